This design comes from an exercise in tuning for a short achievable clock period and few clock cycles on the open sky130 flow, not from production work. The RTL was checked by simulation tests, not by an equivalence proof against the original design. Runs are listed by start time; runs that overlapped did not see each other's results, and the first one shown may already differ from the original design. Not every run is shown, and edits may drop behaviour that the tests do not exercise. Power figures rest on the tool's default switching activity, not on a simulated workload.

## run.sh

```bash
#!/bin/bash
# synth_recipe.tcl (not shown) runs the flow's synth.tcl, then flattens the netlist and writes it again
# the make line also repeats each setting of config.mk as NAME=value (left out here)
make -C /OpenROAD-flow-scripts/flow DESIGN_CONFIG=/design/flow/config.mk WORK_HOME=/design/flow/orfs CLKGATE_MAP_FILE= SYNTH_SCRIPT=/design/flow/synth_recipe.tcl finish
```

## config.mk

```make
export PLATFORM = sky130hd
export DESIGN_NAME = processor
export DESIGN_NICKNAME = processor
export VERILOG_FILES = /design/flow/design.v
export SDC_FILE = /design/flow/constraint.sdc
export NUM_CORES = 4
export LEC_CHECK = 0
export CAP_MARGIN = 20
export CELL_PAD_IN_SITES_DETAIL_PLACEMENT = 1
export CELL_PAD_IN_SITES_GLOBAL_PLACEMENT = 2
export CORE_MARGIN = 2
export CORE_UTILIZATION = 30
export PLACE_DENSITY = 0.45
export SETUP_SLACK_MARGIN = 4.5
export SLEW_MARGIN = 20
export SYNTH_HIERARCHICAL = 1
export TNS_END_PERCENT = 100
```

## constraint.sdc

```tcl
create_clock -name core_clock -period 8.0 [get_ports {clock}]
set_input_delay 1.6000 -clock core_clock [delete_from_list [all_inputs] [get_ports {clock}]]
set_output_delay 1.6000 -clock core_clock [all_outputs]
set_load 0.01 [all_outputs]
```

## design.v

```verilog
`default_nettype none
package cpuPkg;
    typedef logic [31:0] wordT;      
    typedef logic [4:0]  regIdxT;    
    typedef logic [4:0]  opcodeT;    
    typedef logic [4:0]  aluOpT;     
    localparam opcodeT opAlu  = 5'b00000;
    localparam opcodeT opJ    = 5'b00001;
    localparam opcodeT opBne  = 5'b00010;
    localparam opcodeT opAddi = 5'b00101;
    localparam opcodeT opBlt  = 5'b00110;
    localparam opcodeT opSw   = 5'b00111;
    localparam opcodeT opLw   = 5'b01000;
    localparam aluOpT aluAdd = 5'd0;
    localparam aluOpT aluSub = 5'd1;
    localparam aluOpT aluAnd = 5'd2;
    localparam aluOpT aluOr  = 5'd3;
    localparam aluOpT aluSll = 5'd4;
    localparam aluOpT aluSra = 5'd5;
    localparam aluOpT aluMul = 5'd6;
    localparam wordT nopWord = '0;       
endpackage
`default_nettype wire
`timescale 1ns/1ps
`default_nettype none
module cellXor2 (input wire a, input wire b, output wire y);
    assign y = a ^ b;
endmodule
module cellXnor2 (input wire a, input wire b, output wire y);
    assign y = ~(a ^ b);
endmodule
module cellAnd2 (input wire a, input wire b, output wire y);
    assign y = a & b;
endmodule
module cellNor2 (input wire a, input wire b, output wire y);
    assign y = ~(a | b);
endmodule
module cellOr2 (input wire a, input wire b, output wire y);
    assign y = a | b;
endmodule
module cellAndN (input wire a, input wire b, output wire y);     
    assign y = a & ~b;
endmodule
module cellOrN (input wire a, input wire b, output wire y);      
    assign y = a | ~b;
endmodule
module cellMaj3 (input wire a, input wire b, input wire c, output wire y);
    assign y = (a & b) | (a & c) | (b & c);
endmodule
module cellAo21 (input wire g, input wire p, input wire gl, output wire y);
    assign y = g | (p & gl);
endmodule
module ksAdd #(
    parameter int SUB = 0,
    parameter int INV = 0
) (
    input  wire [31:0] a,
    input  wire [31:0] b,
    output wire [31:0] s
);
    wire [31:0]  p0;
    wire [31:0]  g0;
    wire [191:0] g;          
    wire [191:0] p;
    genvar l, i;
    generate
        for (i = 0; i < 32; i++) begin : gPg
            if (SUB && INV) begin : gSubInv
                cellXnor2 uP (.a(a[i]), .b(b[i]), .y(p0[i]));
                if (i == 0) begin : gCin
                    cellOrN uG (.a(b[i]), .b(a[i]), .y(g0[i]));    
                end else begin : gNoCin
                    cellAndN uG (.a(b[i]), .b(a[i]), .y(g0[i]));
                end
            end else if (SUB) begin : gSub
                cellXnor2 uP (.a(a[i]), .b(b[i]), .y(p0[i]));
                if (i == 0) begin : gCin
                    cellOrN uG (.a(a[i]), .b(b[i]), .y(g0[i]));    
                end else begin : gNoCin
                    cellAndN uG (.a(a[i]), .b(b[i]), .y(g0[i]));
                end
            end else if (INV) begin : gAddInv
                cellXor2 uP (.a(a[i]), .b(b[i]), .y(p0[i]));
                cellNor2 uG (.a(a[i]), .b(b[i]), .y(g0[i]));
            end else begin : gAdd
                cellXor2 uP (.a(a[i]), .b(b[i]), .y(p0[i]));
                cellAnd2 uG (.a(a[i]), .b(b[i]), .y(g0[i]));
            end
        end
        assign g[31:0] = g0;
        assign p[31:0] = p0;
        for (l = 0; l < 5; l++) begin : gLevel
            for (i = 0; i < 32; i++) begin : gBit
                if (i >= (1 << l)) begin : gMerge
                    cellAo21 uG (.g(g[l*32+i]), .p(p[l*32+i]), .gl(g[l*32+i-(1<<l)]),
                                 .y(g[(l+1)*32+i]));
                    if (i >= (2 << l)) begin : gProp
                        cellAnd2 uP (.a(p[l*32+i]), .b(p[l*32+i-(1<<l)]), .y(p[(l+1)*32+i]));
                    end else begin : gNoProp
                        assign p[(l+1)*32+i] = 1'b0;
                    end
                end else begin : gPass
                    assign g[(l+1)*32+i] = g[l*32+i];
                    assign p[(l+1)*32+i] = 1'b0;
                end
            end
        end
        assign s[0] = SUB ? ~p0[0] : p0[0];
        for (i = 1; i < 32; i++) begin : gSum
            cellXor2 uS (.a(p0[i]), .b(g[160+i-1]), .y(s[i]));
        end
    endgenerate
endmodule
module bypass5n (
    input  wire [4:0]  sel,
    input  wire [31:0] r,
    input  wire [31:0] mSum,
    input  wire [31:0] mDif,
    input  wire [31:0] mRest,
    input  wire [31:0] w,
    output wire [31:0] ny
);
    assign ny = ~(({32{sel[0]}} & r) | ({32{sel[1]}} & mSum) | ({32{sel[2]}} & mDif) |
                  ({32{sel[3]}} & mRest) | ({32{sel[4]}} & w));
endmodule
module alu (
    input  wire [31:0] na,
    input  wire [31:0] nb,
    input  wire [4:0]  shamt,
    input  wire [3:0]  sel,       
    output wire [31:0] sum,
    output wire [31:0] dif,
    output wire [31:0] rest
);
    wire [31:0] a   = ~na;
    wire [31:0] b   = ~nb;
    wire [31:0] sll = a << shamt;
    wire [31:0] sra = $signed(a) >>> shamt;
    ksAdd #(.SUB(0), .INV(1)) uAdd (.a(na), .b(nb), .s(sum));
    ksAdd #(.SUB(1), .INV(1)) uSub (.a(na), .b(nb), .s(dif));
    assign rest = ({32{sel[0]}} & (a & b)) | ({32{sel[1]}} & (a | b)) |
                  ({32{sel[2]}} & sll) | ({32{sel[3]}} & sra);
endmodule
`default_nettype wire
`timescale 1ns/1ps
`default_nettype none
module mulStage2 (
    input  wire [166:0] bits,
    output wire [31:0] product
);
    wire u1;
    cellXor2 uu1 (.a(bits[16]), .b(bits[15]), .y(u1));
    wire u2;
    cellAnd2 uu2 (.a(bits[16]), .b(bits[15]), .y(u2));
    wire u3;
    cellXor2 uu3 (.a(bits[21]), .b(bits[20]), .y(u3));
    wire u4;
    cellAnd2 uu4 (.a(bits[21]), .b(bits[20]), .y(u4));
    wire u5, u6;
    cellXor2 uu5 (.a(bits[25]), .b(bits[24]), .y(u5));
    cellXor2 uu6 (.a(bits[26]), .b(u5), .y(u6));
    wire u7;
    cellMaj3 uu7 (.a(bits[26]), .b(bits[25]), .c(bits[24]), .y(u7));
    wire u8;
    cellXor2 uu8 (.a(bits[28]), .b(bits[27]), .y(u8));
    wire u9;
    cellAnd2 uu9 (.a(bits[28]), .b(bits[27]), .y(u9));
    wire u10, u11;
    cellXor2 uu10 (.a(bits[31]), .b(bits[30]), .y(u10));
    cellXor2 uu11 (.a(bits[32]), .b(u10), .y(u11));
    wire u12;
    cellMaj3 uu12 (.a(bits[32]), .b(bits[31]), .c(bits[30]), .y(u12));
    wire u13;
    cellXor2 uu13 (.a(bits[34]), .b(bits[33]), .y(u13));
    wire u14;
    cellAnd2 uu14 (.a(bits[34]), .b(bits[33]), .y(u14));
    wire u15, u16;
    cellXor2 uu15 (.a(bits[36]), .b(bits[35]), .y(u15));
    cellXor2 uu16 (.a(bits[37]), .b(u15), .y(u16));
    wire u17;
    cellMaj3 uu17 (.a(bits[37]), .b(bits[36]), .c(bits[35]), .y(u17));
    wire u18, u19;
    cellXor2 uu18 (.a(bits[39]), .b(bits[38]), .y(u18));
    cellXor2 uu19 (.a(bits[40]), .b(u18), .y(u19));
    wire u20;
    cellMaj3 uu20 (.a(bits[40]), .b(bits[39]), .c(bits[38]), .y(u20));
    wire u21, u22;
    cellXor2 uu21 (.a(bits[42]), .b(bits[41]), .y(u21));
    cellXor2 uu22 (.a(bits[43]), .b(u21), .y(u22));
    wire u23;
    cellMaj3 uu23 (.a(bits[43]), .b(bits[42]), .c(bits[41]), .y(u23));
    wire u24, u25;
    cellXor2 uu24 (.a(bits[45]), .b(bits[44]), .y(u24));
    cellXor2 uu25 (.a(bits[46]), .b(u24), .y(u25));
    wire u26;
    cellMaj3 uu26 (.a(bits[46]), .b(bits[45]), .c(bits[44]), .y(u26));
    wire u27, u28;
    cellXor2 uu27 (.a(bits[48]), .b(bits[47]), .y(u27));
    cellXor2 uu28 (.a(bits[49]), .b(u27), .y(u28));
    wire u29;
    cellMaj3 uu29 (.a(bits[49]), .b(bits[48]), .c(bits[47]), .y(u29));
    wire u30, u31;
    cellXor2 uu30 (.a(bits[51]), .b(bits[50]), .y(u30));
    cellXor2 uu31 (.a(bits[52]), .b(u30), .y(u31));
    wire u32;
    cellMaj3 uu32 (.a(bits[52]), .b(bits[51]), .c(bits[50]), .y(u32));
    wire u33, u34;
    cellXor2 uu33 (.a(bits[54]), .b(bits[53]), .y(u33));
    cellXor2 uu34 (.a(bits[55]), .b(u33), .y(u34));
    wire u35;
    cellMaj3 uu35 (.a(bits[55]), .b(bits[54]), .c(bits[53]), .y(u35));
    wire u36, u37;
    cellXor2 uu36 (.a(bits[57]), .b(bits[56]), .y(u36));
    cellXor2 uu37 (.a(bits[58]), .b(u36), .y(u37));
    wire u38;
    cellMaj3 uu38 (.a(bits[58]), .b(bits[57]), .c(bits[56]), .y(u38));
    wire u39, u40;
    cellXor2 uu39 (.a(bits[60]), .b(bits[59]), .y(u39));
    cellXor2 uu40 (.a(bits[61]), .b(u39), .y(u40));
    wire u41;
    cellMaj3 uu41 (.a(bits[61]), .b(bits[60]), .c(bits[59]), .y(u41));
    wire u42, u43;
    cellXor2 uu42 (.a(bits[63]), .b(bits[62]), .y(u42));
    cellXor2 uu43 (.a(bits[64]), .b(u42), .y(u43));
    wire u44;
    cellMaj3 uu44 (.a(bits[64]), .b(bits[63]), .c(bits[62]), .y(u44));
    wire u45, u46;
    cellXor2 uu45 (.a(bits[66]), .b(bits[65]), .y(u45));
    cellXor2 uu46 (.a(bits[67]), .b(u45), .y(u46));
    wire u47;
    cellMaj3 uu47 (.a(bits[67]), .b(bits[66]), .c(bits[65]), .y(u47));
    wire u48, u49;
    cellXor2 uu48 (.a(bits[69]), .b(bits[68]), .y(u48));
    cellXor2 uu49 (.a(bits[70]), .b(u48), .y(u49));
    wire u50;
    cellMaj3 uu50 (.a(bits[70]), .b(bits[69]), .c(bits[68]), .y(u50));
    wire u51, u52;
    cellXor2 uu51 (.a(bits[72]), .b(bits[71]), .y(u51));
    cellXor2 uu52 (.a(bits[73]), .b(u51), .y(u52));
    wire u53;
    cellMaj3 uu53 (.a(bits[73]), .b(bits[72]), .c(bits[71]), .y(u53));
    wire u54, u55;
    cellXor2 uu54 (.a(bits[75]), .b(bits[74]), .y(u54));
    cellXor2 uu55 (.a(bits[76]), .b(u54), .y(u55));
    wire u56;
    cellMaj3 uu56 (.a(bits[76]), .b(bits[75]), .c(bits[74]), .y(u56));
    wire u57, u58;
    cellXor2 uu57 (.a(bits[78]), .b(bits[77]), .y(u57));
    cellXor2 uu58 (.a(bits[79]), .b(u57), .y(u58));
    wire u59;
    cellMaj3 uu59 (.a(bits[79]), .b(bits[78]), .c(bits[77]), .y(u59));
    wire u60, u61;
    cellXor2 uu60 (.a(bits[81]), .b(bits[80]), .y(u60));
    cellXor2 uu61 (.a(bits[82]), .b(u60), .y(u61));
    wire u62;
    cellMaj3 uu62 (.a(bits[82]), .b(bits[81]), .c(bits[80]), .y(u62));
    wire u63, u64;
    cellXor2 uu63 (.a(bits[84]), .b(bits[83]), .y(u63));
    cellXor2 uu64 (.a(bits[85]), .b(u63), .y(u64));
    wire u65;
    cellMaj3 uu65 (.a(bits[85]), .b(bits[84]), .c(bits[83]), .y(u65));
    wire u66, u67;
    cellXor2 uu66 (.a(bits[87]), .b(bits[86]), .y(u66));
    cellXor2 uu67 (.a(bits[88]), .b(u66), .y(u67));
    wire u68;
    cellMaj3 uu68 (.a(bits[88]), .b(bits[87]), .c(bits[86]), .y(u68));
    wire u69, u70;
    cellXor2 uu69 (.a(bits[90]), .b(bits[89]), .y(u69));
    cellXor2 uu70 (.a(bits[91]), .b(u69), .y(u70));
    wire u71;
    cellMaj3 uu71 (.a(bits[91]), .b(bits[90]), .c(bits[89]), .y(u71));
    wire u72, u73;
    cellXor2 uu72 (.a(bits[93]), .b(bits[92]), .y(u72));
    cellXor2 uu73 (.a(bits[94]), .b(u72), .y(u73));
    wire u74;
    cellMaj3 uu74 (.a(bits[94]), .b(bits[93]), .c(bits[92]), .y(u74));
    wire u75, u76;
    cellXor2 uu75 (.a(bits[95]), .b(bits[100]), .y(u75));
    cellXor2 uu76 (.a(bits[96]), .b(u75), .y(u76));
    wire u77;
    cellMaj3 uu77 (.a(bits[96]), .b(bits[95]), .c(bits[100]), .y(u77));
    wire u78, u79;
    cellXor2 uu78 (.a(bits[98]), .b(bits[97]), .y(u78));
    cellXor2 uu79 (.a(bits[99]), .b(u78), .y(u79));
    wire u80;
    cellMaj3 uu80 (.a(bits[99]), .b(bits[98]), .c(bits[97]), .y(u80));
    wire u81, u82;
    cellXor2 uu81 (.a(bits[102]), .b(bits[101]), .y(u81));
    cellXor2 uu82 (.a(bits[103]), .b(u81), .y(u82));
    wire u83;
    cellMaj3 uu83 (.a(bits[103]), .b(bits[102]), .c(bits[101]), .y(u83));
    wire u84, u85;
    cellXor2 uu84 (.a(bits[105]), .b(bits[104]), .y(u84));
    cellXor2 uu85 (.a(bits[106]), .b(u84), .y(u85));
    wire u86;
    cellMaj3 uu86 (.a(bits[106]), .b(bits[105]), .c(bits[104]), .y(u86));
    wire u87, u88;
    cellXor2 uu87 (.a(bits[108]), .b(bits[107]), .y(u87));
    cellXor2 uu88 (.a(bits[109]), .b(u87), .y(u88));
    wire u89;
    cellMaj3 uu89 (.a(bits[109]), .b(bits[108]), .c(bits[107]), .y(u89));
    wire u90, u91;
    cellXor2 uu90 (.a(bits[111]), .b(bits[110]), .y(u90));
    cellXor2 uu91 (.a(bits[112]), .b(u90), .y(u91));
    wire u92;
    cellMaj3 uu92 (.a(bits[112]), .b(bits[111]), .c(bits[110]), .y(u92));
    wire u93, u94;
    cellXor2 uu93 (.a(bits[114]), .b(bits[113]), .y(u93));
    cellXor2 uu94 (.a(bits[115]), .b(u93), .y(u94));
    wire u95;
    cellMaj3 uu95 (.a(bits[115]), .b(bits[114]), .c(bits[113]), .y(u95));
    wire u96, u97;
    cellXor2 uu96 (.a(bits[117]), .b(bits[116]), .y(u96));
    cellXor2 uu97 (.a(bits[118]), .b(u96), .y(u97));
    wire u98;
    cellMaj3 uu98 (.a(bits[118]), .b(bits[117]), .c(bits[116]), .y(u98));
    wire u99, u100;
    cellXor2 uu99 (.a(bits[120]), .b(bits[119]), .y(u99));
    cellXor2 uu100 (.a(bits[121]), .b(u99), .y(u100));
    wire u101;
    cellMaj3 uu101 (.a(bits[121]), .b(bits[120]), .c(bits[119]), .y(u101));
    wire u102, u103;
    cellXor2 uu102 (.a(bits[123]), .b(bits[122]), .y(u102));
    cellXor2 uu103 (.a(bits[124]), .b(u102), .y(u103));
    wire u104;
    cellMaj3 uu104 (.a(bits[124]), .b(bits[123]), .c(bits[122]), .y(u104));
    wire u105, u106;
    cellXor2 uu105 (.a(bits[126]), .b(bits[125]), .y(u105));
    cellXor2 uu106 (.a(bits[127]), .b(u105), .y(u106));
    wire u107;
    cellMaj3 uu107 (.a(bits[127]), .b(bits[126]), .c(bits[125]), .y(u107));
    wire u108, u109;
    cellXor2 uu108 (.a(bits[129]), .b(bits[128]), .y(u108));
    cellXor2 uu109 (.a(bits[130]), .b(u108), .y(u109));
    wire u110;
    cellMaj3 uu110 (.a(bits[130]), .b(bits[129]), .c(bits[128]), .y(u110));
    wire u111, u112;
    cellXor2 uu111 (.a(bits[132]), .b(bits[131]), .y(u111));
    cellXor2 uu112 (.a(bits[133]), .b(u111), .y(u112));
    wire u113;
    cellMaj3 uu113 (.a(bits[133]), .b(bits[132]), .c(bits[131]), .y(u113));
    wire u114, u115;
    cellXor2 uu114 (.a(bits[135]), .b(bits[134]), .y(u114));
    cellXor2 uu115 (.a(bits[136]), .b(u114), .y(u115));
    wire u116;
    cellMaj3 uu116 (.a(bits[136]), .b(bits[135]), .c(bits[134]), .y(u116));
    wire u117, u118;
    cellXor2 uu117 (.a(bits[138]), .b(bits[137]), .y(u117));
    cellXor2 uu118 (.a(bits[139]), .b(u117), .y(u118));
    wire u119;
    cellMaj3 uu119 (.a(bits[139]), .b(bits[138]), .c(bits[137]), .y(u119));
    wire u120, u121;
    cellXor2 uu120 (.a(bits[141]), .b(bits[140]), .y(u120));
    cellXor2 uu121 (.a(bits[142]), .b(u120), .y(u121));
    wire u122;
    cellMaj3 uu122 (.a(bits[142]), .b(bits[141]), .c(bits[140]), .y(u122));
    wire u123, u124;
    cellXor2 uu123 (.a(bits[144]), .b(bits[143]), .y(u123));
    cellXor2 uu124 (.a(bits[145]), .b(u123), .y(u124));
    wire u125;
    cellMaj3 uu125 (.a(bits[145]), .b(bits[144]), .c(bits[143]), .y(u125));
    wire u126, u127;
    cellXor2 uu126 (.a(bits[147]), .b(bits[146]), .y(u126));
    cellXor2 uu127 (.a(bits[148]), .b(u126), .y(u127));
    wire u128;
    cellMaj3 uu128 (.a(bits[148]), .b(bits[147]), .c(bits[146]), .y(u128));
    wire u129, u130;
    cellXor2 uu129 (.a(bits[150]), .b(bits[149]), .y(u129));
    cellXor2 uu130 (.a(bits[151]), .b(u129), .y(u130));
    wire u131;
    cellMaj3 uu131 (.a(bits[151]), .b(bits[150]), .c(bits[149]), .y(u131));
    wire u132, u133;
    cellXor2 uu132 (.a(bits[153]), .b(bits[152]), .y(u132));
    cellXor2 uu133 (.a(bits[154]), .b(u132), .y(u133));
    wire u134;
    cellMaj3 uu134 (.a(bits[154]), .b(bits[153]), .c(bits[152]), .y(u134));
    wire u135, u136;
    cellXor2 uu135 (.a(bits[156]), .b(bits[155]), .y(u135));
    cellXor2 uu136 (.a(bits[157]), .b(u135), .y(u136));
    wire u137;
    cellMaj3 uu137 (.a(bits[157]), .b(bits[156]), .c(bits[155]), .y(u137));
    wire u138, u139;
    cellXor2 uu138 (.a(bits[159]), .b(bits[158]), .y(u138));
    cellXor2 uu139 (.a(bits[160]), .b(u138), .y(u139));
    wire u140;
    cellMaj3 uu140 (.a(bits[160]), .b(bits[159]), .c(bits[158]), .y(u140));
    wire u141, u142;
    cellXor2 uu141 (.a(bits[162]), .b(bits[161]), .y(u141));
    cellXor2 uu142 (.a(bits[163]), .b(u141), .y(u142));
    wire u144, u145;
    cellXor2 uu144 (.a(bits[165]), .b(bits[164]), .y(u144));
    cellXor2 uu145 (.a(bits[166]), .b(u144), .y(u145));
    wire u147;
    cellXor2 uu147 (.a(bits[11]), .b(bits[10]), .y(u147));
    wire u148;
    cellAnd2 uu148 (.a(bits[11]), .b(bits[10]), .y(u148));
    wire u149;
    cellXor2 uu149 (.a(bits[13]), .b(bits[12]), .y(u149));
    wire u150;
    cellAnd2 uu150 (.a(bits[13]), .b(bits[12]), .y(u150));
    wire u151, u152;
    cellXor2 uu151 (.a(bits[18]), .b(bits[17]), .y(u151));
    cellXor2 uu152 (.a(bits[19]), .b(u151), .y(u152));
    wire u153;
    cellMaj3 uu153 (.a(bits[19]), .b(bits[18]), .c(bits[17]), .y(u153));
    wire u154, u155;
    cellXor2 uu154 (.a(bits[23]), .b(bits[22]), .y(u154));
    cellXor2 uu155 (.a(u2), .b(u154), .y(u155));
    wire u156;
    cellMaj3 uu156 (.a(u2), .b(bits[23]), .c(bits[22]), .y(u156));
    wire u157, u158;
    cellXor2 uu157 (.a(u4), .b(bits[29]), .y(u157));
    cellXor2 uu158 (.a(u8), .b(u157), .y(u158));
    wire u159;
    cellMaj3 uu159 (.a(u8), .b(u4), .c(bits[29]), .y(u159));
    wire u160, u161;
    cellXor2 uu160 (.a(u13), .b(u9), .y(u160));
    cellXor2 uu161 (.a(u7), .b(u160), .y(u161));
    wire u162;
    cellMaj3 uu162 (.a(u7), .b(u13), .c(u9), .y(u162));
    wire u163, u164;
    cellXor2 uu163 (.a(u12), .b(u14), .y(u163));
    cellXor2 uu164 (.a(u16), .b(u163), .y(u164));
    wire u165;
    cellMaj3 uu165 (.a(u16), .b(u12), .c(u14), .y(u165));
    wire u166, u167;
    cellXor2 uu166 (.a(u20), .b(u17), .y(u166));
    cellXor2 uu167 (.a(u22), .b(u166), .y(u167));
    wire u168;
    cellMaj3 uu168 (.a(u22), .b(u20), .c(u17), .y(u168));
    wire u169, u170;
    cellXor2 uu169 (.a(u26), .b(u23), .y(u169));
    cellXor2 uu170 (.a(u28), .b(u169), .y(u170));
    wire u171;
    cellMaj3 uu171 (.a(u28), .b(u26), .c(u23), .y(u171));
    wire u172, u173;
    cellXor2 uu172 (.a(u32), .b(u29), .y(u172));
    cellXor2 uu173 (.a(u34), .b(u172), .y(u173));
    wire u174;
    cellMaj3 uu174 (.a(u34), .b(u32), .c(u29), .y(u174));
    wire u175, u176;
    cellXor2 uu175 (.a(u38), .b(u35), .y(u175));
    cellXor2 uu176 (.a(u40), .b(u175), .y(u176));
    wire u177;
    cellMaj3 uu177 (.a(u40), .b(u38), .c(u35), .y(u177));
    wire u178, u179;
    cellXor2 uu178 (.a(u44), .b(u41), .y(u178));
    cellXor2 uu179 (.a(u46), .b(u178), .y(u179));
    wire u180;
    cellMaj3 uu180 (.a(u46), .b(u44), .c(u41), .y(u180));
    wire u181, u182;
    cellXor2 uu181 (.a(u50), .b(u47), .y(u181));
    cellXor2 uu182 (.a(u52), .b(u181), .y(u182));
    wire u183;
    cellMaj3 uu183 (.a(u52), .b(u50), .c(u47), .y(u183));
    wire u184, u185;
    cellXor2 uu184 (.a(u56), .b(u53), .y(u184));
    cellXor2 uu185 (.a(u58), .b(u184), .y(u185));
    wire u186;
    cellMaj3 uu186 (.a(u58), .b(u56), .c(u53), .y(u186));
    wire u187, u188;
    cellXor2 uu187 (.a(u62), .b(u59), .y(u187));
    cellXor2 uu188 (.a(u64), .b(u187), .y(u188));
    wire u189;
    cellMaj3 uu189 (.a(u64), .b(u62), .c(u59), .y(u189));
    wire u190, u191;
    cellXor2 uu190 (.a(u68), .b(u65), .y(u190));
    cellXor2 uu191 (.a(u70), .b(u190), .y(u191));
    wire u192;
    cellMaj3 uu192 (.a(u70), .b(u68), .c(u65), .y(u192));
    wire u193, u194;
    cellXor2 uu193 (.a(u74), .b(u71), .y(u193));
    cellXor2 uu194 (.a(u76), .b(u193), .y(u194));
    wire u195;
    cellMaj3 uu195 (.a(u76), .b(u74), .c(u71), .y(u195));
    wire u196, u197;
    cellXor2 uu196 (.a(u80), .b(u77), .y(u196));
    cellXor2 uu197 (.a(u82), .b(u196), .y(u197));
    wire u198;
    cellMaj3 uu198 (.a(u82), .b(u80), .c(u77), .y(u198));
    wire u199, u200;
    cellXor2 uu199 (.a(u86), .b(u83), .y(u199));
    cellXor2 uu200 (.a(u88), .b(u199), .y(u200));
    wire u201;
    cellMaj3 uu201 (.a(u88), .b(u86), .c(u83), .y(u201));
    wire u202, u203;
    cellXor2 uu202 (.a(u92), .b(u89), .y(u202));
    cellXor2 uu203 (.a(u94), .b(u202), .y(u203));
    wire u204;
    cellMaj3 uu204 (.a(u94), .b(u92), .c(u89), .y(u204));
    wire u205, u206;
    cellXor2 uu205 (.a(u98), .b(u95), .y(u205));
    cellXor2 uu206 (.a(u100), .b(u205), .y(u206));
    wire u207;
    cellMaj3 uu207 (.a(u100), .b(u98), .c(u95), .y(u207));
    wire u208, u209;
    cellXor2 uu208 (.a(u104), .b(u101), .y(u208));
    cellXor2 uu209 (.a(u106), .b(u208), .y(u209));
    wire u210;
    cellMaj3 uu210 (.a(u106), .b(u104), .c(u101), .y(u210));
    wire u211, u212;
    cellXor2 uu211 (.a(u110), .b(u107), .y(u211));
    cellXor2 uu212 (.a(u112), .b(u211), .y(u212));
    wire u213;
    cellMaj3 uu213 (.a(u112), .b(u110), .c(u107), .y(u213));
    wire u214, u215;
    cellXor2 uu214 (.a(u116), .b(u113), .y(u214));
    cellXor2 uu215 (.a(u118), .b(u214), .y(u215));
    wire u216;
    cellMaj3 uu216 (.a(u118), .b(u116), .c(u113), .y(u216));
    wire u217, u218;
    cellXor2 uu217 (.a(u122), .b(u119), .y(u217));
    cellXor2 uu218 (.a(u124), .b(u217), .y(u218));
    wire u219;
    cellMaj3 uu219 (.a(u124), .b(u122), .c(u119), .y(u219));
    wire u220, u221;
    cellXor2 uu220 (.a(u128), .b(u125), .y(u220));
    cellXor2 uu221 (.a(u130), .b(u220), .y(u221));
    wire u222;
    cellMaj3 uu222 (.a(u130), .b(u128), .c(u125), .y(u222));
    wire u223, u224;
    cellXor2 uu223 (.a(u134), .b(u131), .y(u223));
    cellXor2 uu224 (.a(u136), .b(u223), .y(u224));
    wire u225;
    cellMaj3 uu225 (.a(u136), .b(u134), .c(u131), .y(u225));
    wire u226, u227;
    cellXor2 uu226 (.a(u140), .b(u137), .y(u226));
    cellXor2 uu227 (.a(u142), .b(u226), .y(u227));
    wire u229;
    cellXor2 uu229 (.a(bits[4]), .b(bits[3]), .y(u229));
    wire u230;
    cellAnd2 uu230 (.a(bits[4]), .b(bits[3]), .y(u230));
    wire u231;
    cellXor2 uu231 (.a(bits[7]), .b(bits[6]), .y(u231));
    wire u232;
    cellAnd2 uu232 (.a(bits[7]), .b(bits[6]), .y(u232));
    wire u233, u234;
    cellXor2 uu233 (.a(bits[9]), .b(bits[8]), .y(u233));
    cellXor2 uu234 (.a(u232), .b(u233), .y(u234));
    wire u235;
    cellMaj3 uu235 (.a(u232), .b(bits[9]), .c(bits[8]), .y(u235));
    wire u236, u237;
    cellXor2 uu236 (.a(u148), .b(bits[14]), .y(u236));
    cellXor2 uu237 (.a(u149), .b(u236), .y(u237));
    wire u238;
    cellMaj3 uu238 (.a(u149), .b(u148), .c(bits[14]), .y(u238));
    wire u239, u240;
    cellXor2 uu239 (.a(u1), .b(u150), .y(u239));
    cellXor2 uu240 (.a(u152), .b(u239), .y(u240));
    wire u241;
    cellMaj3 uu241 (.a(u152), .b(u1), .c(u150), .y(u241));
    wire u242, u243;
    cellXor2 uu242 (.a(u153), .b(u3), .y(u242));
    cellXor2 uu243 (.a(u155), .b(u242), .y(u243));
    wire u244;
    cellMaj3 uu244 (.a(u155), .b(u153), .c(u3), .y(u244));
    wire u245, u246;
    cellXor2 uu245 (.a(u156), .b(u6), .y(u245));
    cellXor2 uu246 (.a(u158), .b(u245), .y(u246));
    wire u247;
    cellMaj3 uu247 (.a(u158), .b(u156), .c(u6), .y(u247));
    wire u248, u249;
    cellXor2 uu248 (.a(u159), .b(u11), .y(u248));
    cellXor2 uu249 (.a(u161), .b(u248), .y(u249));
    wire u250;
    cellMaj3 uu250 (.a(u161), .b(u159), .c(u11), .y(u250));
    wire u251, u252;
    cellXor2 uu251 (.a(u162), .b(u19), .y(u251));
    cellXor2 uu252 (.a(u164), .b(u251), .y(u252));
    wire u253;
    cellMaj3 uu253 (.a(u164), .b(u162), .c(u19), .y(u253));
    wire u254, u255;
    cellXor2 uu254 (.a(u165), .b(u25), .y(u254));
    cellXor2 uu255 (.a(u167), .b(u254), .y(u255));
    wire u256;
    cellMaj3 uu256 (.a(u167), .b(u165), .c(u25), .y(u256));
    wire u257, u258;
    cellXor2 uu257 (.a(u168), .b(u31), .y(u257));
    cellXor2 uu258 (.a(u170), .b(u257), .y(u258));
    wire u259;
    cellMaj3 uu259 (.a(u170), .b(u168), .c(u31), .y(u259));
    wire u260, u261;
    cellXor2 uu260 (.a(u171), .b(u37), .y(u260));
    cellXor2 uu261 (.a(u173), .b(u260), .y(u261));
    wire u262;
    cellMaj3 uu262 (.a(u173), .b(u171), .c(u37), .y(u262));
    wire u263, u264;
    cellXor2 uu263 (.a(u174), .b(u43), .y(u263));
    cellXor2 uu264 (.a(u176), .b(u263), .y(u264));
    wire u265;
    cellMaj3 uu265 (.a(u176), .b(u174), .c(u43), .y(u265));
    wire u266, u267;
    cellXor2 uu266 (.a(u177), .b(u49), .y(u266));
    cellXor2 uu267 (.a(u179), .b(u266), .y(u267));
    wire u268;
    cellMaj3 uu268 (.a(u179), .b(u177), .c(u49), .y(u268));
    wire u269, u270;
    cellXor2 uu269 (.a(u180), .b(u55), .y(u269));
    cellXor2 uu270 (.a(u182), .b(u269), .y(u270));
    wire u271;
    cellMaj3 uu271 (.a(u182), .b(u180), .c(u55), .y(u271));
    wire u272, u273;
    cellXor2 uu272 (.a(u183), .b(u61), .y(u272));
    cellXor2 uu273 (.a(u185), .b(u272), .y(u273));
    wire u274;
    cellMaj3 uu274 (.a(u185), .b(u183), .c(u61), .y(u274));
    wire u275, u276;
    cellXor2 uu275 (.a(u186), .b(u67), .y(u275));
    cellXor2 uu276 (.a(u188), .b(u275), .y(u276));
    wire u277;
    cellMaj3 uu277 (.a(u188), .b(u186), .c(u67), .y(u277));
    wire u278, u279;
    cellXor2 uu278 (.a(u189), .b(u73), .y(u278));
    cellXor2 uu279 (.a(u191), .b(u278), .y(u279));
    wire u280;
    cellMaj3 uu280 (.a(u191), .b(u189), .c(u73), .y(u280));
    wire u281, u282;
    cellXor2 uu281 (.a(u192), .b(u79), .y(u281));
    cellXor2 uu282 (.a(u194), .b(u281), .y(u282));
    wire u283;
    cellMaj3 uu283 (.a(u194), .b(u192), .c(u79), .y(u283));
    wire u284, u285;
    cellXor2 uu284 (.a(u195), .b(u85), .y(u284));
    cellXor2 uu285 (.a(u197), .b(u284), .y(u285));
    wire u286;
    cellMaj3 uu286 (.a(u197), .b(u195), .c(u85), .y(u286));
    wire u287, u288;
    cellXor2 uu287 (.a(u198), .b(u91), .y(u287));
    cellXor2 uu288 (.a(u200), .b(u287), .y(u288));
    wire u289;
    cellMaj3 uu289 (.a(u200), .b(u198), .c(u91), .y(u289));
    wire u290, u291;
    cellXor2 uu290 (.a(u201), .b(u97), .y(u290));
    cellXor2 uu291 (.a(u203), .b(u290), .y(u291));
    wire u292;
    cellMaj3 uu292 (.a(u203), .b(u201), .c(u97), .y(u292));
    wire u293, u294;
    cellXor2 uu293 (.a(u204), .b(u103), .y(u293));
    cellXor2 uu294 (.a(u206), .b(u293), .y(u294));
    wire u295;
    cellMaj3 uu295 (.a(u206), .b(u204), .c(u103), .y(u295));
    wire u296, u297;
    cellXor2 uu296 (.a(u207), .b(u109), .y(u296));
    cellXor2 uu297 (.a(u209), .b(u296), .y(u297));
    wire u298;
    cellMaj3 uu298 (.a(u209), .b(u207), .c(u109), .y(u298));
    wire u299, u300;
    cellXor2 uu299 (.a(u210), .b(u115), .y(u299));
    cellXor2 uu300 (.a(u212), .b(u299), .y(u300));
    wire u301;
    cellMaj3 uu301 (.a(u212), .b(u210), .c(u115), .y(u301));
    wire u302, u303;
    cellXor2 uu302 (.a(u213), .b(u121), .y(u302));
    cellXor2 uu303 (.a(u215), .b(u302), .y(u303));
    wire u304;
    cellMaj3 uu304 (.a(u215), .b(u213), .c(u121), .y(u304));
    wire u305, u306;
    cellXor2 uu305 (.a(u216), .b(u127), .y(u305));
    cellXor2 uu306 (.a(u218), .b(u305), .y(u306));
    wire u307;
    cellMaj3 uu307 (.a(u218), .b(u216), .c(u127), .y(u307));
    wire u308, u309;
    cellXor2 uu308 (.a(u219), .b(u133), .y(u308));
    cellXor2 uu309 (.a(u221), .b(u308), .y(u309));
    wire u310;
    cellMaj3 uu310 (.a(u221), .b(u219), .c(u133), .y(u310));
    wire u311, u312;
    cellXor2 uu311 (.a(u222), .b(u139), .y(u311));
    cellXor2 uu312 (.a(u224), .b(u311), .y(u312));
    wire u313;
    cellMaj3 uu313 (.a(u224), .b(u222), .c(u139), .y(u313));
    wire u314, u315;
    cellXor2 uu314 (.a(u225), .b(u145), .y(u314));
    cellXor2 uu315 (.a(u227), .b(u314), .y(u315));
    wire [31:0] r0 = {u313, u310, u307, u304, u301, u298, u295, u292, u289, u286, u283, u280, u277, u274, u271, u268, u265, u262, u259, u256, u253, u250, u247, u244, u241, u238, u235, u147, u230, bits[5], bits[2], bits[0]};
    wire [31:0] r1 = {u315, u312, u309, u306, u303, u300, u297, u294, u291, u288, u285, u282, u279, u276, u273, u270, u267, u264, u261, u258, u255, u252, u249, u246, u243, u240, u237, u234, u231, u229, 1'b0, bits[1]};
    ksAdd #(.SUB(0), .INV(0)) uAdd (.a(r0), .b(r1), .s(product));
endmodule
`default_nettype wire
`timescale 1ns/1ps
`default_nettype none
module mulStage1 (
    input  wire [31:0] na,              
    input  wire [31:0] nb,
    output wire [166:0] bits
);
    wire [31:0] a = ~na;
    wire [31:0] b = ~nb;
    wire one0 = b[0] ^ 1'b0;
    wire two0 = (b[1] & ~b[0] & ~1'b0) | (~b[1] & b[0] & 1'b0);
    wire neg0 = b[1];
    wire pp0_0 = (one0 & a[0]) ^ neg0;
    wire pp0_1 = ((one0 & a[1]) | (two0 & a[0])) ^ neg0;
    wire pp0_2 = ((one0 & a[2]) | (two0 & a[1])) ^ neg0;
    wire pp0_3 = ((one0 & a[3]) | (two0 & a[2])) ^ neg0;
    wire pp0_4 = ((one0 & a[4]) | (two0 & a[3])) ^ neg0;
    wire pp0_5 = ((one0 & a[5]) | (two0 & a[4])) ^ neg0;
    wire pp0_6 = ((one0 & a[6]) | (two0 & a[5])) ^ neg0;
    wire pp0_7 = ((one0 & a[7]) | (two0 & a[6])) ^ neg0;
    wire pp0_8 = ((one0 & a[8]) | (two0 & a[7])) ^ neg0;
    wire pp0_9 = ((one0 & a[9]) | (two0 & a[8])) ^ neg0;
    wire pp0_10 = ((one0 & a[10]) | (two0 & a[9])) ^ neg0;
    wire pp0_11 = ((one0 & a[11]) | (two0 & a[10])) ^ neg0;
    wire pp0_12 = ((one0 & a[12]) | (two0 & a[11])) ^ neg0;
    wire pp0_13 = ((one0 & a[13]) | (two0 & a[12])) ^ neg0;
    wire pp0_14 = ((one0 & a[14]) | (two0 & a[13])) ^ neg0;
    wire pp0_15 = ((one0 & a[15]) | (two0 & a[14])) ^ neg0;
    wire pp0_16 = ((one0 & a[16]) | (two0 & a[15])) ^ neg0;
    wire pp0_17 = ((one0 & a[17]) | (two0 & a[16])) ^ neg0;
    wire pp0_18 = ((one0 & a[18]) | (two0 & a[17])) ^ neg0;
    wire pp0_19 = ((one0 & a[19]) | (two0 & a[18])) ^ neg0;
    wire pp0_20 = ((one0 & a[20]) | (two0 & a[19])) ^ neg0;
    wire pp0_21 = ((one0 & a[21]) | (two0 & a[20])) ^ neg0;
    wire pp0_22 = ((one0 & a[22]) | (two0 & a[21])) ^ neg0;
    wire pp0_23 = ((one0 & a[23]) | (two0 & a[22])) ^ neg0;
    wire pp0_24 = ((one0 & a[24]) | (two0 & a[23])) ^ neg0;
    wire pp0_25 = ((one0 & a[25]) | (two0 & a[24])) ^ neg0;
    wire pp0_26 = ((one0 & a[26]) | (two0 & a[25])) ^ neg0;
    wire pp0_27 = ((one0 & a[27]) | (two0 & a[26])) ^ neg0;
    wire pp0_28 = ((one0 & a[28]) | (two0 & a[27])) ^ neg0;
    wire pp0_29 = ((one0 & a[29]) | (two0 & a[28])) ^ neg0;
    wire pp0_30 = ((one0 & a[30]) | (two0 & a[29])) ^ neg0;
    wire pp0_31 = ((one0 & a[31]) | (two0 & a[30])) ^ neg0;
    wire one1 = b[2] ^ b[1];
    wire two1 = (b[3] & ~b[2] & ~b[1]) | (~b[3] & b[2] & b[1]);
    wire neg1 = b[3];
    wire pp1_0 = (one1 & a[0]) ^ neg1;
    wire pp1_1 = ((one1 & a[1]) | (two1 & a[0])) ^ neg1;
    wire pp1_2 = ((one1 & a[2]) | (two1 & a[1])) ^ neg1;
    wire pp1_3 = ((one1 & a[3]) | (two1 & a[2])) ^ neg1;
    wire pp1_4 = ((one1 & a[4]) | (two1 & a[3])) ^ neg1;
    wire pp1_5 = ((one1 & a[5]) | (two1 & a[4])) ^ neg1;
    wire pp1_6 = ((one1 & a[6]) | (two1 & a[5])) ^ neg1;
    wire pp1_7 = ((one1 & a[7]) | (two1 & a[6])) ^ neg1;
    wire pp1_8 = ((one1 & a[8]) | (two1 & a[7])) ^ neg1;
    wire pp1_9 = ((one1 & a[9]) | (two1 & a[8])) ^ neg1;
    wire pp1_10 = ((one1 & a[10]) | (two1 & a[9])) ^ neg1;
    wire pp1_11 = ((one1 & a[11]) | (two1 & a[10])) ^ neg1;
    wire pp1_12 = ((one1 & a[12]) | (two1 & a[11])) ^ neg1;
    wire pp1_13 = ((one1 & a[13]) | (two1 & a[12])) ^ neg1;
    wire pp1_14 = ((one1 & a[14]) | (two1 & a[13])) ^ neg1;
    wire pp1_15 = ((one1 & a[15]) | (two1 & a[14])) ^ neg1;
    wire pp1_16 = ((one1 & a[16]) | (two1 & a[15])) ^ neg1;
    wire pp1_17 = ((one1 & a[17]) | (two1 & a[16])) ^ neg1;
    wire pp1_18 = ((one1 & a[18]) | (two1 & a[17])) ^ neg1;
    wire pp1_19 = ((one1 & a[19]) | (two1 & a[18])) ^ neg1;
    wire pp1_20 = ((one1 & a[20]) | (two1 & a[19])) ^ neg1;
    wire pp1_21 = ((one1 & a[21]) | (two1 & a[20])) ^ neg1;
    wire pp1_22 = ((one1 & a[22]) | (two1 & a[21])) ^ neg1;
    wire pp1_23 = ((one1 & a[23]) | (two1 & a[22])) ^ neg1;
    wire pp1_24 = ((one1 & a[24]) | (two1 & a[23])) ^ neg1;
    wire pp1_25 = ((one1 & a[25]) | (two1 & a[24])) ^ neg1;
    wire pp1_26 = ((one1 & a[26]) | (two1 & a[25])) ^ neg1;
    wire pp1_27 = ((one1 & a[27]) | (two1 & a[26])) ^ neg1;
    wire pp1_28 = ((one1 & a[28]) | (two1 & a[27])) ^ neg1;
    wire pp1_29 = ((one1 & a[29]) | (two1 & a[28])) ^ neg1;
    wire one2 = b[4] ^ b[3];
    wire two2 = (b[5] & ~b[4] & ~b[3]) | (~b[5] & b[4] & b[3]);
    wire neg2 = b[5];
    wire pp2_0 = (one2 & a[0]) ^ neg2;
    wire pp2_1 = ((one2 & a[1]) | (two2 & a[0])) ^ neg2;
    wire pp2_2 = ((one2 & a[2]) | (two2 & a[1])) ^ neg2;
    wire pp2_3 = ((one2 & a[3]) | (two2 & a[2])) ^ neg2;
    wire pp2_4 = ((one2 & a[4]) | (two2 & a[3])) ^ neg2;
    wire pp2_5 = ((one2 & a[5]) | (two2 & a[4])) ^ neg2;
    wire pp2_6 = ((one2 & a[6]) | (two2 & a[5])) ^ neg2;
    wire pp2_7 = ((one2 & a[7]) | (two2 & a[6])) ^ neg2;
    wire pp2_8 = ((one2 & a[8]) | (two2 & a[7])) ^ neg2;
    wire pp2_9 = ((one2 & a[9]) | (two2 & a[8])) ^ neg2;
    wire pp2_10 = ((one2 & a[10]) | (two2 & a[9])) ^ neg2;
    wire pp2_11 = ((one2 & a[11]) | (two2 & a[10])) ^ neg2;
    wire pp2_12 = ((one2 & a[12]) | (two2 & a[11])) ^ neg2;
    wire pp2_13 = ((one2 & a[13]) | (two2 & a[12])) ^ neg2;
    wire pp2_14 = ((one2 & a[14]) | (two2 & a[13])) ^ neg2;
    wire pp2_15 = ((one2 & a[15]) | (two2 & a[14])) ^ neg2;
    wire pp2_16 = ((one2 & a[16]) | (two2 & a[15])) ^ neg2;
    wire pp2_17 = ((one2 & a[17]) | (two2 & a[16])) ^ neg2;
    wire pp2_18 = ((one2 & a[18]) | (two2 & a[17])) ^ neg2;
    wire pp2_19 = ((one2 & a[19]) | (two2 & a[18])) ^ neg2;
    wire pp2_20 = ((one2 & a[20]) | (two2 & a[19])) ^ neg2;
    wire pp2_21 = ((one2 & a[21]) | (two2 & a[20])) ^ neg2;
    wire pp2_22 = ((one2 & a[22]) | (two2 & a[21])) ^ neg2;
    wire pp2_23 = ((one2 & a[23]) | (two2 & a[22])) ^ neg2;
    wire pp2_24 = ((one2 & a[24]) | (two2 & a[23])) ^ neg2;
    wire pp2_25 = ((one2 & a[25]) | (two2 & a[24])) ^ neg2;
    wire pp2_26 = ((one2 & a[26]) | (two2 & a[25])) ^ neg2;
    wire pp2_27 = ((one2 & a[27]) | (two2 & a[26])) ^ neg2;
    wire one3 = b[6] ^ b[5];
    wire two3 = (b[7] & ~b[6] & ~b[5]) | (~b[7] & b[6] & b[5]);
    wire neg3 = b[7];
    wire pp3_0 = (one3 & a[0]) ^ neg3;
    wire pp3_1 = ((one3 & a[1]) | (two3 & a[0])) ^ neg3;
    wire pp3_2 = ((one3 & a[2]) | (two3 & a[1])) ^ neg3;
    wire pp3_3 = ((one3 & a[3]) | (two3 & a[2])) ^ neg3;
    wire pp3_4 = ((one3 & a[4]) | (two3 & a[3])) ^ neg3;
    wire pp3_5 = ((one3 & a[5]) | (two3 & a[4])) ^ neg3;
    wire pp3_6 = ((one3 & a[6]) | (two3 & a[5])) ^ neg3;
    wire pp3_7 = ((one3 & a[7]) | (two3 & a[6])) ^ neg3;
    wire pp3_8 = ((one3 & a[8]) | (two3 & a[7])) ^ neg3;
    wire pp3_9 = ((one3 & a[9]) | (two3 & a[8])) ^ neg3;
    wire pp3_10 = ((one3 & a[10]) | (two3 & a[9])) ^ neg3;
    wire pp3_11 = ((one3 & a[11]) | (two3 & a[10])) ^ neg3;
    wire pp3_12 = ((one3 & a[12]) | (two3 & a[11])) ^ neg3;
    wire pp3_13 = ((one3 & a[13]) | (two3 & a[12])) ^ neg3;
    wire pp3_14 = ((one3 & a[14]) | (two3 & a[13])) ^ neg3;
    wire pp3_15 = ((one3 & a[15]) | (two3 & a[14])) ^ neg3;
    wire pp3_16 = ((one3 & a[16]) | (two3 & a[15])) ^ neg3;
    wire pp3_17 = ((one3 & a[17]) | (two3 & a[16])) ^ neg3;
    wire pp3_18 = ((one3 & a[18]) | (two3 & a[17])) ^ neg3;
    wire pp3_19 = ((one3 & a[19]) | (two3 & a[18])) ^ neg3;
    wire pp3_20 = ((one3 & a[20]) | (two3 & a[19])) ^ neg3;
    wire pp3_21 = ((one3 & a[21]) | (two3 & a[20])) ^ neg3;
    wire pp3_22 = ((one3 & a[22]) | (two3 & a[21])) ^ neg3;
    wire pp3_23 = ((one3 & a[23]) | (two3 & a[22])) ^ neg3;
    wire pp3_24 = ((one3 & a[24]) | (two3 & a[23])) ^ neg3;
    wire pp3_25 = ((one3 & a[25]) | (two3 & a[24])) ^ neg3;
    wire one4 = b[8] ^ b[7];
    wire two4 = (b[9] & ~b[8] & ~b[7]) | (~b[9] & b[8] & b[7]);
    wire neg4 = b[9];
    wire pp4_0 = (one4 & a[0]) ^ neg4;
    wire pp4_1 = ((one4 & a[1]) | (two4 & a[0])) ^ neg4;
    wire pp4_2 = ((one4 & a[2]) | (two4 & a[1])) ^ neg4;
    wire pp4_3 = ((one4 & a[3]) | (two4 & a[2])) ^ neg4;
    wire pp4_4 = ((one4 & a[4]) | (two4 & a[3])) ^ neg4;
    wire pp4_5 = ((one4 & a[5]) | (two4 & a[4])) ^ neg4;
    wire pp4_6 = ((one4 & a[6]) | (two4 & a[5])) ^ neg4;
    wire pp4_7 = ((one4 & a[7]) | (two4 & a[6])) ^ neg4;
    wire pp4_8 = ((one4 & a[8]) | (two4 & a[7])) ^ neg4;
    wire pp4_9 = ((one4 & a[9]) | (two4 & a[8])) ^ neg4;
    wire pp4_10 = ((one4 & a[10]) | (two4 & a[9])) ^ neg4;
    wire pp4_11 = ((one4 & a[11]) | (two4 & a[10])) ^ neg4;
    wire pp4_12 = ((one4 & a[12]) | (two4 & a[11])) ^ neg4;
    wire pp4_13 = ((one4 & a[13]) | (two4 & a[12])) ^ neg4;
    wire pp4_14 = ((one4 & a[14]) | (two4 & a[13])) ^ neg4;
    wire pp4_15 = ((one4 & a[15]) | (two4 & a[14])) ^ neg4;
    wire pp4_16 = ((one4 & a[16]) | (two4 & a[15])) ^ neg4;
    wire pp4_17 = ((one4 & a[17]) | (two4 & a[16])) ^ neg4;
    wire pp4_18 = ((one4 & a[18]) | (two4 & a[17])) ^ neg4;
    wire pp4_19 = ((one4 & a[19]) | (two4 & a[18])) ^ neg4;
    wire pp4_20 = ((one4 & a[20]) | (two4 & a[19])) ^ neg4;
    wire pp4_21 = ((one4 & a[21]) | (two4 & a[20])) ^ neg4;
    wire pp4_22 = ((one4 & a[22]) | (two4 & a[21])) ^ neg4;
    wire pp4_23 = ((one4 & a[23]) | (two4 & a[22])) ^ neg4;
    wire one5 = b[10] ^ b[9];
    wire two5 = (b[11] & ~b[10] & ~b[9]) | (~b[11] & b[10] & b[9]);
    wire neg5 = b[11];
    wire pp5_0 = (one5 & a[0]) ^ neg5;
    wire pp5_1 = ((one5 & a[1]) | (two5 & a[0])) ^ neg5;
    wire pp5_2 = ((one5 & a[2]) | (two5 & a[1])) ^ neg5;
    wire pp5_3 = ((one5 & a[3]) | (two5 & a[2])) ^ neg5;
    wire pp5_4 = ((one5 & a[4]) | (two5 & a[3])) ^ neg5;
    wire pp5_5 = ((one5 & a[5]) | (two5 & a[4])) ^ neg5;
    wire pp5_6 = ((one5 & a[6]) | (two5 & a[5])) ^ neg5;
    wire pp5_7 = ((one5 & a[7]) | (two5 & a[6])) ^ neg5;
    wire pp5_8 = ((one5 & a[8]) | (two5 & a[7])) ^ neg5;
    wire pp5_9 = ((one5 & a[9]) | (two5 & a[8])) ^ neg5;
    wire pp5_10 = ((one5 & a[10]) | (two5 & a[9])) ^ neg5;
    wire pp5_11 = ((one5 & a[11]) | (two5 & a[10])) ^ neg5;
    wire pp5_12 = ((one5 & a[12]) | (two5 & a[11])) ^ neg5;
    wire pp5_13 = ((one5 & a[13]) | (two5 & a[12])) ^ neg5;
    wire pp5_14 = ((one5 & a[14]) | (two5 & a[13])) ^ neg5;
    wire pp5_15 = ((one5 & a[15]) | (two5 & a[14])) ^ neg5;
    wire pp5_16 = ((one5 & a[16]) | (two5 & a[15])) ^ neg5;
    wire pp5_17 = ((one5 & a[17]) | (two5 & a[16])) ^ neg5;
    wire pp5_18 = ((one5 & a[18]) | (two5 & a[17])) ^ neg5;
    wire pp5_19 = ((one5 & a[19]) | (two5 & a[18])) ^ neg5;
    wire pp5_20 = ((one5 & a[20]) | (two5 & a[19])) ^ neg5;
    wire pp5_21 = ((one5 & a[21]) | (two5 & a[20])) ^ neg5;
    wire one6 = b[12] ^ b[11];
    wire two6 = (b[13] & ~b[12] & ~b[11]) | (~b[13] & b[12] & b[11]);
    wire neg6 = b[13];
    wire pp6_0 = (one6 & a[0]) ^ neg6;
    wire pp6_1 = ((one6 & a[1]) | (two6 & a[0])) ^ neg6;
    wire pp6_2 = ((one6 & a[2]) | (two6 & a[1])) ^ neg6;
    wire pp6_3 = ((one6 & a[3]) | (two6 & a[2])) ^ neg6;
    wire pp6_4 = ((one6 & a[4]) | (two6 & a[3])) ^ neg6;
    wire pp6_5 = ((one6 & a[5]) | (two6 & a[4])) ^ neg6;
    wire pp6_6 = ((one6 & a[6]) | (two6 & a[5])) ^ neg6;
    wire pp6_7 = ((one6 & a[7]) | (two6 & a[6])) ^ neg6;
    wire pp6_8 = ((one6 & a[8]) | (two6 & a[7])) ^ neg6;
    wire pp6_9 = ((one6 & a[9]) | (two6 & a[8])) ^ neg6;
    wire pp6_10 = ((one6 & a[10]) | (two6 & a[9])) ^ neg6;
    wire pp6_11 = ((one6 & a[11]) | (two6 & a[10])) ^ neg6;
    wire pp6_12 = ((one6 & a[12]) | (two6 & a[11])) ^ neg6;
    wire pp6_13 = ((one6 & a[13]) | (two6 & a[12])) ^ neg6;
    wire pp6_14 = ((one6 & a[14]) | (two6 & a[13])) ^ neg6;
    wire pp6_15 = ((one6 & a[15]) | (two6 & a[14])) ^ neg6;
    wire pp6_16 = ((one6 & a[16]) | (two6 & a[15])) ^ neg6;
    wire pp6_17 = ((one6 & a[17]) | (two6 & a[16])) ^ neg6;
    wire pp6_18 = ((one6 & a[18]) | (two6 & a[17])) ^ neg6;
    wire pp6_19 = ((one6 & a[19]) | (two6 & a[18])) ^ neg6;
    wire one7 = b[14] ^ b[13];
    wire two7 = (b[15] & ~b[14] & ~b[13]) | (~b[15] & b[14] & b[13]);
    wire neg7 = b[15];
    wire pp7_0 = (one7 & a[0]) ^ neg7;
    wire pp7_1 = ((one7 & a[1]) | (two7 & a[0])) ^ neg7;
    wire pp7_2 = ((one7 & a[2]) | (two7 & a[1])) ^ neg7;
    wire pp7_3 = ((one7 & a[3]) | (two7 & a[2])) ^ neg7;
    wire pp7_4 = ((one7 & a[4]) | (two7 & a[3])) ^ neg7;
    wire pp7_5 = ((one7 & a[5]) | (two7 & a[4])) ^ neg7;
    wire pp7_6 = ((one7 & a[6]) | (two7 & a[5])) ^ neg7;
    wire pp7_7 = ((one7 & a[7]) | (two7 & a[6])) ^ neg7;
    wire pp7_8 = ((one7 & a[8]) | (two7 & a[7])) ^ neg7;
    wire pp7_9 = ((one7 & a[9]) | (two7 & a[8])) ^ neg7;
    wire pp7_10 = ((one7 & a[10]) | (two7 & a[9])) ^ neg7;
    wire pp7_11 = ((one7 & a[11]) | (two7 & a[10])) ^ neg7;
    wire pp7_12 = ((one7 & a[12]) | (two7 & a[11])) ^ neg7;
    wire pp7_13 = ((one7 & a[13]) | (two7 & a[12])) ^ neg7;
    wire pp7_14 = ((one7 & a[14]) | (two7 & a[13])) ^ neg7;
    wire pp7_15 = ((one7 & a[15]) | (two7 & a[14])) ^ neg7;
    wire pp7_16 = ((one7 & a[16]) | (two7 & a[15])) ^ neg7;
    wire pp7_17 = ((one7 & a[17]) | (two7 & a[16])) ^ neg7;
    wire one8 = b[16] ^ b[15];
    wire two8 = (b[17] & ~b[16] & ~b[15]) | (~b[17] & b[16] & b[15]);
    wire neg8 = b[17];
    wire pp8_0 = (one8 & a[0]) ^ neg8;
    wire pp8_1 = ((one8 & a[1]) | (two8 & a[0])) ^ neg8;
    wire pp8_2 = ((one8 & a[2]) | (two8 & a[1])) ^ neg8;
    wire pp8_3 = ((one8 & a[3]) | (two8 & a[2])) ^ neg8;
    wire pp8_4 = ((one8 & a[4]) | (two8 & a[3])) ^ neg8;
    wire pp8_5 = ((one8 & a[5]) | (two8 & a[4])) ^ neg8;
    wire pp8_6 = ((one8 & a[6]) | (two8 & a[5])) ^ neg8;
    wire pp8_7 = ((one8 & a[7]) | (two8 & a[6])) ^ neg8;
    wire pp8_8 = ((one8 & a[8]) | (two8 & a[7])) ^ neg8;
    wire pp8_9 = ((one8 & a[9]) | (two8 & a[8])) ^ neg8;
    wire pp8_10 = ((one8 & a[10]) | (two8 & a[9])) ^ neg8;
    wire pp8_11 = ((one8 & a[11]) | (two8 & a[10])) ^ neg8;
    wire pp8_12 = ((one8 & a[12]) | (two8 & a[11])) ^ neg8;
    wire pp8_13 = ((one8 & a[13]) | (two8 & a[12])) ^ neg8;
    wire pp8_14 = ((one8 & a[14]) | (two8 & a[13])) ^ neg8;
    wire pp8_15 = ((one8 & a[15]) | (two8 & a[14])) ^ neg8;
    wire one9 = b[18] ^ b[17];
    wire two9 = (b[19] & ~b[18] & ~b[17]) | (~b[19] & b[18] & b[17]);
    wire neg9 = b[19];
    wire pp9_0 = (one9 & a[0]) ^ neg9;
    wire pp9_1 = ((one9 & a[1]) | (two9 & a[0])) ^ neg9;
    wire pp9_2 = ((one9 & a[2]) | (two9 & a[1])) ^ neg9;
    wire pp9_3 = ((one9 & a[3]) | (two9 & a[2])) ^ neg9;
    wire pp9_4 = ((one9 & a[4]) | (two9 & a[3])) ^ neg9;
    wire pp9_5 = ((one9 & a[5]) | (two9 & a[4])) ^ neg9;
    wire pp9_6 = ((one9 & a[6]) | (two9 & a[5])) ^ neg9;
    wire pp9_7 = ((one9 & a[7]) | (two9 & a[6])) ^ neg9;
    wire pp9_8 = ((one9 & a[8]) | (two9 & a[7])) ^ neg9;
    wire pp9_9 = ((one9 & a[9]) | (two9 & a[8])) ^ neg9;
    wire pp9_10 = ((one9 & a[10]) | (two9 & a[9])) ^ neg9;
    wire pp9_11 = ((one9 & a[11]) | (two9 & a[10])) ^ neg9;
    wire pp9_12 = ((one9 & a[12]) | (two9 & a[11])) ^ neg9;
    wire pp9_13 = ((one9 & a[13]) | (two9 & a[12])) ^ neg9;
    wire one10 = b[20] ^ b[19];
    wire two10 = (b[21] & ~b[20] & ~b[19]) | (~b[21] & b[20] & b[19]);
    wire neg10 = b[21];
    wire pp10_0 = (one10 & a[0]) ^ neg10;
    wire pp10_1 = ((one10 & a[1]) | (two10 & a[0])) ^ neg10;
    wire pp10_2 = ((one10 & a[2]) | (two10 & a[1])) ^ neg10;
    wire pp10_3 = ((one10 & a[3]) | (two10 & a[2])) ^ neg10;
    wire pp10_4 = ((one10 & a[4]) | (two10 & a[3])) ^ neg10;
    wire pp10_5 = ((one10 & a[5]) | (two10 & a[4])) ^ neg10;
    wire pp10_6 = ((one10 & a[6]) | (two10 & a[5])) ^ neg10;
    wire pp10_7 = ((one10 & a[7]) | (two10 & a[6])) ^ neg10;
    wire pp10_8 = ((one10 & a[8]) | (two10 & a[7])) ^ neg10;
    wire pp10_9 = ((one10 & a[9]) | (two10 & a[8])) ^ neg10;
    wire pp10_10 = ((one10 & a[10]) | (two10 & a[9])) ^ neg10;
    wire pp10_11 = ((one10 & a[11]) | (two10 & a[10])) ^ neg10;
    wire one11 = b[22] ^ b[21];
    wire two11 = (b[23] & ~b[22] & ~b[21]) | (~b[23] & b[22] & b[21]);
    wire neg11 = b[23];
    wire pp11_0 = (one11 & a[0]) ^ neg11;
    wire pp11_1 = ((one11 & a[1]) | (two11 & a[0])) ^ neg11;
    wire pp11_2 = ((one11 & a[2]) | (two11 & a[1])) ^ neg11;
    wire pp11_3 = ((one11 & a[3]) | (two11 & a[2])) ^ neg11;
    wire pp11_4 = ((one11 & a[4]) | (two11 & a[3])) ^ neg11;
    wire pp11_5 = ((one11 & a[5]) | (two11 & a[4])) ^ neg11;
    wire pp11_6 = ((one11 & a[6]) | (two11 & a[5])) ^ neg11;
    wire pp11_7 = ((one11 & a[7]) | (two11 & a[6])) ^ neg11;
    wire pp11_8 = ((one11 & a[8]) | (two11 & a[7])) ^ neg11;
    wire pp11_9 = ((one11 & a[9]) | (two11 & a[8])) ^ neg11;
    wire one12 = b[24] ^ b[23];
    wire two12 = (b[25] & ~b[24] & ~b[23]) | (~b[25] & b[24] & b[23]);
    wire neg12 = b[25];
    wire pp12_0 = (one12 & a[0]) ^ neg12;
    wire pp12_1 = ((one12 & a[1]) | (two12 & a[0])) ^ neg12;
    wire pp12_2 = ((one12 & a[2]) | (two12 & a[1])) ^ neg12;
    wire pp12_3 = ((one12 & a[3]) | (two12 & a[2])) ^ neg12;
    wire pp12_4 = ((one12 & a[4]) | (two12 & a[3])) ^ neg12;
    wire pp12_5 = ((one12 & a[5]) | (two12 & a[4])) ^ neg12;
    wire pp12_6 = ((one12 & a[6]) | (two12 & a[5])) ^ neg12;
    wire pp12_7 = ((one12 & a[7]) | (two12 & a[6])) ^ neg12;
    wire one13 = b[26] ^ b[25];
    wire two13 = (b[27] & ~b[26] & ~b[25]) | (~b[27] & b[26] & b[25]);
    wire neg13 = b[27];
    wire pp13_0 = (one13 & a[0]) ^ neg13;
    wire pp13_1 = ((one13 & a[1]) | (two13 & a[0])) ^ neg13;
    wire pp13_2 = ((one13 & a[2]) | (two13 & a[1])) ^ neg13;
    wire pp13_3 = ((one13 & a[3]) | (two13 & a[2])) ^ neg13;
    wire pp13_4 = ((one13 & a[4]) | (two13 & a[3])) ^ neg13;
    wire pp13_5 = ((one13 & a[5]) | (two13 & a[4])) ^ neg13;
    wire one14 = b[28] ^ b[27];
    wire two14 = (b[29] & ~b[28] & ~b[27]) | (~b[29] & b[28] & b[27]);
    wire neg14 = b[29];
    wire pp14_0 = (one14 & a[0]) ^ neg14;
    wire pp14_1 = ((one14 & a[1]) | (two14 & a[0])) ^ neg14;
    wire pp14_2 = ((one14 & a[2]) | (two14 & a[1])) ^ neg14;
    wire pp14_3 = ((one14 & a[3]) | (two14 & a[2])) ^ neg14;
    wire one15 = b[30] ^ b[29];
    wire two15 = (b[31] & ~b[30] & ~b[29]) | (~b[31] & b[30] & b[29]);
    wire neg15 = b[31];
    wire pp15_0 = (one15 & a[0]) ^ neg15;
    wire pp15_1 = ((one15 & a[1]) | (two15 & a[0])) ^ neg15;
    wire t1;
    cellXor2 ut1 (.a(pp0_24), .b(neg12), .y(t1));
    wire t2;
    cellAnd2 ut2 (.a(pp0_24), .b(neg12), .y(t2));
    wire t3;
    cellXor2 ut3 (.a(pp10_5), .b(pp0_25), .y(t3));
    wire t4;
    cellAnd2 ut4 (.a(pp10_5), .b(pp0_25), .y(t4));
    wire t5, t6;
    cellXor2 ut5 (.a(pp0_26), .b(neg13), .y(t5));
    cellXor2 ut6 (.a(pp10_6), .b(t5), .y(t6));
    wire t7;
    cellMaj3 ut7 (.a(pp10_6), .b(pp0_26), .c(neg13), .y(t7));
    wire t8;
    cellXor2 ut8 (.a(pp12_2), .b(pp11_4), .y(t8));
    wire t9;
    cellAnd2 ut9 (.a(pp12_2), .b(pp11_4), .y(t9));
    wire t10, t11;
    cellXor2 ut10 (.a(pp10_7), .b(pp0_27), .y(t10));
    cellXor2 ut11 (.a(pp11_5), .b(t10), .y(t11));
    wire t12;
    cellMaj3 ut12 (.a(pp11_5), .b(pp10_7), .c(pp0_27), .y(t12));
    wire t13;
    cellXor2 ut13 (.a(pp13_1), .b(pp12_3), .y(t13));
    wire t14;
    cellAnd2 ut14 (.a(pp13_1), .b(pp12_3), .y(t14));
    wire t15, t16;
    cellXor2 ut15 (.a(pp0_28), .b(neg14), .y(t15));
    cellXor2 ut16 (.a(pp10_8), .b(t15), .y(t16));
    wire t17;
    cellMaj3 ut17 (.a(pp10_8), .b(pp0_28), .c(neg14), .y(t17));
    wire t18, t19;
    cellXor2 ut18 (.a(pp12_4), .b(pp11_6), .y(t18));
    cellXor2 ut19 (.a(pp13_2), .b(t18), .y(t19));
    wire t20;
    cellMaj3 ut20 (.a(pp13_2), .b(pp12_4), .c(pp11_6), .y(t20));
    wire t21;
    cellXor2 ut21 (.a(pp1_26), .b(pp14_0), .y(t21));
    wire t22;
    cellAnd2 ut22 (.a(pp1_26), .b(pp14_0), .y(t22));
    wire t23, t24;
    cellXor2 ut23 (.a(pp10_9), .b(pp0_29), .y(t23));
    cellXor2 ut24 (.a(pp11_7), .b(t23), .y(t24));
    wire t25;
    cellMaj3 ut25 (.a(pp11_7), .b(pp10_9), .c(pp0_29), .y(t25));
    wire t26, t27;
    cellXor2 ut26 (.a(pp13_3), .b(pp12_5), .y(t26));
    cellXor2 ut27 (.a(pp14_1), .b(t26), .y(t27));
    wire t28;
    cellMaj3 ut28 (.a(pp14_1), .b(pp13_3), .c(pp12_5), .y(t28));
    wire t29;
    cellXor2 ut29 (.a(pp2_25), .b(pp1_27), .y(t29));
    wire t30;
    cellAnd2 ut30 (.a(pp2_25), .b(pp1_27), .y(t30));
    wire t31, t32;
    cellXor2 ut31 (.a(pp0_30), .b(neg15), .y(t31));
    cellXor2 ut32 (.a(pp10_10), .b(t31), .y(t32));
    wire t33;
    cellMaj3 ut33 (.a(pp10_10), .b(pp0_30), .c(neg15), .y(t33));
    wire t34, t35;
    cellXor2 ut34 (.a(pp12_6), .b(pp11_8), .y(t34));
    cellXor2 ut35 (.a(pp13_4), .b(t34), .y(t35));
    wire t36;
    cellMaj3 ut36 (.a(pp13_4), .b(pp12_6), .c(pp11_8), .y(t36));
    wire t37, t38;
    cellXor2 ut37 (.a(pp15_0), .b(pp14_2), .y(t37));
    cellXor2 ut38 (.a(pp1_28), .b(t37), .y(t38));
    wire t39;
    cellMaj3 ut39 (.a(pp1_28), .b(pp15_0), .c(pp14_2), .y(t39));
    wire t40;
    cellXor2 ut40 (.a(pp3_24), .b(pp2_26), .y(t40));
    wire t41;
    cellAnd2 ut41 (.a(pp3_24), .b(pp2_26), .y(t41));
    wire t42, t43;
    cellXor2 ut42 (.a(pp10_11), .b(pp0_31), .y(t42));
    cellXor2 ut43 (.a(pp11_9), .b(t42), .y(t43));
    wire t45, t46;
    cellXor2 ut45 (.a(pp13_5), .b(pp12_7), .y(t45));
    cellXor2 ut46 (.a(pp14_3), .b(t45), .y(t46));
    wire t48, t49;
    cellXor2 ut48 (.a(pp1_29), .b(pp15_1), .y(t48));
    cellXor2 ut49 (.a(pp2_27), .b(t48), .y(t49));
    wire t51;
    cellXor2 ut51 (.a(pp4_23), .b(pp3_25), .y(t51));
    wire t53;
    cellXor2 ut53 (.a(pp0_16), .b(neg8), .y(t53));
    wire t54;
    cellAnd2 ut54 (.a(pp0_16), .b(neg8), .y(t54));
    wire t55;
    cellXor2 ut55 (.a(pp1_15), .b(pp0_17), .y(t55));
    wire t56;
    cellAnd2 ut56 (.a(pp1_15), .b(pp0_17), .y(t56));
    wire t57, t58;
    cellXor2 ut57 (.a(pp0_18), .b(neg9), .y(t57));
    cellXor2 ut58 (.a(pp1_16), .b(t57), .y(t58));
    wire t59;
    cellMaj3 ut59 (.a(pp1_16), .b(pp0_18), .c(neg9), .y(t59));
    wire t60;
    cellXor2 ut60 (.a(pp3_12), .b(pp2_14), .y(t60));
    wire t61;
    cellAnd2 ut61 (.a(pp3_12), .b(pp2_14), .y(t61));
    wire t62, t63;
    cellXor2 ut62 (.a(pp1_17), .b(pp0_19), .y(t62));
    cellXor2 ut63 (.a(pp2_15), .b(t62), .y(t63));
    wire t64;
    cellMaj3 ut64 (.a(pp2_15), .b(pp1_17), .c(pp0_19), .y(t64));
    wire t65;
    cellXor2 ut65 (.a(pp4_11), .b(pp3_13), .y(t65));
    wire t66;
    cellAnd2 ut66 (.a(pp4_11), .b(pp3_13), .y(t66));
    wire t67, t68;
    cellXor2 ut67 (.a(pp0_20), .b(neg10), .y(t67));
    cellXor2 ut68 (.a(pp10_0), .b(t67), .y(t68));
    wire t69;
    cellMaj3 ut69 (.a(pp10_0), .b(pp0_20), .c(neg10), .y(t69));
    wire t70, t71;
    cellXor2 ut70 (.a(pp2_16), .b(pp1_18), .y(t70));
    cellXor2 ut71 (.a(pp3_14), .b(t70), .y(t71));
    wire t72;
    cellMaj3 ut72 (.a(pp3_14), .b(pp2_16), .c(pp1_18), .y(t72));
    wire t73;
    cellXor2 ut73 (.a(pp5_10), .b(pp4_12), .y(t73));
    wire t74;
    cellAnd2 ut74 (.a(pp5_10), .b(pp4_12), .y(t74));
    wire t75, t76;
    cellXor2 ut75 (.a(pp10_1), .b(pp0_21), .y(t75));
    cellXor2 ut76 (.a(pp1_19), .b(t75), .y(t76));
    wire t77;
    cellMaj3 ut77 (.a(pp1_19), .b(pp10_1), .c(pp0_21), .y(t77));
    wire t78, t79;
    cellXor2 ut78 (.a(pp3_15), .b(pp2_17), .y(t78));
    cellXor2 ut79 (.a(pp4_13), .b(t78), .y(t79));
    wire t80;
    cellMaj3 ut80 (.a(pp4_13), .b(pp3_15), .c(pp2_17), .y(t80));
    wire t81;
    cellXor2 ut81 (.a(pp6_9), .b(pp5_11), .y(t81));
    wire t82;
    cellAnd2 ut82 (.a(pp6_9), .b(pp5_11), .y(t82));
    wire t83, t84;
    cellXor2 ut83 (.a(pp0_22), .b(neg11), .y(t83));
    cellXor2 ut84 (.a(pp10_2), .b(t83), .y(t84));
    wire t85;
    cellMaj3 ut85 (.a(pp10_2), .b(pp0_22), .c(neg11), .y(t85));
    wire t86, t87;
    cellXor2 ut86 (.a(pp1_20), .b(pp11_0), .y(t86));
    cellXor2 ut87 (.a(pp2_18), .b(t86), .y(t87));
    wire t88;
    cellMaj3 ut88 (.a(pp2_18), .b(pp1_20), .c(pp11_0), .y(t88));
    wire t89, t90;
    cellXor2 ut89 (.a(pp4_14), .b(pp3_16), .y(t89));
    cellXor2 ut90 (.a(pp5_12), .b(t89), .y(t90));
    wire t91;
    cellMaj3 ut91 (.a(pp5_12), .b(pp4_14), .c(pp3_16), .y(t91));
    wire t92;
    cellXor2 ut92 (.a(pp7_8), .b(pp6_10), .y(t92));
    wire t93;
    cellAnd2 ut93 (.a(pp7_8), .b(pp6_10), .y(t93));
    wire t94, t95;
    cellXor2 ut94 (.a(pp10_3), .b(pp0_23), .y(t94));
    cellXor2 ut95 (.a(pp11_1), .b(t94), .y(t95));
    wire t96;
    cellMaj3 ut96 (.a(pp11_1), .b(pp10_3), .c(pp0_23), .y(t96));
    wire t97, t98;
    cellXor2 ut97 (.a(pp2_19), .b(pp1_21), .y(t97));
    cellXor2 ut98 (.a(pp3_17), .b(t97), .y(t98));
    wire t99;
    cellMaj3 ut99 (.a(pp3_17), .b(pp2_19), .c(pp1_21), .y(t99));
    wire t100, t101;
    cellXor2 ut100 (.a(pp5_13), .b(pp4_15), .y(t100));
    cellXor2 ut101 (.a(pp6_11), .b(t100), .y(t101));
    wire t102;
    cellMaj3 ut102 (.a(pp6_11), .b(pp5_13), .c(pp4_15), .y(t102));
    wire t103;
    cellXor2 ut103 (.a(pp8_7), .b(pp7_9), .y(t103));
    wire t104;
    cellAnd2 ut104 (.a(pp8_7), .b(pp7_9), .y(t104));
    wire t105, t106;
    cellXor2 ut105 (.a(pp11_2), .b(pp10_4), .y(t105));
    cellXor2 ut106 (.a(pp12_0), .b(t105), .y(t106));
    wire t107;
    cellMaj3 ut107 (.a(pp12_0), .b(pp11_2), .c(pp10_4), .y(t107));
    wire t108, t109;
    cellXor2 ut108 (.a(pp2_20), .b(pp1_22), .y(t108));
    cellXor2 ut109 (.a(pp3_18), .b(t108), .y(t109));
    wire t110;
    cellMaj3 ut110 (.a(pp3_18), .b(pp2_20), .c(pp1_22), .y(t110));
    wire t111, t112;
    cellXor2 ut111 (.a(pp5_14), .b(pp4_16), .y(t111));
    cellXor2 ut112 (.a(pp6_12), .b(t111), .y(t112));
    wire t113;
    cellMaj3 ut113 (.a(pp6_12), .b(pp5_14), .c(pp4_16), .y(t113));
    wire t114, t115;
    cellXor2 ut114 (.a(pp8_8), .b(pp7_10), .y(t114));
    cellXor2 ut115 (.a(pp9_6), .b(t114), .y(t115));
    wire t116;
    cellMaj3 ut116 (.a(pp9_6), .b(pp8_8), .c(pp7_10), .y(t116));
    wire t117, t118;
    cellXor2 ut117 (.a(pp12_1), .b(pp11_3), .y(t117));
    cellXor2 ut118 (.a(pp1_23), .b(t117), .y(t118));
    wire t119;
    cellMaj3 ut119 (.a(pp1_23), .b(pp12_1), .c(pp11_3), .y(t119));
    wire t120, t121;
    cellXor2 ut120 (.a(pp3_19), .b(pp2_21), .y(t120));
    cellXor2 ut121 (.a(pp4_17), .b(t120), .y(t121));
    wire t122;
    cellMaj3 ut122 (.a(pp4_17), .b(pp3_19), .c(pp2_21), .y(t122));
    wire t123, t124;
    cellXor2 ut123 (.a(pp6_13), .b(pp5_15), .y(t123));
    cellXor2 ut124 (.a(pp7_11), .b(t123), .y(t124));
    wire t125;
    cellMaj3 ut125 (.a(pp7_11), .b(pp6_13), .c(pp5_15), .y(t125));
    wire t126, t127;
    cellXor2 ut126 (.a(pp9_7), .b(pp8_9), .y(t126));
    cellXor2 ut127 (.a(t2), .b(t126), .y(t127));
    wire t128;
    cellMaj3 ut128 (.a(t2), .b(pp9_7), .c(pp8_9), .y(t128));
    wire t129, t130;
    cellXor2 ut129 (.a(pp1_24), .b(pp13_0), .y(t129));
    cellXor2 ut130 (.a(pp2_22), .b(t129), .y(t130));
    wire t131;
    cellMaj3 ut131 (.a(pp2_22), .b(pp1_24), .c(pp13_0), .y(t131));
    wire t132, t133;
    cellXor2 ut132 (.a(pp4_18), .b(pp3_20), .y(t132));
    cellXor2 ut133 (.a(pp5_16), .b(t132), .y(t133));
    wire t134;
    cellMaj3 ut134 (.a(pp5_16), .b(pp4_18), .c(pp3_20), .y(t134));
    wire t135, t136;
    cellXor2 ut135 (.a(pp7_12), .b(pp6_14), .y(t135));
    cellXor2 ut136 (.a(pp8_10), .b(t135), .y(t136));
    wire t137;
    cellMaj3 ut137 (.a(pp8_10), .b(pp7_12), .c(pp6_14), .y(t137));
    wire t138, t139;
    cellXor2 ut138 (.a(t4), .b(pp9_8), .y(t138));
    cellXor2 ut139 (.a(t8), .b(t138), .y(t139));
    wire t140;
    cellMaj3 ut140 (.a(t8), .b(t4), .c(pp9_8), .y(t140));
    wire t141, t142;
    cellXor2 ut141 (.a(pp2_23), .b(pp1_25), .y(t141));
    cellXor2 ut142 (.a(pp3_21), .b(t141), .y(t142));
    wire t143;
    cellMaj3 ut143 (.a(pp3_21), .b(pp2_23), .c(pp1_25), .y(t143));
    wire t144, t145;
    cellXor2 ut144 (.a(pp5_17), .b(pp4_19), .y(t144));
    cellXor2 ut145 (.a(pp6_15), .b(t144), .y(t145));
    wire t146;
    cellMaj3 ut146 (.a(pp6_15), .b(pp5_17), .c(pp4_19), .y(t146));
    wire t147, t148;
    cellXor2 ut147 (.a(pp8_11), .b(pp7_13), .y(t147));
    cellXor2 ut148 (.a(pp9_9), .b(t147), .y(t148));
    wire t149;
    cellMaj3 ut149 (.a(pp9_9), .b(pp8_11), .c(pp7_13), .y(t149));
    wire t150, t151;
    cellXor2 ut150 (.a(t13), .b(t9), .y(t150));
    cellXor2 ut151 (.a(t131), .b(t150), .y(t151));
    wire t152;
    cellMaj3 ut152 (.a(t131), .b(t13), .c(t9), .y(t152));
    wire t153, t154;
    cellXor2 ut153 (.a(pp3_22), .b(pp2_24), .y(t153));
    cellXor2 ut154 (.a(pp4_20), .b(t153), .y(t154));
    wire t155;
    cellMaj3 ut155 (.a(pp4_20), .b(pp3_22), .c(pp2_24), .y(t155));
    wire t156, t157;
    cellXor2 ut156 (.a(pp6_16), .b(pp5_18), .y(t156));
    cellXor2 ut157 (.a(pp7_14), .b(t156), .y(t157));
    wire t158;
    cellMaj3 ut158 (.a(pp7_14), .b(pp6_16), .c(pp5_18), .y(t158));
    wire t159, t160;
    cellXor2 ut159 (.a(pp9_10), .b(pp8_12), .y(t159));
    cellXor2 ut160 (.a(t14), .b(t159), .y(t160));
    wire t161;
    cellMaj3 ut161 (.a(t14), .b(pp9_10), .c(pp8_12), .y(t161));
    wire t162, t163;
    cellXor2 ut162 (.a(t12), .b(t21), .y(t162));
    cellXor2 ut163 (.a(t143), .b(t162), .y(t163));
    wire t164;
    cellMaj3 ut164 (.a(t143), .b(t12), .c(t21), .y(t164));
    wire t165, t166;
    cellXor2 ut165 (.a(pp4_21), .b(pp3_23), .y(t165));
    cellXor2 ut166 (.a(pp5_19), .b(t165), .y(t166));
    wire t167;
    cellMaj3 ut167 (.a(pp5_19), .b(pp4_21), .c(pp3_23), .y(t167));
    wire t168, t169;
    cellXor2 ut168 (.a(pp7_15), .b(pp6_17), .y(t168));
    cellXor2 ut169 (.a(pp8_13), .b(t168), .y(t169));
    wire t170;
    cellMaj3 ut170 (.a(pp8_13), .b(pp7_15), .c(pp6_17), .y(t170));
    wire t171, t172;
    cellXor2 ut171 (.a(t22), .b(pp9_11), .y(t171));
    cellXor2 ut172 (.a(t29), .b(t171), .y(t172));
    wire t173;
    cellMaj3 ut173 (.a(t29), .b(t22), .c(pp9_11), .y(t173));
    wire t174, t175;
    cellXor2 ut174 (.a(t158), .b(t155), .y(t174));
    cellXor2 ut175 (.a(t17), .b(t174), .y(t175));
    wire t176;
    cellMaj3 ut176 (.a(t17), .b(t158), .c(t155), .y(t176));
    wire t177, t178;
    cellXor2 ut177 (.a(pp5_20), .b(pp4_22), .y(t177));
    cellXor2 ut178 (.a(pp6_18), .b(t177), .y(t178));
    wire t179;
    cellMaj3 ut179 (.a(pp6_18), .b(pp5_20), .c(pp4_22), .y(t179));
    wire t180, t181;
    cellXor2 ut180 (.a(pp8_14), .b(pp7_16), .y(t180));
    cellXor2 ut181 (.a(pp9_12), .b(t180), .y(t181));
    wire t182;
    cellMaj3 ut182 (.a(pp9_12), .b(pp8_14), .c(pp7_16), .y(t182));
    wire t183, t184;
    cellXor2 ut183 (.a(t40), .b(t30), .y(t183));
    cellXor2 ut184 (.a(t167), .b(t183), .y(t184));
    wire t185;
    cellMaj3 ut185 (.a(t167), .b(t40), .c(t30), .y(t185));
    wire t186, t187;
    cellXor2 ut186 (.a(t25), .b(t170), .y(t186));
    cellXor2 ut187 (.a(t28), .b(t186), .y(t187));
    wire t188;
    cellMaj3 ut188 (.a(t28), .b(t25), .c(t170), .y(t188));
    wire t189, t190;
    cellXor2 ut189 (.a(pp6_19), .b(pp5_21), .y(t189));
    cellXor2 ut190 (.a(pp7_17), .b(t189), .y(t190));
    wire t192, t193;
    cellXor2 ut192 (.a(pp9_13), .b(pp8_15), .y(t192));
    cellXor2 ut193 (.a(t41), .b(t192), .y(t193));
    wire t195, t196;
    cellXor2 ut195 (.a(t179), .b(t51), .y(t195));
    cellXor2 ut196 (.a(t182), .b(t195), .y(t196));
    wire t198, t199;
    cellXor2 ut198 (.a(t36), .b(t33), .y(t198));
    cellXor2 ut199 (.a(t39), .b(t198), .y(t199));
    wire t201;
    cellXor2 ut201 (.a(pp0_10), .b(neg5), .y(t201));
    wire t202;
    cellAnd2 ut202 (.a(pp0_10), .b(neg5), .y(t202));
    wire t203;
    cellXor2 ut203 (.a(pp1_9), .b(pp0_11), .y(t203));
    wire t204;
    cellAnd2 ut204 (.a(pp1_9), .b(pp0_11), .y(t204));
    wire t205, t206;
    cellXor2 ut205 (.a(pp0_12), .b(neg6), .y(t205));
    cellXor2 ut206 (.a(pp1_10), .b(t205), .y(t206));
    wire t207;
    cellMaj3 ut207 (.a(pp1_10), .b(pp0_12), .c(neg6), .y(t207));
    wire t208;
    cellXor2 ut208 (.a(pp3_6), .b(pp2_8), .y(t208));
    wire t209;
    cellAnd2 ut209 (.a(pp3_6), .b(pp2_8), .y(t209));
    wire t210, t211;
    cellXor2 ut210 (.a(pp1_11), .b(pp0_13), .y(t210));
    cellXor2 ut211 (.a(pp2_9), .b(t210), .y(t211));
    wire t212;
    cellMaj3 ut212 (.a(pp2_9), .b(pp1_11), .c(pp0_13), .y(t212));
    wire t213;
    cellXor2 ut213 (.a(pp4_5), .b(pp3_7), .y(t213));
    wire t214;
    cellAnd2 ut214 (.a(pp4_5), .b(pp3_7), .y(t214));
    wire t215, t216;
    cellXor2 ut215 (.a(pp0_14), .b(neg7), .y(t215));
    cellXor2 ut216 (.a(pp1_12), .b(t215), .y(t216));
    wire t217;
    cellMaj3 ut217 (.a(pp1_12), .b(pp0_14), .c(neg7), .y(t217));
    wire t218, t219;
    cellXor2 ut218 (.a(pp3_8), .b(pp2_10), .y(t218));
    cellXor2 ut219 (.a(pp4_6), .b(t218), .y(t219));
    wire t220;
    cellMaj3 ut220 (.a(pp4_6), .b(pp3_8), .c(pp2_10), .y(t220));
    wire t221;
    cellXor2 ut221 (.a(pp6_2), .b(pp5_4), .y(t221));
    wire t222;
    cellAnd2 ut222 (.a(pp6_2), .b(pp5_4), .y(t222));
    wire t223, t224;
    cellXor2 ut223 (.a(pp1_13), .b(pp0_15), .y(t223));
    cellXor2 ut224 (.a(pp2_11), .b(t223), .y(t224));
    wire t225;
    cellMaj3 ut225 (.a(pp2_11), .b(pp1_13), .c(pp0_15), .y(t225));
    wire t226, t227;
    cellXor2 ut226 (.a(pp4_7), .b(pp3_9), .y(t226));
    cellXor2 ut227 (.a(pp5_5), .b(t226), .y(t227));
    wire t228;
    cellMaj3 ut228 (.a(pp5_5), .b(pp4_7), .c(pp3_9), .y(t228));
    wire t229;
    cellXor2 ut229 (.a(pp7_1), .b(pp6_3), .y(t229));
    wire t230;
    cellAnd2 ut230 (.a(pp7_1), .b(pp6_3), .y(t230));
    wire t231, t232;
    cellXor2 ut231 (.a(pp2_12), .b(pp1_14), .y(t231));
    cellXor2 ut232 (.a(pp3_10), .b(t231), .y(t232));
    wire t233;
    cellMaj3 ut233 (.a(pp3_10), .b(pp2_12), .c(pp1_14), .y(t233));
    wire t234, t235;
    cellXor2 ut234 (.a(pp5_6), .b(pp4_8), .y(t234));
    cellXor2 ut235 (.a(pp6_4), .b(t234), .y(t235));
    wire t236;
    cellMaj3 ut236 (.a(pp6_4), .b(pp5_6), .c(pp4_8), .y(t236));
    wire t237, t238;
    cellXor2 ut237 (.a(pp8_0), .b(pp7_2), .y(t237));
    cellXor2 ut238 (.a(t230), .b(t237), .y(t238));
    wire t239;
    cellMaj3 ut239 (.a(t230), .b(pp8_0), .c(pp7_2), .y(t239));
    wire t240, t241;
    cellXor2 ut240 (.a(pp3_11), .b(pp2_13), .y(t240));
    cellXor2 ut241 (.a(pp4_9), .b(t240), .y(t241));
    wire t242;
    cellMaj3 ut242 (.a(pp4_9), .b(pp3_11), .c(pp2_13), .y(t242));
    wire t243, t244;
    cellXor2 ut243 (.a(pp6_5), .b(pp5_7), .y(t243));
    cellXor2 ut244 (.a(pp7_3), .b(t243), .y(t244));
    wire t245;
    cellMaj3 ut245 (.a(pp7_3), .b(pp6_5), .c(pp5_7), .y(t245));
    wire t246, t247;
    cellXor2 ut246 (.a(t54), .b(pp8_1), .y(t246));
    cellXor2 ut247 (.a(t55), .b(t246), .y(t247));
    wire t248;
    cellMaj3 ut248 (.a(t55), .b(t54), .c(pp8_1), .y(t248));
    wire t249, t250;
    cellXor2 ut249 (.a(pp5_8), .b(pp4_10), .y(t249));
    cellXor2 ut250 (.a(pp6_6), .b(t249), .y(t250));
    wire t251;
    cellMaj3 ut251 (.a(pp6_6), .b(pp5_8), .c(pp4_10), .y(t251));
    wire t252, t253;
    cellXor2 ut252 (.a(pp8_2), .b(pp7_4), .y(t252));
    cellXor2 ut253 (.a(pp9_0), .b(t252), .y(t253));
    wire t254;
    cellMaj3 ut254 (.a(pp9_0), .b(pp8_2), .c(pp7_4), .y(t254));
    wire t255, t256;
    cellXor2 ut255 (.a(t60), .b(t56), .y(t255));
    cellXor2 ut256 (.a(t242), .b(t255), .y(t256));
    wire t257;
    cellMaj3 ut257 (.a(t242), .b(t60), .c(t56), .y(t257));
    wire t258, t259;
    cellXor2 ut258 (.a(pp6_7), .b(pp5_9), .y(t258));
    cellXor2 ut259 (.a(pp7_5), .b(t258), .y(t259));
    wire t260;
    cellMaj3 ut260 (.a(pp7_5), .b(pp6_7), .c(pp5_9), .y(t260));
    wire t261, t262;
    cellXor2 ut261 (.a(pp9_1), .b(pp8_3), .y(t261));
    cellXor2 ut262 (.a(t61), .b(t261), .y(t262));
    wire t263;
    cellMaj3 ut263 (.a(t61), .b(pp9_1), .c(pp8_3), .y(t263));
    wire t264, t265;
    cellXor2 ut264 (.a(t251), .b(t65), .y(t264));
    cellXor2 ut265 (.a(t254), .b(t264), .y(t265));
    wire t266;
    cellMaj3 ut266 (.a(t254), .b(t251), .c(t65), .y(t266));
    wire t267, t268;
    cellXor2 ut267 (.a(pp7_6), .b(pp6_8), .y(t267));
    cellXor2 ut268 (.a(pp8_4), .b(t267), .y(t268));
    wire t269;
    cellMaj3 ut269 (.a(pp8_4), .b(pp7_6), .c(pp6_8), .y(t269));
    wire t270, t271;
    cellXor2 ut270 (.a(t66), .b(pp9_2), .y(t270));
    cellXor2 ut271 (.a(t73), .b(t270), .y(t271));
    wire t272;
    cellMaj3 ut272 (.a(t73), .b(t66), .c(pp9_2), .y(t272));
    wire t273, t274;
    cellXor2 ut273 (.a(t64), .b(t260), .y(t273));
    cellXor2 ut274 (.a(t68), .b(t273), .y(t274));
    wire t275;
    cellMaj3 ut275 (.a(t68), .b(t64), .c(t260), .y(t275));
    wire t276, t277;
    cellXor2 ut276 (.a(pp8_5), .b(pp7_7), .y(t276));
    cellXor2 ut277 (.a(pp9_3), .b(t276), .y(t277));
    wire t278;
    cellMaj3 ut278 (.a(pp9_3), .b(pp8_5), .c(pp7_7), .y(t278));
    wire t279, t280;
    cellXor2 ut279 (.a(t81), .b(t74), .y(t279));
    cellXor2 ut280 (.a(t269), .b(t279), .y(t280));
    wire t281;
    cellMaj3 ut281 (.a(t269), .b(t81), .c(t74), .y(t281));
    wire t282, t283;
    cellXor2 ut282 (.a(t72), .b(t69), .y(t282));
    cellXor2 ut283 (.a(t76), .b(t282), .y(t283));
    wire t284;
    cellMaj3 ut284 (.a(t76), .b(t72), .c(t69), .y(t284));
    wire t285, t286;
    cellXor2 ut285 (.a(pp9_4), .b(pp8_6), .y(t285));
    cellXor2 ut286 (.a(t82), .b(t285), .y(t286));
    wire t287;
    cellMaj3 ut287 (.a(t82), .b(pp9_4), .c(pp8_6), .y(t287));
    wire t288, t289;
    cellXor2 ut288 (.a(t278), .b(t92), .y(t288));
    cellXor2 ut289 (.a(t77), .b(t288), .y(t289));
    wire t290;
    cellMaj3 ut290 (.a(t77), .b(t278), .c(t92), .y(t290));
    wire t291, t292;
    cellXor2 ut291 (.a(t84), .b(t80), .y(t291));
    cellXor2 ut292 (.a(t87), .b(t291), .y(t292));
    wire t293;
    cellMaj3 ut293 (.a(t87), .b(t84), .c(t80), .y(t293));
    wire t294, t295;
    cellXor2 ut294 (.a(t93), .b(pp9_5), .y(t294));
    cellXor2 ut295 (.a(t103), .b(t294), .y(t295));
    wire t296;
    cellMaj3 ut296 (.a(t103), .b(t93), .c(pp9_5), .y(t296));
    wire t297, t298;
    cellXor2 ut297 (.a(t88), .b(t85), .y(t297));
    cellXor2 ut298 (.a(t91), .b(t297), .y(t298));
    wire t299;
    cellMaj3 ut299 (.a(t91), .b(t88), .c(t85), .y(t299));
    wire t300, t301;
    cellXor2 ut300 (.a(t95), .b(t101), .y(t300));
    cellXor2 ut301 (.a(t98), .b(t300), .y(t301));
    wire t302;
    cellMaj3 ut302 (.a(t98), .b(t95), .c(t101), .y(t302));
    wire t303, t304;
    cellXor2 ut303 (.a(t1), .b(t104), .y(t303));
    cellXor2 ut304 (.a(t102), .b(t303), .y(t304));
    wire t305;
    cellMaj3 ut305 (.a(t102), .b(t1), .c(t104), .y(t305));
    wire t306, t307;
    cellXor2 ut306 (.a(t99), .b(t96), .y(t306));
    cellXor2 ut307 (.a(t106), .b(t306), .y(t307));
    wire t308;
    cellMaj3 ut308 (.a(t106), .b(t99), .c(t96), .y(t308));
    wire t309, t310;
    cellXor2 ut309 (.a(t112), .b(t109), .y(t309));
    cellXor2 ut310 (.a(t115), .b(t309), .y(t310));
    wire t311;
    cellMaj3 ut311 (.a(t115), .b(t112), .c(t109), .y(t311));
    wire t312, t313;
    cellXor2 ut312 (.a(t107), .b(t3), .y(t312));
    cellXor2 ut313 (.a(t110), .b(t312), .y(t313));
    wire t314;
    cellMaj3 ut314 (.a(t110), .b(t107), .c(t3), .y(t314));
    wire t315, t316;
    cellXor2 ut315 (.a(t116), .b(t113), .y(t315));
    cellXor2 ut316 (.a(t118), .b(t315), .y(t316));
    wire t317;
    cellMaj3 ut317 (.a(t118), .b(t116), .c(t113), .y(t317));
    wire t318, t319;
    cellXor2 ut318 (.a(t124), .b(t121), .y(t318));
    cellXor2 ut319 (.a(t127), .b(t318), .y(t319));
    wire t320;
    cellMaj3 ut320 (.a(t127), .b(t124), .c(t121), .y(t320));
    wire t321, t322;
    cellXor2 ut321 (.a(t122), .b(t119), .y(t321));
    cellXor2 ut322 (.a(t125), .b(t321), .y(t322));
    wire t323;
    cellMaj3 ut323 (.a(t125), .b(t122), .c(t119), .y(t323));
    wire t324, t325;
    cellXor2 ut324 (.a(t133), .b(t130), .y(t324));
    cellXor2 ut325 (.a(t136), .b(t324), .y(t325));
    wire t326;
    cellMaj3 ut326 (.a(t136), .b(t133), .c(t130), .y(t326));
    wire t327, t328;
    cellXor2 ut327 (.a(t128), .b(t6), .y(t327));
    cellXor2 ut328 (.a(t139), .b(t327), .y(t328));
    wire t329;
    cellMaj3 ut329 (.a(t139), .b(t128), .c(t6), .y(t329));
    wire t330, t331;
    cellXor2 ut330 (.a(t137), .b(t134), .y(t330));
    cellXor2 ut331 (.a(t7), .b(t330), .y(t331));
    wire t332;
    cellMaj3 ut332 (.a(t7), .b(t137), .c(t134), .y(t332));
    wire t333, t334;
    cellXor2 ut333 (.a(t142), .b(t11), .y(t333));
    cellXor2 ut334 (.a(t145), .b(t333), .y(t334));
    wire t335;
    cellMaj3 ut335 (.a(t145), .b(t142), .c(t11), .y(t335));
    wire t336, t337;
    cellXor2 ut336 (.a(t140), .b(t148), .y(t336));
    cellXor2 ut337 (.a(t151), .b(t336), .y(t337));
    wire t338;
    cellMaj3 ut338 (.a(t151), .b(t140), .c(t148), .y(t338));
    wire t339, t340;
    cellXor2 ut339 (.a(t149), .b(t146), .y(t339));
    cellXor2 ut340 (.a(t154), .b(t339), .y(t340));
    wire t341;
    cellMaj3 ut341 (.a(t154), .b(t149), .c(t146), .y(t341));
    wire t342, t343;
    cellXor2 ut342 (.a(t16), .b(t157), .y(t342));
    cellXor2 ut343 (.a(t160), .b(t342), .y(t343));
    wire t344;
    cellMaj3 ut344 (.a(t160), .b(t16), .c(t157), .y(t344));
    wire t345, t346;
    cellXor2 ut345 (.a(t152), .b(t19), .y(t345));
    cellXor2 ut346 (.a(t332), .b(t345), .y(t346));
    wire t347;
    cellMaj3 ut347 (.a(t332), .b(t152), .c(t19), .y(t347));
    wire t348, t349;
    cellXor2 ut348 (.a(t166), .b(t20), .y(t348));
    cellXor2 ut349 (.a(t169), .b(t348), .y(t349));
    wire t350;
    cellMaj3 ut350 (.a(t169), .b(t166), .c(t20), .y(t350));
    wire t351, t352;
    cellXor2 ut351 (.a(t27), .b(t24), .y(t351));
    cellXor2 ut352 (.a(t161), .b(t351), .y(t352));
    wire t353;
    cellMaj3 ut353 (.a(t161), .b(t27), .c(t24), .y(t353));
    wire t354, t355;
    cellXor2 ut354 (.a(t164), .b(t172), .y(t354));
    cellXor2 ut355 (.a(t175), .b(t354), .y(t355));
    wire t356;
    cellMaj3 ut356 (.a(t175), .b(t164), .c(t172), .y(t356));
    wire t357, t358;
    cellXor2 ut357 (.a(t181), .b(t178), .y(t357));
    cellXor2 ut358 (.a(t32), .b(t357), .y(t358));
    wire t359;
    cellMaj3 ut359 (.a(t32), .b(t181), .c(t178), .y(t359));
    wire t360, t361;
    cellXor2 ut360 (.a(t38), .b(t35), .y(t360));
    cellXor2 ut361 (.a(t173), .b(t360), .y(t361));
    wire t362;
    cellMaj3 ut362 (.a(t173), .b(t38), .c(t35), .y(t362));
    wire t363, t364;
    cellXor2 ut363 (.a(t176), .b(t184), .y(t363));
    cellXor2 ut364 (.a(t187), .b(t363), .y(t364));
    wire t365;
    cellMaj3 ut365 (.a(t187), .b(t176), .c(t184), .y(t365));
    wire t366, t367;
    cellXor2 ut366 (.a(t193), .b(t190), .y(t366));
    cellXor2 ut367 (.a(t43), .b(t366), .y(t367));
    wire t369, t370;
    cellXor2 ut369 (.a(t49), .b(t46), .y(t369));
    cellXor2 ut370 (.a(t185), .b(t369), .y(t370));
    wire t372, t373;
    cellXor2 ut372 (.a(t196), .b(t188), .y(t372));
    cellXor2 ut373 (.a(t199), .b(t372), .y(t373));
    assign bits[0] = neg0;
    assign bits[1] = pp0_0;
    assign bits[2] = pp0_1;
    assign bits[3] = neg1;
    assign bits[4] = pp0_2;
    assign bits[5] = pp1_0;
    assign bits[6] = pp0_3;
    assign bits[7] = pp1_1;
    assign bits[8] = neg2;
    assign bits[9] = pp0_4;
    assign bits[10] = pp1_2;
    assign bits[11] = pp2_0;
    assign bits[12] = pp0_5;
    assign bits[13] = pp1_3;
    assign bits[14] = pp2_1;
    assign bits[15] = neg3;
    assign bits[16] = pp0_6;
    assign bits[17] = pp1_4;
    assign bits[18] = pp2_2;
    assign bits[19] = pp3_0;
    assign bits[20] = pp0_7;
    assign bits[21] = pp1_5;
    assign bits[22] = pp2_3;
    assign bits[23] = pp3_1;
    assign bits[24] = neg4;
    assign bits[25] = pp0_8;
    assign bits[26] = pp1_6;
    assign bits[27] = pp2_4;
    assign bits[28] = pp3_2;
    assign bits[29] = pp4_0;
    assign bits[30] = pp0_9;
    assign bits[31] = pp1_7;
    assign bits[32] = pp2_5;
    assign bits[33] = pp3_3;
    assign bits[34] = pp4_1;
    assign bits[35] = pp1_8;
    assign bits[36] = pp2_6;
    assign bits[37] = pp3_4;
    assign bits[38] = pp4_2;
    assign bits[39] = pp5_0;
    assign bits[40] = t201;
    assign bits[41] = pp2_7;
    assign bits[42] = pp3_5;
    assign bits[43] = pp4_3;
    assign bits[44] = pp5_1;
    assign bits[45] = t202;
    assign bits[46] = t203;
    assign bits[47] = pp4_4;
    assign bits[48] = pp5_2;
    assign bits[49] = pp6_0;
    assign bits[50] = t204;
    assign bits[51] = t208;
    assign bits[52] = t206;
    assign bits[53] = pp5_3;
    assign bits[54] = pp6_1;
    assign bits[55] = t209;
    assign bits[56] = t213;
    assign bits[57] = t207;
    assign bits[58] = t211;
    assign bits[59] = pp7_0;
    assign bits[60] = t214;
    assign bits[61] = t221;
    assign bits[62] = t212;
    assign bits[63] = t216;
    assign bits[64] = t219;
    assign bits[65] = t222;
    assign bits[66] = t229;
    assign bits[67] = t217;
    assign bits[68] = t220;
    assign bits[69] = t224;
    assign bits[70] = t227;
    assign bits[71] = t53;
    assign bits[72] = t225;
    assign bits[73] = t228;
    assign bits[74] = t232;
    assign bits[75] = t235;
    assign bits[76] = t238;
    assign bits[77] = t233;
    assign bits[78] = t236;
    assign bits[79] = t241;
    assign bits[80] = t244;
    assign bits[81] = t239;
    assign bits[82] = t247;
    assign bits[83] = t245;
    assign bits[84] = t250;
    assign bits[85] = t253;
    assign bits[86] = t58;
    assign bits[87] = t248;
    assign bits[88] = t256;
    assign bits[89] = t59;
    assign bits[90] = t259;
    assign bits[91] = t262;
    assign bits[92] = t63;
    assign bits[93] = t257;
    assign bits[94] = t265;
    assign bits[95] = t268;
    assign bits[96] = t71;
    assign bits[97] = t263;
    assign bits[98] = t271;
    assign bits[99] = t266;
    assign bits[100] = t274;
    assign bits[101] = t277;
    assign bits[102] = t79;
    assign bits[103] = t272;
    assign bits[104] = t280;
    assign bits[105] = t283;
    assign bits[106] = t275;
    assign bits[107] = t286;
    assign bits[108] = t90;
    assign bits[109] = t281;
    assign bits[110] = t289;
    assign bits[111] = t284;
    assign bits[112] = t292;
    assign bits[113] = t287;
    assign bits[114] = t295;
    assign bits[115] = t290;
    assign bits[116] = t298;
    assign bits[117] = t293;
    assign bits[118] = t301;
    assign bits[119] = t296;
    assign bits[120] = t304;
    assign bits[121] = t299;
    assign bits[122] = t307;
    assign bits[123] = t302;
    assign bits[124] = t310;
    assign bits[125] = t305;
    assign bits[126] = t313;
    assign bits[127] = t316;
    assign bits[128] = t308;
    assign bits[129] = t311;
    assign bits[130] = t319;
    assign bits[131] = t314;
    assign bits[132] = t322;
    assign bits[133] = t317;
    assign bits[134] = t320;
    assign bits[135] = t325;
    assign bits[136] = t328;
    assign bits[137] = t323;
    assign bits[138] = t331;
    assign bits[139] = t326;
    assign bits[140] = t334;
    assign bits[141] = t329;
    assign bits[142] = t337;
    assign bits[143] = t163;
    assign bits[144] = t340;
    assign bits[145] = t335;
    assign bits[146] = t343;
    assign bits[147] = t338;
    assign bits[148] = t346;
    assign bits[149] = t341;
    assign bits[150] = t344;
    assign bits[151] = t349;
    assign bits[152] = t352;
    assign bits[153] = t347;
    assign bits[154] = t355;
    assign bits[155] = t350;
    assign bits[156] = t358;
    assign bits[157] = t361;
    assign bits[158] = t353;
    assign bits[159] = t356;
    assign bits[160] = t364;
    assign bits[161] = t359;
    assign bits[162] = t367;
    assign bits[163] = t370;
    assign bits[164] = t362;
    assign bits[165] = t365;
    assign bits[166] = t373;
endmodule
`default_nettype wire
`timescale 1ns/1ps
`default_nettype none
import cpuPkg::*;
module fetchSel (
    input  wire        selJump,
    input  wire        selTakenSame,   
    input  wire        selTakenBelow,  
    input  wire        selTakenAbove,  
    input  wire        selSeq,
    input  wire [31:0] jumpPc,
    input  wire [23:0] pcHi,
    input  wire [23:0] pcHiLess,
    input  wire [23:0] pcHiMore,
    input  wire [7:0]  takenLo,
    input  wire [31:0] seqPc,
    output wire [31:0] y
);
    wire selTaken = selTakenSame || selTakenBelow || selTakenAbove;
    assign y[31:8] = ({24{selJump}} & jumpPc[31:8]) | ({24{selTakenSame}} & pcHi) |
                     ({24{selTakenBelow}} & pcHiLess) | ({24{selTakenAbove}} & pcHiMore) |
                     ({24{selSeq}} & seqPc[31:8]);
    assign y[7:0]  = ({8{selJump}} & jumpPc[7:0]) | ({8{selTaken}} & takenLo) |
                     ({8{selSeq}} & seqPc[7:0]);
endmodule
module incAdd8 (
    input  wire [7:0] a,
    input  wire [7:0] b,
    output wire [7:0] s,
    output wire       cout
);
    wire [7:0]  p0;
    wire [31:0] g;           
    wire [31:0] p;
    genvar l, i;
    generate
        for (i = 0; i < 8; i++) begin : gPg
            cellXor2 uP (.a(a[i]), .b(b[i]), .y(p0[i]));
            if (i == 0) begin : gCin
                cellOr2 uG (.a(a[i]), .b(b[i]), .y(g[i]));        
            end else begin : gNoCin
                cellAnd2 uG (.a(a[i]), .b(b[i]), .y(g[i]));
            end
        end
        assign p[7:0] = p0;
        for (l = 0; l < 3; l++) begin : gLevel
            for (i = 0; i < 8; i++) begin : gBit
                if (i >= (1 << l)) begin : gMerge
                    cellAo21 uG (.g(g[l*8+i]), .p(p[l*8+i]), .gl(g[l*8+i-(1<<l)]), .y(g[(l+1)*8+i]));
                    if (i >= (2 << l)) begin : gProp
                        cellAnd2 uP (.a(p[l*8+i]), .b(p[l*8+i-(1<<l)]), .y(p[(l+1)*8+i]));
                    end else begin : gNoProp
                        assign p[(l+1)*8+i] = 1'b0;
                    end
                end else begin : gPass
                    assign g[(l+1)*8+i] = g[l*8+i];
                    assign p[(l+1)*8+i] = 1'b0;
                end
            end
        end
        assign s[0] = ~p0[0];
        for (i = 1; i < 8; i++) begin : gSum
            cellXor2 uS (.a(p0[i]), .b(g[24+i-1]), .y(s[i]));
        end
    endgenerate
    assign cout = g[31];
endmodule
module fetchDecode (
    input  wire [31:0] qImem,
    input  wire [31:0] pc,
    input  wire [23:0] pcHiLess,       
    input  wire [23:0] pcHiMore,       
    input  wire [31:0] seqPc,          
    input  wire        stall,
    output wire [31:0] fetchNext,      
    output wire        isJump,
    output wire        predTaken,      
    output wire [4:0]  srcB            
);
    wire [4:0] op = qImem[31:27];
    wire       isBranch = op == cpuPkg::opBne || op == cpuPkg::opBlt;
    wire       shortBack = qImem[16] & (&qImem[15:8]);      
    wire       shortFwd  = !(|qImem[16:8]) && (|qImem[7:0]);  
    wire       twoRegs   = qImem[26:22] != qImem[21:17];
    wire [7:0] lo;
    wire       carry;
    incAdd8 uLo (.a(pc[7:0]), .b(qImem[7:0]), .s(lo), .cout(carry));
    assign isJump    = op == cpuPkg::opJ;
    assign predTaken = isBranch && twoRegs && (shortBack || shortFwd);
    assign srcB      = (op == cpuPkg::opSw || isBranch) ? qImem[26:22] : qImem[16:12];
    wire selJump  = isJump && !stall;
    wire selTaken = predTaken && !stall;
    fetchSel uSel (
        .selJump, .selTakenSame(selTaken && (carry == qImem[16])),
        .selTakenBelow(selTaken && qImem[16] && !carry), .selTakenAbove(selTaken && !qImem[16] && carry),
        .selSeq(!selJump && !selTaken), .jumpPc({5'b0, qImem[26:0]}), .pcHi(pc[31:8]),
        .pcHiLess, .pcHiMore, .takenLo(lo), .seqPc, .y(fetchNext)
    );
endmodule
`default_nettype wire
`timescale 1ns/1ps
`default_nettype none
module lessThan (
    input  wire [31:0] nrs,
    input  wire [31:0] nrd,
    output wire        lt
);
    wire [62:0]  g;          
    wire [62:0]  p;
    genvar i;
    generate
        for (i = 0; i < 31; i++) begin : gLeaf
            cellAndN uG (.a(nrd[i]), .b(nrs[i]), .y(g[i]));
            cellOrN  uP (.a(nrd[i]), .b(nrs[i]), .y(p[i]));
        end
        cellAndN uG31 (.a(nrs[31]), .b(nrd[31]), .y(g[31]));
        cellOrN  uP31 (.a(nrs[31]), .b(nrd[31]), .y(p[31]));
        for (i = 32; i < 63; i++) begin : gNode
            cellAo21 uG (.g(g[2*(i-32)+1]), .p(p[2*(i-32)+1]), .gl(g[2*(i-32)]), .y(g[i]));
            cellAnd2 uP (.a(p[2*(i-32)+1]), .b(p[2*(i-32)]), .y(p[i]));
        end
    endgenerate
    assign lt = g[62];
endmodule
module executeStage (
    input  wire [31:0] nA,             
    input  wire [31:0] nB,             
    output wire        eq,
    output wire        lt              
);
    wire [31:0] same;
    genvar i;
    generate
        for (i = 0; i < 32; i++) begin : gEq
            cellXnor2 uX (.a(nA[i]), .b(nB[i]), .y(same[i]));
        end
    endgenerate
    lessThan uLt (.nrs(nA), .nrd(nB), .lt);
    assign eq = &same;
endmodule
module mispredictGate (
    input  wire [3:0] kind,            
    input  wire       eq,
    input  wire       lt,
    output wire       y
);
    assign y = (kind[0] && eq) || (kind[1] && !eq) || (kind[2] && !lt) || (kind[3] && lt);
endmodule
module pcSelect (
    input  wire       redirect,
    input  wire [7:0] redirPc,
    input  wire [7:0] nextPc,
    output wire [7:0] y
);
    assign y = redirect ? redirPc : nextPc;
endmodule
`default_nettype wire
`timescale 1ns/1ps
`default_nettype none
module hazardUnit (
    input  wire [4:0] rs,
    input  wire [4:0] srcB,
    input  wire       usesA,
    input  wire       usesB,           
    input  wire       bImm,            
    input  wire       xWrites,         
    input  wire       xLate,           
    input  wire [2:0] xCat,            
    input  wire [4:0] xRd,
    input  wire       mWrites,         
    input  wire [4:0] mRd,
    output wire       stall,
    output wire [4:0] selA,            
    output wire [4:0] selB,            
    output wire [4:0] selBAlu          
);
    wire xA = xWrites && xRd == rs;
    wire xB = xWrites && xRd == srcB;
    wire mA = mWrites && mRd == rs;
    wire mB = mWrites && mRd == srcB;
    wire fA = xA && !xLate;
    wire fB = xB && !xLate;
    assign stall = xLate && ((usesA && xA) || (usesB && xB));
    assign selA    = {!fA && mA, {3{fA}} & xCat, !fA && !mA};
    assign selB    = {!fB && mB, {3{fB}} & xCat, !fB && !mB};
    assign selBAlu = bImm ? 5'b00001 : selB;
endmodule
`default_nettype wire
`timescale 1ns/1ps
`default_nettype none
module lateSel (
    input  wire [31:0] late,
    input  wire        selLate,
    input  wire [31:0] rest,
    output wire [31:0] y
);
    assign y = ({32{selLate}} & late) | rest;
endmodule
module memWriteback (
    input  wire        isLoad,
    input  wire        isMul,
    input  wire [31:0] qDmem,
    input  wire [31:0] product,
    input  wire [31:0] aluResult,
    output wire [31:0] result
);
    wire [31:0] rest = isLoad ? qDmem : isMul ? 32'd0 : aluResult;
    lateSel uSel (.late(product), .selLate(isMul), .rest, .y(result));
endmodule
`default_nettype wire
`timescale 1ns/1ps
`default_nettype none
import cpuPkg::*;
module processor (
    input  logic           clock,
    input  logic           rstN,
    output cpuPkg::wordT   addressImem,
    input  cpuPkg::wordT   qImem,
    output cpuPkg::wordT   addressDmem,
    output cpuPkg::wordT   data,
    output logic           wren,
    input  cpuPkg::wordT   qDmem,
    output logic           ctrlWriteEnable,
    output cpuPkg::regIdxT ctrlWriteReg,
    output cpuPkg::regIdxT ctrlReadRegA,
    output cpuPkg::regIdxT ctrlReadRegB,
    output cpuPkg::wordT   dataWriteReg,
    input  cpuPkg::wordT   dataReadRegA,
    input  cpuPkg::wordT   dataReadRegB
);
    logic [31:0] pc;
    logic [31:0] pcPlusOne;
    logic [23:0] pcHiLess;
    logic [23:0] pcHiMore;
    logic [31:0] fetchNext;
    logic [31:0] pcNext;
    logic        fIsJump;
    logic        fPred;
    logic [31:0] dxRedir;               
    logic        stall;                 
    logic [31:0] seqPc;
    logic [4:0]  fSrcB;
    logic [3:0]  xBrKind;
    logic        xKill;                 
    logic        brEq, brLt;
    logic [3:0]  redirPart;             
    logic        redirect;              
    assign pcPlusOne   = pc + 32'd1;
    assign pcHiLess    = pc[31:8] - 24'd1;
    assign pcHiMore    = pc[31:8] + 24'd1;
    assign addressImem = pc;
    assign seqPc       = stall ? pc : pcPlusOne;
    fetchDecode uFetch (
        .qImem, .pc, .pcHiLess, .pcHiMore, .seqPc, .stall, .fetchNext, .isJump(fIsJump),
        .predTaken(fPred), .srcB(fSrcB)
    );
    genvar gi;
    generate
        for (gi = 0; gi < 4; gi++) begin : gPc
            mispredictGate uMis (
                .kind(xBrKind & {4{!xKill}}), .eq(brEq), .lt(brLt), .y(redirPart[gi])
            );
            pcSelect uPcSel (
                .redirect(redirPart[gi]), .redirPc(dxRedir[gi*8 +: 8]),
                .nextPc(fetchNext[gi*8 +: 8]), .y(pcNext[gi*8 +: 8])
            );
        end
    endgenerate
    mispredictGate uMis (.kind(xBrKind & {4{!xKill}}), .eq(brEq), .lt(brLt), .y(redirect));
    always_ff @(posedge clock or negedge rstN) begin
        if (!rstN) begin
            pc <= '0;
        end else begin
            pc <= pcNext;
        end
    end
    logic [31:0] fdIr;
    logic        fdValid;
    logic        fdPred;
    logic [4:0]  fdSrcB;                
    logic [31:0] fdPc;                  
    always_ff @(posedge clock or negedge rstN) begin
        if (!rstN) begin
            fdIr    <= nopWord;
            fdPred  <= 1'b0;
            fdSrcB  <= '0;
            fdValid <= 1'b0;
        end else begin
            if (!stall) begin
                fdIr   <= fIsJump ? nopWord : qImem;
                fdPred <= fPred;
                fdSrcB <= fIsJump ? 5'd0 : fSrcB;
            end
            fdValid <= !redirect && (fdValid || !stall);
        end
    end
    always_ff @(posedge clock) begin
        if (!stall) begin
            fdPc <= pcPlusOne;
        end
    end
    logic [4:0] dOp, dRd, dRs, dRt, dFn, dSrcB;
    logic       dIsAlu, dIsAddi, dIsLw, dIsSw, dIsBne, dIsBlt, dIsMul, dIsShift;
    logic       dWrites, dUsesA, dUsesB, dImmNZ, dUseImm;
    logic [2:0] dCat;                   
    logic [31:0] dImm;
    assign dOp  = fdIr[31:27];
    assign dRd  = fdIr[26:22];
    assign dRs  = fdIr[21:17];
    assign dRt  = fdIr[16:12];
    assign dFn  = fdIr[6:2];
    assign dImm = {{15{fdIr[16]}}, fdIr[16:0]};
    assign dImmNZ = |fdIr[16:0];
    assign dIsAlu   = fdValid && dOp == opAlu;
    assign dIsAddi  = fdValid && dOp == opAddi;
    assign dIsLw    = fdValid && dOp == opLw;
    assign dIsSw    = fdValid && dOp == opSw;
    assign dIsBne   = fdValid && dOp == opBne;
    assign dIsBlt   = fdValid && dOp == opBlt;
    assign dIsMul   = dIsAlu && dFn == aluMul;
    assign dIsShift = dIsAlu && (dFn == aluSll || dFn == aluSra);
    assign dWrites  = (dIsAlu || dIsAddi || dIsLw) && dRd != 5'd0;
    assign dSrcB    = fdSrcB;
    assign dUsesA   = dIsAlu || dIsAddi || dIsLw || dIsSw || dIsBne || dIsBlt;
    assign dUsesB   = (dIsAlu && !dIsShift) || dIsBne || dIsBlt;
    assign dUseImm  = dOp == opAddi || dOp == opLw || dOp == opSw;
    assign dCat     = {dOp == opAlu && (dFn == aluAnd || dFn == aluOr || dFn == aluSll || dFn == aluSra),
                       dOp == opAlu && dFn == aluSub,
                       (dOp == opAlu && dFn == aluAdd) || dUseImm};
    assign ctrlReadRegA = dRs;
    assign ctrlReadRegB = dSrcB;
    logic        xWrites, xLate, xIsLoad, xIsMul, xIsSw;
    logic [2:0]  xCat;
    logic [4:0]  xRd;
    logic [31:0] dxA, dxB, dxBAlu;      
    logic [4:0]  xSelA, xSelB;          
    logic [4:0]  xSelAc, xSelBc;        
    logic [4:0]  xSelAm, xSelBm;        
    logic [3:0]  xAluSel;
    logic [4:0]  xShamt;
    logic        xWritesE, xLateE;      
    logic        mWrites, mLate, mIsLoad, mIsMul, mIsSw, mStFwd;
    logic [2:0]  mCat;
    logic [4:0]  mRd;
    logic [4:0]  dSelA, dSelB, dSelBAlu, dSelAc, dSelBc, dSelAm, dSelBm;
    logic [4:0]  unusedC, unusedM;
    logic        stallC, stallM;
    assign xWritesE = xWrites && !xKill;
    assign xLateE   = xLate && !xKill;
    hazardUnit uHazard (
        .rs(dRs), .srcB(dSrcB), .usesA(dUsesA), .usesB(dUsesB), .bImm(dUseImm),
        .xWrites(xWritesE), .xLate(xLateE), .xCat, .xRd, .mWrites, .mRd,
        .stall, .selA(dSelA), .selB(), .selBAlu(dSelBAlu)
    );
    hazardUnit uHazardC (
        .rs(dRs), .srcB(dSrcB), .usesA(dUsesA), .usesB(dUsesB), .bImm(dUseImm),
        .xWrites(xWritesE), .xLate(xLateE), .xCat, .xRd, .mWrites, .mRd,
        .stall(stallC), .selA(dSelAc), .selB(dSelBc), .selBAlu(unusedC)
    );
    hazardUnit uHazardM (
        .rs(dRs), .srcB(dSrcB), .usesA(dUsesA), .usesB(dUsesB), .bImm(dUseImm),
        .xWrites(xWritesE), .xLate(xLateE), .xCat, .xRd, .mWrites, .mRd,
        .stall(stallM), .selA(dSelAm), .selB(dSelBm), .selBAlu(unusedM)
    );
    always_ff @(posedge clock or negedge rstN) begin
        if (!rstN) begin
            xKill   <= 1'b0;
            xWrites <= 1'b0;
            xLate   <= 1'b0;
            xIsLoad <= 1'b0;
            xIsMul  <= 1'b0;
            xIsSw   <= 1'b0;
            xBrKind <= '0;
            xCat    <= '0;
            xRd     <= '0;
        end else begin
            xKill <= redirect;
            if (stall) begin
                xWrites <= 1'b0;
                xLate   <= 1'b0;
                xIsLoad <= 1'b0;
                xIsMul  <= 1'b0;
                xIsSw   <= 1'b0;
                xBrKind <= '0;
                xCat    <= '0;
                xRd     <= '0;
            end else begin
                xWrites <= dWrites;
                xLate   <= dWrites && (dIsLw || dIsMul);
                xIsLoad <= dIsLw;
                xIsMul  <= dIsMul;
                xIsSw   <= dIsSw;
                xBrKind <= {dIsBlt && !fdPred && dImmNZ, dIsBlt && fdPred,
                            dIsBne && !fdPred && dImmNZ, dIsBne && fdPred};
                xCat    <= dCat;
                xRd     <= dRd;
            end
        end
    end
    always_ff @(posedge clock) begin
        dxA     <= dataReadRegA;
        dxB     <= dataReadRegB;
        dxBAlu  <= dUseImm ? dImm : dataReadRegB;
        dxRedir <= fdPred ? fdPc : fdPc + dImm;
        xSelA   <= dSelA;
        xSelB   <= dSelBAlu;
        xSelAc  <= dSelAc;
        xSelBc  <= dSelBc;
        xSelAm  <= dSelAm;
        xSelBm  <= dSelBm;
        xAluSel <= {dFn == aluSra, dFn == aluSll, dFn == aluOr, dFn == aluAnd};
        xShamt  <= fdIr[11:7];
    end
    logic [31:0] xmSum, xmDif, xmRest, mwO;
    logic [31:0] nAluA, nAluB, nCmpA, nCmpB, nMulA, nMulB;
    logic [31:0] aluSum, aluDif, aluRest;
    bypass5n uBypAluA (.sel(xSelA),  .r(dxA),    .mSum(xmSum), .mDif(xmDif), .mRest(xmRest), .w(mwO), .ny(nAluA));
    bypass5n uBypAluB (.sel(xSelB),  .r(dxBAlu), .mSum(xmSum), .mDif(xmDif), .mRest(xmRest), .w(mwO), .ny(nAluB));
    bypass5n uBypCmpA (.sel(xSelAc), .r(dxA),    .mSum(xmSum), .mDif(xmDif), .mRest(xmRest), .w(mwO), .ny(nCmpA));
    bypass5n uBypCmpB (.sel(xSelBc), .r(dxB),    .mSum(xmSum), .mDif(xmDif), .mRest(xmRest), .w(mwO), .ny(nCmpB));
    bypass5n uBypMulA (.sel(xSelAm), .r(dxA),    .mSum(xmSum), .mDif(xmDif), .mRest(xmRest), .w(mwO), .ny(nMulA));
    bypass5n uBypMulB (.sel(xSelBm), .r(dxB),    .mSum(xmSum), .mDif(xmDif), .mRest(xmRest), .w(mwO), .ny(nMulB));
    alu uAlu (
        .na(nAluA), .nb(nAluB), .shamt(xShamt), .sel(xAluSel),
        .sum(aluSum), .dif(aluDif), .rest(aluRest)
    );
    executeStage uBranch (.nA(nCmpA), .nB(nCmpB), .eq(brEq), .lt(brLt));
    localparam int mulBitsW = 167;
    logic [mulBitsW-1:0] mulBits, xmMulBits;
    mulStage1 uMul1 (.na(nMulA), .nb(nMulB), .bits(mulBits));
    logic [31:0] xmB;
    always_ff @(posedge clock or negedge rstN) begin
        if (!rstN) begin
            mWrites <= 1'b0;
            mLate   <= 1'b0;
            mIsLoad <= 1'b0;
            mIsMul  <= 1'b0;
            mIsSw   <= 1'b0;
            mStFwd  <= 1'b0;
            mCat    <= '0;
            mRd     <= '0;
        end else begin
            mWrites <= xWritesE;
            mLate   <= xLateE;
            mIsLoad <= xIsLoad && !xKill;
            mIsMul  <= xIsMul && !xKill;
            mIsSw   <= xIsSw && !xKill;
            mStFwd  <= xIsSw && !xKill && mLate && mRd == xRd;   
            mCat    <= xCat;
            mRd     <= xRd;
        end
    end
    always_ff @(posedge clock) begin
        xmSum     <= aluSum;
        xmDif     <= aluDif;
        xmRest    <= aluRest;
        xmB       <= ~nCmpB;
        xmMulBits <= mulBits;
    end
    logic [31:0] product, mResult, mAlu;
    logic        wWrites;
    logic [4:0]  wRd;
    mulStage2 uMul2 (.bits(xmMulBits), .product);
    assign mAlu = ({32{mCat[0]}} & xmSum) | ({32{mCat[1]}} & xmDif) | ({32{mCat[2]}} & xmRest);
    memWriteback uMemWb (
        .isLoad(mIsLoad), .isMul(mIsMul), .qDmem, .product, .aluResult(mAlu), .result(mResult)
    );
    assign addressDmem = xmSum;         
    assign wren        = mIsSw;
    assign data        = mStFwd ? mwO : xmB;
    always_ff @(posedge clock or negedge rstN) begin
        if (!rstN) begin
            wWrites <= 1'b0;
            wRd     <= '0;
        end else begin
            wWrites <= mWrites;
            wRd     <= mRd;
        end
    end
    always_ff @(posedge clock) begin
        mwO <= mResult;
    end
    assign dataWriteReg    = mwO;
    assign ctrlWriteEnable = wWrites;
    assign ctrlWriteReg    = wRd;
endmodule
`default_nettype wire
```

==> impl_metrics.toml, run 1 <==
[run_status]
status = "timing/DRC/antenna clean"

[timing]
hold_ws_ns = 0.467
max_freq_mhz = 258
period_minus_slack_ns = 3.88
rsz0062_at_grt = "yes"
slew_violations = 0
finalClockSkew_ns = 0.0469
setup_slack_ns = 4.12
hold_viol_final = 0
worst_slew_pin_slew_ns = 1.22
setup_tns_ns = 0
max_slew_margin_pct = 18.6
fin_crit_sh_pct = 48.5
setup_viol = 0

[final_layout]
fin_cells = 10249
postLayoutCoreUtil_pct = 36.1
num-fill-cells = 23837
multi_input_area_um2 = 46600
layout.nets = 7514
register_area_um2 = 13900
drive_above_1_share_pct = 22.9
area_growth_pct = 19.4

[power]
vdd_drop_max_mv = 1.78
leakage_nw = 31.8
powerDensity_nw_per_um2 = 412

[placed_design]
pre_cts_slack_ns = 3.28
port_buffers = 274
dp_hpwl_um = 248000
post-place-cells = 9767
gp_congestion = 0.922

[worst_setup_path]
reg2reg_depth = 11
path_cells = "buf_16 > mux2_2 > clkdlybuf4s50_1"
startpoint_type = "flip-flop"
criticalPathCategory = "reg -> out"
timing.rr.start = "xSelAc[0]"
crit_slowest_cell = "clkdlybuf4s50_1"
path_max_fanout = 14
crit_required_ns = 6.40
crit_path_end_kind = "output pin"
cp.arrival_ns = 2.28
r2r_setup_slack_ns = 4.14
r2r_end = "pc[27]"
cpPeakStageDelay_ns = 0.48

[floorplan]
row_count = 168
dieArea_um2 = 215000
top_level_ports = 275
coreArea_um2 = 210000
initial_core_util_pct = 30.2
die_w_um = 464
fp.dieH_um = 464

[routing]
drt_wl_total_um = 369000
wl_per_cell_um = 36.0
drt_iter0_markers = 7269
vias = 61814
drc = 0
vias_per_cell = 6.03
drt.antenna.violating_nets = 0
firstDrtPassIters = 11

[worst_hold_path]
hold-path-cell-count = 1
min_path_type = "reg -> reg"
whs_endpoint = "mIsMul"
hp-start = "xIsMul"

[clocking]
cts_tree = "built"
clk_path_buf_depth = 3
clkTransAtPathRegs_ns = 0.06
cts_buffers = 90
cts_root_buffer = "clkbuf_16"
clk_latency_ns = 0.76
cts_sinks = 635
cts_hold_buf = 0
h-tree-depth = 3

[synthesis]
syn_area_um2 = 63400
syn_inst = 7343
avgSynthCellArea_um2 = 8.64
yosysWarnings = 7

[grt]
grt_usage_pct = 31.9
grt_pass1_wl_um = 492000
grt_max_degree = 83
antenna_found_initial = 45
grt_pass1_vias = 59435
grt.overflow.total = 0

[job]
drv_cap = 0
-- layer usage --
metal,vias to the layer above,share of wire (%),global-route usage (%)
met3,501,7.1,5.38
met4,28,3.5,9.48
met5,-,0.053,0
met1,32095,46,45.4
met2,2495,43,48.9
li1,26695,-,-
-- flip-flops by register name, indices dropped and copies added, names as in the netlist, 32 cells and up --
register   flops
xmB           32
dxA           32
fdIr          32
xmDif         32
xmSum         32
dxRedir       32
dxBAlu        32
pc            32
fdPc          32
xmRest        32
dxB           32
xmMulBits    167
mwO           32
-- area by class of cell --
cell class / instances / area share [%]
Antenna cell: 19 / 0.0628
Clock buffer: 129 / 3.50
Clock inverter: 39 / 0.611
Inverter: 150 / 0.834
Multi-Input combinational cell: 5755 / 61.6
Sequential cell: 635 / 18.3
Tap cell: 2805 / 4.63
Timing Repair Buffer: 716 / 10.4
Timing Repair inverter: 1 / 0.00661
-- report_power, final --
part	switching (W)	leakage [nW]	internal, W	total (W)
logic	0.0132	24.5	0.00858	0.0217
registers	0.00122	5.78	0.00400	0.00522
clock network	0.00177	1.52	0.00252	0.00429
-- per-stage QoR --
step                area [µm²]  power (W)
finish                   75700     0.0312
global route             75700     0.0326
CTS                      72800     0.0303
detailed placement       66100     0.0229
global placement         66100     0.0229
floorplan                63500     0.0159
-- critical path: cells and delay by family (launching register included) --
family                 cells  cell delay [ns]
flip-flops                 1             0.45
buffers and inverters      2             0.66
multiplexers               1             0.37
-- worst max-delay path by stage --
| stage | cells after the start | startpoint | endpoint |
|---|---|---|---|
| after floorplan | 11 | qImem[0] | pc[11] |
| after global placement | 10 | xSelAc[0] | pc[28] |
| after detailed placement | 9 | qImem[26] | pc[1] |
| after CTS | 3 | mStFwd | data[17] |
| after global routing | 3 | mStFwd | data[27] |
| final | 3 | mStFwd | data[28] |
-- cell usage in the layout, fill, tap and decap left out, types with 42 or more instances in the layout --
cell and n:
dfxtp_1 409, inv_1 126, a22oi_1 42, a21o_1 468, maj3_2 320, o21ai_1 106
mux4_2 46, a21oi_1 66, and3_1 132, and2_1 398, nand2b_1 47, maj3_1 100
a22o_1 67, o221ai_1 180, a222oi_1 250, dfxtp_4 51, dfrtp_1 66, xor2_1 609
nand2_1 629, o21ai_0 190, and3b_1 224, nor3b_1 227, clkdlybuf4s50_1 217, and3_4 47
mux2_2 68, and3_2 62, buf_4 295, nor2_1 216, buf_12 55, clkbuf_16 114
nor2b_4 63, o22a_1 222, mux2i_1 78, buf_6 42, xor2_2 88, xnor2_1 197
-- repair_timing --
item | CTS | global route
pin swaps | 80 | 139
setup buffers | 133 | 105
gates resized for setup | 645 | 298
endpoints found under the hold margin | 0 | 0
endpoints found under the setup margin | 417 | 204
cloned | 29 | 28
Testbench counts, summed over its fixed seeds: cycles 16,498.
==> inputs of run 2 (changes only) <==
==> flow/run.sh (new file) <==
#!/bin/bash
# Standard layout (standard.sh, standard synthesis unchanged) with two
# changes: the port buffers use buf_6 instead of the smallest buffer the
# resizer picks by default, and timing repair may change a cell's footprint
# (sizing across cell variants). Every tool's output goes to flow_make.log
# here; ORFS keeps its per-step logs under orfs/logs.
set -euo pipefail
bash standard.sh MATCH_CELL_FOOTPRINT=0 "BUFFER_PORTS_ARGS=-buffer_cell sky130_fd_sc_hd__buf_6" finish > flow_make.log 2>&1
==> standard.sh (new file) <==
#!/bin/bash
# synth_recipe.tcl (not shown) runs the flow's synth.tcl, then flattens the netlist and writes it again
# the make line also repeats each setting of config.mk as NAME=value (left out here)
make -C /OpenROAD-flow-scripts/flow DESIGN_CONFIG=/design/flow/config.mk WORK_HOME=/design/flow/orfs CLKGATE_MAP_FILE= SYNTH_SCRIPT=/design/flow/synth_recipe.tcl "${@:-finish}"
removed: run.sh
==> run 2 against run 1 <==
Power decreased by 2.1%. Maximum frequency increased by 6.4%. Sequential cell count unchanged. Critical path depth increased by 7. Via count decreased by 2.4%. First-iteration DRC count decreased by 7.8%. Sequential share of layout area decreased by 0.073 points. Non-clock buffer count decreased by 86. Cell area decreased by 1.2%. Cell count decreased by 1.0%. Critical path type is now reg -> reg. Largest power group unchanged.
==> impl_metrics.toml, run 2 <==
[run_status]
status = "timing/DRC/antenna clean"

[worst_setup_path]
cpPeakStageDelay_ns = 0.94
worst-path-buf-inv = 3
cp.arrival_ns = 4.22
crit_slowest_cell = "a222oi_1"
crit_family = "compound AO/OA/AOI/OAI gates"
criticalPathCategory = "reg -> reg"
crit_path_end_kind = "flip-flop"
path_cells = "buf_8 > a222oi_1 > and3_4 > buf_4 > clkbuf_16 > mux4_1 > mux2i_1 > a22oi_1 > nand3_1 > or3_1"
crit_required_ns = 8.57
startpoint_type = "flip-flop"
path_max_fanout = 33

[final_layout]
drive_above_1_share_pct = 24.6
area_growth_pct = 17.9
mostFrequentLayoutCells = "nand2_1, xor2_1, a21o_1"
layout_commonest_cell = "nand2_1"
layout.nets = 7419
top_register = "xmMulBits"
largest_register_ffs = 167
postLayoutCoreUtil_pct = 35.6

[routing]
drt.antenna.violating_nets = 0
drt_iter0_markers = 6702
vias_per_cell = 5.95
wl_per_cell_um = 35.3
drc = 0
vias = 60342
firstDrtPassIters = 13
drt_wl_total_um = 358000

[power]
switching_share_pct = 51.9
p_sw_w = 0.0159
power_frac_clock_pct = 13.3
leakage_nw = 31.5
vdd_drop_max_mv = 1.57
p_int_w = 0.0147
power_frac_seq_pct = 17.3
comb_power_share_pct = 69.4
powerDensity_nw_per_um2 = 409

[synthesis]
avgSynthCellArea_um2 = 8.64
syn_inst = 7343
syn_area_um2 = 63400
yosysWarnings = 7

[floorplan]
dieArea_um2 = 215000
fp.dieH_um = 464
die_w_um = 464
coreArea_um2 = 210000
initial_core_util_pct = 30.2
row_count = 168
top_level_ports = 275

[clocking]
clk_path_buf_depth = 3
cts_hold_buf = 0
clkTransAtPathRegs_ns = 0.06
cts_sinks = 635
clk_latency_ns = 0.76
cts_tree = "built"
h-tree-depth = 3
cts_root_buffer = "clkbuf_16"
cts_buffers = 84

[grt]
grt.overflow.total = 0
grt_usage_pct = 31.2
grt_pass1_vias = 58857
grt_pass1_wl_um = 484000
antenna_found_initial = 28
grt_max_degree = 88

[timing]
max_freq_mhz = 274
fin_crit_sh_pct = 45.6
period_minus_slack_ns = 3.65
setup_viol = 0
setup_tns_ns = 0
rsz0062_at_grt = "yes"
finalClockSkew_ns = 0.0674
slew_violations = 0
hold_ws_ns = 0.486
hold_viol_final = 0
max_slew_margin_pct = 18.8
worst_slew_pin_slew_ns = 1.20

[job]
drv_cap = 0

[placed_design]
gp_congestion = 0.917
dp_hpwl_um = 248000
port_buffers = 274

[worst_hold_path]
min_path_type = "reg -> reg"
## run 2: path summary, 6_finish.rpt
check	slack, ns	from	depth (start not counted)	endpoint
worst min register to register	0.49	dxRedir[24]	1	pc[24]
max in group asynchronous	5.79	rstN	2	fdPred
min in group asynchronous	0.78	rstN	1	wRd[0]
worst min-delay path	0.49	dxRedir[24]	1	pc[24]
worst max register to register	4.35	xSelA[0]	10	xmRest[25]
worst max-delay path	4.35	xSelA[0]	10	xmRest[25]
## run 2: per-layer routing
layer | track usage, % | wire (µm) | up-vias
met5 | 0 | 63 | -
met4 | 9.86 | 14800 | 10
met2 | 48.0 | 155000 | 2115
met1 | 44.5 | 166000 | 31299
met3 | 4.48 | 22700 | 411
li1 | - | - | 26507
## run 2: power by group through the flow
| stage | Sequential, W | Combinational [W] | Clock [W] |
|---|---|---|---|
| finish | 0.00531 | 0.0212 | 0.00406 |
| global route | 0.00537 | 0.0225 | 0.00428 |
| CTS | 0.00524 | 0.0205 | 0.00415 |
| detailed placement | 0.00529 | 0.0178 | 0 |
| global placement | 0.00530 | 0.0177 | 0 |
| floorplan | 0.00460 | 0.0113 | 0 |
## run 2: worst reg2reg max path, delay by kind of cell, from the launching register on
| kind | cells | cell delay [ns] |
|---|---|---|
| muxes | 2 | 0.33 |
| buffers and inverters | 3 | 0.53 |
| AOI/OAI and AO/OA | 2 | 1.28 |
| and+or+nand+nor | 3 | 1.03 |
| DFF | 1 | 0.32 |
## run 2: per-stage QoR
| step | worst slack, ns | total power (W) | area [µm²] | std cells |
|---|---|---|---|---|
| detailed placement | 3.09 | 0.0231 | 66400 | 9757 |
| finish | 4.35 | 0.0306 | 74800 | 10145 |
| global placement | 3.13 | 0.0230 | 66400 | 9757 |
| CTS | 4.29 | 0.0299 | 71900 | 9998 |
| global route | 4.32 | 0.0321 | 74800 | 10130 |
| floorplan | 4.47 | 0.0159 | 63500 | 7348 |
## run 2: repair_timing
action / CTS / global route
setup buffers: 67 / 106
endpoints found under the setup margin: 285 / 208
cloned: 21 / 20
resized for setup: 430 / 316
pin swaps: 98 / 162
## run 2: layout make-up
class	count	area, µm²
tap	2805	3510
multi-input combinational	5752	47000
timing repair inverter	1	5.00
clock inverter	33	434
fill	23817	135000
sequential	635	13700
inverter	150	628
antenna	19	47.5
timing repair buffer	630	7160
clock buffer	120	2430
==> inputs of run 3 (changes only) <==
--- a/design.v
+++ b/design.v
@@ -2026,6 +2026,8 @@
     logic [23:0] pcHiMore;
     logic [31:0] fetchNext;
     logic [31:0] pcNext;
+    logic [31:0] pcOutNext;
+    logic [31:0] pcOut;                 
     logic        fIsJump;
     logic        fPred;
     logic [31:0] dxRedir;               
@@ -2040,7 +2042,7 @@
     assign pcPlusOne   = pc + 32'd1;
     assign pcHiLess    = pc[31:8] - 24'd1;
     assign pcHiMore    = pc[31:8] + 24'd1;
-    assign addressImem = pc;
+    assign addressImem = pcOut;
     assign seqPc       = stall ? pc : pcPlusOne;
     fetchDecode uFetch (
         .qImem, .pc, .pcHiLess, .pcHiMore, .seqPc, .stall, .fetchNext, .isJump(fIsJump),
@@ -2056,32 +2058,41 @@
                 .redirect(redirPart[gi]), .redirPc(dxRedir[gi*8 +: 8]),
                 .nextPc(fetchNext[gi*8 +: 8]), .y(pcNext[gi*8 +: 8])
             );
+            pcSelect uPcSelOut (
+                .redirect(redirPart[gi]), .redirPc(dxRedir[gi*8 +: 8]),
+                .nextPc(fetchNext[gi*8 +: 8]), .y(pcOutNext[gi*8 +: 8])
+            );
         end
     endgenerate
     mispredictGate uMis (.kind(xBrKind & {4{!xKill}}), .eq(brEq), .lt(brLt), .y(redirect));
     always_ff @(posedge clock or negedge rstN) begin
         if (!rstN) begin
-            pc <= '0;
+            pc    <= '0;
+            pcOut <= '0;
         end else begin
-            pc <= pcNext;
+            pc    <= pcNext;
+            pcOut <= pcOutNext;
         end
     end
     logic [31:0] fdIr;
     logic        fdValid;
     logic        fdPred;
     logic [4:0]  fdSrcB;                
+    logic [4:0]  fdRs;                  
     logic [31:0] fdPc;                  
     always_ff @(posedge clock or negedge rstN) begin
         if (!rstN) begin
             fdIr    <= nopWord;
             fdPred  <= 1'b0;
             fdSrcB  <= '0;
+            fdRs    <= '0;
             fdValid <= 1'b0;
         end else begin
             if (!stall) begin
                 fdIr   <= fIsJump ? nopWord : qImem;
                 fdPred <= fPred;
                 fdSrcB <= fIsJump ? 5'd0 : fSrcB;
+                fdRs   <= qImem[21:17];
             end
             fdValid <= !redirect && (fdValid || !stall);
         end
@@ -2114,12 +2125,12 @@
     assign dWrites  = (dIsAlu || dIsAddi || dIsLw) && dRd != 5'd0;
     assign dSrcB    = fdSrcB;
     assign dUsesA   = dIsAlu || dIsAddi || dIsLw || dIsSw || dIsBne || dIsBlt;
-    assign dUsesB   = (dIsAlu && !dIsShift) || dIsBne || dIsBlt;
+    assign dUsesB   = (dIsAlu && !dIsShift) || dIsBne || dIsBlt || dIsSw;
     assign dUseImm  = dOp == opAddi || dOp == opLw || dOp == opSw;
     assign dCat     = {dOp == opAlu && (dFn == aluAnd || dFn == aluOr || dFn == aluSll || dFn == aluSra),
                        dOp == opAlu && dFn == aluSub,
                        (dOp == opAlu && dFn == aluAdd) || dUseImm};
-    assign ctrlReadRegA = dRs;
+    assign ctrlReadRegA = fdRs;
     assign ctrlReadRegB = dSrcB;
     logic        xWrites, xLate, xIsLoad, xIsMul, xIsSw;
     logic [2:0]  xCat;
@@ -2131,7 +2142,7 @@
     logic [3:0]  xAluSel;
     logic [4:0]  xShamt;
     logic        xWritesE, xLateE;      
-    logic        mWrites, mLate, mIsLoad, mIsMul, mIsSw, mStFwd;
+    logic        mWrites, mLate, mIsLoad, mIsMul, mIsSw;
     logic [2:0]  mCat;
     logic [4:0]  mRd;
     logic [4:0]  dSelA, dSelB, dSelBAlu, dSelAc, dSelBc, dSelAm, dSelBm;
@@ -2228,7 +2239,6 @@
             mIsLoad <= 1'b0;
             mIsMul  <= 1'b0;
             mIsSw   <= 1'b0;
-            mStFwd  <= 1'b0;
             mCat    <= '0;
             mRd     <= '0;
         end else begin
@@ -2237,7 +2247,6 @@
             mIsLoad <= xIsLoad && !xKill;
             mIsMul  <= xIsMul && !xKill;
             mIsSw   <= xIsSw && !xKill;
-            mStFwd  <= xIsSw && !xKill && mLate && mRd == xRd;   
             mCat    <= xCat;
             mRd     <= xRd;
         end
@@ -2259,7 +2268,7 @@
     );
     assign addressDmem = xmSum;         
     assign wren        = mIsSw;
-    assign data        = mStFwd ? mwO : xmB;
+    assign data        = xmB;
     always_ff @(posedge clock or negedge rstN) begin
         if (!rstN) begin
             wWrites <= 1'b0;
==> run 3 against run 2 <==
Combinational power up 6%. Via count up 3.1%. Power up 6.6%. First-iteration DRC count up 4.2%. Worst setup slack worse by 0.14 ns. Sequential power up 3.8%. Hold slack worse by 0.033 ns. Critical endpoint is now xmDif[25]. Highest routed layer unchanged.
==> impl_metrics.toml, run 3 <==
[run_status]
status = "timing/DRC/antenna clean"

[worst_setup_path]
startpoint_type = "flip-flop"
r2r_setup_slack_ns = 4.21
criticalPathCategory = "reg -> reg"
crit_required_ns = 8.63
r2r_end = "xmDif[25]"
cp.arrival_ns = 4.42
timing.rr.start = "xSelA[0]"
critPathLaunch = "xSelA[0]"
path_max_fanout = 7
crit_path_end_kind = "flip-flop"
reg2reg_depth = 15
endpoint = "xmDif[25]"

[timing]
setup_tns_ns = 0
finalClockSkew_ns = 0.0538
max_slew_margin_pct = 23.9
setup_viol = 0
hold_viol_final = 0
rsz0062_at_grt = "yes"
max_freq_mhz = 264
hold_ws_ns = 0.453
worst_slew_pin_slew_ns = 1.14
fin_crit_sh_pct = 47.4
period_minus_slack_ns = 3.79
slew_violations = 0

[grt]
grt_max_degree = 89
grt_usage_pct = 32.3
grt_pass1_wl_um = 501000
grt_pass1_vias = 60413
grt.overflow.total = 0
antenna_found_initial = 61

[clocking]
clk_path_buf_depth = 3
cts_buffers = 90
cts_root_buffer = "clkbuf_16"
cts_tree = "built"
h-tree-depth = 3
cts_hold_buf = 0
cts_sinks = 670
clk_latency_ns = 0.78
clkTransAtPathRegs_ns = 0.06

[power]
vdd_drop_max_mv = 0.745
p_total_w = 0.0326
powerDensity_nw_per_um2 = 413
leakage_nw = 33.3

[final_layout]
area_growth_pct = 22.9
layout.nets = 7572
stdcell_area_um2 = 78900
postLayoutCoreUtil_pct = 37.2
top_register = "xmMulBits"
layout_commonest_cell = "nand2_1"
drive_above_1_share_pct = 27.3
largest_register_ffs = 167
mostFrequentLayoutCells = "nand2_1, xor2_1, dfxtp_1"

[floorplan]
dieArea_um2 = 218000
die_w_um = 467
initial_core_util_pct = 30.2
fp.dieH_um = 467
row_count = 169
top_level_ports = 275
coreArea_um2 = 212000

[routing]
drt_iter0_markers = 6984
drc = 0
wl_per_cell_um = 36.3
firstDrtPassIters = 13
drt.antenna.violating_nets = 0
drt_wl_total_um = 375000
vias = 62209
vias_per_cell = 6.02

[worst_hold_path]
min_path_type = "reg -> reg"

[synthesis]
yosysWarnings = 7
syn_area_um2 = 64200
avgSynthCellArea_um2 = 8.72
syn_inst = 7358

[job]
drv_cap = 0

[placed_design]
post_dp_cell_area_um2 = 67500
gp_congestion = 0.931
port_buffers = 274
dp_hpwl_um = 254000
-- run 3: stage by stage --
step | std cells | setup WS [ns]
floorplan | 7363 | 4.45
global placement | 9820 | 3.12
detailed placement | 9820 | 3.09
CTS | 10134 | 4.42
global route | 10319 | 4.21
finish | 10333 | 4.21
-- run 3: layer usage --
metal  wire, µm  vias to the layer above  share of wire [%]  global-route usage, %
li1           -                    26796                  -                      -
met1     168000                    32231                 45                   45.6
met2     159000                     2577                 42                   48.5
met3      30700                      581                8.2                   6.06
met4      17600                       24                4.7                   11.8
met5        161                        -              0.043                      0
-- run 3: timing repair --
action,in CTS,in global routing
gates resized for setup,548,454
gates cloned,30,29
setup buffers,117,139
endpoints found under the setup margin,330,191
pin swaps,127,218
-- run 3: how the worst min path moves through the flow --
| stage | slack (ns) | from | to | depth (start not counted) |
|---|---|---|---|---|
| finish | 0.45 | fdPc[31] | dxRedir[31] | 1 |
| global route | 0.50 | fdPc[31] | dxRedir[31] | 1 |
| CTS | 0.46 | fdPc[31] | dxRedir[31] | 1 |
| detailed placement | 0.44 | fdPc[31] | dxRedir[31] | 1 |
| global placement | 0.44 | fdPc[31] | dxRedir[31] | 1 |
| floorplan | 0.41 | xCat[0] | mCat[0] | 0 |
-- run 3: final cells by class --
class,instances,area (µm²)
clock buffers,116,2530
clock inverters,51,815
inverters,141,601
repair buffers,760,8890
multi-input cells,5744,48000
fillers,23899,133000
well taps,2821,3530
flip-flops and latches,670,14500
diodes,30,75.1
-- run 3: where the power goes --
group | total [W] | switching [W] | leakage [nW] | internal [W]
clock | 0.00468 | 0.00190 | 1.62 | 0.00278
sequential | 0.00551 | 0.00130 | 6.19 | 0.00422
combinational | 0.0224 | 0.0136 | 25.5 | 0.00883
total | 0.0326 | 0.0168 | 33.3 | 0.0158
-- run 3: worst max-delay path, stage by stage, from the launching register on --
cell and delay (ns):
dfxtp_4 0.35, buf_12 0.15, buf_12 0.13, buf_8 0.12, a222oi_1 0.85, and3_1 0.35
buf_12 0.18, buf_6 0.12, nor2b_4 0.03, a21o_1 0.17, a21o_1 0.18, buf_6 0.12
a21o_1 0.18, a21o_1 0.17, a21o_4 0.22, xor2_4 0.30
Testbench counts for the RTL of run 3, summed over its fixed seeds: cycles 16,529.
==> inputs of run 4 (changes only) <==
--- a/design.v
+++ b/design.v
@@ -32,6 +32,15 @@
 module cellAnd2 (input wire a, input wire b, output wire y);
     assign y = a & b;
 endmodule
+module cellNand2 (input wire a, input wire b, output wire y);
+    assign y = ~(a & b);
+endmodule
+module cellNand4 (input wire a, input wire b, input wire c, input wire d, output wire y);
+    assign y = ~(a & b & c & d);
+endmodule
+module cellA22oi (input wire a, input wire b, input wire c, input wire d, output wire y);
+    assign y = ~((a & b) | (c & d));
+endmodule
 module cellNor2 (input wire a, input wire b, output wire y);
     assign y = ~(a | b);
 endmodule
@@ -52,12 +61,15 @@
 endmodule
 module ksAdd #(
     parameter int SUB = 0,
-    parameter int INV = 0
+    parameter int INV = 0,
+    parameter int CIN = 0
 ) (
     input  wire [31:0] a,
     input  wire [31:0] b,
+    input  wire        cin,
     output wire [31:0] s
 );
+    wire [31:0]  gRaw;
     wire [31:0]  p0;
     wire [31:0]  g0;
     wire [191:0] g;          
@@ -81,10 +93,17 @@
                 end
             end else if (INV) begin : gAddInv
                 cellXor2 uP (.a(a[i]), .b(b[i]), .y(p0[i]));
-                cellNor2 uG (.a(a[i]), .b(b[i]), .y(g0[i]));
+                cellNor2 uG (.a(a[i]), .b(b[i]), .y(gRaw[i]));
             end else begin : gAdd
                 cellXor2 uP (.a(a[i]), .b(b[i]), .y(p0[i]));
-                cellAnd2 uG (.a(a[i]), .b(b[i]), .y(g0[i]));
+                cellAnd2 uG (.a(a[i]), .b(b[i]), .y(gRaw[i]));
+            end
+            if (!SUB) begin : gCinAdd
+                if (i == 0 && CIN) begin : gDyn
+                    cellAo21 uC (.g(gRaw[0]), .p(p0[0]), .gl(cin), .y(g0[0]));
+                end else begin : gNone
+                    assign g0[i] = gRaw[i];
+                end
             end
         end
         assign g[31:0] = g0;
@@ -105,39 +124,71 @@
                 end
             end
         end
-        assign s[0] = SUB ? ~p0[0] : p0[0];
+        if (SUB) begin : gS0Sub
+            assign s[0] = ~p0[0];
+        end else if (CIN) begin : gS0Cin
+            cellXor2 uS0 (.a(p0[0]), .b(cin), .y(s[0]));
+        end else begin : gS0
+            assign s[0] = p0[0];
+        end
         for (i = 1; i < 32; i++) begin : gSum
             cellXor2 uS (.a(p0[i]), .b(g[160+i-1]), .y(s[i]));
         end
     endgenerate
 endmodule
-module bypass5n (
-    input  wire [4:0]  sel,
+module bypass4n (
+    input  wire [3:0]  sel,
     input  wire [31:0] r,
     input  wire [31:0] mSum,
-    input  wire [31:0] mDif,
     input  wire [31:0] mRest,
     input  wire [31:0] w,
     output wire [31:0] ny
 );
-    assign ny = ~(({32{sel[0]}} & r) | ({32{sel[1]}} & mSum) | ({32{sel[2]}} & mDif) |
-                  ({32{sel[3]}} & mRest) | ({32{sel[4]}} & w));
+    wire [31:0] lo;
+    wire [31:0] hi;
+    genvar i;
+    generate
+        for (i = 0; i < 32; i++) begin : gBit
+            cellA22oi uLo (.a(sel[0]), .b(r[i]), .c(sel[1]), .d(mSum[i]), .y(lo[i]));
+            cellA22oi uHi (.a(sel[2]), .b(mRest[i]), .c(sel[3]), .d(w[i]), .y(hi[i]));
+            cellAnd2 uY (.a(lo[i]), .b(hi[i]), .y(ny[i]));
+        end
+    endgenerate
+endmodule
+module bypass2n (
+    input  wire [1:0]  sel,
+    input  wire [31:0] r,
+    input  wire [31:0] w,
+    output wire [31:0] ny
+);
+    genvar i;
+    generate
+        for (i = 0; i < 32; i++) begin : gBit
+            cellA22oi uY (.a(sel[0]), .b(r[i]), .c(sel[1]), .d(w[i]), .y(ny[i]));
+        end
+    endgenerate
 endmodule
 module alu (
     input  wire [31:0] na,
     input  wire [31:0] nb,
+    input  wire        sub,
     input  wire [4:0]  shamt,
     input  wire [3:0]  sel,       
-    output wire [31:0] sum,
-    output wire [31:0] dif,
+    output wire [31:0] sum,       
     output wire [31:0] rest
 );
     wire [31:0] a   = ~na;
     wire [31:0] b   = ~nb;
     wire [31:0] sll = a << shamt;
     wire [31:0] sra = $signed(a) >>> shamt;
-    ksAdd #(.SUB(0), .INV(1)) uAdd (.a(na), .b(nb), .s(sum));
-    ksAdd #(.SUB(1), .INV(1)) uSub (.a(na), .b(nb), .s(dif));
+    wire [31:0] t;                
+    genvar i;
+    generate
+        for (i = 0; i < 32; i++) begin : gT
+            cellXor2 uT (.a(nb[i]), .b(sub), .y(t[i]));
+        end
+    endgenerate
+    ksAdd #(.SUB(0), .INV(1), .CIN(1)) uAdd (.a(na), .b(t), .cin(sub), .s(sum));
     assign rest = ({32{sel[0]}} & (a & b)) | ({32{sel[1]}} & (a | b)) |
                   ({32{sel[2]}} & sll) | ({32{sel[3]}} & sra);
 endmodule
@@ -145,536 +196,294 @@
 `timescale 1ns/1ps
 `default_nettype none
 module mulStage2 (
-    input  wire [166:0] bits,
+    input  wire [118:0] bits,
     output wire [31:0] product
 );
     wire u1;
-    cellXor2 uu1 (.a(bits[16]), .b(bits[15]), .y(u1));
+    cellXor2 uu1 (.a(bits[11]), .b(bits[10]), .y(u1));
     wire u2;
-    cellAnd2 uu2 (.a(bits[16]), .b(bits[15]), .y(u2));
+    cellAnd2 uu2 (.a(bits[11]), .b(bits[10]), .y(u2));
     wire u3;
-    cellXor2 uu3 (.a(bits[21]), .b(bits[20]), .y(u3));
+    cellXor2 uu3 (.a(bits[13]), .b(bits[12]), .y(u3));
     wire u4;
-    cellAnd2 uu4 (.a(bits[21]), .b(bits[20]), .y(u4));
+    cellAnd2 uu4 (.a(bits[13]), .b(bits[12]), .y(u4));
     wire u5, u6;
-    cellXor2 uu5 (.a(bits[25]), .b(bits[24]), .y(u5));
-    cellXor2 uu6 (.a(bits[26]), .b(u5), .y(u6));
+    cellXor2 uu5 (.a(bits[16]), .b(bits[15]), .y(u5));
+    cellXor2 uu6 (.a(bits[17]), .b(u5), .y(u6));
     wire u7;
-    cellMaj3 uu7 (.a(bits[26]), .b(bits[25]), .c(bits[24]), .y(u7));
-    wire u8;
-    cellXor2 uu8 (.a(bits[28]), .b(bits[27]), .y(u8));
-    wire u9;
-    cellAnd2 uu9 (.a(bits[28]), .b(bits[27]), .y(u9));
-    wire u10, u11;
-    cellXor2 uu10 (.a(bits[31]), .b(bits[30]), .y(u10));
-    cellXor2 uu11 (.a(bits[32]), .b(u10), .y(u11));
-    wire u12;
-    cellMaj3 uu12 (.a(bits[32]), .b(bits[31]), .c(bits[30]), .y(u12));
+    cellMaj3 uu7 (.a(bits[17]), .b(bits[16]), .c(bits[15]), .y(u7));
+    wire u8, u9;
+    cellXor2 uu8 (.a(bits[20]), .b(bits[19]), .y(u8));
+    cellXor2 uu9 (.a(bits[21]), .b(u8), .y(u9));
+    wire u10;
+    cellMaj3 uu10 (.a(bits[21]), .b(bits[20]), .c(bits[19]), .y(u10));
+    wire u11, u12;
+    cellXor2 uu11 (.a(bits[24]), .b(bits[23]), .y(u11));
+    cellXor2 uu12 (.a(bits[25]), .b(u11), .y(u12));
     wire u13;
-    cellXor2 uu13 (.a(bits[34]), .b(bits[33]), .y(u13));
-    wire u14;
-    cellAnd2 uu14 (.a(bits[34]), .b(bits[33]), .y(u14));
-    wire u15, u16;
-    cellXor2 uu15 (.a(bits[36]), .b(bits[35]), .y(u15));
-    cellXor2 uu16 (.a(bits[37]), .b(u15), .y(u16));
-    wire u17;
-    cellMaj3 uu17 (.a(bits[37]), .b(bits[36]), .c(bits[35]), .y(u17));
-    wire u18, u19;
-    cellXor2 uu18 (.a(bits[39]), .b(bits[38]), .y(u18));
-    cellXor2 uu19 (.a(bits[40]), .b(u18), .y(u19));
-    wire u20;
-    cellMaj3 uu20 (.a(bits[40]), .b(bits[39]), .c(bits[38]), .y(u20));
-    wire u21, u22;
-    cellXor2 uu21 (.a(bits[42]), .b(bits[41]), .y(u21));
-    cellXor2 uu22 (.a(bits[43]), .b(u21), .y(u22));
-    wire u23;
-    cellMaj3 uu23 (.a(bits[43]), .b(bits[42]), .c(bits[41]), .y(u23));
-    wire u24, u25;
-    cellXor2 uu24 (.a(bits[45]), .b(bits[44]), .y(u24));
-    cellXor2 uu25 (.a(bits[46]), .b(u24), .y(u25));
-    wire u26;
-    cellMaj3 uu26 (.a(bits[46]), .b(bits[45]), .c(bits[44]), .y(u26));
-    wire u27, u28;
-    cellXor2 uu27 (.a(bits[48]), .b(bits[47]), .y(u27));
-    cellXor2 uu28 (.a(bits[49]), .b(u27), .y(u28));
-    wire u29;
-    cellMaj3 uu29 (.a(bits[49]), .b(bits[48]), .c(bits[47]), .y(u29));
-    wire u30, u31;
-    cellXor2 uu30 (.a(bits[51]), .b(bits[50]), .y(u30));
-    cellXor2 uu31 (.a(bits[52]), .b(u30), .y(u31));
-    wire u32;
-    cellMaj3 uu32 (.a(bits[52]), .b(bits[51]), .c(bits[50]), .y(u32));
-    wire u33, u34;
-    cellXor2 uu33 (.a(bits[54]), .b(bits[53]), .y(u33));
-    cellXor2 uu34 (.a(bits[55]), .b(u33), .y(u34));
-    wire u35;
-    cellMaj3 uu35 (.a(bits[55]), .b(bits[54]), .c(bits[53]), .y(u35));
-    wire u36, u37;
-    cellXor2 uu36 (.a(bits[57]), .b(bits[56]), .y(u36));
-    cellXor2 uu37 (.a(bits[58]), .b(u36), .y(u37));
-    wire u38;
-    cellMaj3 uu38 (.a(bits[58]), .b(bits[57]), .c(bits[56]), .y(u38));
-    wire u39, u40;
-    cellXor2 uu39 (.a(bits[60]), .b(bits[59]), .y(u39));
-    cellXor2 uu40 (.a(bits[61]), .b(u39), .y(u40));
-    wire u41;
-    cellMaj3 uu41 (.a(bits[61]), .b(bits[60]), .c(bits[59]), .y(u41));
-    wire u42, u43;
-    cellXor2 uu42 (.a(bits[63]), .b(bits[62]), .y(u42));
-    cellXor2 uu43 (.a(bits[64]), .b(u42), .y(u43));
-    wire u44;
-    cellMaj3 uu44 (.a(bits[64]), .b(bits[63]), .c(bits[62]), .y(u44));
-    wire u45, u46;
-    cellXor2 uu45 (.a(bits[66]), .b(bits[65]), .y(u45));
-    cellXor2 uu46 (.a(bits[67]), .b(u45), .y(u46));
-    wire u47;
-    cellMaj3 uu47 (.a(bits[67]), .b(bits[66]), .c(bits[65]), .y(u47));
-    wire u48, u49;
-    cellXor2 uu48 (.a(bits[69]), .b(bits[68]), .y(u48));
-    cellXor2 uu49 (.a(bits[70]), .b(u48), .y(u49));
-    wire u50;
-    cellMaj3 uu50 (.a(bits[70]), .b(bits[69]), .c(bits[68]), .y(u50));
-    wire u51, u52;
-    cellXor2 uu51 (.a(bits[72]), .b(bits[71]), .y(u51));
-    cellXor2 uu52 (.a(bits[73]), .b(u51), .y(u52));
-    wire u53;
-    cellMaj3 uu53 (.a(bits[73]), .b(bits[72]), .c(bits[71]), .y(u53));
-    wire u54, u55;
-    cellXor2 uu54 (.a(bits[75]), .b(bits[74]), .y(u54));
-    cellXor2 uu55 (.a(bits[76]), .b(u54), .y(u55));
-    wire u56;
-    cellMaj3 uu56 (.a(bits[76]), .b(bits[75]), .c(bits[74]), .y(u56));
-    wire u57, u58;
-    cellXor2 uu57 (.a(bits[78]), .b(bits[77]), .y(u57));
-    cellXor2 uu58 (.a(bits[79]), .b(u57), .y(u58));
-    wire u59;
-    cellMaj3 uu59 (.a(bits[79]), .b(bits[78]), .c(bits[77]), .y(u59));
-    wire u60, u61;
-    cellXor2 uu60 (.a(bits[81]), .b(bits[80]), .y(u60));
-    cellXor2 uu61 (.a(bits[82]), .b(u60), .y(u61));
-    wire u62;
-    cellMaj3 uu62 (.a(bits[82]), .b(bits[81]), .c(bits[80]), .y(u62));
-    wire u63, u64;
-    cellXor2 uu63 (.a(bits[84]), .b(bits[83]), .y(u63));
-    cellXor2 uu64 (.a(bits[85]), .b(u63), .y(u64));
-    wire u65;
-    cellMaj3 uu65 (.a(bits[85]), .b(bits[84]), .c(bits[83]), .y(u65));
-    wire u66, u67;
-    cellXor2 uu66 (.a(bits[87]), .b(bits[86]), .y(u66));
-    cellXor2 uu67 (.a(bits[88]), .b(u66), .y(u67));
-    wire u68;
-    cellMaj3 uu68 (.a(bits[88]), .b(bits[87]), .c(bits[86]), .y(u68));
-    wire u69, u70;
-    cellXor2 uu69 (.a(bits[90]), .b(bits[89]), .y(u69));
-    cellXor2 uu70 (.a(bits[91]), .b(u69), .y(u70));
-    wire u71;
-    cellMaj3 uu71 (.a(bits[91]), .b(bits[90]), .c(bits[89]), .y(u71));
-    wire u72, u73;
-    cellXor2 uu72 (.a(bits[93]), .b(bits[92]), .y(u72));
-    cellXor2 uu73 (.a(bits[94]), .b(u72), .y(u73));
-    wire u74;
-    cellMaj3 uu74 (.a(bits[94]), .b(bits[93]), .c(bits[92]), .y(u74));
-    wire u75, u76;
-    cellXor2 uu75 (.a(bits[95]), .b(bits[100]), .y(u75));
-    cellXor2 uu76 (.a(bits[96]), .b(u75), .y(u76));
-    wire u77;
-    cellMaj3 uu77 (.a(bits[96]), .b(bits[95]), .c(bits[100]), .y(u77));
-    wire u78, u79;
-    cellXor2 uu78 (.a(bits[98]), .b(bits[97]), .y(u78));
-    cellXor2 uu79 (.a(bits[99]), .b(u78), .y(u79));
-    wire u80;
-    cellMaj3 uu80 (.a(bits[99]), .b(bits[98]), .c(bits[97]), .y(u80));
-    wire u81, u82;
-    cellXor2 uu81 (.a(bits[102]), .b(bits[101]), .y(u81));
-    cellXor2 uu82 (.a(bits[103]), .b(u81), .y(u82));
+    cellMaj3 uu13 (.a(bits[25]), .b(bits[24]), .c(bits[23]), .y(u13));
+    wire u14, u15;
+    cellXor2 uu14 (.a(bits[28]), .b(bits[27]), .y(u14));
+    cellXor2 uu15 (.a(bits[29]), .b(u14), .y(u15));
+    wire u16;
+    cellMaj3 uu16 (.a(bits[29]), .b(bits[28]), .c(bits[27]), .y(u16));
+    wire u17, u18;
+    cellXor2 uu17 (.a(bits[32]), .b(bits[31]), .y(u17));
+    cellXor2 uu18 (.a(bits[33]), .b(u17), .y(u18));
+    wire u19;
+    cellMaj3 uu19 (.a(bits[33]), .b(bits[32]), .c(bits[31]), .y(u19));
+    wire u20, u21;
+    cellXor2 uu20 (.a(bits[36]), .b(bits[35]), .y(u20));
+    cellXor2 uu21 (.a(bits[37]), .b(u20), .y(u21));
+    wire u22;
+    cellMaj3 uu22 (.a(bits[37]), .b(bits[36]), .c(bits[35]), .y(u22));
+    wire u23, u24;
+    cellXor2 uu23 (.a(bits[40]), .b(bits[39]), .y(u23));
+    cellXor2 uu24 (.a(bits[41]), .b(u23), .y(u24));
+    wire u25;
+    cellMaj3 uu25 (.a(bits[41]), .b(bits[40]), .c(bits[39]), .y(u25));
+    wire u26, u27;
+    cellXor2 uu26 (.a(bits[44]), .b(bits[43]), .y(u26));
+    cellXor2 uu27 (.a(bits[45]), .b(u26), .y(u27));
+    wire u28;
+    cellMaj3 uu28 (.a(bits[45]), .b(bits[44]), .c(bits[43]), .y(u28));
+    wire u29, u30;
+    cellXor2 uu29 (.a(bits[48]), .b(bits[47]), .y(u29));
+    cellXor2 uu30 (.a(bits[49]), .b(u29), .y(u30));
+    wire u31;
+    cellMaj3 uu31 (.a(bits[49]), .b(bits[48]), .c(bits[47]), .y(u31));
+    wire u32, u33;
+    cellXor2 uu32 (.a(bits[52]), .b(bits[51]), .y(u32));
+    cellXor2 uu33 (.a(bits[53]), .b(u32), .y(u33));
+    wire u34;
+    cellMaj3 uu34 (.a(bits[53]), .b(bits[52]), .c(bits[51]), .y(u34));
+    wire u35, u36;
+    cellXor2 uu35 (.a(bits[56]), .b(bits[55]), .y(u35));
+    cellXor2 uu36 (.a(bits[57]), .b(u35), .y(u36));
+    wire u37;
+    cellMaj3 uu37 (.a(bits[57]), .b(bits[56]), .c(bits[55]), .y(u37));
+    wire u38, u39;
+    cellXor2 uu38 (.a(bits[60]), .b(bits[59]), .y(u38));
+    cellXor2 uu39 (.a(bits[61]), .b(u38), .y(u39));
+    wire u40;
+    cellMaj3 uu40 (.a(bits[61]), .b(bits[60]), .c(bits[59]), .y(u40));
+    wire u41, u42;
+    cellXor2 uu41 (.a(bits[64]), .b(bits[63]), .y(u41));
+    cellXor2 uu42 (.a(bits[65]), .b(u41), .y(u42));
+    wire u43;
+    cellMaj3 uu43 (.a(bits[65]), .b(bits[64]), .c(bits[63]), .y(u43));
+    wire u44, u45;
+    cellXor2 uu44 (.a(bits[68]), .b(bits[67]), .y(u44));
+    cellXor2 uu45 (.a(bits[69]), .b(u44), .y(u45));
+    wire u46;
+    cellMaj3 uu46 (.a(bits[69]), .b(bits[68]), .c(bits[67]), .y(u46));
+    wire u47, u48;
+    cellXor2 uu47 (.a(bits[72]), .b(bits[71]), .y(u47));
+    cellXor2 uu48 (.a(bits[73]), .b(u47), .y(u48));
+    wire u49;
+    cellMaj3 uu49 (.a(bits[73]), .b(bits[72]), .c(bits[71]), .y(u49));
+    wire u50, u51;
+    cellXor2 uu50 (.a(bits[76]), .b(bits[75]), .y(u50));
+    cellXor2 uu51 (.a(bits[77]), .b(u50), .y(u51));
+    wire u52;
+    cellMaj3 uu52 (.a(bits[77]), .b(bits[76]), .c(bits[75]), .y(u52));
+    wire u53, u54;
+    cellXor2 uu53 (.a(bits[80]), .b(bits[79]), .y(u53));
+    cellXor2 uu54 (.a(bits[81]), .b(u53), .y(u54));
+    wire u55;
+    cellMaj3 uu55 (.a(bits[81]), .b(bits[80]), .c(bits[79]), .y(u55));
+    wire u56, u57;
+    cellXor2 uu56 (.a(bits[84]), .b(bits[83]), .y(u56));
+    cellXor2 uu57 (.a(bits[85]), .b(u56), .y(u57));
+    wire u58;
+    cellMaj3 uu58 (.a(bits[85]), .b(bits[84]), .c(bits[83]), .y(u58));
+    wire u59, u60;
+    cellXor2 uu59 (.a(bits[88]), .b(bits[87]), .y(u59));
+    cellXor2 uu60 (.a(bits[89]), .b(u59), .y(u60));
+    wire u61;
+    cellMaj3 uu61 (.a(bits[89]), .b(bits[88]), .c(bits[87]), .y(u61));
+    wire u62, u63;
+    cellXor2 uu62 (.a(bits[92]), .b(bits[91]), .y(u62));
+    cellXor2 uu63 (.a(bits[93]), .b(u62), .y(u63));
+    wire u64;
+    cellMaj3 uu64 (.a(bits[93]), .b(bits[92]), .c(bits[91]), .y(u64));
+    wire u65, u66;
+    cellXor2 uu65 (.a(bits[96]), .b(bits[95]), .y(u65));
+    cellXor2 uu66 (.a(bits[97]), .b(u65), .y(u66));
+    wire u67;
+    cellMaj3 uu67 (.a(bits[97]), .b(bits[96]), .c(bits[95]), .y(u67));
+    wire u68, u69;
+    cellXor2 uu68 (.a(bits[101]), .b(bits[100]), .y(u68));
+    cellXor2 uu69 (.a(bits[102]), .b(u68), .y(u69));
+    wire u70;
+    cellMaj3 uu70 (.a(bits[102]), .b(bits[101]), .c(bits[100]), .y(u70));
+    wire u71, u72;
+    cellXor2 uu71 (.a(bits[104]), .b(bits[103]), .y(u71));
+    cellXor2 uu72 (.a(bits[105]), .b(u71), .y(u72));
+    wire u73;
+    cellMaj3 uu73 (.a(bits[105]), .b(bits[104]), .c(bits[103]), .y(u73));
+    wire u74, u75;
+    cellXor2 uu74 (.a(bits[108]), .b(bits[107]), .y(u74));
+    cellXor2 uu75 (.a(bits[109]), .b(u74), .y(u75));
+    wire u76;
+    cellMaj3 uu76 (.a(bits[109]), .b(bits[108]), .c(bits[107]), .y(u76));
+    wire u77, u78;
+    cellXor2 uu77 (.a(bits[112]), .b(bits[111]), .y(u77));
+    cellXor2 uu78 (.a(bits[113]), .b(u77), .y(u78));
+    wire u79;
+    cellMaj3 uu79 (.a(bits[113]), .b(bits[112]), .c(bits[111]), .y(u79));
+    wire u80, u81;
+    cellXor2 uu80 (.a(bits[116]), .b(bits[115]), .y(u80));
+    cellXor2 uu81 (.a(bits[117]), .b(u80), .y(u81));
     wire u83;
-    cellMaj3 uu83 (.a(bits[103]), .b(bits[102]), .c(bits[101]), .y(u83));
-    wire u84, u85;
-    cellXor2 uu84 (.a(bits[105]), .b(bits[104]), .y(u84));
-    cellXor2 uu85 (.a(bits[106]), .b(u84), .y(u85));
+    cellXor2 uu83 (.a(bits[4]), .b(bits[3]), .y(u83));
+    wire u84;
+    cellAnd2 uu84 (.a(bits[4]), .b(bits[3]), .y(u84));
+    wire u85;
+    cellXor2 uu85 (.a(bits[7]), .b(bits[6]), .y(u85));
     wire u86;
-    cellMaj3 uu86 (.a(bits[106]), .b(bits[105]), .c(bits[104]), .y(u86));
+    cellAnd2 uu86 (.a(bits[7]), .b(bits[6]), .y(u86));
     wire u87, u88;
-    cellXor2 uu87 (.a(bits[108]), .b(bits[107]), .y(u87));
-    cellXor2 uu88 (.a(bits[109]), .b(u87), .y(u88));
+    cellXor2 uu87 (.a(bits[9]), .b(bits[8]), .y(u87));
+    cellXor2 uu88 (.a(u86), .b(u87), .y(u88));
     wire u89;
-    cellMaj3 uu89 (.a(bits[109]), .b(bits[108]), .c(bits[107]), .y(u89));
+    cellMaj3 uu89 (.a(u86), .b(bits[9]), .c(bits[8]), .y(u89));
     wire u90, u91;
-    cellXor2 uu90 (.a(bits[111]), .b(bits[110]), .y(u90));
-    cellXor2 uu91 (.a(bits[112]), .b(u90), .y(u91));
+    cellXor2 uu90 (.a(u2), .b(bits[14]), .y(u90));
+    cellXor2 uu91 (.a(u3), .b(u90), .y(u91));
     wire u92;
-    cellMaj3 uu92 (.a(bits[112]), .b(bits[111]), .c(bits[110]), .y(u92));
+    cellMaj3 uu92 (.a(u3), .b(u2), .c(bits[14]), .y(u92));
     wire u93, u94;
-    cellXor2 uu93 (.a(bits[114]), .b(bits[113]), .y(u93));
-    cellXor2 uu94 (.a(bits[115]), .b(u93), .y(u94));
+    cellXor2 uu93 (.a(u4), .b(bits[18]), .y(u93));
+    cellXor2 uu94 (.a(u6), .b(u93), .y(u94));
     wire u95;
-    cellMaj3 uu95 (.a(bits[115]), .b(bits[114]), .c(bits[113]), .y(u95));
+    cellMaj3 uu95 (.a(u6), .b(u4), .c(bits[18]), .y(u95));
     wire u96, u97;
-    cellXor2 uu96 (.a(bits[117]), .b(bits[116]), .y(u96));
-    cellXor2 uu97 (.a(bits[118]), .b(u96), .y(u97));
+    cellXor2 uu96 (.a(u7), .b(bits[22]), .y(u96));
+    cellXor2 uu97 (.a(u9), .b(u96), .y(u97));
     wire u98;
-    cellMaj3 uu98 (.a(bits[118]), .b(bits[117]), .c(bits[116]), .y(u98));
+    cellMaj3 uu98 (.a(u9), .b(u7), .c(bits[22]), .y(u98));
     wire u99, u100;
-    cellXor2 uu99 (.a(bits[120]), .b(bits[119]), .y(u99));
-    cellXor2 uu100 (.a(bits[121]), .b(u99), .y(u100));
+    cellXor2 uu99 (.a(u10), .b(bits[26]), .y(u99));
+    cellXor2 uu100 (.a(u12), .b(u99), .y(u100));
     wire u101;
-    cellMaj3 uu101 (.a(bits[121]), .b(bits[120]), .c(bits[119]), .y(u101));
+    cellMaj3 uu101 (.a(u12), .b(u10), .c(bits[26]), .y(u101));
     wire u102, u103;
-    cellXor2 uu102 (.a(bits[123]), .b(bits[122]), .y(u102));
-    cellXor2 uu103 (.a(bits[124]), .b(u102), .y(u103));
+    cellXor2 uu102 (.a(u13), .b(bits[30]), .y(u102));
+    cellXor2 uu103 (.a(u15), .b(u102), .y(u103));
     wire u104;
-    cellMaj3 uu104 (.a(bits[124]), .b(bits[123]), .c(bits[122]), .y(u104));
+    cellMaj3 uu104 (.a(u15), .b(u13), .c(bits[30]), .y(u104));
     wire u105, u106;
-    cellXor2 uu105 (.a(bits[126]), .b(bits[125]), .y(u105));
-    cellXor2 uu106 (.a(bits[127]), .b(u105), .y(u106));
+    cellXor2 uu105 (.a(u16), .b(bits[34]), .y(u105));
+    cellXor2 uu106 (.a(u18), .b(u105), .y(u106));
     wire u107;
-    cellMaj3 uu107 (.a(bits[127]), .b(bits[126]), .c(bits[125]), .y(u107));
+    cellMaj3 uu107 (.a(u18), .b(u16), .c(bits[34]), .y(u107));
     wire u108, u109;
-    cellXor2 uu108 (.a(bits[129]), .b(bits[128]), .y(u108));
-    cellXor2 uu109 (.a(bits[130]), .b(u108), .y(u109));
+    cellXor2 uu108 (.a(u19), .b(bits[38]), .y(u108));
+    cellXor2 uu109 (.a(u21), .b(u108), .y(u109));
     wire u110;
-    cellMaj3 uu110 (.a(bits[130]), .b(bits[129]), .c(bits[128]), .y(u110));
+    cellMaj3 uu110 (.a(u21), .b(u19), .c(bits[38]), .y(u110));
     wire u111, u112;
-    cellXor2 uu111 (.a(bits[132]), .b(bits[131]), .y(u111));
-    cellXor2 uu112 (.a(bits[133]), .b(u111), .y(u112));
+    cellXor2 uu111 (.a(u22), .b(bits[42]), .y(u111));
+    cellXor2 uu112 (.a(u24), .b(u111), .y(u112));
     wire u113;
-    cellMaj3 uu113 (.a(bits[133]), .b(bits[132]), .c(bits[131]), .y(u113));
+    cellMaj3 uu113 (.a(u24), .b(u22), .c(bits[42]), .y(u113));
     wire u114, u115;
-    cellXor2 uu114 (.a(bits[135]), .b(bits[134]), .y(u114));
-    cellXor2 uu115 (.a(bits[136]), .b(u114), .y(u115));
+    cellXor2 uu114 (.a(u25), .b(bits[46]), .y(u114));
+    cellXor2 uu115 (.a(u27), .b(u114), .y(u115));
     wire u116;
-    cellMaj3 uu116 (.a(bits[136]), .b(bits[135]), .c(bits[134]), .y(u116));
+    cellMaj3 uu116 (.a(u27), .b(u25), .c(bits[46]), .y(u116));
     wire u117, u118;
-    cellXor2 uu117 (.a(bits[138]), .b(bits[137]), .y(u117));
-    cellXor2 uu118 (.a(bits[139]), .b(u117), .y(u118));
+    cellXor2 uu117 (.a(u28), .b(bits[50]), .y(u117));
+    cellXor2 uu118 (.a(u30), .b(u117), .y(u118));
     wire u119;
-    cellMaj3 uu119 (.a(bits[139]), .b(bits[138]), .c(bits[137]), .y(u119));
+    cellMaj3 uu119 (.a(u30), .b(u28), .c(bits[50]), .y(u119));
     wire u120, u121;
-    cellXor2 uu120 (.a(bits[141]), .b(bits[140]), .y(u120));
-    cellXor2 uu121 (.a(bits[142]), .b(u120), .y(u121));
+    cellXor2 uu120 (.a(u31), .b(bits[54]), .y(u120));
+    cellXor2 uu121 (.a(u33), .b(u120), .y(u121));
     wire u122;
-    cellMaj3 uu122 (.a(bits[142]), .b(bits[141]), .c(bits[140]), .y(u122));
+    cellMaj3 uu122 (.a(u33), .b(u31), .c(bits[54]), .y(u122));
     wire u123, u124;
-    cellXor2 uu123 (.a(bits[144]), .b(bits[143]), .y(u123));
-    cellXor2 uu124 (.a(bits[145]), .b(u123), .y(u124));
+    cellXor2 uu123 (.a(u34), .b(bits[58]), .y(u123));
+    cellXor2 uu124 (.a(u36), .b(u123), .y(u124));
     wire u125;
-    cellMaj3 uu125 (.a(bits[145]), .b(bits[144]), .c(bits[143]), .y(u125));
+    cellMaj3 uu125 (.a(u36), .b(u34), .c(bits[58]), .y(u125));
     wire u126, u127;
-    cellXor2 uu126 (.a(bits[147]), .b(bits[146]), .y(u126));
-    cellXor2 uu127 (.a(bits[148]), .b(u126), .y(u127));
+    cellXor2 uu126 (.a(u37), .b(bits[62]), .y(u126));
+    cellXor2 uu127 (.a(u39), .b(u126), .y(u127));
     wire u128;
-    cellMaj3 uu128 (.a(bits[148]), .b(bits[147]), .c(bits[146]), .y(u128));
+    cellMaj3 uu128 (.a(u39), .b(u37), .c(bits[62]), .y(u128));
     wire u129, u130;
-    cellXor2 uu129 (.a(bits[150]), .b(bits[149]), .y(u129));
-    cellXor2 uu130 (.a(bits[151]), .b(u129), .y(u130));
+    cellXor2 uu129 (.a(u40), .b(bits[66]), .y(u129));
+    cellXor2 uu130 (.a(u42), .b(u129), .y(u130));
     wire u131;
-    cellMaj3 uu131 (.a(bits[151]), .b(bits[150]), .c(bits[149]), .y(u131));
+    cellMaj3 uu131 (.a(u42), .b(u40), .c(bits[66]), .y(u131));
     wire u132, u133;
-    cellXor2 uu132 (.a(bits[153]), .b(bits[152]), .y(u132));
-    cellXor2 uu133 (.a(bits[154]), .b(u132), .y(u133));
+    cellXor2 uu132 (.a(u43), .b(bits[70]), .y(u132));
+    cellXor2 uu133 (.a(u45), .b(u132), .y(u133));
     wire u134;
-    cellMaj3 uu134 (.a(bits[154]), .b(bits[153]), .c(bits[152]), .y(u134));
+    cellMaj3 uu134 (.a(u45), .b(u43), .c(bits[70]), .y(u134));
     wire u135, u136;
-    cellXor2 uu135 (.a(bits[156]), .b(bits[155]), .y(u135));
-    cellXor2 uu136 (.a(bits[157]), .b(u135), .y(u136));
+    cellXor2 uu135 (.a(u46), .b(bits[74]), .y(u135));
+    cellXor2 uu136 (.a(u48), .b(u135), .y(u136));
     wire u137;
-    cellMaj3 uu137 (.a(bits[157]), .b(bits[156]), .c(bits[155]), .y(u137));
+    cellMaj3 uu137 (.a(u48), .b(u46), .c(bits[74]), .y(u137));
     wire u138, u139;
-    cellXor2 uu138 (.a(bits[159]), .b(bits[158]), .y(u138));
-    cellXor2 uu139 (.a(bits[160]), .b(u138), .y(u139));
+    cellXor2 uu138 (.a(u49), .b(bits[78]), .y(u138));
+    cellXor2 uu139 (.a(u51), .b(u138), .y(u139));
     wire u140;
-    cellMaj3 uu140 (.a(bits[160]), .b(bits[159]), .c(bits[158]), .y(u140));
+    cellMaj3 uu140 (.a(u51), .b(u49), .c(bits[78]), .y(u140));
     wire u141, u142;
-    cellXor2 uu141 (.a(bits[162]), .b(bits[161]), .y(u141));
-    cellXor2 uu142 (.a(bits[163]), .b(u141), .y(u142));
+    cellXor2 uu141 (.a(u52), .b(bits[82]), .y(u141));
+    cellXor2 uu142 (.a(u54), .b(u141), .y(u142));
+    wire u143;
+    cellMaj3 uu143 (.a(u54), .b(u52), .c(bits[82]), .y(u143));
     wire u144, u145;
-    cellXor2 uu144 (.a(bits[165]), .b(bits[164]), .y(u144));
-    cellXor2 uu145 (.a(bits[166]), .b(u144), .y(u145));
-    wire u147;
-    cellXor2 uu147 (.a(bits[11]), .b(bits[10]), .y(u147));
-    wire u148;
-    cellAnd2 uu148 (.a(bits[11]), .b(bits[10]), .y(u148));
+    cellXor2 uu144 (.a(u55), .b(bits[86]), .y(u144));
+    cellXor2 uu145 (.a(u57), .b(u144), .y(u145));
+    wire u146;
+    cellMaj3 uu146 (.a(u57), .b(u55), .c(bits[86]), .y(u146));
+    wire u147, u148;
+    cellXor2 uu147 (.a(u58), .b(bits[90]), .y(u147));
+    cellXor2 uu148 (.a(u60), .b(u147), .y(u148));
     wire u149;
-    cellXor2 uu149 (.a(bits[13]), .b(bits[12]), .y(u149));
-    wire u150;
-    cellAnd2 uu150 (.a(bits[13]), .b(bits[12]), .y(u150));
-    wire u151, u152;
-    cellXor2 uu151 (.a(bits[18]), .b(bits[17]), .y(u151));
-    cellXor2 uu152 (.a(bits[19]), .b(u151), .y(u152));
-    wire u153;
-    cellMaj3 uu153 (.a(bits[19]), .b(bits[18]), .c(bits[17]), .y(u153));
-    wire u154, u155;
-    cellXor2 uu154 (.a(bits[23]), .b(bits[22]), .y(u154));
-    cellXor2 uu155 (.a(u2), .b(u154), .y(u155));
-    wire u156;
-    cellMaj3 uu156 (.a(u2), .b(bits[23]), .c(bits[22]), .y(u156));
-    wire u157, u158;
-    cellXor2 uu157 (.a(u4), .b(bits[29]), .y(u157));
-    cellXor2 uu158 (.a(u8), .b(u157), .y(u158));
-    wire u159;
-    cellMaj3 uu159 (.a(u8), .b(u4), .c(bits[29]), .y(u159));
-    wire u160, u161;
-    cellXor2 uu160 (.a(u13), .b(u9), .y(u160));
-    cellXor2 uu161 (.a(u7), .b(u160), .y(u161));
-    wire u162;
-    cellMaj3 uu162 (.a(u7), .b(u13), .c(u9), .y(u162));
-    wire u163, u164;
-    cellXor2 uu163 (.a(u12), .b(u14), .y(u163));
-    cellXor2 uu164 (.a(u16), .b(u163), .y(u164));
-    wire u165;
-    cellMaj3 uu165 (.a(u16), .b(u12), .c(u14), .y(u165));
-    wire u166, u167;
-    cellXor2 uu166 (.a(u20), .b(u17), .y(u166));
-    cellXor2 uu167 (.a(u22), .b(u166), .y(u167));
-    wire u168;
-    cellMaj3 uu168 (.a(u22), .b(u20), .c(u17), .y(u168));
-    wire u169, u170;
-    cellXor2 uu169 (.a(u26), .b(u23), .y(u169));
-    cellXor2 uu170 (.a(u28), .b(u169), .y(u170));
-    wire u171;
-    cellMaj3 uu171 (.a(u28), .b(u26), .c(u23), .y(u171));
-    wire u172, u173;
-    cellXor2 uu172 (.a(u32), .b(u29), .y(u172));
-    cellXor2 uu173 (.a(u34), .b(u172), .y(u173));
-    wire u174;
-    cellMaj3 uu174 (.a(u34), .b(u32), .c(u29), .y(u174));
-    wire u175, u176;
-    cellXor2 uu175 (.a(u38), .b(u35), .y(u175));
-    cellXor2 uu176 (.a(u40), .b(u175), .y(u176));
-    wire u177;
-    cellMaj3 uu177 (.a(u40), .b(u38), .c(u35), .y(u177));
-    wire u178, u179;
-    cellXor2 uu178 (.a(u44), .b(u41), .y(u178));
-    cellXor2 uu179 (.a(u46), .b(u178), .y(u179));
-    wire u180;
-    cellMaj3 uu180 (.a(u46), .b(u44), .c(u41), .y(u180));
-    wire u181, u182;
-    cellXor2 uu181 (.a(u50), .b(u47), .y(u181));
-    cellXor2 uu182 (.a(u52), .b(u181), .y(u182));
-    wire u183;
-    cellMaj3 uu183 (.a(u52), .b(u50), .c(u47), .y(u183));
-    wire u184, u185;
-    cellXor2 uu184 (.a(u56), .b(u53), .y(u184));
-    cellXor2 uu185 (.a(u58), .b(u184), .y(u185));
-    wire u186;
-    cellMaj3 uu186 (.a(u58), .b(u56), .c(u53), .y(u186));
-    wire u187, u188;
-    cellXor2 uu187 (.a(u62), .b(u59), .y(u187));
-    cellXor2 uu188 (.a(u64), .b(u187), .y(u188));
-    wire u189;
-    cellMaj3 uu189 (.a(u64), .b(u62), .c(u59), .y(u189));
-    wire u190, u191;
-    cellXor2 uu190 (.a(u68), .b(u65), .y(u190));
-    cellXor2 uu191 (.a(u70), .b(u190), .y(u191));
-    wire u192;
-    cellMaj3 uu192 (.a(u70), .b(u68), .c(u65), .y(u192));
-    wire u193, u194;
-    cellXor2 uu193 (.a(u74), .b(u71), .y(u193));
-    cellXor2 uu194 (.a(u76), .b(u193), .y(u194));
-    wire u195;
-    cellMaj3 uu195 (.a(u76), .b(u74), .c(u71), .y(u195));
-    wire u196, u197;
-    cellXor2 uu196 (.a(u80), .b(u77), .y(u196));
-    cellXor2 uu197 (.a(u82), .b(u196), .y(u197));
-    wire u198;
-    cellMaj3 uu198 (.a(u82), .b(u80), .c(u77), .y(u198));
-    wire u199, u200;
-    cellXor2 uu199 (.a(u86), .b(u83), .y(u199));
-    cellXor2 uu200 (.a(u88), .b(u199), .y(u200));
-    wire u201;
-    cellMaj3 uu201 (.a(u88), .b(u86), .c(u83), .y(u201));
-    wire u202, u203;
-    cellXor2 uu202 (.a(u92), .b(u89), .y(u202));
-    cellXor2 uu203 (.a(u94), .b(u202), .y(u203));
-    wire u204;
-    cellMaj3 uu204 (.a(u94), .b(u92), .c(u89), .y(u204));
-    wire u205, u206;
-    cellXor2 uu205 (.a(u98), .b(u95), .y(u205));
-    cellXor2 uu206 (.a(u100), .b(u205), .y(u206));
-    wire u207;
-    cellMaj3 uu207 (.a(u100), .b(u98), .c(u95), .y(u207));
-    wire u208, u209;
-    cellXor2 uu208 (.a(u104), .b(u101), .y(u208));
-    cellXor2 uu209 (.a(u106), .b(u208), .y(u209));
-    wire u210;
-    cellMaj3 uu210 (.a(u106), .b(u104), .c(u101), .y(u210));
-    wire u211, u212;
-    cellXor2 uu211 (.a(u110), .b(u107), .y(u211));
-    cellXor2 uu212 (.a(u112), .b(u211), .y(u212));
-    wire u213;
-    cellMaj3 uu213 (.a(u112), .b(u110), .c(u107), .y(u213));
-    wire u214, u215;
-    cellXor2 uu214 (.a(u116), .b(u113), .y(u214));
-    cellXor2 uu215 (.a(u118), .b(u214), .y(u215));
-    wire u216;
-    cellMaj3 uu216 (.a(u118), .b(u116), .c(u113), .y(u216));
-    wire u217, u218;
-    cellXor2 uu217 (.a(u122), .b(u119), .y(u217));
-    cellXor2 uu218 (.a(u124), .b(u217), .y(u218));
-    wire u219;
-    cellMaj3 uu219 (.a(u124), .b(u122), .c(u119), .y(u219));
-    wire u220, u221;
-    cellXor2 uu220 (.a(u128), .b(u125), .y(u220));
-    cellXor2 uu221 (.a(u130), .b(u220), .y(u221));
-    wire u222;
-    cellMaj3 uu222 (.a(u130), .b(u128), .c(u125), .y(u222));
-    wire u223, u224;
-    cellXor2 uu223 (.a(u134), .b(u131), .y(u223));
-    cellXor2 uu224 (.a(u136), .b(u223), .y(u224));
-    wire u225;
-    cellMaj3 uu225 (.a(u136), .b(u134), .c(u131), .y(u225));
-    wire u226, u227;
-    cellXor2 uu226 (.a(u140), .b(u137), .y(u226));
-    cellXor2 uu227 (.a(u142), .b(u226), .y(u227));
-    wire u229;
-    cellXor2 uu229 (.a(bits[4]), .b(bits[3]), .y(u229));
-    wire u230;
-    cellAnd2 uu230 (.a(bits[4]), .b(bits[3]), .y(u230));
-    wire u231;
-    cellXor2 uu231 (.a(bits[7]), .b(bits[6]), .y(u231));
-    wire u232;
-    cellAnd2 uu232 (.a(bits[7]), .b(bits[6]), .y(u232));
-    wire u233, u234;
-    cellXor2 uu233 (.a(bits[9]), .b(bits[8]), .y(u233));
-    cellXor2 uu234 (.a(u232), .b(u233), .y(u234));
-    wire u235;
-    cellMaj3 uu235 (.a(u232), .b(bits[9]), .c(bits[8]), .y(u235));
-    wire u236, u237;
-    cellXor2 uu236 (.a(u148), .b(bits[14]), .y(u236));
-    cellXor2 uu237 (.a(u149), .b(u236), .y(u237));
-    wire u238;
-    cellMaj3 uu238 (.a(u149), .b(u148), .c(bits[14]), .y(u238));
-    wire u239, u240;
-    cellXor2 uu239 (.a(u1), .b(u150), .y(u239));
-    cellXor2 uu240 (.a(u152), .b(u239), .y(u240));
-    wire u241;
-    cellMaj3 uu241 (.a(u152), .b(u1), .c(u150), .y(u241));
-    wire u242, u243;
-    cellXor2 uu242 (.a(u153), .b(u3), .y(u242));
-    cellXor2 uu243 (.a(u155), .b(u242), .y(u243));
-    wire u244;
-    cellMaj3 uu244 (.a(u155), .b(u153), .c(u3), .y(u244));
-    wire u245, u246;
-    cellXor2 uu245 (.a(u156), .b(u6), .y(u245));
-    cellXor2 uu246 (.a(u158), .b(u245), .y(u246));
-    wire u247;
-    cellMaj3 uu247 (.a(u158), .b(u156), .c(u6), .y(u247));
-    wire u248, u249;
-    cellXor2 uu248 (.a(u159), .b(u11), .y(u248));
-    cellXor2 uu249 (.a(u161), .b(u248), .y(u249));
-    wire u250;
-    cellMaj3 uu250 (.a(u161), .b(u159), .c(u11), .y(u250));
-    wire u251, u252;
-    cellXor2 uu251 (.a(u162), .b(u19), .y(u251));
-    cellXor2 uu252 (.a(u164), .b(u251), .y(u252));
-    wire u253;
-    cellMaj3 uu253 (.a(u164), .b(u162), .c(u19), .y(u253));
-    wire u254, u255;
-    cellXor2 uu254 (.a(u165), .b(u25), .y(u254));
-    cellXor2 uu255 (.a(u167), .b(u254), .y(u255));
-    wire u256;
-    cellMaj3 uu256 (.a(u167), .b(u165), .c(u25), .y(u256));
-    wire u257, u258;
-    cellXor2 uu257 (.a(u168), .b(u31), .y(u257));
-    cellXor2 uu258 (.a(u170), .b(u257), .y(u258));
-    wire u259;
-    cellMaj3 uu259 (.a(u170), .b(u168), .c(u31), .y(u259));
-    wire u260, u261;
-    cellXor2 uu260 (.a(u171), .b(u37), .y(u260));
-    cellXor2 uu261 (.a(u173), .b(u260), .y(u261));
-    wire u262;
-    cellMaj3 uu262 (.a(u173), .b(u171), .c(u37), .y(u262));
-    wire u263, u264;
-    cellXor2 uu263 (.a(u174), .b(u43), .y(u263));
-    cellXor2 uu264 (.a(u176), .b(u263), .y(u264));
-    wire u265;
-    cellMaj3 uu265 (.a(u176), .b(u174), .c(u43), .y(u265));
-    wire u266, u267;
-    cellXor2 uu266 (.a(u177), .b(u49), .y(u266));
-    cellXor2 uu267 (.a(u179), .b(u266), .y(u267));
-    wire u268;
-    cellMaj3 uu268 (.a(u179), .b(u177), .c(u49), .y(u268));
-    wire u269, u270;
-    cellXor2 uu269 (.a(u180), .b(u55), .y(u269));
-    cellXor2 uu270 (.a(u182), .b(u269), .y(u270));
-    wire u271;
-    cellMaj3 uu271 (.a(u182), .b(u180), .c(u55), .y(u271));
-    wire u272, u273;
-    cellXor2 uu272 (.a(u183), .b(u61), .y(u272));
-    cellXor2 uu273 (.a(u185), .b(u272), .y(u273));
-    wire u274;
-    cellMaj3 uu274 (.a(u185), .b(u183), .c(u61), .y(u274));
-    wire u275, u276;
-    cellXor2 uu275 (.a(u186), .b(u67), .y(u275));
-    cellXor2 uu276 (.a(u188), .b(u275), .y(u276));
-    wire u277;
-    cellMaj3 uu277 (.a(u188), .b(u186), .c(u67), .y(u277));
-    wire u278, u279;
-    cellXor2 uu278 (.a(u189), .b(u73), .y(u278));
-    cellXor2 uu279 (.a(u191), .b(u278), .y(u279));
-    wire u280;
-    cellMaj3 uu280 (.a(u191), .b(u189), .c(u73), .y(u280));
-    wire u281, u282;
-    cellXor2 uu281 (.a(u192), .b(u79), .y(u281));
-    cellXor2 uu282 (.a(u194), .b(u281), .y(u282));
-    wire u283;
-    cellMaj3 uu283 (.a(u194), .b(u192), .c(u79), .y(u283));
-    wire u284, u285;
-    cellXor2 uu284 (.a(u195), .b(u85), .y(u284));
-    cellXor2 uu285 (.a(u197), .b(u284), .y(u285));
-    wire u286;
-    cellMaj3 uu286 (.a(u197), .b(u195), .c(u85), .y(u286));
-    wire u287, u288;
-    cellXor2 uu287 (.a(u198), .b(u91), .y(u287));
-    cellXor2 uu288 (.a(u200), .b(u287), .y(u288));
-    wire u289;
-    cellMaj3 uu289 (.a(u200), .b(u198), .c(u91), .y(u289));
-    wire u290, u291;
-    cellXor2 uu290 (.a(u201), .b(u97), .y(u290));
-    cellXor2 uu291 (.a(u203), .b(u290), .y(u291));
-    wire u292;
-    cellMaj3 uu292 (.a(u203), .b(u201), .c(u97), .y(u292));
-    wire u293, u294;
-    cellXor2 uu293 (.a(u204), .b(u103), .y(u293));
-    cellXor2 uu294 (.a(u206), .b(u293), .y(u294));
-    wire u295;
-    cellMaj3 uu295 (.a(u206), .b(u204), .c(u103), .y(u295));
-    wire u296, u297;
-    cellXor2 uu296 (.a(u207), .b(u109), .y(u296));
-    cellXor2 uu297 (.a(u209), .b(u296), .y(u297));
-    wire u298;
-    cellMaj3 uu298 (.a(u209), .b(u207), .c(u109), .y(u298));
-    wire u299, u300;
-    cellXor2 uu299 (.a(u210), .b(u115), .y(u299));
-    cellXor2 uu300 (.a(u212), .b(u299), .y(u300));
-    wire u301;
-    cellMaj3 uu301 (.a(u212), .b(u210), .c(u115), .y(u301));
-    wire u302, u303;
-    cellXor2 uu302 (.a(u213), .b(u121), .y(u302));
-    cellXor2 uu303 (.a(u215), .b(u302), .y(u303));
-    wire u304;
-    cellMaj3 uu304 (.a(u215), .b(u213), .c(u121), .y(u304));
-    wire u305, u306;
-    cellXor2 uu305 (.a(u216), .b(u127), .y(u305));
-    cellXor2 uu306 (.a(u218), .b(u305), .y(u306));
-    wire u307;
-    cellMaj3 uu307 (.a(u218), .b(u216), .c(u127), .y(u307));
-    wire u308, u309;
-    cellXor2 uu308 (.a(u219), .b(u133), .y(u308));
-    cellXor2 uu309 (.a(u221), .b(u308), .y(u309));
-    wire u310;
-    cellMaj3 uu310 (.a(u221), .b(u219), .c(u133), .y(u310));
-    wire u311, u312;
-    cellXor2 uu311 (.a(u222), .b(u139), .y(u311));
-    cellXor2 uu312 (.a(u224), .b(u311), .y(u312));
-    wire u313;
-    cellMaj3 uu313 (.a(u224), .b(u222), .c(u139), .y(u313));
-    wire u314, u315;
-    cellXor2 uu314 (.a(u225), .b(u145), .y(u314));
-    cellXor2 uu315 (.a(u227), .b(u314), .y(u315));
-    wire [31:0] r0 = {u313, u310, u307, u304, u301, u298, u295, u292, u289, u286, u283, u280, u277, u274, u271, u268, u265, u262, u259, u256, u253, u250, u247, u244, u241, u238, u235, u147, u230, bits[5], bits[2], bits[0]};
-    wire [31:0] r1 = {u315, u312, u309, u306, u303, u300, u297, u294, u291, u288, u285, u282, u279, u276, u273, u270, u267, u264, u261, u258, u255, u252, u249, u246, u243, u240, u237, u234, u231, u229, 1'b0, bits[1]};
-    ksAdd #(.SUB(0), .INV(0)) uAdd (.a(r0), .b(r1), .s(product));
+    cellMaj3 uu149 (.a(u60), .b(u58), .c(bits[90]), .y(u149));
+    wire u150, u151;
+    cellXor2 uu150 (.a(u61), .b(bits[94]), .y(u150));
+    cellXor2 uu151 (.a(u63), .b(u150), .y(u151));
+    wire u152;
+    cellMaj3 uu152 (.a(u63), .b(u61), .c(bits[94]), .y(u152));
+    wire u153, u154;
+    cellXor2 uu153 (.a(u64), .b(bits[98]), .y(u153));
+    cellXor2 uu154 (.a(u66), .b(u153), .y(u154));
+    wire u155;
+    cellMaj3 uu155 (.a(u66), .b(u64), .c(bits[98]), .y(u155));
+    wire u156, u157;
+    cellXor2 uu156 (.a(u67), .b(bits[99]), .y(u156));
+    cellXor2 uu157 (.a(u69), .b(u156), .y(u157));
+    wire u158;
+    cellMaj3 uu158 (.a(u69), .b(u67), .c(bits[99]), .y(u158));
+    wire u159, u160;
+    cellXor2 uu159 (.a(u70), .b(bits[106]), .y(u159));
+    cellXor2 uu160 (.a(u72), .b(u159), .y(u160));
+    wire u161;
+    cellMaj3 uu161 (.a(u72), .b(u70), .c(bits[106]), .y(u161));
+    wire u162, u163;
+    cellXor2 uu162 (.a(u73), .b(bits[110]), .y(u162));
+    cellXor2 uu163 (.a(u75), .b(u162), .y(u163));
+    wire u164;
+    cellMaj3 uu164 (.a(u75), .b(u73), .c(bits[110]), .y(u164));
+    wire u165, u166;
+    cellXor2 uu165 (.a(u76), .b(bits[114]), .y(u165));
+    cellXor2 uu166 (.a(u78), .b(u165), .y(u166));
+    wire u167;
+    cellMaj3 uu167 (.a(u78), .b(u76), .c(bits[114]), .y(u167));
+    wire u168, u169;
+    cellXor2 uu168 (.a(u79), .b(bits[118]), .y(u168));
+    cellXor2 uu169 (.a(u81), .b(u168), .y(u169));
+    wire [31:0] r0 = {u167, u164, u161, u158, u155, u152, u149, u146, u143, u140, u137, u134, u131, u128, u125, u122, u119, u116, u113, u110, u107, u104, u101, u98, u95, u92, u89, u1, u84, bits[5], bits[2], bits[0]};
+    wire [31:0] r1 = {u169, u166, u163, u160, u157, u154, u151, u148, u145, u142, u139, u136, u133, u130, u127, u124, u121, u118, u115, u112, u109, u106, u103, u100, u97, u94, u91, u88, u85, u83, 1'b0, bits[1]};
+    ksAdd #(.SUB(0)) uAdd (.a(r0), .b(r1), .s(product));
 endmodule
 `default_nettype wire
 `timescale 1ns/1ps
@@ -682,7 +491,7 @@
 module mulStage1 (
     input  wire [31:0] na,              
     input  wire [31:0] nb,
-    output wire [166:0] bits
+    output wire [118:0] bits
 );
     wire [31:0] a = ~na;
     wire [31:0] b = ~nb;
@@ -1622,6 +1431,248 @@
     wire t372, t373;
     cellXor2 ut372 (.a(t196), .b(t188), .y(t372));
     cellXor2 ut373 (.a(t199), .b(t372), .y(t373));
+    wire t375;
+    cellXor2 ut375 (.a(pp0_6), .b(neg3), .y(t375));
+    wire t376;
+    cellAnd2 ut376 (.a(pp0_6), .b(neg3), .y(t376));
+    wire t377;
+    cellXor2 ut377 (.a(pp1_5), .b(pp0_7), .y(t377));
+    wire t378;
+    cellAnd2 ut378 (.a(pp1_5), .b(pp0_7), .y(t378));
+    wire t379, t380;
+    cellXor2 ut379 (.a(pp0_8), .b(neg4), .y(t379));
+    cellXor2 ut380 (.a(pp1_6), .b(t379), .y(t380));
+    wire t381;
+    cellMaj3 ut381 (.a(pp1_6), .b(pp0_8), .c(neg4), .y(t381));
+    wire t382;
+    cellXor2 ut382 (.a(pp3_2), .b(pp2_4), .y(t382));
+    wire t383;
+    cellAnd2 ut383 (.a(pp3_2), .b(pp2_4), .y(t383));
+    wire t384, t385;
+    cellXor2 ut384 (.a(pp1_7), .b(pp0_9), .y(t384));
+    cellXor2 ut385 (.a(pp2_5), .b(t384), .y(t385));
+    wire t386;
+    cellMaj3 ut386 (.a(pp2_5), .b(pp1_7), .c(pp0_9), .y(t386));
+    wire t387;
+    cellXor2 ut387 (.a(pp4_1), .b(pp3_3), .y(t387));
+    wire t388;
+    cellAnd2 ut388 (.a(pp4_1), .b(pp3_3), .y(t388));
+    wire t389, t390;
+    cellXor2 ut389 (.a(pp2_6), .b(pp1_8), .y(t389));
+    cellXor2 ut390 (.a(pp3_4), .b(t389), .y(t390));
+    wire t391;
+    cellMaj3 ut391 (.a(pp3_4), .b(pp2_6), .c(pp1_8), .y(t391));
+    wire t392, t393;
+    cellXor2 ut392 (.a(pp5_0), .b(pp4_2), .y(t392));
+    cellXor2 ut393 (.a(t388), .b(t392), .y(t393));
+    wire t394;
+    cellMaj3 ut394 (.a(t388), .b(pp5_0), .c(pp4_2), .y(t394));
+    wire t395, t396;
+    cellXor2 ut395 (.a(pp3_5), .b(pp2_7), .y(t395));
+    cellXor2 ut396 (.a(pp4_3), .b(t395), .y(t396));
+    wire t397;
+    cellMaj3 ut397 (.a(pp4_3), .b(pp3_5), .c(pp2_7), .y(t397));
+    wire t398, t399;
+    cellXor2 ut398 (.a(t202), .b(pp5_1), .y(t398));
+    cellXor2 ut399 (.a(t203), .b(t398), .y(t399));
+    wire t400;
+    cellMaj3 ut400 (.a(t203), .b(t202), .c(pp5_1), .y(t400));
+    wire t401, t402;
+    cellXor2 ut401 (.a(pp5_2), .b(pp4_4), .y(t401));
+    cellXor2 ut402 (.a(pp6_0), .b(t401), .y(t402));
+    wire t403;
+    cellMaj3 ut403 (.a(pp6_0), .b(pp5_2), .c(pp4_4), .y(t403));
+    wire t404, t405;
+    cellXor2 ut404 (.a(t208), .b(t204), .y(t404));
+    cellXor2 ut405 (.a(t397), .b(t404), .y(t405));
+    wire t406;
+    cellMaj3 ut406 (.a(t397), .b(t208), .c(t204), .y(t406));
+    wire t407, t408;
+    cellXor2 ut407 (.a(pp6_1), .b(pp5_3), .y(t407));
+    cellXor2 ut408 (.a(t209), .b(t407), .y(t408));
+    wire t409;
+    cellMaj3 ut409 (.a(t209), .b(pp6_1), .c(pp5_3), .y(t409));
+    wire t410, t411;
+    cellXor2 ut410 (.a(t207), .b(t213), .y(t410));
+    cellXor2 ut411 (.a(t403), .b(t410), .y(t411));
+    wire t412;
+    cellMaj3 ut412 (.a(t403), .b(t207), .c(t213), .y(t412));
+    wire t413, t414;
+    cellXor2 ut413 (.a(t214), .b(pp7_0), .y(t413));
+    cellXor2 ut414 (.a(t221), .b(t413), .y(t414));
+    wire t415;
+    cellMaj3 ut415 (.a(t221), .b(t214), .c(pp7_0), .y(t415));
+    wire t416, t417;
+    cellXor2 ut416 (.a(t216), .b(t212), .y(t416));
+    cellXor2 ut417 (.a(t219), .b(t416), .y(t417));
+    wire t418;
+    cellMaj3 ut418 (.a(t219), .b(t216), .c(t212), .y(t418));
+    wire t419, t420;
+    cellXor2 ut419 (.a(t229), .b(t222), .y(t419));
+    cellXor2 ut420 (.a(t217), .b(t419), .y(t420));
+    wire t421;
+    cellMaj3 ut421 (.a(t217), .b(t229), .c(t222), .y(t421));
+    wire t422, t423;
+    cellXor2 ut422 (.a(t224), .b(t220), .y(t422));
+    cellXor2 ut423 (.a(t227), .b(t422), .y(t423));
+    wire t424;
+    cellMaj3 ut424 (.a(t227), .b(t224), .c(t220), .y(t424));
+    wire t425, t426;
+    cellXor2 ut425 (.a(t225), .b(t53), .y(t425));
+    cellXor2 ut426 (.a(t228), .b(t425), .y(t426));
+    wire t427;
+    cellMaj3 ut427 (.a(t228), .b(t225), .c(t53), .y(t427));
+    wire t428, t429;
+    cellXor2 ut428 (.a(t235), .b(t232), .y(t428));
+    cellXor2 ut429 (.a(t238), .b(t428), .y(t429));
+    wire t430;
+    cellMaj3 ut430 (.a(t238), .b(t235), .c(t232), .y(t430));
+    wire t431, t432;
+    cellXor2 ut431 (.a(t236), .b(t233), .y(t431));
+    cellXor2 ut432 (.a(t241), .b(t431), .y(t432));
+    wire t433;
+    cellMaj3 ut433 (.a(t241), .b(t236), .c(t233), .y(t433));
+    wire t434, t435;
+    cellXor2 ut434 (.a(t239), .b(t244), .y(t434));
+    cellXor2 ut435 (.a(t247), .b(t434), .y(t435));
+    wire t436;
+    cellMaj3 ut436 (.a(t247), .b(t239), .c(t244), .y(t436));
+    wire t437, t438;
+    cellXor2 ut437 (.a(t250), .b(t245), .y(t437));
+    cellXor2 ut438 (.a(t253), .b(t437), .y(t438));
+    wire t439;
+    cellMaj3 ut439 (.a(t253), .b(t250), .c(t245), .y(t439));
+    wire t440, t441;
+    cellXor2 ut440 (.a(t248), .b(t58), .y(t440));
+    cellXor2 ut441 (.a(t256), .b(t440), .y(t441));
+    wire t442;
+    cellMaj3 ut442 (.a(t256), .b(t248), .c(t58), .y(t442));
+    wire t443, t444;
+    cellXor2 ut443 (.a(t259), .b(t59), .y(t443));
+    cellXor2 ut444 (.a(t262), .b(t443), .y(t444));
+    wire t445;
+    cellMaj3 ut445 (.a(t262), .b(t259), .c(t59), .y(t445));
+    wire t446, t447;
+    cellXor2 ut446 (.a(t257), .b(t63), .y(t446));
+    cellXor2 ut447 (.a(t265), .b(t446), .y(t447));
+    wire t448;
+    cellMaj3 ut448 (.a(t265), .b(t257), .c(t63), .y(t448));
+    wire t449, t450;
+    cellXor2 ut449 (.a(t71), .b(t268), .y(t449));
+    cellXor2 ut450 (.a(t263), .b(t449), .y(t450));
+    wire t451;
+    cellMaj3 ut451 (.a(t263), .b(t71), .c(t268), .y(t451));
+    wire t452, t453;
+    cellXor2 ut452 (.a(t266), .b(t271), .y(t452));
+    cellXor2 ut453 (.a(t274), .b(t452), .y(t453));
+    wire t454;
+    cellMaj3 ut454 (.a(t274), .b(t266), .c(t271), .y(t454));
+    wire t455, t456;
+    cellXor2 ut455 (.a(t79), .b(t277), .y(t455));
+    cellXor2 ut456 (.a(t272), .b(t455), .y(t456));
+    wire t457;
+    cellMaj3 ut457 (.a(t272), .b(t79), .c(t277), .y(t457));
+    wire t458, t459;
+    cellXor2 ut458 (.a(t283), .b(t280), .y(t458));
+    cellXor2 ut459 (.a(t275), .b(t458), .y(t459));
+    wire t460;
+    cellMaj3 ut460 (.a(t275), .b(t283), .c(t280), .y(t460));
+    wire t461, t462;
+    cellXor2 ut461 (.a(t90), .b(t286), .y(t461));
+    cellXor2 ut462 (.a(t281), .b(t461), .y(t462));
+    wire t463;
+    cellMaj3 ut463 (.a(t281), .b(t90), .c(t286), .y(t463));
+    wire t464, t465;
+    cellXor2 ut464 (.a(t284), .b(t289), .y(t464));
+    cellXor2 ut465 (.a(t292), .b(t464), .y(t465));
+    wire t466;
+    cellMaj3 ut466 (.a(t292), .b(t284), .c(t289), .y(t466));
+    wire t467, t468;
+    cellXor2 ut467 (.a(t295), .b(t287), .y(t467));
+    cellXor2 ut468 (.a(t290), .b(t467), .y(t468));
+    wire t469;
+    cellMaj3 ut469 (.a(t290), .b(t295), .c(t287), .y(t469));
+    wire t470, t471;
+    cellXor2 ut470 (.a(t293), .b(t298), .y(t470));
+    cellXor2 ut471 (.a(t301), .b(t470), .y(t471));
+    wire t472;
+    cellMaj3 ut472 (.a(t301), .b(t293), .c(t298), .y(t472));
+    wire t473, t474;
+    cellXor2 ut473 (.a(t304), .b(t296), .y(t473));
+    cellXor2 ut474 (.a(t299), .b(t473), .y(t474));
+    wire t475;
+    cellMaj3 ut475 (.a(t299), .b(t304), .c(t296), .y(t475));
+    wire t476, t477;
+    cellXor2 ut476 (.a(t302), .b(t307), .y(t476));
+    cellXor2 ut477 (.a(t310), .b(t476), .y(t477));
+    wire t478;
+    cellMaj3 ut478 (.a(t310), .b(t302), .c(t307), .y(t478));
+    wire t479, t480;
+    cellXor2 ut479 (.a(t313), .b(t305), .y(t479));
+    cellXor2 ut480 (.a(t316), .b(t479), .y(t480));
+    wire t481;
+    cellMaj3 ut481 (.a(t316), .b(t313), .c(t305), .y(t481));
+    wire t482, t483;
+    cellXor2 ut482 (.a(t311), .b(t308), .y(t482));
+    cellXor2 ut483 (.a(t319), .b(t482), .y(t483));
+    wire t484;
+    cellMaj3 ut484 (.a(t319), .b(t311), .c(t308), .y(t484));
+    wire t485, t486;
+    cellXor2 ut485 (.a(t322), .b(t314), .y(t485));
+    cellXor2 ut486 (.a(t317), .b(t485), .y(t486));
+    wire t487;
+    cellMaj3 ut487 (.a(t317), .b(t322), .c(t314), .y(t487));
+    wire t488, t489;
+    cellXor2 ut488 (.a(t325), .b(t320), .y(t488));
+    cellXor2 ut489 (.a(t328), .b(t488), .y(t489));
+    wire t490;
+    cellMaj3 ut490 (.a(t328), .b(t325), .c(t320), .y(t490));
+    wire t491, t492;
+    cellXor2 ut491 (.a(t331), .b(t323), .y(t491));
+    cellXor2 ut492 (.a(t326), .b(t491), .y(t492));
+    wire t493;
+    cellMaj3 ut493 (.a(t326), .b(t331), .c(t323), .y(t493));
+    wire t494, t495;
+    cellXor2 ut494 (.a(t329), .b(t334), .y(t494));
+    cellXor2 ut495 (.a(t337), .b(t494), .y(t495));
+    wire t496;
+    cellMaj3 ut496 (.a(t337), .b(t329), .c(t334), .y(t496));
+    wire t497, t498;
+    cellXor2 ut497 (.a(t340), .b(t163), .y(t497));
+    cellXor2 ut498 (.a(t335), .b(t497), .y(t498));
+    wire t499;
+    cellMaj3 ut499 (.a(t335), .b(t340), .c(t163), .y(t499));
+    wire t500, t501;
+    cellXor2 ut500 (.a(t338), .b(t343), .y(t500));
+    cellXor2 ut501 (.a(t346), .b(t500), .y(t501));
+    wire t502;
+    cellMaj3 ut502 (.a(t346), .b(t338), .c(t343), .y(t502));
+    wire t503, t504;
+    cellXor2 ut503 (.a(t344), .b(t341), .y(t503));
+    cellXor2 ut504 (.a(t349), .b(t503), .y(t504));
+    wire t505;
+    cellMaj3 ut505 (.a(t349), .b(t344), .c(t341), .y(t505));
+    wire t506, t507;
+    cellXor2 ut506 (.a(t347), .b(t352), .y(t506));
+    cellXor2 ut507 (.a(t355), .b(t506), .y(t507));
+    wire t508;
+    cellMaj3 ut508 (.a(t355), .b(t347), .c(t352), .y(t508));
+    wire t509, t510;
+    cellXor2 ut509 (.a(t358), .b(t350), .y(t509));
+    cellXor2 ut510 (.a(t361), .b(t509), .y(t510));
+    wire t511;
+    cellMaj3 ut511 (.a(t361), .b(t358), .c(t350), .y(t511));
+    wire t512, t513;
+    cellXor2 ut512 (.a(t356), .b(t353), .y(t512));
+    cellXor2 ut513 (.a(t364), .b(t512), .y(t513));
+    wire t514;
+    cellMaj3 ut514 (.a(t364), .b(t356), .c(t353), .y(t514));
+    wire t515, t516;
+    cellXor2 ut515 (.a(t367), .b(t359), .y(t515));
+    cellXor2 ut516 (.a(t370), .b(t515), .y(t516));
+    wire t518, t519;
+    cellXor2 ut518 (.a(t365), .b(t362), .y(t518));
+    cellXor2 ut519 (.a(t373), .b(t518), .y(t519));
     assign bits[0] = neg0;
     assign bits[1] = pp0_0;
     assign bits[2] = pp0_1;
@@ -1637,158 +1688,110 @@
     assign bits[12] = pp0_5;
     assign bits[13] = pp1_3;
     assign bits[14] = pp2_1;
-    assign bits[15] = neg3;
-    assign bits[16] = pp0_6;
-    assign bits[17] = pp1_4;
-    assign bits[18] = pp2_2;
-    assign bits[19] = pp3_0;
-    assign bits[20] = pp0_7;
-    assign bits[21] = pp1_5;
-    assign bits[22] = pp2_3;
-    assign bits[23] = pp3_1;
-    assign bits[24] = neg4;
-    assign bits[25] = pp0_8;
-    assign bits[26] = pp1_6;
-    assign bits[27] = pp2_4;
-    assign bits[28] = pp3_2;
-    assign bits[29] = pp4_0;
-    assign bits[30] = pp0_9;
-    assign bits[31] = pp1_7;
-    assign bits[32] = pp2_5;
-    assign bits[33] = pp3_3;
-    assign bits[34] = pp4_1;
-    assign bits[35] = pp1_8;
-    assign bits[36] = pp2_6;
-    assign bits[37] = pp3_4;
-    assign bits[38] = pp4_2;
-    assign bits[39] = pp5_0;
-    assign bits[40] = t201;
-    assign bits[41] = pp2_7;
-    assign bits[42] = pp3_5;
-    assign bits[43] = pp4_3;
-    assign bits[44] = pp5_1;
-    assign bits[45] = t202;
-    assign bits[46] = t203;
-    assign bits[47] = pp4_4;
-    assign bits[48] = pp5_2;
-    assign bits[49] = pp6_0;
-    assign bits[50] = t204;
-    assign bits[51] = t208;
-    assign bits[52] = t206;
-    assign bits[53] = pp5_3;
-    assign bits[54] = pp6_1;
-    assign bits[55] = t209;
-    assign bits[56] = t213;
-    assign bits[57] = t207;
-    assign bits[58] = t211;
-    assign bits[59] = pp7_0;
-    assign bits[60] = t214;
-    assign bits[61] = t221;
-    assign bits[62] = t212;
-    assign bits[63] = t216;
-    assign bits[64] = t219;
-    assign bits[65] = t222;
-    assign bits[66] = t229;
-    assign bits[67] = t217;
-    assign bits[68] = t220;
-    assign bits[69] = t224;
-    assign bits[70] = t227;
-    assign bits[71] = t53;
-    assign bits[72] = t225;
-    assign bits[73] = t228;
-    assign bits[74] = t232;
-    assign bits[75] = t235;
-    assign bits[76] = t238;
-    assign bits[77] = t233;
-    assign bits[78] = t236;
-    assign bits[79] = t241;
-    assign bits[80] = t244;
-    assign bits[81] = t239;
-    assign bits[82] = t247;
-    assign bits[83] = t245;
-    assign bits[84] = t250;
-    assign bits[85] = t253;
-    assign bits[86] = t58;
-    assign bits[87] = t248;
-    assign bits[88] = t256;
-    assign bits[89] = t59;
-    assign bits[90] = t259;
-    assign bits[91] = t262;
-    assign bits[92] = t63;
-    assign bits[93] = t257;
-    assign bits[94] = t265;
-    assign bits[95] = t268;
-    assign bits[96] = t71;
-    assign bits[97] = t263;
-    assign bits[98] = t271;
-    assign bits[99] = t266;
-    assign bits[100] = t274;
-    assign bits[101] = t277;
-    assign bits[102] = t79;
-    assign bits[103] = t272;
-    assign bits[104] = t280;
-    assign bits[105] = t283;
-    assign bits[106] = t275;
-    assign bits[107] = t286;
-    assign bits[108] = t90;
-    assign bits[109] = t281;
-    assign bits[110] = t289;
-    assign bits[111] = t284;
-    assign bits[112] = t292;
-    assign bits[113] = t287;
-    assign bits[114] = t295;
-    assign bits[115] = t290;
-    assign bits[116] = t298;
-    assign bits[117] = t293;
-    assign bits[118] = t301;
-    assign bits[119] = t296;
-    assign bits[120] = t304;
-    assign bits[121] = t299;
-    assign bits[122] = t307;
-    assign bits[123] = t302;
-    assign bits[124] = t310;
-    assign bits[125] = t305;
-    assign bits[126] = t313;
-    assign bits[127] = t316;
-    assign bits[128] = t308;
-    assign bits[129] = t311;
-    assign bits[130] = t319;
-    assign bits[131] = t314;
-    assign bits[132] = t322;
-    assign bits[133] = t317;
-    assign bits[134] = t320;
-    assign bits[135] = t325;
-    assign bits[136] = t328;
-    assign bits[137] = t323;
-    assign bits[138] = t331;
-    assign bits[139] = t326;
-    assign bits[140] = t334;
-    assign bits[141] = t329;
-    assign bits[142] = t337;
-    assign bits[143] = t163;
-    assign bits[144] = t340;
-    assign bits[145] = t335;
-    assign bits[146] = t343;
-    assign bits[147] = t338;
-    assign bits[148] = t346;
-    assign bits[149] = t341;
-    assign bits[150] = t344;
-    assign bits[151] = t349;
-    assign bits[152] = t352;
-    assign bits[153] = t347;
-    assign bits[154] = t355;
-    assign bits[155] = t350;
-    assign bits[156] = t358;
-    assign bits[157] = t361;
-    assign bits[158] = t353;
-    assign bits[159] = t356;
-    assign bits[160] = t364;
-    assign bits[161] = t359;
-    assign bits[162] = t367;
-    assign bits[163] = t370;
-    assign bits[164] = t362;
-    assign bits[165] = t365;
-    assign bits[166] = t373;
+    assign bits[15] = pp1_4;
+    assign bits[16] = pp2_2;
+    assign bits[17] = pp3_0;
+    assign bits[18] = t375;
+    assign bits[19] = pp2_3;
+    assign bits[20] = pp3_1;
+    assign bits[21] = t376;
+    assign bits[22] = t377;
+    assign bits[23] = pp4_0;
+    assign bits[24] = t378;
+    assign bits[25] = t382;
+    assign bits[26] = t380;
+    assign bits[27] = t383;
+    assign bits[28] = t387;
+    assign bits[29] = t381;
+    assign bits[30] = t385;
+    assign bits[31] = t201;
+    assign bits[32] = t386;
+    assign bits[33] = t390;
+    assign bits[34] = t393;
+    assign bits[35] = t391;
+    assign bits[36] = t396;
+    assign bits[37] = t394;
+    assign bits[38] = t399;
+    assign bits[39] = t206;
+    assign bits[40] = t402;
+    assign bits[41] = t400;
+    assign bits[42] = t405;
+    assign bits[43] = t211;
+    assign bits[44] = t408;
+    assign bits[45] = t406;
+    assign bits[46] = t411;
+    assign bits[47] = t409;
+    assign bits[48] = t414;
+    assign bits[49] = t412;
+    assign bits[50] = t417;
+    assign bits[51] = t415;
+    assign bits[52] = t420;
+    assign bits[53] = t418;
+    assign bits[54] = t423;
+    assign bits[55] = t421;
+    assign bits[56] = t426;
+    assign bits[57] = t424;
+    assign bits[58] = t429;
+    assign bits[59] = t427;
+    assign bits[60] = t432;
+    assign bits[61] = t430;
+    assign bits[62] = t435;
+    assign bits[63] = t433;
+    assign bits[64] = t438;
+    assign bits[65] = t436;
+    assign bits[66] = t441;
+    assign bits[67] = t439;
+    assign bits[68] = t444;
+    assign bits[69] = t442;
+    assign bits[70] = t447;
+    assign bits[71] = t445;
+    assign bits[72] = t450;
+    assign bits[73] = t448;
+    assign bits[74] = t453;
+    assign bits[75] = t456;
+    assign bits[76] = t451;
+    assign bits[77] = t454;
+    assign bits[78] = t459;
+    assign bits[79] = t462;
+    assign bits[80] = t457;
+    assign bits[81] = t460;
+    assign bits[82] = t465;
+    assign bits[83] = t468;
+    assign bits[84] = t463;
+    assign bits[85] = t466;
+    assign bits[86] = t471;
+    assign bits[87] = t469;
+    assign bits[88] = t474;
+    assign bits[89] = t472;
+    assign bits[90] = t477;
+    assign bits[91] = t475;
+    assign bits[92] = t480;
+    assign bits[93] = t478;
+    assign bits[94] = t483;
+    assign bits[95] = t481;
+    assign bits[96] = t486;
+    assign bits[97] = t484;
+    assign bits[98] = t489;
+    assign bits[99] = t487;
+    assign bits[100] = t492;
+    assign bits[101] = t490;
+    assign bits[102] = t495;
+    assign bits[103] = t493;
+    assign bits[104] = t498;
+    assign bits[105] = t496;
+    assign bits[106] = t501;
+    assign bits[107] = t499;
+    assign bits[108] = t504;
+    assign bits[109] = t507;
+    assign bits[110] = t502;
+    assign bits[111] = t505;
+    assign bits[112] = t510;
+    assign bits[113] = t508;
+    assign bits[114] = t513;
+    assign bits[115] = t511;
+    assign bits[116] = t516;
+    assign bits[117] = t514;
+    assign bits[118] = t519;
 endmodule
 `default_nettype wire
 `timescale 1ns/1ps
@@ -1928,7 +1931,21 @@
         end
     endgenerate
     lessThan uLt (.nrs(nA), .nrd(nB), .lt);
-    assign eq = &same;
+    wire [7:0] n4;
+    wire [3:0] a8;
+    wire [1:0] n16;
+    generate
+        for (i = 0; i < 8; i++) begin : gN4
+            cellNand4 uN (.a(same[4*i]), .b(same[4*i+1]), .c(same[4*i+2]), .d(same[4*i+3]), .y(n4[i]));
+        end
+        for (i = 0; i < 4; i++) begin : gA8
+            cellNor2 uA (.a(n4[2*i]), .b(n4[2*i+1]), .y(a8[i]));
+        end
+        for (i = 0; i < 2; i++) begin : gN16
+            cellNand2 uN (.a(a8[2*i]), .b(a8[2*i+1]), .y(n16[i]));
+        end
+    endgenerate
+    cellNor2 uEq (.a(n16[0]), .b(n16[1]), .y(eq));
 endmodule
 module mispredictGate (
     input  wire [3:0] kind,            
@@ -1954,17 +1971,20 @@
     input  wire [4:0] srcB,
     input  wire       usesA,
     input  wire       usesB,           
+    input  wire       isMul,           
     input  wire       bImm,            
     input  wire       xWrites,         
     input  wire       xLate,           
-    input  wire [2:0] xCat,            
+    input  wire [1:0] xCat,            
     input  wire [4:0] xRd,
     input  wire       mWrites,         
     input  wire [4:0] mRd,
     output wire       stall,
-    output wire [4:0] selA,            
-    output wire [4:0] selB,            
-    output wire [4:0] selBAlu          
+    output wire [3:0] selA,            
+    output wire [3:0] selB,            
+    output wire [3:0] selBAlu,         
+    output wire [1:0] selAMul,         
+    output wire [1:0] selBMul
 );
     wire xA = xWrites && xRd == rs;
     wire xB = xWrites && xRd == srcB;
@@ -1972,10 +1992,12 @@
     wire mB = mWrites && mRd == srcB;
     wire fA = xA && !xLate;
     wire fB = xB && !xLate;
-    assign stall = xLate && ((usesA && xA) || (usesB && xB));
-    assign selA    = {!fA && mA, {3{fA}} & xCat, !fA && !mA};
-    assign selB    = {!fB && mB, {3{fB}} & xCat, !fB && !mB};
-    assign selBAlu = bImm ? 5'b00001 : selB;
+    assign stall = (xLate || isMul) && ((usesA && xA) || (usesB && xB));
+    assign selA    = {!fA && mA, {2{fA}} & xCat, !fA && !mA};
+    assign selB    = {!fB && mB, {2{fB}} & xCat, !fB && !mB};
+    assign selBAlu = bImm ? 4'b0001 : selB;
+    assign selAMul = {mA, !mA};
+    assign selBMul = {mB, !mB};
 endmodule
 `default_nettype wire
 `timescale 1ns/1ps
@@ -2105,7 +2127,8 @@
     logic [4:0] dOp, dRd, dRs, dRt, dFn, dSrcB;
     logic       dIsAlu, dIsAddi, dIsLw, dIsSw, dIsBne, dIsBlt, dIsMul, dIsShift;
     logic       dWrites, dUsesA, dUsesB, dImmNZ, dUseImm;
-    logic [2:0] dCat;                   
+    logic [1:0] dCat;                   
+    logic [31:0] dRedirSum;
     logic [31:0] dImm;
     assign dOp  = fdIr[31:27];
     assign dRd  = fdIr[26:22];
@@ -2128,43 +2151,44 @@
     assign dUsesB   = (dIsAlu && !dIsShift) || dIsBne || dIsBlt || dIsSw;
     assign dUseImm  = dOp == opAddi || dOp == opLw || dOp == opSw;
     assign dCat     = {dOp == opAlu && (dFn == aluAnd || dFn == aluOr || dFn == aluSll || dFn == aluSra),
-                       dOp == opAlu && dFn == aluSub,
-                       (dOp == opAlu && dFn == aluAdd) || dUseImm};
+                       (dOp == opAlu && (dFn == aluAdd || dFn == aluSub)) || dUseImm};
     assign ctrlReadRegA = fdRs;
     assign ctrlReadRegB = dSrcB;
     logic        xWrites, xLate, xIsLoad, xIsMul, xIsSw;
-    logic [2:0]  xCat;
+    logic [1:0]  xCat;
+    logic        xSub;
     logic [4:0]  xRd;
     logic [31:0] dxA, dxB, dxBAlu;      
-    logic [4:0]  xSelA, xSelB;          
-    logic [4:0]  xSelAc, xSelBc;        
-    logic [4:0]  xSelAm, xSelBm;        
+    logic [3:0]  xSelA, xSelB;          
+    logic [3:0]  xSelAc, xSelBc;        
+    logic [1:0]  xSelAm, xSelBm;        
     logic [3:0]  xAluSel;
     logic [4:0]  xShamt;
     logic        xWritesE, xLateE;      
     logic        mWrites, mLate, mIsLoad, mIsMul, mIsSw;
-    logic [2:0]  mCat;
+    logic [1:0]  mCat;
     logic [4:0]  mRd;
-    logic [4:0]  dSelA, dSelB, dSelBAlu, dSelAc, dSelBc, dSelAm, dSelBm;
-    logic [4:0]  unusedC, unusedM;
+    logic [3:0]  dSelA, dSelBAlu, dSelAc, dSelBc;
+    logic [1:0]  dSelAm, dSelBm;
     logic        stallC, stallM;
     assign xWritesE = xWrites && !xKill;
     assign xLateE   = xLate && !xKill;
     hazardUnit uHazard (
-        .rs(dRs), .srcB(dSrcB), .usesA(dUsesA), .usesB(dUsesB), .bImm(dUseImm),
+        .rs(dRs), .srcB(dSrcB), .usesA(dUsesA), .usesB(dUsesB), .isMul(dIsMul), .bImm(dUseImm),
         .xWrites(xWritesE), .xLate(xLateE), .xCat, .xRd, .mWrites, .mRd,
-        .stall, .selA(dSelA), .selB(), .selBAlu(dSelBAlu)
+        .stall, .selA(dSelA), .selB(), .selBAlu(dSelBAlu), .selAMul(), .selBMul()
     );
     hazardUnit uHazardC (
-        .rs(dRs), .srcB(dSrcB), .usesA(dUsesA), .usesB(dUsesB), .bImm(dUseImm),
+        .rs(dRs), .srcB(dSrcB), .usesA(dUsesA), .usesB(dUsesB), .isMul(dIsMul), .bImm(dUseImm),
         .xWrites(xWritesE), .xLate(xLateE), .xCat, .xRd, .mWrites, .mRd,
-        .stall(stallC), .selA(dSelAc), .selB(dSelBc), .selBAlu(unusedC)
+        .stall(stallC), .selA(dSelAc), .selB(dSelBc), .selBAlu(), .selAMul(), .selBMul()
     );
     hazardUnit uHazardM (
-        .rs(dRs), .srcB(dSrcB), .usesA(dUsesA), .usesB(dUsesB), .bImm(dUseImm),
+        .rs(dRs), .srcB(dSrcB), .usesA(dUsesA), .usesB(dUsesB), .isMul(dIsMul), .bImm(dUseImm),
         .xWrites(xWritesE), .xLate(xLateE), .xCat, .xRd, .mWrites, .mRd,
-        .stall(stallM), .selA(dSelAm), .selB(dSelBm), .selBAlu(unusedM)
+        .stall(stallM), .selA(), .selB(), .selBAlu(), .selAMul(dSelAm), .selBMul(dSelBm)
     );
+    ksAdd #(.SUB(0), .INV(0), .CIN(0)) uRedir (.a(fdPc), .b(dImm), .cin(1'b0), .s(dRedirSum));
     always_ff @(posedge clock or negedge rstN) begin
         if (!rstN) begin
             xKill   <= 1'b0;
@@ -2204,7 +2228,8 @@
         dxA     <= dataReadRegA;
         dxB     <= dataReadRegB;
         dxBAlu  <= dUseImm ? dImm : dataReadRegB;
-        dxRedir <= fdPred ? fdPc : fdPc + dImm;
+        dxRedir <= fdPred ? fdPc : dRedirSum;
+        xSub    <= dOp == opAlu && dFn == aluSub;
         xSelA   <= dSelA;
         xSelB   <= dSelBAlu;
         xSelAc  <= dSelAc;
@@ -2214,21 +2239,21 @@
         xAluSel <= {dFn == aluSra, dFn == aluSll, dFn == aluOr, dFn == aluAnd};
         xShamt  <= fdIr[11:7];
     end
-    logic [31:0] xmSum, xmDif, xmRest, mwO;
+    logic [31:0] xmSum, xmRest, mwO;
     logic [31:0] nAluA, nAluB, nCmpA, nCmpB, nMulA, nMulB;
-    logic [31:0] aluSum, aluDif, aluRest;
-    bypass5n uBypAluA (.sel(xSelA),  .r(dxA),    .mSum(xmSum), .mDif(xmDif), .mRest(xmRest), .w(mwO), .ny(nAluA));
-    bypass5n uBypAluB (.sel(xSelB),  .r(dxBAlu), .mSum(xmSum), .mDif(xmDif), .mRest(xmRest), .w(mwO), .ny(nAluB));
-    bypass5n uBypCmpA (.sel(xSelAc), .r(dxA),    .mSum(xmSum), .mDif(xmDif), .mRest(xmRest), .w(mwO), .ny(nCmpA));
-    bypass5n uBypCmpB (.sel(xSelBc), .r(dxB),    .mSum(xmSum), .mDif(xmDif), .mRest(xmRest), .w(mwO), .ny(nCmpB));
-    bypass5n uBypMulA (.sel(xSelAm), .r(dxA),    .mSum(xmSum), .mDif(xmDif), .mRest(xmRest), .w(mwO), .ny(nMulA));
-    bypass5n uBypMulB (.sel(xSelBm), .r(dxB),    .mSum(xmSum), .mDif(xmDif), .mRest(xmRest), .w(mwO), .ny(nMulB));
+    logic [31:0] aluSum, aluRest;
+    bypass4n uBypAluA (.sel(xSelA),  .r(dxA),    .mSum(xmSum), .mRest(xmRest), .w(mwO), .ny(nAluA));
+    bypass4n uBypAluB (.sel(xSelB),  .r(dxBAlu), .mSum(xmSum), .mRest(xmRest), .w(mwO), .ny(nAluB));
+    bypass4n uBypCmpA (.sel(xSelAc), .r(dxA),    .mSum(xmSum), .mRest(xmRest), .w(mwO), .ny(nCmpA));
+    bypass4n uBypCmpB (.sel(xSelBc), .r(dxB),    .mSum(xmSum), .mRest(xmRest), .w(mwO), .ny(nCmpB));
+    bypass2n uBypMulA (.sel(xSelAm), .r(dxA), .w(mwO), .ny(nMulA));
+    bypass2n uBypMulB (.sel(xSelBm), .r(dxB), .w(mwO), .ny(nMulB));
     alu uAlu (
-        .na(nAluA), .nb(nAluB), .shamt(xShamt), .sel(xAluSel),
-        .sum(aluSum), .dif(aluDif), .rest(aluRest)
+        .na(nAluA), .nb(nAluB), .sub(xSub), .shamt(xShamt), .sel(xAluSel),
+        .sum(aluSum), .rest(aluRest)
     );
     executeStage uBranch (.nA(nCmpA), .nB(nCmpB), .eq(brEq), .lt(brLt));
-    localparam int mulBitsW = 167;
+    localparam int mulBitsW = 119;
     logic [mulBitsW-1:0] mulBits, xmMulBits;
     mulStage1 uMul1 (.na(nMulA), .nb(nMulB), .bits(mulBits));
     logic [31:0] xmB;
@@ -2253,7 +2278,6 @@
     end
     always_ff @(posedge clock) begin
         xmSum     <= aluSum;
-        xmDif     <= aluDif;
         xmRest    <= aluRest;
         xmB       <= ~nCmpB;
         xmMulBits <= mulBits;
@@ -2262,7 +2286,7 @@
     logic        wWrites;
     logic [4:0]  wRd;
     mulStage2 uMul2 (.bits(xmMulBits), .product);
-    assign mAlu = ({32{mCat[0]}} & xmSum) | ({32{mCat[1]}} & xmDif) | ({32{mCat[2]}} & xmRest);
+    assign mAlu = mCat[0] ? xmSum : xmRest;
     memWriteback uMemWb (
         .isLoad(mIsLoad), .isMul(mIsMul), .qDmem, .product, .aluResult(mAlu), .result(mResult)
     );
--- a/config.mk
+++ b/config.mk
@@ -11,7 +11,7 @@
 export CORE_MARGIN = 2
 export CORE_UTILIZATION = 30
 export PLACE_DENSITY = 0.45
-export SETUP_SLACK_MARGIN = 4.5
+export SETUP_SLACK_MARGIN = 5.0
 export SLEW_MARGIN = 20
 export SYNTH_HIERARCHICAL = 1
-export TNS_END_PERCENT = 100
+export TNS_END_PERCENT = 25
==> run 4 against run 3 <==
Clock skew fell by 0.0089 ns. Largest cell class unchanged. Worst setup slack improved by 0.27 ns. Maximum frequency rose by 7.8%. Still clean. Sequential share of layout area fell by 1.9 points. Hold slack improved by 0.0066 ns.
==> impl_metrics.toml, run 4 <==
[timing]
fin_crit_sh_pct = 43.9
slew_violations = 0
worst_slew_pin_slew_ns = 0.943
setup_tns_ns = 0
rsz0062_at_grt = "yes"
setup_slack_ns = 4.48
max_freq_mhz = 284
finalClockSkew_ns = 0.0450
hold_ws_ns = 0.460
hold_viol_final = 0
max_slew_margin_pct = 37.0
period_minus_slack_ns = 3.52
setup_viol = 0

[worst_setup_path]
path_cells = "buf_12 > a22oi_2 > buf_12 > clkinvlp_4 > buf_12 > maj3_2 > o221ai_4 > maj3_2 > xor2_2 > xor2_1 > buf_4 > maj3_2 > xor2_1 > xor2_1"
startpoint_type = "flip-flop"
path_max_fanout = 8
r2r_setup_slack_ns = 4.48
crit_required_ns = 8.62
crit_family = "adder cells"
reg2reg_depth = 14
r2r_end = "xmMulBits[118]"
critPathLaunch = "xSelAm[0]"
timing.rr.start = "xSelAm[0]"
cp.arrival_ns = 4.14
cpPeakStageDelay_ns = 0.40
criticalPathCategory = "reg -> reg"
crit_slowest_cell = "dfxtp_4"
crit_path_end_kind = "flip-flop"
endpoint = "xmMulBits[118]"
cp_num_cells = 14
worst-path-buf-inv = 5

[final_layout]
mostFrequentLayoutCells = "xor2_1, and2_1, a21o_1"
area_growth_pct = 31.0
layout.nets = 7014
multi_input_area_um2 = 46200
num-fill-cells = 21588
drive_above_1_share_pct = 38.0
layout_commonest_cell = "xor2_1"
largest_register_ffs = 119
top_register = "xmMulBits"
register_area_um2 = 12800

[routing]
wl_per_cell_um = 35.0
drc = 0
drt.antenna.violating_nets = 0
drt_wl_total_um = 336000
drt_iter0_markers = 4583
vias = 55534
firstDrtPassIters = 5
vias_per_cell = 5.80

[power]
powerDensity_nw_per_um2 = 339
leakage_nw = 32.3
vdd_drop_max_mv = 0.557

[synthesis]
syn_inst = 6473
yosysWarnings = 7
syn_area_um2 = 59000
avgSynthCellArea_um2 = 9.11

[floorplan]
coreArea_um2 = 195000
dieArea_um2 = 200000
top_level_ports = 275
row_count = 162
fp.dieH_um = 447
die_w_um = 447
initial_core_util_pct = 30.2

[run_status]
status = "timing/DRC/antenna clean"

[placed_design]
port_buffers = 274
gp_congestion = 0.882
dp_hpwl_um = 222000
pre_cts_slack_ns = 3.33

[clocking]
cts_root_buffer = "clkbuf_16"
cts_tree = "built"
h-tree-depth = 3
clk_latency_ns = 0.77
clk_path_buf_depth = 3
cts_sinks = 578
clkTransAtPathRegs_ns = 0.06
cts_hold_buf = 0
cts_buffers = 83

[grt]
antenna_found_initial = 17
grt_usage_pct = 31.8
grt.overflow.total = 0
grt_pass1_wl_um = 452000
grt_max_degree = 90
grt_pass1_vias = 54529

[worst_hold_path]
min_path_type = "reg -> reg"

[job]
drv_cap = 0
==> run 4: routing by layer <==
| metal | global-route usage, % | share of wire, % | vias to the layer above | routed length, µm |
|---|---|---|---|---|
| met5 | 0 | 0 | - | 0 |
| met4 | 10.8 | 4.0 | 0 | 13400 |
| met3 | 3.90 | 5.0 | 429 | 16700 |
| met2 | 50.7 | 45 | 1670 | 152000 |
| met1 | 44.2 | 46 | 29109 | 154000 |
| li1 | - | - | 24326 | - |
==> run 4: power by group <==
part / leakage (nW) / internal, W / switching (W)
clock: 1.33 / 0.00215 / 0.00167
combinational: 25.6 / 0.00727 / 0.0102
sequential: 5.42 / 0.00371 / 0.00123
total: 32.3 / 0.0131 / 0.0131
==> run 4: stage by stage <==
step	utilization (%)	std cells	power [W]	instance area (µm²)
2_1_floorplan	-	6478	0.0136	59200
3_3_place_gp	32.3	8875	0.0188	63100
3_5_place_dp	32.3	8876	0.0188	63100
4_1_cts	37.2	9371	0.0234	72600
5_1_grt	39.6	9575	0.0271	77200
6_report	39.6	9581	0.0262	77300
==> run 4: worst reg2reg max path, cell delays in order (launching register included) <==
cell	delay, ns
dfxtp_4	0.40
buf_12	0.17
a22oi_2	0.27
buf_12	0.16
clkinvlp_4	0.20
buf_12	0.23
maj3_2	0.36
o221ai_4	0.29
maj3_2	0.30
xor2_2	0.15
xor2_1	0.09
buf_4	0.15
maj3_2	0.31
xor2_1	0.16
xor2_1	0.15
==> run 4: how the worst min path moves through the flow <==
stage / from / to / cells after the start
detailed placement: xIsLoad / mIsLoad / 1
finish: xIsMul / mIsMul / 1
CTS: xIsLoad / mIsLoad / 1
floorplan: xCat[0] / mCat / 0
global placement: xIsMul / mIsMul / 1
global route: xIsMul / mIsMul / 1
==> run 4: layout make-up <==
type	instances	area share, %
clock inverter	36	0.551
timing repair buffer	986	15.1
multi-input combinational	5114	59.8
antenna	10	0.0324
sequential	578	16.5
clock buffer	115	3.00
tap	2624	4.25
inverter	118	0.693
==> run 4: timing repair <==
action / CTS / global route
setup buffers: 276 / 180
pin swaps: 151 / 267
gates cloned: 68 / 20
endpoints found under the setup margin: 401 / 335
resized for setup: 736 / 556
Testbench counts for the RTL of run 4, summed over its fixed seeds: cycles 16,627.
==> inputs of run 5 (changes only) <==
--- a/design.v
+++ b/design.v
@@ -62,12 +62,14 @@
 module ksAdd #(
     parameter int SUB = 0,
     parameter int INV = 0,
-    parameter int CIN = 0
+    parameter int CIN = 0,
+    parameter int DUP = 0
 ) (
     input  wire [31:0] a,
     input  wire [31:0] b,
     input  wire        cin,
-    output wire [31:0] s
+    output wire [31:0] s,
+    output wire [31:0] s2         
 );
     wire [31:0]  gRaw;
     wire [31:0]  p0;
@@ -134,6 +136,20 @@
         for (i = 1; i < 32; i++) begin : gSum
             cellXor2 uS (.a(p0[i]), .b(g[160+i-1]), .y(s[i]));
         end
+        if (DUP) begin : gDup
+            if (SUB) begin : gS0Sub
+                assign s2[0] = ~p0[0];
+            end else if (CIN) begin : gS0Cin
+                cellXor2 uS0 (.a(p0[0]), .b(cin), .y(s2[0]));
+            end else begin : gS0
+                assign s2[0] = p0[0];
+            end
+            for (i = 1; i < 32; i++) begin : gSum2
+                cellXor2 uS (.a(p0[i]), .b(g[160+i-1]), .y(s2[i]));
+            end
+        end else begin : gNoDup
+            assign s2 = s;
+        end
     endgenerate
 endmodule
 module bypass4n (
@@ -175,6 +191,7 @@
     input  wire [4:0]  shamt,
     input  wire [3:0]  sel,       
     output wire [31:0] sum,       
+    output wire [31:0] sum2,      
     output wire [31:0] rest
 );
     wire [31:0] a   = ~na;
@@ -188,7 +205,7 @@
             cellXor2 uT (.a(nb[i]), .b(sub), .y(t[i]));
         end
     endgenerate
-    ksAdd #(.SUB(0), .INV(1), .CIN(1)) uAdd (.a(na), .b(t), .cin(sub), .s(sum));
+    ksAdd #(.SUB(0), .INV(1), .CIN(1), .DUP(1)) uAdd (.a(na), .b(t), .cin(sub), .s(sum), .s2(sum2));
     assign rest = ({32{sel[0]}} & (a & b)) | ({32{sel[1]}} & (a | b)) |
                   ({32{sel[2]}} & sll) | ({32{sel[3]}} & sra);
 endmodule
@@ -1860,6 +1877,14 @@
     endgenerate
     assign cout = g[31];
 endmodule
+module srcBSel (
+    input  wire [31:0] ir,
+    output wire [4:0]  srcB
+);
+    wire [4:0] op = ir[31:27];
+    assign srcB = (op == cpuPkg::opSw || op == cpuPkg::opBne || op == cpuPkg::opBlt) ?
+                  ir[26:22] : ir[16:12];
+endmodule
 module fetchDecode (
     input  wire [31:0] qImem,
     input  wire [31:0] pc,
@@ -1870,7 +1895,8 @@
     output wire [31:0] fetchNext,      
     output wire        isJump,
     output wire        predTaken,      
-    output wire [4:0]  srcB            
+    output wire [4:0]  srcB,           
+    output wire [4:0]  srcBOut         
 );
     wire [4:0] op = qImem[31:27];
     wire       isBranch = op == cpuPkg::opBne || op == cpuPkg::opBlt;
@@ -1882,7 +1908,8 @@
     incAdd8 uLo (.a(pc[7:0]), .b(qImem[7:0]), .s(lo), .cout(carry));
     assign isJump    = op == cpuPkg::opJ;
     assign predTaken = isBranch && twoRegs && (shortBack || shortFwd);
-    assign srcB      = (op == cpuPkg::opSw || isBranch) ? qImem[26:22] : qImem[16:12];
+    srcBSel uSrcB (.ir(qImem), .srcB);
+    srcBSel uSrcBOut (.ir(qImem), .srcB(srcBOut));
     wire selJump  = isJump && !stall;
     wire selTaken = predTaken && !stall;
     fetchSel uSel (
@@ -2016,10 +2043,12 @@
     input  wire [31:0] qDmem,
     input  wire [31:0] product,
     input  wire [31:0] aluResult,
-    output wire [31:0] result
+    output wire [31:0] result,
+    output wire [31:0] result2         
 );
     wire [31:0] rest = isLoad ? qDmem : isMul ? 32'd0 : aluResult;
     lateSel uSel (.late(product), .selLate(isMul), .rest, .y(result));
+    lateSel uSel2 (.late(product), .selLate(isMul), .rest, .y(result2));
 endmodule
 `default_nettype wire
 `timescale 1ns/1ps
@@ -2056,6 +2085,7 @@
     logic        stall;                 
     logic [31:0] seqPc;
     logic [4:0]  fSrcB;
+    logic [4:0]  fSrcBOut;
     logic [3:0]  xBrKind;
     logic        xKill;                 
     logic        brEq, brLt;
@@ -2068,7 +2098,7 @@
     assign seqPc       = stall ? pc : pcPlusOne;
     fetchDecode uFetch (
         .qImem, .pc, .pcHiLess, .pcHiMore, .seqPc, .stall, .fetchNext, .isJump(fIsJump),
-        .predTaken(fPred), .srcB(fSrcB)
+        .predTaken(fPred), .srcB(fSrcB), .srcBOut(fSrcBOut)
     );
     genvar gi;
     generate
@@ -2101,6 +2131,7 @@
     logic        fdPred;
     logic [4:0]  fdSrcB;                
     logic [4:0]  fdRs;                  
+    logic [4:0]  fdSrcBOut;             
     logic [31:0] fdPc;                  
     always_ff @(posedge clock or negedge rstN) begin
         if (!rstN) begin
@@ -2108,6 +2139,7 @@
             fdPred  <= 1'b0;
             fdSrcB  <= '0;
             fdRs    <= '0;
+            fdSrcBOut <= '0;
             fdValid <= 1'b0;
         end else begin
             if (!stall) begin
@@ -2115,6 +2147,7 @@
                 fdPred <= fPred;
                 fdSrcB <= fIsJump ? 5'd0 : fSrcB;
                 fdRs   <= qImem[21:17];
+                fdSrcBOut <= fSrcBOut;
             end
             fdValid <= !redirect && (fdValid || !stall);
         end
@@ -2153,7 +2186,7 @@
     assign dCat     = {dOp == opAlu && (dFn == aluAnd || dFn == aluOr || dFn == aluSll || dFn == aluSra),
                        (dOp == opAlu && (dFn == aluAdd || dFn == aluSub)) || dUseImm};
     assign ctrlReadRegA = fdRs;
-    assign ctrlReadRegB = dSrcB;
+    assign ctrlReadRegB = fdSrcBOut;
     logic        xWrites, xLate, xIsLoad, xIsMul, xIsSw;
     logic [1:0]  xCat;
     logic        xSub;
@@ -2188,7 +2221,7 @@
         .xWrites(xWritesE), .xLate(xLateE), .xCat, .xRd, .mWrites, .mRd,
         .stall(stallM), .selA(), .selB(), .selBAlu(), .selAMul(dSelAm), .selBMul(dSelBm)
     );
-    ksAdd #(.SUB(0), .INV(0), .CIN(0)) uRedir (.a(fdPc), .b(dImm), .cin(1'b0), .s(dRedirSum));
+    ksAdd #(.SUB(0), .INV(0), .CIN(0)) uRedir (.a(fdPc), .b(dImm), .cin(1'b0), .s(dRedirSum), .s2());
     always_ff @(posedge clock or negedge rstN) begin
         if (!rstN) begin
             xKill   <= 1'b0;
@@ -2241,7 +2274,8 @@
     end
     logic [31:0] xmSum, xmRest, mwO;
     logic [31:0] nAluA, nAluB, nCmpA, nCmpB, nMulA, nMulB;
-    logic [31:0] aluSum, aluRest;
+    logic [31:0] aluSum, aluSum2, aluRest;
+    logic [31:0] xmAddr;                
     bypass4n uBypAluA (.sel(xSelA),  .r(dxA),    .mSum(xmSum), .mRest(xmRest), .w(mwO), .ny(nAluA));
     bypass4n uBypAluB (.sel(xSelB),  .r(dxBAlu), .mSum(xmSum), .mRest(xmRest), .w(mwO), .ny(nAluB));
     bypass4n uBypCmpA (.sel(xSelAc), .r(dxA),    .mSum(xmSum), .mRest(xmRest), .w(mwO), .ny(nCmpA));
@@ -2250,7 +2284,7 @@
     bypass2n uBypMulB (.sel(xSelBm), .r(dxB), .w(mwO), .ny(nMulB));
     alu uAlu (
         .na(nAluA), .nb(nAluB), .sub(xSub), .shamt(xShamt), .sel(xAluSel),
-        .sum(aluSum), .rest(aluRest)
+        .sum(aluSum), .sum2(aluSum2), .rest(aluRest)
     );
     executeStage uBranch (.nA(nCmpA), .nB(nCmpB), .eq(brEq), .lt(brLt));
     localparam int mulBitsW = 119;
@@ -2278,19 +2312,21 @@
     end
     always_ff @(posedge clock) begin
         xmSum     <= aluSum;
+        xmAddr    <= aluSum2;
         xmRest    <= aluRest;
         xmB       <= ~nCmpB;
         xmMulBits <= mulBits;
     end
-    logic [31:0] product, mResult, mAlu;
+    logic [31:0] product, mResult, mResult2, mAlu;
+    logic [31:0] mwOut;                 
     logic        wWrites;
     logic [4:0]  wRd;
     mulStage2 uMul2 (.bits(xmMulBits), .product);
     assign mAlu = mCat[0] ? xmSum : xmRest;
     memWriteback uMemWb (
-        .isLoad(mIsLoad), .isMul(mIsMul), .qDmem, .product, .aluResult(mAlu), .result(mResult)
+        .isLoad(mIsLoad), .isMul(mIsMul), .qDmem, .product, .aluResult(mAlu), .result(mResult), .result2(mResult2)
     );
-    assign addressDmem = xmSum;         
+    assign addressDmem = xmAddr;        
     assign wren        = mIsSw;
     assign data        = xmB;
     always_ff @(posedge clock or negedge rstN) begin
@@ -2303,9 +2339,10 @@
         end
     end
     always_ff @(posedge clock) begin
-        mwO <= mResult;
+        mwO   <= mResult;
+        mwOut <= mResult2;
     end
-    assign dataWriteReg    = mwO;
+    assign dataWriteReg    = mwOut;
     assign ctrlWriteEnable = wWrites;
     assign ctrlWriteReg    = wRd;
 endmodule
==> run 5 against run 4 <==
Cell count rose by 2.8%. Clock power rose by 12%. Clock skew rose by 0.014 ns. Non-clock buffer count rose by 61. Utilization rose by 0.58 points. Still clean on timing, DRC and antenna. First-iteration DRC count rose by 5.0%. Combinational power barely moved. Global-route usage rose by 0.79 points. Critical endpoint is now xmMulBits[98]. Largest power group unchanged. Highest routed layer is now met5. Maximum frequency rose by 0.88%. Die area rose by 3.8%. Largest cell class unchanged. Sequential power rose by about 10%.
==> impl_metrics.toml, run 5 <==
[run_status]
status = "timing/DRC/antenna clean"

[grt]
antenna_found_initial = 18
grt_pass1_wl_um = 484000
grt_usage_pct = 32.6
grt_max_degree = 81
grt_pass1_vias = 57554
grt.overflow.total = 0

[worst_setup_path]
cpPeakStageDelay_ns = 0.42
worst-path-buf-inv = 3
crit_path_end_kind = "flip-flop"
startpoint_type = "flip-flop"
crit_required_ns = 8.66
path_cells = "buf_8 > a22oi_2 > clkbuf_16 > buf_12 > nand2_8 > o221a_2 > o22ai_2 > xor2_1 > xor2_1 > xor2_1 > xor2_1 > xor2_1 > xor2_1"
crit_path_frequent_cell = "xor2_1"
crit_slowest_cell = "dfxtp_4"
cp.arrival_ns = 4.14
criticalPathCategory = "reg -> reg"
crit_family = "XOR/XNOR gates"
path_max_fanout = 15

[clocking]
cts_sinks = 647
cts_buffers = 88
h-tree-depth = 3
clk_path_buf_depth = 3
clk_latency_ns = 0.76
cts_hold_buf = 0
cts_root_buffer = "clkbuf_16"
cts_tree = "built"
clkTransAtPathRegs_ns = 0.06

[placed_design]
gp_congestion = 0.894
dp_hpwl_um = 229000
port_buffers = 274
post_dp_cell_area_um2 = 65300

[routing]
drt_iter0_markers = 4810
vias_per_cell = 5.84
vias = 57508
firstDrtPassIters = 6
wl_per_cell_um = 36.2
drc = 0
drt_wl_total_um = 357000
drt.antenna.violating_nets = 0

[timing]
rsz0062_at_grt = "yes"
finalClockSkew_ns = 0.0590
worst_slew_pin_slew_ns = 1.17
period_minus_slack_ns = 3.48
max_slew_margin_pct = 21.8
setup_tns_ns = 0
setup_viol = 0
hold_ws_ns = 0.464
slew_violations = 0
max_freq_mhz = 287
fin_crit_sh_pct = 43.6
hold_viol_final = 0

[floorplan]
top_level_ports = 275
fp.dieH_um = 456
dieArea_um2 = 208000
row_count = 165
coreArea_um2 = 203000
initial_core_util_pct = 30.2
die_w_um = 456

[final_layout]
area_growth_pct = 32.8
largest_register_ffs = 119
mostFrequentLayoutCells = "xor2_1, a21o_1, and2_1"
layout.nets = 7230
layout_commonest_cell = "xor2_1"
top_register = "xmMulBits"
drive_above_1_share_pct = 38.7
stdcell_area_um2 = 81300

[job]
drv_cap = 0

[power]
vdd_drop_max_mv = 0.454
powerDensity_nw_per_um2 = 337
leakage_nw = 34.4
p_total_w = 0.0274

[synthesis]
avgSynthCellArea_um2 = 9.25
syn_inst = 6618
syn_area_um2 = 61200
yosysWarnings = 7

[worst_hold_path]
min_path_type = "reg -> reg"
-- run 5: cell types whose count changed in the layout (fill, tap and decap cells not counted), sizes merged, moves of 14 or more --
cell,before,now
dfxtp,405,469
buf,917,962
a21o,459,491
xnor2,140,168
clkbuf,184,200
nand3,36,50
-- run 5: worst paths after layout --
kind | from | endpoint | slack, ns | cells after the start
min in group asynchronous | rstN | pcOut[22] | 0.95 | 1
worst max-delay path | xSelBm[1] | xmMulBits[98] | 4.52 | 13
max in group asynchronous | rstN | mIsMul | 5.50 | 2
worst max register to register | xSelBm[1] | xmMulBits[98] | 4.52 | 13
worst min-delay path | dxRedir[14] | pcOut[14] | 0.46 | 1
worst min register to register | dxRedir[14] | pcOut[14] | 0.46 | 1
-- run 5: report_power, final --
group	switching [W]	leakage [nW]	internal (W)	total, W
Sequential	0.00132	6.01	0.00412	0.00544
Combinational	0.0103	26.9	0.00738	0.0177
Clock	0.00176	1.49	0.00251	0.00428
Total	0.0134	34.4	0.0140	0.0274
-- run 5: area by class of cell --
cell class | count | area [µm²]
Timing Repair Buffer | 1047 | 12700
Antenna cell | 4 | 10.0
Tap cell | 2672 | 3340
Clock inverter | 50 | 677
Inverter | 117 | 517
Fill cell | 22201 | 121000
Clock buffer | 115 | 2410
Multi-Input combinational cell | 5196 | 47500
Sequential cell | 647 | 14200
-- run 5: through the flow --
step           util (%)  cells  worst slack, ns
3_5_place_dp       32.2   9062             3.32
6_report           40.2   9848             4.52
5_1_grt            40.2   9845             4.49
4_1_cts            38.5   9716             4.63
2_1_floorplan         -   6623             4.46
3_3_place_gp       32.2   9061             2.86
-- run 5: repair_timing --
item,4_1_cts,5_1_grt
cloned,98,17
setup endpoints to repair,390,308
setup buffers,391,110
resized for setup,957,387
pin swaps,255,257
-- run 5: per-layer routing --
| metal | vias up | GRT usage (%) | part of all wire (%) |
|---|---|---|---|
| li1 | 24919 | - | - |
| met1 | 30089 | 42.4 | 43 |
| met2 | 1908 | 53.8 | 46 |
| met3 | 582 | 3.97 | 4.9 |
| met4 | 10 | 14.9 | 5.8 |
| met5 | - | 0 | 0.020 |
Testbench counts for the RTL of run 5, summed over its fixed seeds: cycles 16,627.
==> inputs of run 6 (changes only) <==
--- a/design.v
+++ b/design.v
@@ -505,346 +505,392 @@
 `default_nettype wire
 `timescale 1ns/1ps
 `default_nettype none
+module boothEnc (
+    input  wire b2,
+    input  wire b1,
+    input  wire b0,
+    output wire one,
+    output wire two,
+    output wire neg
+);
+    assign one = b1 ^ b0;
+    assign two = (b2 & ~b1 & ~b0) | (~b2 & b1 & b0);
+    assign neg = b2;
+endmodule
 module mulStage1 (
-    input  wire [31:0] na,              
-    input  wire [31:0] nb,
+    input  wire [31:0] na0,             
+    input  wire [31:0] na1,             
+    input  wire [31:0] nb,              
     output wire [118:0] bits
 );
-    wire [31:0] a = ~na;
-    wire [31:0] b = ~nb;
-    wire one0 = b[0] ^ 1'b0;
-    wire two0 = (b[1] & ~b[0] & ~1'b0) | (~b[1] & b[0] & 1'b0);
-    wire neg0 = b[1];
-    wire pp0_0 = (one0 & a[0]) ^ neg0;
-    wire pp0_1 = ((one0 & a[1]) | (two0 & a[0])) ^ neg0;
-    wire pp0_2 = ((one0 & a[2]) | (two0 & a[1])) ^ neg0;
-    wire pp0_3 = ((one0 & a[3]) | (two0 & a[2])) ^ neg0;
-    wire pp0_4 = ((one0 & a[4]) | (two0 & a[3])) ^ neg0;
-    wire pp0_5 = ((one0 & a[5]) | (two0 & a[4])) ^ neg0;
-    wire pp0_6 = ((one0 & a[6]) | (two0 & a[5])) ^ neg0;
-    wire pp0_7 = ((one0 & a[7]) | (two0 & a[6])) ^ neg0;
-    wire pp0_8 = ((one0 & a[8]) | (two0 & a[7])) ^ neg0;
-    wire pp0_9 = ((one0 & a[9]) | (two0 & a[8])) ^ neg0;
-    wire pp0_10 = ((one0 & a[10]) | (two0 & a[9])) ^ neg0;
-    wire pp0_11 = ((one0 & a[11]) | (two0 & a[10])) ^ neg0;
-    wire pp0_12 = ((one0 & a[12]) | (two0 & a[11])) ^ neg0;
-    wire pp0_13 = ((one0 & a[13]) | (two0 & a[12])) ^ neg0;
-    wire pp0_14 = ((one0 & a[14]) | (two0 & a[13])) ^ neg0;
-    wire pp0_15 = ((one0 & a[15]) | (two0 & a[14])) ^ neg0;
-    wire pp0_16 = ((one0 & a[16]) | (two0 & a[15])) ^ neg0;
-    wire pp0_17 = ((one0 & a[17]) | (two0 & a[16])) ^ neg0;
-    wire pp0_18 = ((one0 & a[18]) | (two0 & a[17])) ^ neg0;
-    wire pp0_19 = ((one0 & a[19]) | (two0 & a[18])) ^ neg0;
-    wire pp0_20 = ((one0 & a[20]) | (two0 & a[19])) ^ neg0;
-    wire pp0_21 = ((one0 & a[21]) | (two0 & a[20])) ^ neg0;
-    wire pp0_22 = ((one0 & a[22]) | (two0 & a[21])) ^ neg0;
-    wire pp0_23 = ((one0 & a[23]) | (two0 & a[22])) ^ neg0;
-    wire pp0_24 = ((one0 & a[24]) | (two0 & a[23])) ^ neg0;
-    wire pp0_25 = ((one0 & a[25]) | (two0 & a[24])) ^ neg0;
-    wire pp0_26 = ((one0 & a[26]) | (two0 & a[25])) ^ neg0;
-    wire pp0_27 = ((one0 & a[27]) | (two0 & a[26])) ^ neg0;
-    wire pp0_28 = ((one0 & a[28]) | (two0 & a[27])) ^ neg0;
-    wire pp0_29 = ((one0 & a[29]) | (two0 & a[28])) ^ neg0;
-    wire pp0_30 = ((one0 & a[30]) | (two0 & a[29])) ^ neg0;
-    wire pp0_31 = ((one0 & a[31]) | (two0 & a[30])) ^ neg0;
-    wire one1 = b[2] ^ b[1];
-    wire two1 = (b[3] & ~b[2] & ~b[1]) | (~b[3] & b[2] & b[1]);
-    wire neg1 = b[3];
-    wire pp1_0 = (one1 & a[0]) ^ neg1;
-    wire pp1_1 = ((one1 & a[1]) | (two1 & a[0])) ^ neg1;
-    wire pp1_2 = ((one1 & a[2]) | (two1 & a[1])) ^ neg1;
-    wire pp1_3 = ((one1 & a[3]) | (two1 & a[2])) ^ neg1;
-    wire pp1_4 = ((one1 & a[4]) | (two1 & a[3])) ^ neg1;
-    wire pp1_5 = ((one1 & a[5]) | (two1 & a[4])) ^ neg1;
-    wire pp1_6 = ((one1 & a[6]) | (two1 & a[5])) ^ neg1;
-    wire pp1_7 = ((one1 & a[7]) | (two1 & a[6])) ^ neg1;
-    wire pp1_8 = ((one1 & a[8]) | (two1 & a[7])) ^ neg1;
-    wire pp1_9 = ((one1 & a[9]) | (two1 & a[8])) ^ neg1;
-    wire pp1_10 = ((one1 & a[10]) | (two1 & a[9])) ^ neg1;
-    wire pp1_11 = ((one1 & a[11]) | (two1 & a[10])) ^ neg1;
-    wire pp1_12 = ((one1 & a[12]) | (two1 & a[11])) ^ neg1;
-    wire pp1_13 = ((one1 & a[13]) | (two1 & a[12])) ^ neg1;
-    wire pp1_14 = ((one1 & a[14]) | (two1 & a[13])) ^ neg1;
-    wire pp1_15 = ((one1 & a[15]) | (two1 & a[14])) ^ neg1;
-    wire pp1_16 = ((one1 & a[16]) | (two1 & a[15])) ^ neg1;
-    wire pp1_17 = ((one1 & a[17]) | (two1 & a[16])) ^ neg1;
-    wire pp1_18 = ((one1 & a[18]) | (two1 & a[17])) ^ neg1;
-    wire pp1_19 = ((one1 & a[19]) | (two1 & a[18])) ^ neg1;
-    wire pp1_20 = ((one1 & a[20]) | (two1 & a[19])) ^ neg1;
-    wire pp1_21 = ((one1 & a[21]) | (two1 & a[20])) ^ neg1;
-    wire pp1_22 = ((one1 & a[22]) | (two1 & a[21])) ^ neg1;
-    wire pp1_23 = ((one1 & a[23]) | (two1 & a[22])) ^ neg1;
-    wire pp1_24 = ((one1 & a[24]) | (two1 & a[23])) ^ neg1;
-    wire pp1_25 = ((one1 & a[25]) | (two1 & a[24])) ^ neg1;
-    wire pp1_26 = ((one1 & a[26]) | (two1 & a[25])) ^ neg1;
-    wire pp1_27 = ((one1 & a[27]) | (two1 & a[26])) ^ neg1;
-    wire pp1_28 = ((one1 & a[28]) | (two1 & a[27])) ^ neg1;
-    wire pp1_29 = ((one1 & a[29]) | (two1 & a[28])) ^ neg1;
-    wire one2 = b[4] ^ b[3];
-    wire two2 = (b[5] & ~b[4] & ~b[3]) | (~b[5] & b[4] & b[3]);
-    wire neg2 = b[5];
-    wire pp2_0 = (one2 & a[0]) ^ neg2;
-    wire pp2_1 = ((one2 & a[1]) | (two2 & a[0])) ^ neg2;
-    wire pp2_2 = ((one2 & a[2]) | (two2 & a[1])) ^ neg2;
-    wire pp2_3 = ((one2 & a[3]) | (two2 & a[2])) ^ neg2;
-    wire pp2_4 = ((one2 & a[4]) | (two2 & a[3])) ^ neg2;
-    wire pp2_5 = ((one2 & a[5]) | (two2 & a[4])) ^ neg2;
-    wire pp2_6 = ((one2 & a[6]) | (two2 & a[5])) ^ neg2;
-    wire pp2_7 = ((one2 & a[7]) | (two2 & a[6])) ^ neg2;
-    wire pp2_8 = ((one2 & a[8]) | (two2 & a[7])) ^ neg2;
-    wire pp2_9 = ((one2 & a[9]) | (two2 & a[8])) ^ neg2;
-    wire pp2_10 = ((one2 & a[10]) | (two2 & a[9])) ^ neg2;
-    wire pp2_11 = ((one2 & a[11]) | (two2 & a[10])) ^ neg2;
-    wire pp2_12 = ((one2 & a[12]) | (two2 & a[11])) ^ neg2;
-    wire pp2_13 = ((one2 & a[13]) | (two2 & a[12])) ^ neg2;
-    wire pp2_14 = ((one2 & a[14]) | (two2 & a[13])) ^ neg2;
-    wire pp2_15 = ((one2 & a[15]) | (two2 & a[14])) ^ neg2;
-    wire pp2_16 = ((one2 & a[16]) | (two2 & a[15])) ^ neg2;
-    wire pp2_17 = ((one2 & a[17]) | (two2 & a[16])) ^ neg2;
-    wire pp2_18 = ((one2 & a[18]) | (two2 & a[17])) ^ neg2;
-    wire pp2_19 = ((one2 & a[19]) | (two2 & a[18])) ^ neg2;
-    wire pp2_20 = ((one2 & a[20]) | (two2 & a[19])) ^ neg2;
-    wire pp2_21 = ((one2 & a[21]) | (two2 & a[20])) ^ neg2;
-    wire pp2_22 = ((one2 & a[22]) | (two2 & a[21])) ^ neg2;
-    wire pp2_23 = ((one2 & a[23]) | (two2 & a[22])) ^ neg2;
-    wire pp2_24 = ((one2 & a[24]) | (two2 & a[23])) ^ neg2;
-    wire pp2_25 = ((one2 & a[25]) | (two2 & a[24])) ^ neg2;
-    wire pp2_26 = ((one2 & a[26]) | (two2 & a[25])) ^ neg2;
-    wire pp2_27 = ((one2 & a[27]) | (two2 & a[26])) ^ neg2;
-    wire one3 = b[6] ^ b[5];
-    wire two3 = (b[7] & ~b[6] & ~b[5]) | (~b[7] & b[6] & b[5]);
-    wire neg3 = b[7];
-    wire pp3_0 = (one3 & a[0]) ^ neg3;
-    wire pp3_1 = ((one3 & a[1]) | (two3 & a[0])) ^ neg3;
-    wire pp3_2 = ((one3 & a[2]) | (two3 & a[1])) ^ neg3;
-    wire pp3_3 = ((one3 & a[3]) | (two3 & a[2])) ^ neg3;
-    wire pp3_4 = ((one3 & a[4]) | (two3 & a[3])) ^ neg3;
-    wire pp3_5 = ((one3 & a[5]) | (two3 & a[4])) ^ neg3;
-    wire pp3_6 = ((one3 & a[6]) | (two3 & a[5])) ^ neg3;
-    wire pp3_7 = ((one3 & a[7]) | (two3 & a[6])) ^ neg3;
-    wire pp3_8 = ((one3 & a[8]) | (two3 & a[7])) ^ neg3;
-    wire pp3_9 = ((one3 & a[9]) | (two3 & a[8])) ^ neg3;
-    wire pp3_10 = ((one3 & a[10]) | (two3 & a[9])) ^ neg3;
-    wire pp3_11 = ((one3 & a[11]) | (two3 & a[10])) ^ neg3;
-    wire pp3_12 = ((one3 & a[12]) | (two3 & a[11])) ^ neg3;
-    wire pp3_13 = ((one3 & a[13]) | (two3 & a[12])) ^ neg3;
-    wire pp3_14 = ((one3 & a[14]) | (two3 & a[13])) ^ neg3;
-    wire pp3_15 = ((one3 & a[15]) | (two3 & a[14])) ^ neg3;
-    wire pp3_16 = ((one3 & a[16]) | (two3 & a[15])) ^ neg3;
-    wire pp3_17 = ((one3 & a[17]) | (two3 & a[16])) ^ neg3;
-    wire pp3_18 = ((one3 & a[18]) | (two3 & a[17])) ^ neg3;
-    wire pp3_19 = ((one3 & a[19]) | (two3 & a[18])) ^ neg3;
-    wire pp3_20 = ((one3 & a[20]) | (two3 & a[19])) ^ neg3;
-    wire pp3_21 = ((one3 & a[21]) | (two3 & a[20])) ^ neg3;
-    wire pp3_22 = ((one3 & a[22]) | (two3 & a[21])) ^ neg3;
-    wire pp3_23 = ((one3 & a[23]) | (two3 & a[22])) ^ neg3;
-    wire pp3_24 = ((one3 & a[24]) | (two3 & a[23])) ^ neg3;
-    wire pp3_25 = ((one3 & a[25]) | (two3 & a[24])) ^ neg3;
-    wire one4 = b[8] ^ b[7];
-    wire two4 = (b[9] & ~b[8] & ~b[7]) | (~b[9] & b[8] & b[7]);
-    wire neg4 = b[9];
-    wire pp4_0 = (one4 & a[0]) ^ neg4;
-    wire pp4_1 = ((one4 & a[1]) | (two4 & a[0])) ^ neg4;
-    wire pp4_2 = ((one4 & a[2]) | (two4 & a[1])) ^ neg4;
-    wire pp4_3 = ((one4 & a[3]) | (two4 & a[2])) ^ neg4;
-    wire pp4_4 = ((one4 & a[4]) | (two4 & a[3])) ^ neg4;
-    wire pp4_5 = ((one4 & a[5]) | (two4 & a[4])) ^ neg4;
-    wire pp4_6 = ((one4 & a[6]) | (two4 & a[5])) ^ neg4;
-    wire pp4_7 = ((one4 & a[7]) | (two4 & a[6])) ^ neg4;
-    wire pp4_8 = ((one4 & a[8]) | (two4 & a[7])) ^ neg4;
-    wire pp4_9 = ((one4 & a[9]) | (two4 & a[8])) ^ neg4;
-    wire pp4_10 = ((one4 & a[10]) | (two4 & a[9])) ^ neg4;
-    wire pp4_11 = ((one4 & a[11]) | (two4 & a[10])) ^ neg4;
-    wire pp4_12 = ((one4 & a[12]) | (two4 & a[11])) ^ neg4;
-    wire pp4_13 = ((one4 & a[13]) | (two4 & a[12])) ^ neg4;
-    wire pp4_14 = ((one4 & a[14]) | (two4 & a[13])) ^ neg4;
-    wire pp4_15 = ((one4 & a[15]) | (two4 & a[14])) ^ neg4;
-    wire pp4_16 = ((one4 & a[16]) | (two4 & a[15])) ^ neg4;
-    wire pp4_17 = ((one4 & a[17]) | (two4 & a[16])) ^ neg4;
-    wire pp4_18 = ((one4 & a[18]) | (two4 & a[17])) ^ neg4;
-    wire pp4_19 = ((one4 & a[19]) | (two4 & a[18])) ^ neg4;
-    wire pp4_20 = ((one4 & a[20]) | (two4 & a[19])) ^ neg4;
-    wire pp4_21 = ((one4 & a[21]) | (two4 & a[20])) ^ neg4;
-    wire pp4_22 = ((one4 & a[22]) | (two4 & a[21])) ^ neg4;
-    wire pp4_23 = ((one4 & a[23]) | (two4 & a[22])) ^ neg4;
-    wire one5 = b[10] ^ b[9];
-    wire two5 = (b[11] & ~b[10] & ~b[9]) | (~b[11] & b[10] & b[9]);
-    wire neg5 = b[11];
-    wire pp5_0 = (one5 & a[0]) ^ neg5;
-    wire pp5_1 = ((one5 & a[1]) | (two5 & a[0])) ^ neg5;
-    wire pp5_2 = ((one5 & a[2]) | (two5 & a[1])) ^ neg5;
-    wire pp5_3 = ((one5 & a[3]) | (two5 & a[2])) ^ neg5;
-    wire pp5_4 = ((one5 & a[4]) | (two5 & a[3])) ^ neg5;
-    wire pp5_5 = ((one5 & a[5]) | (two5 & a[4])) ^ neg5;
-    wire pp5_6 = ((one5 & a[6]) | (two5 & a[5])) ^ neg5;
-    wire pp5_7 = ((one5 & a[7]) | (two5 & a[6])) ^ neg5;
-    wire pp5_8 = ((one5 & a[8]) | (two5 & a[7])) ^ neg5;
-    wire pp5_9 = ((one5 & a[9]) | (two5 & a[8])) ^ neg5;
-    wire pp5_10 = ((one5 & a[10]) | (two5 & a[9])) ^ neg5;
-    wire pp5_11 = ((one5 & a[11]) | (two5 & a[10])) ^ neg5;
-    wire pp5_12 = ((one5 & a[12]) | (two5 & a[11])) ^ neg5;
-    wire pp5_13 = ((one5 & a[13]) | (two5 & a[12])) ^ neg5;
-    wire pp5_14 = ((one5 & a[14]) | (two5 & a[13])) ^ neg5;
-    wire pp5_15 = ((one5 & a[15]) | (two5 & a[14])) ^ neg5;
-    wire pp5_16 = ((one5 & a[16]) | (two5 & a[15])) ^ neg5;
-    wire pp5_17 = ((one5 & a[17]) | (two5 & a[16])) ^ neg5;
-    wire pp5_18 = ((one5 & a[18]) | (two5 & a[17])) ^ neg5;
-    wire pp5_19 = ((one5 & a[19]) | (two5 & a[18])) ^ neg5;
-    wire pp5_20 = ((one5 & a[20]) | (two5 & a[19])) ^ neg5;
-    wire pp5_21 = ((one5 & a[21]) | (two5 & a[20])) ^ neg5;
-    wire one6 = b[12] ^ b[11];
-    wire two6 = (b[13] & ~b[12] & ~b[11]) | (~b[13] & b[12] & b[11]);
-    wire neg6 = b[13];
-    wire pp6_0 = (one6 & a[0]) ^ neg6;
-    wire pp6_1 = ((one6 & a[1]) | (two6 & a[0])) ^ neg6;
-    wire pp6_2 = ((one6 & a[2]) | (two6 & a[1])) ^ neg6;
-    wire pp6_3 = ((one6 & a[3]) | (two6 & a[2])) ^ neg6;
-    wire pp6_4 = ((one6 & a[4]) | (two6 & a[3])) ^ neg6;
-    wire pp6_5 = ((one6 & a[5]) | (two6 & a[4])) ^ neg6;
-    wire pp6_6 = ((one6 & a[6]) | (two6 & a[5])) ^ neg6;
-    wire pp6_7 = ((one6 & a[7]) | (two6 & a[6])) ^ neg6;
-    wire pp6_8 = ((one6 & a[8]) | (two6 & a[7])) ^ neg6;
-    wire pp6_9 = ((one6 & a[9]) | (two6 & a[8])) ^ neg6;
-    wire pp6_10 = ((one6 & a[10]) | (two6 & a[9])) ^ neg6;
-    wire pp6_11 = ((one6 & a[11]) | (two6 & a[10])) ^ neg6;
-    wire pp6_12 = ((one6 & a[12]) | (two6 & a[11])) ^ neg6;
-    wire pp6_13 = ((one6 & a[13]) | (two6 & a[12])) ^ neg6;
-    wire pp6_14 = ((one6 & a[14]) | (two6 & a[13])) ^ neg6;
-    wire pp6_15 = ((one6 & a[15]) | (two6 & a[14])) ^ neg6;
-    wire pp6_16 = ((one6 & a[16]) | (two6 & a[15])) ^ neg6;
-    wire pp6_17 = ((one6 & a[17]) | (two6 & a[16])) ^ neg6;
-    wire pp6_18 = ((one6 & a[18]) | (two6 & a[17])) ^ neg6;
-    wire pp6_19 = ((one6 & a[19]) | (two6 & a[18])) ^ neg6;
-    wire one7 = b[14] ^ b[13];
-    wire two7 = (b[15] & ~b[14] & ~b[13]) | (~b[15] & b[14] & b[13]);
-    wire neg7 = b[15];
-    wire pp7_0 = (one7 & a[0]) ^ neg7;
-    wire pp7_1 = ((one7 & a[1]) | (two7 & a[0])) ^ neg7;
-    wire pp7_2 = ((one7 & a[2]) | (two7 & a[1])) ^ neg7;
-    wire pp7_3 = ((one7 & a[3]) | (two7 & a[2])) ^ neg7;
-    wire pp7_4 = ((one7 & a[4]) | (two7 & a[3])) ^ neg7;
-    wire pp7_5 = ((one7 & a[5]) | (two7 & a[4])) ^ neg7;
-    wire pp7_6 = ((one7 & a[6]) | (two7 & a[5])) ^ neg7;
-    wire pp7_7 = ((one7 & a[7]) | (two7 & a[6])) ^ neg7;
-    wire pp7_8 = ((one7 & a[8]) | (two7 & a[7])) ^ neg7;
-    wire pp7_9 = ((one7 & a[9]) | (two7 & a[8])) ^ neg7;
-    wire pp7_10 = ((one7 & a[10]) | (two7 & a[9])) ^ neg7;
-    wire pp7_11 = ((one7 & a[11]) | (two7 & a[10])) ^ neg7;
-    wire pp7_12 = ((one7 & a[12]) | (two7 & a[11])) ^ neg7;
-    wire pp7_13 = ((one7 & a[13]) | (two7 & a[12])) ^ neg7;
-    wire pp7_14 = ((one7 & a[14]) | (two7 & a[13])) ^ neg7;
-    wire pp7_15 = ((one7 & a[15]) | (two7 & a[14])) ^ neg7;
-    wire pp7_16 = ((one7 & a[16]) | (two7 & a[15])) ^ neg7;
-    wire pp7_17 = ((one7 & a[17]) | (two7 & a[16])) ^ neg7;
-    wire one8 = b[16] ^ b[15];
-    wire two8 = (b[17] & ~b[16] & ~b[15]) | (~b[17] & b[16] & b[15]);
-    wire neg8 = b[17];
-    wire pp8_0 = (one8 & a[0]) ^ neg8;
-    wire pp8_1 = ((one8 & a[1]) | (two8 & a[0])) ^ neg8;
-    wire pp8_2 = ((one8 & a[2]) | (two8 & a[1])) ^ neg8;
-    wire pp8_3 = ((one8 & a[3]) | (two8 & a[2])) ^ neg8;
-    wire pp8_4 = ((one8 & a[4]) | (two8 & a[3])) ^ neg8;
-    wire pp8_5 = ((one8 & a[5]) | (two8 & a[4])) ^ neg8;
-    wire pp8_6 = ((one8 & a[6]) | (two8 & a[5])) ^ neg8;
-    wire pp8_7 = ((one8 & a[7]) | (two8 & a[6])) ^ neg8;
-    wire pp8_8 = ((one8 & a[8]) | (two8 & a[7])) ^ neg8;
-    wire pp8_9 = ((one8 & a[9]) | (two8 & a[8])) ^ neg8;
-    wire pp8_10 = ((one8 & a[10]) | (two8 & a[9])) ^ neg8;
-    wire pp8_11 = ((one8 & a[11]) | (two8 & a[10])) ^ neg8;
-    wire pp8_12 = ((one8 & a[12]) | (two8 & a[11])) ^ neg8;
-    wire pp8_13 = ((one8 & a[13]) | (two8 & a[12])) ^ neg8;
-    wire pp8_14 = ((one8 & a[14]) | (two8 & a[13])) ^ neg8;
-    wire pp8_15 = ((one8 & a[15]) | (two8 & a[14])) ^ neg8;
-    wire one9 = b[18] ^ b[17];
-    wire two9 = (b[19] & ~b[18] & ~b[17]) | (~b[19] & b[18] & b[17]);
-    wire neg9 = b[19];
-    wire pp9_0 = (one9 & a[0]) ^ neg9;
-    wire pp9_1 = ((one9 & a[1]) | (two9 & a[0])) ^ neg9;
-    wire pp9_2 = ((one9 & a[2]) | (two9 & a[1])) ^ neg9;
-    wire pp9_3 = ((one9 & a[3]) | (two9 & a[2])) ^ neg9;
-    wire pp9_4 = ((one9 & a[4]) | (two9 & a[3])) ^ neg9;
-    wire pp9_5 = ((one9 & a[5]) | (two9 & a[4])) ^ neg9;
-    wire pp9_6 = ((one9 & a[6]) | (two9 & a[5])) ^ neg9;
-    wire pp9_7 = ((one9 & a[7]) | (two9 & a[6])) ^ neg9;
-    wire pp9_8 = ((one9 & a[8]) | (two9 & a[7])) ^ neg9;
-    wire pp9_9 = ((one9 & a[9]) | (two9 & a[8])) ^ neg9;
-    wire pp9_10 = ((one9 & a[10]) | (two9 & a[9])) ^ neg9;
-    wire pp9_11 = ((one9 & a[11]) | (two9 & a[10])) ^ neg9;
-    wire pp9_12 = ((one9 & a[12]) | (two9 & a[11])) ^ neg9;
-    wire pp9_13 = ((one9 & a[13]) | (two9 & a[12])) ^ neg9;
-    wire one10 = b[20] ^ b[19];
-    wire two10 = (b[21] & ~b[20] & ~b[19]) | (~b[21] & b[20] & b[19]);
-    wire neg10 = b[21];
-    wire pp10_0 = (one10 & a[0]) ^ neg10;
-    wire pp10_1 = ((one10 & a[1]) | (two10 & a[0])) ^ neg10;
-    wire pp10_2 = ((one10 & a[2]) | (two10 & a[1])) ^ neg10;
-    wire pp10_3 = ((one10 & a[3]) | (two10 & a[2])) ^ neg10;
-    wire pp10_4 = ((one10 & a[4]) | (two10 & a[3])) ^ neg10;
-    wire pp10_5 = ((one10 & a[5]) | (two10 & a[4])) ^ neg10;
-    wire pp10_6 = ((one10 & a[6]) | (two10 & a[5])) ^ neg10;
-    wire pp10_7 = ((one10 & a[7]) | (two10 & a[6])) ^ neg10;
-    wire pp10_8 = ((one10 & a[8]) | (two10 & a[7])) ^ neg10;
-    wire pp10_9 = ((one10 & a[9]) | (two10 & a[8])) ^ neg10;
-    wire pp10_10 = ((one10 & a[10]) | (two10 & a[9])) ^ neg10;
-    wire pp10_11 = ((one10 & a[11]) | (two10 & a[10])) ^ neg10;
-    wire one11 = b[22] ^ b[21];
-    wire two11 = (b[23] & ~b[22] & ~b[21]) | (~b[23] & b[22] & b[21]);
-    wire neg11 = b[23];
-    wire pp11_0 = (one11 & a[0]) ^ neg11;
-    wire pp11_1 = ((one11 & a[1]) | (two11 & a[0])) ^ neg11;
-    wire pp11_2 = ((one11 & a[2]) | (two11 & a[1])) ^ neg11;
-    wire pp11_3 = ((one11 & a[3]) | (two11 & a[2])) ^ neg11;
-    wire pp11_4 = ((one11 & a[4]) | (two11 & a[3])) ^ neg11;
-    wire pp11_5 = ((one11 & a[5]) | (two11 & a[4])) ^ neg11;
-    wire pp11_6 = ((one11 & a[6]) | (two11 & a[5])) ^ neg11;
-    wire pp11_7 = ((one11 & a[7]) | (two11 & a[6])) ^ neg11;
-    wire pp11_8 = ((one11 & a[8]) | (two11 & a[7])) ^ neg11;
-    wire pp11_9 = ((one11 & a[9]) | (two11 & a[8])) ^ neg11;
-    wire one12 = b[24] ^ b[23];
-    wire two12 = (b[25] & ~b[24] & ~b[23]) | (~b[25] & b[24] & b[23]);
-    wire neg12 = b[25];
-    wire pp12_0 = (one12 & a[0]) ^ neg12;
-    wire pp12_1 = ((one12 & a[1]) | (two12 & a[0])) ^ neg12;
-    wire pp12_2 = ((one12 & a[2]) | (two12 & a[1])) ^ neg12;
-    wire pp12_3 = ((one12 & a[3]) | (two12 & a[2])) ^ neg12;
-    wire pp12_4 = ((one12 & a[4]) | (two12 & a[3])) ^ neg12;
-    wire pp12_5 = ((one12 & a[5]) | (two12 & a[4])) ^ neg12;
-    wire pp12_6 = ((one12 & a[6]) | (two12 & a[5])) ^ neg12;
-    wire pp12_7 = ((one12 & a[7]) | (two12 & a[6])) ^ neg12;
-    wire one13 = b[26] ^ b[25];
-    wire two13 = (b[27] & ~b[26] & ~b[25]) | (~b[27] & b[26] & b[25]);
-    wire neg13 = b[27];
-    wire pp13_0 = (one13 & a[0]) ^ neg13;
-    wire pp13_1 = ((one13 & a[1]) | (two13 & a[0])) ^ neg13;
-    wire pp13_2 = ((one13 & a[2]) | (two13 & a[1])) ^ neg13;
-    wire pp13_3 = ((one13 & a[3]) | (two13 & a[2])) ^ neg13;
-    wire pp13_4 = ((one13 & a[4]) | (two13 & a[3])) ^ neg13;
-    wire pp13_5 = ((one13 & a[5]) | (two13 & a[4])) ^ neg13;
-    wire one14 = b[28] ^ b[27];
-    wire two14 = (b[29] & ~b[28] & ~b[27]) | (~b[29] & b[28] & b[27]);
-    wire neg14 = b[29];
-    wire pp14_0 = (one14 & a[0]) ^ neg14;
-    wire pp14_1 = ((one14 & a[1]) | (two14 & a[0])) ^ neg14;
-    wire pp14_2 = ((one14 & a[2]) | (two14 & a[1])) ^ neg14;
-    wire pp14_3 = ((one14 & a[3]) | (two14 & a[2])) ^ neg14;
-    wire one15 = b[30] ^ b[29];
-    wire two15 = (b[31] & ~b[30] & ~b[29]) | (~b[31] & b[30] & b[29]);
-    wire neg15 = b[31];
-    wire pp15_0 = (one15 & a[0]) ^ neg15;
-    wire pp15_1 = ((one15 & a[1]) | (two15 & a[0])) ^ neg15;
+    wire [31:0] a0 = ~na0;
+    wire [31:0] a1 = ~na1;
+    wire [31:0] b  = ~nb;
+    wire one0_0, two0_0, neg0_0;
+    boothEnc uEnc0_0 (.b2(b[1]), .b1(b[0]), .b0(1'b0), .one(one0_0), .two(two0_0), .neg(neg0_0));
+    wire one0_1, two0_1, neg0_1;
+    boothEnc uEnc0_1 (.b2(b[1]), .b1(b[0]), .b0(1'b0), .one(one0_1), .two(two0_1), .neg(neg0_1));
+    wire one0_2, two0_2, neg0_2;
+    boothEnc uEnc0_2 (.b2(b[1]), .b1(b[0]), .b0(1'b0), .one(one0_2), .two(two0_2), .neg(neg0_2));
+    wire one0_3, two0_3, neg0_3;
+    boothEnc uEnc0_3 (.b2(b[1]), .b1(b[0]), .b0(1'b0), .one(one0_3), .two(two0_3), .neg(neg0_3));
+    wire pp0_0 = (one0_0 & a0[0]) ^ neg0_0;
+    wire pp0_1 = ((one0_0 & a0[1]) | (two0_0 & a0[0])) ^ neg0_0;
+    wire pp0_2 = ((one0_0 & a0[2]) | (two0_0 & a0[1])) ^ neg0_0;
+    wire pp0_3 = ((one0_0 & a0[3]) | (two0_0 & a0[2])) ^ neg0_0;
+    wire pp0_4 = ((one0_0 & a0[4]) | (two0_0 & a0[3])) ^ neg0_0;
+    wire pp0_5 = ((one0_0 & a0[5]) | (two0_0 & a0[4])) ^ neg0_0;
+    wire pp0_6 = ((one0_0 & a0[6]) | (two0_0 & a0[5])) ^ neg0_0;
+    wire pp0_7 = ((one0_0 & a0[7]) | (two0_0 & a0[6])) ^ neg0_0;
+    wire pp0_8 = ((one0_1 & a0[8]) | (two0_1 & a0[7])) ^ neg0_1;
+    wire pp0_9 = ((one0_1 & a0[9]) | (two0_1 & a0[8])) ^ neg0_1;
+    wire pp0_10 = ((one0_1 & a0[10]) | (two0_1 & a0[9])) ^ neg0_1;
+    wire pp0_11 = ((one0_1 & a0[11]) | (two0_1 & a0[10])) ^ neg0_1;
+    wire pp0_12 = ((one0_1 & a0[12]) | (two0_1 & a0[11])) ^ neg0_1;
+    wire pp0_13 = ((one0_1 & a0[13]) | (two0_1 & a0[12])) ^ neg0_1;
+    wire pp0_14 = ((one0_1 & a0[14]) | (two0_1 & a0[13])) ^ neg0_1;
+    wire pp0_15 = ((one0_1 & a0[15]) | (two0_1 & a0[14])) ^ neg0_1;
+    wire pp0_16 = ((one0_2 & a0[16]) | (two0_2 & a0[15])) ^ neg0_2;
+    wire pp0_17 = ((one0_2 & a0[17]) | (two0_2 & a0[16])) ^ neg0_2;
+    wire pp0_18 = ((one0_2 & a0[18]) | (two0_2 & a0[17])) ^ neg0_2;
+    wire pp0_19 = ((one0_2 & a0[19]) | (two0_2 & a0[18])) ^ neg0_2;
+    wire pp0_20 = ((one0_2 & a0[20]) | (two0_2 & a0[19])) ^ neg0_2;
+    wire pp0_21 = ((one0_2 & a0[21]) | (two0_2 & a0[20])) ^ neg0_2;
+    wire pp0_22 = ((one0_2 & a0[22]) | (two0_2 & a0[21])) ^ neg0_2;
+    wire pp0_23 = ((one0_2 & a0[23]) | (two0_2 & a0[22])) ^ neg0_2;
+    wire pp0_24 = ((one0_3 & a0[24]) | (two0_3 & a0[23])) ^ neg0_3;
+    wire pp0_25 = ((one0_3 & a0[25]) | (two0_3 & a0[24])) ^ neg0_3;
+    wire pp0_26 = ((one0_3 & a0[26]) | (two0_3 & a0[25])) ^ neg0_3;
+    wire pp0_27 = ((one0_3 & a0[27]) | (two0_3 & a0[26])) ^ neg0_3;
+    wire pp0_28 = ((one0_3 & a0[28]) | (two0_3 & a0[27])) ^ neg0_3;
+    wire pp0_29 = ((one0_3 & a0[29]) | (two0_3 & a0[28])) ^ neg0_3;
+    wire pp0_30 = ((one0_3 & a0[30]) | (two0_3 & a0[29])) ^ neg0_3;
+    wire pp0_31 = ((one0_3 & a0[31]) | (two0_3 & a0[30])) ^ neg0_3;
+    wire one1_0, two1_0, neg1_0;
+    boothEnc uEnc1_0 (.b2(b[3]), .b1(b[2]), .b0(b[1]), .one(one1_0), .two(two1_0), .neg(neg1_0));
+    wire one1_1, two1_1, neg1_1;
+    boothEnc uEnc1_1 (.b2(b[3]), .b1(b[2]), .b0(b[1]), .one(one1_1), .two(two1_1), .neg(neg1_1));
+    wire one1_2, two1_2, neg1_2;
+    boothEnc uEnc1_2 (.b2(b[3]), .b1(b[2]), .b0(b[1]), .one(one1_2), .two(two1_2), .neg(neg1_2));
+    wire one1_3, two1_3, neg1_3;
+    boothEnc uEnc1_3 (.b2(b[3]), .b1(b[2]), .b0(b[1]), .one(one1_3), .two(two1_3), .neg(neg1_3));
+    wire pp1_0 = (one1_0 & a0[0]) ^ neg1_0;
+    wire pp1_1 = ((one1_0 & a0[1]) | (two1_0 & a0[0])) ^ neg1_0;
+    wire pp1_2 = ((one1_0 & a0[2]) | (two1_0 & a0[1])) ^ neg1_0;
+    wire pp1_3 = ((one1_0 & a0[3]) | (two1_0 & a0[2])) ^ neg1_0;
+    wire pp1_4 = ((one1_0 & a0[4]) | (two1_0 & a0[3])) ^ neg1_0;
+    wire pp1_5 = ((one1_0 & a0[5]) | (two1_0 & a0[4])) ^ neg1_0;
+    wire pp1_6 = ((one1_0 & a0[6]) | (two1_0 & a0[5])) ^ neg1_0;
+    wire pp1_7 = ((one1_0 & a0[7]) | (two1_0 & a0[6])) ^ neg1_0;
+    wire pp1_8 = ((one1_1 & a0[8]) | (two1_1 & a0[7])) ^ neg1_1;
+    wire pp1_9 = ((one1_1 & a0[9]) | (two1_1 & a0[8])) ^ neg1_1;
+    wire pp1_10 = ((one1_1 & a0[10]) | (two1_1 & a0[9])) ^ neg1_1;
+    wire pp1_11 = ((one1_1 & a0[11]) | (two1_1 & a0[10])) ^ neg1_1;
+    wire pp1_12 = ((one1_1 & a0[12]) | (two1_1 & a0[11])) ^ neg1_1;
+    wire pp1_13 = ((one1_1 & a0[13]) | (two1_1 & a0[12])) ^ neg1_1;
+    wire pp1_14 = ((one1_1 & a0[14]) | (two1_1 & a0[13])) ^ neg1_1;
+    wire pp1_15 = ((one1_1 & a0[15]) | (two1_1 & a0[14])) ^ neg1_1;
+    wire pp1_16 = ((one1_2 & a0[16]) | (two1_2 & a0[15])) ^ neg1_2;
+    wire pp1_17 = ((one1_2 & a0[17]) | (two1_2 & a0[16])) ^ neg1_2;
+    wire pp1_18 = ((one1_2 & a0[18]) | (two1_2 & a0[17])) ^ neg1_2;
+    wire pp1_19 = ((one1_2 & a0[19]) | (two1_2 & a0[18])) ^ neg1_2;
+    wire pp1_20 = ((one1_2 & a0[20]) | (two1_2 & a0[19])) ^ neg1_2;
+    wire pp1_21 = ((one1_2 & a0[21]) | (two1_2 & a0[20])) ^ neg1_2;
+    wire pp1_22 = ((one1_2 & a0[22]) | (two1_2 & a0[21])) ^ neg1_2;
+    wire pp1_23 = ((one1_2 & a0[23]) | (two1_2 & a0[22])) ^ neg1_2;
+    wire pp1_24 = ((one1_3 & a0[24]) | (two1_3 & a0[23])) ^ neg1_3;
+    wire pp1_25 = ((one1_3 & a0[25]) | (two1_3 & a0[24])) ^ neg1_3;
+    wire pp1_26 = ((one1_3 & a0[26]) | (two1_3 & a0[25])) ^ neg1_3;
+    wire pp1_27 = ((one1_3 & a0[27]) | (two1_3 & a0[26])) ^ neg1_3;
+    wire pp1_28 = ((one1_3 & a0[28]) | (two1_3 & a0[27])) ^ neg1_3;
+    wire pp1_29 = ((one1_3 & a0[29]) | (two1_3 & a0[28])) ^ neg1_3;
+    wire one2_0, two2_0, neg2_0;
+    boothEnc uEnc2_0 (.b2(b[5]), .b1(b[4]), .b0(b[3]), .one(one2_0), .two(two2_0), .neg(neg2_0));
+    wire one2_1, two2_1, neg2_1;
+    boothEnc uEnc2_1 (.b2(b[5]), .b1(b[4]), .b0(b[3]), .one(one2_1), .two(two2_1), .neg(neg2_1));
+    wire one2_2, two2_2, neg2_2;
+    boothEnc uEnc2_2 (.b2(b[5]), .b1(b[4]), .b0(b[3]), .one(one2_2), .two(two2_2), .neg(neg2_2));
+    wire one2_3, two2_3, neg2_3;
+    boothEnc uEnc2_3 (.b2(b[5]), .b1(b[4]), .b0(b[3]), .one(one2_3), .two(two2_3), .neg(neg2_3));
+    wire pp2_0 = (one2_0 & a0[0]) ^ neg2_0;
+    wire pp2_1 = ((one2_0 & a0[1]) | (two2_0 & a0[0])) ^ neg2_0;
+    wire pp2_2 = ((one2_0 & a0[2]) | (two2_0 & a0[1])) ^ neg2_0;
+    wire pp2_3 = ((one2_0 & a0[3]) | (two2_0 & a0[2])) ^ neg2_0;
+    wire pp2_4 = ((one2_0 & a0[4]) | (two2_0 & a0[3])) ^ neg2_0;
+    wire pp2_5 = ((one2_0 & a0[5]) | (two2_0 & a0[4])) ^ neg2_0;
+    wire pp2_6 = ((one2_0 & a0[6]) | (two2_0 & a0[5])) ^ neg2_0;
+    wire pp2_7 = ((one2_0 & a0[7]) | (two2_0 & a0[6])) ^ neg2_0;
+    wire pp2_8 = ((one2_1 & a0[8]) | (two2_1 & a0[7])) ^ neg2_1;
+    wire pp2_9 = ((one2_1 & a0[9]) | (two2_1 & a0[8])) ^ neg2_1;
+    wire pp2_10 = ((one2_1 & a0[10]) | (two2_1 & a0[9])) ^ neg2_1;
+    wire pp2_11 = ((one2_1 & a0[11]) | (two2_1 & a0[10])) ^ neg2_1;
+    wire pp2_12 = ((one2_1 & a0[12]) | (two2_1 & a0[11])) ^ neg2_1;
+    wire pp2_13 = ((one2_1 & a0[13]) | (two2_1 & a0[12])) ^ neg2_1;
+    wire pp2_14 = ((one2_1 & a0[14]) | (two2_1 & a0[13])) ^ neg2_1;
+    wire pp2_15 = ((one2_1 & a0[15]) | (two2_1 & a0[14])) ^ neg2_1;
+    wire pp2_16 = ((one2_2 & a0[16]) | (two2_2 & a0[15])) ^ neg2_2;
+    wire pp2_17 = ((one2_2 & a0[17]) | (two2_2 & a0[16])) ^ neg2_2;
+    wire pp2_18 = ((one2_2 & a0[18]) | (two2_2 & a0[17])) ^ neg2_2;
+    wire pp2_19 = ((one2_2 & a0[19]) | (two2_2 & a0[18])) ^ neg2_2;
+    wire pp2_20 = ((one2_2 & a0[20]) | (two2_2 & a0[19])) ^ neg2_2;
+    wire pp2_21 = ((one2_2 & a0[21]) | (two2_2 & a0[20])) ^ neg2_2;
+    wire pp2_22 = ((one2_2 & a0[22]) | (two2_2 & a0[21])) ^ neg2_2;
+    wire pp2_23 = ((one2_2 & a0[23]) | (two2_2 & a0[22])) ^ neg2_2;
+    wire pp2_24 = ((one2_3 & a0[24]) | (two2_3 & a0[23])) ^ neg2_3;
+    wire pp2_25 = ((one2_3 & a0[25]) | (two2_3 & a0[24])) ^ neg2_3;
+    wire pp2_26 = ((one2_3 & a0[26]) | (two2_3 & a0[25])) ^ neg2_3;
+    wire pp2_27 = ((one2_3 & a0[27]) | (two2_3 & a0[26])) ^ neg2_3;
+    wire one3_0, two3_0, neg3_0;
+    boothEnc uEnc3_0 (.b2(b[7]), .b1(b[6]), .b0(b[5]), .one(one3_0), .two(two3_0), .neg(neg3_0));
+    wire one3_1, two3_1, neg3_1;
+    boothEnc uEnc3_1 (.b2(b[7]), .b1(b[6]), .b0(b[5]), .one(one3_1), .two(two3_1), .neg(neg3_1));
+    wire one3_2, two3_2, neg3_2;
+    boothEnc uEnc3_2 (.b2(b[7]), .b1(b[6]), .b0(b[5]), .one(one3_2), .two(two3_2), .neg(neg3_2));
+    wire one3_3, two3_3, neg3_3;
+    boothEnc uEnc3_3 (.b2(b[7]), .b1(b[6]), .b0(b[5]), .one(one3_3), .two(two3_3), .neg(neg3_3));
+    wire pp3_0 = (one3_0 & a0[0]) ^ neg3_0;
+    wire pp3_1 = ((one3_0 & a0[1]) | (two3_0 & a0[0])) ^ neg3_0;
+    wire pp3_2 = ((one3_0 & a0[2]) | (two3_0 & a0[1])) ^ neg3_0;
+    wire pp3_3 = ((one3_0 & a0[3]) | (two3_0 & a0[2])) ^ neg3_0;
+    wire pp3_4 = ((one3_0 & a0[4]) | (two3_0 & a0[3])) ^ neg3_0;
+    wire pp3_5 = ((one3_0 & a0[5]) | (two3_0 & a0[4])) ^ neg3_0;
+    wire pp3_6 = ((one3_0 & a0[6]) | (two3_0 & a0[5])) ^ neg3_0;
+    wire pp3_7 = ((one3_0 & a0[7]) | (two3_0 & a0[6])) ^ neg3_0;
+    wire pp3_8 = ((one3_1 & a0[8]) | (two3_1 & a0[7])) ^ neg3_1;
+    wire pp3_9 = ((one3_1 & a0[9]) | (two3_1 & a0[8])) ^ neg3_1;
+    wire pp3_10 = ((one3_1 & a0[10]) | (two3_1 & a0[9])) ^ neg3_1;
+    wire pp3_11 = ((one3_1 & a0[11]) | (two3_1 & a0[10])) ^ neg3_1;
+    wire pp3_12 = ((one3_1 & a0[12]) | (two3_1 & a0[11])) ^ neg3_1;
+    wire pp3_13 = ((one3_1 & a0[13]) | (two3_1 & a0[12])) ^ neg3_1;
+    wire pp3_14 = ((one3_1 & a0[14]) | (two3_1 & a0[13])) ^ neg3_1;
+    wire pp3_15 = ((one3_1 & a0[15]) | (two3_1 & a0[14])) ^ neg3_1;
+    wire pp3_16 = ((one3_2 & a0[16]) | (two3_2 & a0[15])) ^ neg3_2;
+    wire pp3_17 = ((one3_2 & a0[17]) | (two3_2 & a0[16])) ^ neg3_2;
+    wire pp3_18 = ((one3_2 & a0[18]) | (two3_2 & a0[17])) ^ neg3_2;
+    wire pp3_19 = ((one3_2 & a0[19]) | (two3_2 & a0[18])) ^ neg3_2;
+    wire pp3_20 = ((one3_2 & a0[20]) | (two3_2 & a0[19])) ^ neg3_2;
+    wire pp3_21 = ((one3_2 & a0[21]) | (two3_2 & a0[20])) ^ neg3_2;
+    wire pp3_22 = ((one3_2 & a0[22]) | (two3_2 & a0[21])) ^ neg3_2;
+    wire pp3_23 = ((one3_2 & a0[23]) | (two3_2 & a0[22])) ^ neg3_2;
+    wire pp3_24 = ((one3_3 & a0[24]) | (two3_3 & a0[23])) ^ neg3_3;
+    wire pp3_25 = ((one3_3 & a0[25]) | (two3_3 & a0[24])) ^ neg3_3;
+    wire one4_0, two4_0, neg4_0;
+    boothEnc uEnc4_0 (.b2(b[9]), .b1(b[8]), .b0(b[7]), .one(one4_0), .two(two4_0), .neg(neg4_0));
+    wire one4_1, two4_1, neg4_1;
+    boothEnc uEnc4_1 (.b2(b[9]), .b1(b[8]), .b0(b[7]), .one(one4_1), .two(two4_1), .neg(neg4_1));
+    wire one4_2, two4_2, neg4_2;
+    boothEnc uEnc4_2 (.b2(b[9]), .b1(b[8]), .b0(b[7]), .one(one4_2), .two(two4_2), .neg(neg4_2));
+    wire pp4_0 = (one4_0 & a0[0]) ^ neg4_0;
+    wire pp4_1 = ((one4_0 & a0[1]) | (two4_0 & a0[0])) ^ neg4_0;
+    wire pp4_2 = ((one4_0 & a0[2]) | (two4_0 & a0[1])) ^ neg4_0;
+    wire pp4_3 = ((one4_0 & a0[3]) | (two4_0 & a0[2])) ^ neg4_0;
+    wire pp4_4 = ((one4_0 & a0[4]) | (two4_0 & a0[3])) ^ neg4_0;
+    wire pp4_5 = ((one4_0 & a0[5]) | (two4_0 & a0[4])) ^ neg4_0;
+    wire pp4_6 = ((one4_0 & a0[6]) | (two4_0 & a0[5])) ^ neg4_0;
+    wire pp4_7 = ((one4_0 & a0[7]) | (two4_0 & a0[6])) ^ neg4_0;
+    wire pp4_8 = ((one4_1 & a0[8]) | (two4_1 & a0[7])) ^ neg4_1;
+    wire pp4_9 = ((one4_1 & a0[9]) | (two4_1 & a0[8])) ^ neg4_1;
+    wire pp4_10 = ((one4_1 & a0[10]) | (two4_1 & a0[9])) ^ neg4_1;
+    wire pp4_11 = ((one4_1 & a0[11]) | (two4_1 & a0[10])) ^ neg4_1;
+    wire pp4_12 = ((one4_1 & a0[12]) | (two4_1 & a0[11])) ^ neg4_1;
+    wire pp4_13 = ((one4_1 & a0[13]) | (two4_1 & a0[12])) ^ neg4_1;
+    wire pp4_14 = ((one4_1 & a0[14]) | (two4_1 & a0[13])) ^ neg4_1;
+    wire pp4_15 = ((one4_1 & a0[15]) | (two4_1 & a0[14])) ^ neg4_1;
+    wire pp4_16 = ((one4_2 & a0[16]) | (two4_2 & a0[15])) ^ neg4_2;
+    wire pp4_17 = ((one4_2 & a0[17]) | (two4_2 & a0[16])) ^ neg4_2;
+    wire pp4_18 = ((one4_2 & a0[18]) | (two4_2 & a0[17])) ^ neg4_2;
+    wire pp4_19 = ((one4_2 & a0[19]) | (two4_2 & a0[18])) ^ neg4_2;
+    wire pp4_20 = ((one4_2 & a0[20]) | (two4_2 & a0[19])) ^ neg4_2;
+    wire pp4_21 = ((one4_2 & a0[21]) | (two4_2 & a0[20])) ^ neg4_2;
+    wire pp4_22 = ((one4_2 & a0[22]) | (two4_2 & a0[21])) ^ neg4_2;
+    wire pp4_23 = ((one4_2 & a0[23]) | (two4_2 & a0[22])) ^ neg4_2;
+    wire one5_0, two5_0, neg5_0;
+    boothEnc uEnc5_0 (.b2(b[11]), .b1(b[10]), .b0(b[9]), .one(one5_0), .two(two5_0), .neg(neg5_0));
+    wire one5_1, two5_1, neg5_1;
+    boothEnc uEnc5_1 (.b2(b[11]), .b1(b[10]), .b0(b[9]), .one(one5_1), .two(two5_1), .neg(neg5_1));
+    wire one5_2, two5_2, neg5_2;
+    boothEnc uEnc5_2 (.b2(b[11]), .b1(b[10]), .b0(b[9]), .one(one5_2), .two(two5_2), .neg(neg5_2));
+    wire pp5_0 = (one5_0 & a0[0]) ^ neg5_0;
+    wire pp5_1 = ((one5_0 & a0[1]) | (two5_0 & a0[0])) ^ neg5_0;
+    wire pp5_2 = ((one5_0 & a0[2]) | (two5_0 & a0[1])) ^ neg5_0;
+    wire pp5_3 = ((one5_0 & a0[3]) | (two5_0 & a0[2])) ^ neg5_0;
+    wire pp5_4 = ((one5_0 & a0[4]) | (two5_0 & a0[3])) ^ neg5_0;
+    wire pp5_5 = ((one5_0 & a0[5]) | (two5_0 & a0[4])) ^ neg5_0;
+    wire pp5_6 = ((one5_0 & a0[6]) | (two5_0 & a0[5])) ^ neg5_0;
+    wire pp5_7 = ((one5_0 & a0[7]) | (two5_0 & a0[6])) ^ neg5_0;
+    wire pp5_8 = ((one5_1 & a0[8]) | (two5_1 & a0[7])) ^ neg5_1;
+    wire pp5_9 = ((one5_1 & a0[9]) | (two5_1 & a0[8])) ^ neg5_1;
+    wire pp5_10 = ((one5_1 & a0[10]) | (two5_1 & a0[9])) ^ neg5_1;
+    wire pp5_11 = ((one5_1 & a0[11]) | (two5_1 & a0[10])) ^ neg5_1;
+    wire pp5_12 = ((one5_1 & a0[12]) | (two5_1 & a0[11])) ^ neg5_1;
+    wire pp5_13 = ((one5_1 & a0[13]) | (two5_1 & a0[12])) ^ neg5_1;
+    wire pp5_14 = ((one5_1 & a0[14]) | (two5_1 & a0[13])) ^ neg5_1;
+    wire pp5_15 = ((one5_1 & a0[15]) | (two5_1 & a0[14])) ^ neg5_1;
+    wire pp5_16 = ((one5_2 & a0[16]) | (two5_2 & a0[15])) ^ neg5_2;
+    wire pp5_17 = ((one5_2 & a0[17]) | (two5_2 & a0[16])) ^ neg5_2;
+    wire pp5_18 = ((one5_2 & a0[18]) | (two5_2 & a0[17])) ^ neg5_2;
+    wire pp5_19 = ((one5_2 & a0[19]) | (two5_2 & a0[18])) ^ neg5_2;
+    wire pp5_20 = ((one5_2 & a0[20]) | (two5_2 & a0[19])) ^ neg5_2;
+    wire pp5_21 = ((one5_2 & a0[21]) | (two5_2 & a0[20])) ^ neg5_2;
+    wire one6_0, two6_0, neg6_0;
+    boothEnc uEnc6_0 (.b2(b[13]), .b1(b[12]), .b0(b[11]), .one(one6_0), .two(two6_0), .neg(neg6_0));
+    wire one6_1, two6_1, neg6_1;
+    boothEnc uEnc6_1 (.b2(b[13]), .b1(b[12]), .b0(b[11]), .one(one6_1), .two(two6_1), .neg(neg6_1));
+    wire one6_2, two6_2, neg6_2;
+    boothEnc uEnc6_2 (.b2(b[13]), .b1(b[12]), .b0(b[11]), .one(one6_2), .two(two6_2), .neg(neg6_2));
+    wire pp6_0 = (one6_0 & a0[0]) ^ neg6_0;
+    wire pp6_1 = ((one6_0 & a0[1]) | (two6_0 & a0[0])) ^ neg6_0;
+    wire pp6_2 = ((one6_0 & a0[2]) | (two6_0 & a0[1])) ^ neg6_0;
+    wire pp6_3 = ((one6_0 & a0[3]) | (two6_0 & a0[2])) ^ neg6_0;
+    wire pp6_4 = ((one6_0 & a0[4]) | (two6_0 & a0[3])) ^ neg6_0;
+    wire pp6_5 = ((one6_0 & a0[5]) | (two6_0 & a0[4])) ^ neg6_0;
+    wire pp6_6 = ((one6_0 & a0[6]) | (two6_0 & a0[5])) ^ neg6_0;
+    wire pp6_7 = ((one6_0 & a0[7]) | (two6_0 & a0[6])) ^ neg6_0;
+    wire pp6_8 = ((one6_1 & a0[8]) | (two6_1 & a0[7])) ^ neg6_1;
+    wire pp6_9 = ((one6_1 & a0[9]) | (two6_1 & a0[8])) ^ neg6_1;
+    wire pp6_10 = ((one6_1 & a0[10]) | (two6_1 & a0[9])) ^ neg6_1;
+    wire pp6_11 = ((one6_1 & a0[11]) | (two6_1 & a0[10])) ^ neg6_1;
+    wire pp6_12 = ((one6_1 & a0[12]) | (two6_1 & a0[11])) ^ neg6_1;
+    wire pp6_13 = ((one6_1 & a0[13]) | (two6_1 & a0[12])) ^ neg6_1;
+    wire pp6_14 = ((one6_1 & a0[14]) | (two6_1 & a0[13])) ^ neg6_1;
+    wire pp6_15 = ((one6_1 & a0[15]) | (two6_1 & a0[14])) ^ neg6_1;
+    wire pp6_16 = ((one6_2 & a0[16]) | (two6_2 & a0[15])) ^ neg6_2;
+    wire pp6_17 = ((one6_2 & a0[17]) | (two6_2 & a0[16])) ^ neg6_2;
+    wire pp6_18 = ((one6_2 & a0[18]) | (two6_2 & a0[17])) ^ neg6_2;
+    wire pp6_19 = ((one6_2 & a0[19]) | (two6_2 & a0[18])) ^ neg6_2;
+    wire one7_0, two7_0, neg7_0;
+    boothEnc uEnc7_0 (.b2(b[15]), .b1(b[14]), .b0(b[13]), .one(one7_0), .two(two7_0), .neg(neg7_0));
+    wire one7_1, two7_1, neg7_1;
+    boothEnc uEnc7_1 (.b2(b[15]), .b1(b[14]), .b0(b[13]), .one(one7_1), .two(two7_1), .neg(neg7_1));
+    wire one7_2, two7_2, neg7_2;
+    boothEnc uEnc7_2 (.b2(b[15]), .b1(b[14]), .b0(b[13]), .one(one7_2), .two(two7_2), .neg(neg7_2));
+    wire pp7_0 = (one7_0 & a0[0]) ^ neg7_0;
+    wire pp7_1 = ((one7_0 & a0[1]) | (two7_0 & a0[0])) ^ neg7_0;
+    wire pp7_2 = ((one7_0 & a0[2]) | (two7_0 & a0[1])) ^ neg7_0;
+    wire pp7_3 = ((one7_0 & a0[3]) | (two7_0 & a0[2])) ^ neg7_0;
+    wire pp7_4 = ((one7_0 & a0[4]) | (two7_0 & a0[3])) ^ neg7_0;
+    wire pp7_5 = ((one7_0 & a0[5]) | (two7_0 & a0[4])) ^ neg7_0;
+    wire pp7_6 = ((one7_0 & a0[6]) | (two7_0 & a0[5])) ^ neg7_0;
+    wire pp7_7 = ((one7_0 & a0[7]) | (two7_0 & a0[6])) ^ neg7_0;
+    wire pp7_8 = ((one7_1 & a0[8]) | (two7_1 & a0[7])) ^ neg7_1;
+    wire pp7_9 = ((one7_1 & a0[9]) | (two7_1 & a0[8])) ^ neg7_1;
+    wire pp7_10 = ((one7_1 & a0[10]) | (two7_1 & a0[9])) ^ neg7_1;
+    wire pp7_11 = ((one7_1 & a0[11]) | (two7_1 & a0[10])) ^ neg7_1;
+    wire pp7_12 = ((one7_1 & a0[12]) | (two7_1 & a0[11])) ^ neg7_1;
+    wire pp7_13 = ((one7_1 & a0[13]) | (two7_1 & a0[12])) ^ neg7_1;
+    wire pp7_14 = ((one7_1 & a0[14]) | (two7_1 & a0[13])) ^ neg7_1;
+    wire pp7_15 = ((one7_1 & a0[15]) | (two7_1 & a0[14])) ^ neg7_1;
+    wire pp7_16 = ((one7_2 & a0[16]) | (two7_2 & a0[15])) ^ neg7_2;
+    wire pp7_17 = ((one7_2 & a0[17]) | (two7_2 & a0[16])) ^ neg7_2;
+    wire one8_0, two8_0, neg8_0;
+    boothEnc uEnc8_0 (.b2(b[17]), .b1(b[16]), .b0(b[15]), .one(one8_0), .two(two8_0), .neg(neg8_0));
+    wire one8_1, two8_1, neg8_1;
+    boothEnc uEnc8_1 (.b2(b[17]), .b1(b[16]), .b0(b[15]), .one(one8_1), .two(two8_1), .neg(neg8_1));
+    wire pp8_0 = (one8_0 & a1[0]) ^ neg8_0;
+    wire pp8_1 = ((one8_0 & a1[1]) | (two8_0 & a1[0])) ^ neg8_0;
+    wire pp8_2 = ((one8_0 & a1[2]) | (two8_0 & a1[1])) ^ neg8_0;
+    wire pp8_3 = ((one8_0 & a1[3]) | (two8_0 & a1[2])) ^ neg8_0;
+    wire pp8_4 = ((one8_0 & a1[4]) | (two8_0 & a1[3])) ^ neg8_0;
+    wire pp8_5 = ((one8_0 & a1[5]) | (two8_0 & a1[4])) ^ neg8_0;
+    wire pp8_6 = ((one8_0 & a1[6]) | (two8_0 & a1[5])) ^ neg8_0;
+    wire pp8_7 = ((one8_0 & a1[7]) | (two8_0 & a1[6])) ^ neg8_0;
+    wire pp8_8 = ((one8_1 & a1[8]) | (two8_1 & a1[7])) ^ neg8_1;
+    wire pp8_9 = ((one8_1 & a1[9]) | (two8_1 & a1[8])) ^ neg8_1;
+    wire pp8_10 = ((one8_1 & a1[10]) | (two8_1 & a1[9])) ^ neg8_1;
+    wire pp8_11 = ((one8_1 & a1[11]) | (two8_1 & a1[10])) ^ neg8_1;
+    wire pp8_12 = ((one8_1 & a1[12]) | (two8_1 & a1[11])) ^ neg8_1;
+    wire pp8_13 = ((one8_1 & a1[13]) | (two8_1 & a1[12])) ^ neg8_1;
+    wire pp8_14 = ((one8_1 & a1[14]) | (two8_1 & a1[13])) ^ neg8_1;
+    wire pp8_15 = ((one8_1 & a1[15]) | (two8_1 & a1[14])) ^ neg8_1;
+    wire one9_0, two9_0, neg9_0;
+    boothEnc uEnc9_0 (.b2(b[19]), .b1(b[18]), .b0(b[17]), .one(one9_0), .two(two9_0), .neg(neg9_0));
+    wire one9_1, two9_1, neg9_1;
+    boothEnc uEnc9_1 (.b2(b[19]), .b1(b[18]), .b0(b[17]), .one(one9_1), .two(two9_1), .neg(neg9_1));
+    wire pp9_0 = (one9_0 & a1[0]) ^ neg9_0;
+    wire pp9_1 = ((one9_0 & a1[1]) | (two9_0 & a1[0])) ^ neg9_0;
+    wire pp9_2 = ((one9_0 & a1[2]) | (two9_0 & a1[1])) ^ neg9_0;
+    wire pp9_3 = ((one9_0 & a1[3]) | (two9_0 & a1[2])) ^ neg9_0;
+    wire pp9_4 = ((one9_0 & a1[4]) | (two9_0 & a1[3])) ^ neg9_0;
+    wire pp9_5 = ((one9_0 & a1[5]) | (two9_0 & a1[4])) ^ neg9_0;
+    wire pp9_6 = ((one9_0 & a1[6]) | (two9_0 & a1[5])) ^ neg9_0;
+    wire pp9_7 = ((one9_0 & a1[7]) | (two9_0 & a1[6])) ^ neg9_0;
+    wire pp9_8 = ((one9_1 & a1[8]) | (two9_1 & a1[7])) ^ neg9_1;
+    wire pp9_9 = ((one9_1 & a1[9]) | (two9_1 & a1[8])) ^ neg9_1;
+    wire pp9_10 = ((one9_1 & a1[10]) | (two9_1 & a1[9])) ^ neg9_1;
+    wire pp9_11 = ((one9_1 & a1[11]) | (two9_1 & a1[10])) ^ neg9_1;
+    wire pp9_12 = ((one9_1 & a1[12]) | (two9_1 & a1[11])) ^ neg9_1;
+    wire pp9_13 = ((one9_1 & a1[13]) | (two9_1 & a1[12])) ^ neg9_1;
+    wire one10_0, two10_0, neg10_0;
+    boothEnc uEnc10_0 (.b2(b[21]), .b1(b[20]), .b0(b[19]), .one(one10_0), .two(two10_0), .neg(neg10_0));
+    wire one10_1, two10_1, neg10_1;
+    boothEnc uEnc10_1 (.b2(b[21]), .b1(b[20]), .b0(b[19]), .one(one10_1), .two(two10_1), .neg(neg10_1));
+    wire pp10_0 = (one10_0 & a1[0]) ^ neg10_0;
+    wire pp10_1 = ((one10_0 & a1[1]) | (two10_0 & a1[0])) ^ neg10_0;
+    wire pp10_2 = ((one10_0 & a1[2]) | (two10_0 & a1[1])) ^ neg10_0;
+    wire pp10_3 = ((one10_0 & a1[3]) | (two10_0 & a1[2])) ^ neg10_0;
+    wire pp10_4 = ((one10_0 & a1[4]) | (two10_0 & a1[3])) ^ neg10_0;
+    wire pp10_5 = ((one10_0 & a1[5]) | (two10_0 & a1[4])) ^ neg10_0;
+    wire pp10_6 = ((one10_0 & a1[6]) | (two10_0 & a1[5])) ^ neg10_0;
+    wire pp10_7 = ((one10_0 & a1[7]) | (two10_0 & a1[6])) ^ neg10_0;
+    wire pp10_8 = ((one10_1 & a1[8]) | (two10_1 & a1[7])) ^ neg10_1;
+    wire pp10_9 = ((one10_1 & a1[9]) | (two10_1 & a1[8])) ^ neg10_1;
+    wire pp10_10 = ((one10_1 & a1[10]) | (two10_1 & a1[9])) ^ neg10_1;
+    wire pp10_11 = ((one10_1 & a1[11]) | (two10_1 & a1[10])) ^ neg10_1;
+    wire one11_0, two11_0, neg11_0;
+    boothEnc uEnc11_0 (.b2(b[23]), .b1(b[22]), .b0(b[21]), .one(one11_0), .two(two11_0), .neg(neg11_0));
+    wire one11_1, two11_1, neg11_1;
+    boothEnc uEnc11_1 (.b2(b[23]), .b1(b[22]), .b0(b[21]), .one(one11_1), .two(two11_1), .neg(neg11_1));
+    wire pp11_0 = (one11_0 & a1[0]) ^ neg11_0;
+    wire pp11_1 = ((one11_0 & a1[1]) | (two11_0 & a1[0])) ^ neg11_0;
+    wire pp11_2 = ((one11_0 & a1[2]) | (two11_0 & a1[1])) ^ neg11_0;
+    wire pp11_3 = ((one11_0 & a1[3]) | (two11_0 & a1[2])) ^ neg11_0;
+    wire pp11_4 = ((one11_0 & a1[4]) | (two11_0 & a1[3])) ^ neg11_0;
+    wire pp11_5 = ((one11_0 & a1[5]) | (two11_0 & a1[4])) ^ neg11_0;
+    wire pp11_6 = ((one11_0 & a1[6]) | (two11_0 & a1[5])) ^ neg11_0;
+    wire pp11_7 = ((one11_0 & a1[7]) | (two11_0 & a1[6])) ^ neg11_0;
+    wire pp11_8 = ((one11_1 & a1[8]) | (two11_1 & a1[7])) ^ neg11_1;
+    wire pp11_9 = ((one11_1 & a1[9]) | (two11_1 & a1[8])) ^ neg11_1;
+    wire one12_0, two12_0, neg12_0;
+    boothEnc uEnc12_0 (.b2(b[25]), .b1(b[24]), .b0(b[23]), .one(one12_0), .two(two12_0), .neg(neg12_0));
+    wire pp12_0 = (one12_0 & a1[0]) ^ neg12_0;
+    wire pp12_1 = ((one12_0 & a1[1]) | (two12_0 & a1[0])) ^ neg12_0;
+    wire pp12_2 = ((one12_0 & a1[2]) | (two12_0 & a1[1])) ^ neg12_0;
+    wire pp12_3 = ((one12_0 & a1[3]) | (two12_0 & a1[2])) ^ neg12_0;
+    wire pp12_4 = ((one12_0 & a1[4]) | (two12_0 & a1[3])) ^ neg12_0;
+    wire pp12_5 = ((one12_0 & a1[5]) | (two12_0 & a1[4])) ^ neg12_0;
+    wire pp12_6 = ((one12_0 & a1[6]) | (two12_0 & a1[5])) ^ neg12_0;
+    wire pp12_7 = ((one12_0 & a1[7]) | (two12_0 & a1[6])) ^ neg12_0;
+    wire one13_0, two13_0, neg13_0;
+    boothEnc uEnc13_0 (.b2(b[27]), .b1(b[26]), .b0(b[25]), .one(one13_0), .two(two13_0), .neg(neg13_0));
+    wire pp13_0 = (one13_0 & a1[0]) ^ neg13_0;
+    wire pp13_1 = ((one13_0 & a1[1]) | (two13_0 & a1[0])) ^ neg13_0;
+    wire pp13_2 = ((one13_0 & a1[2]) | (two13_0 & a1[1])) ^ neg13_0;
+    wire pp13_3 = ((one13_0 & a1[3]) | (two13_0 & a1[2])) ^ neg13_0;
+    wire pp13_4 = ((one13_0 & a1[4]) | (two13_0 & a1[3])) ^ neg13_0;
+    wire pp13_5 = ((one13_0 & a1[5]) | (two13_0 & a1[4])) ^ neg13_0;
+    wire one14_0, two14_0, neg14_0;
+    boothEnc uEnc14_0 (.b2(b[29]), .b1(b[28]), .b0(b[27]), .one(one14_0), .two(two14_0), .neg(neg14_0));
+    wire pp14_0 = (one14_0 & a1[0]) ^ neg14_0;
+    wire pp14_1 = ((one14_0 & a1[1]) | (two14_0 & a1[0])) ^ neg14_0;
+    wire pp14_2 = ((one14_0 & a1[2]) | (two14_0 & a1[1])) ^ neg14_0;
+    wire pp14_3 = ((one14_0 & a1[3]) | (two14_0 & a1[2])) ^ neg14_0;
+    wire one15_0, two15_0, neg15_0;
+    boothEnc uEnc15_0 (.b2(b[31]), .b1(b[30]), .b0(b[29]), .one(one15_0), .two(two15_0), .neg(neg15_0));
+    wire pp15_0 = (one15_0 & a1[0]) ^ neg15_0;
+    wire pp15_1 = ((one15_0 & a1[1]) | (two15_0 & a1[0])) ^ neg15_0;
     wire t1;
-    cellXor2 ut1 (.a(pp0_24), .b(neg12), .y(t1));
+    cellXor2 ut1 (.a(pp0_24), .b(neg12_0), .y(t1));
     wire t2;
-    cellAnd2 ut2 (.a(pp0_24), .b(neg12), .y(t2));
+    cellAnd2 ut2 (.a(pp0_24), .b(neg12_0), .y(t2));
     wire t3;
     cellXor2 ut3 (.a(pp10_5), .b(pp0_25), .y(t3));
     wire t4;
     cellAnd2 ut4 (.a(pp10_5), .b(pp0_25), .y(t4));
     wire t5, t6;
-    cellXor2 ut5 (.a(pp0_26), .b(neg13), .y(t5));
+    cellXor2 ut5 (.a(pp0_26), .b(neg13_0), .y(t5));
     cellXor2 ut6 (.a(pp10_6), .b(t5), .y(t6));
     wire t7;
-    cellMaj3 ut7 (.a(pp10_6), .b(pp0_26), .c(neg13), .y(t7));
+    cellMaj3 ut7 (.a(pp10_6), .b(pp0_26), .c(neg13_0), .y(t7));
     wire t8;
     cellXor2 ut8 (.a(pp12_2), .b(pp11_4), .y(t8));
     wire t9;
@@ -859,10 +905,10 @@
     wire t14;
     cellAnd2 ut14 (.a(pp13_1), .b(pp12_3), .y(t14));
     wire t15, t16;
-    cellXor2 ut15 (.a(pp0_28), .b(neg14), .y(t15));
+    cellXor2 ut15 (.a(pp0_28), .b(neg14_0), .y(t15));
     cellXor2 ut16 (.a(pp10_8), .b(t15), .y(t16));
     wire t17;
-    cellMaj3 ut17 (.a(pp10_8), .b(pp0_28), .c(neg14), .y(t17));
+    cellMaj3 ut17 (.a(pp10_8), .b(pp0_28), .c(neg14_0), .y(t17));
     wire t18, t19;
     cellXor2 ut18 (.a(pp12_4), .b(pp11_6), .y(t18));
     cellXor2 ut19 (.a(pp13_2), .b(t18), .y(t19));
@@ -887,10 +933,10 @@
     wire t30;
     cellAnd2 ut30 (.a(pp2_25), .b(pp1_27), .y(t30));
     wire t31, t32;
-    cellXor2 ut31 (.a(pp0_30), .b(neg15), .y(t31));
+    cellXor2 ut31 (.a(pp0_30), .b(neg15_0), .y(t31));
     cellXor2 ut32 (.a(pp10_10), .b(t31), .y(t32));
     wire t33;
-    cellMaj3 ut33 (.a(pp10_10), .b(pp0_30), .c(neg15), .y(t33));
+    cellMaj3 ut33 (.a(pp10_10), .b(pp0_30), .c(neg15_0), .y(t33));
     wire t34, t35;
     cellXor2 ut34 (.a(pp12_6), .b(pp11_8), .y(t34));
     cellXor2 ut35 (.a(pp13_4), .b(t34), .y(t35));
@@ -917,18 +963,18 @@
     wire t51;
     cellXor2 ut51 (.a(pp4_23), .b(pp3_25), .y(t51));
     wire t53;
-    cellXor2 ut53 (.a(pp0_16), .b(neg8), .y(t53));
+    cellXor2 ut53 (.a(pp0_16), .b(neg8_0), .y(t53));
     wire t54;
-    cellAnd2 ut54 (.a(pp0_16), .b(neg8), .y(t54));
+    cellAnd2 ut54 (.a(pp0_16), .b(neg8_0), .y(t54));
     wire t55;
     cellXor2 ut55 (.a(pp1_15), .b(pp0_17), .y(t55));
     wire t56;
     cellAnd2 ut56 (.a(pp1_15), .b(pp0_17), .y(t56));
     wire t57, t58;
-    cellXor2 ut57 (.a(pp0_18), .b(neg9), .y(t57));
+    cellXor2 ut57 (.a(pp0_18), .b(neg9_0), .y(t57));
     cellXor2 ut58 (.a(pp1_16), .b(t57), .y(t58));
     wire t59;
-    cellMaj3 ut59 (.a(pp1_16), .b(pp0_18), .c(neg9), .y(t59));
+    cellMaj3 ut59 (.a(pp1_16), .b(pp0_18), .c(neg9_0), .y(t59));
     wire t60;
     cellXor2 ut60 (.a(pp3_12), .b(pp2_14), .y(t60));
     wire t61;
@@ -943,10 +989,10 @@
     wire t66;
     cellAnd2 ut66 (.a(pp4_11), .b(pp3_13), .y(t66));
     wire t67, t68;
-    cellXor2 ut67 (.a(pp0_20), .b(neg10), .y(t67));
+    cellXor2 ut67 (.a(pp0_20), .b(neg10_0), .y(t67));
     cellXor2 ut68 (.a(pp10_0), .b(t67), .y(t68));
     wire t69;
-    cellMaj3 ut69 (.a(pp10_0), .b(pp0_20), .c(neg10), .y(t69));
+    cellMaj3 ut69 (.a(pp10_0), .b(pp0_20), .c(neg10_0), .y(t69));
     wire t70, t71;
     cellXor2 ut70 (.a(pp2_16), .b(pp1_18), .y(t70));
     cellXor2 ut71 (.a(pp3_14), .b(t70), .y(t71));
@@ -971,10 +1017,10 @@
     wire t82;
     cellAnd2 ut82 (.a(pp6_9), .b(pp5_11), .y(t82));
     wire t83, t84;
-    cellXor2 ut83 (.a(pp0_22), .b(neg11), .y(t83));
+    cellXor2 ut83 (.a(pp0_22), .b(neg11_0), .y(t83));
     cellXor2 ut84 (.a(pp10_2), .b(t83), .y(t84));
     wire t85;
-    cellMaj3 ut85 (.a(pp10_2), .b(pp0_22), .c(neg11), .y(t85));
+    cellMaj3 ut85 (.a(pp10_2), .b(pp0_22), .c(neg11_0), .y(t85));
     wire t86, t87;
     cellXor2 ut86 (.a(pp1_20), .b(pp11_0), .y(t86));
     cellXor2 ut87 (.a(pp2_18), .b(t86), .y(t87));
@@ -1161,18 +1207,18 @@
     cellXor2 ut198 (.a(t36), .b(t33), .y(t198));
     cellXor2 ut199 (.a(t39), .b(t198), .y(t199));
     wire t201;
-    cellXor2 ut201 (.a(pp0_10), .b(neg5), .y(t201));
+    cellXor2 ut201 (.a(pp0_10), .b(neg5_0), .y(t201));
     wire t202;
-    cellAnd2 ut202 (.a(pp0_10), .b(neg5), .y(t202));
+    cellAnd2 ut202 (.a(pp0_10), .b(neg5_0), .y(t202));
     wire t203;
     cellXor2 ut203 (.a(pp1_9), .b(pp0_11), .y(t203));
     wire t204;
     cellAnd2 ut204 (.a(pp1_9), .b(pp0_11), .y(t204));
     wire t205, t206;
-    cellXor2 ut205 (.a(pp0_12), .b(neg6), .y(t205));
+    cellXor2 ut205 (.a(pp0_12), .b(neg6_0), .y(t205));
     cellXor2 ut206 (.a(pp1_10), .b(t205), .y(t206));
     wire t207;
-    cellMaj3 ut207 (.a(pp1_10), .b(pp0_12), .c(neg6), .y(t207));
+    cellMaj3 ut207 (.a(pp1_10), .b(pp0_12), .c(neg6_0), .y(t207));
     wire t208;
     cellXor2 ut208 (.a(pp3_6), .b(pp2_8), .y(t208));
     wire t209;
@@ -1187,10 +1233,10 @@
     wire t214;
     cellAnd2 ut214 (.a(pp4_5), .b(pp3_7), .y(t214));
     wire t215, t216;
-    cellXor2 ut215 (.a(pp0_14), .b(neg7), .y(t215));
+    cellXor2 ut215 (.a(pp0_14), .b(neg7_0), .y(t215));
     cellXor2 ut216 (.a(pp1_12), .b(t215), .y(t216));
     wire t217;
-    cellMaj3 ut217 (.a(pp1_12), .b(pp0_14), .c(neg7), .y(t217));
+    cellMaj3 ut217 (.a(pp1_12), .b(pp0_14), .c(neg7_0), .y(t217));
     wire t218, t219;
     cellXor2 ut218 (.a(pp3_8), .b(pp2_10), .y(t218));
     cellXor2 ut219 (.a(pp4_6), .b(t218), .y(t219));
@@ -1449,18 +1495,18 @@
     cellXor2 ut372 (.a(t196), .b(t188), .y(t372));
     cellXor2 ut373 (.a(t199), .b(t372), .y(t373));
     wire t375;
-    cellXor2 ut375 (.a(pp0_6), .b(neg3), .y(t375));
+    cellXor2 ut375 (.a(pp0_6), .b(neg3_0), .y(t375));
     wire t376;
-    cellAnd2 ut376 (.a(pp0_6), .b(neg3), .y(t376));
+    cellAnd2 ut376 (.a(pp0_6), .b(neg3_0), .y(t376));
     wire t377;
     cellXor2 ut377 (.a(pp1_5), .b(pp0_7), .y(t377));
     wire t378;
     cellAnd2 ut378 (.a(pp1_5), .b(pp0_7), .y(t378));
     wire t379, t380;
-    cellXor2 ut379 (.a(pp0_8), .b(neg4), .y(t379));
+    cellXor2 ut379 (.a(pp0_8), .b(neg4_0), .y(t379));
     cellXor2 ut380 (.a(pp1_6), .b(t379), .y(t380));
     wire t381;
-    cellMaj3 ut381 (.a(pp1_6), .b(pp0_8), .c(neg4), .y(t381));
+    cellMaj3 ut381 (.a(pp1_6), .b(pp0_8), .c(neg4_0), .y(t381));
     wire t382;
     cellXor2 ut382 (.a(pp3_2), .b(pp2_4), .y(t382));
     wire t383;
@@ -1690,15 +1736,15 @@
     wire t518, t519;
     cellXor2 ut518 (.a(t365), .b(t362), .y(t518));
     cellXor2 ut519 (.a(t373), .b(t518), .y(t519));
-    assign bits[0] = neg0;
+    assign bits[0] = neg0_0;
     assign bits[1] = pp0_0;
     assign bits[2] = pp0_1;
-    assign bits[3] = neg1;
+    assign bits[3] = neg1_0;
     assign bits[4] = pp0_2;
     assign bits[5] = pp1_0;
     assign bits[6] = pp0_3;
     assign bits[7] = pp1_1;
-    assign bits[8] = neg2;
+    assign bits[8] = neg2_0;
     assign bits[9] = pp0_4;
     assign bits[10] = pp1_2;
     assign bits[11] = pp2_0;
@@ -2194,7 +2240,7 @@
     logic [31:0] dxA, dxB, dxBAlu;      
     logic [3:0]  xSelA, xSelB;          
     logic [3:0]  xSelAc, xSelBc;        
-    logic [1:0]  xSelAm, xSelBm;        
+    logic [1:0]  xSelAm, xSelAm2, xSelBm;   
     logic [3:0]  xAluSel;
     logic [4:0]  xShamt;
     logic        xWritesE, xLateE;      
@@ -2202,8 +2248,8 @@
     logic [1:0]  mCat;
     logic [4:0]  mRd;
     logic [3:0]  dSelA, dSelBAlu, dSelAc, dSelBc;
-    logic [1:0]  dSelAm, dSelBm;
-    logic        stallC, stallM;
+    logic [1:0]  dSelAm, dSelAm2, dSelBm;
+    logic        stallC, stallM, stallM2;
     assign xWritesE = xWrites && !xKill;
     assign xLateE   = xLate && !xKill;
     hazardUnit uHazard (
@@ -2221,6 +2267,11 @@
         .xWrites(xWritesE), .xLate(xLateE), .xCat, .xRd, .mWrites, .mRd,
         .stall(stallM), .selA(), .selB(), .selBAlu(), .selAMul(dSelAm), .selBMul(dSelBm)
     );
+    hazardUnit uHazardM2 (
+        .rs(dRs), .srcB(dSrcB), .usesA(dUsesA), .usesB(dUsesB), .isMul(dIsMul), .bImm(dUseImm),
+        .xWrites(xWritesE), .xLate(xLateE), .xCat, .xRd, .mWrites, .mRd,
+        .stall(stallM2), .selA(), .selB(), .selBAlu(), .selAMul(dSelAm2), .selBMul()
+    );
     ksAdd #(.SUB(0), .INV(0), .CIN(0)) uRedir (.a(fdPc), .b(dImm), .cin(1'b0), .s(dRedirSum), .s2());
     always_ff @(posedge clock or negedge rstN) begin
         if (!rstN) begin
@@ -2268,12 +2319,13 @@
         xSelAc  <= dSelAc;
         xSelBc  <= dSelBc;
         xSelAm  <= dSelAm;
+        xSelAm2 <= dSelAm2;
         xSelBm  <= dSelBm;
         xAluSel <= {dFn == aluSra, dFn == aluSll, dFn == aluOr, dFn == aluAnd};
         xShamt  <= fdIr[11:7];
     end
     logic [31:0] xmSum, xmRest, mwO;
-    logic [31:0] nAluA, nAluB, nCmpA, nCmpB, nMulA, nMulB;
+    logic [31:0] nAluA, nAluB, nCmpA, nCmpB, nMulA, nMulA2, nMulB;
     logic [31:0] aluSum, aluSum2, aluRest;
     logic [31:0] xmAddr;                
     bypass4n uBypAluA (.sel(xSelA),  .r(dxA),    .mSum(xmSum), .mRest(xmRest), .w(mwO), .ny(nAluA));
@@ -2281,6 +2333,7 @@
     bypass4n uBypCmpA (.sel(xSelAc), .r(dxA),    .mSum(xmSum), .mRest(xmRest), .w(mwO), .ny(nCmpA));
     bypass4n uBypCmpB (.sel(xSelBc), .r(dxB),    .mSum(xmSum), .mRest(xmRest), .w(mwO), .ny(nCmpB));
     bypass2n uBypMulA (.sel(xSelAm), .r(dxA), .w(mwO), .ny(nMulA));
+    bypass2n uBypMulA2 (.sel(xSelAm2), .r(dxA), .w(mwO), .ny(nMulA2));
     bypass2n uBypMulB (.sel(xSelBm), .r(dxB), .w(mwO), .ny(nMulB));
     alu uAlu (
         .na(nAluA), .nb(nAluB), .sub(xSub), .shamt(xShamt), .sel(xAluSel),
@@ -2289,7 +2342,7 @@
     executeStage uBranch (.nA(nCmpA), .nB(nCmpB), .eq(brEq), .lt(brLt));
     localparam int mulBitsW = 119;
     logic [mulBitsW-1:0] mulBits, xmMulBits;
-    mulStage1 uMul1 (.na(nMulA), .nb(nMulB), .bits(mulBits));
+    mulStage1 uMul1 (.na0(nMulA), .na1(nMulA2), .nb(nMulB), .bits(mulBits));
     logic [31:0] xmB;
     always_ff @(posedge clock or negedge rstN) begin
         if (!rstN) begin
==> run 6 against run 5 <==
Worst setup slack worse by 0.091 ns. Non-clock buffer count is 201 lower. Utilization is 0.95 points lower. Power is 9.7% higher. Global-route usage is 3.5 points lower.
==> impl_metrics.toml, run 6 <==
[run_status]
status = "timing/DRC/antenna clean"

[placed_design]
port_buffers = 274
gp_congestion = 0.895
dp_hpwl_um = 209000

[synthesis]
avgSynthCellArea_um2 = 9.65
syn_inst = 5763
yosysWarnings = 7
syn_area_um2 = 55600

[worst_setup_path]
crit_required_ns = 8.60
endpoint = "xmMulBits[114]"
criticalPathCategory = "reg -> reg"
r2r_setup_slack_ns = 4.42
r2r_end = "xmMulBits[114]"
reg2reg_depth = 10
cp.arrival_ns = 4.18
critPathLaunch = "xSelAm[0]"
path_max_fanout = 32
timing.rr.start = "xSelAm[0]"
startpoint_type = "flip-flop"
crit_path_end_kind = "flip-flop"

[floorplan]
coreArea_um2 = 185000
dieArea_um2 = 189000
initial_core_util_pct = 30.1
die_w_um = 435
top_level_ports = 275
fp.dieH_um = 435
row_count = 158

[routing]
wl_per_cell_um = 32.0
firstDrtPassIters = 7
drt_wl_total_um = 284000
drt_iter0_markers = 3075
drc = 0
drt.antenna.violating_nets = 0
vias = 46854
vias_per_cell = 5.29

[clocking]
cts_hold_buf = 0
cts_sinks = 649
clk_latency_ns = 0.75
clk_path_buf_depth = 3
cts_buffers = 86
cts_tree = "built"
cts_root_buffer = "clkbuf_16"
h-tree-depth = 3
clkTransAtPathRegs_ns = 0.06

[timing]
worst_slew_pin_slew_ns = 1.10
rsz0062_at_grt = "yes"
fin_crit_sh_pct = 44.7
hold_viol_final = 0
period_minus_slack_ns = 3.58
setup_tns_ns = 0
slew_violations = 0
max_slew_margin_pct = 26.6
setup_viol = 0
max_freq_mhz = 280
finalClockSkew_ns = 0.0396

[grt]
grt_usage_pct = 29.1
grt_max_degree = 63
grt.overflow.total = 0
grt_pass1_wl_um = 387000
grt_pass1_vias = 47921
antenna_found_initial = 13

[final_layout]
area_growth_pct = 30.3
register_area_um2 = 14200
largest_register_ffs = 119
layout.nets = 6435
num-fill-cells = 20257
layout_commonest_cell = "xor2_1"
postLayoutCoreUtil_pct = 39.2
drive_above_1_share_pct = 41.8
top_register = "xmMulBits"
mostFrequentLayoutCells = "xor2_1, and2_1, a21o_1"
multi_input_area_um2 = 42100

[power]
powerDensity_nw_per_um2 = 415
vdd_drop_max_mv = 0.643
leakage_nw = 31.3
comb_power_share_pct = 67.2
power_frac_clock_pct = 14.4
power_frac_seq_pct = 18.3
switching_share_pct = 49.1
p_int_w = 0.0153
p_sw_w = 0.0148

[worst_hold_path]
hp-start = "xCat[0]"
min_path_type = "reg -> reg"

[job]
drv_cap = 0
==> run 6: through the flow <==
| step | total power [W] | hold slack [ns] | cell area, µm² | instances | setup WS (ns) |
|---|---|---|---|---|---|
| 2_1_floorplan | 0.0155 | 0.384 | 55900 | 5779 | 4.46 |
| 3_3_place_gp | 0.0218 | 0.468 | 60000 | 8238 | 3.45 |
| 3_5_place_dp | 0.0218 | 0.478 | 60000 | 8240 | 3.53 |
| 4_1_cts | 0.0270 | 0.486 | 69100 | 8719 | 4.41 |
| 5_1_grt | 0.0314 | 0.495 | 72500 | 8854 | 4.31 |
| 6_report | 0.0301 | 0.480 | 72500 | 8858 | 4.42 |
==> run 6: layer usage <==
layer,track usage [%],vias to the layer above,part of all wire (%)
li1,-,21098,-
met1,38.1,24235,44
met2,48.5,1164,48
met3,3.58,351,4.0
met4,11.2,6,4.1
met5,0,-,0.018
==> run 6: worst min path at each step <==
stage,endpoint,cells after the start
after floorplan,mCat,0
after global routing,pcOut[4],1
after detailed placement,mCat,0
after CTS,pcOut[4],1
final,mCat,0
after global placement,pc[11],1
==> run 6: critical path, cell delays in order, from the launching register on <==
cell and delay, ns:
dfxtp_2 0.31, buf_4 0.30, a22oi_2 0.95, o22ai_2 0.25, xor2_2 0.21, maj3_2 0.37, xor2_2 0.17, xor2_2 0.19
maj3_2 0.34, xor2_1 0.18, xor2_1 0.16
==> run 6: cell type report <==
class | count | area share (%)
multi-input cells | 4533 | 58.0
flip-flops and latches | 649 | 19.6
repair buffers | 846 | 12.5
well taps | 2480 | 4.28
clock buffers | 114 | 3.35
inverters | 185 | 1.14
clock inverters | 46 | 1.00
diodes | 4 | 0.0138
repair inverters | 1 | 0.0104
==> run 6: what timing repair did <==
item                                   4_1_cts  5_1_grt
resized for setup                          609      373
setup endpoints to repair                  408      341
pin swaps                                  218      238
endpoints found under the hold margin        0        0
cloned                                      23        4
setup buffers                              296      131
==> run 6: power by group through the flow <==
stage	registers [W]	logic, W	clock network (W)
6_report	0.00552	0.0202	0.00434
5_1_grt	0.00559	0.0212	0.00459
4_1_cts	0.00546	0.0171	0.00445
3_5_place_dp	0.00551	0.0163	0
3_3_place_gp	0.00551	0.0162	0
2_1_floorplan	0.00485	0.0107	0
Testbench counts for the RTL of run 6, summed over its fixed seeds: cycles 16,627.
==> inputs of run 7 (changes only) <==
--- a/design.v
+++ b/design.v
@@ -41,6 +41,9 @@
 module cellA22oi (input wire a, input wire b, input wire c, input wire d, output wire y);
     assign y = ~((a & b) | (c & d));
 endmodule
+module cellInv (input wire a, output wire y);
+    assign y = ~a;
+endmodule
 module cellNor2 (input wire a, input wire b, output wire y);
     assign y = ~(a | b);
 endmodule
@@ -171,19 +174,6 @@
         end
     endgenerate
 endmodule
-module bypass2n (
-    input  wire [1:0]  sel,
-    input  wire [31:0] r,
-    input  wire [31:0] w,
-    output wire [31:0] ny
-);
-    genvar i;
-    generate
-        for (i = 0; i < 32; i++) begin : gBit
-            cellA22oi uY (.a(sel[0]), .b(r[i]), .c(sel[1]), .d(w[i]), .y(ny[i]));
-        end
-    endgenerate
-endmodule
 module alu (
     input  wire [31:0] na,
     input  wire [31:0] nb,
@@ -2028,13 +2018,27 @@
 );
     assign y = (kind[0] && eq) || (kind[1] && !eq) || (kind[2] && !lt) || (kind[3] && lt);
 endmodule
+module cellMux2 (input wire s, input wire a1, input wire a0, output wire y);
+    assign y = s ? a1 : a0;
+endmodule
 module pcSelect (
-    input  wire       redirect,
+    input  wire [3:0] kind,            
+    input  wire       eq,
+    input  wire       lt,
     input  wire [7:0] redirPc,
     input  wire [7:0] nextPc,
     output wire [7:0] y
 );
-    assign y = redirect ? redirPc : nextPc;
+    wire redirLt = (kind[0] && eq) || (kind[1] && !eq) || kind[3];      
+    wire redirGe = (kind[0] && eq) || (kind[1] && !eq) || kind[2];      
+    wire [7:0] yLt = redirLt ? redirPc : nextPc;
+    wire [7:0] yGe = redirGe ? redirPc : nextPc;
+    genvar i;
+    generate
+        for (i = 0; i < 8; i++) begin : gBit
+            cellMux2 uY (.s(lt), .a1(yLt[i]), .a0(yGe[i]), .y(y[i]));
+        end
+    endgenerate
 endmodule
 `default_nettype wire
 `timescale 1ns/1ps
@@ -2055,9 +2059,7 @@
     output wire       stall,
     output wire [3:0] selA,            
     output wire [3:0] selB,            
-    output wire [3:0] selBAlu,         
-    output wire [1:0] selAMul,         
-    output wire [1:0] selBMul
+    output wire [3:0] selBAlu          
 );
     wire xA = xWrites && xRd == rs;
     wire xB = xWrites && xRd == srcB;
@@ -2065,12 +2067,11 @@
     wire mB = mWrites && mRd == srcB;
     wire fA = xA && !xLate;
     wire fB = xB && !xLate;
-    assign stall = (xLate || isMul) && ((usesA && xA) || (usesB && xB));
+    assign stall = ((xLate || isMul) && ((usesA && xA) || (usesB && xB))) ||
+                   (isMul && (mA || mB));
     assign selA    = {!fA && mA, {2{fA}} & xCat, !fA && !mA};
     assign selB    = {!fB && mB, {2{fB}} & xCat, !fB && !mB};
     assign selBAlu = bImm ? 4'b0001 : selB;
-    assign selAMul = {mA, !mA};
-    assign selBMul = {mB, !mB};
 endmodule
 `default_nettype wire
 `timescale 1ns/1ps
@@ -2135,7 +2136,6 @@
     logic [3:0]  xBrKind;
     logic        xKill;                 
     logic        brEq, brLt;
-    logic [3:0]  redirPart;             
     logic        redirect;              
     assign pcPlusOne   = pc + 32'd1;
     assign pcHiLess    = pc[31:8] - 24'd1;
@@ -2149,15 +2149,12 @@
     genvar gi;
     generate
         for (gi = 0; gi < 4; gi++) begin : gPc
-            mispredictGate uMis (
-                .kind(xBrKind & {4{!xKill}}), .eq(brEq), .lt(brLt), .y(redirPart[gi])
-            );
             pcSelect uPcSel (
-                .redirect(redirPart[gi]), .redirPc(dxRedir[gi*8 +: 8]),
+                .kind(xBrKind & {4{!xKill}}), .eq(brEq), .lt(brLt), .redirPc(dxRedir[gi*8 +: 8]),
                 .nextPc(fetchNext[gi*8 +: 8]), .y(pcNext[gi*8 +: 8])
             );
             pcSelect uPcSelOut (
-                .redirect(redirPart[gi]), .redirPc(dxRedir[gi*8 +: 8]),
+                .kind(xBrKind & {4{!xKill}}), .eq(brEq), .lt(brLt), .redirPc(dxRedir[gi*8 +: 8]),
                 .nextPc(fetchNext[gi*8 +: 8]), .y(pcOutNext[gi*8 +: 8])
             );
         end
@@ -2240,7 +2237,9 @@
     logic [31:0] dxA, dxB, dxBAlu;      
     logic [3:0]  xSelA, xSelB;          
     logic [3:0]  xSelAc, xSelBc;        
-    logic [1:0]  xSelAm, xSelAm2, xSelBm;   
+    logic [31:0] dxMulNA, dxMulNA2;     
+    logic [31:0] dxMulNB;
+    logic [31:0] dNotA, dNotA2, dNotB;
     logic [3:0]  xAluSel;
     logic [4:0]  xShamt;
     logic        xWritesE, xLateE;      
@@ -2248,30 +2247,27 @@
     logic [1:0]  mCat;
     logic [4:0]  mRd;
     logic [3:0]  dSelA, dSelBAlu, dSelAc, dSelBc;
-    logic [1:0]  dSelAm, dSelAm2, dSelBm;
-    logic        stallC, stallM, stallM2;
+    logic        stallC;
     assign xWritesE = xWrites && !xKill;
     assign xLateE   = xLate && !xKill;
     hazardUnit uHazard (
         .rs(dRs), .srcB(dSrcB), .usesA(dUsesA), .usesB(dUsesB), .isMul(dIsMul), .bImm(dUseImm),
         .xWrites(xWritesE), .xLate(xLateE), .xCat, .xRd, .mWrites, .mRd,
-        .stall, .selA(dSelA), .selB(), .selBAlu(dSelBAlu), .selAMul(), .selBMul()
+        .stall, .selA(dSelA), .selB(), .selBAlu(dSelBAlu)
     );
     hazardUnit uHazardC (
         .rs(dRs), .srcB(dSrcB), .usesA(dUsesA), .usesB(dUsesB), .isMul(dIsMul), .bImm(dUseImm),
         .xWrites(xWritesE), .xLate(xLateE), .xCat, .xRd, .mWrites, .mRd,
-        .stall(stallC), .selA(dSelAc), .selB(dSelBc), .selBAlu(), .selAMul(), .selBMul()
-    );
-    hazardUnit uHazardM (
-        .rs(dRs), .srcB(dSrcB), .usesA(dUsesA), .usesB(dUsesB), .isMul(dIsMul), .bImm(dUseImm),
-        .xWrites(xWritesE), .xLate(xLateE), .xCat, .xRd, .mWrites, .mRd,
-        .stall(stallM), .selA(), .selB(), .selBAlu(), .selAMul(dSelAm), .selBMul(dSelBm)
-    );
-    hazardUnit uHazardM2 (
-        .rs(dRs), .srcB(dSrcB), .usesA(dUsesA), .usesB(dUsesB), .isMul(dIsMul), .bImm(dUseImm),
-        .xWrites(xWritesE), .xLate(xLateE), .xCat, .xRd, .mWrites, .mRd,
-        .stall(stallM2), .selA(), .selB(), .selBAlu(), .selAMul(dSelAm2), .selBMul()
+        .stall(stallC), .selA(dSelAc), .selB(dSelBc), .selBAlu()
     );
+    genvar gm;
+    generate
+        for (gm = 0; gm < 32; gm++) begin : gMulOp
+            cellInv uNa (.a(dataReadRegA[gm]), .y(dNotA[gm]));
+            cellInv uNa2 (.a(dataReadRegA[gm]), .y(dNotA2[gm]));
+            cellInv uNb (.a(dataReadRegB[gm]), .y(dNotB[gm]));
+        end
+    endgenerate
     ksAdd #(.SUB(0), .INV(0), .CIN(0)) uRedir (.a(fdPc), .b(dImm), .cin(1'b0), .s(dRedirSum), .s2());
     always_ff @(posedge clock or negedge rstN) begin
         if (!rstN) begin
@@ -2318,23 +2314,20 @@
         xSelB   <= dSelBAlu;
         xSelAc  <= dSelAc;
         xSelBc  <= dSelBc;
-        xSelAm  <= dSelAm;
-        xSelAm2 <= dSelAm2;
-        xSelBm  <= dSelBm;
+        dxMulNA  <= dNotA;
+        dxMulNA2 <= dNotA2;
+        dxMulNB  <= dNotB;
         xAluSel <= {dFn == aluSra, dFn == aluSll, dFn == aluOr, dFn == aluAnd};
         xShamt  <= fdIr[11:7];
     end
     logic [31:0] xmSum, xmRest, mwO;
-    logic [31:0] nAluA, nAluB, nCmpA, nCmpB, nMulA, nMulA2, nMulB;
+    logic [31:0] nAluA, nAluB, nCmpA, nCmpB;
     logic [31:0] aluSum, aluSum2, aluRest;
     logic [31:0] xmAddr;                
     bypass4n uBypAluA (.sel(xSelA),  .r(dxA),    .mSum(xmSum), .mRest(xmRest), .w(mwO), .ny(nAluA));
     bypass4n uBypAluB (.sel(xSelB),  .r(dxBAlu), .mSum(xmSum), .mRest(xmRest), .w(mwO), .ny(nAluB));
     bypass4n uBypCmpA (.sel(xSelAc), .r(dxA),    .mSum(xmSum), .mRest(xmRest), .w(mwO), .ny(nCmpA));
     bypass4n uBypCmpB (.sel(xSelBc), .r(dxB),    .mSum(xmSum), .mRest(xmRest), .w(mwO), .ny(nCmpB));
-    bypass2n uBypMulA (.sel(xSelAm), .r(dxA), .w(mwO), .ny(nMulA));
-    bypass2n uBypMulA2 (.sel(xSelAm2), .r(dxA), .w(mwO), .ny(nMulA2));
-    bypass2n uBypMulB (.sel(xSelBm), .r(dxB), .w(mwO), .ny(nMulB));
     alu uAlu (
         .na(nAluA), .nb(nAluB), .sub(xSub), .shamt(xShamt), .sel(xAluSel),
         .sum(aluSum), .sum2(aluSum2), .rest(aluRest)
@@ -2342,7 +2335,7 @@
     executeStage uBranch (.nA(nCmpA), .nB(nCmpB), .eq(brEq), .lt(brLt));
     localparam int mulBitsW = 119;
     logic [mulBitsW-1:0] mulBits, xmMulBits;
-    mulStage1 uMul1 (.na0(nMulA), .na1(nMulA2), .nb(nMulB), .bits(mulBits));
+    mulStage1 uMul1 (.na0(dxMulNA), .na1(dxMulNA2), .nb(dxMulNB), .bits(mulBits));
     logic [31:0] xmB;
     always_ff @(posedge clock or negedge rstN) begin
         if (!rstN) begin
==> run 7 against run 6 <==
Combinational power is 17% lower. Maximum frequency fell by 1.3%. Utilization is 1.1 points lower. Worst setup slack lost 0.048 ns. Critical path type unchanged.
==> impl_metrics.toml, run 7 <==
[synthesis]
syn_inst = 5941
yosysWarnings = 7
syn_area_um2 = 57900
avgSynthCellArea_um2 = 9.75

[timing]
max_slew_margin_pct = 18.1
max_freq_mhz = 276
setup_tns_ns = 0
rsz0062_at_grt = "yes"
setup_slack_ns = 4.38
finalClockSkew_ns = 0.0521
slew_violations = 0
period_minus_slack_ns = 3.62
hold_viol_final = 0
fin_crit_sh_pct = 45.3
worst_slew_pin_slew_ns = 1.22
setup_viol = 0

[routing]
drc = 0
drt_iter0_markers = 3273
drt_wl_total_um = 279000
wl_per_cell_um = 30.9
drt.antenna.violating_nets = 0
vias_per_cell = 5.22
firstDrtPassIters = 6
vias = 47131

[placed_design]
port_buffers = 274
post-place-cells = 8443
gp_congestion = 0.866
dp_hpwl_um = 206000
pre_cts_slack_ns = 3.15

[clocking]
cts_tree = "built"
cts_buffers = 94
h-tree-depth = 3
clk_latency_ns = 0.76
clkTransAtPathRegs_ns = 0.06
cts_sinks = 723
clk_path_buf_depth = 3
cts_root_buffer = "clkbuf_16"

[worst_setup_path]
r2r_end = "pcOut[27]"
path_cells = "or3_4 > nor3_4 > nand2_1 > o21ai_2 > nand2_1 > nor3_2 > o22ai_2 > nand2_2 > buf_6 > buf_12 > nor4_4 > buf_4 > buf_12 > nand4_1 > xnor2_1 > a222oi_1 > nand2_1 > mux2_2 > mux2_4"
worst-path-buf-inv = 4
crit_family = "simple AND/OR/NAND/NOR gates"
reg2reg_depth = 19
cpPeakStageDelay_ns = 0.42
crit_required_ns = 8.63
criticalPathCategory = "reg -> reg"
crit_path_frequent_cell = "nand2_1"
crit_slowest_cell = "dfrtp_1"
crit_path_end_kind = "flip-flop"
path_max_fanout = 6
critPathLaunch = "fdIr[28]"
timing.rr.start = "fdIr[28]"
startpoint_type = "flip-flop"
r2r_setup_slack_ns = 4.38
cp.arrival_ns = 4.26

[run_status]
status = "timing/DRC/antenna clean"

[final_layout]
drive_above_1_share_pct = 38.8
postLayoutCoreUtil_pct = 38.1
area_growth_pct = 26.4
num-fill-cells = 21201
layout.nets = 6552
mostFrequentLayoutCells = "xor2_1, dfxtp_1, and2_1"
largest_register_ffs = 119
top_register = "xmMulBits"
layout_commonest_cell = "xor2_1"
fin_cells = 9032

[floorplan]
dieArea_um2 = 197000
row_count = 161
coreArea_um2 = 192000
initial_core_util_pct = 30.1
die_w_um = 443
top_level_ports = 275
fp.dieH_um = 443

[power]
powerDensity_nw_per_um2 = 372
leakage_nw = 32.7
vdd_drop_max_mv = 0.354

[grt]
grt_usage_pct = 26.9
grt_pass1_vias = 47639
grt.overflow.total = 0
antenna_found_initial = 18
grt_max_degree = 63
grt_pass1_wl_um = 379000

[worst_hold_path]
whs_endpoint = "mCat"
hp-start = "xCat[0]"
hold-path-cell-count = 0
min_path_type = "reg -> reg"

[job]
drv_cap = 0
## run 7: worst max path at each step
stage | endpoint | slack (ns) | cells past startpoint
after global routing | pcOut[25] | 4.20 | 19
final | pcOut[27] | 4.38 | 19
after global placement | pcOut[2] | 3.10 | 16
after CTS | xmMulBits[102] | 4.47 | 13
after floorplan | pcOut[0] | 4.18 | 12
after detailed placement | pcOut[2] | 3.15 | 16
## run 7: final cells by class
type / count / area, µm² / share of cell area (%)
Multi-Input combinational cell: 4575 / 41800 / 57.1
Sequential cell: 723 / 15700 / 21.4
Timing Repair Buffer: 766 / 8290 / 11.3
Tap cell: 2526 / 3160 / 4.32
Clock buffer: 132 / 2700 / 3.68
Inverter: 258 / 1070 / 1.47
Clock inverter: 44 / 523 / 0.714
Antenna cell: 7 / 17.5 / 0.0239
Timing Repair inverter: 1 / 7.51 / 0.0103
## run 7: repair_timing
action / CTS / global route
endpoints found under the setup margin: 382 / 319
setup buffers: 88 / 279
pin swaps: 54 / 210
gates resized for setup: 304 / 535
hold buffers: 0 / 0
gates cloned: 25 / 14
## run 7: metrics by stage
stage | area [µm²] | hold WS [ns] | total power, W
final | 73200 | 0.465 | 0.0272
after global routing | 73200 | 0.503 | 0.0288
after CTS | 67700 | 0.478 | 0.0257
after detailed placement | 62100 | 0.463 | 0.0207
after global placement | 62100 | 0.464 | 0.0208
after floorplan | 58000 | 0.384 | 0.0161
## run 7: metal layers
| layer | global-route usage (%) | up-vias | routed length (µm) |
|---|---|---|---|
| met5 | 0 | - | 33 |
| met4 | 6.88 | 6 | 7810 |
| met3 | 2.97 | 274 | 12300 |
| met2 | 42.4 | 1087 | 125000 |
| met1 | 38.7 | 24271 | 135000 |
| li1 | - | 21493 | - |
## run 7: where the power goes
| part | switching (W) | internal (W) |
|---|---|---|
| Sequential | 0.00140 | 0.00456 |
| Clock | 0.00190 | 0.00262 |
| Combinational | 0.00950 | 0.00721 |
Testbench counts for the RTL of run 7, summed over its fixed seeds: cycles 16,852.
==> inputs of run 8 (changes only) <==
--- a/design.v
+++ b/design.v
@@ -1921,6 +1921,23 @@
     assign srcB = (op == cpuPkg::opSw || op == cpuPkg::opBne || op == cpuPkg::opBlt) ?
                   ir[26:22] : ir[16:12];
 endmodule
+module preDecode (
+    input  wire [31:0] ir,
+    output wire        usesA,          
+    output wire        usesB,          
+    output wire        isMul,
+    output wire        useImm          
+);
+    wire [4:0] op = ir[31:27];
+    wire [4:0] fn = ir[6:2];
+    wire isAlu = op == cpuPkg::opAlu;
+    wire isBr  = op == cpuPkg::opBne || op == cpuPkg::opBlt;
+    assign useImm = op == cpuPkg::opAddi || op == cpuPkg::opLw || op == cpuPkg::opSw;
+    assign usesA  = isAlu || isBr || useImm;
+    assign usesB  = (isAlu && fn != cpuPkg::aluSll && fn != cpuPkg::aluSra) || isBr ||
+                    op == cpuPkg::opSw;
+    assign isMul  = isAlu && fn == cpuPkg::aluMul;
+endmodule
 module fetchDecode (
     input  wire [31:0] qImem,
     input  wire [31:0] pc,
@@ -2175,7 +2192,10 @@
     logic [4:0]  fdSrcB;                
     logic [4:0]  fdRs;                  
     logic [4:0]  fdSrcBOut;             
+    logic        fdUsesA, fdUsesB, fdIsMul, fdUseImm;    
+    logic        fUsesA, fUsesB, fIsMul, fUseImm;
     logic [31:0] fdPc;                  
+    preDecode uPre (.ir(qImem), .usesA(fUsesA), .usesB(fUsesB), .isMul(fIsMul), .useImm(fUseImm));
     always_ff @(posedge clock or negedge rstN) begin
         if (!rstN) begin
             fdIr    <= nopWord;
@@ -2183,6 +2203,10 @@
             fdSrcB  <= '0;
             fdRs    <= '0;
             fdSrcBOut <= '0;
+            fdUsesA <= 1'b0;
+            fdUsesB <= 1'b0;
+            fdIsMul <= 1'b0;
+            fdUseImm <= 1'b0;
             fdValid <= 1'b0;
         end else begin
             if (!stall) begin
@@ -2191,6 +2215,10 @@
                 fdSrcB <= fIsJump ? 5'd0 : fSrcB;
                 fdRs   <= qImem[21:17];
                 fdSrcBOut <= fSrcBOut;
+                fdUsesA  <= fUsesA && !fIsJump;
+                fdUsesB  <= fUsesB && !fIsJump;
+                fdIsMul  <= fIsMul && !fIsJump;
+                fdUseImm <= fUseImm && !fIsJump;
             end
             fdValid <= !redirect && (fdValid || !stall);
         end
@@ -2201,7 +2229,7 @@
         end
     end
     logic [4:0] dOp, dRd, dRs, dRt, dFn, dSrcB;
-    logic       dIsAlu, dIsAddi, dIsLw, dIsSw, dIsBne, dIsBlt, dIsMul, dIsShift;
+    logic       dIsAlu, dIsAddi, dIsLw, dIsSw, dIsBne, dIsBlt, dIsMul;
     logic       dWrites, dUsesA, dUsesB, dImmNZ, dUseImm;
     logic [1:0] dCat;                   
     logic [31:0] dRedirSum;
@@ -2219,13 +2247,12 @@
     assign dIsSw    = fdValid && dOp == opSw;
     assign dIsBne   = fdValid && dOp == opBne;
     assign dIsBlt   = fdValid && dOp == opBlt;
-    assign dIsMul   = dIsAlu && dFn == aluMul;
-    assign dIsShift = dIsAlu && (dFn == aluSll || dFn == aluSra);
+    assign dIsMul   = fdValid && fdIsMul;
     assign dWrites  = (dIsAlu || dIsAddi || dIsLw) && dRd != 5'd0;
     assign dSrcB    = fdSrcB;
-    assign dUsesA   = dIsAlu || dIsAddi || dIsLw || dIsSw || dIsBne || dIsBlt;
-    assign dUsesB   = (dIsAlu && !dIsShift) || dIsBne || dIsBlt || dIsSw;
-    assign dUseImm  = dOp == opAddi || dOp == opLw || dOp == opSw;
+    assign dUsesA   = fdValid && fdUsesA;
+    assign dUsesB   = fdValid && fdUsesB;
+    assign dUseImm  = fdUseImm;
     assign dCat     = {dOp == opAlu && (dFn == aluAnd || dFn == aluOr || dFn == aluSll || dFn == aluSra),
                        (dOp == opAlu && (dFn == aluAdd || dFn == aluSub)) || dUseImm};
     assign ctrlReadRegA = fdRs;
==> run 8 against run 7 <==
Sequential cell count increased by 4. Clock power is 3% higher. Register-to-register slack improved by 0.14 ns. Sequential share of layout area rose by 0.78 points. Sequential power barely moved. Count of clock-buffer cells in the layout down 2. Still clean. Largest cell class unchanged. Combinational power about the same.
==> impl_metrics.toml, run 8 <==
[run_status]
status = "timing/DRC/antenna clean"

[worst_setup_path]
path_max_fanout = 8
path_cells = "buf_8 > or4_4 > nor3_4 > and3_4 > o211ai_1 > buf_4 > buf_12 > a222oi_1 > nand2_1 > mux2_2 > mux2_4"
crit_family = "simple AND/OR/NAND/NOR gates"
cpPeakStageDelay_ns = 0.50
worst-path-buf-inv = 3
crit_required_ns = 8.62
startpoint_type = "primary input"
crit_path_end_kind = "flip-flop"
criticalPathCategory = "in -> reg"
crit_slowest_cell = "or4_4"
cp.arrival_ns = 4.11

[grt]
grt_max_degree = 59
grt_usage_pct = 27.7
antenna_found_initial = 13
grt.overflow.total = 0
grt_pass1_vias = 47902
grt_pass1_wl_um = 389000

[timing]
worst_slew_pin_slew_ns = 1.12
max_slew_margin_pct = 25.3
hold_viol_final = 0
slew_violations = 0
period_minus_slack_ns = 3.49
max_freq_mhz = 286
fin_crit_sh_pct = 43.7
setup_viol = 0
setup_tns_ns = 0
rsz0062_at_grt = "yes"
finalClockSkew_ns = 0.0591

[routing]
vias_per_cell = 5.25
vias = 46496
drt.antenna.violating_nets = 0
wl_per_cell_um = 31.8
drt_wl_total_um = 281000
drt_iter0_markers = 3508
drc = 0
firstDrtPassIters = 6

[power]
leakage_nw = 31.6
vdd_drop_max_mv = 0.325
p_total_w = 0.0274
powerDensity_nw_per_um2 = 384

[placed_design]
gp_congestion = 0.855
dp_hpwl_um = 211000
port_buffers = 274

[final_layout]
area_growth_pct = 22.5
largest_register_ffs = 119
layout.nets = 6376
num-fill-cells = 21255
top_register = "xmMulBits"
mostFrequentLayoutCells = "xor2_1, dfxtp_1, a21o_1"
postLayoutCoreUtil_pct = 37.0
drive_above_1_share_pct = 36.6
layout_commonest_cell = "xor2_1"

[floorplan]
initial_core_util_pct = 30.2
die_w_um = 444
row_count = 161
fp.dieH_um = 444
dieArea_um2 = 197000
top_level_ports = 275
coreArea_um2 = 192000

[worst_hold_path]
min_path_type = "reg -> reg"

[clocking]
clk_path_buf_depth = 3
h-tree-depth = 3
cts_tree = "built"
cts_root_buffer = "clkbuf_16"
cts_hold_buf = 0
cts_sinks = 727
clkTransAtPathRegs_ns = 0.06
cts_buffers = 97
clk_latency_ns = 0.76

[synthesis]
syn_inst = 5925
avgSynthCellArea_um2 = 9.80
yosysWarnings = 7
syn_area_um2 = 58100

[job]
drv_cap = 0
==> run 8: layout make-up <==
cell class | instances | area [µm²] | share of cell area (%)
antenna | 6 | 15.0 | 0.0211
clock buffer | 130 | 2790 | 3.91
clock inverter | 52 | 562 | 0.790
inverter | 272 | 1120 | 1.58
multi-input combinational | 4542 | 40900 | 57.5
sequential | 727 | 15800 | 22.2
tap | 2526 | 3160 | 4.44
timing repair buffer | 602 | 6790 | 9.54
timing repair inverter | 1 | 8.76 | 0.0123
==> run 8: report_power, final <==
part / internal, W / switching (W) / total (W) / leakage, nW
combinational: 0.00711 / 0.00963 / 0.0167 / 23.3
sequential: 0.00458 / 0.00139 / 0.00597 / 6.69
clock: 0.00269 / 0.00195 / 0.00464 / 1.63
total: 0.0144 / 0.0130 / 0.0274 / 31.6
==> run 8: worst paths after layout <==
path                            from   endpoint  slack, ns  cells past startpoint
max                        qImem[15]     pc[14]       4.51                     11
min                          xCat[0]       mCat       0.48                      0
max reg2reg                  dxA[25]     pc[20]       4.52                     13
min reg2reg                  xCat[0]       mCat       0.48                      0
max in group asynchronous       rstN  fdSrcB[3]       5.90                      2
min in group asynchronous       rstN  pcOut[23]       0.79                      1
==> run 8: repair_timing <==
action                                  4_1_cts  5_1_grt
pin swaps                                    73      100
gates resized for setup                     524      176
setup buffers                               157       46
endpoints found under the setup margin      354      224
cloned                                       31        6
==> run 8: layer usage <==
metal	share of wire (%)	vias up	track usage (%)
li1	-	21212	-
met3	3.3	277	2.24
met4	2.7	2	7.56
met2	44	1005	42.9
met5	0.0050	-	0
met1	50	24000	41.0
==> run 8: stage by stage <==
| step | instance area, µm² | instances | hold slack [ns] | setup WS (ns) |
|---|---|---|---|---|
| finish | 71200 | 8858 | 0.479 | 4.51 |
| global route | 71100 | 8854 | 0.489 | 4.37 |
| floorplan | 58200 | 5941 | 0.384 | 4.18 |
| detailed placement | 62300 | 8430 | 0.453 | 3.47 |
| CTS | 69700 | 8800 | 0.483 | 4.60 |
| global placement | 62300 | 8430 | 0.450 | 3.51 |
Testbench counts for the RTL of run 8, summed over its fixed seeds: cycles 16,852.
==> inputs of run 9 (changes only) <==
--- a/design.v
+++ b/design.v
@@ -174,11 +174,38 @@
         end
     endgenerate
 endmodule
+module barrelShift #(
+    parameter int RIGHT = 0
+) (
+    input  wire [31:0] a,
+    input  wire [4:0]  sh,
+    output wire [31:0] y
+);
+    wire [191:0] v;           
+    assign v[31:0] = a;
+    genvar l, i;
+    generate
+        for (l = 0; l < 5; l++) begin : gLevel
+            for (i = 0; i < 32; i++) begin : gBit
+                if (RIGHT) begin : gRight
+                    cellMux2 uM (.s(sh[l]), .a1(v[l*32+i]),
+                                 .a0(i + (1 << l) < 32 ? v[l*32+i+(1<<l)] : v[l*32+31]),
+                                 .y(v[(l+1)*32+i]));
+                end else begin : gLeft
+                    cellMux2 uM (.s(sh[l]), .a1(i >= (1 << l) ? v[l*32+i-(1<<l)] : 1'b0),
+                                 .a0(v[l*32+i]), .y(v[(l+1)*32+i]));
+                end
+            end
+        end
+    endgenerate
+    assign y = v[191:160];
+endmodule
 module alu (
     input  wire [31:0] na,
     input  wire [31:0] nb,
     input  wire        sub,
     input  wire [4:0]  shamt,
+    input  wire [4:0]  nShamtR,   
     input  wire [3:0]  sel,       
     output wire [31:0] sum,       
     output wire [31:0] sum2,      
@@ -186,9 +213,11 @@
 );
     wire [31:0] a   = ~na;
     wire [31:0] b   = ~nb;
-    wire [31:0] sll = a << shamt;
-    wire [31:0] sra = $signed(a) >>> shamt;
+    wire [31:0] sll;
+    wire [31:0] sra;
     wire [31:0] t;                
+    barrelShift #(.RIGHT(0)) uSll (.a(a), .sh(shamt), .y(sll));
+    barrelShift #(.RIGHT(1)) uSra (.a(a), .sh(nShamtR), .y(sra));
     genvar i;
     generate
         for (i = 0; i < 32; i++) begin : gT
@@ -2048,12 +2077,12 @@
 );
     wire redirLt = (kind[0] && eq) || (kind[1] && !eq) || kind[3];      
     wire redirGe = (kind[0] && eq) || (kind[1] && !eq) || kind[2];      
-    wire [7:0] yLt = redirLt ? redirPc : nextPc;
-    wire [7:0] yGe = redirGe ? redirPc : nextPc;
+    wire redir;
+    cellMux2 uR (.s(lt), .a1(redirLt), .a0(redirGe), .y(redir));
     genvar i;
     generate
         for (i = 0; i < 8; i++) begin : gBit
-            cellMux2 uY (.s(lt), .a1(yLt[i]), .a0(yGe[i]), .y(y[i]));
+            cellMux2 uY (.s(redir), .a1(redirPc[i]), .a0(nextPc[i]), .y(y[i]));
         end
     endgenerate
 endmodule
@@ -2269,6 +2298,7 @@
     logic [31:0] dNotA, dNotA2, dNotB;
     logic [3:0]  xAluSel;
     logic [4:0]  xShamt;
+    logic [4:0]  xShamtRN;              
     logic        xWritesE, xLateE;      
     logic        mWrites, mLate, mIsLoad, mIsMul, mIsSw;
     logic [1:0]  mCat;
@@ -2346,6 +2376,7 @@
         dxMulNB  <= dNotB;
         xAluSel <= {dFn == aluSra, dFn == aluSll, dFn == aluOr, dFn == aluAnd};
         xShamt  <= fdIr[11:7];
+        xShamtRN <= ~fdIr[11:7];
     end
     logic [31:0] xmSum, xmRest, mwO;
     logic [31:0] nAluA, nAluB, nCmpA, nCmpB;
@@ -2356,7 +2387,7 @@
     bypass4n uBypCmpA (.sel(xSelAc), .r(dxA),    .mSum(xmSum), .mRest(xmRest), .w(mwO), .ny(nCmpA));
     bypass4n uBypCmpB (.sel(xSelBc), .r(dxB),    .mSum(xmSum), .mRest(xmRest), .w(mwO), .ny(nCmpB));
     alu uAlu (
-        .na(nAluA), .nb(nAluB), .sub(xSub), .shamt(xShamt), .sel(xAluSel),
+        .na(nAluA), .nb(nAluB), .sub(xSub), .shamt(xShamt), .nShamtR(xShamtRN), .sel(xAluSel),
         .sum(aluSum), .sum2(aluSum2), .rest(aluRest)
     );
     executeStage uBranch (.nA(nCmpA), .nB(nCmpB), .eq(brEq), .lt(brLt));
==> run 9 against run 8 <==
Count of clock-buffer cells in the layout down 3. Global-route usage down 0.18 points. Utilization up 0.40 points. Sequential cell count up 5. Clock power up 5.0%. Synthesized cell count down 1.8%. Via count down 3.4%. Non-clock buffer count up 19. Area after synthesis up 0.19%. Combinational power up 8%. Critical endpoint is now xmRest[14]. Largest power group unchanged.
==> impl_metrics.toml, run 9 <==
[floorplan]
row_count = 161
top_level_ports = 275
coreArea_um2 = 193000
dieArea_um2 = 197000
die_w_um = 444
fp.dieH_um = 444
initial_core_util_pct = 30.2

[placed_design]
gp_congestion = 0.860
post-place-cells = 8338
port_buffers = 274
dp_hpwl_um = 211000

[grt]
grt_pass1_wl_um = 384000
grt_max_degree = 65
grt_usage_pct = 27.5
grt.overflow.total = 0
grt_pass1_vias = 46583
antenna_found_initial = 16

[routing]
wl_per_cell_um = 31.8
drt_iter0_markers = 2928
drt.antenna.violating_nets = 0
vias = 44900
drt_wl_total_um = 280000
drc = 0
vias_per_cell = 5.10
firstDrtPassIters = 6

[timing]
slew_violations = 0
period_minus_slack_ns = 3.36
hold_viol_final = 0
setup_tns_ns = 0
rsz0062_at_grt = "yes"
worst_slew_pin_slew_ns = 1.10
fin_crit_sh_pct = 41.9
finalClockSkew_ns = 0.0759
setup_viol = 0
max_slew_margin_pct = 26.9
max_freq_mhz = 298

[power]
leakage_nw = 32.8
vdd_drop_max_mv = 0.372
p_total_w = 0.0289
powerDensity_nw_per_um2 = 401

[worst_setup_path]
cp.arrival_ns = 4.01
crit_path_end_kind = "flip-flop"
criticalPathCategory = "reg -> reg"
path_max_fanout = 6
crit_required_ns = 8.66
startpoint_type = "flip-flop"

[run_status]
status = "timing/DRC/antenna clean"

[final_layout]
mostFrequentLayoutCells = "xor2_1, a21o_1, dfxtp_1"
area_growth_pct = 23.8
largest_register_ffs = 119
layout.nets = 6321
layout_commonest_cell = "xor2_1"
top_register = "xmMulBits"
postLayoutCoreUtil_pct = 37.4
drive_above_1_share_pct = 39.3
fin_cells = 8804

[clocking]
clk_path_buf_depth = 3
cts_buffers = 96
cts_root_buffer = "clkbuf_16"
h-tree-depth = 3
clk_latency_ns = 0.79
clkTransAtPathRegs_ns = 0.06
cts_sinks = 732
cts_tree = "built"

[job]
drv_cap = 0

[synthesis]
syn_area_um2 = 58200
syn_inst = 5821
avgSynthCellArea_um2 = 9.99
yosysWarnings = 7

[worst_hold_path]
min_path_type = "reg -> reg"
[run 9: final timing paths]
kind,start,endpoint,slack [ns],cells past startpoint
setup / recovery,xSelA[0],xmRest[14],4.64,12
hold / removal,mRd[0],wRd[0],0.47,0
setup reg to reg,xSelA[0],xmRest[14],4.64,12
hold reg to reg,mRd[0],wRd[0],0.47,0
max in group asynchronous,rstN,fdIr[18],5.85,2
min in group asynchronous,rstN,fdIr[7],0.83,1
[run 9: through the flow]
stage	cell area, µm²	worst slack [ns]	hold WS [ns]
after global routing	72000	4.63	0.478
after CTS	69600	4.70	0.476
final	72000	4.64	0.466
after detailed placement	62300	3.75	0.467
after floorplan	58400	4.46	0.384
after global placement	62300	3.81	0.470
[run 9: what timing repair did]
action,in CTS,in global routing
endpoints found under the hold margin,0,0
gates resized for setup,481,262
hold buffers,0,0
setup buffers,144,94
cloned,39,1
setup endpoints to repair,356,258
pin swaps,82,178
[run 9: per-layer routing]
layer  vias up  routed length (µm)  track usage (%)
li1      20629                   -                -
met1     23077              136000             39.2
met2       923              128000             44.4
met3       269                9260             2.96
met4         2                6590             6.19
met5         -                  12                0
[run 9: critical path, cell delays in order (launching register included)]
cell and delay, ns:
dfxtp_4 0.42, buf_8 0.17, buf_6 0.12, a22oi_2 0.19
and2_4 0.23, inv_2 0.07, mux2_4 0.28, mux2_4 0.28
mux2_4 0.28, mux2_4 0.32, mux2_4 0.29, a222oi_1 0.50
nand2_1 0.10
[run 9: cell type report]
| cell class | count | area, µm² |
|---|---|---|
| diodes | 8 | 20.0 |
| clock buffers | 127 | 2660 |
| clock inverters | 53 | 871 |
| fillers | 21070 | 121000 |
| inverters | 301 | 1260 |
| multi-input cells | 4435 | 41100 |
| flip-flops and latches | 732 | 15900 |
| well taps | 2526 | 3160 |
| repair buffers | 621 | 6980 |
| repair inverters | 1 | 8.76 |
[run 9: where the power goes]
group          internal, W  switching, W  leakage, nW
Sequential         0.00461       0.00139         6.73
Clock              0.00291       0.00196         1.70
Combinational      0.00786        0.0102         24.4
Testbench counts for the RTL of run 9, summed over its fixed seeds: cycles 16,852.
==> inputs of run 10 (changes only) <==
--- a/design.v
+++ b/design.v
@@ -1879,26 +1879,32 @@
 `timescale 1ns/1ps
 `default_nettype none
 import cpuPkg::*;
-module fetchSel (
-    input  wire        selJump,
-    input  wire        selTakenSame,   
-    input  wire        selTakenBelow,  
-    input  wire        selTakenAbove,  
-    input  wire        selSeq,
-    input  wire [31:0] jumpPc,
-    input  wire [23:0] pcHi,
-    input  wire [23:0] pcHiLess,
-    input  wire [23:0] pcHiMore,
-    input  wire [7:0]  takenLo,
-    input  wire [31:0] seqPc,
-    output wire [31:0] y
+module fetchSelByte #(
+    parameter int LOW = 0              
+) (
+    input  wire       isJump,
+    input  wire       predTaken,
+    input  wire       stall,
+    input  wire       carry,           
+    input  wire       back,            
+    input  wire [7:0] jumpPc,
+    input  wire [7:0] lo,              
+    input  wire [7:0] pcHi,            
+    input  wire [7:0] pcHiLess,        
+    input  wire [7:0] pcHiMore,
+    input  wire [7:0] seqPc,
+    output wire [7:0] y
 );
-    wire selTaken = selTakenSame || selTakenBelow || selTakenAbove;
-    assign y[31:8] = ({24{selJump}} & jumpPc[31:8]) | ({24{selTakenSame}} & pcHi) |
-                     ({24{selTakenBelow}} & pcHiLess) | ({24{selTakenAbove}} & pcHiMore) |
-                     ({24{selSeq}} & seqPc[31:8]);
-    assign y[7:0]  = ({8{selJump}} & jumpPc[7:0]) | ({8{selTaken}} & takenLo) |
-                     ({8{selSeq}} & seqPc[7:0]);
+    wire selJump  = isJump && !stall;
+    wire selTaken = predTaken && !stall;
+    wire selSeq   = !selJump && !selTaken;
+    wire [7:0] taken;
+    if (LOW) begin : gLow
+        assign taken = lo;
+    end else begin : gHigh
+        assign taken = (carry == back) ? pcHi : back ? pcHiLess : pcHiMore;
+    end
+    assign y = ({8{selJump}} & jumpPc) | ({8{selTaken}} & taken) | ({8{selSeq}} & seqPc);
 endmodule
 module incAdd8 (
     input  wire [7:0] a,
@@ -1992,14 +1998,20 @@
     assign predTaken = isBranch && twoRegs && (shortBack || shortFwd);
     srcBSel uSrcB (.ir(qImem), .srcB);
     srcBSel uSrcBOut (.ir(qImem), .srcB(srcBOut));
-    wire selJump  = isJump && !stall;
-    wire selTaken = predTaken && !stall;
-    fetchSel uSel (
-        .selJump, .selTakenSame(selTaken && (carry == qImem[16])),
-        .selTakenBelow(selTaken && qImem[16] && !carry), .selTakenAbove(selTaken && !qImem[16] && carry),
-        .selSeq(!selJump && !selTaken), .jumpPc({5'b0, qImem[26:0]}), .pcHi(pc[31:8]),
-        .pcHiLess, .pcHiMore, .takenLo(lo), .seqPc, .y(fetchNext)
-    );
+    wire [31:0] jumpPc = {5'b0, qImem[26:0]};
+    wire [31:0] pcHiLessW = {pcHiLess, 8'd0};
+    wire [31:0] pcHiMoreW = {pcHiMore, 8'd0};
+    genvar k;
+    generate
+        for (k = 0; k < 4; k++) begin : gByte
+            fetchSelByte #(.LOW(k == 0)) uSel (
+                .isJump, .predTaken, .stall, .carry, .back(qImem[16]),
+                .jumpPc(jumpPc[k*8 +: 8]), .lo, .pcHi(pc[k*8 +: 8]),
+                .pcHiLess(pcHiLessW[k*8 +: 8]), .pcHiMore(pcHiMoreW[k*8 +: 8]),
+                .seqPc(seqPc[k*8 +: 8]), .y(fetchNext[k*8 +: 8])
+            );
+        end
+    endgenerate
 endmodule
 `default_nettype wire
 `timescale 1ns/1ps
==> run 10 against run 9 <==
Area after synthesis is 0.98% higher. Sequential share of layout area is 0.10 points lower. Via count fell by 0.13%. Maximum frequency decreased by 4.5%. First-iteration DRC count fell by 9.1%. Highest routed layer unchanged. Utilization down 0.26 points. Die area rose by 0.97%.
==> impl_metrics.toml, run 10 <==
[clocking]
h-tree-depth = 3
cts_sinks = 732
cts_buffers = 98
clkTransAtPathRegs_ns = 0.06
cts_tree = "built"
clk_path_buf_depth = 3
clk_latency_ns = 0.77
cts_root_buffer = "clkbuf_16"

[timing]
rsz0062_at_grt = "yes"
finalClockSkew_ns = 0.0284
fin_crit_sh_pct = 43.9
hold_ws_ns = 0.481
max_freq_mhz = 285
setup_viol = 0
max_slew_margin_pct = 23.0
slew_violations = 0
worst_slew_pin_slew_ns = 1.15
hold_viol_final = 0
period_minus_slack_ns = 3.51
setup_tns_ns = 0

[power]
power_frac_clock_pct = 17.2
leakage_nw = 32.8
p_sw_w = 0.0136
switching_share_pct = 47.0
p_int_w = 0.0153
comb_power_share_pct = 62.0
vdd_drop_max_mv = 0.378
power_frac_seq_pct = 20.8
powerDensity_nw_per_um2 = 401

[final_layout]
fin_cells = 8895
top_register = "xmMulBits"
layout.nets = 6315
layout_commonest_cell = "xor2_1"
area_growth_pct = 23.1
mostFrequentLayoutCells = "xor2_1, dfxtp_1, a21o_1"
drive_above_1_share_pct = 38.6
stdcell_area_um2 = 72300
largest_register_ffs = 119

[routing]
vias_per_cell = 5.04
drt_wl_total_um = 278000
firstDrtPassIters = 5
wl_per_cell_um = 31.3
drc = 0
drt_iter0_markers = 2662
drt.antenna.violating_nets = 0
vias = 44840

[grt]
grt_max_degree = 81
grt.overflow.total = 0
grt_pass1_wl_um = 382000
grt_usage_pct = 27.1
antenna_found_initial = 18
grt_pass1_vias = 46592

[floorplan]
die_w_um = 447
top_level_ports = 275
coreArea_um2 = 195000
fp.dieH_um = 447
initial_core_util_pct = 30.2
dieArea_um2 = 199000
row_count = 162

[worst_setup_path]
cp.arrival_ns = 4.13
criticalPathCategory = "reg -> reg"
crit_required_ns = 8.61
startpoint_type = "flip-flop"
reg2reg_depth = 11
crit_path_end_kind = "flip-flop"
path_max_fanout = 16

[placed_design]
gp_congestion = 0.861
dp_hpwl_um = 210000
port_buffers = 274
post_dp_cell_area_um2 = 62900
post-place-cells = 8463

[job]
drv_cap = 0

[run_status]
status = "timing/DRC/antenna clean"

[synthesis]
syn_area_um2 = 58700
avgSynthCellArea_um2 = 10.0
yosysWarnings = 7
syn_inst = 5856

[worst_hold_path]
min_path_type = "reg -> reg"
hold-path-cell-count = 0
==> run 10: critical path: stages (launching register included) <==
cell	delay, ns
dfxtp_4	0.42
buf_16	0.19
a22oi_2	0.17
and2_4	0.24
inv_1	0.12
mux2_4	0.29
mux2_4	0.30
mux2_4	0.28
mux2_4	0.32
mux2_4	0.31
a222oi_1	0.60
nand2_1	0.10
==> run 10: cell type report <==
class / count / area (µm²)
Timing Repair inverter: 2 / 17.5
Timing Repair Buffer: 577 / 6690
Fill cell: 21225 / 122000
Tap cell: 2624 / 3280
Multi-Input combinational cell: 4480 / 41600
Inverter: 291 / 1270
Clock inverter: 52 / 891
Clock buffer: 126 / 2680
Sequential cell: 732 / 15900
Antenna cell: 11 / 27.5
==> run 10: repair_timing <==
item | CTS | global route
setup buffers | 150 | 63
pin swaps | 83 | 119
hold buffers | 0 | 0
setup endpoints to repair | 349 | 243
resized for setup | 457 | 247
cloned | 23 | 6
==> run 10: path summary, 6_finish.rpt <==
check | start | end | slack [ns]
worst max-delay path | xSelA[1] | xmRest[26] | 4.49
worst min-delay path | mRd[4] | wRd[4] | 0.48
worst max register to register | xSelA[1] | xmRest[26] | 4.49
worst min register to register | mRd[4] | wRd[4] | 0.48
max in group asynchronous | rstN | pc[16] | 5.76
min in group asynchronous | rstN | fdIr[8] | 0.85
==> run 10: layer usage <==
layer	routed length (µm)	GRT usage (%)
met4	6800	6.61
met3	10000	3.32
met5	28	0
met1	134000	38.1
met2	128000	43.8
==> run 10: through the flow <==
| stage | setup WS, ns | total power [W] | utilization, % |
|---|---|---|---|
| final | 4.49 | 0.0290 | 37.1 |
| after global routing | 4.48 | 0.0305 | 37.1 |
| after CTS | 4.55 | 0.0267 | 36.0 |
| after detailed placement | 3.53 | 0.0211 | 32.3 |
| after global placement | 3.55 | 0.0211 | 32.3 |
| after floorplan | 4.39 | 0.0160 | - |
==> run 10: power by group through the flow <==
stage / Clock (W) / Sequential [W] / Combinational (W)
CTS: 0.00512 / 0.00596 / 0.0156
finish: 0.00499 / 0.00603 / 0.0180
detailed placement: 0 / 0.00601 / 0.0151
global placement: 0 / 0.00603 / 0.0151
global route: 0.00526 / 0.00612 / 0.0191
floorplan: 0 / 0.00529 / 0.0107
Testbench counts for the RTL of run 10, summed over its fixed seeds: cycles 16,852.
==> inputs of run 11 (changes only) <==
--- a/design.v
+++ b/design.v
@@ -44,6 +44,13 @@
 module cellInv (input wire a, output wire y);
     assign y = ~a;
 endmodule
+module cellMux2i (input wire s, input wire a1, input wire a0, output wire y);
+    assign y = ~(s ? a1 : a0);
+endmodule
+module cellA221o (input wire a1, input wire a2, input wire b1, input wire b2, input wire c,
+                  output wire y);
+    assign y = (a1 & a2) | (b1 & b2) | c;
+endmodule
 module cellNor2 (input wire a, input wire b, output wire y);
     assign y = ~(a | b);
 endmodule
@@ -177,23 +184,24 @@
 module barrelShift #(
     parameter int RIGHT = 0
 ) (
-    input  wire [31:0] a,
+    input  wire [31:0] na,
     input  wire [4:0]  sh,
     output wire [31:0] y
 );
     wire [191:0] v;           
-    assign v[31:0] = a;
+    assign v[31:0] = na;
     genvar l, i;
     generate
         for (l = 0; l < 5; l++) begin : gLevel
             for (i = 0; i < 32; i++) begin : gBit
                 if (RIGHT) begin : gRight
-                    cellMux2 uM (.s(sh[l]), .a1(v[l*32+i]),
-                                 .a0(i + (1 << l) < 32 ? v[l*32+i+(1<<l)] : v[l*32+31]),
-                                 .y(v[(l+1)*32+i]));
+                    cellMux2i uM (.s(sh[l]), .a1(v[l*32+i]),
+                                  .a0(i + (1 << l) < 32 ? v[l*32+i+(1<<l)] : v[l*32+31]),
+                                  .y(v[(l+1)*32+i]));
                 end else begin : gLeft
-                    cellMux2 uM (.s(sh[l]), .a1(i >= (1 << l) ? v[l*32+i-(1<<l)] : 1'b0),
-                                 .a0(v[l*32+i]), .y(v[(l+1)*32+i]));
+                    cellMux2i uM (.s(sh[l]),
+                                  .a1(i >= (1 << l) ? v[l*32+i-(1<<l)] : ((l % 2 == 0) ? 1'b1 : 1'b0)),
+                                  .a0(v[l*32+i]), .y(v[(l+1)*32+i]));
                 end
             end
         end
@@ -216,17 +224,19 @@
     wire [31:0] sll;
     wire [31:0] sra;
     wire [31:0] t;                
-    barrelShift #(.RIGHT(0)) uSll (.a(a), .sh(shamt), .y(sll));
-    barrelShift #(.RIGHT(1)) uSra (.a(a), .sh(nShamtR), .y(sra));
+    wire [31:0] logic_;           
+    barrelShift #(.RIGHT(0)) uSll (.na(na), .sh(shamt), .y(sll));
+    barrelShift #(.RIGHT(1)) uSra (.na(na), .sh(nShamtR), .y(sra));
     genvar i;
     generate
         for (i = 0; i < 32; i++) begin : gT
             cellXor2 uT (.a(nb[i]), .b(sub), .y(t[i]));
+            cellA221o uRest (.a1(sel[2]), .a2(sll[i]), .b1(sel[3]), .b2(sra[i]), .c(logic_[i]),
+                             .y(rest[i]));
         end
     endgenerate
     ksAdd #(.SUB(0), .INV(1), .CIN(1), .DUP(1)) uAdd (.a(na), .b(t), .cin(sub), .s(sum), .s2(sum2));
-    assign rest = ({32{sel[0]}} & (a & b)) | ({32{sel[1]}} & (a | b)) |
-                  ({32{sel[2]}} & sll) | ({32{sel[3]}} & sra);
+    assign logic_ = ({32{sel[0]}} & (a & b)) | ({32{sel[1]}} & (a | b));
 endmodule
 `default_nettype wire
 `timescale 1ns/1ps
==> run 11 against run 10 <==
Still clean on timing, DRC and antenna. Via count is 0.68% lower. Cell count is 1.9% lower. Sequential power hardly changed. Non-clock buffer count is 1 lower. Register-to-register slack better by 0.24 ns. Maximum frequency is 7.2% higher. Hold slack worse by 0.039 ns. Clock skew is 0.0089 ns higher. First-iteration DRC count is 14% higher. Largest power group unchanged.
==> impl_metrics.toml, run 11 <==
[floorplan]
dieArea_um2 = 194000
coreArea_um2 = 190000
initial_core_util_pct = 30.1
die_w_um = 440
top_level_ports = 275
fp.dieH_um = 440
row_count = 160

[worst_setup_path]
cpPeakStageDelay_ns = 0.44
path_cells = "buf_12 > a22oi_2 > and2_2 > xnor2_1 > nand4_1 > nor2_2 > nand2_2 > nor2_4 > buf_12 > buf_12 > mux2i_2 > nand2b_1 > mux2_4 > mux2_4"
criticalPathCategory = "reg -> reg"
endpoint = "pc[22]"
crit_family = "simple AND/OR/NAND/NOR gates"
crit_required_ns = 8.64
crit_path_end_kind = "flip-flop"
path_max_fanout = 8
worst-path-buf-inv = 3
reg2reg_depth = 14
timing.rr.start = "xSelAc[0]"
critPathLaunch = "xSelAc[0]"
r2r_end = "pc[22]"
r2r_setup_slack_ns = 4.72
cp.arrival_ns = 3.91
crit_path_frequent_cell = "buf_12"
startpoint_type = "flip-flop"
crit_slowest_cell = "dfxtp_4"
cp_num_cells = 14

[clocking]
clk_latency_ns = 0.76
clk_path_buf_depth = 3
cts_tree = "built"
h-tree-depth = 3
cts_hold_buf = 0
cts_root_buffer = "clkbuf_16"
cts_buffers = 99
cts_sinks = 732
clkTransAtPathRegs_ns = 0.06

[final_layout]
largest_register_ffs = 119
area_growth_pct = 23.1
postLayoutCoreUtil_pct = 37.1
num-fill-cells = 20804
mostFrequentLayoutCells = "xor2_1, dfxtp_1, a21o_1"
layout.nets = 6252
drive_above_1_share_pct = 34.7
layout_commonest_cell = "xor2_1"
top_register = "xmMulBits"

[job]
drv_cap = 0

[power]
powerDensity_nw_per_um2 = 404
vdd_drop_max_mv = 0.336
leakage_nw = 31.6

[routing]
drt.antenna.violating_nets = 0
drt_wl_total_um = 267000
firstDrtPassIters = 5
drc = 0
vias_per_cell = 5.10
vias = 44535
drt_iter0_markers = 3035
wl_per_cell_um = 30.6

[grt]
grt.overflow.total = 0
antenna_found_initial = 16
grt_pass1_vias = 45339
grt_max_degree = 80
grt_usage_pct = 26.7
grt_pass1_wl_um = 367000

[synthesis]
yosysWarnings = 7
syn_area_um2 = 57100
syn_inst = 5788
avgSynthCellArea_um2 = 9.86

[timing]
max_freq_mhz = 305
setup_tns_ns = 0
max_slew_margin_pct = 14.7
slew_violations = 0
period_minus_slack_ns = 3.28
setup_viol = 0
hold_viol_final = 0
rsz0062_at_grt = "yes"
finalClockSkew_ns = 0.0373
fin_crit_sh_pct = 41.0
worst_slew_pin_slew_ns = 1.28

[placed_design]
gp_congestion = 0.862
port_buffers = 274
dp_hpwl_um = 203000

[run_status]
status = "timing/DRC/antenna clean"

[worst_hold_path]
min_path_type = "reg -> reg"
## run 11: power by group
group	total (W)	switching [W]	internal (W)	leakage (nW)
Clock	0.00486	0.00201	0.00286	1.69
Combinational	0.0175	0.0100	0.00750	23.2
Sequential	0.00603	0.00143	0.00460	6.77
## run 11: how the worst min path moves through the flow
stage / cells after the start / endpoint / startpoint
5_1_grt: 0 / mCat / xCat[0]
3_5_place_dp: 0 / mCat / xCat[0]
3_3_place_gp: 0 / mCat / xCat[0]
6_report: 0 / mCat / xCat[0]
4_1_cts: 0 / mCat / xCat[0]
2_1_floorplan: 0 / mCat / xCat[0]
## run 11: cell type report
| type | count | area (µm²) | area share [%] |
|---|---|---|---|
| tap | 2511 | 3140 | 4.47 |
| clock buffer | 131 | 2740 | 3.90 |
| inverter | 259 | 1070 | 1.53 |
| sequential | 732 | 15900 | 22.6 |
| antenna | 14 | 35.0 | 0.0499 |
| timing repair inverter | 2 | 16.3 | 0.0232 |
| clock inverter | 55 | 774 | 1.10 |
| multi-input combinational | 4449 | 40100 | 57.1 |
| timing repair buffer | 576 | 6490 | 9.24 |
## run 11: per-stage QoR
step	cells	setup WS (ns)	area [µm²]	hold WS (ns)	power (W)
5_1_grt	8715	4.70	70200	0.469	0.0300
3_3_place_gp	8288	3.80	61100	0.446	0.0209
2_1_floorplan	5833	4.39	57300	0.384	0.0158
3_5_place_dp	8288	3.83	61100	0.442	0.0208
6_report	8729	4.72	70300	0.441	0.0284
4_1_cts	8595	4.83	67600	0.453	0.0267
## run 11: per-layer routing
layer  wire length (µm)  GRT usage [%]
met1             133000           39.7
met2             118000           41.3
met3              10700           2.44
met4               5920           6.25
met5                 13              0
## run 11: worst reg2reg max path, cell delays in order (launching register included)
cell and delay, ns:
dfxtp_4 0.44, buf_12 0.18, a22oi_2 0.11, and2_2 0.25
xnor2_1 0.14, nand4_1 0.19, nor2_2 0.22, nand2_2 0.13
nor2_4 0.12, buf_12 0.14, buf_12 0.16, mux2i_2 0.29
nand2b_1 0.09, mux2_4 0.38, mux2_4 0.33
## run 11: timing repair
item,in CTS,in global routing
cloned,24,8
gates resized for setup,406,280
setup buffers,97,111
endpoints found under the setup margin,369,240
endpoints found under the hold margin,0,0
pin swaps,78,154
Testbench counts for the RTL of run 11, summed over its fixed seeds: cycles 16,852.
==> inputs of run 12 (changes only) <==
--- a/config.mk
+++ b/config.mk
@@ -14,4 +14,4 @@
 export SETUP_SLACK_MARGIN = 5.0
 export SLEW_MARGIN = 20
 export SYNTH_HIERARCHICAL = 1
-export TNS_END_PERCENT = 25
+export TNS_END_PERCENT = 100
==> run 12 against run 11 <==
Critical path depth unchanged. Still clean on timing, DRC and antenna. Critical endpoint is now pcOut[20]. Sequential power barely moved. Hold slack improved by 0.035 ns. Routed wire length grew 1.4%. Power grew 2.1%. Sequential share of layout area fell by 0.55 points. Combinational power up 3%. Global-route usage grew 0.25 points. Cell count is 1.0% higher. First-iteration DRC count shrank 8.2%.
==> impl_metrics.toml, run 12 <==
[run_status]
status = "timing/DRC/antenna clean"

[power]
leakage_nw = 32.4
p_total_w = 0.0290
p_sw_w = 0.0136
p_int_w = 0.0154
power_frac_clock_pct = 16.7
power_frac_seq_pct = 20.8
switching_share_pct = 46.9
vdd_drop_max_mv = 0.447
powerDensity_nw_per_um2 = 402
comb_power_share_pct = 62.5

[worst_setup_path]
path_max_fanout = 8
r2r_setup_slack_ns = 4.76
reg2reg_depth = 14
cp.arrival_ns = 3.88
crit_path_end_kind = "flip-flop"
crit_slowest_cell = "dfxtp_4"
crit_required_ns = 8.64
criticalPathCategory = "reg -> reg"
path_cells = "buf_12 > a22oi_2 > and2_4 > xnor2_2 > nand4_1 > nor2_2 > nand2_2 > nor2_4 > buf_12 > buf_16 > mux2i_4 > nand2b_1 > mux2_4 > mux2_4"
r2r_end = "pcOut[20]"
startpoint_type = "flip-flop"
timing.rr.start = "xSelAc[2]"
cpPeakStageDelay_ns = 0.45

[clocking]
clk_latency_ns = 0.77
clkTransAtPathRegs_ns = 0.06
cts_tree = "built"
h-tree-depth = 3
cts_root_buffer = "clkbuf_16"
cts_buffers = 99
cts_sinks = 732
clk_path_buf_depth = 3

[job]
drv_cap = 0

[floorplan]
initial_core_util_pct = 30.1
fp.dieH_um = 440
row_count = 160
die_w_um = 440
top_level_ports = 275
dieArea_um2 = 194000
coreArea_um2 = 190000

[grt]
grt_pass1_wl_um = 370000
grt.overflow.total = 0
grt_max_degree = 65
grt_pass1_vias = 45868
antenna_found_initial = 14
grt_usage_pct = 27.0

[synthesis]
yosysWarnings = 7
syn_area_um2 = 57100
avgSynthCellArea_um2 = 9.86
syn_inst = 5788

[routing]
vias_per_cell = 5.11
wl_per_cell_um = 30.7
vias = 45055
drt_wl_total_um = 271000
drt.antenna.violating_nets = 0
drc = 0
drt_iter0_markers = 2787
firstDrtPassIters = 7

[timing]
slew_violations = 0
setup_tns_ns = 0
rsz0062_at_grt = "yes"
max_slew_margin_pct = 14.2
finalClockSkew_ns = 0.0355
fin_crit_sh_pct = 40.5
worst_slew_pin_slew_ns = 1.28
period_minus_slack_ns = 3.24
max_freq_mhz = 308
hold_viol_final = 0
setup_viol = 0

[placed_design]
port_buffers = 274
gp_congestion = 0.851
dp_hpwl_um = 203000

[final_layout]
mostFrequentLayoutCells = "xor2_1, a21o_1, dfxtp_1"
area_growth_pct = 26.5
layout.nets = 6355
top_register = "xmMulBits"
num-fill-cells = 20707
largest_register_ffs = 119
drive_above_1_share_pct = 38.4
layout_commonest_cell = "xor2_1"

[worst_hold_path]
hp-start = "xIsLoad"
whs_endpoint = "mIsLoad"
min_path_type = "reg -> reg"
hold-path-cell-count = 1
-- run 12: worst max path at each step --
stage | startpoint | endpoint | slack, ns | depth (start not counted)
global route | xSelBc[2] | pcOut[21] | 4.68 | 14
CTS | xSelBc[2] | pcOut[20] | 4.86 | 14
finish | xSelAc[2] | pcOut[20] | 4.76 | 14
global placement | qImem[31] | pcOut[28] | 3.87 | 8
detailed placement | qImem[31] | pc[26] | 3.86 | 8
floorplan | qImem[31] | pcOut[10] | 4.39 | 6
-- run 12: critical path: cells and delay by family (launching register included) --
kind | cells | cell delay (ns)
buf+inv | 3 | 0.49
compound gates | 1 | 0.09
xor+xnor | 1 | 0.20
simple gates | 6 | 0.86
mux | 3 | 0.96
flops | 1 | 0.45
-- run 12: per-stage QoR --
stage          cells  hold slack [ns]  util [%]  area, µm²  setup WS (ns)
5_1_grt         8816            0.490      38.1      72200           4.68
3_3_place_gp    8293            0.442      32.2      61100           3.87
3_5_place_dp    8293            0.463      32.2      61100           3.86
6_report        8820            0.476      38.1      72200           4.76
2_1_floorplan   5833            0.384         -      57300           4.39
4_1_cts         8656            0.475      36.3      68800           4.86
-- run 12: cell type report --
type	count	area, µm²	share of cell area, %
Multi-Input combinational cell	4450	41100	56.9
Sequential cell	732	15900	22.1
Timing Repair Buffer	678	7370	10.2
Tap cell	2511	3140	4.35
Clock buffer	133	2720	3.76
Inverter	259	1140	1.58
Clock inverter	51	762	1.06
Timing Repair inverter	2	17.5	0.0243
Antenna cell	4	10.0	0.0139
-- run 12: metal layers --
metal  wire length, µm  part of all wire [%]  track usage, %
met4              7210                   2.7            7.50
met2            119000                    44            41.5
met5                21                0.0077               0
met3              9770                   3.6            2.76
met1            135000                    50            39.7
-- run 12: power by group through the flow --
stage / sequential, W / clock, W / combinational [W]
finish: 0.00605 / 0.00484 / 0.0181
CTS: 0.00599 / 0.00496 / 0.0165
global route: 0.00613 / 0.00511 / 0.0193
global placement: 0.00602 / 0 / 0.0149
floorplan: 0.00529 / 0 / 0.0105
detailed placement: 0.00601 / 0 / 0.0148
-- run 12: what timing repair did --
action / in CTS / in global routing
pin swaps: 129 / 204
setup buffers: 148 / 154
setup endpoints to repair: 364 / 223
cloned: 31 / 6
hold buffers: 0 / 0
resized for setup: 582 / 355
endpoints found under the hold margin: 0 / 0
==> inputs of run 13 (changes only) <==
--- a/config.mk
+++ b/config.mk
@@ -9,9 +9,9 @@
 export CELL_PAD_IN_SITES_DETAIL_PLACEMENT = 1
 export CELL_PAD_IN_SITES_GLOBAL_PLACEMENT = 2
 export CORE_MARGIN = 2
-export CORE_UTILIZATION = 30
-export PLACE_DENSITY = 0.45
+export CORE_UTILIZATION = 35
+export PLACE_DENSITY = 0.55
 export SETUP_SLACK_MARGIN = 5.0
 export SLEW_MARGIN = 20
 export SYNTH_HIERARCHICAL = 1
-export TNS_END_PERCENT = 100
+export TNS_END_PERCENT = 25
==> run 13 against run 12 <==
Sequential cell count stayed put. Clock skew is 0.0082 ns lower. Combinational power is 13% lower. Count of clock-buffer cells in the layout fell by 9. Sequential power fell by 2%. Via count shrank 0.33%. Highest routed layer unchanged.
==> impl_metrics.toml, run 13 <==
[routing]
wl_per_cell_um = 29.9
firstDrtPassIters = 6
drt_iter0_markers = 3207
drt.antenna.violating_nets = 0
vias_per_cell = 5.39
drt_wl_total_um = 249000
vias = 44905
drc = 0

[worst_setup_path]
timing.rr.start = "xSelAc[0]"
crit_required_ns = 8.60
critPathLaunch = "xSelAc[0]"
crit_path_end_kind = "flip-flop"
startpoint_type = "flip-flop"
cp.arrival_ns = 3.94
criticalPathCategory = "reg -> reg"
crit_slowest_cell = "dfxtp_4"
path_cells = "clkbuf_16 > a22oi_2 > and2_2 > xnor2_1 > nand4_1 > nor2_2 > nand2_2 > nor2_4 > buf_12 > mux2i_4 > nand2b_1 > mux2_4 > mux2_4"
crit_path_frequent_cell = "mux2_4"
reg2reg_depth = 13
cpPeakStageDelay_ns = 0.46
path_max_fanout = 8

[floorplan]
initial_core_util_pct = 35.1
row_count = 148
dieArea_um2 = 166000
top_level_ports = 275
fp.dieH_um = 408
die_w_um = 408
coreArea_um2 = 162000

[clocking]
cts_buffers = 96
clkTransAtPathRegs_ns = 0.06
cts_tree = "built"
cts_sinks = 732
h-tree-depth = 3
cts_root_buffer = "clkbuf_16"
clk_path_buf_depth = 3
clk_latency_ns = 0.73

[final_layout]
num-fill-cells = 17955
top_register = "xmMulBits"
drive_above_1_share_pct = 32.7
largest_register_ffs = 119
register_area_um2 = 15800
postLayoutCoreUtil_pct = 42.1
layout_commonest_cell = "xor2_1"
stdcell_area_um2 = 68400
layout.nets = 6199
multi_input_area_um2 = 39500
area_growth_pct = 19.9
mostFrequentLayoutCells = "xor2_1, dfxtp_1, a21o_1"

[timing]
worst_slew_pin_slew_ns = 1.45
finalClockSkew_ns = 0.0273
fin_crit_sh_pct = 41.7
period_minus_slack_ns = 3.34
slew_violations = 0
hold_viol_final = 0
max_slew_margin_pct = 3.27
setup_viol = 0
setup_slack_ns = 4.66
rsz0062_at_grt = "yes"
max_freq_mhz = 300
setup_tns_ns = 0

[run_status]
status = "timing/DRC/antenna clean"

[grt]
busiest_layer = "met2"
grt_max_degree = 77
grt_pass1_vias = 45581
grt.overflow.total = 0
grt_pass1_wl_um = 347000
met1_usage_pct = 42.5
grt_usage_pct = 28.6
grt_use_met3_pct = 3.98
antenna_found_initial = 23
globalRouteMet2Util_pct = 43.7

[worst_hold_path]
hp-start = "xIsSw"
hold-path-cell-count = 1
min_path_type = "reg -> reg"

[placed_design]
port_buffers = 274
dp_hpwl_um = 189000
post_dp_cell_area_um2 = 60600
gp_congestion = 0.859
pre_cts_slack_ns = 3.86

[power]
power_frac_clock_pct = 17.4
powerDensity_nw_per_um2 = 385
switching_share_pct = 46.3
leakage_nw = 31.2
p_sw_w = 0.0122
vdd_drop_max_mv = 0.520
p_int_w = 0.0141
comb_power_share_pct = 60.0
p_total_w = 0.0263
power_frac_seq_pct = 22.6

[synthesis]
syn_inst = 5788
avgSynthCellArea_um2 = 9.86
syn_area_um2 = 57100
yosysWarnings = 7

[job]
drv_cap = 0
## run 13: area by class of cell
cell class,count,share of cell area (%)
repair inverters,3,0.0384
repair buffers,524,8.69
well taps,2175,3.98
clock inverters,58,0.903
flip-flops and latches,732,23.2
clock buffers,124,3.94
diodes,6,0.0219
multi-input cells,4450,57.7
inverters,259,1.59
## run 13: worst max-delay path, delay by kind of cell, from the launching register on
kind / cells / cell delay [ns]
AO/OA/AOI/OAI: 1 / 0.09
XOR/XNOR: 1 / 0.14
buffers and inverters: 2 / 0.44
flip-flops: 1 / 0.46
multiplexers: 3 / 0.95
AND/OR/NAND/NOR: 6 / 1.09
## run 13: power groups by stage
stage	sequential [W]	clock, W	combinational [W]
global route	0.00604	0.00483	0.0169
detailed placement	0.00596	0	0.0140
CTS	0.00591	0.00469	0.0145
global placement	0.00596	0	0.0140
floorplan	0.00529	0	0.0105
finish	0.00595	0.00458	0.0158
## run 13: path summary, 6_finish.rpt
path | endpoint | slack [ns]
worst max-delay path | pc[23] | 4.66
worst min-delay path | mIsSw | 0.48
worst max register to register | pc[23] | 4.66
worst min register to register | mIsSw | 0.48
max in group asynchronous | pc[12] | 5.74
min in group asynchronous | pcOut[28] | 0.89
## run 13: layer usage
metal	part of all wire [%]	routed length [µm]	up-vias
met4	2.1	5170	4
met2	43	107000	1202
met1	49	123000	22971
met5	0.011	27	-
li1	-	-	20480
met3	5.4	13400	248
## run 13: through the flow
step                instances  hold slack [ns]
finish                   8331            0.483
global route             8325            0.513
CTS                      8215            0.484
detailed placement       7946            0.465
global placement         7946            0.455
floorplan                5833            0.384
## run 13: timing repair
item / CTS / global route
hold buffers: 0 / 0
setup buffers: 70 / 98
pin swaps: 57 / 119
gates cloned: 17 / 12
endpoints found under the setup margin: 293 / 224
resized for setup: 326 / 233
==> inputs of run 14 (changes only) <==
--- a/design.v
+++ b/design.v
@@ -2093,9 +2093,9 @@
     input  wire [3:0] kind,            
     input  wire       eq,
     input  wire       lt,
-    input  wire [7:0] redirPc,
-    input  wire [7:0] nextPc,
-    output wire [7:0] y
+    input  wire [3:0] redirPc,
+    input  wire [3:0] nextPc,
+    output wire [3:0] y
 );
     wire redirLt = (kind[0] && eq) || (kind[1] && !eq) || kind[3];      
     wire redirGe = (kind[0] && eq) || (kind[1] && !eq) || kind[2];      
@@ -2103,7 +2103,7 @@
     cellMux2 uR (.s(lt), .a1(redirLt), .a0(redirGe), .y(redir));
     genvar i;
     generate
-        for (i = 0; i < 8; i++) begin : gBit
+        for (i = 0; i < 4; i++) begin : gBit
             cellMux2 uY (.s(redir), .a1(redirPc[i]), .a0(nextPc[i]), .y(y[i]));
         end
     endgenerate
@@ -2216,14 +2216,14 @@
     );
     genvar gi;
     generate
-        for (gi = 0; gi < 4; gi++) begin : gPc
+        for (gi = 0; gi < 8; gi++) begin : gPc
             pcSelect uPcSel (
-                .kind(xBrKind & {4{!xKill}}), .eq(brEq), .lt(brLt), .redirPc(dxRedir[gi*8 +: 8]),
-                .nextPc(fetchNext[gi*8 +: 8]), .y(pcNext[gi*8 +: 8])
+                .kind(xBrKind & {4{!xKill}}), .eq(brEq), .lt(brLt), .redirPc(dxRedir[gi*4 +: 4]),
+                .nextPc(fetchNext[gi*4 +: 4]), .y(pcNext[gi*4 +: 4])
             );
             pcSelect uPcSelOut (
-                .kind(xBrKind & {4{!xKill}}), .eq(brEq), .lt(brLt), .redirPc(dxRedir[gi*8 +: 8]),
-                .nextPc(fetchNext[gi*8 +: 8]), .y(pcOutNext[gi*8 +: 8])
+                .kind(xBrKind & {4{!xKill}}), .eq(brEq), .lt(brLt), .redirPc(dxRedir[gi*4 +: 4]),
+                .nextPc(fetchNext[gi*4 +: 4]), .y(pcOutNext[gi*4 +: 4])
             );
         end
     endgenerate
--- a/config.mk
+++ b/config.mk
@@ -9,8 +9,8 @@
 export CELL_PAD_IN_SITES_DETAIL_PLACEMENT = 1
 export CELL_PAD_IN_SITES_GLOBAL_PLACEMENT = 2
 export CORE_MARGIN = 2
-export CORE_UTILIZATION = 35
-export PLACE_DENSITY = 0.55
+export CORE_UTILIZATION = 30
+export PLACE_DENSITY = 0.45
 export SETUP_SLACK_MARGIN = 5.0
 export SLEW_MARGIN = 20
 export SYNTH_HIERARCHICAL = 1
==> run 14 against run 13 <==
Largest cell class unchanged. Combinational power about the same. Synthesized cell count up 0.35%. Count of clock-buffer cells in the layout up 5. Maximum frequency up 0.52%. Sequential cell count unchanged. Worst setup slack better by 0.017 ns. Hold slack worse by 0.042 ns. Register-to-register slack better by 0.02 ns.
==> impl_metrics.toml, run 14 <==
[timing]
finalClockSkew_ns = 0.0356
fin_crit_sh_pct = 41.5
max_slew_margin_pct = 22.6
setup_viol = 0
max_freq_mhz = 301
rsz0062_at_grt = "yes"
worst_slew_pin_slew_ns = 1.16
period_minus_slack_ns = 3.32
setup_tns_ns = 0
slew_violations = 0
hold_viol_final = 0

[worst_hold_path]
min_path_type = "reg -> reg"

[grt]
antenna_found_initial = 10
grt_max_degree = 61
grt_usage_pct = 26.5
grt.overflow.total = 0
grt_pass1_wl_um = 366000
grt_pass1_vias = 45941

[job]
drv_cap = 0

[routing]
vias = 44651
drt.antenna.violating_nets = 0
firstDrtPassIters = 5
drc = 0
drt_wl_total_um = 266000
top_layer = "met5"
wl_met3_um = 9160
wl_per_cell_um = 30.4
drt_iter0_markers = 2685
vias_per_cell = 5.11
wl_met1_um = 133000
wl_met2_um = 119000

[clocking]
h-tree-depth = 3
cts_tree = "built"
cts_sinks = 732
cts_hold_buf = 0
cts_buffers = 98
cts_root_buffer = "clkbuf_16"
clk_path_buf_depth = 3
clkTransAtPathRegs_ns = 0.06
clk_latency_ns = 0.76

[power]
powerDensity_nw_per_um2 = 384
vdd_drop_max_mv = 0.457
leakage_nw = 31.8
p_total_w = 0.0269

[floorplan]
row_count = 160
die_w_um = 441
dieArea_um2 = 195000
initial_core_util_pct = 30.2
coreArea_um2 = 190000
fp.dieH_um = 441
top_level_ports = 275

[final_layout]
register_area_um2 = 15900
top_register = "xmMulBits"
num-fill-cells = 20979
largest_register_ffs = 119
drive_above_1_share_pct = 33.3
mostFrequentLayoutCells = "xor2_1, dfxtp_1, a21o_1"
layout_commonest_cell = "xor2_1"
layout.nets = 6267
multi_input_area_um2 = 39800
area_growth_pct = 22.3

[worst_setup_path]
path_max_fanout = 8
cp.arrival_ns = 3.95
startpoint_type = "flip-flop"
crit_required_ns = 8.63
criticalPathCategory = "reg -> reg"
crit_path_end_kind = "flip-flop"

[synthesis]
avgSynthCellArea_um2 = 9.88
syn_area_um2 = 57400
syn_inst = 5808
yosysWarnings = 7

[placed_design]
gp_congestion = 0.830
port_buffers = 274
dp_hpwl_um = 202000

[run_status]
status = "timing/DRC/antenna clean"
-- run 14: cell types whose count changed in the layout (fill, tap and decap cells not counted), moves of 13 or more --
cell	delta
xor2_1	-18
buf_4	+30
and2_2	-13
mux2_2	-17
buf_12	+19
nand2b_1	+15
mux2_1	+17
and2_4	+15
clkbuf_16	+13
xnor2_1	+17
-- run 14: final timing paths --
path                            slack [ns]        end       from  depth (start not counted)
worst min-delay path                  0.44       mCat    xCat[0]                          0
worst max-delay path                  4.68   pcOut[7]  xSelBc[0]                         14
min in group asynchronous             0.87  pcOut[29]       rstN                          1
max in group asynchronous             5.82  fdSrcB[1]       rstN                          2
worst min register to register        0.44       mCat    xCat[0]                          0
worst max register to register        4.68   pcOut[7]  xSelBc[0]                         14
-- run 14: what timing repair did --
item                                    in CTS  in global routing
gates cloned                                27                  8
setup buffers                              117                 92
pin swaps                                   60                106
endpoints found under the setup margin     397                240
gates resized for setup                    395                209
endpoints found under the hold margin        0                  0
-- run 14: layout make-up --
class,instances,area share [%]
diodes,8,0.0285
clock buffers,129,4.03
clock inverters,55,1.05
inverters,258,1.59
multi-input cells,4470,56.7
flip-flops and latches,732,22.6
well taps,2511,4.48
repair buffers,569,9.46
repair inverters,5,0.0553
-- run 14: worst max-delay path, cell delays in order, from the launching register on --
cell	delay, ns
dfxtp_4	0.46
buf_12	0.20
a22oi_2	0.09
and2_4	0.16
xnor2_1	0.16
nand4_1	0.23
nor2_2	0.22
nand2_2	0.15
nor2_4	0.15
buf_12	0.16
clkbuf_16	0.22
mux2i_2	0.26
nand2b_1	0.07
mux2_4	0.32
mux2_4	0.30
-- run 14: metrics by stage --
stage / cells / instance area [µm²] / hold slack (ns) / util, % / worst slack (ns)
floorplan: 5853 / 57600 / 0.384 / - / 4.39
global placement: 8300 / 61300 / 0.434 / 32.3 / 3.75
detailed placement: 8301 / 61400 / 0.439 / 32.3 / 3.74
CTS: 8629 / 68200 / 0.452 / 35.9 / 4.81
global route: 8729 / 70200 / 0.463 / 36.9 / 4.64
finish: 8737 / 70200 / 0.440 / 36.9 / 4.68
-- run 14: layer usage --
metal	vias to the layer above	track usage, %
met3	201	2.45
met4	4	6.11
met1	22959	38.7
met2	861	41.7
li1	20626	-
met5	-	0
-- run 14: power breakdown --
part	leakage [nW]	internal, W	switching [W]	total [W]
Clock	1.74	0.00298	0.00195	0.00493
Combinational	23.3	0.00681	0.00924	0.0161
Sequential	6.78	0.00459	0.00138	0.00597
Total	31.8	0.0144	0.0126	0.0269
Testbench counts for the RTL of run 14, summed over its fixed seeds: cycles 16,852.
==> inputs of run 15 (changes only) <==
--- a/design.v
+++ b/design.v
@@ -2089,16 +2089,23 @@
 module cellMux2 (input wire s, input wire a1, input wire a0, output wire y);
     assign y = s ? a1 : a0;
 endmodule
-module pcSelect (
+module redirectCond (
     input  wire [3:0] kind,            
     input  wire       eq,
+    output wire       redirLt,         
+    output wire       redirGe          
+);
+    cellMux2 uLt (.s(eq), .a1(kind[0] || kind[3]), .a0(kind[1] || kind[3]), .y(redirLt));
+    cellMux2 uGe (.s(eq), .a1(kind[0] || kind[2]), .a0(kind[1] || kind[2]), .y(redirGe));
+endmodule
+module pcSelect (
+    input  wire       redirLt,
+    input  wire       redirGe,
     input  wire       lt,
     input  wire [3:0] redirPc,
     input  wire [3:0] nextPc,
     output wire [3:0] y
 );
-    wire redirLt = (kind[0] && eq) || (kind[1] && !eq) || kind[3];      
-    wire redirGe = (kind[0] && eq) || (kind[1] && !eq) || kind[2];      
     wire redir;
     cellMux2 uR (.s(lt), .a1(redirLt), .a0(redirGe), .y(redir));
     genvar i;
@@ -2205,6 +2212,7 @@
     logic        xKill;                 
     logic        brEq, brLt;
     logic        redirect;              
+    logic        redirLt, redirGe;      
     assign pcPlusOne   = pc + 32'd1;
     assign pcHiLess    = pc[31:8] - 24'd1;
     assign pcHiMore    = pc[31:8] + 24'd1;
@@ -2218,15 +2226,16 @@
     generate
         for (gi = 0; gi < 8; gi++) begin : gPc
             pcSelect uPcSel (
-                .kind(xBrKind & {4{!xKill}}), .eq(brEq), .lt(brLt), .redirPc(dxRedir[gi*4 +: 4]),
+                .redirLt, .redirGe, .lt(brLt), .redirPc(dxRedir[gi*4 +: 4]),
                 .nextPc(fetchNext[gi*4 +: 4]), .y(pcNext[gi*4 +: 4])
             );
             pcSelect uPcSelOut (
-                .kind(xBrKind & {4{!xKill}}), .eq(brEq), .lt(brLt), .redirPc(dxRedir[gi*4 +: 4]),
+                .redirLt, .redirGe, .lt(brLt), .redirPc(dxRedir[gi*4 +: 4]),
                 .nextPc(fetchNext[gi*4 +: 4]), .y(pcOutNext[gi*4 +: 4])
             );
         end
     endgenerate
+    redirectCond uCond (.kind(xBrKind & {4{!xKill}}), .eq(brEq), .redirLt, .redirGe);
     mispredictGate uMis (.kind(xBrKind & {4{!xKill}}), .eq(brEq), .lt(brLt), .y(redirect));
     always_ff @(posedge clock or negedge rstN) begin
         if (!rstN) begin
--- a/config.mk
+++ b/config.mk
@@ -14,4 +14,4 @@
 export SETUP_SLACK_MARGIN = 5.0
 export SLEW_MARGIN = 20
 export SYNTH_HIERARCHICAL = 1
-export TNS_END_PERCENT = 25
+export TNS_END_PERCENT = 100
==> run 15 against run 14 <==
Utilization increased by 1.3 points. Critical path type unchanged. Register-to-register slack better by 0.14 ns. Cell count grew 1.0%. Non-clock buffer count up 133. Via count grew 0.80%. First-iteration DRC count grew 8.5%. Still clean. Synthesized cell count decreased by 0.55%. Combinational power grew 18%. Sequential share of layout area decreased by 0.64 points. Cell area grew 3.4%. Routed wire length grew 3.4%.
==> impl_metrics.toml, run 15 <==
[run_status]
status = "timing/DRC/antenna clean"

[synthesis]
avgSynthCellArea_um2 = 9.89
syn_area_um2 = 57100
syn_inst = 5776
yosysWarnings = 7

[worst_setup_path]
crit_path_frequent_cell = "a21o_1"
crit_required_ns = 8.62
path_cells = "clkbuf_16 > a22oi_2 > and2_4 > nand2b_4 > a21o_1 > a21o_1 > a21o_1 > a21o_1 > a21o_4 > buf_12 > mux2_4 > mux2_4"
criticalPathCategory = "reg -> reg"
crit_path_end_kind = "flip-flop"
cp.arrival_ns = 3.80
startpoint_type = "flip-flop"
cp_num_cells = 12
cpPeakStageDelay_ns = 0.45
crit_slowest_cell = "dfxtp_4"
crit_family = "compound AO/OA/AOI/OAI gates"
worst-path-buf-inv = 2
path_max_fanout = 9
reg2reg_depth = 12

[final_layout]
top_register = "xmMulBits"
num-fill-cells = 20684
multi_input_area_um2 = 41300
fin_cells = 8825
area_growth_pct = 27.0
register_area_um2 = 15900
largest_register_ffs = 119
stdcell_area_um2 = 72500
layout_commonest_cell = "xor2_1"
drive_above_1_share_pct = 39.8
layout.nets = 6361
mostFrequentLayoutCells = "xor2_1, a21o_1, dfxtp_1"

[floorplan]
row_count = 160
die_w_um = 440
top_level_ports = 275
initial_core_util_pct = 30.1
coreArea_um2 = 190000
fp.dieH_um = 440
dieArea_um2 = 194000

[timing]
slew_violations = 0
setup_viol = 0
setup_tns_ns = 0
hold_viol_final = 0
finalClockSkew_ns = 0.0534
period_minus_slack_ns = 3.18
max_slew_margin_pct = 27.1
rsz0062_at_grt = "yes"
setup_slack_ns = 4.82
worst_slew_pin_slew_ns = 1.09
fin_crit_sh_pct = 39.7
max_freq_mhz = 315

[grt]
grt_pass1_wl_um = 372000
antenna_found_initial = 16
grt_max_degree = 62
grt_usage_pct = 27.3
grt_pass1_vias = 45722
grt.overflow.total = 0

[placed_design]
port_buffers = 274
gp_congestion = 0.845
dp_hpwl_um = 206000
post-place-cells = 8289
post_dp_cell_area_um2 = 61200
pre_cts_slack_ns = 3.21

[clocking]
cts_hold_buf = 0
clkTransAtPathRegs_ns = 0.06
h-tree-depth = 3
clk_path_buf_depth = 3
cts_tree = "built"
cts_buffers = 96
cts_root_buffer = "clkbuf_16"
cts_sinks = 732
clk_latency_ns = 0.77

[routing]
firstDrtPassIters = 6
vias_per_cell = 5.10
drt_wl_total_um = 275000
drt_iter0_markers = 2914
drc = 0
vias = 45007
drt.antenna.violating_nets = 0
wl_per_cell_um = 31.2

[power]
power_frac_clock_pct = 16.3
power_frac_seq_pct = 20.0
leakage_nw = 32.5
vdd_drop_max_mv = 0.374
p_int_w = 0.0160
p_sw_w = 0.0139
switching_share_pct = 46.6
comb_power_share_pct = 63.7
powerDensity_nw_per_um2 = 412
p_total_w = 0.0299

[worst_hold_path]
min_path_type = "reg -> reg"
hold-path-cell-count = 0

[job]
drv_cap = 0
[run 15: worst paths after layout]
| check | start | endpoint | slack (ns) |
|---|---|---|---|
| min reg2reg | xCat[0] | mCat | 0.46 |
| max | xSelBc[1] | pcOut[4] | 4.82 |
| max in group asynchronous | rstN | mRd[4] | 5.73 |
| min in group asynchronous | rstN | pc[25] | 0.84 |
| min | xCat[0] | mCat | 0.46 |
| max reg2reg | xSelBc[1] | pcOut[4] | 4.82 |
[run 15: cell type report]
| type | count | area share [%] |
|---|---|---|
| repair buffers | 702 | 10.4 |
| inverters | 257 | 1.51 |
| diodes | 7 | 0.0241 |
| clock buffers | 122 | 3.67 |
| well taps | 2511 | 4.33 |
| multi-input cells | 4437 | 56.9 |
| clock inverters | 55 | 1.15 |
| repair inverters | 2 | 0.0241 |
| flip-flops and latches | 732 | 22.0 |
[run 15: timing repair]
| item | 4_1_cts | 5_1_grt |
|---|---|---|
| endpoints found under the hold margin | 0 | 0 |
| cloned | 24 | 12 |
| setup buffers | 149 | 167 |
| pin swaps | 115 | 215 |
| setup endpoints to repair | 389 | 217 |
| gates resized for setup | 556 | 446 |
[run 15: power by group through the flow]
stage	Sequential [W]	Combinational [W]	Clock (W)
global route	0.00606	0.0203	0.00518
finish	0.00598	0.0190	0.00489
CTS	0.00595	0.0174	0.00503
floorplan	0.00529	0.0106	0
global placement	0.00599	0.0151	0
detailed placement	0.00599	0.0151	0
[run 15: per-layer routing]
layer	GRT usage (%)	vias to the layer above	share of wire (%)
li1	-	20706	-
met1	39.7	23068	49
met2	42.8	1001	45
met3	2.94	230	4.1
met4	6.73	2	2.4
met5	0	-	0.0029
[run 15: through the flow]
stage                     util (%)  hold slack (ns)
after floorplan                  -            0.384
after global placement        32.3            0.469
after detailed placement      32.3            0.442
after CTS                     36.3            0.456
after global routing          38.3            0.485
final                         38.3            0.455
Testbench counts for the RTL of run 15, summed over its fixed seeds: cycles 16,852.
==> inputs of run 16 (changes only) <==
--- a/config.mk
+++ b/config.mk
@@ -10,7 +10,7 @@
 export CELL_PAD_IN_SITES_GLOBAL_PLACEMENT = 2
 export CORE_MARGIN = 2
 export CORE_UTILIZATION = 30
-export PLACE_DENSITY = 0.45
+export PLACE_DENSITY = 0.4
 export SETUP_SLACK_MARGIN = 5.0
 export SLEW_MARGIN = 20
 export SYNTH_HIERARCHICAL = 1
==> run 16 against run 15 <==
Still clean on timing, DRC and antenna. Utilization did not move. Sequential share of layout area did not move. Die area did not move. Critical endpoint unchanged. Largest cell class unchanged.
==> impl_metrics.toml, run 16 <==
[worst_setup_path]
startpoint_type = "flip-flop"
crit_path_end_kind = "flip-flop"
timing.rr.start = "xSelBc[1]"
r2r_setup_slack_ns = 4.82
criticalPathCategory = "reg -> reg"
crit_path_frequent_cell = "a21o_1"
reg2reg_depth = 12
crit_slowest_cell = "dfxtp_4"
r2r_end = "pcOut[4]"
path_cells = "clkbuf_16 > a22oi_2 > and2_4 > nand2b_4 > a21o_1 > a21o_1 > a21o_1 > a21o_1 > a21o_4 > buf_12 > mux2_4 > mux2_4"
cpPeakStageDelay_ns = 0.45
cp.arrival_ns = 3.80
crit_required_ns = 8.62
path_max_fanout = 9

[timing]
hold_viol_final = 0
max_freq_mhz = 315
finalClockSkew_ns = 0.0534
rsz0062_at_grt = "yes"
worst_slew_pin_slew_ns = 1.09
slew_violations = 0
setup_tns_ns = 0
period_minus_slack_ns = 3.18
fin_crit_sh_pct = 39.7
setup_viol = 0
max_slew_margin_pct = 27.1
hold_ws_ns = 0.455

[worst_hold_path]
whs_endpoint = "mCat"
min_path_type = "reg -> reg"
hp-start = "xCat[0]"
hold-path-cell-count = 0

[floorplan]
dieArea_um2 = 194000
coreArea_um2 = 190000
initial_core_util_pct = 30.1
fp.dieH_um = 440
row_count = 160
top_level_ports = 275
die_w_um = 440

[power]
powerDensity_nw_per_um2 = 412
leakage_nw = 32.5
vdd_drop_max_mv = 0.374
p_total_w = 0.0299

[routing]
drt_wl_total_um = 275000
drt_iter0_markers = 2914
wl_met1_um = 134000
drc = 0
vias = 45007
firstDrtPassIters = 6
top_layer = "met5"
drt.antenna.violating_nets = 0
wl_per_cell_um = 31.2
wl_met3_um = 11300
vias_per_cell = 5.10
wl_met2_um = 123000

[final_layout]
layout_commonest_cell = "xor2_1"
top_register = "xmMulBits"
area_growth_pct = 27.0
largest_register_ffs = 119
multi_input_area_um2 = 41300
mostFrequentLayoutCells = "xor2_1, a21o_1, dfxtp_1"
drive_above_1_share_pct = 39.8
layout.nets = 6361
register_area_um2 = 15900
num-fill-cells = 20684

[clocking]
clk_path_buf_depth = 3
h-tree-depth = 3
cts_tree = "built"
cts_root_buffer = "clkbuf_16"
clkTransAtPathRegs_ns = 0.06
cts_sinks = 732
clk_latency_ns = 0.77
cts_buffers = 96
cts_hold_buf = 0

[synthesis]
yosysWarnings = 7
avgSynthCellArea_um2 = 9.89
syn_inst = 5776
syn_area_um2 = 57100

[grt]
antenna_found_initial = 16
grt_pass1_vias = 45722
grt.overflow.total = 0
grt_pass1_wl_um = 372000
grt_usage_pct = 27.3
grt_max_degree = 62

[placed_design]
port_buffers = 274
gp_congestion = 0.845
dp_hpwl_um = 206000

[run_status]
status = "timing/DRC/antenna clean"

[job]
drv_cap = 0
run 16: power breakdown:
group	internal, W	switching [W]	leakage, nW
combinational	0.00842	0.0106	24.1
clock	0.00292	0.00197	1.70
sequential	0.00462	0.00136	6.75
run 16: critical path: cells and delay by family (launching register included):
kind                   cells  cell delay [ns]
AOI/OAI and AO/OA          6             1.09
buffers and inverters      2             0.42
DFF                        1             0.45
muxes                      2             0.69
and+or+nand+nor            2             0.34
run 16: final cells by class:
class                           count  share of cell area [%]
Tap cell                         2511                    4.33
Timing Repair Buffer              702                    10.4
Clock buffer                      122                    3.67
Clock inverter                     55                    1.15
Sequential cell                   732                    22.0
Multi-Input combinational cell   4437                    56.9
Timing Repair inverter              2                  0.0241
Inverter                          257                    1.51
Antenna cell                        7                  0.0241
run 16: metrics by stage:
step / utilization [%] / instance area (µm²) / std cells / worst slack (ns)
2_1_floorplan: - / 57300 / 5821 / 4.39
3_3_place_gp: 32.3 / 61200 / 8289 / 3.21
3_5_place_dp: 32.3 / 61200 / 8289 / 3.21
4_1_cts: 36.3 / 68800 / 8639 / 4.89
5_1_grt: 38.3 / 72500 / 8819 / 4.82
6_report: 38.3 / 72500 / 8825 / 4.82
run 16: layer usage:
metal / up-vias / track usage, %
met1: 23068 / 39.7
met3: 230 / 2.94
li1: 20706 / -
met5: - / 0
met2: 1001 / 42.8
met4: 2 / 6.73
run 16: how the worst max path moves through the flow:
stage                     slack (ns)  cells after the start  startpoint        end
after floorplan                 4.39                      6   qImem[31]  pcOut[10]
after global routing            4.82                     12   qImem[13]     pc[27]
after global placement          3.21                      7   qImem[31]  pcOut[13]
final                           4.82                     12   xSelBc[1]   pcOut[4]
after CTS                       4.89                     11    xSelB[0]  xmSum[20]
after detailed placement        3.21                      7   qImem[31]     pc[13]
run 16: timing repair:
item	CTS	global route
pin swaps	115	215
cloned	24	12
setup buffers	149	167
gates resized for setup	556	446
setup endpoints to repair	389	217
==> inputs of run 17 (changes only) <==
--- a/design.v
+++ b/design.v
@@ -51,6 +51,12 @@
                   output wire y);
     assign y = (a1 & a2) | (b1 & b2) | c;
 endmodule
+module cellA21oi (input wire g, input wire p, input wire gl, output wire y);
+    assign y = ~(g | (p & gl));
+endmodule
+module cellO21ai (input wire a1, input wire a2, input wire b1, output wire y);
+    assign y = ~((a1 | a2) & b1);
+endmodule
 module cellNor2 (input wire a, input wire b, output wire y);
     assign y = ~(a | b);
 endmodule
@@ -2029,10 +2035,10 @@
 module lessThan (
     input  wire [31:0] nrs,
     input  wire [31:0] nrd,
-    output wire        lt
+    output wire        ltN
 );
     wire [62:0]  g;          
-    wire [62:0]  p;
+    wire [62:0]  p;          
     genvar i;
     generate
         for (i = 0; i < 31; i++) begin : gLeaf
@@ -2042,17 +2048,22 @@
         cellAndN uG31 (.a(nrs[31]), .b(nrd[31]), .y(g[31]));
         cellOrN  uP31 (.a(nrs[31]), .b(nrd[31]), .y(p[31]));
         for (i = 32; i < 63; i++) begin : gNode
-            cellAo21 uG (.g(g[2*(i-32)+1]), .p(p[2*(i-32)+1]), .gl(g[2*(i-32)]), .y(g[i]));
-            cellAnd2 uP (.a(p[2*(i-32)+1]), .b(p[2*(i-32)]), .y(p[i]));
+            if ((i < 48) || (i >= 56 && i < 60) || (i == 62)) begin : gInv
+                cellA21oi uG (.g(g[2*(i-32)+1]), .p(p[2*(i-32)+1]), .gl(g[2*(i-32)]), .y(g[i]));
+                cellNand2 uP (.a(p[2*(i-32)+1]), .b(p[2*(i-32)]), .y(p[i]));
+            end else begin : gTrue
+                cellO21ai uG (.a1(p[2*(i-32)+1]), .a2(g[2*(i-32)]), .b1(g[2*(i-32)+1]), .y(g[i]));
+                cellNor2 uP (.a(p[2*(i-32)+1]), .b(p[2*(i-32)]), .y(p[i]));
+            end
         end
     endgenerate
-    assign lt = g[62];
+    assign ltN = g[62];
 endmodule
 module executeStage (
     input  wire [31:0] nA,             
     input  wire [31:0] nB,             
     output wire        eq,
-    output wire        lt              
+    output wire        ltN             
 );
     wire [31:0] same;
     genvar i;
@@ -2061,7 +2072,7 @@
             cellXnor2 uX (.a(nA[i]), .b(nB[i]), .y(same[i]));
         end
     endgenerate
-    lessThan uLt (.nrs(nA), .nrd(nB), .lt);
+    lessThan uLt (.nrs(nA), .nrd(nB), .ltN);
     wire [7:0] n4;
     wire [3:0] a8;
     wire [1:0] n16;
@@ -2081,10 +2092,10 @@
 module mispredictGate (
     input  wire [3:0] kind,            
     input  wire       eq,
-    input  wire       lt,
+    input  wire       ltN,
     output wire       y
 );
-    assign y = (kind[0] && eq) || (kind[1] && !eq) || (kind[2] && !lt) || (kind[3] && lt);
+    assign y = (kind[0] && eq) || (kind[1] && !eq) || (kind[2] && ltN) || (kind[3] && !ltN);
 endmodule
 module cellMux2 (input wire s, input wire a1, input wire a0, output wire y);
     assign y = s ? a1 : a0;
@@ -2101,17 +2112,17 @@
 module pcSelect (
     input  wire       redirLt,
     input  wire       redirGe,
-    input  wire       lt,
+    input  wire       ltN,
     input  wire [3:0] redirPc,
     input  wire [3:0] nextPc,
     output wire [3:0] y
 );
-    wire redir;
-    cellMux2 uR (.s(lt), .a1(redirLt), .a0(redirGe), .y(redir));
+    wire stay;               
+    cellMux2i uR (.s(ltN), .a1(redirGe), .a0(redirLt), .y(stay));
     genvar i;
     generate
         for (i = 0; i < 4; i++) begin : gBit
-            cellMux2 uY (.s(redir), .a1(redirPc[i]), .a0(nextPc[i]), .y(y[i]));
+            cellMux2 uY (.s(stay), .a1(nextPc[i]), .a0(redirPc[i]), .y(y[i]));
         end
     endgenerate
 endmodule
@@ -2210,7 +2221,7 @@
     logic [4:0]  fSrcBOut;
     logic [3:0]  xBrKind;
     logic        xKill;                 
-    logic        brEq, brLt;
+    logic        brEq, brLtN;
     logic        redirect;              
     logic        redirLt, redirGe;      
     assign pcPlusOne   = pc + 32'd1;
@@ -2226,17 +2237,17 @@
     generate
         for (gi = 0; gi < 8; gi++) begin : gPc
             pcSelect uPcSel (
-                .redirLt, .redirGe, .lt(brLt), .redirPc(dxRedir[gi*4 +: 4]),
+                .redirLt, .redirGe, .ltN(brLtN), .redirPc(dxRedir[gi*4 +: 4]),
                 .nextPc(fetchNext[gi*4 +: 4]), .y(pcNext[gi*4 +: 4])
             );
             pcSelect uPcSelOut (
-                .redirLt, .redirGe, .lt(brLt), .redirPc(dxRedir[gi*4 +: 4]),
+                .redirLt, .redirGe, .ltN(brLtN), .redirPc(dxRedir[gi*4 +: 4]),
                 .nextPc(fetchNext[gi*4 +: 4]), .y(pcOutNext[gi*4 +: 4])
             );
         end
     endgenerate
     redirectCond uCond (.kind(xBrKind & {4{!xKill}}), .eq(brEq), .redirLt, .redirGe);
-    mispredictGate uMis (.kind(xBrKind & {4{!xKill}}), .eq(brEq), .lt(brLt), .y(redirect));
+    mispredictGate uMis (.kind(xBrKind & {4{!xKill}}), .eq(brEq), .ltN(brLtN), .y(redirect));
     always_ff @(posedge clock or negedge rstN) begin
         if (!rstN) begin
             pc    <= '0;
@@ -2421,7 +2432,7 @@
         .na(nAluA), .nb(nAluB), .sub(xSub), .shamt(xShamt), .nShamtR(xShamtRN), .sel(xAluSel),
         .sum(aluSum), .sum2(aluSum2), .rest(aluRest)
     );
-    executeStage uBranch (.nA(nCmpA), .nB(nCmpB), .eq(brEq), .lt(brLt));
+    executeStage uBranch (.nA(nCmpA), .nB(nCmpB), .eq(brEq), .ltN(brLtN));
     localparam int mulBitsW = 119;
     logic [mulBitsW-1:0] mulBits, xmMulBits;
     mulStage1 uMul1 (.na0(dxMulNA), .na1(dxMulNA2), .nb(dxMulNB), .bits(mulBits));
--- a/config.mk
+++ b/config.mk
@@ -10,7 +10,7 @@
 export CELL_PAD_IN_SITES_GLOBAL_PLACEMENT = 2
 export CORE_MARGIN = 2
 export CORE_UTILIZATION = 30
-export PLACE_DENSITY = 0.4
+export PLACE_DENSITY = 0.45
 export SETUP_SLACK_MARGIN = 5.0
 export SLEW_MARGIN = 20
 export SYNTH_HIERARCHICAL = 1
==> run 17 against run 16 <==
Non-clock buffer count fell by 42. Cell count shrank 0.63%. Routed wire length shrank 3.4%. Critical path depth is 3 lower. Worst setup slack lost 0.028 ns. Sequential share of layout area is 0.078 points higher. Clock power fell by 5.7%. Critical endpoint is now pcOut[7]. Largest cell class unchanged. Largest power group unchanged.
==> impl_metrics.toml, run 17 <==
[run_status]
status = "timing/DRC/antenna clean"

[floorplan]
coreArea_um2 = 188000
fp.dieH_um = 440
row_count = 159
top_level_ports = 275
dieArea_um2 = 193000
die_w_um = 440
initial_core_util_pct = 30.3

[timing]
fin_crit_sh_pct = 40.1
hold_viol_final = 0
finalClockSkew_ns = 0.0552
max_freq_mhz = 312
setup_tns_ns = 0
slew_violations = 0
setup_slack_ns = 4.79
max_slew_margin_pct = 23.8
rsz0062_at_grt = "yes"
hold_ws_ns = 0.464
worst_slew_pin_slew_ns = 1.14
period_minus_slack_ns = 3.21
setup_viol = 0

[clocking]
cts_tree = "built"
clk_path_buf_depth = 3
cts_root_buffer = "clkbuf_16"
clk_latency_ns = 0.78
cts_sinks = 732
h-tree-depth = 3
clkTransAtPathRegs_ns = 0.06
cts_buffers = 97
cts_hold_buf = 0

[final_layout]
layout.nets = 6319
layout_commonest_cell = "xor2_1"
mostFrequentLayoutCells = "xor2_1, dfxtp_1, a21o_1"
top_register = "xmMulBits"
drive_above_1_share_pct = 39.6
multi_input_area_um2 = 41400
num-fill-cells = 20684
area_growth_pct = 26.8
postLayoutCoreUtil_pct = 38.4
register_area_um2 = 15900
largest_register_ffs = 119

[synthesis]
syn_inst = 5776
syn_area_um2 = 57000
yosysWarnings = 7
avgSynthCellArea_um2 = 9.86

[worst_setup_path]
crit_path_end_kind = "flip-flop"
worst-path-buf-inv = 4
cp.arrival_ns = 3.84
crit_required_ns = 8.63
criticalPathCategory = "in -> reg"
path_cells = "buf_6 > or4b_2 > a311oi_4 > buf_6 > buf_12 > buf_8 > o21bai_4 > o2bb2ai_4 > mux2_4"
crit_slowest_cell = "or4b_2"
crit_path_frequent_cell = "buf_6"
cpPeakStageDelay_ns = 0.70
path_max_fanout = 9
crit_family = "simple AND/OR/NAND/NOR gates"
startpoint_type = "primary input"

[grt]
grt_max_degree = 61
antenna_found_initial = 10
grt_pass1_wl_um = 367000
grt_pass1_vias = 46020
grt.overflow.total = 0
grt_usage_pct = 26.7

[routing]
vias_per_cell = 5.07
drc = 0
firstDrtPassIters = 5
drt.antenna.violating_nets = 0
drt_iter0_markers = 2394
wl_per_cell_um = 30.3
vias = 44496
drt_wl_total_um = 265000

[placed_design]
gp_congestion = 0.852
port_buffers = 274
dp_hpwl_um = 201000
pre_cts_slack_ns = 3.65

[power]
leakage_nw = 32.2
p_total_w = 0.0281
vdd_drop_max_mv = 0.328
powerDensity_nw_per_um2 = 389

[job]
drv_cap = 0

[worst_hold_path]
min_path_type = "reg -> reg"
run 17: worst paths after layout:
kind,from,to,slack (ns),cells past startpoint
max,qImem[31],pcOut[7],4.79,9
min,xIsLoad,mIsLoad,0.46,1
max reg2reg,xSelBc[2],pc[24],4.86,12
min reg2reg,xIsLoad,mIsLoad,0.46,1
max in group asynchronous,rstN,fdSrcB[0],5.92,2
min in group asynchronous,rstN,fdSrcBOut[1],0.79,1
run 17: area by class of cell:
cell class	instances	area share [%]
antenna	6	0.0208
clock buffer	126	3.75
clock inverter	55	0.883
inverter	257	1.61
multi-input combinational	4437	57.2
sequential	732	22.1
tap	2495	4.32
timing repair buffer	660	10.1
timing repair inverter	1	0.0121
run 17: stage by stage:
stage	instance area [µm²]	std cells
finish	72300	8769
global route	72200	8763
CTS	69000	8627
detailed placement	60900	8258
global placement	60900	8256
floorplan	57200	5821
run 17: report_power, final:
group,internal [W],switching [W]
Sequential,0.00462,0.00136
Combinational,0.00766,0.00987
Clock,0.00262,0.00199
Total,0.0149,0.0132
run 17: what timing repair did:
item / CTS / global route
gates resized for setup: 627 / 383
pin swaps: 141 / 249
cloned: 26 / 5
endpoints found under the setup margin: 395 / 224
setup buffers: 162 / 131
run 17: metal layers:
layer	share of wire, %	track usage (%)	vias to the layer above
met4	2.4	6.45	6
met5	0.014	0	-
met1	49	39.0	22742
li1	-	-	20592
met3	3.9	2.82	252
met2	44	41.7	904
run 17: worst reg2reg max path: stages (launching register included):
cell and delay, ns:
dfxtp_4 0.44, clkbuf_16 0.23, a22oi_2 0.09, and2_4 0.19, xnor2_2 0.17, nand4_1 0.15
nor2_2 0.16, nand2_2 0.14, nor2_4 0.16, buf_12 0.15, mux2_8 0.49, mux2i_4 0.31
mux2_4 0.33
Testbench counts for the RTL of run 17, summed over its fixed seeds: cycles 16,852.
==> inputs of run 18 (changes only) <==
--- a/design.v
+++ b/design.v
@@ -57,6 +57,9 @@
 module cellO21ai (input wire a1, input wire a2, input wire b1, output wire y);
     assign y = ~((a1 | a2) & b1);
 endmodule
+module cellAnd3 (input wire a, input wire b, input wire c, output wire y);
+    assign y = a & b & c;
+endmodule
 module cellNor2 (input wire a, input wire b, output wire y);
     assign y = ~(a | b);
 endmodule
@@ -1989,6 +1992,20 @@
                     op == cpuPkg::opSw;
     assign isMul  = isAlu && fn == cpuPkg::aluMul;
 endmodule
+module opDecode (
+    input  wire [4:0] op,
+    output wire       isJump,          
+    output wire       isBranch         
+);
+    wire hi0;                
+    wire mid0;               
+    wire n0;
+    cellNor2 uHi (.a(op[4]), .b(op[3]), .y(hi0));
+    cellNor2 uMid (.a(op[2]), .b(op[1]), .y(mid0));
+    cellInv uN0 (.a(op[0]), .y(n0));
+    cellAnd3 uJ (.a(hi0), .b(mid0), .c(op[0]), .y(isJump));
+    cellAnd3 uB (.a(hi0), .b(op[1]), .c(n0), .y(isBranch));
+endmodule
 module fetchDecode (
     input  wire [31:0] qImem,
     input  wire [31:0] pc,
@@ -2002,15 +2019,14 @@
     output wire [4:0]  srcB,           
     output wire [4:0]  srcBOut         
 );
-    wire [4:0] op = qImem[31:27];
-    wire       isBranch = op == cpuPkg::opBne || op == cpuPkg::opBlt;
+    wire       isBranch;
+    opDecode uOp (.op(qImem[31:27]), .isJump, .isBranch);
     wire       shortBack = qImem[16] & (&qImem[15:8]);      
     wire       shortFwd  = !(|qImem[16:8]) && (|qImem[7:0]);  
     wire       twoRegs   = qImem[26:22] != qImem[21:17];
     wire [7:0] lo;
     wire       carry;
     incAdd8 uLo (.a(pc[7:0]), .b(qImem[7:0]), .s(lo), .cout(carry));
-    assign isJump    = op == cpuPkg::opJ;
     assign predTaken = isBranch && twoRegs && (shortBack || shortFwd);
     srcBSel uSrcB (.ir(qImem), .srcB);
     srcBSel uSrcBOut (.ir(qImem), .srcB(srcBOut));
@@ -2212,7 +2228,9 @@
     logic [31:0] pcNext;
     logic [31:0] pcOutNext;
     logic [31:0] pcOut;                 
-    logic        fIsJump;
+    logic        fIsJump;               
+    logic        fIsJumpD;              
+    logic        fIsBranchD;
     logic        fPred;
     logic [31:0] dxRedir;               
     logic        stall;                 
@@ -2266,6 +2284,7 @@
     logic        fdUsesA, fdUsesB, fdIsMul, fdUseImm;    
     logic        fUsesA, fUsesB, fIsMul, fUseImm;
     logic [31:0] fdPc;                  
+    opDecode uOpD (.op(qImem[31:27]), .isJump(fIsJumpD), .isBranch(fIsBranchD));
     preDecode uPre (.ir(qImem), .usesA(fUsesA), .usesB(fUsesB), .isMul(fIsMul), .useImm(fUseImm));
     always_ff @(posedge clock or negedge rstN) begin
         if (!rstN) begin
@@ -2281,15 +2300,15 @@
             fdValid <= 1'b0;
         end else begin
             if (!stall) begin
-                fdIr   <= fIsJump ? nopWord : qImem;
+                fdIr   <= qImem;            
                 fdPred <= fPred;
-                fdSrcB <= fIsJump ? 5'd0 : fSrcB;
+                fdSrcB <= fIsJumpD ? 5'd0 : fSrcB;
                 fdRs   <= qImem[21:17];
                 fdSrcBOut <= fSrcBOut;
-                fdUsesA  <= fUsesA && !fIsJump;
-                fdUsesB  <= fUsesB && !fIsJump;
-                fdIsMul  <= fIsMul && !fIsJump;
-                fdUseImm <= fUseImm && !fIsJump;
+                fdUsesA  <= fUsesA && !fIsJumpD;
+                fdUsesB  <= fUsesB && !fIsJumpD;
+                fdIsMul  <= fIsMul && !fIsJumpD;
+                fdUseImm <= fUseImm && !fIsJumpD;
             end
             fdValid <= !redirect && (fdValid || !stall);
         end
==> run 18 against run 17 <==
Still clean. Sequential share of layout area about the same. First-iteration DRC count increased by 15%. Worst setup slack improved by 0.036 ns. Critical path type unchanged. Largest cell class unchanged. Highest routed layer unchanged.
==> impl_metrics.toml, run 18 <==
[final_layout]
layout_commonest_cell = "xor2_1"
mostFrequentLayoutCells = "xor2_1, dfxtp_1, a21o_1"
fin_cells = 8754
top_register = "xmMulBits"
num-fill-cells = 20681
layout.nets = 6311
drive_above_1_share_pct = 38.7
area_growth_pct = 25.9
largest_register_ffs = 119

[routing]
drt_iter0_markers = 2746
drc = 0
firstDrtPassIters = 7
vias = 44874
wl_per_cell_um = 30.8
vias_per_cell = 5.13
drt.antenna.violating_nets = 0
drt_wl_total_um = 270000

[placed_design]
port_buffers = 274
gp_congestion = 0.859
post-place-cells = 8245
dp_hpwl_um = 203000

[timing]
setup_viol = 0
hold_ws_ns = 0.452
fin_crit_sh_pct = 39.6
period_minus_slack_ns = 3.17
finalClockSkew_ns = 0.0358
max_slew_margin_pct = 24.7
setup_tns_ns = 0
max_freq_mhz = 315
worst_slew_pin_slew_ns = 1.13
slew_violations = 0
rsz0062_at_grt = "yes"
hold_viol_final = 0

[synthesis]
syn_inst = 5763
yosysWarnings = 7
syn_area_um2 = 56900
avgSynthCellArea_um2 = 9.87

[clocking]
clk_path_buf_depth = 3
clk_latency_ns = 0.76
cts_hold_buf = 0
h-tree-depth = 3
cts_sinks = 727
cts_tree = "built"
cts_buffers = 94
cts_root_buffer = "clkbuf_16"
clkTransAtPathRegs_ns = 0.06

[grt]
grt_usage_pct = 27.0
antenna_found_initial = 22
grt_pass1_vias = 45889
grt_max_degree = 87
grt.overflow.total = 0
grt_pass1_wl_um = 371000

[floorplan]
initial_core_util_pct = 30.3
dieArea_um2 = 193000
coreArea_um2 = 188000
row_count = 159
fp.dieH_um = 439
die_w_um = 439
top_level_ports = 275

[worst_setup_path]
crit_family = "simple AND/OR/NAND/NOR gates"
crit_required_ns = 8.64
crit_slowest_cell = "or4_4"
crit_path_end_kind = "flip-flop"
path_cells = "buf_8 > or4_4 > o2111a_2 > o221a_4 > and3b_2 > a22oi_2 > nand2_2 > mux2_4"
cpPeakStageDelay_ns = 0.55
path_max_fanout = 8
criticalPathCategory = "in -> reg"
startpoint_type = "primary input"
worst-path-buf-inv = 1
cp.arrival_ns = 3.81

[job]
drv_cap = 0

[power]
powerDensity_nw_per_um2 = 383
vdd_drop_max_mv = 0.430
leakage_nw = 32.0
p_total_w = 0.0274

[run_status]
status = "timing/DRC/antenna clean"

[worst_hold_path]
min_path_type = "reg -> reg"
-- run 18: path summary, 6_finish.rpt --
path | start | slack, ns | endpoint | cells after the start
worst min register to register | xCat[0] | 0.45 | mCat | 0
worst min-delay path | xCat[0] | 0.45 | mCat | 0
worst max register to register | xSelAc[3] | 4.86 | pcOut[13] | 13
worst max-delay path | qImem[1] | 4.83 | pcOut[15] | 8
max in group asynchronous | rstN | 5.67 | mIsLoad | 2
min in group asynchronous | rstN | 0.88 | pcOut[26] | 1
-- run 18: layout make-up --
| type | instances | area [µm²] | share of cell area [%] |
|---|---|---|---|
| Tap cell | 2495 | 3120 | 4.36 |
| Timing Repair Buffer | 660 | 7280 | 10.2 |
| Inverter | 258 | 1080 | 1.51 |
| Clock buffer | 124 | 2660 | 3.71 |
| Multi-Input combinational cell | 4437 | 41100 | 57.4 |
| Antenna cell | 4 | 10.0 | 0.0140 |
| Sequential cell | 727 | 15800 | 22.0 |
| Clock inverter | 49 | 601 | 0.838 |
-- run 18: worst register-to-register path, delay by kind of cell, from the launching register on --
| kind | cells | cell delay (ns) |
|---|---|---|
| mux | 3 | 1.13 |
| simple gates | 5 | 0.76 |
| buf+inv | 3 | 0.51 |
| flops | 1 | 0.42 |
| xor+xnor | 1 | 0.18 |
| compound gates | 1 | 0.05 |
-- run 18: per-stage QoR --
step | utilization [%] | area (µm²) | setup slack, ns
6_report | 38.1 | 71600 | 4.83
2_1_floorplan | - | 57100 | 4.49
5_1_grt | 38.1 | 71600 | 4.82
4_1_cts | 36.6 | 68900 | 4.88
3_3_place_gp | 32.4 | 60800 | 3.65
3_5_place_dp | 32.4 | 60800 | 3.63
-- run 18: per-layer routing --
layer / part of all wire (%) / wire, µm / global-route usage, % / vias up
met1: 49 / 133000 / 39.6 / 23060
li1: - / - / - / 20556
met2: 44 / 119000 / 41.7 / 1003
met4: 2.6 / 6970 / 6.57 / 4
met3: 4.0 / 10900 / 3.37 / 251
met5: 0.0096 / 26 / 0 / -
-- run 18: timing repair --
item                                    CTS  global route
gates cloned                             29             7
pin swaps                               132           170
hold endpoints to repair                  0             0
setup buffers                           169           127
endpoints found under the setup margin  355           205
gates resized for setup                 604           287
-- run 18: report_power, final --
part           leakage [nW]  switching, W  total [W]  internal (W)
combinational          23.7       0.00958     0.0169       0.00734
sequential             6.71       0.00140    0.00597       0.00457
clock                  1.60       0.00193    0.00455       0.00262
Testbench counts for the RTL of run 18, summed over its fixed seeds: cycles 16,852.
==> inputs of run 19 (changes only) <==
--- a/design.v
+++ b/design.v
@@ -60,6 +60,9 @@
 module cellAnd3 (input wire a, input wire b, input wire c, output wire y);
     assign y = a & b & c;
 endmodule
+module cellNor3 (input wire a, input wire b, input wire c, output wire y);
+    assign y = ~(a | b | c);
+endmodule
 module cellNor2 (input wire a, input wire b, output wire y);
     assign y = ~(a | b);
 endmodule
@@ -2006,6 +2009,44 @@
     cellAnd3 uJ (.a(hi0), .b(mid0), .c(op[0]), .y(isJump));
     cellAnd3 uB (.a(hi0), .b(op[1]), .c(n0), .y(isBranch));
 endmodule
+module predictCond (
+    input  wire [31:0] q,              
+    input  wire        isBranch,
+    output wire        predTaken
+);
+    wire [4:0] d;
+    wire       same01, same234;
+    wire       twoRegs;
+    genvar i;
+    generate
+        for (i = 0; i < 5; i++) begin : gCmp
+            cellXor2 uX (.a(q[22+i]), .b(q[17+i]), .y(d[i]));
+        end
+    endgenerate
+    cellNor2 uS01 (.a(d[0]), .b(d[1]), .y(same01));
+    cellNor3 uS234 (.a(d[2]), .b(d[3]), .c(d[4]), .y(same234));
+    cellNand2 uTwo (.a(same01), .b(same234), .y(twoRegs));
+    wire [3:0] n2;           
+    wire [3:0] a2n;          
+    wire [3:0] z2;           
+    generate
+        for (i = 0; i < 4; i++) begin : gPair
+            cellNor2 uN (.a(q[8+2*i]), .b(q[9+2*i]), .y(n2[i]));
+            cellNand2 uA (.a(q[8+2*i]), .b(q[9+2*i]), .y(a2n[i]));
+            cellNor2 uZ (.a(q[2*i]), .b(q[2*i+1]), .y(z2[i]));
+        end
+    endgenerate
+    wire zHiA, zHiB, oHiA, oHiB, zLoA, zLoB;
+    cellAnd2 uZh0 (.a(n2[0]), .b(n2[1]), .y(zHiA));
+    cellAnd2 uZh1 (.a(n2[2]), .b(n2[3]), .y(zHiB));
+    cellNor2 uOh0 (.a(a2n[0]), .b(a2n[1]), .y(oHiA));
+    cellNor2 uOh1 (.a(a2n[2]), .b(a2n[3]), .y(oHiB));
+    cellNand2 uZl0 (.a(z2[0]), .b(z2[1]), .y(zLoA));      
+    cellNand2 uZl1 (.a(z2[2]), .b(z2[3]), .y(zLoB));      
+    wire back = q[16] & oHiA & oHiB;                       
+    wire fwd  = !q[16] & zHiA & zHiB & (zLoA | zLoB);      
+    assign predTaken = isBranch & twoRegs & (back | fwd);
+endmodule
 module fetchDecode (
     input  wire [31:0] qImem,
     input  wire [31:0] pc,
@@ -2021,13 +2062,10 @@
 );
     wire       isBranch;
     opDecode uOp (.op(qImem[31:27]), .isJump, .isBranch);
-    wire       shortBack = qImem[16] & (&qImem[15:8]);      
-    wire       shortFwd  = !(|qImem[16:8]) && (|qImem[7:0]);  
-    wire       twoRegs   = qImem[26:22] != qImem[21:17];
     wire [7:0] lo;
     wire       carry;
     incAdd8 uLo (.a(pc[7:0]), .b(qImem[7:0]), .s(lo), .cout(carry));
-    assign predTaken = isBranch && twoRegs && (shortBack || shortFwd);
+    predictCond uPred (.q(qImem), .isBranch, .predTaken);
     srcBSel uSrcB (.ir(qImem), .srcB);
     srcBSel uSrcBOut (.ir(qImem), .srcB(srcBOut));
     wire [31:0] jumpPc = {5'b0, qImem[26:0]};
==> run 19 against run 18 <==
Still clean on timing, DRC and antenna. Sequential cell count did not move. Combinational power barely moved. Area after synthesis barely moved. Power rose by 0.20%. Register-to-register slack got worse by 0.03 ns. Critical endpoint is now pc[26].
==> impl_metrics.toml, run 19 <==
[timing]
setup_viol = 0
max_slew_margin_pct = 24.7
worst_slew_pin_slew_ns = 1.13
period_minus_slack_ns = 3.17
hold_viol_final = 0
setup_slack_ns = 4.83
setup_tns_ns = 0
fin_crit_sh_pct = 39.6
slew_violations = 0
finalClockSkew_ns = 0.0523
max_freq_mhz = 316
rsz0062_at_grt = "yes"

[routing]
firstDrtPassIters = 5
wl_per_cell_um = 30.1
drc = 0
drt.antenna.violating_nets = 0
drt_iter0_markers = 2440
drt_wl_total_um = 265000
vias = 44571
vias_per_cell = 5.07

[power]
leakage_nw = 32.3
powerDensity_nw_per_um2 = 378
vdd_drop_max_mv = 0.441

[grt]
grt_usage_pct = 26.5
grt.overflow.total = 0
met1_usage_pct = 39.0
busiest_layer = "met2"
antenna_found_initial = 21
grt_max_degree = 83
grt_pass1_wl_um = 363000
grt_use_met3_pct = 2.52
globalRouteMet2Util_pct = 41.3
grt_pass1_vias = 45612

[synthesis]
syn_area_um2 = 56900
yosysWarnings = 7
avgSynthCellArea_um2 = 9.86
syn_inst = 5776

[worst_setup_path]
path_max_fanout = 8
cp.arrival_ns = 3.78
criticalPathCategory = "reg -> reg"
critPathLaunch = "dxA[29]"
timing.rr.start = "dxA[29]"
crit_required_ns = 8.61
crit_path_end_kind = "flip-flop"
startpoint_type = "flip-flop"

[final_layout]
mostFrequentLayoutCells = "xor2_1, dfxtp_1, a21o_1"
top_register = "xmMulBits"
area_growth_pct = 27.6
multi_input_area_um2 = 41800
drive_above_1_share_pct = 40.1
layout_commonest_cell = "xor2_1"
layout.nets = 6334
num-fill-cells = 20687
register_area_um2 = 15800
stdcell_area_um2 = 72700
largest_register_ffs = 119

[placed_design]
pre_cts_slack_ns = 3.49
post_dp_cell_area_um2 = 61100
gp_congestion = 0.838
dp_hpwl_um = 201000
port_buffers = 274

[floorplan]
initial_core_util_pct = 30.2
row_count = 159
dieArea_um2 = 193000
fp.dieH_um = 440
coreArea_um2 = 188000
die_w_um = 440
top_level_ports = 275

[clocking]
clkTransAtPathRegs_ns = 0.06
clk_latency_ns = 0.77
h-tree-depth = 3
cts_root_buffer = "clkbuf_16"
cts_sinks = 727
cts_tree = "built"
clk_path_buf_depth = 3
cts_hold_buf = 0
cts_buffers = 94

[run_status]
status = "timing/DRC/antenna clean"

[job]
drv_cap = 0

[worst_hold_path]
min_path_type = "reg -> reg"
hp-start = "xCat[0]"
-- run 19: metrics by stage --
step / total power (W) / utilization (%) / hold slack [ns] / instances
floorplan: 0.0158 / - / 0.384 / 5821
detailed placement: 0.0203 / 32.4 / 0.454 / 8260
CTS: 0.0262 / 36.6 / 0.469 / 8597
global placement: 0.0204 / 32.4 / 0.465 / 8260
finish: 0.0275 / 38.6 / 0.475 / 8784
global route: 0.0290 / 38.6 / 0.505 / 8774
-- run 19: timing repair --
action                                  in CTS  in global routing
pin swaps                                  106                242
setup buffers                              147                170
endpoints found under the setup margin     342                216
resized for setup                          569                424
cloned                                      16                  7
-- run 19: critical path: stages (launching register included) --
cell     delay, ns
dfxtp_1       0.66
a22oi_2       0.15
and2_1        0.24
xnor2_1       0.16
nand4_1       0.11
nor2_2        0.14
nand2_2       0.11
nor2_4        0.14
buf_12        0.15
mux2_8        0.46
mux2i_4       0.31
mux2_4        0.33
-- run 19: area by class of cell --
cell class | count | share of cell area [%]
clock inverters | 61 | 1.27
inverters | 259 | 1.58
flip-flops and latches | 727 | 21.8
well taps | 2495 | 4.30
diodes | 10 | 0.0344
clock buffers | 113 | 3.50
repair buffers | 671 | 10.0
multi-input cells | 4445 | 57.5
repair inverters | 3 | 0.0362
-- run 19: power by group --
group | total (W) | internal, W | switching [W]
clock | 0.00482 | 0.00285 | 0.00197
sequential | 0.00598 | 0.00457 | 0.00140
combinational | 0.0167 | 0.00720 | 0.00950
-- run 19: path summary, 6_finish.rpt --
kind,to,cells past startpoint,slack [ns]
worst max-delay path,pc[26],11,4.83
min in group asynchronous,pcOut[26],1,0.95
worst max register to register,pc[26],11,4.83
max in group asynchronous,fdUseImm,2,5.59
worst min register to register,mCat,0,0.47
worst min-delay path,mCat,0,0.47
-- run 19: routing by layer --
| layer | part of all wire [%] | vias up |
|---|---|---|
| li1 | - | 20540 |
| met1 | 50 | 22920 |
| met2 | 44 | 855 |
| met3 | 3.5 | 254 |
| met4 | 2.6 | 2 |
| met5 | 0.0049 | - |
Testbench counts for the RTL of run 19, summed over its fixed seeds: cycles 16,852.

-- afterwards: timing with drivers on the ports --
How much do the figures lean on ideal ports? The routed layouts below were timed once more, with nothing changed but the port constraints.
Step 1 assumes that a clkbuf_16 drives the clock port and a buf_2 every other input.
Step 2, shift: input delay + t, output delay - t, t = (earliest + latest rising clock arrival at the registers) / 2. This alone moves slack from input paths to output paths.
a / b / c = ideal ports / drivers / drivers and shift; a / b = the first two.
| run | t, ns | setup WS [ns] | worst setup path after step 2 | latest minus earliest clock arrival (ns) |
|---|---|---|---|---|
| run 1 | 0.838 | 4.119 / 4.016 / 3.527 | input to register | 0.049 / 0.050 |
| run 2 | 0.811 | 4.353 / 4.310 / 3.992 | input to register | 0.068 / 0.068 |
| run 3 | 0.839 | 4.211 / 4.211 / 3.841 | input to register | 0.054 / 0.054 |
| run 4 | 0.834 | 4.485 / 4.485 / 3.964 | input to register | 0.045 / 0.045 |
| run 5 | 0.818 | 4.515 / 4.515 / 3.915 | input to register | 0.061 / 0.061 |
| run 6 | 0.810 | 4.425 / 4.425 / 3.800 | input to register | 0.040 / 0.040 |
| run 7 | 0.820 | 4.376 / 4.376 / 3.757 | input to register | 0.052 / 0.052 |
| run 8 | 0.817 | 4.507 / 4.518 / 3.730 | input to register | 0.059 / 0.060 |
| run 9 | 0.848 | 4.645 / 4.645 / 4.018 | input to register | 0.079 / 0.079 |
| run 10 | 0.847 | 4.487 / 4.487 / 3.961 | input to register | 0.029 / 0.029 |
| run 11 | 0.833 | 4.723 / 4.723 / 4.016 | input to register | 0.039 / 0.040 |
| run 12 | 0.839 | 4.758 / 4.758 / 4.083 | input to register | 0.044 / 0.044 |
| run 13 | 0.804 | 4.661 / 4.661 / 4.047 | input to register | 0.028 / 0.028 |
| run 14 | 0.829 | 4.679 / 4.679 / 4.023 | input to register | 0.035 / 0.036 |
| run 15 | 0.826 | 4.823 / 4.823 / 4.098 | input to register | 0.054 / 0.054 |
| run 16 | 0.826 | 4.823 / 4.823 / 4.098 | input to register | 0.054 / 0.054 |
| run 17 | 0.834 | 4.795 / 4.833 / 3.999 | input to register | 0.058 / 0.057 |
| run 18 | 0.833 | 4.830 / 4.823 / 3.990 | input to register | 0.038 / 0.037 |
| run 19 | 0.826 | 4.834 / 4.834 / 4.113 | input to register | 0.055 / 0.054 |
After both steps every run listed still meets setup and hold. The setup slack of run 18, which loses most, moves by -0.007 ns with the drivers and by -0.840 ns with both steps.
